This design comes from an exercise in tuning for small area, a short achievable clock period and few clock cycles on the open sky130 flow, not from production work. RTL that was checked went through simulation tests only; none was proved equivalent to the original. Runs are listed by start time; runs that overlapped did not see each other's results, and the first one shown may already differ from the original design. Some runs may be left out. An edit can pass the tests and still lose a function that they never use. The RTL of runs 3 to 7, 10, 13 to 16, 20 to 33, 36, 37, 39, 40, 55 and 60 to 64 was laid out without a check of its function.

==> flow/config.mk <==
export PLATFORM = sky130hd
export DESIGN_NAME = axiApbBridgeTop
export DESIGN_NICKNAME = axiApbBridgeTop
export VERILOG_FILES = /design/flow/design.v
export SDC_FILE = /design/flow/constraint.sdc
export NUM_CORES = 4
export LEC_CHECK = 0
export CAP_MARGIN = 20
export CORE_MARGIN = 2
export CORE_UTILIZATION = 40
export PLACE_DENSITY = 0.6
export SLEW_MARGIN = 20
==> flow/constraint.sdc <==
create_clock -name core_clock -period 5.0 [get_ports {pclk}]
set_input_delay 1.0000 -clock core_clock [delete_from_list [all_inputs] [get_ports {pclk}]]
set_output_delay 1.0000 -clock core_clock [all_outputs]
set_load 0.01 [all_outputs]
==> flow/design.v <==
package axiPkg;
  typedef logic [31:0] addr_t;
  typedef logic [31:0] data_t;
  typedef logic [3:0]  strb_t;
  typedef logic [7:0]  id_t;
  typedef logic [7:0]  len_t;
  typedef logic [2:0]  prot_t;
  localparam int unsigned BeatBytes = 4;
  localparam int unsigned AddrReqBits = 32 + 8 + 8 + 2 + 3;
  localparam int unsigned WBeatBits   = 32 + 4;
  localparam int unsigned RBeatBits   = 32 + 2 + 8 + 1;
  localparam int unsigned BRspBits    = 2 + 8;
  typedef enum logic [1:0] {
    FIXED = 2'd0,
    INCR  = 2'd1
  } burst_e;
  typedef enum logic [1:0] {
    OKAY   = 2'd0,
    SLVERR = 2'd2,
    DECERR = 2'd3
  } resp_e;
  typedef struct packed {
    addr_t  addr;
    id_t    id;
    len_t   len;
    burst_e burst;
    prot_t  prot;
  } addrReq_t;
  typedef struct packed {
    data_t data;
    strb_t strb;
  } wBeat_t;
  typedef struct packed {
    data_t data;
    resp_e resp;
    id_t   id;
    logic  last;
  } rBeat_t;
  typedef struct packed {
    resp_e resp;
    id_t   id;
  } bRsp_t;
endpackage
package apbPkg;
  typedef enum logic [1:0] {
    IDLE   = 2'd0,
    SETUP  = 2'd1,
    ACCESS = 2'd2
  } apbState_e;
  typedef struct packed {
    logic [31:0]   paddr;
    logic [31:0]   pwdata;
    logic [3:0]    pstrb;
    logic [2:0]    pprot;
    logic          pwrite;
  } apbReq_t;
endpackage
module syncFifo #(
  parameter int unsigned Width = 8,
  parameter int unsigned Depth = 4
) (
  input  logic             pclk,
  input  logic             preset_n,
  input  logic [Width-1:0] inData,
  input  logic             inValid,
  output logic             inReady,
  output logic [Width-1:0] outData,
  output logic             outValid,
  input  logic             outReady
);
  localparam int unsigned PtrBits = (Depth > 1) ? $clog2(Depth) : 1;
  localparam int unsigned CntBits = $clog2(Depth + 1);
  logic [Width-1:0]   mem [Depth];
  logic [PtrBits-1:0] wrPtr;
  logic [PtrBits-1:0] rdPtr;
  logic [CntBits-1:0] count;
  logic               push;
  logic               pop;
  assign inReady  = (count != CntBits'(Depth));
  assign outValid = (count != '0);
  assign outData  = mem[rdPtr];
  assign push     = inValid & inReady;
  assign pop      = outValid & outReady;
  always_ff @(posedge pclk) begin
    if (push) begin
      mem[wrPtr] <= inData;
    end
  end
  always_ff @(posedge pclk or negedge preset_n) begin
    if (!preset_n) begin
      wrPtr <= '0;
      rdPtr <= '0;
      count <= '0;
    end else begin
      if (push) begin
        wrPtr <= (wrPtr == PtrBits'(Depth - 1)) ? '0 : wrPtr + 1'b1;
      end
      if (pop) begin
        rdPtr <= (rdPtr == PtrBits'(Depth - 1)) ? '0 : rdPtr + 1'b1;
      end
      case ({push, pop})
        2'b10:   count <= count + 1'b1;
        2'b01:   count <= count - 1'b1;
        default: count <= count;
      endcase
    end
  end
endmodule
module readPath #(
  parameter int unsigned FifoDepth = 4
) (
  input  logic             pclk,
  input  logic             preset_n,
  input  axiPkg::addrReq_t arReq,
  input  logic             arValid,
  output logic             arReady,
  output axiPkg::rBeat_t   rBeat,
  output logic             rValid,
  input  logic             rReady,
  output axiPkg::addrReq_t rdCmd,
  output logic             rdCmdValid,
  input  logic             rdCmdReady,
  input  axiPkg::rBeat_t   rdBeat,
  input  logic             rdBeatValid,
  output logic             rdBeatReady
);
  syncFifo #(
    .Width(axiPkg::AddrReqBits),
    .Depth(FifoDepth)
  ) arFifo_i (
    .pclk    (pclk),
    .preset_n(preset_n),
    .inData  (arReq),
    .inValid (arValid),
    .inReady (arReady),
    .outData (rdCmd),
    .outValid(rdCmdValid),
    .outReady(rdCmdReady)
  );
  syncFifo #(
    .Width(axiPkg::RBeatBits),
    .Depth(FifoDepth)
  ) rFifo_i (
    .pclk    (pclk),
    .preset_n(preset_n),
    .inData  (rdBeat),
    .inValid (rdBeatValid),
    .inReady (rdBeatReady),
    .outData (rBeat),
    .outValid(rValid),
    .outReady(rReady)
  );
endmodule
module writePath #(
  parameter int unsigned FifoDepth = 4
) (
  input  logic             pclk,
  input  logic             preset_n,
  input  axiPkg::addrReq_t awReq,
  input  logic             awValid,
  output logic             awReady,
  input  axiPkg::wBeat_t   wBeat,
  input  logic             wValid,
  output logic             wReady,
  output axiPkg::bRsp_t    bRsp,
  output logic             bValid,
  input  logic             bReady,
  output axiPkg::addrReq_t wrCmd,
  output logic             wrCmdValid,
  input  logic             wrCmdReady,
  output axiPkg::wBeat_t   wrData,
  output logic             wrDataValid,
  input  logic             wrDataReady,
  input  axiPkg::bRsp_t    wrRsp,
  input  logic             wrRspValid,
  output logic             wrRspReady
);
  syncFifo #(
    .Width(axiPkg::AddrReqBits),
    .Depth(FifoDepth)
  ) awFifo_i (
    .pclk    (pclk),
    .preset_n(preset_n),
    .inData  (awReq),
    .inValid (awValid),
    .inReady (awReady),
    .outData (wrCmd),
    .outValid(wrCmdValid),
    .outReady(wrCmdReady)
  );
  syncFifo #(
    .Width(axiPkg::WBeatBits),
    .Depth(FifoDepth)
  ) wFifo_i (
    .pclk    (pclk),
    .preset_n(preset_n),
    .inData  (wBeat),
    .inValid (wValid),
    .inReady (wReady),
    .outData (wrData),
    .outValid(wrDataValid),
    .outReady(wrDataReady)
  );
  syncFifo #(
    .Width(axiPkg::BRspBits),
    .Depth(FifoDepth)
  ) bFifo_i (
    .pclk    (pclk),
    .preset_n(preset_n),
    .inData  (wrRsp),
    .inValid (wrRspValid),
    .inReady (wrRspReady),
    .outData (bRsp),
    .outValid(bValid),
    .outReady(bReady)
  );
endmodule
module apbSequencer #(
  parameter int unsigned NumSlaves = 4,
  parameter int unsigned WinBits   = 12
) (
  input  logic                           pclk,
  input  logic                           preset_n,
  input  axiPkg::addrReq_t               rdCmd,
  input  logic                           rdCmdValid,
  output logic                           rdCmdReady,
  output axiPkg::rBeat_t                 rdBeat,
  output logic                           rdBeatValid,
  input  logic                           rdBeatReady,
  input  axiPkg::addrReq_t               wrCmd,
  input  logic                           wrCmdValid,
  output logic                           wrCmdReady,
  input  axiPkg::wBeat_t                 wrData,
  input  logic                           wrDataValid,
  output logic                           wrDataReady,
  output axiPkg::bRsp_t                  wrRsp,
  output logic                           wrRspValid,
  input  logic                           wrRspReady,
  output apbPkg::apbReq_t                apbReq,
  output logic [NumSlaves-1:0]           psel,
  output logic                           penable,
  input  logic [NumSlaves-1:0]           pready,
  input  logic [NumSlaves-1:0][31:0]   prdata,
  input  logic [NumSlaves-1:0]           pslverr
);
  localparam int unsigned AddrBits = 32;
  localparam int unsigned IdxBits  = AddrBits - WinBits;
  apbPkg::apbState_e    state;
  logic                 active;
  logic                 isWrite;
  logic                 lastWrite;
  logic                 pickWrite;
  axiPkg::addr_t        curAddr;
  axiPkg::len_t         beatCnt;
  axiPkg::resp_e        wrErr;
  axiPkg::addrReq_t     cmd;
  axiPkg::addrReq_t     newCmd;
  logic [IdxBits-1:0]   winIdx;
  logic [NumSlaves-1:0] slvHit;
  logic                 decErr;
  logic                 readySel;
  logic                 errSel;
  axiPkg::data_t        rdataSel;
  axiPkg::resp_e        beatResp;
  axiPkg::resp_e        burstResp;
  logic                 beatGo;
  logic                 beatDone;
  logic                 lastBeat;
  assign pickWrite = wrCmdValid & (~rdCmdValid | ~lastWrite);
  assign newCmd    = pickWrite ? wrCmd : rdCmd;
  assign cmd       = isWrite ? wrCmd : rdCmd;
  assign winIdx = curAddr[AddrBits-1:WinBits];
  always_comb begin
    for (int k = 0; k < NumSlaves; k++) begin
      slvHit[k] = (winIdx == IdxBits'(k));
    end
  end
  assign decErr   = ~|slvHit;
  assign readySel = |(pready & slvHit);
  assign errSel   = |(pslverr & slvHit);
  always_comb begin
    rdataSel = '0;
    for (int k = 0; k < NumSlaves; k++) begin
      if (slvHit[k]) begin
        rdataSel = prdata[k];
      end
    end
  end
  always_comb begin
    if (decErr) begin
      beatResp = axiPkg::DECERR;
    end else if (errSel) begin
      beatResp = axiPkg::SLVERR;
    end else begin
      beatResp = axiPkg::OKAY;
    end
  end
  assign burstResp = (beatResp > wrErr) ? beatResp : wrErr;
  assign lastBeat = (beatCnt == cmd.len);
  assign beatGo   = isWrite ? (wrDataValid & (wrRspReady | (beatCnt != '0))) : rdBeatReady;
  assign beatDone = (state == apbPkg::ACCESS) & (decErr | readySel);
  always_ff @(posedge pclk or negedge preset_n) begin
    if (!preset_n) begin
      state     <= apbPkg::IDLE;
      active    <= 1'b0;
      isWrite   <= 1'b0;
      lastWrite <= 1'b1;
      curAddr   <= '0;
      beatCnt   <= '0;
      wrErr     <= axiPkg::OKAY;
    end else begin
      case (state)
        apbPkg::IDLE: begin
          if (!active) begin
            if (rdCmdValid | wrCmdValid) begin
              active    <= 1'b1;
              isWrite   <= pickWrite;
              lastWrite <= pickWrite;
              curAddr   <= newCmd.addr;
              beatCnt   <= '0;
              wrErr     <= axiPkg::OKAY;
            end
          end else if (beatGo) begin
            state <= apbPkg::SETUP;
          end
        end
        apbPkg::SETUP: begin
          state <= apbPkg::ACCESS;
        end
        apbPkg::ACCESS: begin
          if (beatDone) begin
            state <= apbPkg::IDLE;
            wrErr <= burstResp;
            if (lastBeat) begin
              active <= 1'b0;
            end else begin
              beatCnt <= beatCnt + 1'b1;
              if (cmd.burst != axiPkg::FIXED) begin
                curAddr <= curAddr + axiPkg::addr_t'(axiPkg::BeatBytes);
              end
            end
          end
        end
        default: begin
          state <= apbPkg::IDLE;
        end
      endcase
    end
  end
  assign psel    = (state == apbPkg::IDLE) ? '0 : slvHit;
  assign penable = (state == apbPkg::ACCESS);
  always_comb begin
    apbReq.paddr  = curAddr;
    apbReq.pwdata = isWrite ? wrData.data : '0;
    apbReq.pstrb  = isWrite ? wrData.strb : '0;
    apbReq.pprot  = cmd.prot;
    apbReq.pwrite = isWrite;
  end
  assign rdBeatValid = beatDone & ~isWrite;
  assign rdCmdReady  = beatDone & ~isWrite & lastBeat;
  assign wrDataReady = beatDone & isWrite;
  assign wrCmdReady  = beatDone & isWrite & lastBeat;
  assign wrRspValid  = beatDone & isWrite & lastBeat;
  always_comb begin
    rdBeat.data = rdataSel;
    rdBeat.resp = beatResp;
    rdBeat.id   = rdCmd.id;
    rdBeat.last = lastBeat;
    wrRsp.resp  = burstResp;
    wrRsp.id    = wrCmd.id;
  end
endmodule
module axiApbBridge #(
  parameter int unsigned NumSlaves = 4,
  parameter int unsigned WinBits   = 12,
  parameter int unsigned FifoDepth = 4
) (
  input  logic                           pclk,
  input  logic                           preset_n,
  input  axiPkg::addrReq_t               arReq,
  input  logic                           arValid,
  output logic                           arReady,
  input  axiPkg::addrReq_t               awReq,
  input  logic                           awValid,
  output logic                           awReady,
  input  axiPkg::wBeat_t                 wBeat,
  input  logic                           wValid,
  output logic                           wReady,
  output axiPkg::rBeat_t                 rBeat,
  output logic                           rValid,
  input  logic                           rReady,
  output axiPkg::bRsp_t                  bRsp,
  output logic                           bValid,
  input  logic                           bReady,
  output apbPkg::apbReq_t                apbReq,
  output logic [NumSlaves-1:0]           psel,
  output logic                           penable,
  input  logic [NumSlaves-1:0]           pready,
  input  logic [NumSlaves-1:0][31:0]   prdata,
  input  logic [NumSlaves-1:0]           pslverr
);
  axiPkg::addrReq_t rdCmd;
  logic             rdCmdValid;
  logic             rdCmdReady;
  axiPkg::rBeat_t   rdBeat;
  logic             rdBeatValid;
  logic             rdBeatReady;
  axiPkg::addrReq_t wrCmd;
  logic             wrCmdValid;
  logic             wrCmdReady;
  axiPkg::wBeat_t   wrData;
  logic             wrDataValid;
  logic             wrDataReady;
  axiPkg::bRsp_t    wrRsp;
  logic             wrRspValid;
  logic             wrRspReady;
  readPath #(.FifoDepth(FifoDepth)) readPath_i (
    .pclk, .preset_n,
    .arReq, .arValid, .arReady,
    .rBeat, .rValid, .rReady,
    .rdCmd, .rdCmdValid, .rdCmdReady,
    .rdBeat, .rdBeatValid, .rdBeatReady
  );
  writePath #(.FifoDepth(FifoDepth)) writePath_i (
    .pclk, .preset_n,
    .awReq, .awValid, .awReady,
    .wBeat, .wValid, .wReady,
    .bRsp, .bValid, .bReady,
    .wrCmd, .wrCmdValid, .wrCmdReady,
    .wrData, .wrDataValid, .wrDataReady,
    .wrRsp, .wrRspValid, .wrRspReady
  );
  apbSequencer #(
    .NumSlaves(NumSlaves),
    .WinBits  (WinBits)
  ) apbSequencer_i (
    .pclk, .preset_n,
    .rdCmd, .rdCmdValid, .rdCmdReady,
    .rdBeat, .rdBeatValid, .rdBeatReady,
    .wrCmd, .wrCmdValid, .wrCmdReady,
    .wrData, .wrDataValid, .wrDataReady,
    .wrRsp, .wrRspValid, .wrRspReady,
    .apbReq, .psel, .penable,
    .pready, .prdata, .pslverr
  );
endmodule
module axiApbBridgeTop (
  input  logic         pclk,
  input  logic         preset_n,
  input  logic [31:0]  ar_addr,
  input  logic [7:0]   ar_id,
  input  logic [7:0]   ar_len,
  input  logic [1:0]   ar_burst,
  input  logic [2:0]   ar_prot,
  input  logic         ar_valid,
  output logic         ar_ready,
  input  logic [31:0]  aw_addr,
  input  logic [7:0]   aw_id,
  input  logic [7:0]   aw_len,
  input  logic [1:0]   aw_burst,
  input  logic [2:0]   aw_prot,
  input  logic         aw_valid,
  output logic         aw_ready,
  input  logic [31:0]  w_data,
  input  logic [3:0]   w_strb,
  input  logic         w_valid,
  output logic         w_ready,
  output logic [31:0]  r_data,
  output logic [1:0]   r_resp,
  output logic [7:0]   r_id,
  output logic         r_last,
  output logic         r_valid,
  input  logic         r_ready,
  output logic [1:0]   b_resp,
  output logic [7:0]   b_id,
  output logic         b_valid,
  input  logic         b_ready,
  output logic [31:0]  paddr,
  output logic [31:0]  pwdata,
  output logic [3:0]   pstrb,
  output logic [2:0]   pprot,
  output logic         pwrite,
  output logic [3:0]   psel,
  output logic         penable,
  input  logic [3:0]   pready,
  input  logic [127:0] prdata,
  input  logic [3:0]   pslverr
);
  axiPkg::addrReq_t arReq;
  axiPkg::addrReq_t awReq;
  axiPkg::wBeat_t   wBeat;
  axiPkg::rBeat_t   rBeat;
  axiPkg::bRsp_t    bRsp;
  apbPkg::apbReq_t  apbReq;
  assign arReq = {ar_addr, ar_id, ar_len, ar_burst, ar_prot};
  assign awReq = {aw_addr, aw_id, aw_len, aw_burst, aw_prot};
  assign wBeat = {w_data, w_strb};
  assign {r_data, r_resp, r_id, r_last} = rBeat;
  assign {b_resp, b_id}                 = bRsp;
  assign {paddr, pwdata, pstrb, pprot, pwrite} = apbReq;
  axiApbBridge #(
    .NumSlaves(4),
    .WinBits  (12),
    .FifoDepth(4)
  ) bridge_i (
    .pclk     (pclk),
    .preset_n (preset_n),
    .arReq    (arReq),
    .arValid  (ar_valid),
    .arReady  (ar_ready),
    .awReq    (awReq),
    .awValid  (aw_valid),
    .awReady  (aw_ready),
    .wBeat    (wBeat),
    .wValid   (w_valid),
    .wReady   (w_ready),
    .rBeat    (rBeat),
    .rValid   (r_valid),
    .rReady   (r_ready),
    .bRsp     (bRsp),
    .bValid   (b_valid),
    .bReady   (b_ready),
    .apbReq   (apbReq),
    .psel     (psel),
    .penable  (penable),
    .pready   (pready),
    .prdata   (prdata),
    .pslverr  (pslverr)
  );
endmodule
==> flow/run.sh <==
#!/bin/bash
# synth_recipe.tcl (not shown) runs the flow's synth.tcl, then flattens the netlist and writes it again
# the make line also repeats each setting of config.mk as NAME=value (left out here)
make -C /OpenROAD-flow-scripts/flow DESIGN_CONFIG=/design/flow/config.mk WORK_HOME=/design/flow/orfs CLKGATE_MAP_FILE= SYNTH_SCRIPT=/design/flow/synth_recipe.tcl finish
==> summary.md, run 1 <==
| Metric | Value |
|---|---|
| Status | `finished clean` |
| Number of flops mapped to enable cells by yosys | `780` |
| Layout area overhead | `24.5%` |
| Chain of cells forming the critical path | `or4_4 -> or3_2 -> nor4_1 -> clkdlybuf4s50_1` |
| Port Buffers | `419` |
| Critical path's slowest cell | `clkdlybuf4s50_1` |
| Main synth FF type | `edfxtp_1` |
| Hold buffers post-CTS | `0` |
| Synth Cell Area | `34900 µm²` |
| Leading area contributor after synthesis | `edfxtp_1` |
| Area of the multi-input gates | `8920 µm²` |
| DPL Wire Length | `56200 µm` |
| Most frequent cells in the layout | `edfxtp_1, clkdlybuf4s50_1, mux4_2` |
| Register area share after synthesis | `73.0%` |
| Post-CTS Resized | `0` |
| Fmax | `223 MHz` |
| H-tree levels | `3` |
| RePlAce Congestion | `0.879` |
| Syn Inst Count | `1822` |
| Adder-Cell Fraction of Synth Area | `1.58%` |
| Largest family of logic cells by synthesized area | `multiplexers` |
| Starting Density | `40.3%` |
| First-pass GRT wire length | `125000 µm` |
| Tmin final | `4480 ps` |
| Setup tns final | `0 ps` |
| Worst Setup Start Kind | `flip-flop` |
| Routed Antenna Nets | `0` |
| Synth Warn # | `5` |
| Fin crit share | `89.7%` |
| Synth top area share | `67.1%` |
| Critical Path RT | `4000 ps` |
| Fin nets | `2608` |
| Worst hold margin | `367 ps` |
| RSZ-0062 raised after global routing | `no` |
| Max incr delay on CP | `680 ps` |
| Setup Viol. Count Final | `0` |
| Most common cell after layout, fill and taps aside | `edfxtp_1` |
| Worst-path fanout max | `5` |
| Top-level port count | `420` |
| Core area | `86600 µm²` |
| Simple-Gate Fraction of Synth Area | `5.30%` |
| Total number of vias | `18779` |
| Pre-antenna DRT Iters | `7` |
| GRT Overall Usage | `18.7%` |
| Ratio of cells with drive above 1 in the final layout | `18.2%` |
| Initial antenna violation count | `11` |
| CTS tree | `done` |
| Rows | `108` |
| Total global routing overflow | `0` |
| Clk sinks | `862` |
| Xor/xnor share of the synthesized area | `0.402%` |
| Setup Skew | `23.5 ps` |
| Final hold violations | `0` |
| Die ar. | `89600 µm²` |
| WL/cell | `24.1 µm` |
| Synth cell types | `69` |
| WS Path Type | `flip-flop to output pin` |
| Clock latency (worst-skew pair) | `640 ps` |
| Number of global-route vias before repair | `19708` |
| Ranking of synthesized cells by area | `edfxtp_1, mux4_2, dfrtp_1` |
| Hold WC Path Type | `input port to asynchronous set/reset pin` |
| Slew Limit Fails | `0` |
| Die Wd | `299 µm` |
| Relative slew slack | `35.8%` |
| Post-synthesis mux area share | `15.1%` |
| Bufs on Longest Clock Path | `3` |
| DRC | `0` |
| Final wirelength | `84700 µm` |
| Flops & latches, synth | `862` |
| Clock root buffer | `clkbuf_16` |
| Starting DRT DRC Count | `1167` |
| Area fraction in compound gates after synthesis | `3.08%` |
| Die height | `299 µm` |
| Avg Cell Area, Syn | `19.1 µm²` |
| Max Cap Violations | `0` |
| Post-CTS Setup Inserts | `0` |
| Cts bufs inserted | `90` |
| Post-synth ARST share | `9.51%` |
| Crit path arrival time | `3480 ps` |
| Setup crit end kind | `output pin` |
| CTS clk-pin slew, worst paths | `60 ps` |
| Reg area | `25500 µm²` |
| Fill cell count | `7063` |
| Via density per instance | `5.35` |
| Largest net degree at the start of global routing | `54` |
| Worst Max-Slew Pin Slew | `963 ps` |
==> final cells by class <==
type	count	area share [%]
Clock inverter	52	1.26
Multi-Input combinational cell	832	20.6
Inverter	43	0.372
Clock buffer	109	5.45
Antenna cell	2	0.0115
Sequential cell	862	58.7
Timing Repair Buffer	453	10.3
Tap cell	1155	3.33
==> synthesized netlist by cell type, drive strengths merged, types with 13 or more instances <==
master and n:
and3 41, nor2 45, mux2i 32, nand2 115, and2 44, nor3 19, mux2 17, ha 36
edfxtp 780, o22ai 14, dfrtp 81, nor2b 32, nand3 31, inv 42, o21ai 35, buf 40
a311oi 13, a21oi 22, clkbuf 45, mux4 211
==> cells by family (layout without fill, tap and decap cells) <==
group / count (synthesis) / after routing
flops: 862 / 862
simple gates: 364 / 364
mux: 260 / 260
compound gates: 151 / 151
buf+inv: 128 / 657
fa+ha+maj: 41 / 41
xor+xnor: 16 / 16
other cells: 0 / 2
==> metrics by stage <==
| step | setup slack (ps) | util, % | cell area [µm²] | cells |
|---|---|---|---|---|
| floorplan | 1570 | - | 34900 | 1822 |
| global placement | 1040 | 46.8 | 40500 | 3345 |
| detailed placement | 919 | 46.8 | 40500 | 3345 |
| CTS | 505 | 50.1 | 43400 | 3506 |
| global route | 437 | 50.1 | 43400 | 3507 |
| finish | 515 | 50.1 | 43400 | 3508 |
==> metal layers <==
metal	vias to the layer above	GRT usage [%]	wire length, µm
li1	8292	-	-
met1	9722	23.0	33200
met2	619	32.1	43100
met3	130	5.35	6380
met4	16	5.57	1850
met5	-	0	102
==> critical path: cells and delay by family (launching register included) <==
kind / cells / cell delay [ps]
buf+inv: 1 / 680
flops: 1 / 440
simple gates: 3 / 1720
==> path summary, 6_finish.rpt <==
kind,start,end,slack (ps),cells after the start
worst min register to register,bridge_i.apbSequencer_i.wrErr[1],bridge_i.apbSequencer_i.wrErr[1],480,2
worst max-delay path,bridge_i.apbSequencer_i.curAddr[22],psel[1],520,4
worst min-delay path,preset_n,bridge_i.writePath_i.wFifo_i.wrPtr[0],370,1
worst max register to register,bridge_i.readPath_i.arFifo_i.rdPtr[1],bridge_i.writePath_i.awFifo_i.count[2],890,14
min in group core_clock,bridge_i.apbSequencer_i.wrErr[1],bridge_i.apbSequencer_i.wrErr[1],480,2
max in group asynchronous,preset_n,bridge_i.writePath_i.wFifo_i.rdPtr[0],3580,2
==> sequential cells by signal, indices dropped and copies added (netlist names), 3 cells and up <==
name                                 flops
bridge_i.readPath_i.arFifo_i.count       3
bridge_i.readPath_i.arFifo_i.mem       212
bridge_i.apbSequencer_i.beatCnt          8
bridge_i.readPath_i.rFifo_i.count        3
bridge_i.writePath_i.bFifo_i.mem        40
bridge_i.readPath_i.rFifo_i.mem        172
bridge_i.apbSequencer_i.curAddr         32
bridge_i.writePath_i.awFifo_i.mem      212
bridge_i.writePath_i.wFifo_i.mem       144
bridge_i.writePath_i.wFifo_i.count       3
bridge_i.writePath_i.awFifo_i.count      3
bridge_i.writePath_i.bFifo_i.count       3
Testbench counts, summed over its fixed seeds: cycles 14,958.
Power of run 1 is not shown: the default activity estimate is doubtful for this run.
==> inputs of run 2 (changes only) <==
--- a/flow/design.v
+++ b/flow/design.v
@@ -486,45 +486,127 @@
   input  logic [127:0] prdata,
   input  logic [3:0]   pslverr
 );
-  axiPkg::addrReq_t arReq;
-  axiPkg::addrReq_t awReq;
-  axiPkg::wBeat_t   wBeat;
-  axiPkg::rBeat_t   rBeat;
-  axiPkg::bRsp_t    bRsp;
-  apbPkg::apbReq_t  apbReq;
-  assign arReq = {ar_addr, ar_id, ar_len, ar_burst, ar_prot};
-  assign awReq = {aw_addr, aw_id, aw_len, aw_burst, aw_prot};
-  assign wBeat = {w_data, w_strb};
-  assign {r_data, r_resp, r_id, r_last} = rBeat;
-  assign {b_resp, b_id}                 = bRsp;
-  assign {paddr, pwdata, pstrb, pprot, pwrite} = apbReq;
-  axiApbBridge #(
-    .NumSlaves(4),
-    .WinBits  (12),
-    .FifoDepth(4)
-  ) bridge_i (
-    .pclk     (pclk),
-    .preset_n (preset_n),
-    .arReq    (arReq),
-    .arValid  (ar_valid),
-    .arReady  (ar_ready),
-    .awReq    (awReq),
-    .awValid  (aw_valid),
-    .awReady  (aw_ready),
-    .wBeat    (wBeat),
-    .wValid   (w_valid),
-    .wReady   (w_ready),
-    .rBeat    (rBeat),
-    .rValid   (r_valid),
-    .rReady   (r_ready),
-    .bRsp     (bRsp),
-    .bValid   (b_valid),
-    .bReady   (b_ready),
-    .apbReq   (apbReq),
-    .psel     (psel),
-    .penable  (penable),
-    .pready   (pready),
-    .prdata   (prdata),
-    .pslverr  (pslverr)
-  );
+  logic        act;        
+  logic        wr;         
+  logic        acc;        
+  logic        lastWr;     
+  logic        fixed;      
+  logic [31:0] curAddr;    
+  logic [7:0]  left;       
+  logic [1:0]  wrErr;      
+  logic        rv;
+  logic        rl;
+  logic [31:0] rd;
+  logic [1:0]  rr;
+  logic        bv;
+  logic [3:0]  hit;
+  logic        dec;
+  logic        go;
+  logic        done;
+  logic        decDone;
+  logic        fin;
+  logic        last;
+  logic [1:0]  beatResp;
+  logic        rdAvail;
+  logic        wrAvail;
+  logic        free;
+  logic        start;
+  logic        pickW;
+  logic [31:0] rdSel;
+  always_comb begin
+    for (int k = 0; k < 4; k++) begin
+      hit[k] = (curAddr[31:12] == 20'(k));
+    end
+  end
+  assign dec = ~|hit;
+  assign go      = wr ? w_valid : (~rv | r_ready);
+  assign done    = acc & |(pready & hit);
+  assign decDone = act & dec & (wr ? w_valid : ~rv);
+  assign fin     = done | decDone;
+  assign last    = (left == 8'd0);
+  assign beatResp = dec ? 2'd3 : (|(pslverr & hit) ? 2'd2 : 2'd0);
+  assign rdAvail = ar_valid & ~(act & ~wr) & ~(rv & rl);
+  assign wrAvail = aw_valid & ~(act & wr) & ~bv;
+  assign free    = ~act | (fin & last);
+  assign start   = free & (rdAvail | wrAvail);
+  assign pickW   = wrAvail & (~rdAvail | ~lastWr);
+  always_comb begin
+    rdSel = '0;
+    for (int k = 0; k < 4; k++) begin
+      rdSel = rdSel | (prdata[32*k +: 32] & {32{hit[k]}});
+    end
+  end
+  always_ff @(posedge pclk or negedge preset_n) begin
+    if (!preset_n) begin
+      act    <= 1'b0;
+      wr     <= 1'b0;
+      acc    <= 1'b0;
+      lastWr <= 1'b1;
+      rv     <= 1'b0;
+      bv     <= 1'b0;
+    end else begin
+      if (acc) begin
+        acc <= ~done;
+      end else begin
+        acc <= act & ~dec & go;
+      end
+      if (start) begin
+        act    <= 1'b1;
+        wr     <= pickW;
+        lastWr <= pickW;
+      end else if (fin & last) begin
+        act <= 1'b0;
+      end
+      if (fin & ~wr) begin
+        rv <= 1'b1;
+      end else if (r_ready) begin
+        rv <= 1'b0;
+      end
+      if (fin & wr & last) begin
+        bv <= 1'b1;
+      end else if (b_ready) begin
+        bv <= 1'b0;
+      end
+    end
+  end
+  always_ff @(posedge pclk) begin
+    if (start) begin
+      curAddr <= pickW ? aw_addr : ar_addr;
+      left    <= pickW ? aw_len : ar_len;
+      fixed   <= pickW ? (aw_burst == 2'd0) : (ar_burst == 2'd0);
+    end else if (fin) begin
+      left <= left - 8'd1;
+      if (!fixed) begin
+        curAddr[31:2] <= curAddr[31:2] + 30'd1;
+      end
+    end
+    if (start & pickW) begin
+      wrErr <= 2'd0;
+    end else if (fin & wr) begin
+      wrErr <= wrErr | beatResp;
+    end
+    if (!rv) begin
+      rd <= rdSel;
+      rr <= beatResp;
+      rl <= last;
+    end
+  end
+  assign psel    = hit & {4{act & (acc | go)}};
+  assign penable = acc;
+  assign paddr   = curAddr;
+  assign pwrite  = wr;
+  assign pprot   = wr ? aw_prot : ar_prot;
+  assign pwdata  = w_data;
+  assign pstrb   = w_strb & {4{wr}};
+  assign w_ready = fin & wr;
+  assign r_valid  = rv;
+  assign r_data   = rd;
+  assign r_resp   = rr;
+  assign r_last   = rl;
+  assign r_id     = ar_id;
+  assign ar_ready = rv & rl & r_ready;
+  assign b_valid  = bv;
+  assign b_resp   = wrErr;
+  assign b_id     = aw_id;
+  assign aw_ready = bv & b_ready;
 endmodule
==> summary.md, run 2 <==
| Metric | Value |
|---|---|
| Cell Count, Final, Fillers Out | `924 (-74%)` |
| DRC | `0 (unchanged)` |
| Area fraction in compound gates after synthesis | `2.33% (-0.75 points)` |
| Layout non-clock buf frac | `35.9% (+26 points)` |
| Worst reg2reg path depth | `6 (-8)` |
| Clk sinks | `84 (-90%)` |
| Post-synthesis mux area share | `28.3% (+13 points)` |
| Hold buffers post-CTS | `0 (unchanged)` |
| Clkbuf count | `11 (-90%)` |
| Fin nets | `1023 (-61%)` |
| Synth Warn # | `1 (-4)` |
| Buf/Inv on CP | `1 (unchanged)` |
| Die ar. | `15600 µm² (-83%)` |
| Fin crit share | `85.5% (-4.2 points)` |
| Initial antenna violation count | `0 (-11)` |
| Register area share after synthesis | `42.3% (-31 points)` |
| Max incr delay on CP | `710 ps (+30 ps)` |
| CTS tree | `done` |
| Met2 usage | `43.0% (+11 points)` |
| Bufs on Longest Clock Path | `2 (-1)` |
| Antenna cell count | `0 (-2)` |
| Total number of vias | `4767 (-75%)` |
| Fill cell count | `1164 (-84%)` |
| Layout area overhead | `56.4%` |
| Setup Viol. Count Final | `0 (unchanged)` |
| Clock root buffer | `clkbuf_16` |
| Xor/xnor share of the synthesized area | `4.94% (+4.5 points)` |
| Ranking of synthesized cells by area | `edfxtp_1, mux4_2, mux2i_1` |
| Non-CTS buffers | `330 (-27%)` |
| Synth top area share | `39.0% (-28 points)` |
| Starting Density | `40.6% (+0.27 points)` |
| Top-level port count | `420 (unchanged)` |
| Avg Cell Area, Syn | `12.5 µm² (-35%)` |
| Most used routing layer | `met2` |
| Main synth FF type | `edfxtp_1` |
| CTS clk-pin slew, worst paths | `60 ps (about the same)` |
| Fmax | `234 MHz (+4.9%)` |
| Final sequential cell count | `84 (-90%)` |
| Worst-path fanout max | `8 (+3)` |
| Max Cap Violations | `0 (unchanged)` |
| H-tree levels | `3 (unchanged)` |
| Die height | `125 µm (-58%)` |
| Rows | `44 (-59%)` |
| Worst Max-Slew Pin Slew | `733 ps (-229 ps)` |
| Status | `finished clean` |
| Crit path arrival time | `3270 ps (-210 ps)` |
| Critical Path Source | `curAddr[16]` |
| Top cell category | `non-clock buffers` |
| DP Worst Slack | `980 ps (+60.4 ps)` |
| Number of global-route vias before repair | `4984 (-75%)` |
| Crit. path cell count | `5 (+1)` |
| Simple-Gate Fraction of Synth Area | `11.8% (+6.5 points)` |
| Largest net degree at the start of global routing | `46 (-15%)` |
| Via density per instance | `5.16 (-3.6%)` |
| Routed Antenna Nets | `0 (unchanged)` |
| Area of the multi-input gates | `2830 µm² (-68%)` |
| Sequential cell area share | `27.0% (-32 points)` |
| Most frequent cell after synthesis | `edfxtp_1` |
| Pre-antenna DRT Iters | `4 (-3)` |
| Hold WC Path Type | `flip-flop to flip-flop` |
| Setup tns final | `0 ps (unchanged)` |
| Total global routing overflow | `0 (unchanged)` |
| Leading area contributor after synthesis | `edfxtp_1` |
| R2r endpoint | `curAddr[3]` |
| Tmin final | `4270 ps (-211 ps)` |
| Flops & latches, synth | `84 (-90%)` |
| Core area | `14400 µm² (-83%)` |
| First-pass GRT wire length | `29300 µm (-77%)` |
| Post-CTS Resized | `0 (unchanged)` |
| Ratio of cells with drive above 1 in the final layout | `9.59% (-8.7 points)` |
| Most instantiated cells after synthesis | `edfxtp_1, mux2i_1, buf_4` |
run 2: changes by cell type in the layout (fill, tap and decap cells not counted), moves of 31 or more:
cell	previous run	this run
mux2i_1	32	74
inv_1	42	9
and2_1	43	6
clkdlybuf4s50_1	418	323
nand2_1	113	17
clkbuf_16	91	9
mux4_2	211	34
dfrtp_1	71	5
ha_1	36	3
o21ai_0	35	4
edfxtp_1	780	76
run 2: how the worst min path moves through the flow:
stage | startpoint | to | cells past startpoint
floorplan | wrErr[1] | wrErr[1] | 2
global placement | wrErr[1] | wrErr[1] | 2
detailed placement | wrErr[0] | wrErr[0] | 2
CTS | wrErr[1] | wrErr[1] | 2
global route | wrErr[0] | wrErr[0] | 2
finish | wrErr[1] | wrErr[1] | 2
run 2: tightest hold or removal path, stage by stage (launching register included):
cell,delay [ps]
dfxtp_1,330
a31oi_1,50
a21oi_1,100
run 2: per-stage QoR:
stage | hold slack (ps) | cell area (µm²) | util [%]
final | 508 | 9150 | 63.4
after detailed placement | 500 | 8860 | 61.4
after global placement | 495 | 8860 | 61.4
after floorplan | 532 | 5850 | -
after CTS | 513 | 9150 | 63.4
after global routing | 537 | 9150 | 63.4
run 2: cells by family (layout without fill, tap and decap cells):
| kind of cell | after synthesis | after routing |
|---|---|---|
| muxes | 120 | 120 |
| adders and majority gates | 3 | 3 |
| and+or+nand+nor | 125 | 125 |
| AOI/OAI and AO/OA | 19 | 19 |
| DFF | 84 | 84 |
| xor gates and xnor gates | 33 | 33 |
| buffers and inverters | 84 | 356 |
run 2: metal layers:
metal	share of wire (%)	routed length, µm
met4	2.6	496
met5	0	0
met2	51	9910
met3	9.2	1790
met1	37	7240
Testbench counts for the RTL of run 2, summed over its fixed seeds: cycles 10,238.
Power of run 2 is not shown: the default activity estimate is doubtful for this run.
==> inputs of run 3 (changes only) <==
--- a/flow/design.v
+++ b/flow/design.v
@@ -491,7 +491,9 @@
   logic        acc;        
   logic        lastWr;     
   logic        fixed;      
-  logic [31:0] curAddr;    
+  logic [13:0] curAddr;    
+  logic        upZero;     
+  logic        upOnes;     
   logic [7:0]  left;       
   logic [1:0]  wrErr;      
   logic        rv;
@@ -515,10 +517,10 @@
   logic [31:0] rdSel;
   always_comb begin
     for (int k = 0; k < 4; k++) begin
-      hit[k] = (curAddr[31:12] == 20'(k));
+      hit[k] = upZero & (curAddr[13:12] == 2'(k));
     end
   end
-  assign dec = ~|hit;
+  assign dec = ~upZero;
   assign go      = wr ? w_valid : (~rv | r_ready);
   assign done    = acc & |(pready & hit);
   assign decDone = act & dec & (wr ? w_valid : ~rv);
@@ -571,13 +573,19 @@
   end
   always_ff @(posedge pclk) begin
     if (start) begin
-      curAddr <= pickW ? aw_addr : ar_addr;
+      curAddr <= pickW ? aw_addr[13:0] : ar_addr[13:0];
+      upZero  <= pickW ? (aw_addr[31:14] == '0) : (ar_addr[31:14] == '0);
+      upOnes  <= pickW ? (aw_addr[31:14] == '1) : (ar_addr[31:14] == '1);
       left    <= pickW ? aw_len : ar_len;
       fixed   <= pickW ? (aw_burst == 2'd0) : (ar_burst == 2'd0);
     end else if (fin) begin
       left <= left - 8'd1;
       if (!fixed) begin
-        curAddr[31:2] <= curAddr[31:2] + 30'd1;
+        curAddr[13:2] <= curAddr[13:2] + 12'd1;
+        if (&curAddr[13:2]) begin
+          upZero <= upOnes;
+          upOnes <= 1'b0;
+        end
       end
     end
     if (start & pickW) begin
@@ -593,7 +601,7 @@
   end
   assign psel    = hit & {4{act & (acc | go)}};
   assign penable = acc;
-  assign paddr   = curAddr;
+  assign paddr   = {18'd0, curAddr};
   assign pwrite  = wr;
   assign pprot   = wr ? aw_prot : ar_prot;
   assign pwdata  = w_data;
--- a/flow/config.mk
+++ b/flow/config.mk
@@ -9,4 +9,5 @@
 export CORE_MARGIN = 2
 export CORE_UTILIZATION = 40
 export PLACE_DENSITY = 0.6
+export SETUP_SLACK_MARGIN = 2.6
 export SLEW_MARGIN = 20
==> summary.md, run 3 <==
| Metric | Value |
|---|---|
| Status | `stopped before the end` |
| Last stage | `I/O pin placement` |
| Err | `[ERROR PPL-0024] Number of IO pins (420) exceeds maximum number of available positions (394). Increase the die perimeter from 444.86um to 571.20um.` |
| Post-synth ARST share | `8.82%` |
| Number of flops mapped to enable cells by yosys | `60` |
| Post-synthesis mux area share | `11.4% (-17 points)` |
| Adder-Cell Fraction of Synth Area | `0.544%` |
| Avg Cell Area, Syn | `10.4 µm² (-17%)` |
| Synth Cell Area | `4600 µm²` |
| Main synth FF type | `edfxtp_1` |
| Leading area contributor after synthesis | `edfxtp_1` |
| Largest family of logic cells by synthesized area | `compound AO/OA/AOI/OAI gates` |
| Ranking of synthesized cells by area | `edfxtp_1, buf_4, a22oi_1` |
| Synth top area share | `39.2% (+0.17 points)` |
| Starting Density | `40.6% (+0.063 points)` |
| Area fraction in compound gates after synthesis | `14.0% (+12 points)` |
| Simple-Gate Fraction of Synth Area | `13.9% (+2.0 points)` |
| Register area share after synthesis | `43.3% (+1.1 points)` |
| Rows | `39 (-11%)` |
| Synth cell types | `49` |
| Die height | `111 µm (-11%)` |
| Xor/xnor share of the synthesized area | `3.05% (-1.9 points)` |
| Most instantiated cells after synthesis | `buf_4, a22oi_1, edfxtp_1` |
| Syn Inst Count | `443` |
| Most frequent cell after synthesis | `buf_4` |
| Synth Warn # | `1 (unchanged)` |
| Flops & latches, synth | `68 (-19%)` |
| Die Wd | `111 µm` |
run 3: kinds of logic after synthesis:
kind of cell / count (synthesis)
AND/OR/NAND/NOR: 125
buffers and inverters: 99
AO/OA/AOI/OAI: 82
flip-flops: 68
multiplexers: 50
XOR/XNOR: 16
adder cells (fa/ha/maj): 2
other: 1
==> inputs of run 4 (changes only) <==
--- a/flow/config.mk
+++ b/flow/config.mk
@@ -9,5 +9,4 @@
 export CORE_MARGIN = 2
 export CORE_UTILIZATION = 40
 export PLACE_DENSITY = 0.6
-export SETUP_SLACK_MARGIN = 2.6
 export SLEW_MARGIN = 20
==> summary.md, run 4 <==
| Metric | Value |
|---|---|
| Synth top area share | `39.2% (unchanged)` |
| Most instantiated cells after synthesis | `buf_4, a22oi_1, edfxtp_1` |
| Most frequent cell after synthesis | `buf_4` |
| Post-synthesis mux area share | `11.4% (unchanged)` |
| Leading area contributor after synthesis | `edfxtp_1` |
| Register area share after synthesis | `43.3% (unchanged)` |
| Main synth FF type | `edfxtp_1` |
| Rows | `39 (unchanged)` |
| Err | `[ERROR PPL-0024] Number of IO pins (420) exceeds maximum number of available positions (394). Increase the die perimeter from 444.86um to 571.20um.` |
| Largest family of logic cells by synthesized area | `compound AO/OA/AOI/OAI gates` |
| Starting Density | `40.6% (unchanged)` |
| Area fraction in compound gates after synthesis | `14.0% (unchanged)` |
| Ranking of synthesized cells by area | `edfxtp_1, buf_4, a22oi_1` |
| Post-synth ARST share | `8.82% (unchanged)` |
| Synth cell types | `49 (unchanged)` |
| Number of flops mapped to enable cells by yosys | `60 (unchanged)` |
| Die Wd | `111 µm (unchanged)` |
| Flops & latches, synth | `68 (unchanged)` |
| Xor/xnor share of the synthesized area | `3.05% (unchanged)` |
| Synth Warn # | `1 (unchanged)` |
| Synth Cell Area | `4600 µm² (unchanged)` |
| Syn Inst Count | `443 (unchanged)` |
| Avg Cell Area, Syn | `10.4 µm² (unchanged)` |
| Last stage | `I/O pin placement` |
| Adder-Cell Fraction of Synth Area | `0.544% (unchanged)` |
| Die height | `111 µm (unchanged)` |
| Status | `stopped before the end` |
| Simple-Gate Fraction of Synth Area | `13.9% (unchanged)` |
run 4: cells by family after synthesis:
group | count (synthesis)
simple gates | 125
buf+inv | 99
compound gates | 82
flops | 68
mux | 50
xor+xnor | 16
fa+ha+maj | 2
other cells | 1
==> inputs of run 5 (changes only) <==
--- a/flow/config.mk
+++ b/flow/config.mk
@@ -6,7 +6,7 @@
 export NUM_CORES = 4
 export LEC_CHECK = 0
 export CAP_MARGIN = 20
-export CORE_MARGIN = 2
-export CORE_UTILIZATION = 40
+export CORE_AREA = 2.5 2.5 142.5 142.5
+export DIE_AREA = 0 0 145 145
 export PLACE_DENSITY = 0.6
 export SLEW_MARGIN = 20
==> summary.md, run 5 <==
| Metric | Value |
|---|---|
| Cts bufs inserted | `9` |
| Starting Density | `23.8% (-17 points)` |
| Register area share after synthesis | `43.3% (unchanged)` |
| Slew Limit Fails | `0` |
| Fin nets | `986` |
| Max Cap Violations | `0` |
| Initial antenna violation count | `0` |
| Syn Inst Count | `443 (unchanged)` |
| Synth cell types | `49 (unchanged)` |
| Leading area contributor after synthesis | `edfxtp_1` |
| Total number of vias | `4311` |
| Rows | `51 (+31%)` |
| Final wirelength | `17900 µm` |
| Most frequent cells in the layout | `clkdlybuf4s50_1, a22oi_1, edfxtp_1` |
| Critical Path RT | `4000 ps` |
| Worst-path fanout max | `4` |
| Area of the multi-input gates | `2040 µm²` |
| Total global routing overflow | `0` |
| GRT Overall Usage | `16.7%` |
| Port Buffers | `305` |
| Register bank with the most flops | `rd` |
| Number of flops mapped to enable cells by yosys | `60 (unchanged)` |
| DRC | `0` |
| Relative slew slack | `44.8%` |
| Number of global-route vias before repair | `4437` |
| CTS clk-pin slew, worst paths | `50 ps` |
| Pre-antenna DRT Iters | `5` |
| Antenna cell count | `0` |
| WS Path Type | `input port to output pin` |
| Fill cell count | `1914` |
| Ratio of cells with drive above 1 in the final layout | `6.11%` |
| Worst Setup Start Kind | `input port` |
| Most common cell after layout, fill and taps aside | `clkdlybuf4s50_1` |
| Starting DRT DRC Count | `229` |
| Fmax | `254 MHz` |
| Setup crit end kind | `output pin` |
| Tmin final | `3940 ps` |
| Setup tns final | `0 ps` |
| Largest net degree at the start of global routing | `37` |
| RePlAce Congestion | `0.831` |
| Reg area | `1990 µm²` |
| DPL Wire Length | `14400 µm` |
| Cell Count, Final, Fillers Out | `969` |
| Clk sinks | `68` |
| Layout area overhead | `70.4%` |
| RSZ-0062 raised after global routing | `no` |
| Hold buffers post-CTS | `0` |
| Clock latency (worst-skew pair) | `340 ps` |
| Fin crit share | `78.8%` |
| Avg Cell Area, Syn | `10.4 µm² (unchanged)` |
| Routed Antenna Nets | `0` |
| Die Wd | `145 µm (+30%)` |
| Via density per instance | `4.45` |
| Post-CTS Setup Inserts | `0` |
| Largest register FFs | `32` |
| Post-synth ARST share | `8.82% (unchanged)` |
| Placed instance count | `953` |
| Top-level port count | `420` |
| First-pass GRT wire length | `26900 µm` |
| Most instantiated cells after synthesis | `buf_4, a22oi_1, edfxtp_1` |
| Most frequent cell after synthesis | `buf_4` |
| Synth Warn # | `1 (unchanged)` |
| Worst Max-Slew Pin Slew | `819 ps` |
| Flops & latches, synth | `68 (unchanged)` |
| Clock root buffer | `clkbuf_16` |
| Bufs on Longest Clock Path | `2` |
| Ranking of synthesized cells by area | `edfxtp_1, buf_4, a22oi_1` |
| Die height | `145 µm (+30%)` |
| Setup Skew | `6.22 ps` |
| Main synth FF type | `edfxtp_1` |
| Status | `finished clean` |
| Core area | `19300 µm²` |
| Post-CTS Resized | `0` |
| Final hold violations | `0` |
| Die ar. | `21000 µm²` |
| Synth Cell Area | `4600 µm² (unchanged)` |
| Hold WC Path Type | `flip-flop to flip-flop` |
| WL/cell | `18.5 µm` |
| CTS tree | `done` |
| Biggest regs | `rd (32), curAddr (14), left (8)` |
| Setup Viol. Count Final | `0` |
| H-tree levels | `3` |
| Crit path arrival time | `2940 ps` |
| Synth top area share | `39.2% (unchanged)` |
## run 5: final cells by class
cell class	count	share of cell area [%]
timing repair buffer	314	39.8
multi-input combinational	293	26.1
clock inverter	5	0.671
sequential	68	25.4
tap	265	4.23
clock buffer	11	3.10
inverter	13	0.623
## run 5: final timing paths
path,endpoint,depth (start not counted),slack (ps),start
worst min-delay path,wrErr[0],1,490,wrErr[0]
min in group asynchronous,rv,1,920,preset_n
worst max-delay path,psel[2],6,1060,w_valid
worst max register to register,curAddr[8],6,2400,left[2]
max in group asynchronous,lastWr,1,3800,preset_n
worst min register to register,wrErr[0],1,490,wrErr[0]
## run 5: cell families after synthesis
logic type,Yosys count,share of synthesized area (%)
other,1,0.0816
DFF,68,43.3
buffers and inverters,99,13.8
xor gates and xnor gates,16,3.05
AOI/OAI and AO/OA,82,14.0
muxes,50,11.4
adders and majority gates,2,0.544
and+or+nand+nor,125,13.9
## run 5: routing by layer
metal  wire [µm]  up-vias  track usage [%]
met5           0        -                0
met4         628        0             6.99
met3        1550       49             5.50
met2        8290      194             26.0
met1        7470     1978             21.2
li1            -     2090                -
## run 5: worst max-delay path: stages
cell and delay (ps):
clkdlybuf4s50_1 400, nor2b_1 190, a21oi_1 90, o21ai_0 660, nor3_1 90, clkdlybuf4s50_1 510
## run 5: per-stage QoR
| stage | cell area [µm²] | setup slack (ps) | hold slack (ps) | utilization [%] |
|---|---|---|---|---|
| after floorplan | 4660 | 2290 | 501 | - |
| after global placement | 7540 | 1080 | 484 | 39.0 |
| after detailed placement | 7540 | 1070 | 483 | 39.0 |
| after CTS | 7830 | 1060 | 494 | 40.5 |
| after global routing | 7830 | 875 | 506 | 40.5 |
| final | 7830 | 1060 | 491 | 40.5 |
Power of run 5 is not shown: the default activity estimate is doubtful for this run.
==> inputs of run 6 (changes only) <==
--- a/flow/config.mk
+++ b/flow/config.mk
@@ -9,4 +9,5 @@
 export CORE_AREA = 2.5 2.5 142.5 142.5
 export DIE_AREA = 0 0 145 145
 export PLACE_DENSITY = 0.6
+export SETUP_SLACK_MARGIN = 2.6
 export SLEW_MARGIN = 20
==> summary.md, run 6 <==
| Metric | Value |
|---|---|
| Status | `finished clean` |
| DPL Wire Length | `13600 µm (-5.1%)` |
| Antenna cell count | `0 (unchanged)` |
| Top-level port count | `420 (unchanged)` |
| Fin nets | `1026 (+4.1%)` |
| Reg-to-reg startpoint | `curAddr[12]` |
| Setup crit end kind | `output pin` |
| Post-synth ARST share | `8.82% (unchanged)` |
| Hold Crit Start | `wrErr[1]` |
| Most instantiated cells after synthesis | `buf_4, a22oi_1, edfxtp_1` |
| Clk sinks | `68 (unchanged)` |
| Adder-Cell Fraction of Synth Area | `0.544% (unchanged)` |
| Synth Warn # | `1 (unchanged)` |
| Xor/xnor share of the synthesized area | `3.05% (unchanged)` |
| Clock latency (worst-skew pair) | `340 ps (about the same)` |
| Cts bufs inserted | `9 (unchanged)` |
| Via density per instance | `4.48 (+0.62%)` |
| H-tree levels | `3 (unchanged)` |
| Number of global-route vias before repair | `4478 (+0.92%)` |
| Most frequent cells in the layout | `clkdlybuf4s50_1, a22oi_1, edfxtp_1` |
| Setup Viol. Count Final | `0 (unchanged)` |
| Clock root buffer | `clkbuf_16` |
| Buf/Inv on CP | `2 (unchanged)` |
| Total global routing overflow | `0 (unchanged)` |
| Total number of vias | `4517 (+4.8%)` |
| Starting Density | `23.8% (unchanged)` |
| Die ar. | `21000 µm² (unchanged)` |
| Chain of cells forming the critical path | `buf_6 -> mux2i_4 -> o22ai_4 -> a22oi_4 -> nor2_2 -> buf_2` |
| Fin crit share | `55.6% (-23 points)` |
| Largest family of logic cells by synthesized area | `compound AO/OA/AOI/OAI gates` |
| Simple-Gate Fraction of Synth Area | `13.9% (unchanged)` |
| Bufs on Longest Clock Path | `2 (unchanged)` |
| Register bank with the most flops | `rd` |
| Tmin final | `2780 ps (-1160 ps)` |
| Ranking of synthesized cells by area | `edfxtp_1, buf_4, a22oi_1` |
| Number of flops mapped to enable cells by yosys | `60 (unchanged)` |
| Largest net degree at the start of global routing | `37 (unchanged)` |
| Hold buffers post-CTS | `0 (unchanged)` |
| Flops & latches, synth | `68 (unchanged)` |
| Main synth FF type | `edfxtp_1` |
| Avg Cell Area, Syn | `10.4 µm² (unchanged)` |
| Post-synthesis mux area share | `11.4% (unchanged)` |
| Syn Inst Count | `443 (unchanged)` |
| Critical Path RT | `4000 ps (about the same)` |
| Setup Skew | `6.07 ps (-0.155 ps)` |
| Port Buffers | `305 (unchanged)` |
| Max Cap Violations | `0 (unchanged)` |
| R2r endpoint | `upOnes` |
| WS Path Type | `input port to output pin` |
==> run 6: cell counts after synthesis <==
No cell type changed its count.
==> run 6: metal layers <==
layer	global-route usage (%)	wire, µm	vias to the layer above
met5	0	0	-
met4	5.92	456	0
met3	4.91	1190	43
met2	28.0	8890	185
met1	21.6	7920	2121
li1	-	-	2168
==> run 6: area by class of cell <==
class	instances	area (µm²)
Fill cell	1904	11000
Timing Repair Buffer	353	3450
Multi-Input combinational cell	294	2220
Sequential cell	68	2000
Tap cell	265	332
Clock buffer	9	225
Clock inverter	7	91.3
Inverter	13	55.1
==> run 6: logic make-up (layout without fill, tap and decap cells) <==
kind of cell,count (synthesis),in the layout
muxes,50,50
and+or+nand+nor,125,126
other,1,18
buffers and inverters,99,382
xor gates and xnor gates,16,16
adders and majority gates,2,2
DFF,68,68
AOI/OAI and AO/OA,82,82
==> run 6: timing repair <==
item                       in CTS  in global routing
setup endpoints to repair      62                 56
gates cloned                    4                  0
setup buffers                  23                 13
pin swaps                      12                 12
gates resized for setup       172                 19
==> run 6: how the worst max path moves through the flow <==
stage                     slack [ps]      end       from  cells after the start
final                           2220  w_ready  pready[2]                      6
after global routing            2170  w_ready  pready[2]                      6
after CTS                       2160  w_ready  pready[0]                      6
after detailed placement        1260  w_ready  pready[3]                      6
after global placement          1290  w_ready  pready[3]                      6
after floorplan                 2410  w_ready  pready[0]                      4
==> run 6: stage by stage <==
step           cells  hold slack, ps  util, %  setup slack [ps]  instance area (µm²)
2_1_floorplan    460             501        -              2410                 4690
3_3_place_gp     953             479     39.2              1290                 7570
3_5_place_dp     953             487     39.2              1260                 7570
4_1_cts          996             497     42.4              2160                 8200
5_1_grt         1009             527     43.3              2170                 8380
6_report        1009             495     43.3              2220                 8380
Power of run 6 is not shown: the default activity estimate is doubtful for this run.
==> inputs of run 7 (changes only) <==
--- a/flow/design.v
+++ b/flow/design.v
@@ -515,6 +515,10 @@
   logic        start;
   logic        pickW;
   logic [31:0] rdSel;
+  logic        gA;
+  logic        gW;
+  logic        gR;
+  logic [3:0]  wAcc;
   always_comb begin
     for (int k = 0; k < 4; k++) begin
       hit[k] = upZero & (curAddr[13:12] == 2'(k));
@@ -599,14 +603,22 @@
       rl <= last;
     end
   end
-  assign psel    = hit & {4{act & (acc | go)}};
+  assign gA      = acc | (act & ~wr & ~rv);
+  assign gW      = act & ~acc & wr;
+  assign gR      = act & ~acc & ~wr & rv;
+  always_comb begin
+    for (int k = 0; k < 4; k++) begin
+      psel[k] = (hit[k] & gA) | (hit[k] & gW & w_valid) | (hit[k] & gR & r_ready);
+    end
+  end
   assign penable = acc;
   assign paddr   = {18'd0, curAddr};
   assign pwrite  = wr;
   assign pprot   = wr ? aw_prot : ar_prot;
   assign pwdata  = w_data;
   assign pstrb   = w_strb & {4{wr}};
-  assign w_ready = fin & wr;
+  assign wAcc    = hit & {4{acc & wr}};
+  assign w_ready = |(pready & wAcc) | (act & dec & wr);
   assign r_valid  = rv;
   assign r_data   = rd;
   assign r_resp   = rr;
==> summary.md, run 7 <==
| Metric | Value |
|---|---|
| Most frequent cells in the layout | `clkdlybuf4s50_1, a22oi_1, edfxtp_1` |
| Port Buffers | `305 (unchanged)` |
| Chain of cells forming the critical path | `buf_6 -> nand2b_4 -> nor2_4 -> nor3b_4 -> nor2_4 -> nor3_2 -> buf_2` |
| Post-CTS Resized | `139 (-19%)` |
| Register bank with the most flops | `rd` |
| Starting Density | `23.9% (+0.097 points)` |
| Most common cell after layout, fill and taps aside | `clkdlybuf4s50_1` |
| Total global routing overflow | `0 (unchanged)` |
| Ranking of synthesized cells by area | `edfxtp_1, buf_4, a22oi_1` |
| DRC | `0` |
| Top-level port count | `420 (unchanged)` |
| Rows | `51` |
| Critical Path RT | `4000 ps (about the same)` |
| Synth Warn # | `1 (unchanged)` |
| Setup Skew | `5.20 ps (-0.871 ps)` |
| Top Metal Used | `met4` |
| First-pass GRT wire length | `28600 µm` |
| Synth top area share | `39.0%` |
| Starting DRT DRC Count | `197` |
| Flops & latches, synth | `68 (unchanged)` |
| Fin crit share | `57.1% (+1.5 points)` |
| Cell Count, Final, Fillers Out | `1004 (-0.50%)` |
| Bufs on Longest Clock Path | `2 (unchanged)` |
| Buf/Inv on CP | `2 (unchanged)` |
| Clock root buffer | `clkbuf_16` |
| RSZ-0062 raised after global routing | `yes` |
| Number of global-route vias before repair | `4861 (+8.6%)` |
| Setup crit end kind | `output pin` |
| Most instantiated cells after synthesis | `buf_4, a22oi_1, edfxtp_1` |
| Main synth FF type | `edfxtp_1` |
| WL/cell | `19.1 µm` |
| CTS clk-pin slew, worst paths | `60 ps` |
| Hold buffers post-CTS | `0 (unchanged)` |
| Largest net degree at the start of global routing | `33 (-11%)` |
| Clock latency (worst-skew pair) | `340 ps (about the same)` |
| DPL Wire Length | `14600 µm (+7.1%)` |
| Avg Cell Area, Syn | `10.4 µm² (about the same)` |
| Tmin final | `2850 ps (+73.4 ps)` |
| GR met3 Demand/Resource | `4.56% (-0.35 points)` |
| Via density per instance | `4.60 (+2.7%)` |
| Met2 wire len | `9780 µm (+10%)` |
| Setup Viol. Count Final | `0 (unchanged)` |
| Synth Cell Area | `4620 µm²` |
| Cts bufs inserted | `9 (unchanged)` |
| Most used routing layer | `met2` |
| Final hold violations | `0` |
| Placed instance count | `947 (-0.63%)` |
| Relative slew slack | `44.4%` |
| Post-CTS Setup Inserts | `32 (+39%)` |
| Antenna cell count | `0 (unchanged)` |
| Biggest regs | `rd (32), curAddr (14), left (8)` |
| WS Path Type | `input port to output pin` |
| H-tree levels | `3 (unchanged)` |
| Syn Inst Count | `445 (+0.45%)` |
| Fill cell count | `1845 (-3.1%)` |
| Clk sinks | `68 (unchanged)` |
| Fin nets | `1021 (-0.49%)` |
| Post-synth ARST share | `8.82% (unchanged)` |
| Met2 usage | `30.6% (+2.7 points)` |
| Met1 Track Usage GR | `19.9% (-1.7 points)` |
| Met3 WL | `1390 µm (+17%)` |
| Die ar. | `21000 µm² (unchanged)` |
| CTS tree | `done` |
| Wl on met1 | `7290 µm (-8.0%)` |
| Max incr delay on CP | `200 ps` |
| Setup tns final | `0 ps` |
| Total number of vias | `4615 (+2.2%)` |
| Number of flops mapped to enable cells by yosys | `60 (unchanged)` |
| Crit path arrival time | `1850 ps` |
| Status | `finished clean` |
| Max Cap Violations | `0 (unchanged)` |
run 7: cell count changes after synthesis, sizes merged, moves of 2 or more:
cell     change
inv          -3
nor2         +3
o22ai        -2
o2bb2ai      +2
run 7: final cells by class:
class / instances / area, µm² / area share, %
sequential: 68 / 2000 / 24.2
inverter: 10 / 37.5 / 0.454
clock inverter: 7 / 90.1 / 1.09
multi-input combinational: 300 / 2260 / 27.4
clock buffer: 9 / 225 / 2.73
timing repair buffer: 345 / 3320 / 40.2
tap: 265 / 332 / 4.01
run 7: kinds of logic (layout without fill, tap and decap cells):
group | count (synthesis) | in the layout | synth area share, %
buffers and inverters | 96 | 371 | 13.8
and+or+nand+nor | 130 | 132 | 14.4
DFF | 68 | 68 | 43.2
xor gates and xnor gates | 16 | 16 | 3.04
AOI/OAI and AO/OA | 83 | 83 | 13.8
muxes | 49 | 49 | 11.1
other | 1 | 18 | 0.0812
adders and majority gates | 2 | 2 | 0.542
run 7: path summary, 6_finish.rpt:
path                          start     endpoint  slack [ps]  cells past startpoint
max in group asynchronous  preset_n       lastWr        3800                      1
max reg2reg                  upZero  curAddr[12]        2700                      9
max                         r_ready      psel[1]        2150                      7
min                          lastWr       lastWr         470                      2
min reg2reg                  lastWr       lastWr         470                      2
min in group asynchronous  preset_n          act         920                      1
run 7: worst reg2reg max path, cell delays in order (launching register included):
cell and delay (ps):
edfxtp_1 460, buf_4 190, nand2b_4 150, o22ai_2 100, buf_4 140, buf_4 130, a32oi_2 440, o21a_1 220
nor2_4 50, buf_12 160
run 7: through the flow:
step	utilization, %	hold WS (ps)	cell area (µm²)	setup slack [ps]
finish	42.7	466	8260	2150
floorplan	-	440	4720	2330
global route	42.7	487	8260	2090
CTS	42.2	468	8160	2140
global placement	38.9	448	7530	1270
detailed placement	39.0	459	7550	1210
Power of run 7 is not shown: the default activity estimate is doubtful for this run.
==> inputs of run 8 (changes only) <==
--- a/flow/design.v
+++ b/flow/design.v
@@ -489,9 +489,8 @@
   logic        act;        
   logic        wr;         
   logic        acc;        
-  logic        lastWr;     
   logic        fixed;      
-  logic [13:0] curAddr;    
+  logic [13:2] curAddr;    
   logic        upZero;     
   logic        upOnes;     
   logic [7:0]  left;       
@@ -535,19 +534,19 @@
   assign wrAvail = aw_valid & ~(act & wr) & ~bv;
   assign free    = ~act | (fin & last);
   assign start   = free & (rdAvail | wrAvail);
-  assign pickW   = wrAvail & (~rdAvail | ~lastWr);
+  assign pickW   = wrAvail & (~rdAvail | ~wr);
+  assign fixed   = wr ? (aw_burst == 2'd0) : (ar_burst == 2'd0);
   always_comb begin
     rdSel = '0;
     for (int k = 0; k < 4; k++) begin
-      rdSel = rdSel | (prdata[32*k +: 32] & {32{hit[k]}});
+      rdSel = rdSel | (prdata[32*k +: 32] & {32{hit[k] & ~rv}});
     end
   end
   always_ff @(posedge pclk or negedge preset_n) begin
     if (!preset_n) begin
       act    <= 1'b0;
-      wr     <= 1'b0;
+      wr     <= 1'b1;
       acc    <= 1'b0;
-      lastWr <= 1'b1;
       rv     <= 1'b0;
       bv     <= 1'b0;
     end else begin
@@ -559,7 +558,6 @@
       if (start) begin
         act    <= 1'b1;
         wr     <= pickW;
-        lastWr <= pickW;
       end else if (fin & last) begin
         act <= 1'b0;
       end
@@ -577,11 +575,10 @@
   end
   always_ff @(posedge pclk) begin
     if (start) begin
-      curAddr <= pickW ? aw_addr[13:0] : ar_addr[13:0];
+      curAddr <= pickW ? aw_addr[13:2] : ar_addr[13:2];
       upZero  <= pickW ? (aw_addr[31:14] == '0) : (ar_addr[31:14] == '0);
       upOnes  <= pickW ? (aw_addr[31:14] == '1) : (ar_addr[31:14] == '1);
       left    <= pickW ? aw_len : ar_len;
-      fixed   <= pickW ? (aw_burst == 2'd0) : (ar_burst == 2'd0);
     end else if (fin) begin
       left <= left - 8'd1;
       if (!fixed) begin
@@ -597,8 +594,8 @@
     end else if (fin & wr) begin
       wrErr <= wrErr | beatResp;
     end
+    rd <= rdSel | (rd & {32{rv}});
     if (!rv) begin
-      rd <= rdSel;
       rr <= beatResp;
       rl <= last;
     end
@@ -612,7 +609,7 @@
     end
   end
   assign penable = acc;
-  assign paddr   = {18'd0, curAddr};
+  assign paddr   = {18'd0, curAddr, wr ? aw_addr[1:0] : ar_addr[1:0]};
   assign pwrite  = wr;
   assign pprot   = wr ? aw_prot : ar_prot;
   assign pwdata  = w_data;
==> flow/flow/run.sh (new file) <==
#!/bin/bash
# Standard layout; port buffers of the smallest plain buffer; CTS without dummy loads.
export BUFFER_PORTS_ARGS="-buffer_cell sky130_fd_sc_hd__buf_1"
export CTS_ARGS="-sink_clustering_enable -repair_clock_nets -dont_use_dummy_load"
bash standard.sh > standard.log 2>&1
==> flow/standard.sh (new file) <==
#!/bin/bash
# synth_recipe.tcl (not shown) runs the flow's synth.tcl, then flattens the netlist and writes it again
# the make line also repeats each setting of config.mk as NAME=value (left out here)
make -C /OpenROAD-flow-scripts/flow DESIGN_CONFIG=/design/flow/config.mk WORK_HOME=/design/flow/orfs CLKGATE_MAP_FILE= SYNTH_SCRIPT=/design/flow/synth_recipe.tcl "${@:-finish}"
--- a/flow/config.mk
+++ b/flow/config.mk
@@ -9,5 +9,5 @@
 export CORE_AREA = 2.5 2.5 142.5 142.5
 export DIE_AREA = 0 0 145 145
 export PLACE_DENSITY = 0.6
-export SETUP_SLACK_MARGIN = 2.6
+export SETUP_SLACK_MARGIN = 2.0
 export SLEW_MARGIN = 20
removed: flow/run.sh
==> summary.md, run 8 <==
| Metric | Value |
|---|---|
| Status | `finished clean` |
| Setup Viol. Count Final | `0 (unchanged)` |
| First-pass GRT wire length | `24700 µm (-14%)` |
| Placed instance count | `964 (+1.8%)` |
| Number of global-route vias before repair | `4378 (-9.9%)` |
| DPL Wire Length | `13000 µm (-11%)` |
| Total number of vias | `4463 (-3.3%)` |
| Worst Setup Start Kind | `input port` |
| Cts bufs inserted | `9 (unchanged)` |
| Tmin final | `2950 ps (+101 ps)` |
| Avg Cell Area, Syn | `9.35 µm² (-9.9%)` |
| Biggest regs | `rd (32), curAddr (12), left (8)` |
| Most common cell after layout, fill and taps aside | `buf_1` |
| Setup tns final | `0 ps (unchanged)` |
| Top-level port count | `420 (unchanged)` |
| Reg-to-reg startpoint | `left[3]` |
| Port Buffers | `305 (unchanged)` |
| CTS clk-pin slew, worst paths | `40 ps (-20 ps)` |
| Slew Limit Fails | `0` |
| Synth Cell Area | `4300 µm² (-6.9%)` |
| Fin crit share | `59.1% (+2.0 points)` |
| CTS tree | `done` |
| Starting Density | `22.2% (-1.6 points)` |
| Worst hold margin | `448 ps (-18.2 ps)` |
| Setup Skew | `13.6 ps (+8.44 ps)` |
| Post-CTS Setup Inserts | `3 (-91%)` |
| Hold buffers post-CTS | `0 (unchanged)` |
| Bufs on Longest Clock Path | `2 (unchanged)` |
| Most instantiated cells after synthesis | `buf_4, nand2_1, a22oi_1` |
| Post-CTS Resized | `9 (-94%)` |
| Chain of cells forming the critical path | `buf_1 -> nand2b_1 -> o211a_4 -> o21ai_4 -> nor3_1 -> buf_2` |
| Hold Crit Start | `wrErr[1]` |
| Layout area overhead | `31.2%` |
| Starting DRT DRC Count | `251 (+27%)` |
| Post-synth ARST share | `7.81% (-1.0 points)` |
| Setup crit end kind | `output pin` |
| RSZ-0062 raised after global routing | `no` |
| Placement Cell Area | `5280 µm² (-30%)` |
| Number of flops mapped to enable cells by yosys | `25 (-58%)` |
| Ranking of synthesized cells by area | `edfxtp_1, dfxtp_1, buf_4` |
| Die ar. | `21000 µm² (unchanged)` |
| Clk sinks | `64 (-5.9%)` |
| Fill cell count | `2117 (+15%)` |
| Setup ws final | `2050 ps (-101 ps)` |
| Largest net degree at the start of global routing | `39 (+18%)` |
| Max incr delay on CP | `260 ps (+60 ps)` |
| Antenna cell count | `0 (unchanged)` |
| Synth Warn # | `1 (unchanged)` |
| H-tree levels | `3 (unchanged)` |
| Post-Route Utilization | `29.2% (-14 points)` |
| Crit path arrival time | `1950 ps (+100 ps)` |
| Fin area | `5640 µm² (-32%)` |
| Rows | `51 (unchanged)` |
| DP Worst Slack | `1680 ps (+470 ps)` |
| Synth cell types | `53` |
| Routed Antenna Nets | `0` |
| WS Path Type | `input port to output pin` |
| Fin nets | `1010 (-1.1%)` |
| Main synth FF type | `dfxtp_1` |
| Most frequent cells in the layout | `buf_1, nand2_1, a22oi_1` |
| WL/cell | `16.5 µm (-14%)` |
| Via density per instance | `4.53 (-1.5%)` |
| Synth top area share | `17.5% (-22 points)` |
| Relative slew slack | `51.3% (+6.9 points)` |
| Clock latency (worst-skew pair) | `330 ps (about the same)` |
| Cell Count, Final, Fillers Out | `986 (-1.8%)` |
| Max Cap Violations | `0 (unchanged)` |
| Clock root buffer | `clkbuf_16` |
| Critical Path RT | `4000 ps (about the same)` |
| DRC | `0 (unchanged)` |
| Syn Inst Count | `460 (+3.4%)` |
## run 8: cell types whose count changed in the layout (fill, tap and decap cells not counted), sizes merged, moves of 7 or more
| cell | previous run | this run |
|---|---|---|
| a222oi | 0 | 21 |
| a22oi | 65 | 43 |
| buf | 69 | 325 |
| clkdlybuf4s50 | 267 | 0 |
| dfxtp | 2 | 34 |
| edfxtp | 60 | 25 |
| nand3 | 13 | 20 |
## run 8: area by class of cell
cell class / instances / area (µm²) / share of cell area, %
Clock buffer: 9 / 225 / 3.99
Inverter: 11 / 41.3 / 0.732
Multi-Input combinational cell: 312 / 2190 / 38.8
Sequential cell: 64 / 1560 / 27.7
Tap cell: 265 / 332 / 5.88
Timing Repair Buffer: 325 / 1290 / 22.9
## run 8: metal layers
metal  global-route usage, %  vias to the layer above  wire, µm
met5                       0                        -        43
li1                        -                     2160         -
met4                    3.69                        2       187
met1                    17.6                     2049      6610
met2                    27.1                      238      8250
met3                    4.34                       14      1130
## run 8: cell families (layout without fill, tap and decap cells)
family / Yosys count / count (layout) / share of synthesized area, %
AOI/OAI and AO/OA: 87 / 87 / 15.9
xor gates and xnor gates: 16 / 16 / 3.26
adders and majority gates: 2 / 2 / 0.582
buffers and inverters: 102 / 345 / 15.7
DFF: 64 / 64 / 36.2
muxes: 49 / 49 / 11.9
other: 1 / 18 / 0.0872
and+or+nand+nor: 139 / 140 / 16.3
## run 8: final timing paths
kind,to,slack [ps],cells after the start
worst max-delay path,psel[0],2050,6
worst min-delay path,wrErr[1],450,2
worst max register to register,curAddr[3],2160,5
worst min register to register,wrErr[1],450,2
max in group asynchronous,wr,4220,1
min in group asynchronous,bv,510,1
## run 8: critical path: cells and delay by family
family	cells	cell delay (ps)
AND/OR/NAND/NOR	2	230
AO/OA/AOI/OAI	2	490
buffers and inverters	2	230
Testbench counts for the RTL of run 8, summed over its fixed seeds: cycles 10,238.
Power of run 8 is not shown: the default activity estimate is doubtful for this run.
==> inputs of run 9 (changes only) <==
==> flow/flow/run.sh (replaced) <==
#!/bin/bash
# Standard layout; port buffers of the smallest plain buffer; smaller clock tree.
export BUFFER_PORTS_ARGS="-buffer_cell sky130_fd_sc_hd__buf_1"
export CTS_ARGS="-sink_clustering_enable -repair_clock_nets -dont_use_dummy_load -root_buf sky130_fd_sc_hd__clkbuf_8 -buf_list sky130_fd_sc_hd__clkbuf_4"
bash standard.sh > standard.log 2>&1
==> summary.md, run 9 <==
| Metric | Value |
|---|---|
| Top Family by Delay on Critical Path | `compound AO/OA/AOI/OAI gates` |
| Post-Route Utilization | `28.7% (-0.52 points)` |
| Most frequent cells in the layout | `buf_1, nand2_1, a22oi_1` |
| Slew Limit Fails | `0 (unchanged)` |
| Max incr delay on CP | `260 ps (about the same)` |
| Register bank with the most flops | `rd` |
| Critical Path RT | `4000 ps (about the same)` |
| Syn Inst Count | `460 (unchanged)` |
| Biggest regs | `rd (32), curAddr (12), left (8)` |
| Synth Cell Area | `4300 µm² (unchanged)` |
| Die ar. | `21000 µm² (unchanged)` |
| Clock root buffer | `clkbuf_8` |
| Area of the multi-input gates | `2190 µm² (unchanged)` |
| RSZ-0062 raised after global routing | `yes` |
| Clock latency (worst-skew pair) | `350 ps (+20 ps)` |
| Port Buffers | `305 (unchanged)` |
| Placement Cell Area | `5280 µm² (unchanged)` |
| Setup crit end kind | `output pin` |
| Fin nets | `1010 (unchanged)` |
| Setup Viol. Count Final | `0 (unchanged)` |
| Cts bufs inserted | `9 (unchanged)` |
| Main synth FF type | `dfxtp_1` |
| CTS tree | `done` |
| DPL Wire Length | `13000 µm (unchanged)` |
| Crit path arrival time | `1940 ps (about the same)` |
| Synth cell types | `53 (unchanged)` |
| Worst Setup Start Kind | `input port` |
| Relative slew slack | `50.9% (-0.43 points)` |
| WL/cell | `16.4 µm (about the same)` |
| WS Path Type | `input port to output pin` |
| Routed Antenna Nets | `0 (unchanged)` |
| Chain of cells forming the critical path | `buf_1 -> nand2b_1 -> o211a_4 -> o21ai_4 -> nor3_1 -> buf_2` |
| Synth top area share | `17.5% (unchanged)` |
| CTS clk-pin slew, worst paths | `50 ps (about the same)` |
| Most common cell after layout, fill and taps aside | `buf_1` |
| Tmin final | `2940 ps (-12.0 ps)` |
| Reg area | `1560 µm² (unchanged)` |
| Total number of vias | `4470 (+0.16%)` |
| Fin area | `5540 µm² (-1.8%)` |
| Clk sinks | `64 (unchanged)` |
| Top-level port count | `420 (unchanged)` |
| Die height | `145 µm` |
| Setup Skew | `20.3 ps (+6.65 ps)` |
| Status | `finished clean` |
| Buf/Inv on CP | `2 (unchanged)` |
| Hold buffers post-CTS | `0 (unchanged)` |
| Post-synth ARST share | `7.81% (unchanged)` |
| Synth Warn # | `1 (unchanged)` |
| DRC | `0 (unchanged)` |
| Number of flops mapped to enable cells by yosys | `25 (unchanged)` |
| Initial antenna violation count | `0` |
| Layout area overhead | `28.8%` |
| Ranking of synthesized cells by area | `edfxtp_1, dfxtp_1, buf_4` |
| Number of global-route vias before repair | `4374 (-0.091%)` |
| Fill cell count | `2125 (+0.38%)` |
| Starting Density | `22.2% (unchanged)` |
| Starting DRT DRC Count | `240 (-4.4%)` |
| Most instantiated cells after synthesis | `buf_4, nand2_1, a22oi_1` |
| First-pass GRT wire length | `24600 µm (-0.17%)` |
| Bufs on Longest Clock Path | `2 (unchanged)` |
| Max Cap Violations | `0 (unchanged)` |
| Avg Cell Area, Syn | `9.35 µm² (unchanged)` |
| H-tree levels | `3 (unchanged)` |
| Most frequent cell after synthesis | `buf_4` |
| Largest net degree at the start of global routing | `39 (unchanged)` |
| Largest register FFs | `32` |
| Fin crit share | `58.8% (-0.24 points)` |
| Setup tns final | `0 ps (unchanged)` |
| Antenna cell count | `0 (unchanged)` |
| Critical path's slowest cell | `o211a_4` |
| Rows | `51 (unchanged)` |
[run 9: final timing paths]
check,slack (ps),to,from,cells after the start
max in group asynchronous,4240,wr,preset_n,1
worst max register to register,2140,curAddr[3],left[3],5
worst min-delay path,450,wrErr[1],wrErr[1],2
min in group asynchronous,490,bv,preset_n,1
worst max-delay path,2060,psel[0],r_ready,6
worst min register to register,450,wrErr[1],wrErr[1],2
[run 9: cell type report]
class / count / area share (%)
inverter: 11 / 0.745
sequential: 64 / 28.2
multi-input combinational: 312 / 39.5
clock buffer: 9 / 2.24
tap: 265 / 5.98
timing repair buffer: 325 / 23.4
[run 9: stage by stage]
step / worst slack (ps) / std cells / hold slack (ps)
after floorplan: 2160 / 477 / 470
after global placement: 1650 / 963 / 436
after detailed placement: 1680 / 964 / 446
after CTS: 1980 / 977 / 455
after global routing: 2000 / 986 / 483
final: 2060 / 986 / 449
[run 9: tightest hold or removal path, cell delays in order (launching register included)]
cell and delay (ps):
dfxtp_1 300, inv_1 40, a21oi_1 50
[run 9: per-layer routing]
layer	routed length [µm]	vias up	global-route usage, %	part of all wire [%]
met3	1100	10	4.31	6.8
met2	8290	233	27.0	51
met5	43	-	0	0.27
met1	6650	2063	17.7	41
li1	-	2162	-	-
met4	131	2	3.64	0.81
[run 9: logic make-up after synthesis]
family	share of synthesized area, %
multiplexers	11.9
XOR/XNOR	3.26
other	0.0872
buffers and inverters	15.7
flip-flops	36.2
AND/OR/NAND/NOR	16.3
AO/OA/AOI/OAI	15.9
adder cells (fa/ha/maj)	0.582
[run 9: timing repair]
| item | 4_1_cts | 5_1_grt |
|---|---|---|
| setup endpoints to repair | 26 | 4 |
| setup buffers | 3 | 9 |
| resized for setup | 9 | 0 |
| pin swaps | 2 | 1 |
| gates cloned | 1 | 0 |
Power of run 9 is not shown: the default activity estimate is doubtful for this run.
==> inputs of run 10 (changes only) <==
--- a/flow/design.v
+++ b/flow/design.v
@@ -489,24 +489,29 @@
   logic        act;        
   logic        wr;         
   logic        acc;        
-  logic        fixed;      
   logic [13:2] curAddr;    
   logic        upZero;     
   logic        upOnes;     
   logic [7:0]  left;       
+  logic        last;       
   logic [1:0]  wrErr;      
-  logic        rv;
+  logic        rv;         
   logic        rl;
   logic [31:0] rd;
   logic [1:0]  rr;
   logic        bv;
+  logic [3:0]  pA;         
+  logic [3:0]  pW;         
+  logic [3:0]  pR;         
+  logic [3:0]  wa;         
+  logic        fDW;        
   logic [3:0]  hit;
   logic        dec;
-  logic        go;
+  logic        fixed;
   logic        done;
   logic        decDone;
   logic        fin;
-  logic        last;
+  logic        setup;
   logic [1:0]  beatResp;
   logic        rdAvail;
   logic        wrAvail;
@@ -514,21 +519,23 @@
   logic        start;
   logic        pickW;
   logic [31:0] rdSel;
-  logic        gA;
-  logic        gW;
-  logic        gR;
-  logic [3:0]  wAcc;
+  logic        actN;
+  logic        wrN;
+  logic        accN;
+  logic        rvN;
+  logic        decN;
+  logic [13:2] addrN;
+  logic [3:0]  hitN;
   always_comb begin
     for (int k = 0; k < 4; k++) begin
       hit[k] = upZero & (curAddr[13:12] == 2'(k));
     end
   end
   assign dec = ~upZero;
-  assign go      = wr ? w_valid : (~rv | r_ready);
   assign done    = acc & |(pready & hit);
   assign decDone = act & dec & (wr ? w_valid : ~rv);
   assign fin     = done | decDone;
-  assign last    = (left == 8'd0);
+  assign setup   = act & ~acc & ~dec & (wr ? w_valid : (~rv | r_ready));
   assign beatResp = dec ? 2'd3 : (|(pslverr & hit) ? 2'd2 : 2'd0);
   assign rdAvail = ar_valid & ~(act & ~wr) & ~(rv & rl);
   assign wrAvail = aw_valid & ~(act & wr) & ~bv;
@@ -542,47 +549,66 @@
       rdSel = rdSel | (prdata[32*k +: 32] & {32{hit[k] & ~rv}});
     end
   end
+  always_comb begin
+    actN = start | (act & ~(fin & last));
+    wrN  = start ? pickW : wr;
+    accN = acc ? ~done : setup;
+    rvN  = (fin & ~wr) | (rv & ~r_ready);
+    addrN = curAddr;
+    decN  = dec;
+    if (start) begin
+      addrN = pickW ? aw_addr[13:2] : ar_addr[13:2];
+      decN  = pickW ? (aw_addr[31:14] != '0) : (ar_addr[31:14] != '0);
+    end else if (fin && !fixed) begin
+      addrN = curAddr + 12'd1;
+      if (&curAddr) begin
+        decN = ~upOnes;
+      end
+    end
+    for (int k = 0; k < 4; k++) begin
+      hitN[k] = ~decN & (addrN[13:12] == 2'(k));
+    end
+  end
   always_ff @(posedge pclk or negedge preset_n) begin
     if (!preset_n) begin
-      act    <= 1'b0;
-      wr     <= 1'b1;
-      acc    <= 1'b0;
-      rv     <= 1'b0;
-      bv     <= 1'b0;
+      act <= 1'b0;
+      wr  <= 1'b1;
+      acc <= 1'b0;
+      rv  <= 1'b0;
+      bv  <= 1'b0;
+      pA  <= '0;
+      pW  <= '0;
+      pR  <= '0;
+      wa  <= '0;
+      fDW <= 1'b0;
     end else begin
-      if (acc) begin
-        acc <= ~done;
-      end else begin
-        acc <= act & ~dec & go;
-      end
-      if (start) begin
-        act    <= 1'b1;
-        wr     <= pickW;
-      end else if (fin & last) begin
-        act <= 1'b0;
-      end
-      if (fin & ~wr) begin
-        rv <= 1'b1;
-      end else if (r_ready) begin
-        rv <= 1'b0;
-      end
+      act <= actN;
+      wr  <= wrN;
+      acc <= accN;
+      rv  <= rvN;
       if (fin & wr & last) begin
         bv <= 1'b1;
       end else if (b_ready) begin
         bv <= 1'b0;
       end
+      pA  <= hitN & {4{accN | (actN & ~wrN & ~rvN)}};
+      pW  <= hitN & {4{actN & ~accN & wrN}};
+      pR  <= hitN & {4{actN & ~accN & ~wrN & rvN}};
+      wa  <= hitN & {4{accN & wrN}};
+      fDW <= actN & decN & wrN;
     end
   end
   always_ff @(posedge pclk) begin
+    curAddr <= addrN;
     if (start) begin
-      curAddr <= pickW ? aw_addr[13:2] : ar_addr[13:2];
       upZero  <= pickW ? (aw_addr[31:14] == '0) : (ar_addr[31:14] == '0);
       upOnes  <= pickW ? (aw_addr[31:14] == '1) : (ar_addr[31:14] == '1);
       left    <= pickW ? aw_len : ar_len;
+      last    <= pickW ? (aw_len == '0) : (ar_len == '0);
     end else if (fin) begin
       left <= left - 8'd1;
+      last <= (left == 8'd1);
       if (!fixed) begin
-        curAddr[13:2] <= curAddr[13:2] + 12'd1;
         if (&curAddr[13:2]) begin
           upZero <= upOnes;
           upOnes <= 1'b0;
@@ -600,12 +626,9 @@
       rl <= last;
     end
   end
-  assign gA      = acc | (act & ~wr & ~rv);
-  assign gW      = act & ~acc & wr;
-  assign gR      = act & ~acc & ~wr & rv;
   always_comb begin
     for (int k = 0; k < 4; k++) begin
-      psel[k] = (hit[k] & gA) | (hit[k] & gW & w_valid) | (hit[k] & gR & r_ready);
+      psel[k] = pA[k] | (pW[k] & w_valid) | (pR[k] & r_ready);
     end
   end
   assign penable = acc;
@@ -614,8 +637,7 @@
   assign pprot   = wr ? aw_prot : ar_prot;
   assign pwdata  = w_data;
   assign pstrb   = w_strb & {4{wr}};
-  assign wAcc    = hit & {4{acc & wr}};
-  assign w_ready = |(pready & wAcc) | (act & dec & wr);
+  assign w_ready = |(pready & wa) | fDW;
   assign r_valid  = rv;
   assign r_data   = rd;
   assign r_resp   = rr;
==> flow/flow/run.sh (replaced) <==
#!/bin/bash
# Standard layout; port buffers of the smallest plain buffer; smaller clock tree.
export BUFFER_PORTS_ARGS="-buffer_cell sky130_fd_sc_hd__buf_1"
export CTS_ARGS="-sink_clustering_enable -repair_clock_nets -dont_use_dummy_load -buf_list sky130_fd_sc_hd__clkbuf_8 -sink_clustering_size 40 -sink_clustering_max_diameter 150"
bash standard.sh > standard.log 2>&1
--- a/flow/config.mk
+++ b/flow/config.mk
@@ -9,5 +9,5 @@
 export CORE_AREA = 2.5 2.5 142.5 142.5
 export DIE_AREA = 0 0 145 145
 export PLACE_DENSITY = 0.6
-export SETUP_SLACK_MARGIN = 2.0
+export SETUP_SLACK_MARGIN = 2.5
 export SLEW_MARGIN = 20
==> summary.md, run 10 <==
| Metric | Value |
|---|---|
| Setup tns final | `0 ps (unchanged)` |
| Number of flops mapped to enable cells by yosys | `24 (-4.0%)` |
| Met3 WL | `1540 µm (+40%)` |
| Critical Path RT | `4000 ps (about the same)` |
| Top Metal Used | `met4` |
| Cts bufs inserted | `9 (unchanged)` |
| Most common cell after layout, fill and taps aside | `buf_1` |
| Starting DRT DRC Count | `549 (+130%)` |
| Layout area overhead | `35.3%` |
| Max Cap Violations | `0 (unchanged)` |
| DRC | `0 (unchanged)` |
| Slew Limit Fails | `0 (unchanged)` |
| Worst Setup Start Kind | `input port` |
| Relative slew slack | `47.6% (-3.2 points)` |
| Setup Skew | `16.3 ps (-4.00 ps)` |
| Syn Inst Count | `554 (+20%)` |
| Most instantiated cells after synthesis | `nand2_1, buf_4, dfxtp_1` |
| Register bank with the most flops | `rd` |
| Setup crit end kind | `output pin` |
| Met1 Track Usage GR | `21.9% (+4.2 points)` |
| Post-synth ARST share | `26.8% (+19 points)` |
| Clock root buffer | `clkbuf_8` |
| Main synth FF type | `dfxtp_1` |
| Routed Antenna Nets | `0 (unchanged)` |
| Top-level port count | `420 (unchanged)` |
| Initial antenna violation count | `2 (+2)` |
| Biggest regs | `rd (32), curAddr (12), left (8)` |
| Met2 wire len | `10600 µm (+28%)` |
| DPL Wire Length | `15800 µm (+22%)` |
| Ranking of synthesized cells by area | `dfxtp_1, edfxtp_1, dfrtp_1` |
| Synth Cell Area | `5170 µm² (+20%)` |
| WS Path Type | `input port to output pin` |
| Setup Viol. Count Final | `0 (unchanged)` |
| Fin area | `6990 µm² (+26%)` |
| Largest net degree at the start of global routing | `33 (-15%)` |
| Met2 usage | `33.2% (+6.3 points)` |
| Fin crit share | `52.6% (-6.2 points)` |
| Fin nets | `1108 (+9.7%)` |
| CTS clk-pin slew, worst paths | `80 ps (+30 ps)` |
| Die height | `145 µm (unchanged)` |
| Most frequent cell after synthesis | `nand2_1` |
| Status | `finished clean` |
| Number of global-route vias before repair | `5341 (+22%)` |
| Critical Path Source | `pready[0]` |
| Bufs on Longest Clock Path | `2 (unchanged)` |
| Crit path arrival time | `1630 ps (-310 ps)` |
| Reg-to-reg startpoint | `wr` |
| Clk sinks | `82 (+28%)` |
| Rows | `51 (unchanged)` |
| Tmin final | `2630 ps (-310 ps)` |
| Synth top area share | `13.9% (-3.5 points)` |
| WL/cell | `19.2 µm (+17%)` |
| H-tree levels | `3 (unchanged)` |
| Hold Crit Start | `wrErr[0]` |
| Synth Warn # | `1 (unchanged)` |
| Most used routing layer | `met2` |
| Clock latency (worst-skew pair) | `370 ps (+20 ps)` |
| Largest register FFs | `32 (unchanged)` |
| Hold buffers post-CTS | `0 (unchanged)` |
| Post-Route Utilization | `36.2% (+7.5 points)` |
| Most frequent cells in the layout | `buf_1, nand2_1, dfxtp_1` |
| RSZ-0062 raised after global routing | `yes` |
| Starting Density | `26.7% (+4.5 points)` |
| Avg Cell Area, Syn | `9.33 µm² (-0.23%)` |
| Synth cell types | `78 (+47%)` |
| GR met3 Demand/Resource | `4.56% (+0.25 points)` |
| Placement Cell Area | `6180 µm² (+17%)` |
| Wl on met1 | `8000 µm (+20%)` |
| Die ar. | `21000 µm² (unchanged)` |
| R2R setup slack | `2450 ps (+310 ps)` |
| Fill cell count | `2001 (-5.8%)` |
-- run 10: changes by cell type in the layout (fill, tap and decap cells not counted), sizes merged, moves of 7 or more --
cell    before  now
a222oi      21   33
a22oi       43   33
a31oi        1   11
dfrtp        4   21
mux2i       40    9
nand2       47   77
nand3       20    9
nand4        9   16
nor2        19   26
nor4         9   21
o21ai        3   11
-- run 10: cells by family after synthesis --
kind of cell / synth area share, %
XOR/XNOR: 2.71
other: 0.0726
adder cells (fa/ha/maj): 0.726
AO/OA/AOI/OAI: 21.4
flip-flops: 38.6
AND/OR/NAND/NOR: 19.2
buffers and inverters: 13.1
multiplexers: 4.24
-- run 10: path summary, 6_finish.rpt --
| kind | endpoint | depth (start not counted) |
|---|---|---|
| worst max-delay path | w_ready | 4 |
| worst min-delay path | wrErr[0] | 2 |
| worst max register to register | pR[2] | 7 |
| worst min register to register | wrErr[0] | 2 |
| max in group asynchronous | rv | 1 |
| min in group asynchronous | fDW | 1 |
-- run 10: per-stage QoR --
step                setup slack (ps)  std cells  hold slack, ps
CTS                             2350       1069             484
floorplan                       2430        571             505
global route                    2330       1085             523
global placement                1570       1049             473
finish                          2370       1085             484
detailed placement              1470       1049             466
-- run 10: timing repair --
action                                  in CTS  in global routing
setup buffers                               10                 12
gates resized for setup                     57                 53
pin swaps                                   10                 11
endpoints found under the setup margin      80                 45
gates cloned                                 1                  2
-- run 10: layout make-up --
class	instances	area share, %
Antenna cell	2	0.0716
Clock buffer	9	1.77
Inverter	12	0.734
Multi-Input combinational cell	384	42.0
Sequential cell	82	28.7
Tap cell	265	4.74
Timing Repair Buffer	330	21.9
Timing Repair inverter	1	0.107
-- run 10: worst max-delay path, stage by stage --
cell      delay [ps]
buf_6            100
a222oi_1         290
nand2_1          110
buf_6            140
Power of run 10 is not shown: the default activity estimate is doubtful for this run.
==> inputs of run 11 (changes only) <==
==> flow/design.v: back to that of run 8 <==
--- a/flow/config.mk
+++ b/flow/config.mk
@@ -9,5 +9,5 @@
 export CORE_AREA = 2.5 2.5 142.5 142.5
 export DIE_AREA = 0 0 145 145
 export PLACE_DENSITY = 0.6
-export SETUP_SLACK_MARGIN = 2.5
+export SETUP_SLACK_MARGIN = 1.8
 export SLEW_MARGIN = 20
==> summary.md, run 11 <==
| Metric | Value |
|---|---|
| Cts bufs inserted | `9 (unchanged)` |
| Slew Limit Fails | `0 (unchanged)` |
| Ranking of synthesized cells by area | `edfxtp_1, dfxtp_1, buf_4` |
| Final hold violations | `0` |
| CTS clk-pin slew, worst paths | `80 ps (about the same)` |
| Hold depth | `2 (unchanged)` |
| Clock root buffer | `clkbuf_8` |
| Initial antenna violation count | `0 (-2)` |
| Starting Density | `22.2% (-4.5 points)` |
| Synth top area share | `17.5% (+3.5 points)` |
| Post-CTS Resized | `2 (-96%)` |
| Rows | `51 (unchanged)` |
| RSZ-0062 raised after global routing | `no` |
| Setup Viol. Count Final | `0 (unchanged)` |
| Largest net degree at the start of global routing | `39 (+18%)` |
| Fin crit share | `61.5% (+8.8 points)` |
| Die ar. | `21000 µm² (unchanged)` |
| Most frequent cells in the layout | `buf_1, nand2_1, a22oi_1` |
| Adder-Cell Fraction of Synth Area | `0.582% (-0.14 points)` |
| Syn Inst Count | `460 (-17%)` |
| Bufs on Longest Clock Path | `2 (unchanged)` |
| Most instantiated cells after synthesis | `buf_4, nand2_1, a22oi_1` |
| Routed Antenna Nets | `0 (unchanged)` |
| Top-level port count | `420 (unchanged)` |
| R2R setup slack | `1950 ps (-500 ps)` |
| Worst reg2reg path depth | `5 (-2)` |
| Post-synth ARST share | `7.81% (-19 points)` |
| Tmin final | `3070 ps (+442 ps)` |
| Xor/xnor share of the synthesized area | `3.26% (+0.55 points)` |
| DPL Wire Length | `13000 µm (-18%)` |
| DRC | `0 (unchanged)` |
| Critical Path RT | `4000 ps (about the same)` |
| Synth Warn # | `1 (unchanged)` |
| Hold Crit Start | `wrErr[1]` |
| Layout area overhead | `26.5%` |
| Number of flops mapped to enable cells by yosys | `25 (+4.2%)` |
| Main synth FF type | `dfxtp_1` |
| R2r endpoint | `left[4]` |
| Clk sinks | `64 (-22%)` |
| Status | `finished clean` |
| Synth cell types | `53 (-32%)` |
| Worst Setup Start Kind | `flip-flop` |
| Register bank with the most flops | `rd` |
| Crit path arrival time | `2070 ps (+440 ps)` |
| Largest register FFs | `32 (unchanged)` |
| Sink of the worst hold path | `wrErr[1]` |
| H-tree levels | `3 (unchanged)` |
| Starting DRT DRC Count | `257 (-53%)` |
| Synth Cell Area | `4300 µm² (-17%)` |
| Max Cap Violations | `0 (unchanged)` |
| Most frequent cell after synthesis | `buf_4` |
| Most common cell after layout, fill and taps aside | `buf_1` |
| Post-CTS Setup Inserts | `0 (-10)` |
| Setup Skew | `16.8 ps (+0.494 ps)` |
| Relative slew slack | `45.1% (-2.5 points)` |
| WL/cell | `16.3 µm (-15%)` |
| Post-Route Utilization | `28.1% (-8.0 points)` |
| Fill cell count | `2129 (+6.4%)` |
| RePlAce Congestion | `0.845` |
| Die height | `145 µm (unchanged)` |
| Simple-Gate Fraction of Synth Area | `16.3% (-2.9 points)` |
| Avg Cell Area, Syn | `9.35 µm² (+0.23%)` |
| Setup tns final | `0 ps (unchanged)` |
| Biggest regs | `rd (32), curAddr (12), left (8)` |
| Hold buffers post-CTS | `0 (unchanged)` |
| Number of global-route vias before repair | `4343 (-19%)` |
| Reg-to-reg startpoint | `left[3]` |
| Antenna cell count | `0 (-2)` |
| Setup crit end kind | `output pin` |
| Largest family of logic cells by synthesized area | `simple AND/OR/NAND/NOR gates` |
| WS Path Type | `flip-flop to output pin` |
==> run 11: cell count changes after synthesis, moves of 8 or more <==
cell      change
a31oi_1      -10
nand3_1      +12
nand2_1      -26
nor4_1       -12
a222oi_1     -12
mux2i_1      +32
a22oi_1      +10
dfrtp_1      -17
nor2_1        -8
==> run 11: through the flow <==
step           instances  setup slack (ps)  instance area [µm²]
6_report             975              1930                 5440
5_1_grt              975              1830                 5440
4_1_cts              974              1810                 5410
3_5_place_dp         964              1680                 5280
3_3_place_gp         963              1650                 5270
2_1_floorplan        477              2160                 4360
==> run 11: how the worst max path moves through the flow <==
stage | end | depth (start not counted) | slack [ps] | from
after global routing | left[7] | 5 | 1830 | left[3]
after detailed placement | psel[3] | 6 | 1680 | w_valid
after floorplan | psel[0] | 4 | 2160 | w_valid
after global placement | psel[0] | 6 | 1650 | w_valid
after CTS | w_ready | 5 | 1810 | curAddr[12]
final | psel[0] | 5 | 1930 | wr
==> run 11: critical path, stage by stage, from the launching register on <==
cell and delay [ps]:
dfstp_4 740, or2b_2 350, o211a_1 190, o21ai_4 210, nor3_1 70, buf_1 150
==> run 11: layer usage <==
metal / GRT usage (%) / vias up / wire length (µm) / part of all wire (%)
met5: 0 / - / 43 / 0.27
met2: 26.8 / 231 / 8110 / 51
met3: 4.31 / 15 / 1130 / 7.1
li1: - / 2136 / - / -
met4: 3.59 / 2 / 182 / 1.1
met1: 17.4 / 2035 / 6460 / 41
==> run 11: area by class of cell <==
cell class / instances / area share, %
multi-input cells: 312 / 39.9
flip-flops and latches: 64 / 28.7
repair buffers: 314 / 22.2
well taps: 265 / 6.09
clock buffers: 9 / 2.28
inverters: 11 / 0.759
Testbench counts for the RTL of run 11, summed over its fixed seeds: cycles 10,238.
Power of run 11 is not shown: the default activity estimate is doubtful for this run.
==> inputs of run 12 (changes only) <==
--- a/flow/config.mk
+++ b/flow/config.mk
@@ -9,5 +9,5 @@
 export CORE_AREA = 2.5 2.5 142.5 142.5
 export DIE_AREA = 0 0 145 145
 export PLACE_DENSITY = 0.6
-export SETUP_SLACK_MARGIN = 1.8
+export SETUP_SLACK_MARGIN = 2.2
 export SLEW_MARGIN = 20
==> summary.md, run 12 <==
| Metric | Value |
|---|---|
| Status | `finished clean` |
| Fin crit share | `58.1% (-3.4 points)` |
| Hold depth | `2 (unchanged)` |
| DP Worst Slack | `1740 ps (+59.6 ps)` |
| Post-synthesis mux area share | `11.9%` |
| Bufs on Longest Clock Path | `2 (unchanged)` |
| Initial antenna violation count | `0 (unchanged)` |
| Setup tns final | `0 ps (unchanged)` |
| Simple-Gate Fraction of Synth Area | `16.3% (unchanged)` |
| RePlAce Congestion | `0.860 (+1.8%)` |
| Largest register FFs | `32 (unchanged)` |
| WL/cell | `16.7 µm (+2.3%)` |
| Synth cell types | `53 (unchanged)` |
| Register bank with the most flops | `rd` |
| Fmax | `344 MHz` |
| Critical Path RT | `4000 ps (about the same)` |
| Flops & latches, synth | `64` |
| Setup crit end kind | `output pin` |
| Final hold violations | `0 (unchanged)` |
| Max Cap Violations | `0 (unchanged)` |
| Placement Cell Area | `5280 µm² (about the same)` |
| Routed Antenna Nets | `0 (unchanged)` |
| Worst reg2reg path depth | `5 (unchanged)` |
| H-tree levels | `3 (unchanged)` |
| Synth top area share | `17.5% (unchanged)` |
| Cell Count, Final, Fillers Out | `988 (+1.3%)` |
| Biggest regs | `rd (32), curAddr (12), left (8)` |
| Synth Warn # | `1 (unchanged)` |
| Sink of the worst hold path | `wrErr[0]` |
| Setup ws final | `2100 ps (+171 ps)` |
| Starting Density | `22.2% (unchanged)` |
| Layout area overhead | `31.0%` |
| Hold Crit Start | `wrErr[0]` |
| WS Path Type | `input port to output pin` |
| R2R setup slack | `2260 ps (+310 ps)` |
| Syn Inst Count | `460 (unchanged)` |
| Synth Cell Area | `4300 µm² (unchanged)` |
| Starting DRT DRC Count | `288 (+12%)` |
| Hold buffers post-CTS | `0 (unchanged)` |
| Reg-to-reg startpoint | `left[3]` |
| Most frequent cell after synthesis | `buf_4` |
| Xor/xnor share of the synthesized area | `3.26% (unchanged)` |
| Main synth FF type | `dfxtp_1` |
| CTS clk-pin slew, worst paths | `70 ps (about the same)` |
| Most frequent cells in the layout | `buf_1, nand2_1, a22oi_1` |
| Cts bufs inserted | `9 (unchanged)` |
| Die ar. | `21000 µm² (unchanged)` |
| Clk sinks | `64 (unchanged)` |
| Avg Cell Area, Syn | `9.35 µm² (unchanged)` |
| R2r endpoint | `curAddr[3]` |
| DRC | `0 (unchanged)` |
| Clock root buffer | `clkbuf_8` |
| Relative slew slack | `45.9% (+0.82 points)` |
| Antenna cell count | `0 (unchanged)` |
| Tmin final | `2900 ps (-171 ps)` |
| Number of global-route vias before repair | `4429 (+2.0%)` |
| Number of flops mapped to enable cells by yosys | `25 (unchanged)` |
| Top-level port count | `420 (unchanged)` |
| RSZ-0062 raised after global routing | `yes` |
| Slew Limit Fails | `0 (unchanged)` |
| Crit path arrival time | `1900 ps (-170 ps)` |
| Fin area | `5630 µm² (+3.5%)` |
| Die height | `145 µm (unchanged)` |
| Post-synth ARST share | `7.81% (unchanged)` |
| Most common cell after layout, fill and taps aside | `buf_1` |
| Setup Viol. Count Final | `0 (unchanged)` |
| Ranking of synthesized cells by area | `edfxtp_1, dfxtp_1, buf_4` |
| Largest net degree at the start of global routing | `33 (-15%)` |
| Setup Skew | `32.4 ps (+15.6 ps)` |
| Placed instance count | `963 (-0.10%)` |
| Adder-Cell Fraction of Synth Area | `0.582% (unchanged)` |
run 12: changes by cell type in the layout (fill, tap and decap cells not counted), moves of 2 or more:
cell,previous run,this run
buf_1,305,298
buf_12,0,2
buf_2,1,5
buf_4,8,20
nor2_1,14,12
run 12: layout make-up:
class                      instances  area (µm²)
clock buffer                       9         124
tap                              265         332
multi-input combinational        312        2220
inverter                          11        41.3
fill                            2103       13700
sequential                        64        1560
timing repair buffer             327        1350
run 12: routing by layer:
layer  track usage, %  share of wire (%)
met1             17.3                 40
met2             26.5                 50
met3             4.75                8.2
met4             4.81                1.9
met5                0                  0
run 12: worst max-delay path, stage by stage:
cell and delay (ps):
buf_1 70, or2b_4 250, o211a_4 150, o21ai_4 220
nor2_1 60, buf_2 140
run 12: how the worst max path moves through the flow:
stage	startpoint	endpoint	depth (start not counted)
3_5_place_dp	pready[3]	curAddr[3]	6
2_1_floorplan	w_valid	psel[0]	4
6_report	w_valid	psel[3]	6
4_1_cts	w_valid	psel[1]	6
5_1_grt	w_valid	psel[3]	6
3_3_place_gp	pready[3]	curAddr[3]	6
run 12: logic make-up after synthesis:
kind of cell | Yosys count
adders and majority gates | 2
muxes | 49
other | 1
and+or+nand+nor | 139
xor gates and xnor gates | 16
DFF | 64
buffers and inverters | 102
AOI/OAI and AO/OA | 87
run 12: repair_timing:
item	CTS	global route
cloned	1	0
setup buffers	10	5
pin swaps	7	11
gates resized for setup	19	6
endpoints found under the setup margin	40	33
run 12: through the flow:
step | hold WS [ps] | utilization, %
2_1_floorplan | 470 | -
3_3_place_gp | 443 | 27.3
3_5_place_dp | 452 | 27.3
4_1_cts | 465 | 28.8
5_1_grt | 482 | 29.1
6_report | 456 | 29.1
Power of run 12 is not shown: the default activity estimate is doubtful for this run.
==> inputs of run 13 (changes only) <==
==> flow/design.v: back to that of run 10 <==
--- a/flow/config.mk
+++ b/flow/config.mk
@@ -9,5 +9,5 @@
 export CORE_AREA = 2.5 2.5 142.5 142.5
 export DIE_AREA = 0 0 145 145
 export PLACE_DENSITY = 0.6
-export SETUP_SLACK_MARGIN = 2.2
+export SETUP_SLACK_MARGIN = 2.3
 export SLEW_MARGIN = 20
==> summary.md, run 13 <==
| Metric | Value |
|---|---|
| Status | `finished clean` |
| RSZ-0062 raised after global routing | `no` |
| Most frequent cells in the layout | `buf_1, nand2_1, dfxtp_1` |
| WL/cell | `17.9 µm (+7.1%)` |
| Avg Cell Area, Syn | `9.33 µm² (-0.23%)` |
| Setup tns final | `0 ps (unchanged)` |
| Layout non-clock buf frac | `19.4% (-4.5 points)` |
| H-tree levels | `3 (unchanged)` |
| R2r endpoint | `pW[2]` |
| RePlAce Congestion | `0.891 (+3.6%)` |
| Max Cap Violations | `0 (unchanged)` |
| Sink of the worst hold path | `rd[4]` |
| Fin nets | `1089` |
| Number of global-route vias before repair | `5138 (+16%)` |
| Final hold violations | `0 (unchanged)` |
| Clock buf/inv share | `1.93% (-0.27 points)` |
| Number of flops mapped to enable cells by yosys | `24 (-4.0%)` |
| Synth top area share | `13.9% (-3.5 points)` |
| Setup crit end kind | `output pin` |
| Wl on met1 | `7530 µm (+14%)` |
| Fill cell count | `2082 (-1.0%)` |
| Register bank with the most flops | `rd` |
| Tmin final | `2640 ps (-266 ps)` |
| Met1 Track Usage GR | `20.8% (+3.4 points)` |
| Antenna cell count | `0 (unchanged)` |
| Crit path arrival time | `1640 ps (-260 ps)` |
| Initial antenna violation count | `0 (unchanged)` |
| Most used routing layer | `met2` |
| Biggest regs | `rd (32), curAddr (12), left (8)` |
| Count of multi-input gates | `382 (+22%)` |
| Fmax | `379 MHz (+10%)` |
| Setup Viol. Count Final | `0 (unchanged)` |
| Bufs on Longest Clock Path | `2 (unchanged)` |
| Post-synth ARST share | `26.8% (+19 points)` |
| Tap cell count | `265 (unchanged)` |
| R2R setup slack | `2460 ps (+200 ps)` |
| Syn Inst Count | `554 (+20%)` |
| Synth Cell Area | `5170 µm² (+20%)` |
| Hold Crit Start | `rd[4]` |
| Met2 usage | `29.8% (+3.3 points)` |
| Starting Density | `26.7% (+4.5 points)` |
| Synth Warn # | `1 (unchanged)` |
| Hold depth | `2 (unchanged)` |
| Slew Limit Fails | `0 (unchanged)` |
| CTS clk-pin slew, worst paths | `60 ps (about the same)` |
| Sequential cell area share | `31.2% (+3.5 points)` |
| Synth cell types | `78 (+47%)` |
| Reg-to-reg startpoint | `curAddr[13]` |
| Die ar. | `21000 µm² (unchanged)` |
| Top-level port count | `420 (unchanged)` |
| Final sequential cell count | `82 (+28%)` |
| Critical Path RT | `4000 ps (about the same)` |
| Die height | `145 µm (unchanged)` |
| Relative slew slack | `47.9% (+2.0 points)` |
| Clk sinks | `82 (+28%)` |
| Most frequent cell after synthesis | `nand2_1` |
| Buf/Inv on CP | `2 (unchanged)` |
| GR met3 Demand/Resource | `6.01% (+1.3 points)` |
| Non-CTS buffers | `314 (-4.0%)` |
| Area of the multi-input gates | `2660 µm² (+20%)` |
| Top cell category | `multi-input gates` |
| Ranking of synthesized cells by area | `dfxtp_1, edfxtp_1, dfrtp_1` |
| Setup Skew | `18.7 ps (-13.7 ps)` |
| DRC | `0 (unchanged)` |
| Largest register FFs | `32 (unchanged)` |
| Met2 wire len | `9340 µm (+14%)` |
| Clock root buffer | `clkbuf_8` |
| Fin crit share | `52.8% (-5.3 points)` |
| Top Family by Delay on Critical Path | `compound AO/OA/AOI/OAI gates` |
| Layout area overhead | `24.0%` |
| Max incr delay on CP | `290 ps (+40 ps)` |
==> run 13: cell count changes in the layout (fill, tap and decap cells not counted), moves of 11 or more <==
cell,change
buf_4,-13
nand2_1,+25
dfrtp_1,+17
a222oi_1,+12
nor4_1,+11
nand3_1,-12
mux2i_1,-32
==> run 13: logic make-up after synthesis <==
kind of cell,after synthesis,synth area share (%)
xor+xnor,16,2.71
mux,17,4.24
compound gates,136,21.4
other cells,1,0.0726
fa+ha+maj,3,0.726
buf+inv,107,13.1
flops,82,38.6
simple gates,192,19.2
==> run 13: worst max-delay path by stage <==
stage | start | to | slack [ps] | cells after the start
floorplan | pready[3] | last | 2360 | 4
global placement | ar_valid | pW[0] | 1580 | 8
detailed placement | ar_valid | pW[0] | 1530 | 8
CTS | ar_valid | wa[0] | 2310 | 7
global route | pready[1] | w_ready | 2300 | 4
finish | pready[1] | w_ready | 2360 | 4
==> run 13: per-stage QoR <==
| stage | cell area [µm²] | worst slack (ps) | hold slack (ps) | cells | utilization, % |
|---|---|---|---|---|---|
| global placement | 6120 | 1580 | 473 | 1049 | 31.7 |
| floorplan | 5240 | 2360 | 505 | 571 | - |
| CTS | 6300 | 2310 | 495 | 1059 | 32.6 |
| global route | 6410 | 2300 | 511 | 1064 | 33.1 |
| finish | 6410 | 2360 | 490 | 1064 | 33.1 |
| detailed placement | 6120 | 1530 | 475 | 1049 | 31.7 |
==> run 13: timing repair <==
item                                    CTS  global route
pin swaps                                 1             6
gates resized for setup                   9            16
endpoints found under the setup margin   60            27
cloned                                    0             0
setup buffers                             1             5
==> run 13: worst reg2reg max path, cell delays in order (launching register included) <==
cell and delay (ps):
dfxtp_1 620, mux4_2 370, nand3_4 140, a2111oi_4 410, xor2_1 160, o21ai_2 240, inv_2 130, nor4_1 340
Power of run 13 is not shown: the default activity estimate is doubtful for this run.
==> inputs of run 14 (changes only) <==
--- a/flow/config.mk
+++ b/flow/config.mk
@@ -9,5 +9,5 @@
 export CORE_AREA = 2.5 2.5 142.5 142.5
 export DIE_AREA = 0 0 145 145
 export PLACE_DENSITY = 0.6
-export SETUP_SLACK_MARGIN = 2.3
+export SETUP_SLACK_MARGIN = 2.0
 export SLEW_MARGIN = 20
==> summary.md, run 14 <==
| Metric | Value |
|---|---|
| Status | `finished clean` |
| Die height | `145 µm (unchanged)` |
| Setup Viol. Count Final | `0 (unchanged)` |
| Tmin final | `2790 ps (+156 ps)` |
| Synth top area share | `13.9% (unchanged)` |
| Post-synth ARST share | `26.8% (unchanged)` |
| Xor/xnor share of the synthesized area | `2.71% (unchanged)` |
| Worst Setup Start Kind | `flip-flop` |
| DPL Wire Length | `15400 µm` |
| Initial antenna violation count | `3 (+3)` |
| Setup ws final | `2210 ps (-156 ps)` |
| Relative slew slack | `33.1% (-15 points)` |
| Layout area overhead | `21.4%` |
| Top Metal Used | `met5` |
| Ranking of synthesized cells by area | `dfxtp_1, edfxtp_1, dfrtp_1` |
| Synth Cell Area | `5170 µm² (unchanged)` |
| Synth Warn # | `1 (unchanged)` |
| Most instantiated cells after synthesis | `nand2_1, buf_4, dfxtp_1` |
| DP Worst Slack | `1500 ps (-34.2 ps)` |
| Biggest regs | `rd (32), curAddr (12), left (8)` |
| Worst-path fanout max | `26` |
| Area fraction in compound gates after synthesis | `21.4% (unchanged)` |
| Post-synthesis mux area share | `4.24% (unchanged)` |
| Area of the multi-input gates | `2590 µm² (-2.6%)` |
| Syn Inst Count | `554 (unchanged)` |
| CTS clk-pin slew, worst paths | `90 ps (+30 ps)` |
| RePlAce Congestion | `0.953 (+6.9%)` |
| Bufs on Longest Clock Path | `2 (unchanged)` |
| Number of global-route vias before repair | `5096 (-0.82%)` |
| Flops & latches, synth | `82` |
| Fill cell count | `2089 (+0.34%)` |
| Final hold violations | `0 (unchanged)` |
| Max Cap Violations | `0 (unchanged)` |
| RSZ-0062 raised after global routing | `no` |
| Slew Limit Fails | `0 (unchanged)` |
| Largest family of logic cells by synthesized area | `compound AO/OA/AOI/OAI gates` |
| Most frequent cell after synthesis | `nand2_1` |
| Clk sinks | `82 (unchanged)` |
| Setup Skew | `29.1 ps (+10.4 ps)` |
| Fin crit share | `55.9% (+3.1 points)` |
| Total number of vias | `5250` |
| Avg Cell Area, Syn | `9.33 µm² (unchanged)` |
| Top-level port count | `420 (unchanged)` |
| Largest register FFs | `32 (unchanged)` |
| Register bank with the most flops | `rd` |
| Die ar. | `21000 µm² (unchanged)` |
| WL/cell | `17.9 µm (about the same)` |
| Clock root buffer | `clkbuf_8` |
| Most common cell after layout, fill and taps aside | `buf_1` |
| Met2 wire len | `9350 µm (about the same)` |
| Starting DRT DRC Count | `537` |
| First-pass GRT wire length | `29000 µm` |
| Via density per instance | `4.94` |
| Worst Max-Slew Pin Slew | `999 ps` |
| Wl on met1 | `7670 µm (+1.9%)` |
| Synth cell types | `78 (unchanged)` |
| Fmax | `358 MHz (-5.6%)` |
| Starting Density | `26.7% (unchanged)` |
| Adder-Cell Fraction of Synth Area | `0.726% (unchanged)` |
| Fin nets | `1085 (-0.37%)` |
| Simple-Gate Fraction of Synth Area | `19.2% (unchanged)` |
| Cts bufs inserted | `9` |
| Setup crit end kind | `flip-flop` |
| Core area | `19300 µm²` |
| Number of flops mapped to enable cells by yosys | `24 (unchanged)` |
| Setup tns final | `0 ps (unchanged)` |
| H-tree levels | `3 (unchanged)` |
| Most frequent cells in the layout | `buf_1, nand2_1, dfxtp_1` |
| DRC | `0 (unchanged)` |
| Critical Path RT | `5270 ps (+1270 ps)` |
| Crit path arrival time | `3060 ps (+1420 ps)` |
-- run 14: area by class of cell --
| class | instances | area share [%] |
|---|---|---|
| multi-input cells | 382 | 41.3 |
| diodes | 2 | 0.0798 |
| inverters | 12 | 0.758 |
| clock buffers | 9 | 1.97 |
| flip-flops and latches | 82 | 31.8 |
| well taps | 265 | 5.29 |
| repair buffers | 310 | 18.9 |
-- run 14: final timing paths --
kind | from | endpoint | slack [ps] | cells past startpoint
hold reg to reg | rd[15] | rd[15] | 490 | 2
min in group asynchronous | preset_n | fDW | 570 | 1
setup / recovery | wr | pA[0] | 2210 | 7
setup reg to reg | wr | pA[0] | 2210 | 7
max in group asynchronous | preset_n | act | 4070 | 1
hold / removal | rd[15] | rd[15] | 490 | 2
-- run 14: repair_timing --
item | in CTS | in global routing
gates cloned | 0 | 0
resized for setup | 1 | 3
setup buffers | 0 | 0
setup endpoints to repair | 9 | 11
endpoints found under the hold margin | 0 | 0
-- run 14: worst max-delay path: stages, from the launching register on --
cell	delay [ps]
dfstp_2	810
or2b_2	380
nand4_4	170
o211ai_2	150
nand2_4	310
mux2i_4	460
inv_4	100
nor4_1	280
-- run 14: metrics by stage --
stage               area, µm²  hold slack, ps  utilization, %  cells
floorplan                5230             505               -    571
CTS                      6260             496            32.4   1060
global placement         6130             473            31.7   1051
detailed placement       6130             474            31.7   1051
global route             6270             515            32.4   1062
finish                   6270             490            32.4   1062
-- run 14: per-layer routing --
layer	GRT usage (%)	up-vias
met3	5.06	23
met2	30.3	263
li1	-	2528
met5	0	-
met4	5.97	2
met1	21.1	2434
Power of run 14 is not shown: the default activity estimate is doubtful for this run.
==> inputs of run 15 (changes only) <==
--- a/flow/design.v
+++ b/flow/design.v
@@ -489,29 +489,24 @@
   logic        act;        
   logic        wr;         
   logic        acc;        
+  logic        fixed;      
   logic [13:2] curAddr;    
   logic        upZero;     
   logic        upOnes;     
   logic [7:0]  left;       
-  logic        last;       
   logic [1:0]  wrErr;      
-  logic        rv;         
+  logic        rv;
   logic        rl;
   logic [31:0] rd;
   logic [1:0]  rr;
   logic        bv;
-  logic [3:0]  pA;         
-  logic [3:0]  pW;         
-  logic [3:0]  pR;         
-  logic [3:0]  wa;         
-  logic        fDW;        
   logic [3:0]  hit;
   logic        dec;
-  logic        fixed;
+  logic        go;
   logic        done;
   logic        decDone;
   logic        fin;
-  logic        setup;
+  logic        last;
   logic [1:0]  beatResp;
   logic        rdAvail;
   logic        wrAvail;
@@ -519,23 +514,25 @@
   logic        start;
   logic        pickW;
   logic [31:0] rdSel;
-  logic        actN;
-  logic        wrN;
-  logic        accN;
-  logic        rvN;
-  logic        decN;
-  logic [13:2] addrN;
-  logic [3:0]  hitN;
+  logic        gA;
+  logic        gW;
+  logic        gR;
+  logic [3:0]  wAcc;
+  logic        wDec;
+  logic [3:0]  sA;
+  logic [3:0]  sW;
+  logic [3:0]  sR;
   always_comb begin
     for (int k = 0; k < 4; k++) begin
       hit[k] = upZero & (curAddr[13:12] == 2'(k));
     end
   end
   assign dec = ~upZero;
+  assign go      = wr ? w_valid : (~rv | r_ready);
   assign done    = acc & |(pready & hit);
   assign decDone = act & dec & (wr ? w_valid : ~rv);
   assign fin     = done | decDone;
-  assign setup   = act & ~acc & ~dec & (wr ? w_valid : (~rv | r_ready));
+  assign last    = (left == 8'd0);
   assign beatResp = dec ? 2'd3 : (|(pslverr & hit) ? 2'd2 : 2'd0);
   assign rdAvail = ar_valid & ~(act & ~wr) & ~(rv & rl);
   assign wrAvail = aw_valid & ~(act & wr) & ~bv;
@@ -549,66 +546,47 @@
       rdSel = rdSel | (prdata[32*k +: 32] & {32{hit[k] & ~rv}});
     end
   end
-  always_comb begin
-    actN = start | (act & ~(fin & last));
-    wrN  = start ? pickW : wr;
-    accN = acc ? ~done : setup;
-    rvN  = (fin & ~wr) | (rv & ~r_ready);
-    addrN = curAddr;
-    decN  = dec;
-    if (start) begin
-      addrN = pickW ? aw_addr[13:2] : ar_addr[13:2];
-      decN  = pickW ? (aw_addr[31:14] != '0) : (ar_addr[31:14] != '0);
-    end else if (fin && !fixed) begin
-      addrN = curAddr + 12'd1;
-      if (&curAddr) begin
-        decN = ~upOnes;
-      end
-    end
-    for (int k = 0; k < 4; k++) begin
-      hitN[k] = ~decN & (addrN[13:12] == 2'(k));
-    end
-  end
   always_ff @(posedge pclk or negedge preset_n) begin
     if (!preset_n) begin
-      act <= 1'b0;
-      wr  <= 1'b1;
-      acc <= 1'b0;
-      rv  <= 1'b0;
-      bv  <= 1'b0;
-      pA  <= '0;
-      pW  <= '0;
-      pR  <= '0;
-      wa  <= '0;
-      fDW <= 1'b0;
+      act    <= 1'b0;
+      wr     <= 1'b1;
+      acc    <= 1'b0;
+      rv     <= 1'b0;
+      bv     <= 1'b0;
     end else begin
-      act <= actN;
-      wr  <= wrN;
-      acc <= accN;
-      rv  <= rvN;
+      if (acc) begin
+        acc <= ~done;
+      end else begin
+        acc <= act & ~dec & go;
+      end
+      if (start) begin
+        act    <= 1'b1;
+        wr     <= pickW;
+      end else if (fin & last) begin
+        act <= 1'b0;
+      end
+      if (fin & ~wr) begin
+        rv <= 1'b1;
+      end else if (r_ready) begin
+        rv <= 1'b0;
+      end
       if (fin & wr & last) begin
         bv <= 1'b1;
       end else if (b_ready) begin
         bv <= 1'b0;
       end
-      pA  <= hitN & {4{accN | (actN & ~wrN & ~rvN)}};
-      pW  <= hitN & {4{actN & ~accN & wrN}};
-      pR  <= hitN & {4{actN & ~accN & ~wrN & rvN}};
-      wa  <= hitN & {4{accN & wrN}};
-      fDW <= actN & decN & wrN;
     end
   end
   always_ff @(posedge pclk) begin
-    curAddr <= addrN;
     if (start) begin
+      curAddr <= pickW ? aw_addr[13:2] : ar_addr[13:2];
       upZero  <= pickW ? (aw_addr[31:14] == '0) : (ar_addr[31:14] == '0);
       upOnes  <= pickW ? (aw_addr[31:14] == '1) : (ar_addr[31:14] == '1);
       left    <= pickW ? aw_len : ar_len;
-      last    <= pickW ? (aw_len == '0) : (ar_len == '0);
     end else if (fin) begin
       left <= left - 8'd1;
-      last <= (left == 8'd1);
       if (!fixed) begin
+        curAddr[13:2] <= curAddr[13:2] + 12'd1;
         if (&curAddr[13:2]) begin
           upZero <= upOnes;
           upOnes <= 1'b0;
@@ -626,18 +604,34 @@
       rl <= last;
     end
   end
-  always_comb begin
-    for (int k = 0; k < 4; k++) begin
-      psel[k] = pA[k] | (pW[k] & w_valid) | (pR[k] & r_ready);
-    end
-  end
+  assign gA      = acc | (act & ~wr & ~rv);
+  assign gW      = act & ~acc & wr;
+  assign gR      = act & ~acc & ~wr & rv;
+  assign sA      = hit & {4{gA}};
+  assign sW      = hit & {4{gW}};
+  assign sR      = hit & {4{gR}};
+  pselGate pselGate_i (
+    .sA    (sA),
+    .sW    (sW),
+    .sR    (sR),
+    .wValid(w_valid),
+    .rReady(r_ready),
+    .psel  (psel)
+  );
   assign penable = acc;
   assign paddr   = {18'd0, curAddr, wr ? aw_addr[1:0] : ar_addr[1:0]};
   assign pwrite  = wr;
   assign pprot   = wr ? aw_prot : ar_prot;
   assign pwdata  = w_data;
   assign pstrb   = w_strb & {4{wr}};
-  assign w_ready = |(pready & wa) | fDW;
+  assign wAcc    = hit & {4{acc & wr}};
+  assign wDec    = act & dec & wr;
+  wReadyGate wReadyGate_i (
+    .pready(pready),
+    .sWA   (wAcc),
+    .dW    (wDec),
+    .wReady(w_ready)
+  );
   assign r_valid  = rv;
   assign r_data   = rd;
   assign r_resp   = rr;
@@ -649,3 +643,21 @@
   assign b_id     = aw_id;
   assign aw_ready = bv & b_ready;
 endmodule
+module pselGate (
+  input  logic [3:0] sA,       
+  input  logic [3:0] sW,       
+  input  logic [3:0] sR,       
+  input  logic       wValid,
+  input  logic       rReady,
+  output logic [3:0] psel
+);
+  assign psel = sA | (sW & {4{wValid}}) | (sR & {4{rReady}});
+endmodule
+module wReadyGate (
+  input  logic [3:0] pready,
+  input  logic [3:0] sWA,      
+  input  logic       dW,       
+  output logic       wReady
+);
+  assign wReady = |(pready & sWA) | dW;
+endmodule
--- a/flow/config.mk
+++ b/flow/config.mk
@@ -9,5 +9,7 @@
 export CORE_AREA = 2.5 2.5 142.5 142.5
 export DIE_AREA = 0 0 145 145
 export PLACE_DENSITY = 0.6
-export SETUP_SLACK_MARGIN = 2.0
+export SETUP_SLACK_MARGIN = 2.4
 export SLEW_MARGIN = 20
+export SYNTH_HIERARCHICAL = 1
+export SYNTH_MINIMUM_KEEP_SIZE = 0
==> summary.md, run 15 <==
| Metric | Value |
|---|---|
| Setup Viol. Count Final | `0 (unchanged)` |
| Tmin final | `2920 ps (+122 ps)` |
| Clock buf/inv share | `2.09% (+0.11 points)` |
| Top-level port count | `420 (unchanged)` |
| Synth Warn # | `7 (+6)` |
| Number of global-route vias before repair | `4571 (-10%)` |
| DP Worst Slack | `1800 ps (+305 ps)` |
| Wl on met1 | `7110 µm (-7.4%)` |
| Layout non-clock buf frac | `24.8% (+5.9 points)` |
| Fill cell count | `2128 (+1.9%)` |
| Clk sinks | `64 (-22%)` |
| Biggest regs | `rd (32), curAddr (12), left (8)` |
| Bufs on Longest Clock Path | `2 (unchanged)` |
| Max Cap Violations | `0 (unchanged)` |
| Non-CTS buffers | `336 (+8.4%)` |
| Top cell category | `multi-input gates` |
| Clkbuf count | `9 (unchanged)` |
| Fin nets | `1055 (-2.8%)` |
| Register bank with the most flops | `rd` |
| Core area | `19300 µm² (unchanged)` |
| Clock root buffer | `clkbuf_8` |
| Sequential cell area share | `26.3% (-5.5 points)` |
| Most common cell after layout, fill and taps aside | `buf_1` |
| H-tree levels | `3 (unchanged)` |
| Final sequential cell count | `64 (-22%)` |
| Via density per instance | `4.73 (-4.3%)` |
| Tap cell count | `265 (unchanged)` |
| Ranking of synthesized cells by area | `edfxtp_1, dfxtp_1, buf_4` |
| Most instantiated cells after synthesis | `buf_4, a22oi_1, nand2_1, nand3_1, mux2i_1` |
| Relative slew slack | `58.5% (+25 points)` |
| Critical Path RT | `4000 ps (-1270 ps)` |
| Worst Setup Start Kind | `flip-flop` |
| Number of flops mapped to enable cells by yosys | `25 (+4.2%)` |
| RSZ-0062 raised after global routing | `yes` |
| Final hold violations | `0 (unchanged)` |
| Initial antenna violation count | `0 (-3)` |
| First-pass GRT wire length | `26800 µm (-7.7%)` |
| Synth cell types | `52 (-33%)` |
| Syn Inst Count | `494 (-11%)` |
| Synth top area share | `16.8% (+2.9 points)` |
| Fin crit share | `58.3% (+2.4 points)` |
| Largest register FFs | `32 (unchanged)` |
| Setup Skew | `14.6 ps (-14.5 ps)` |
| Fmax | `343 MHz (-4.2%)` |
| Layout area overhead | `33.0%` |
| DRC | `0 (unchanged)` |
| RePlAce Congestion | `0.896 (-5.9%)` |
| Starting DRT DRC Count | `273 (-49%)` |
| Die ar. | `21000 µm² (unchanged)` |
| DPL Wire Length | `14400 µm (-6.5%)` |
| Most frequent cells in the layout | `buf_1, a22oi_1, nand3_1, nand2_1, mux2i_1` |
| Area of the multi-input gates | `2410 µm² (-6.7%)` |
| Starting Density | `23.1% (-3.6 points)` |
| Synth Cell Area | `4470 µm² (-14%)` |
| Die height | `145 µm (unchanged)` |
| CTS clk-pin slew, worst paths | `60 ps (-30 ps)` |
| Setup crit end kind | `output pin` |
| Antenna cell count | `0 (-2)` |
| Setup ws final | `2080 ps (-122 ps)` |
| Slew Limit Fails | `0 (unchanged)` |
| Most frequent cell after synthesis | `buf_4` |
| Crit path arrival time | `1920 ps (-1140 ps)` |
| Flops & latches, synth | `64 (-22%)` |
| Status | `finished clean` |
| Count of multi-input gates | `349 (-8.6%)` |
| Post-synth ARST share | `7.81% (-19 points)` |
| Setup tns final | `0 ps (unchanged)` |
| WL/cell | `17.9 µm (+0.10%)` |
| Total number of vias | `4876 (-7.1%)` |
| Worst-path fanout max | `2 (-92%)` |
| Avg Cell Area, Syn | `9.04 µm² (-3.1%)` |
[run 15: final timing paths]
check	slack, ps	end	cells after the start	start
max in group asynchronous	4180	wr	1	preset_n
min	510	wrErr[0]	2	wrErr[0]
max reg2reg	2490	upZero	9	wr
max	2080	psel[0]	5	wr
min reg2reg	510	wrErr[0]	2	wrErr[0]
min in group asynchronous	530	acc	1	preset_n
[run 15: stage by stage]
step                utilization, %  instances  hold WS [ps]  instance area [µm²]
floorplan                        -        511           501                 4530
global placement              28.2        996           489                 5450
detailed placement            28.2        996           482                 5450
CTS                           30.3       1029           501                 5860
global route                  30.7       1031           516                 5940
finish                        30.7       1031           507                 5940
[run 15: cell families after synthesis]
kind of cell,count (synthesis),synth area share [%]
fa+ha+maj,2,0.560
xor+xnor,16,3.14
other cells,1,0.0840
compound gates,93,15.7
mux,51,12.0
simple gates,168,19.2
flops,64,34.9
buf+inv,99,14.5
[run 15: per-layer routing]
metal / track usage, % / up-vias
met2: 27.7 / 273
met4: 9.76 / 0
li1: - / 2293
met3: 4.09 / 48
met5: 0 / -
met1: 19.3 / 2262
[run 15: per-module statistics from Yosys (local to each module, per instance)]
module           copies in the design  cells inside
wReadyGate                          1             3
pselGate                            1             4
axiApbBridgeTop                     1           487
[run 15: timing repair]
action | in CTS | in global routing
pin swaps | 6 | 3
cloned | 1 | 1
setup buffers | 23 | 1
gates resized for setup | 23 | 11
endpoints found under the setup margin | 36 | 56
[run 15: critical path, stage by stage, from the launching register on]
cell        delay [ps]
dfstp_4            650
clkinvlp_4         110
and3_4             190
o21a_1             160
a221o_1            310
buf_6              150
Power of run 15 is not shown: the default activity estimate is doubtful for this run.
==> inputs of run 16 (changes only) <==
--- a/flow/config.mk
+++ b/flow/config.mk
@@ -9,7 +9,7 @@
 export CORE_AREA = 2.5 2.5 142.5 142.5
 export DIE_AREA = 0 0 145 145
 export PLACE_DENSITY = 0.6
-export SETUP_SLACK_MARGIN = 2.4
+export SETUP_SLACK_MARGIN = 2.0
 export SLEW_MARGIN = 20
 export SYNTH_HIERARCHICAL = 1
 export SYNTH_MINIMUM_KEEP_SIZE = 0
==> summary.md, run 16 <==
| Metric | Value |
|---|---|
| Layout area overhead | `29.2%` |
| Number of global-route vias before repair | `4428 (-3.1%)` |
| Die height | `145 µm (unchanged)` |
| Syn Inst Count | `494 (unchanged)` |
| Relative slew slack | `63.2% (+4.7 points)` |
| Layout non-clock buf frac | `23.5% (-1.3 points)` |
| Simple-Gate Fraction of Synth Area | `19.2% (unchanged)` |
| Slew Limit Fails | `0 (unchanged)` |
| Initial antenna violation count | `0 (unchanged)` |
| Setup Viol. Count Final | `0 (unchanged)` |
| Most frequent cells in the layout | `buf_1, a22oi_1, nand2_1` |
| Most frequent cell after synthesis | `buf_4` |
| Xor/xnor share of the synthesized area | `3.14% (unchanged)` |
| Clock root buffer | `clkbuf_8` |
| Most instantiated cells after synthesis | `buf_4, a22oi_1, nand2_1, nand3_1, mux2i_1` |
| Register bank with the most flops | `rd` |
| Status | `finished clean` |
| Fmax | `345 MHz (+0.58%)` |
| Post-CTS Resized | `8 (-65%)` |
| Adder-Cell Fraction of Synth Area | `0.560% (unchanged)` |
| Post-CTS Setup Inserts | `2 (-91%)` |
| Sequential cell area share | `27.1% (+0.77 points)` |
| Max incr delay on CP | `640 ps (about the same)` |
| Area fraction in compound gates after synthesis | `15.7% (unchanged)` |
| Hold depth | `2 (unchanged)` |
| Avg Cell Area, Syn | `9.04 µm² (unchanged)` |
| Core area | `19300 µm² (unchanged)` |
| DPL Wire Length | `14200 µm (-1.5%)` |
| Non-CTS buffers | `327 (-2.7%)` |
| Post-synth ARST share | `7.81% (unchanged)` |
| Critical path's slowest cell | `dfstp_4` |
| Worst reg2reg path depth | `6 (-3)` |
| Antenna cell count | `0 (unchanged)` |
| Tmin final | `2900 ps (-16.9 ps)` |
| Number of flops mapped to enable cells by yosys | `25 (unchanged)` |
| Setup crit end kind | `output pin` |
| Synth Cell Area | `4470 µm² (unchanged)` |
| RePlAce Congestion | `0.920 (+2.6%)` |
| Largest family of logic cells by synthesized area | `simple AND/OR/NAND/NOR gates` |
| Total number of vias | `4703 (-3.5%)` |
| Clkbuf count | `9 (unchanged)` |
| Flops & latches, synth | `64 (unchanged)` |
| Worst-path fanout max | `3 (+1)` |
| Top-level port count | `420 (unchanged)` |
| Die ar. | `21000 µm² (unchanged)` |
| Area of the multi-input gates | `2360 µm² (-2.2%)` |
| Fin nets | `1045 (-0.95%)` |
| Buf/Inv on CP | `2 (unchanged)` |
| Cell Count, Final, Fillers Out | `1021 (-0.97%)` |
| Setup tns final | `0 ps (unchanged)` |
| Starting Density | `23.1% (unchanged)` |
| Final hold violations | `0 (unchanged)` |
| Fill cell count | `2137 (+0.42%)` |
| Ranking of synthesized cells by area | `edfxtp_1, dfxtp_1, buf_4` |
| Max Cap Violations | `0 (unchanged)` |
| Worst Setup Start Kind | `flip-flop` |
| Post-synthesis mux area share | `12.0% (unchanged)` |
| Crit path arrival time | `1900 ps (-20 ps)` |
| Via density per instance | `4.61 (-2.6%)` |
| Final sequential cell count | `64 (unchanged)` |
| WL/cell | `17.5 µm (-2.2%)` |
| Synth top area share | `16.8% (unchanged)` |
| Bufs on Longest Clock Path | `2 (unchanged)` |
| Starting DRT DRC Count | `208 (-24%)` |
| Critical Path RT | `4000 ps (about the same)` |
| Clock buf/inv share | `2.15% (+0.061 points)` |
| Setup Skew | `10.9 ps (-3.65 ps)` |
| Crit. path cell count | `6 (+1)` |
| Most common cell after layout, fill and taps aside | `buf_1` |
| DRC | `0 (unchanged)` |
| H-tree levels | `3 (unchanged)` |
-- run 16: cell types whose count changed in the layout (fill, tap and decap cells not counted), moves of 2 or more --
cell / delta
buf_1: +6
buf_12: -3
buf_2: -4
buf_4: -4
buf_6: -4
nor2b_1: +2
-- run 16: worst paths after layout --
kind                           from      end  slack [ps]
max in group asynchronous  preset_n       wr        4120
max                              wr  psel[3]        2100
min reg2reg                   rd[6]    rd[6]         500
max reg2reg                      wr   upZero        2350
min                           rd[6]    rd[6]         500
min in group asynchronous  preset_n       rv         550
-- run 16: layer usage --
layer | GRT usage, % | vias up | share of wire, %
met5 | 0 | - | 0
met4 | 6.50 | 0 | 2.9
met3 | 4.03 | 28 | 7.1
met2 | 27.7 | 222 | 50
met1 | 19.7 | 2177 | 40
li1 | - | 2276 | -
-- run 16: through the flow --
stage | worst slack [ps] | hold slack [ps] | cell area [µm²]
final | 2100 | 505 | 5770
after global routing | 2000 | 529 | 5770
after CTS | 1990 | 508 | 5650
after detailed placement | 1510 | 491 | 5450
after global placement | 1550 | 489 | 5450
after floorplan | 2210 | 501 | 4530
-- run 16: logic make-up (layout without fill, tap and decap cells) --
group / after synthesis / in the layout
AO/OA/AOI/OAI: 93 / 93
buffers and inverters: 99 / 344
other: 1 / 18
flip-flops: 64 / 64
AND/OR/NAND/NOR: 168 / 168
multiplexers: 51 / 51
adder cells (fa/ha/maj): 2 / 2
XOR/XNOR: 16 / 16
-- run 16: Yosys stat by module, one instance, submodules excluded --
module / flops+latches / cells inside / cell area (µm²)
axiApbBridgeTop: 64 / 487 / 4410
pselGate: 0 / 4 / 40.0
wReadyGate: 0 / 3 / 18.8
Power of run 16 is not shown: the default activity estimate is doubtful for this run.
==> inputs of run 17 (changes only) <==
--- a/flow/design.v
+++ b/flow/design.v
@@ -518,10 +518,6 @@
   logic        gW;
   logic        gR;
   logic [3:0]  wAcc;
-  logic        wDec;
-  logic [3:0]  sA;
-  logic [3:0]  sW;
-  logic [3:0]  sR;
   always_comb begin
     for (int k = 0; k < 4; k++) begin
       hit[k] = upZero & (curAddr[13:12] == 2'(k));
@@ -607,17 +603,11 @@
   assign gA      = acc | (act & ~wr & ~rv);
   assign gW      = act & ~acc & wr;
   assign gR      = act & ~acc & ~wr & rv;
-  assign sA      = hit & {4{gA}};
-  assign sW      = hit & {4{gW}};
-  assign sR      = hit & {4{gR}};
-  pselGate pselGate_i (
-    .sA    (sA),
-    .sW    (sW),
-    .sR    (sR),
-    .wValid(w_valid),
-    .rReady(r_ready),
-    .psel  (psel)
-  );
+  always_comb begin
+    for (int k = 0; k < 4; k++) begin
+      psel[k] = (hit[k] & gA) | (hit[k] & gW & w_valid) | (hit[k] & gR & r_ready);
+    end
+  end
   assign penable = acc;
   assign paddr   = {18'd0, curAddr, wr ? aw_addr[1:0] : ar_addr[1:0]};
   assign pwrite  = wr;
@@ -625,13 +615,7 @@
   assign pwdata  = w_data;
   assign pstrb   = w_strb & {4{wr}};
   assign wAcc    = hit & {4{acc & wr}};
-  assign wDec    = act & dec & wr;
-  wReadyGate wReadyGate_i (
-    .pready(pready),
-    .sWA   (wAcc),
-    .dW    (wDec),
-    .wReady(w_ready)
-  );
+  assign w_ready = |(pready & wAcc) | (act & dec & wr);
   assign r_valid  = rv;
   assign r_data   = rd;
   assign r_resp   = rr;
@@ -643,21 +627,3 @@
   assign b_id     = aw_id;
   assign aw_ready = bv & b_ready;
 endmodule
-module pselGate (
-  input  logic [3:0] sA,       
-  input  logic [3:0] sW,       
-  input  logic [3:0] sR,       
-  input  logic       wValid,
-  input  logic       rReady,
-  output logic [3:0] psel
-);
-  assign psel = sA | (sW & {4{wValid}}) | (sR & {4{rReady}});
-endmodule
-module wReadyGate (
-  input  logic [3:0] pready,
-  input  logic [3:0] sWA,      
-  input  logic       dW,       
-  output logic       wReady
-);
-  assign wReady = |(pready & sWA) | dW;
-endmodule
--- a/flow/config.mk
+++ b/flow/config.mk
@@ -11,5 +11,3 @@
 export PLACE_DENSITY = 0.6
 export SETUP_SLACK_MARGIN = 2.0
 export SLEW_MARGIN = 20
-export SYNTH_HIERARCHICAL = 1
-export SYNTH_MINIMUM_KEEP_SIZE = 0
==> summary.md, run 17 <==
| Metric | Value |
|---|---|
| Status | `finished clean` |
| Fin crit share | `58.8%` |
| Most common cell after layout, fill and taps aside | `buf_1` |
| Avg Cell Area, Syn | `9.35 µm² (+3.4%)` |
| Clock root buffer | `clkbuf_8` |
| Post-synth ARST share | `7.81% (unchanged)` |
| Hold WC Path Type | `flip-flop to flip-flop` |
| DPL Wire Length | `13000 µm (-8.4%)` |
| Critical Path Source | `r_ready` |
| Synth top area share | `17.5% (+0.65 points)` |
| Layout area overhead | `28.8%` |
| WS Path Type | `input port to output pin` |
| Synth Cell Area | `4300 µm² (-3.7%)` |
| Final wirelength | `16200 µm` |
| Die height | `145 µm (unchanged)` |
| RePlAce Congestion | `0.845 (-8.2%)` |
| Setup Skew | `20.3 ps (+9.38 ps)` |
| Worst-path fanout max | `4 (+1)` |
| Port Buffers | `305` |
| Clock latency (worst-skew pair) | `350 ps` |
| Setup ws final | `2060 ps (-42.7 ps)` |
| Fin nets | `1010 (-3.3%)` |
| Hold depth | `2 (unchanged)` |
| Crit path capture | `psel[0]` |
| Top-level port count | `420 (unchanged)` |
| Sink of the worst hold path | `wrErr[1]` |
| Starting Density | `22.2% (-0.85 points)` |
| Most frequent cells in the layout | `buf_1, nand2_1, a22oi_1` |
| Fmax | `340 MHz (-1.5%)` |
| Starting DRT DRC Count | `240 (+15%)` |
| First-pass GRT wire length | `24600 µm` |
| Number of global-route vias before repair | `4374 (-1.2%)` |
| WL/cell | `16.4 µm (-6.1%)` |
| Antenna cell count | `0 (unchanged)` |
| Most frequent cell after synthesis | `buf_4` |
| Relative slew slack | `50.9% (-12 points)` |
| Max Cap Violations | `0 (unchanged)` |
| Most instantiated cells after synthesis | `buf_4, nand2_1, a22oi_1` |
| CTS clk-pin slew, worst paths | `50 ps` |
| Critical Path RT | `4000 ps (about the same)` |
| Worst reg2reg path depth | `5 (-1)` |
| Ranking of synthesized cells by area | `edfxtp_1, dfxtp_1, buf_4` |
| Total global routing overflow | `0` |
| Tmin final | `2940 ps (+42.7 ps)` |
| Bufs on Longest Clock Path | `2 (unchanged)` |
| Core area | `19300 µm² (unchanged)` |
| Reg-to-reg startpoint | `left[3]` |
| GRT Overall Usage | `15.0%` |
| Flops & latches, synth | `64 (unchanged)` |
| Worst Setup Start Kind | `input port` |
| DP Worst Slack | `1680 ps (+161 ps)` |
| Slew Limit Fails | `0 (unchanged)` |
| Via density per instance | `4.53 (-1.6%)` |
| DRC | `0 (unchanged)` |
| Final hold violations | `0 (unchanged)` |
| Crit path arrival time | `1940 ps (+40 ps)` |
| Setup crit end kind | `output pin` |
| Setup tns final | `0 ps (unchanged)` |
| Number of flops mapped to enable cells by yosys | `25 (unchanged)` |
| R2r endpoint | `curAddr[3]` |
| Hold Crit Start | `wrErr[1]` |
| Pre-antenna DRT Iters | `5` |
| Total number of vias | `4470 (-5.0%)` |
| Syn Inst Count | `460 (-6.9%)` |
| Die ar. | `21000 µm² (unchanged)` |
| R2R setup slack | `2140 ps (-210 ps)` |
| Initial antenna violation count | `0 (unchanged)` |
| Register bank with the most flops | `rd` |
| Setup Viol. Count Final | `0 (unchanged)` |
| H-tree levels | `3 (unchanged)` |
| Synth cell types | `53` |
[run 17: kinds of logic (layout without fill, tap and decap cells)]
logic type               count (synthesis)  count (layout)  share of synthesized area [%]
adder cells (fa/ha/maj)                  2               2                          0.582
buffers and inverters                  102             345                           15.7
AO/OA/AOI/OAI                           87              87                           15.9
XOR/XNOR                                16              16                           3.26
multiplexers                            49              49                           11.9
other                                    1              18                         0.0872
AND/OR/NAND/NOR                        139             140                           16.3
flip-flops                              64              64                           36.2
[run 17: critical path, cell delays in order]
cell      delay, ps
buf_1            90
nand2b_1        160
o211a_4         260
o21ai_4         220
nor3_1           70
buf_2           140
[run 17: layout make-up]
type	count	area, µm²
timing repair buffer	325	1290
clock buffer	9	124
sequential	64	1560
inverter	11	41.3
fill	2125	13800
tap	265	332
multi-input combinational	312	2190
[run 17: per-layer routing]
layer  share of wire [%]  up-vias  global-route usage, %
met5                0.27        -                      0
met4                0.81        2                   3.64
met3                 6.8       10                   4.31
met2                  51      233                   27.0
met1                  41     2063                   17.7
li1                    -     2162                      -
[run 17: repair_timing]
| item | in CTS | in global routing |
|---|---|---|
| endpoints found under the setup margin | 26 | 4 |
| setup buffers | 3 | 9 |
| pin swaps | 2 | 1 |
| gates resized for setup | 9 | 0 |
| gates cloned | 1 | 0 |
[run 17: stage by stage]
| stage | cells | area, µm² | hold WS (ps) | utilization [%] |
|---|---|---|---|---|
| after floorplan | 477 | 4360 | 470 | - |
| after global placement | 963 | 5270 | 436 | 27.3 |
| after detailed placement | 964 | 5280 | 446 | 27.3 |
| after CTS | 977 | 5470 | 455 | 28.3 |
| after global routing | 986 | 5540 | 483 | 28.7 |
| final | 986 | 5540 | 449 | 28.7 |
Testbench counts for the RTL of run 17, summed over its fixed seeds: cycles 10,238.
Power of run 17 is not shown: the default activity estimate is doubtful for this run.
==> inputs of run 18 (changes only) <==
--- a/flow/config.mk
+++ b/flow/config.mk
@@ -5,6 +5,7 @@
 export SDC_FILE = /design/flow/constraint.sdc
 export NUM_CORES = 4
 export LEC_CHECK = 0
+export ABC_AREA = 1
 export CAP_MARGIN = 20
 export CORE_AREA = 2.5 2.5 142.5 142.5
 export DIE_AREA = 0 0 145 145
==> summary.md, run 18 <==
| Metric | Value |
|---|---|
| Fmax | `339 MHz (-0.31%)` |
| Post-Route Utilization | `29.9% (+1.3 points)` |
| Top Family by Delay on Critical Path | `compound AO/OA/AOI/OAI gates` |
| RSZ-0062 raised after global routing | `yes` |
| Core area | `19300 µm² (unchanged)` |
| Die ar. | `21000 µm² (unchanged)` |
| Critical Path Source | `r_ready` |
| Setup Skew | `25.7 ps (+5.43 ps)` |
| Port Buffers | `305 (unchanged)` |
| Most frequent cells in the layout | `buf_1, nand2_1, nand3_1` |
| DRC | `0 (unchanged)` |
| Layout area overhead | `25.4%` |
| Synth Cell Area | `4610 µm² (+7.2%)` |
| Pre-antenna DRT Iters | `4 (-1)` |
| Antenna cell count | `0 (unchanged)` |
| Crit path arrival time | `1950 ps (about the same)` |
| H-tree levels | `3 (unchanged)` |
| Starting Density | `23.9% (+1.6 points)` |
| Post-synth ARST share | `7.81% (unchanged)` |
| WS Path Type | `input port to output pin` |
| Setup Viol. Count Final | `0 (unchanged)` |
| Worst-path fanout max | `4 (unchanged)` |
| Critical path's slowest cell | `a311oi_4` |
| Synth cell types | `42 (-21%)` |
| Syn Inst Count | `656 (+43%)` |
| Chain of cells forming the critical path | `buf_1 -> inv_2 -> o21ai_1 -> a311oi_4 -> nor2_1 -> clkbuf_2` |
| Clock latency (worst-skew pair) | `350 ps (about the same)` |
| Avg Cell Area, Syn | `7.03 µm² (-25%)` |
| Clock root buffer | `clkbuf_8` |
| Fin crit share | `59.0% (+0.18 points)` |
| Fin nets | `1191 (+18%)` |
| Worst Setup Start Kind | `input port` |
| Number of global-route vias before repair | `5014 (+15%)` |
| Worst hold margin | `504 ps (+55.4 ps)` |
| Ranking of synthesized cells by area | `nand2_1, edfxtp_1, dfxtp_1` |
| Final wirelength | `17600 µm (+8.8%)` |
| Total number of vias | `5207 (+16%)` |
| Register bank with the most flops | `rd` |
| Initial antenna violation count | `0 (unchanged)` |
| Final hold violations | `0 (unchanged)` |
| Most instantiated cells after synthesis | `nand2_1, buf_4, nand3_1` |
| Number of flops mapped to enable cells by yosys | `25 (unchanged)` |
| Cell Count, Final, Fillers Out | `1167 (+18%)` |
| CTS clk-pin slew, worst paths | `80 ps (+30 ps)` |
| Clk sinks | `64` |
| Starting DRT DRC Count | `171 (-29%)` |
| Slew Limit Fails | `0 (unchanged)` |
| Total global routing overflow | `0 (unchanged)` |
| Tmin final | `2950 ps (+9.04 ps)` |
| WL/cell | `15.1 µm (-8.1%)` |
| Bufs on Longest Clock Path | `2 (unchanged)` |
| DPL Wire Length | `14000 µm (+7.7%)` |
| Placed instance count | `1150 (+19%)` |
| Max Cap Violations | `0 (unchanged)` |
| Most common cell after layout, fill and taps aside | `buf_1` |
| Top-level port count | `420 (unchanged)` |
| Buf/Inv on CP | `3 (+1)` |
| GRT Overall Usage | `16.1% (+1.1 points)` |
| Status | `finished clean` |
| Reg-to-reg startpoint | `wr` |
| Setup tns final | `0 ps (unchanged)` |
| Flops & latches, synth | `64 (unchanged)` |
| Synth top area share | `20.5% (+3.1 points)` |
| Most frequent cell after synthesis | `nand2_1` |
| Relative slew slack | `26.3% (-25 points)` |
| Hold WC Path Type | `input port to asynchronous set/reset pin` |
| Max incr delay on CP | `460 ps (+200 ps)` |
| Die height | `145 µm (unchanged)` |
| RePlAce Congestion | `0.833 (-1.4%)` |
| First-pass GRT wire length | `26900 µm (+9.2%)` |
| Register area share after synthesis | `33.8%` |
==> run 18: per-stage QoR <==
step,instance area [µm²],setup slack [ps]
detailed placement,5530,1610
global placement,5530,1670
global route,5780,2000
floorplan,4680,2300
CTS,5720,2020
finish,5780,2050
==> run 18: final timing paths <==
path                               to  slack (ps)  depth (start not counted)
max                           psel[3]        2050                          6
min                                bv         500                          1
max reg2reg                curAddr[2]        2270                          6
min reg2reg                     rd[2]         520                          2
max in group asynchronous          wr        4210                          1
min in group core_clock         rd[2]         520                          2
==> run 18: cells by family (layout without fill, tap and decap cells) <==
kind of cell	after synthesis	in the layout	synth area share, %
flip-flops	64	64	33.8
other	1	18	0.0813
buffers and inverters	132	361	17.1
AO/OA/AOI/OAI	47	47	8.87
adder cells (fa/ha/maj)	2	2	0.543
AND/OR/NAND/NOR	395	395	36.7
XOR/XNOR	15	15	2.85
==> run 18: what timing repair did <==
| action | in CTS | in global routing |
|---|---|---|
| setup buffers | 5 | 1 |
| pin swaps | 1 | 1 |
| gates cloned | 0 | 1 |
| endpoints found under the setup margin | 5 | 29 |
| hold buffers | 0 | 0 |
| resized for setup | 5 | 9 |
==> run 18: final cells by class <==
class                   count  area, µm²
multi-input cells         477       2350
clock buffers               9        124
inverters                  35        140
well taps                 265        332
fillers                  2192      13600
flip-flops and latches     64       1560
repair inverters            1       7.51
repair buffers            316       1260
==> run 18: layer usage <==
| layer | vias to the layer above | part of all wire (%) | track usage (%) |
|---|---|---|---|
| met5 | - | 0 | 0 |
| met4 | 0 | 2.6 | 6.46 |
| met3 | 24 | 8.6 | 4.31 |
| met2 | 302 | 50 | 29.0 |
| met1 | 2297 | 39 | 18.1 |
| li1 | 2584 | - | - |
Power of run 18 is not shown: the default activity estimate is doubtful for this run.
==> inputs of run 19 (changes only) <==
==> flow/flow/run.sh (replaced) <==
#!/bin/bash
# Standard layout; port buffers of the smallest plain buffer; smaller clock tree.
export BUFFER_PORTS_ARGS="-buffer_cell sky130_fd_sc_hd__buf_1"
export CTS_ARGS="-sink_clustering_enable -repair_clock_nets -dont_use_dummy_load -buf_list sky130_fd_sc_hd__clkbuf_8 -sink_clustering_size 64 -sink_clustering_max_diameter 400 -sink_clustering_levels 1"
bash standard.sh > standard.log 2>&1
--- a/flow/config.mk
+++ b/flow/config.mk
@@ -5,7 +5,6 @@
 export SDC_FILE = /design/flow/constraint.sdc
 export NUM_CORES = 4
 export LEC_CHECK = 0
-export ABC_AREA = 1
 export CAP_MARGIN = 20
 export CORE_AREA = 2.5 2.5 142.5 142.5
 export DIE_AREA = 0 0 145 145
==> summary.md, run 19 <==
| Metric | Value |
|---|---|
| Fin crit share | `58.8% (-0.18 points)` |
| Fraction of area in multi-input gates | `39.5% (-1.2 points)` |
| Bufs on Longest Clock Path | `2 (unchanged)` |
| Worst reg2reg path depth | `5 (-1)` |
| Flops & latches, synth | `64 (unchanged)` |
| GRT Overall Usage | `15.0% (-1.1 points)` |
| Layout area overhead | `28.8%` |
| Clock latency (worst-skew pair) | `350 ps (about the same)` |
| Starting Density | `22.2% (-1.6 points)` |
| Antenna cell count | `0 (unchanged)` |
| Syn Inst Count | `460 (-30%)` |
| Most instantiated cells after synthesis | `buf_4, nand2_1, a22oi_1` |
| Clk sinks | `64 (unchanged)` |
| Setup Skew | `20.3 ps (-5.43 ps)` |
| Setup Viol. Count Final | `0 (unchanged)` |
| Most frequent cells in the layout | `buf_1, nand2_1, a22oi_1` |
| Hold depth | `2` |
| Non-clk invs | `11 (-69%)` |
| R2R setup slack | `2140 ps (-130 ps)` |
| Worst Setup Start Kind | `input port` |
| Top-level port count | `420 (unchanged)` |
| Register bank with the most flops | `rd` |
| Status | `finished clean` |
| Placement Cell Area | `5280 µm² (-4.6%)` |
| Area fraction in compound gates after synthesis | `15.9% (+7.0 points)` |
| Avg Cell Area, Syn | `9.35 µm² (+33%)` |
| Total global routing overflow | `0 (unchanged)` |
| Core area | `19300 µm² (unchanged)` |
| WS Path Type | `input port to output pin` |
| Reg-to-reg startpoint | `left[3]` |
| WL/cell | `16.4 µm (+8.8%)` |
| Max Cap Violations | `0 (unchanged)` |
| Most common cell after layout, fill and taps aside | `buf_1` |
| RSZ-0062 raised after global routing | `yes` |
| Fill cell count | `2125 (-3.1%)` |
| Ranking of synthesized cells by area | `edfxtp_1, dfxtp_1, buf_4` |
| Layout non-clock buf frac | `23.4% (+1.5 points)` |
| Count of multi-input gates | `312 (-35%)` |
| Post-synthesis mux area share | `11.9% (+12 points)` |
| Clkbuf count | `9 (unchanged)` |
| Setup tns final | `0 ps (unchanged)` |
| Final hold violations | `0 (unchanged)` |
| Tap cell count | `265 (unchanged)` |
| H-tree levels | `3 (unchanged)` |
| Die ar. | `21000 µm² (unchanged)` |
| RePlAce Congestion | `0.845 (+1.4%)` |
| Most frequent cell after synthesis | `buf_4` |
| Top cell category | `multi-input gates` |
| Tmin final | `2940 ps (-9.04 ps)` |
| Fmax | `340 MHz (+0.31%)` |
| Clock buf/inv share | `2.24% (+0.094 points)` |
| Synth top area share | `17.5% (-3.1 points)` |
| Pre-antenna DRT Iters | `5 (+1)` |
| Fin nets | `1010 (-15%)` |
| Non-CTS buffers | `325 (+2.8%)` |
| GR met3 Demand/Resource | `4.31% (unchanged)` |
| Synth Cell Area | `4300 µm² (-6.8%)` |
| Number of global-route vias before repair | `4374 (-13%)` |
| Hold WC Path Type | `flip-flop to flip-flop` |
| Area of the multi-input gates | `2190 µm² (-7.1%)` |
| Most used routing layer | `met2` |
| Met2 usage | `27.0% (-2.0 points)` |
| Met1 Track Usage GR | `17.7% (-0.47 points)` |
| Clock root buffer | `clkbuf_8` |
| Crit path arrival time | `1940 ps (about the same)` |
| First-pass GRT wire length | `24600 µm (-8.4%)` |
| Reg area | `1560 µm² (unchanged)` |
| Number of flops mapped to enable cells by yosys | `25 (unchanged)` |
| Final wirelength | `16200 µm (-8.1%)` |
| Final sequential cell count | `64 (unchanged)` |
| Die height | `145 µm (unchanged)` |
## run 19: routing by layer
| metal | share of wire (%) | routed length (µm) | vias to the layer above |
|---|---|---|---|
| li1 | - | - | 2162 |
| met1 | 41 | 6650 | 2063 |
| met2 | 51 | 8290 | 233 |
| met3 | 6.8 | 1100 | 10 |
| met4 | 0.81 | 131 | 2 |
| met5 | 0.27 | 43 | - |
## run 19: kinds of logic after synthesis
| kind of cell | Yosys count |
|---|---|
| buf+inv | 102 |
| flops | 64 |
| mux | 49 |
| simple gates | 139 |
| xor+xnor | 16 |
| fa+ha+maj | 2 |
| other cells | 1 |
| compound gates | 87 |
## run 19: stage by stage
step | hold WS, ps | cells | worst slack, ps | utilization [%]
3_3_place_gp | 436 | 963 | 1650 | 27.3
3_5_place_dp | 446 | 964 | 1680 | 27.3
2_1_floorplan | 470 | 477 | 2160 | -
4_1_cts | 455 | 977 | 1980 | 28.3
5_1_grt | 483 | 986 | 2000 | 28.7
6_report | 449 | 986 | 2060 | 28.7
## run 19: worst max path at each step
stage	startpoint	to	cells past startpoint	slack, ps
after global routing	upZero	w_ready	5	2000
after floorplan	w_valid	psel[0]	4	2160
after detailed placement	w_valid	psel[3]	6	1680
after CTS	left[3]	curAddr[3]	5	1980
final	r_ready	psel[0]	6	2060
after global placement	w_valid	psel[0]	6	1650
## run 19: timing repair
item / 4_1_cts / 5_1_grt
gates cloned: 1 / 0
resized for setup: 9 / 0
endpoints found under the setup margin: 26 / 4
pin swaps: 2 / 1
hold endpoints to repair: 0 / 0
setup buffers: 3 / 9
hold buffers: 0 / 0
## run 19: critical path: stages
cell and delay [ps]:
buf_1 90, nand2b_1 160, o211a_4 260, o21ai_4 220
nor3_1 70, buf_2 140
Power of run 19 is not shown: the default activity estimate is doubtful for this run.
==> inputs of run 20 (changes only) <==
--- a/flow/design.v
+++ b/flow/design.v
@@ -489,24 +489,30 @@
   logic        act;        
   logic        wr;         
   logic        acc;        
-  logic        fixed;      
-  logic [13:2] curAddr;    
+  logic [11:2] curAddr;    
+  logic [3:0]  oh;         
   logic        upZero;     
   logic        upOnes;     
   logic [7:0]  left;       
+  logic        last;       
   logic [1:0]  wrErr;      
-  logic        rv;
+  logic        rv;         
   logic        rl;
   logic [31:0] rd;
   logic [1:0]  rr;
   logic        bv;
+  logic        fA;         
+  logic        fW;         
+  logic        fR;         
+  logic        fWA;        
+  logic        fDW;        
   logic [3:0]  hit;
   logic        dec;
-  logic        go;
+  logic        fixed;
   logic        done;
   logic        decDone;
   logic        fin;
-  logic        last;
+  logic        setup;
   logic [1:0]  beatResp;
   logic        rdAvail;
   logic        wrAvail;
@@ -514,21 +520,18 @@
   logic        start;
   logic        pickW;
   logic [31:0] rdSel;
-  logic        gA;
-  logic        gW;
-  logic        gR;
-  logic [3:0]  wAcc;
-  always_comb begin
-    for (int k = 0; k < 4; k++) begin
-      hit[k] = upZero & (curAddr[13:12] == 2'(k));
-    end
-  end
+  logic [3:0]  sWA;
+  logic        actN;
+  logic        wrN;
+  logic        accN;
+  logic        rvN;
+  logic        decN;
+  assign hit = oh & {4{upZero}};
   assign dec = ~upZero;
-  assign go      = wr ? w_valid : (~rv | r_ready);
-  assign done    = acc & |(pready & hit);
+  assign done    = acc & |(pready & oh);
   assign decDone = act & dec & (wr ? w_valid : ~rv);
   assign fin     = done | decDone;
-  assign last    = (left == 8'd0);
+  assign setup   = act & ~acc & ~dec & (wr ? w_valid : (~rv | r_ready));
   assign beatResp = dec ? 2'd3 : (|(pslverr & hit) ? 2'd2 : 2'd0);
   assign rdAvail = ar_valid & ~(act & ~wr) & ~(rv & rl);
   assign wrAvail = aw_valid & ~(act & wr) & ~bv;
@@ -542,50 +545,69 @@
       rdSel = rdSel | (prdata[32*k +: 32] & {32{hit[k] & ~rv}});
     end
   end
+  always_comb begin
+    actN = start | (act & ~(fin & last));
+    wrN  = start ? pickW : wr;
+    accN = acc ? ~done : setup;
+    rvN  = (fin & ~wr) | (rv & ~r_ready);
+    if (start) begin
+      decN = pickW ? (aw_addr[31:14] != '0) : (ar_addr[31:14] != '0);
+    end else if (fin && !fixed && oh[3] && (&curAddr[11:2])) begin
+      decN = ~upOnes;
+    end else begin
+      decN = dec;
+    end
+  end
   always_ff @(posedge pclk or negedge preset_n) begin
     if (!preset_n) begin
-      act    <= 1'b0;
-      wr     <= 1'b1;
-      acc    <= 1'b0;
-      rv     <= 1'b0;
-      bv     <= 1'b0;
+      act <= 1'b0;
+      wr  <= 1'b1;
+      acc <= 1'b0;
+      rv  <= 1'b0;
+      bv  <= 1'b0;
+      fA  <= 1'b0;
+      fW  <= 1'b0;
+      fR  <= 1'b0;
+      fWA <= 1'b0;
+      fDW <= 1'b0;
     end else begin
-      if (acc) begin
-        acc <= ~done;
-      end else begin
-        acc <= act & ~dec & go;
-      end
-      if (start) begin
-        act    <= 1'b1;
-        wr     <= pickW;
-      end else if (fin & last) begin
-        act <= 1'b0;
-      end
-      if (fin & ~wr) begin
-        rv <= 1'b1;
-      end else if (r_ready) begin
-        rv <= 1'b0;
-      end
+      act <= actN;
+      wr  <= wrN;
+      acc <= accN;
+      rv  <= rvN;
       if (fin & wr & last) begin
         bv <= 1'b1;
       end else if (b_ready) begin
         bv <= 1'b0;
       end
+      fA  <= accN | (actN & ~decN & ~wrN & ~rvN);
+      fW  <= actN & ~accN & ~decN & wrN;
+      fR  <= actN & ~accN & ~decN & ~wrN & rvN;
+      fWA <= accN & wrN;
+      fDW <= actN & decN & wrN;
     end
   end
   always_ff @(posedge pclk) begin
     if (start) begin
-      curAddr <= pickW ? aw_addr[13:2] : ar_addr[13:2];
+      curAddr <= pickW ? aw_addr[11:2] : ar_addr[11:2];
+      for (int k = 0; k < 4; k++) begin
+        oh[k] <= pickW ? (aw_addr[13:12] == 2'(k)) : (ar_addr[13:12] == 2'(k));
+      end
       upZero  <= pickW ? (aw_addr[31:14] == '0) : (ar_addr[31:14] == '0);
       upOnes  <= pickW ? (aw_addr[31:14] == '1) : (ar_addr[31:14] == '1);
       left    <= pickW ? aw_len : ar_len;
+      last    <= pickW ? (aw_len == '0) : (ar_len == '0);
     end else if (fin) begin
       left <= left - 8'd1;
+      last <= (left == 8'd1);
       if (!fixed) begin
-        curAddr[13:2] <= curAddr[13:2] + 12'd1;
-        if (&curAddr[13:2]) begin
-          upZero <= upOnes;
-          upOnes <= 1'b0;
+        curAddr <= curAddr + 10'd1;
+        if (&curAddr) begin
+          oh <= {oh[2:0], oh[3]};
+          if (oh[3]) begin
+            upZero <= upOnes;
+            upOnes <= 1'b0;
+          end
         end
       end
     end
@@ -600,22 +622,28 @@
       rl <= last;
     end
   end
-  assign gA      = acc | (act & ~wr & ~rv);
-  assign gW      = act & ~acc & wr;
-  assign gR      = act & ~acc & ~wr & rv;
-  always_comb begin
-    for (int k = 0; k < 4; k++) begin
-      psel[k] = (hit[k] & gA) | (hit[k] & gW & w_valid) | (hit[k] & gR & r_ready);
-    end
-  end
+  pselGate pselGate_i (
+    .oh    (oh),
+    .fA    (fA),
+    .fW    (fW),
+    .fR    (fR),
+    .wValid(w_valid),
+    .rReady(r_ready),
+    .psel  (psel)
+  );
   assign penable = acc;
-  assign paddr   = {18'd0, curAddr, wr ? aw_addr[1:0] : ar_addr[1:0]};
+  assign paddr   = {18'd0, oh[3] | oh[2], oh[3] | oh[1], curAddr, wr ? aw_addr[1:0] : ar_addr[1:0]};
   assign pwrite  = wr;
   assign pprot   = wr ? aw_prot : ar_prot;
   assign pwdata  = w_data;
   assign pstrb   = w_strb & {4{wr}};
-  assign wAcc    = hit & {4{acc & wr}};
-  assign w_ready = |(pready & wAcc) | (act & dec & wr);
+  assign sWA     = oh & {4{fWA}};
+  wReadyGate wReadyGate_i (
+    .pready(pready),
+    .sWA   (sWA),
+    .dW    (fDW),
+    .wReady(w_ready)
+  );
   assign r_valid  = rv;
   assign r_data   = rd;
   assign r_resp   = rr;
@@ -627,3 +655,22 @@
   assign b_id     = aw_id;
   assign aw_ready = bv & b_ready;
 endmodule
+module pselGate (
+  input  logic [3:0] oh,       
+  input  logic       fA,       
+  input  logic       fW,       
+  input  logic       fR,       
+  input  logic       wValid,
+  input  logic       rReady,
+  output logic [3:0] psel
+);
+  assign psel = oh & {4{fA | (fW & wValid) | (fR & rReady)}};
+endmodule
+module wReadyGate (
+  input  logic [3:0] pready,
+  input  logic [3:0] sWA,      
+  input  logic       dW,       
+  output logic       wReady
+);
+  assign wReady = |(pready & sWA) | dW;
+endmodule
==> flow/flow/run.sh (replaced) <==
#!/bin/bash
# Standard layout; port buffers of the smallest plain buffer; smaller clock tree.
export BUFFER_PORTS_ARGS="-buffer_cell sky130_fd_sc_hd__buf_1"
export CTS_ARGS="-sink_clustering_enable -repair_clock_nets -dont_use_dummy_load -buf_list sky130_fd_sc_hd__clkbuf_8 -sink_clustering_size 40 -sink_clustering_max_diameter 150"
bash standard.sh > standard.log 2>&1
--- a/flow/config.mk
+++ b/flow/config.mk
@@ -9,5 +9,7 @@
 export CORE_AREA = 2.5 2.5 142.5 142.5
 export DIE_AREA = 0 0 145 145
 export PLACE_DENSITY = 0.6
-export SETUP_SLACK_MARGIN = 2.0
+export SETUP_SLACK_MARGIN = 2.2
 export SLEW_MARGIN = 20
+export SYNTH_HIERARCHICAL = 1
+export SYNTH_MINIMUM_KEEP_SIZE = 0
==> summary.md, run 20 <==
| Metric | Value |
|---|---|
| Top-level port count | `420 (unchanged)` |
| Critical Path RT | `4980 ps` |
| GRT Overall Usage | `16.1% (+1.1 points)` |
| Relative slew slack | `38.2%` |
| Layout area overhead | `22.3%` |
| RePlAce Congestion | `0.846 (+0.21%)` |
| WS Path Type | `input port to flip-flop` |
| Tmin final | `2750 ps (-192 ps)` |
| Setup tns final | `0 ps (unchanged)` |
| Clock latency (worst-skew pair) | `370 ps (+20 ps)` |
| First-pass GRT wire length | `26500 µm (+7.5%)` |
| Avg Cell Area, Syn | `9.44 µm² (+0.94%)` |
| Most common cell after layout, fill and taps aside | `buf_1` |
| Post-synth ARST share | `13.9%` |
| Fmax | `364 MHz (+7.0%)` |
| Register bank with the most flops | `rd` |
| WL/cell | `17.0 µm (+3.6%)` |
| Number of global-route vias before repair | `4677 (+6.9%)` |
| Hold Crit Start | `wrErr[0]` |
| Worst reg2reg path depth | `5 (unchanged)` |
| Status | `finished clean` |
| Number of flops mapped to enable cells by yosys | `28 (+12%)` |
| Bufs on Longest Clock Path | `2 (unchanged)` |
| Flops & latches, synth | `72 (+13%)` |
| Setup Skew | `39.2 ps (+18.9 ps)` |
| Die height | `145 µm (unchanged)` |
| Fin nets | `1055 (+4.5%)` |
| Most frequent cells in the layout | `buf_1, a22oi_1, nand2_1` |
| R2R setup slack | `2340 ps (+200 ps)` |
| Setup Viol. Count Final | `0 (unchanged)` |
| Fin area | `6020 µm²` |
| Cts bufs inserted | `9` |
| Pre-antenna DRT Iters | `5 (unchanged)` |
| Clk sinks | `72 (+13%)` |
| Total global routing overflow | `0 (unchanged)` |
| Max incr delay on CP | `860 ps (+600 ps)` |
| Max Cap Violations | `0 (unchanged)` |
| Crit path arrival time | `2730 ps (+790 ps)` |
| Synth top area share | `17.1% (-0.39 points)` |
| Syn Inst Count | `522 (+13%)` |
| Clock root buffer | `clkbuf_8` |
| Critical path's slowest cell | `o41ai_1` |
| Biggest regs | `rd (32), curAddr (10), left (8)` |
| Setup crit end kind | `flip-flop` |
| Die ar. | `21000 µm² (unchanged)` |
| Final hold violations | `0 (unchanged)` |
| Placement Cell Area | `5860 µm² (+11%)` |
| Most frequent cell after synthesis | `buf_4` |
| Port Buffers | `305` |
| Core area | `19300 µm² (unchanged)` |
| Final wirelength | `17600 µm (+8.3%)` |
| Starting Density | `25.5% (+3.2 points)` |
| Via density per instance | `4.75` |
| Top Family by Delay on Critical Path | `compound AO/OA/AOI/OAI gates` |
| CTS tree | `done` |
| H-tree levels | `3 (unchanged)` |
| RSZ-0062 raised after global routing | `yes` |
| Fin crit share | `55.0% (-3.8 points)` |
| Hold depth | `1 (-1)` |
| Die Wd | `145 µm` |
| Post-Route Utilization | `31.2% (+2.5 points)` |
| Most instantiated cells after synthesis | `buf_4, a22oi_1, nand2_1` |
| Worst hold margin | `478 ps (+28.8 ps)` |
| DRC | `0` |
| Synth Cell Area | `4930 µm² (+15%)` |
| Ranking of synthesized cells by area | `edfxtp_1, dfxtp_1, buf_4` |
| Chain of cells forming the critical path | `buf_1 -> nand2b_1 -> o2111ai_2 -> and2_2 -> o41ai_1` |
| Hold WC Path Type | `flip-flop to flip-flop` |
| Buf/Inv on CP | `1 (-1)` |
| Worst Setup Start Kind | `input port` |
| Reg-to-reg startpoint | `oh[0]` |
run 20: worst max path at each step:
stage | end | from | cells after the start
floorplan | curAddr[10] | aw_valid | 6
global placement | left[5] | aw_valid | 6
detailed placement | left[5] | aw_valid | 6
CTS | w_ready | oh[2] | 4
global route | w_ready | oh[2] | 4
finish | oh[0] | w_valid | 5
run 20: cell families after synthesis:
kind of cell	share of synthesized area (%)
mux	9.58
xor+xnor	2.49
fa+ha+maj	0.762
flops	36.0
buf+inv	13.9
other cells	0.0761
simple gates	17.4
compound gates	19.8
run 20: per-stage QoR:
step | setup slack (ps) | std cells
2_1_floorplan | 2250 | 539
3_3_place_gp | 2020 | 1019
3_5_place_dp | 1980 | 1019
4_1_cts | 2180 | 1029
5_1_grt | 2170 | 1031
6_report | 2250 | 1031
run 20: area by class of cell:
type | instances | area [µm²]
diodes | 1 | 2.50
clock buffers | 9 | 124
fillers | 2140 | 13300
inverters | 10 | 37.5
multi-input cells | 362 | 2550
flip-flops and latches | 72 | 1780
well taps | 265 | 332
repair buffers | 312 | 1200
run 20: per-module statistics from Yosys (local to each module, per instance):
module / area [µm²] / cells / times used / flops+latches
axiApbBridgeTop: 4870 / 514 / 1 / 72
wReadyGate: 18.8 / 3 / 1 / 0
pselGate: 40.0 / 5 / 1 / 0
run 20: layer usage:
layer  routed length (µm)  track usage [%]
met4                  527             6.60
met3                 1280             5.03
met2                 8170             25.2
met1                 7600             20.8
met5                    0                0
run 20: what timing repair did:
item	CTS	global route
resized for setup	1	2
setup buffers	1	1
endpoints found under the setup margin	6	5
pin swaps	0	0
endpoints found under the hold margin	0	0
hold buffers	0	0
Power of run 20 is not shown: the default activity estimate is doubtful for this run.
==> inputs of run 21 (changes only) <==
--- a/flow/config.mk
+++ b/flow/config.mk
@@ -9,7 +9,7 @@
 export CORE_AREA = 2.5 2.5 142.5 142.5
 export DIE_AREA = 0 0 145 145
 export PLACE_DENSITY = 0.6
-export SETUP_SLACK_MARGIN = 2.2
+export SETUP_SLACK_MARGIN = 2.4
 export SLEW_MARGIN = 20
 export SYNTH_HIERARCHICAL = 1
 export SYNTH_MINIMUM_KEEP_SIZE = 0
==> summary.md, run 21 <==
| Metric | Value |
|---|---|
| Clk sinks | `72 (unchanged)` |
| Starting Density | `25.5% (unchanged)` |
| Fmax | `371 MHz (+2.0%)` |
| Post-Route Utilization | `31.8% (+0.61 points)` |
| Register bank with the most flops | `rd` |
| WL/cell | `16.9 µm (-1.1%)` |
| Synth Cell Area | `4930 µm² (unchanged)` |
| Post-synth ARST share | `13.9% (unchanged)` |
| Die height | `145 µm (unchanged)` |
| First-pass GRT wire length | `26400 µm (-0.34%)` |
| Clock root buffer | `clkbuf_8` |
| Synth top area share | `17.1% (unchanged)` |
| Chain of cells forming the critical path | `buf_6 -> a222oi_1 -> nand2_1 -> buf_6` |
| Hold WC Path Type | `flip-flop to flip-flop` |
| Fin nets | `1063 (+0.76%)` |
| Most instantiated cells after synthesis | `buf_4, a22oi_1, nand2_1` |
| Placed instance count | `1018 (-0.098%)` |
| RePlAce Congestion | `0.867 (+2.5%)` |
| Die Wd | `145 µm (unchanged)` |
| Crit. path cell count | `4 (-1)` |
| Cts bufs inserted | `9 (unchanged)` |
| Number of flops mapped to enable cells by yosys | `28 (unchanged)` |
| Buf/Inv on CP | `2 (+1)` |
| Setup ws final | `2310 ps (+55.3 ps)` |
| Setup Viol. Count Final | `0 (unchanged)` |
| GRT Overall Usage | `16.1% (-0.079 points)` |
| Layout area overhead | `24.7%` |
| Placement Cell Area | `5860 µm² (about the same)` |
| Avg Cell Area, Syn | `9.44 µm² (unchanged)` |
| DRC | `0 (unchanged)` |
| Worst hold margin | `476 ps (-1.26 ps)` |
| Core area | `19300 µm² (unchanged)` |
| Ranking of synthesized cells by area | `edfxtp_1, dfxtp_1, buf_4` |
| Setup tns final | `0 ps (unchanged)` |
| Max incr delay on CP | `280 ps (-580 ps)` |
| Largest net degree at the start of global routing | `40` |
| Antenna cell count | `0 (-1)` |
| Clock latency (worst-skew pair) | `350 ps (-20 ps)` |
| Status | `finished clean` |
| Flops & latches, synth | `72 (unchanged)` |
| Reg-to-reg startpoint | `oh[0]` |
| Reg area | `1780 µm² (unchanged)` |
| Top Family by Delay on Critical Path | `compound AO/OA/AOI/OAI gates` |
| Hold buffers post-CTS | `0 (unchanged)` |
| Most common cell after layout, fill and taps aside | `buf_1` |
| CTS tree | `done` |
| DP Worst Slack | `2030 ps (+43.1 ps)` |
| Worst Setup Start Kind | `input port` |
| Final wirelength | `17500 µm (-0.39%)` |
| R2R setup slack | `2550 ps (+210 ps)` |
| Cell Count, Final, Fillers Out | `1038 (+0.68%)` |
| Final hold violations | `0 (unchanged)` |
| Biggest regs | `rd (32), curAddr (10), left (8)` |
| Most frequent cell after synthesis | `buf_4` |
| Bufs on Longest Clock Path | `2 (unchanged)` |
| Hold Crit Start | `wrErr[0]` |
| Die ar. | `21000 µm² (unchanged)` |
| Relative slew slack | `56.0% (+18 points)` |
| Number of global-route vias before repair | `4674 (-0.064%)` |
| Tmin final | `2690 ps (-55.3 ps)` |
| Port Buffers | `305 (unchanged)` |
| RSZ-0062 raised after global routing | `yes` |
| Worst reg2reg path depth | `6 (+1)` |
| Crit path arrival time | `1690 ps (-1040 ps)` |
| Setup crit end kind | `output pin` |
| Most frequent cells in the layout | `buf_1, a22oi_1, nand2_1` |
| Fin crit share | `53.9% (-1.1 points)` |
| Fill cell count | `2097 (-2.0%)` |
| Area of the multi-input gates | `2570 µm² (+0.54%)` |
| Via density per instance | `4.76 (+0.20%)` |
| Max Cap Violations | `0 (unchanged)` |
[run 21: cell counts after synthesis]
No cell type changed its count.
[run 21: timing repair]
item | 4_1_cts | 5_1_grt
gates resized for setup | 11 | 11
endpoints found under the setup margin | 37 | 25
setup buffers | 4 | 7
pin swaps | 3 | 3
cloned | 0 | 0
hold endpoints to repair | 0 | 0
[run 21: Yosys stat by module, one instance, submodules excluded]
module           flip-flops and latches  area, µm²  cells inside  times used
axiApbBridgeTop                      72       4870           514           1
pselGate                              0       40.0             5           1
wReadyGate                            0       18.8             3           1
[run 21: routing by layer]
metal | global-route usage, % | vias to the layer above | part of all wire (%)
li1 | - | 2388 | -
met1 | 20.9 | 2268 | 43
met2 | 25.8 | 260 | 47
met3 | 4.75 | 25 | 8.0
met4 | 4.85 | 0 | 2.2
met5 | 0 | - | 0
[run 21: worst max path at each step]
stage / startpoint / endpoint / slack [ps]
after floorplan: w_valid / oh[0] / 2430
after global placement: ar_valid / left[5] / 2060
after detailed placement: w_valid / oh[1] / 2030
after CTS: pready[0] / w_ready / 2270
after global routing: pready[0] / w_ready / 2270
final: pready[0] / w_ready / 2310
[run 21: final cells by class]
class / count / share of cell area [%]
clock buffer: 9 / 2.02
inverter: 10 / 0.611
multi-input combinational: 362 / 41.8
sequential: 72 / 28.9
tap: 265 / 5.40
timing repair buffer: 320 / 21.2
[run 21: logic make-up (layout without fill, tap and decap cells)]
group | count (synthesis) | count (layout) | share of synthesized area [%]
AND/OR/NAND/NOR | 166 | 166 | 17.4
XOR/XNOR | 14 | 14 | 2.49
multiplexers | 46 | 46 | 9.58
adder cells (fa/ha/maj) | 3 | 3 | 0.762
flip-flops | 72 | 72 | 36.0
AO/OA/AOI/OAI | 115 | 115 | 19.8
buffers and inverters | 105 | 339 | 13.9
other | 1 | 18 | 0.0761
Power of run 21 is not shown: the default activity estimate is doubtful for this run.
==> inputs of run 22 (changes only) <==
--- a/flow/design.v
+++ b/flow/design.v
@@ -489,30 +489,23 @@
   logic        act;        
   logic        wr;         
   logic        acc;        
-  logic [11:2] curAddr;    
-  logic [3:0]  oh;         
+  logic        fixed;      
+  logic [13:2] curAddr;    
   logic        upZero;     
-  logic        upOnes;     
   logic [7:0]  left;       
-  logic        last;       
   logic [1:0]  wrErr;      
-  logic        rv;         
+  logic        rv;
   logic        rl;
   logic [31:0] rd;
   logic [1:0]  rr;
   logic        bv;
-  logic        fA;         
-  logic        fW;         
-  logic        fR;         
-  logic        fWA;        
-  logic        fDW;        
   logic [3:0]  hit;
   logic        dec;
-  logic        fixed;
+  logic        go;
   logic        done;
   logic        decDone;
   logic        fin;
-  logic        setup;
+  logic        last;
   logic [1:0]  beatResp;
   logic        rdAvail;
   logic        wrAvail;
@@ -520,18 +513,21 @@
   logic        start;
   logic        pickW;
   logic [31:0] rdSel;
-  logic [3:0]  sWA;
-  logic        actN;
-  logic        wrN;
-  logic        accN;
-  logic        rvN;
-  logic        decN;
-  assign hit = oh & {4{upZero}};
+  logic        gA;
+  logic        gW;
+  logic        gR;
+  logic [3:0]  wAcc;
+  always_comb begin
+    for (int k = 0; k < 4; k++) begin
+      hit[k] = upZero & (curAddr[13:12] == 2'(k));
+    end
+  end
   assign dec = ~upZero;
-  assign done    = acc & |(pready & oh);
+  assign go      = wr ? w_valid : (~rv | r_ready);
+  assign done    = acc & |(pready & hit);
   assign decDone = act & dec & (wr ? w_valid : ~rv);
   assign fin     = done | decDone;
-  assign setup   = act & ~acc & ~dec & (wr ? w_valid : (~rv | r_ready));
+  assign last    = (left == 8'd0);
   assign beatResp = dec ? 2'd3 : (|(pslverr & hit) ? 2'd2 : 2'd0);
   assign rdAvail = ar_valid & ~(act & ~wr) & ~(rv & rl);
   assign wrAvail = aw_valid & ~(act & wr) & ~bv;
@@ -545,69 +541,48 @@
       rdSel = rdSel | (prdata[32*k +: 32] & {32{hit[k] & ~rv}});
     end
   end
-  always_comb begin
-    actN = start | (act & ~(fin & last));
-    wrN  = start ? pickW : wr;
-    accN = acc ? ~done : setup;
-    rvN  = (fin & ~wr) | (rv & ~r_ready);
-    if (start) begin
-      decN = pickW ? (aw_addr[31:14] != '0) : (ar_addr[31:14] != '0);
-    end else if (fin && !fixed && oh[3] && (&curAddr[11:2])) begin
-      decN = ~upOnes;
-    end else begin
-      decN = dec;
-    end
-  end
   always_ff @(posedge pclk or negedge preset_n) begin
     if (!preset_n) begin
-      act <= 1'b0;
-      wr  <= 1'b1;
-      acc <= 1'b0;
-      rv  <= 1'b0;
-      bv  <= 1'b0;
-      fA  <= 1'b0;
-      fW  <= 1'b0;
-      fR  <= 1'b0;
-      fWA <= 1'b0;
-      fDW <= 1'b0;
+      act    <= 1'b0;
+      wr     <= 1'b1;
+      acc    <= 1'b0;
+      rv     <= 1'b0;
+      bv     <= 1'b0;
     end else begin
-      act <= actN;
-      wr  <= wrN;
-      acc <= accN;
-      rv  <= rvN;
+      if (acc) begin
+        acc <= ~done;
+      end else begin
+        acc <= act & ~dec & go;
+      end
+      if (start) begin
+        act    <= 1'b1;
+        wr     <= pickW;
+      end else if (fin & last) begin
+        act <= 1'b0;
+      end
+      if (fin & ~wr) begin
+        rv <= 1'b1;
+      end else if (r_ready) begin
+        rv <= 1'b0;
+      end
       if (fin & wr & last) begin
         bv <= 1'b1;
       end else if (b_ready) begin
         bv <= 1'b0;
       end
-      fA  <= accN | (actN & ~decN & ~wrN & ~rvN);
-      fW  <= actN & ~accN & ~decN & wrN;
-      fR  <= actN & ~accN & ~decN & ~wrN & rvN;
-      fWA <= accN & wrN;
-      fDW <= actN & decN & wrN;
     end
   end
   always_ff @(posedge pclk) begin
     if (start) begin
-      curAddr <= pickW ? aw_addr[11:2] : ar_addr[11:2];
-      for (int k = 0; k < 4; k++) begin
-        oh[k] <= pickW ? (aw_addr[13:12] == 2'(k)) : (ar_addr[13:12] == 2'(k));
-      end
+      curAddr <= pickW ? aw_addr[13:2] : ar_addr[13:2];
       upZero  <= pickW ? (aw_addr[31:14] == '0) : (ar_addr[31:14] == '0);
-      upOnes  <= pickW ? (aw_addr[31:14] == '1) : (ar_addr[31:14] == '1);
       left    <= pickW ? aw_len : ar_len;
-      last    <= pickW ? (aw_len == '0) : (ar_len == '0);
     end else if (fin) begin
       left <= left - 8'd1;
-      last <= (left == 8'd1);
       if (!fixed) begin
-        curAddr <= curAddr + 10'd1;
-        if (&curAddr) begin
-          oh <= {oh[2:0], oh[3]};
-          if (oh[3]) begin
-            upZero <= upOnes;
-            upOnes <= 1'b0;
-          end
+        curAddr[13:2] <= curAddr[13:2] + 12'd1;
+        if (&curAddr[13:2]) begin
+          upZero <= wr ? (&aw_addr[31:14]) : (&ar_addr[31:14]);
         end
       end
     end
@@ -622,28 +597,22 @@
       rl <= last;
     end
   end
-  pselGate pselGate_i (
-    .oh    (oh),
-    .fA    (fA),
-    .fW    (fW),
-    .fR    (fR),
-    .wValid(w_valid),
-    .rReady(r_ready),
-    .psel  (psel)
-  );
+  assign gA      = acc | (act & ~wr & ~rv);
+  assign gW      = act & ~acc & wr;
+  assign gR      = act & ~acc & ~wr & rv;
+  always_comb begin
+    for (int k = 0; k < 4; k++) begin
+      psel[k] = (hit[k] & gA) | (hit[k] & gW & w_valid) | (hit[k] & gR & r_ready);
+    end
+  end
   assign penable = acc;
-  assign paddr   = {18'd0, oh[3] | oh[2], oh[3] | oh[1], curAddr, wr ? aw_addr[1:0] : ar_addr[1:0]};
+  assign paddr   = {18'd0, curAddr, wr ? aw_addr[1:0] : ar_addr[1:0]};
   assign pwrite  = wr;
   assign pprot   = wr ? aw_prot : ar_prot;
   assign pwdata  = w_data;
   assign pstrb   = w_strb & {4{wr}};
-  assign sWA     = oh & {4{fWA}};
-  wReadyGate wReadyGate_i (
-    .pready(pready),
-    .sWA   (sWA),
-    .dW    (fDW),
-    .wReady(w_ready)
-  );
+  assign wAcc    = hit & {4{acc & wr}};
+  assign w_ready = |(pready & wAcc) | (act & dec & wr);
   assign r_valid  = rv;
   assign r_data   = rd;
   assign r_resp   = rr;
@@ -655,22 +624,3 @@
   assign b_id     = aw_id;
   assign aw_ready = bv & b_ready;
 endmodule
-module pselGate (
-  input  logic [3:0] oh,       
-  input  logic       fA,       
-  input  logic       fW,       
-  input  logic       fR,       
-  input  logic       wValid,
-  input  logic       rReady,
-  output logic [3:0] psel
-);
-  assign psel = oh & {4{fA | (fW & wValid) | (fR & rReady)}};
-endmodule
-module wReadyGate (
-  input  logic [3:0] pready,
-  input  logic [3:0] sWA,      
-  input  logic       dW,       
-  output logic       wReady
-);
-  assign wReady = |(pready & sWA) | dW;
-endmodule
--- a/flow/config.mk
+++ b/flow/config.mk
@@ -9,7 +9,5 @@
 export CORE_AREA = 2.5 2.5 142.5 142.5
 export DIE_AREA = 0 0 145 145
 export PLACE_DENSITY = 0.6
-export SETUP_SLACK_MARGIN = 2.4
+export SETUP_SLACK_MARGIN = 2.0
 export SLEW_MARGIN = 20
-export SYNTH_HIERARCHICAL = 1
-export SYNTH_MINIMUM_KEEP_SIZE = 0
==> summary.md, run 22 <==
| Metric | Value |
|---|---|
| Status | `finished clean` |
| Fmax | `338 MHz (-9.0%)` |
| CTS tree | `done` |
| Xor/xnor share of the synthesized area | `3.32% (+0.83 points)` |
| Most used routing layer | `met2` |
| Setup tns final | `0 ps (unchanged)` |
| Clock latency (worst-skew pair) | `360 ps (about the same)` |
| Critical Path RT | `4000 ps` |
| Number of flops mapped to enable cells by yosys | `24 (-14%)` |
| Crit path arrival time | `1960 ps (+270 ps)` |
| Post-CTS Resized | `14 (+3)` |
| Fin nets | `990 (-6.9%)` |
| Met2 wire len | `7910 µm (-3.4%)` |
| Synth top area share | `17.1% (about the same)` |
| Clock root buffer | `clkbuf_8` |
| Die height | `145 µm (unchanged)` |
| Number of global-route vias before repair | `4215 (-9.8%)` |
| Setup Viol. Count Final | `0 (unchanged)` |
| Synth Warn # | `1` |
| Bufs on Longest Clock Path | `2 (unchanged)` |
| Post-CTS Setup Inserts | `3 (-1)` |
| GRT Overall Usage | `15.4% (-0.65 points)` |
| Core area | `19300 µm² (unchanged)` |
| Post-synth ARST share | `7.94% (-6.0 points)` |
| Largest family of logic cells by synthesized area | `compound AO/OA/AOI/OAI gates` |
| Final hold violations | `0 (unchanged)` |
| Register bank with the most flops | `rd` |
| Hold buffers post-CTS | `0 (unchanged)` |
| Die Wd | `145 µm (unchanged)` |
| WL/cell | `17.4 µm (+3.0%)` |
| Ratio of cells with drive above 1 in the final layout | `7.99%` |
| Tmin final | `2960 ps (+266 ps)` |
| Layout area overhead | `30.4%` |
| R2R setup slack | `2230 ps (-320 ps)` |
| Largest net degree at the start of global routing | `36 (-10%)` |
| Final wirelength | `16800 µm (-4.0%)` |
| RSZ-0062 raised after global routing | `yes` |
| RePlAce Congestion | `0.871 (+0.46%)` |
| Top Metal Used | `met4` |
| Met3 WL | `1240 µm (-12%)` |
| Area fraction in compound gates after synthesis | `16.6% (-3.2 points)` |
| Post-synthesis mux area share | `12.6% (+3.0 points)` |
| DP Worst Slack | `1600 ps (-428 ps)` |
| Cell Count, Final, Fillers Out | `967 (-6.8%)` |
| Port Buffers | `305 (unchanged)` |
| Synth Cell Area | `4220 µm² (-14%)` |
| Fin crit share | `59.2% (+5.3 points)` |
| Adder-Cell Fraction of Synth Area | `0.593% (-0.17 points)` |
| Setup crit end kind | `output pin` |
| Setup ws final | `2040 ps (-266 ps)` |
| Biggest regs | `rd (32), curAddr (12), left (8)` |
| Simple-Gate Fraction of Synth Area | `15.1% (-2.3 points)` |
| Most frequent cell after synthesis | `buf_4` |
| Avg Cell Area, Syn | `9.51 µm² (+0.73%)` |
| Relative slew slack | `42.9% (-13 points)` |
| Met2 usage | `24.4% (-1.4 points)` |
| Hold WC Path Type | `flip-flop to flip-flop` |
| Die ar. | `21000 µm² (unchanged)` |
| Via density per instance | `4.58 (-3.7%)` |
| Most instantiated cells after synthesis | `buf_4, mux2i_1, a22oi_1, nand2_1, dfxtp_1` |
| Starting Density | `21.8% (-3.6 points)` |
| Placed instance count | `949 (-6.8%)` |
| Ranking of synthesized cells by area | `edfxtp_1, dfxtp_1, buf_4` |
| Most common cell after layout, fill and taps aside | `buf_1` |
| Most frequent cells in the layout | `buf_1, nand2_1, mux2i_1, a22oi_1, dfxtp_1` |
| GR met3 Demand/Resource | `3.36% (-1.4 points)` |
| Clk sinks | `63 (-13%)` |
| Max Cap Violations | `0 (unchanged)` |
| Worst Setup Start Kind | `input port` |
| Met1 Track Usage GR | `19.9% (-1.0 points)` |
| Cts bufs inserted | `9 (unchanged)` |
==> run 22: cell types whose count changed in the layout (fill, tap and decap cells not counted), moves of 7 or more <==
cell and delta:
nand3_1 -16, a22oi_1 -14, a222oi_1 +11, nor2b_1 -8, nand2_1 -7, xnor2_1 +7
==> run 22: logic make-up (layout without fill, tap and decap cells) <==
| family | Yosys count | after routing |
|---|---|---|
| adder cells (fa/ha/maj) | 2 | 2 |
| multiplexers | 51 | 51 |
| flip-flops | 63 | 63 |
| buffers and inverters | 100 | 340 |
| AO/OA/AOI/OAI | 84 | 84 |
| XOR/XNOR | 16 | 16 |
| AND/OR/NAND/NOR | 127 | 127 |
| other | 1 | 19 |
==> run 22: per-stage QoR <==
stage / hold WS [ps] / cell area (µm²) / utilization (%)
floorplan: 505 / 4280 / -
global placement: 473 / 5220 / 27.0
detailed placement: 474 / 5220 / 27.0
CTS: 493 / 5440 / 28.1
global route: 512 / 5500 / 28.5
finish: 486 / 5510 / 28.5
==> run 22: final cells by class <==
class	count	area (µm²)
sequential	63	1530
clock buffer	9	124
antenna	1	2.50
inverter	10	37.5
tap	265	332
timing repair buffer	321	1300
multi-input combinational	298	2180
fill	2142	13800
==> run 22: final timing paths <==
| path | from | to | cells past startpoint |
|---|---|---|---|
| max in group asynchronous | preset_n | wr | 1 |
| min in group asynchronous | preset_n | bv | 1 |
| worst min register to register | rd[6] | rd[6] | 2 |
| worst max-delay path | r_ready | psel[0] | 8 |
| worst min-delay path | rd[6] | rd[6] | 2 |
| worst max register to register | wr | curAddr[12] | 7 |
==> run 22: worst max-delay path, cell delays in order <==
cell and delay (ps):
buf_6 80, nand2b_4 120, nor2_4 40, nor3_4 180, o21ai_4 80, buf_12 160, nor3_2 140, buf_2 150
Power of run 22 is not shown: the default activity estimate is doubtful for this run.
==> inputs of run 23 (changes only) <==
--- a/flow/design.v
+++ b/flow/design.v
@@ -489,23 +489,30 @@
   logic        act;        
   logic        wr;         
   logic        acc;        
-  logic        fixed;      
-  logic [13:2] curAddr;    
+  logic [11:2] curAddr;    
+  logic [3:0]  oh;         
   logic        upZero;     
+  logic        upOnes;     
   logic [7:0]  left;       
+  logic        last;       
   logic [1:0]  wrErr;      
-  logic        rv;
+  logic        rv;         
   logic        rl;
   logic [31:0] rd;
   logic [1:0]  rr;
   logic        bv;
+  logic        fA;         
+  logic        fW;         
+  logic        fR;         
+  logic        fWA;        
+  logic        fDW;        
   logic [3:0]  hit;
   logic        dec;
-  logic        go;
+  logic        fixed;
   logic        done;
   logic        decDone;
   logic        fin;
-  logic        last;
+  logic        setup;
   logic [1:0]  beatResp;
   logic        rdAvail;
   logic        wrAvail;
@@ -513,21 +520,18 @@
   logic        start;
   logic        pickW;
   logic [31:0] rdSel;
-  logic        gA;
-  logic        gW;
-  logic        gR;
-  logic [3:0]  wAcc;
-  always_comb begin
-    for (int k = 0; k < 4; k++) begin
-      hit[k] = upZero & (curAddr[13:12] == 2'(k));
-    end
-  end
+  logic [3:0]  sWA;
+  logic        actN;
+  logic        wrN;
+  logic        accN;
+  logic        rvN;
+  logic        decN;
+  assign hit = oh & {4{upZero}};
   assign dec = ~upZero;
-  assign go      = wr ? w_valid : (~rv | r_ready);
-  assign done    = acc & |(pready & hit);
+  assign done    = acc & |(pready & oh);
   assign decDone = act & dec & (wr ? w_valid : ~rv);
   assign fin     = done | decDone;
-  assign last    = (left == 8'd0);
+  assign setup   = act & ~acc & ~dec & (wr ? w_valid : (~rv | r_ready));
   assign beatResp = dec ? 2'd3 : (|(pslverr & hit) ? 2'd2 : 2'd0);
   assign rdAvail = ar_valid & ~(act & ~wr) & ~(rv & rl);
   assign wrAvail = aw_valid & ~(act & wr) & ~bv;
@@ -541,48 +545,68 @@
       rdSel = rdSel | (prdata[32*k +: 32] & {32{hit[k] & ~rv}});
     end
   end
+  assign upOnes = wr ? (&aw_addr[31:14]) : (&ar_addr[31:14]);
+  always_comb begin
+    actN = start | (act & ~(fin & last));
+    wrN  = start ? pickW : wr;
+    accN = acc ? ~done : setup;
+    rvN  = (fin & ~wr) | (rv & ~r_ready);
+    if (start) begin
+      decN = pickW ? (aw_addr[31:14] != '0) : (ar_addr[31:14] != '0);
+    end else if (fin && !fixed && oh[3] && (&curAddr[11:2])) begin
+      decN = ~upOnes;
+    end else begin
+      decN = dec;
+    end
+  end
   always_ff @(posedge pclk or negedge preset_n) begin
     if (!preset_n) begin
-      act    <= 1'b0;
-      wr     <= 1'b1;
-      acc    <= 1'b0;
-      rv     <= 1'b0;
-      bv     <= 1'b0;
+      act <= 1'b0;
+      wr  <= 1'b1;
+      acc <= 1'b0;
+      rv  <= 1'b0;
+      bv  <= 1'b0;
+      fA  <= 1'b0;
+      fW  <= 1'b0;
+      fR  <= 1'b0;
+      fWA <= 1'b0;
+      fDW <= 1'b0;
     end else begin
-      if (acc) begin
-        acc <= ~done;
-      end else begin
-        acc <= act & ~dec & go;
-      end
-      if (start) begin
-        act    <= 1'b1;
-        wr     <= pickW;
-      end else if (fin & last) begin
-        act <= 1'b0;
-      end
-      if (fin & ~wr) begin
-        rv <= 1'b1;
-      end else if (r_ready) begin
-        rv <= 1'b0;
-      end
+      act <= actN;
+      wr  <= wrN;
+      acc <= accN;
+      rv  <= rvN;
       if (fin & wr & last) begin
         bv <= 1'b1;
       end else if (b_ready) begin
         bv <= 1'b0;
       end
+      fA  <= accN | (actN & ~decN & ~wrN & ~rvN);
+      fW  <= actN & ~accN & ~decN & wrN;
+      fR  <= actN & ~accN & ~decN & ~wrN & rvN;
+      fWA <= accN & wrN;
+      fDW <= actN & decN & wrN;
     end
   end
   always_ff @(posedge pclk) begin
     if (start) begin
-      curAddr <= pickW ? aw_addr[13:2] : ar_addr[13:2];
+      curAddr <= pickW ? aw_addr[11:2] : ar_addr[11:2];
+      for (int k = 0; k < 4; k++) begin
+        oh[k] <= pickW ? (aw_addr[13:12] == 2'(k)) : (ar_addr[13:12] == 2'(k));
+      end
       upZero  <= pickW ? (aw_addr[31:14] == '0) : (ar_addr[31:14] == '0);
       left    <= pickW ? aw_len : ar_len;
+      last    <= pickW ? (aw_len == '0) : (ar_len == '0);
     end else if (fin) begin
       left <= left - 8'd1;
+      last <= (left == 8'd1);
       if (!fixed) begin
-        curAddr[13:2] <= curAddr[13:2] + 12'd1;
-        if (&curAddr[13:2]) begin
-          upZero <= wr ? (&aw_addr[31:14]) : (&ar_addr[31:14]);
+        curAddr <= curAddr + 10'd1;
+        if (&curAddr) begin
+          oh <= {oh[2:0], oh[3]};
+          if (oh[3]) begin
+            upZero <= upOnes;
+          end
         end
       end
     end
@@ -597,22 +621,28 @@
       rl <= last;
     end
   end
-  assign gA      = acc | (act & ~wr & ~rv);
-  assign gW      = act & ~acc & wr;
-  assign gR      = act & ~acc & ~wr & rv;
-  always_comb begin
-    for (int k = 0; k < 4; k++) begin
-      psel[k] = (hit[k] & gA) | (hit[k] & gW & w_valid) | (hit[k] & gR & r_ready);
-    end
-  end
+  pselGate pselGate_i (
+    .oh    (oh),
+    .fA    (fA),
+    .fW    (fW),
+    .fR    (fR),
+    .wValid(w_valid),
+    .rReady(r_ready),
+    .psel  (psel)
+  );
   assign penable = acc;
-  assign paddr   = {18'd0, curAddr, wr ? aw_addr[1:0] : ar_addr[1:0]};
+  assign paddr   = {18'd0, oh[3] | oh[2], oh[3] | oh[1], curAddr, wr ? aw_addr[1:0] : ar_addr[1:0]};
   assign pwrite  = wr;
   assign pprot   = wr ? aw_prot : ar_prot;
   assign pwdata  = w_data;
   assign pstrb   = w_strb & {4{wr}};
-  assign wAcc    = hit & {4{acc & wr}};
-  assign w_ready = |(pready & wAcc) | (act & dec & wr);
+  assign sWA     = oh & {4{fWA}};
+  wReadyGate wReadyGate_i (
+    .pready(pready),
+    .sWA   (sWA),
+    .dW    (fDW),
+    .wReady(w_ready)
+  );
   assign r_valid  = rv;
   assign r_data   = rd;
   assign r_resp   = rr;
@@ -624,3 +654,22 @@
   assign b_id     = aw_id;
   assign aw_ready = bv & b_ready;
 endmodule
+module pselGate (
+  input  logic [3:0] oh,       
+  input  logic       fA,       
+  input  logic       fW,       
+  input  logic       fR,       
+  input  logic       wValid,
+  input  logic       rReady,
+  output logic [3:0] psel
+);
+  assign psel = oh & {4{fA | (fW & wValid) | (fR & rReady)}};
+endmodule
+module wReadyGate (
+  input  logic [3:0] pready,
+  input  logic [3:0] sWA,      
+  input  logic       dW,       
+  output logic       wReady
+);
+  assign wReady = |(pready & sWA) | dW;
+endmodule
--- a/flow/config.mk
+++ b/flow/config.mk
@@ -9,5 +9,7 @@
 export CORE_AREA = 2.5 2.5 142.5 142.5
 export DIE_AREA = 0 0 145 145
 export PLACE_DENSITY = 0.6
-export SETUP_SLACK_MARGIN = 2.0
+export SETUP_SLACK_MARGIN = 2.6
 export SLEW_MARGIN = 20
+export SYNTH_HIERARCHICAL = 1
+export SYNTH_MINIMUM_KEEP_SIZE = 0
==> summary.md, run 23 <==
| Metric | Value |
|---|---|
| Status | `finished clean` |
| Syn Inst Count | `520` |
| Setup tns final | `0 ps (unchanged)` |
| Largest net degree at the start of global routing | `39 (+8.3%)` |
| Synth Warn # | `7 (+6)` |
| Antenna cell count | `0 (-1)` |
| RePlAce Congestion | `0.839 (-3.7%)` |
| Core area | `19300 µm² (unchanged)` |
| Layout area overhead | `36.1%` |
| CTS tree | `done` |
| Via density per instance | `4.80 (+4.7%)` |
| Final hold violations | `0 (unchanged)` |
| Worst Setup Start Kind | `input port` |
| Hold Crit Start | `rd[10]` |
| Pre-antenna DRT Iters | `7` |
| Starting DRT DRC Count | `334` |
| Synth top area share | `17.4% (+0.36 points)` |
| Placed instance count | `1015 (+7.0%)` |
| Reg-to-reg startpoint | `wr` |
| H-tree levels | `3` |
| Synth Cell Area | `4650 µm² (+10%)` |
| Ranking of synthesized cells by area | `edfxtp_1, dfxtp_1, buf_4` |
| Post-synth ARST share | `14.1% (+6.1 points)` |
| Fin crit share | `53.5% (-5.7 points)` |
| Die ar. | `21000 µm² (unchanged)` |
| Placement Cell Area | `5640 µm² (+8.1%)` |
| Critical Path Source | `w_valid` |
| Critical Path RT | `4000 ps (about the same)` |
| Cts bufs inserted | `9 (unchanged)` |
| Final wirelength | `18500 µm (+10%)` |
| Number of global-route vias before repair | `4845 (+15%)` |
| Worst Max-Slew Pin Slew | `751 ps` |
| Fin area | `6330 µm² (+15%)` |
| Register bank with the most flops | `rd` |
| Tmin final | `2680 ps (-286 ps)` |
| Starting Density | `24.1% (+2.2 points)` |
| Hold WC Path Type | `flip-flop to flip-flop` |
| Hold buffers post-CTS | `0 (unchanged)` |
| Ratio of cells with drive above 1 in the final layout | `13.1% (+5.1 points)` |
| Clk sinks | `71 (+13%)` |
| WL/cell | `17.6 µm (+1.2%)` |
| Synth cell types | `54` |
| Most frequent cell after synthesis | `buf_4` |
| Clock latency (worst-skew pair) | `360 ps (about the same)` |
| Setup Viol. Count Final | `0 (unchanged)` |
| Most instantiated cells after synthesis | `buf_4, nand2_1, a22oi_1` |
| Crit path arrival time | `1680 ps (-280 ps)` |
| Fmax | `374 MHz (+11%)` |
| Clock root buffer | `clkbuf_8` |
| Cell Count, Final, Fillers Out | `1053 (+8.9%)` |
| Relative slew slack | `49.4% (+6.5 points)` |
| Fill cell count | `2095 (-2.2%)` |
| Top-level port count | `420` |
| Fin nets | `1078 (+8.9%)` |
| DP Worst Slack | `1980 ps (+378 ps)` |
| Die Wd | `145 µm (unchanged)` |
| Most frequent cells in the layout | `buf_1, nand2_1, a22oi_1` |
| Biggest regs | `rd (32), curAddr (10), left (8)` |
| Port Buffers | `305 (unchanged)` |
| Setup crit end kind | `output pin` |
| Number of flops mapped to enable cells by yosys | `27 (+13%)` |
| Avg Cell Area, Syn | `8.94 µm² (-5.9%)` |
| Max Cap Violations | `0 (unchanged)` |
| Bufs on Longest Clock Path | `2 (unchanged)` |
| GRT Overall Usage | `16.6% (+1.1 points)` |
| Initial antenna violation count | `1` |
| Die height | `145 µm (unchanged)` |
| Setup ws final | `2320 ps (+286 ps)` |
| Leading area contributor after synthesis | `edfxtp_1` |
| Most common cell after layout, fill and taps aside | `buf_1` |
| RSZ-0062 raised after global routing | `yes` |
## run 23: cells by family after synthesis
kind of cell,Yosys count,share of synthesized area [%]
compound gates,120,19.7
buf+inv,106,14.4
simple gates,182,19.8
fa+ha+maj,3,0.807
other cells,1,0.0806
mux,23,5.08
flops,71,37.5
xor+xnor,14,2.64
## run 23: path summary, 6_finish.rpt
check,endpoint,depth (start not counted),slack (ps)
worst max-delay path,psel[0],4,2320
worst min-delay path,rd[10],2,490
worst max register to register,fDW,10,2530
worst min register to register,rd[10],2,490
max in group asynchronous,wr,1,4010
min in group asynchronous,fWA,1,600
## run 23: per-module statistics from Yosys (local to each module, per instance)
| module | cells inside | flip-flops and latches | cell area, µm² | times used |
|---|---|---|---|---|
| axiApbBridgeTop | 512 | 71 | 4590 | 1 |
| pselGate | 5 | 0 | 40.0 | 1 |
| wReadyGate | 3 | 0 | 18.8 | 1 |
## run 23: stage by stage
stage | hold WS [ps] | utilization (%)
floorplan | 475 | -
global placement | 474 | 29.2
detailed placement | 479 | 29.2
CTS | 494 | 31.8
global route | 516 | 32.7
finish | 487 | 32.7
## run 23: area by class of cell
type	instances	area, µm²	share of cell area (%)
multi-input combinational	361	2500	39.5
sequential	71	1750	27.6
clock buffer	9	124	1.96
tap	265	332	5.24
inverter	9	33.8	0.534
timing repair buffer	338	1590	25.2
## run 23: layer usage
metal | global-route usage [%] | wire length (µm)
met5 | 0 | 0
met1 | 20.9 | 7960
met2 | 26.7 | 8590
met3 | 5.00 | 1580
met4 | 6.12 | 378
## run 23: worst max-delay path: stages
cell and delay [ps]:
buf_8 100, a221oi_4 340, nor2b_1 90, buf_2 150
## run 23: repair_timing
item,in CTS,in global routing
cloned,1,1
pin swaps,7,5
setup buffers,22,5
endpoints found under the setup margin,60,55
resized for setup,44,40
Power of run 23 is not shown: the default activity estimate is doubtful for this run.
==> inputs of run 24 (changes only) <==
--- a/flow/config.mk
+++ b/flow/config.mk
@@ -9,7 +9,7 @@
 export CORE_AREA = 2.5 2.5 142.5 142.5
 export DIE_AREA = 0 0 145 145
 export PLACE_DENSITY = 0.6
-export SETUP_SLACK_MARGIN = 2.6
+export SETUP_SLACK_MARGIN = 2.4
 export SLEW_MARGIN = 20
 export SYNTH_HIERARCHICAL = 1
 export SYNTH_MINIMUM_KEEP_SIZE = 0
==> summary.md, run 24 <==
| Metric | Value |
|---|---|
| Status | `finished clean` |
| Most common cell after layout, fill and taps aside | `buf_1` |
| Post-Route Utilization | `30.7% (-2.1 points)` |
| Clock latency (worst-skew pair) | `360 ps (about the same)` |
| Setup tns final | `0 ps (unchanged)` |
| Worst Max-Slew Pin Slew | `666 ps (-85.2 ps)` |
| Layout area overhead | `27.5%` |
| Worst Setup Start Kind | `input port` |
| Ratio of cells with drive above 1 in the final layout | `8.44% (-4.6 points)` |
| WL/cell | `17.1 µm (-2.5%)` |
| Top Metal Used | `met4` |
| Die height | `145 µm (unchanged)` |
| Synth Cell Area | `4650 µm² (unchanged)` |
| Fmax | `368 MHz (-1.5%)` |
| Antenna cell count | `0 (unchanged)` |
| Hold buffers post-CTS | `0 (unchanged)` |
| Cts bufs inserted | `9 (unchanged)` |
| Most frequent cell after synthesis | `buf_4` |
| Core area | `19300 µm² (unchanged)` |
| Critical Path RT | `4000 ps (about the same)` |
| Setup crit end kind | `output pin` |
| Bufs on Longest Clock Path | `2 (unchanged)` |
| Clk sinks | `71 (unchanged)` |
| Starting DRT DRC Count | `436 (+31%)` |
| Top Family by Delay on Critical Path | `compound AO/OA/AOI/OAI gates` |
| Setup ws final | `2280 ps (-41.9 ps)` |
| Die ar. | `21000 µm² (unchanged)` |
| RSZ-0062 raised after global routing | `yes` |
| Hold WC Path Type | `flip-flop to flip-flop` |
| Fin area | `5930 µm² (-6.3%)` |
| Die Wd | `145 µm (unchanged)` |
| Synth top area share | `17.4% (unchanged)` |
| H-tree levels | `3 (unchanged)` |
| Cell Count, Final, Fillers Out | `1035 (-1.7%)` |
| Final hold violations | `0 (unchanged)` |
| Chain of cells forming the critical path | `buf_8 -> a221oi_4 -> nor2b_2 -> buf_2` |
| DP Worst Slack | `1320 ps (-659 ps)` |
| Synth cell types | `54 (unchanged)` |
| Max Cap Violations | `0 (unchanged)` |
| Largest net degree at the start of global routing | `34 (-13%)` |
| Register bank with the most flops | `rd` |
| Top-level port count | `420 (unchanged)` |
| Number of global-route vias before repair | `4592 (-5.2%)` |
| Port Buffers | `305 (unchanged)` |
| Biggest regs | `rd (32), curAddr (10), left (8)` |
| Fill cell count | `2127 (+1.5%)` |
| CTS tree | `done` |
| Final wirelength | `17700 µm (-4.2%)` |
| Buf/Inv on CP | `2 (unchanged)` |
| Wl on met1 | `7670 µm (-3.6%)` |
| Syn Inst Count | `520 (unchanged)` |
| Met2 wire len | `8220 µm (-4.3%)` |
| Fin crit share | `54.3% (+0.84 points)` |
| Post-synth ARST share | `14.1% (unchanged)` |
| Clock root buffer | `clkbuf_8` |
| Max incr delay on CP | `370 ps (+30 ps)` |
| Placed instance count | `1016 (+0.099%)` |
| Via density per instance | `4.75 (-0.92%)` |
| Reg area | `1750 µm² (unchanged)` |
| Ranking of synthesized cells by area | `edfxtp_1, dfxtp_1, buf_4` |
| Most instantiated cells after synthesis | `buf_4, nand2_1, a22oi_1` |
| Setup Viol. Count Final | `0 (unchanged)` |
| Starting Density | `24.1% (unchanged)` |
| Fin nets | `1060 (-1.7%)` |
| GRT Overall Usage | `16.2% (-0.34 points)` |
| RePlAce Congestion | `0.866 (+3.3%)` |
| Met3 WL | `1690 µm (+7.6%)` |
| Placement Cell Area | `5620 µm² (-0.40%)` |
| Area of the multi-input gates | `2400 µm² (-4.0%)` |
| Worst hold margin | `488 ps (+1.55 ps)` |
| Pre-antenna DRT Iters | `7 (unchanged)` |
-- run 24: changes by cell type in the layout (fill, tap and decap cells not counted), sizes merged --
cell and delta:
buf -20, clkbuf +2
-- run 24: cells by family after synthesis --
logic type	count (synthesis)	synth area share, %
adder cells (fa/ha/maj)	3	0.807
AO/OA/AOI/OAI	120	19.7
buffers and inverters	106	14.4
other	1	0.0806
XOR/XNOR	14	2.64
flip-flops	71	37.5
multiplexers	23	5.08
AND/OR/NAND/NOR	182	19.8
-- run 24: per-module statistics from Yosys, one instance, submodules excluded --
| module | cell area (µm²) | cells | times used |
|---|---|---|---|
| axiApbBridgeTop | 4590 | 512 | 1 |
| wReadyGate | 18.8 | 3 | 1 |
| pselGate | 40.0 | 5 | 1 |
-- run 24: timing repair --
item / CTS / global route
pin swaps: 2 / 4
hold endpoints to repair: 0 / 0
resized for setup: 13 / 16
cloned: 0 / 1
endpoints found under the setup margin: 55 / 22
setup buffers: 5 / 4
-- run 24: routing by layer --
metal / vias up / global-route usage [%]
met5: - / 0
met4: 0 / 3.74
met3: 16 / 5.00
met2: 286 / 25.5
met1: 2259 / 21.9
li1: 2360 / -
-- run 24: path summary, 6_finish.rpt --
check / cells after the start / slack (ps) / end / startpoint
worst max-delay path: 4 / 2280 / psel[1] / w_valid
worst min-delay path: 2 / 490 / rd[13] / rd[13]
worst max register to register: 8 / 2450 / fR / wr
worst min register to register: 2 / 490 / rd[13] / rd[13]
max in group asynchronous: 1 / 3940 / rv / preset_n
min in group asynchronous: 1 / 630 / bv / preset_n
-- run 24: layout make-up --
type	instances	share of cell area [%]
Clock buffer	9	2.09
Tap cell	265	5.59
Multi-Input combinational cell	361	40.5
Sequential cell	71	29.5
Timing Repair Buffer	320	21.8
Inverter	9	0.570
Power of run 24 is not shown: the default activity estimate is doubtful for this run.
==> inputs of run 25 (changes only) <==
--- a/flow/design.v
+++ b/flow/design.v
@@ -521,6 +521,9 @@
   logic        pickW;
   logic [31:0] rdSel;
   logic [3:0]  sWA;
+  logic [3:0]  sA;
+  logic [3:0]  sW;
+  logic [3:0]  sR;
   logic        actN;
   logic        wrN;
   logic        accN;
@@ -621,11 +624,13 @@
       rl <= last;
     end
   end
+  assign sA = oh & {4{fA}};
+  assign sW = oh & {4{fW}};
+  assign sR = oh & {4{fR}};
   pselGate pselGate_i (
-    .oh    (oh),
-    .fA    (fA),
-    .fW    (fW),
-    .fR    (fR),
+    .sA    (sA),
+    .sW    (sW),
+    .sR    (sR),
     .wValid(w_valid),
     .rReady(r_ready),
     .psel  (psel)
@@ -655,15 +660,14 @@
   assign aw_ready = bv & b_ready;
 endmodule
 module pselGate (
-  input  logic [3:0] oh,       
-  input  logic       fA,       
-  input  logic       fW,       
-  input  logic       fR,       
+  input  logic [3:0] sA,       
+  input  logic [3:0] sW,       
+  input  logic [3:0] sR,       
   input  logic       wValid,
   input  logic       rReady,
   output logic [3:0] psel
 );
-  assign psel = oh & {4{fA | (fW & wValid) | (fR & rReady)}};
+  assign psel = sA | (sW & {4{wValid}}) | (sR & {4{rReady}});
 endmodule
 module wReadyGate (
   input  logic [3:0] pready,
==> summary.md, run 25 <==
| Metric | Value |
|---|---|
| Clock root buffer | `clkbuf_8` |
| Synth cell types | `56 (+3.7%)` |
| Most used routing layer | `met2` |
| Chain of cells forming the critical path | `buf_6 -> a222oi_1 -> nand2_1 -> buf_2` |
| Die ar. | `21000 µm² (unchanged)` |
| Most frequent cell after synthesis | `nand2_1` |
| Met2 usage | `29.5% (+4.1 points)` |
| Max Cap Violations | `0 (unchanged)` |
| Setup Viol. Count Final | `0 (unchanged)` |
| Final hold violations | `0 (unchanged)` |
| Worst Setup Start Kind | `input port` |
| GR met3 Demand/Resource | `3.55% (-1.4 points)` |
| Largest net degree at the start of global routing | `35 (+2.9%)` |
| Clk sinks | `71 (unchanged)` |
| Die height | `145 µm (unchanged)` |
| Hold WC Path Type | `flip-flop to flip-flop` |
| Fin crit share | `54.9% (+0.57 points)` |
| Synth top area share | `16.9% (-0.52 points)` |
| Rows | `51` |
| Most common cell after layout, fill and taps aside | `buf_1` |
| Via density per instance | `4.90 (+3.0%)` |
| Antenna cell count | `0 (unchanged)` |
| Ratio of cells with drive above 1 in the final layout | `8.37% (-0.068 points)` |
| Layout area overhead | `27.6% (about the same)` |
| Worst Max-Slew Pin Slew | `686 ps (+20.4 ps)` |
| Hold buffers post-CTS | `0 (unchanged)` |
| Post-synth ARST share | `14.1% (unchanged)` |
| Main synth FF type | `dfxtp_1` |
| Biggest regs | `rd (32), curAddr (10), left (8)` |
| Core area | `19300 µm² (unchanged)` |
| GRT Overall Usage | `16.7% (+0.51 points)` |
| Port Buffers | `305 (unchanged)` |
| Starting DRT DRC Count | `437 (+0.23%)` |
| Synth Cell Area | `4790 µm² (+3.1%)` |
| R2R setup slack | `2580 ps (+130 ps)` |
| Setup crit end kind | `output pin` |
| Buf/Inv on CP | `2 (unchanged)` |
| Setup tns final | `0 ps (unchanged)` |
| Die Wd | `145 µm (unchanged)` |
| Ranking of synthesized cells by area | `edfxtp_1, dfxtp_1, buf_4` |
| Fmax | `364 MHz (-1.0%)` |
| Top-level port count | `420 (unchanged)` |
| Bufs on Longest Clock Path | `2 (unchanged)` |
| Area of the multi-input gates | `2480 µm² (+3.5%)` |
| Register bank with the most flops | `rd` |
| Routed Antenna Nets | `0` |
| WL/cell | `16.7 µm (-2.6%)` |
| H-tree levels | `3 (unchanged)` |
| Post-Route Utilization | `31.6% (+0.97 points)` |
| CTS tree | `done` |
| RePlAce Congestion | `0.859 (-0.80%)` |
| Top Family by Delay on Critical Path | `compound AO/OA/AOI/OAI gates` |
| Status | `finished clean` |
| Placement Cell Area | `5760 µm² (+2.6%)` |
| Number of global-route vias before repair | `5145 (+12%)` |
| Final wirelength | `18200 µm (+2.5%)` |
| Reg area | `1750 µm² (unchanged)` |
| Most instantiated cells after synthesis | `nand2_1, buf_4, a22oi_1` |
| Critical Path RT | `4000 ps (about the same)` |
| Fill cell count | `2143 (+0.75%)` |
| Cts bufs inserted | `9 (unchanged)` |
| Fin nets | `1114 (+5.1%)` |
| Max incr delay on CP | `340 ps (-30 ps)` |
| RSZ-0062 raised after global routing | `yes` |
| Syn Inst Count | `571 (+9.8%)` |
| Synth Warn # | `7` |
| Fin area | `6120 µm² (+3.2%)` |
| Clock latency (worst-skew pair) | `360 ps (about the same)` |
| Pre-antenna DRT Iters | `8 (+1)` |
| Starting Density | `24.8% (+0.74 points)` |
| Met1 Track Usage GR | `20.0% (-1.9 points)` |
[run 25: tightest hold or removal path: stages (launching register included)]
cell,delay (ps)
dfxtp_1,330
a22oi_1,80
nand2_1,60
[run 25: final timing paths]
path	from	to	cells past startpoint
worst max-delay path	pready[0]	w_ready	4
worst min-delay path	rd[21]	rd[21]	2
worst max register to register	wr	fR	8
worst min register to register	rd[21]	rd[21]	2
max in group asynchronous	preset_n	fA	1
min in group asynchronous	preset_n	acc	1
[run 25: cells by family after synthesis]
group,synth area share (%)
simple gates,23.4
compound gates,20.7
buf+inv,14.1
flops,36.4
xor+xnor,2.56
mux,2.04
fa+ha+maj,0.783
other cells,0.0782
[run 25: timing repair]
action,CTS,global route
setup endpoints to repair,60,29
cloned,0,0
pin swaps,5,5
resized for setup,24,10
setup buffers,14,2
[run 25: per-stage QoR]
stage                     hold slack (ps)  setup WS, ps  std cells
after floorplan                       504          2460        588
after global placement                473          1700       1064
after detailed placement              479          1610       1064
after CTS                             498          2240       1087
after global routing                  513          2230       1089
final                                 495          2250       1089
[run 25: per-module statistics from Yosys, one instance, submodules excluded]
module | cells inside | flip-flops and latches | copies in the design | cell area, µm²
pselGate | 4 | 0 | 1 | 40.0
wReadyGate | 3 | 0 | 1 | 18.8
axiApbBridgeTop | 564 | 71 | 1 | 4730
[run 25: routing by layer]
metal / wire length [µm] / vias to the layer above
met5: 0 / -
met4: 386 / 0
met3: 1260 / 31
met2: 9190 / 251
met1: 7350 / 2531
li1: - / 2522
[run 25: cell type report]
cell class,count,share of cell area (%)
well taps,265,5.42
inverters,10,0.614
multi-input cells,406,40.6
flip-flops and latches,71,28.6
clock buffers,9,2.02
repair buffers,328,22.8
Power of run 25 is not shown: the default activity estimate is doubtful for this run.
==> inputs of run 26 (changes only) <==
--- a/flow/config.mk
+++ b/flow/config.mk
@@ -9,7 +9,7 @@
 export CORE_AREA = 2.5 2.5 142.5 142.5
 export DIE_AREA = 0 0 145 145
 export PLACE_DENSITY = 0.6
-export SETUP_SLACK_MARGIN = 2.4
+export SETUP_SLACK_MARGIN = 2.2
 export SLEW_MARGIN = 20
 export SYNTH_HIERARCHICAL = 1
 export SYNTH_MINIMUM_KEEP_SIZE = 0
==> summary.md, run 26 <==
| Metric | Value |
|---|---|
| Ranking of synthesized cells by area | `edfxtp_1, dfxtp_1, buf_4` |
| Clk sinks | `71 (unchanged)` |
| Most frequent cell after synthesis | `nand2_1` |
| Hold Crit Start | `rd[21]` |
| Fin crit share | `54.6% (-0.36 points)` |
| Most instantiated cells after synthesis | `nand2_1, buf_4, a22oi_1` |
| Worst-path fanout max | `2` |
| Worst hold margin | `489 ps (-6.27 ps)` |
| Worst reg2reg path depth | `6 (-2)` |
| Register bank with the most flops | `rd` |
| Setup Viol. Count Final | `0 (unchanged)` |
| Placed instance count | `1062 (-0.19%)` |
| Final wirelength | `17900 µm (-1.7%)` |
| Layout area overhead | `23.9%` |
| Pre-antenna DRT Iters | `7 (-1)` |
| Die Wd | `145 µm (unchanged)` |
| Starting DRT DRC Count | `222 (-49%)` |
| Port Buffers | `305 (unchanged)` |
| Total number of vias | `5162` |
| Via density per instance | `4.78 (-2.3%)` |
| RePlAce Congestion | `0.829 (-3.5%)` |
| Ratio of cells with drive above 1 in the final layout | `6.03% (-2.3 points)` |
| GRT Overall Usage | `16.3% (-0.39 points)` |
| Fmax | `367 MHz (+0.66%)` |
| Starting Density | `24.8% (unchanged)` |
| CTS tree | `done` |
| Cts bufs inserted | `9 (unchanged)` |
| Synth cell types | `56 (unchanged)` |
| Hold WC Path Type | `flip-flop to flip-flop` |
| Synth Cell Area | `4790 µm² (unchanged)` |
| Clock root buffer | `clkbuf_8` |
| Top-level port count | `420 (unchanged)` |
| Largest register FFs | `32` |
| Hold buffers post-CTS | `0 (unchanged)` |
| Final hold violations | `0 (unchanged)` |
| Setup tns final | `0 ps (unchanged)` |
| Number of global-route vias before repair | `5067 (-1.5%)` |
| Crit path capture | `w_ready` |
| RSZ-0062 raised after global routing | `no` |
| Tmin final | `2730 ps` |
| Synth top area share | `16.9% (unchanged)` |
| R2R setup slack | `2490 ps (-90 ps)` |
| Fin nets | `1103 (-0.99%)` |
| Biggest regs | `rd (32), curAddr (10), left (8)` |
| Main synth FF type | `dfxtp_1` |
| WL/cell | `16.6 µm (-0.78%)` |
| R2r endpoint | `fR` |
| Max Cap Violations | `0 (unchanged)` |
| Critical Path RT | `4000 ps (about the same)` |
| Cell Count, Final, Fillers Out | `1079 (-0.92%)` |
| Syn Inst Count | `571 (unchanged)` |
| Post-synth ARST share | `14.1% (unchanged)` |
| Core area | `19300 µm² (unchanged)` |
| Critical Path Source | `pready[0]` |
| Reg-to-reg startpoint | `rv` |
| Synth Warn # | `7 (unchanged)` |
| Largest net degree at the start of global routing | `44 (+26%)` |
| Status | `finished clean` |
| Setup crit end kind | `output pin` |
| Bufs on Longest Clock Path | `2 (unchanged)` |
| Die ar. | `21000 µm² (unchanged)` |
| Most common cell after layout, fill and taps aside | `buf_1` |
| Die height | `145 µm (unchanged)` |
| Routed Antenna Nets | `0 (unchanged)` |
| Rows | `51 (unchanged)` |
| Hold depth | `2 (unchanged)` |
| Post-Route Utilization | `30.7% (-0.91 points)` |
| Worst Setup Start Kind | `input port` |
| H-tree levels | `3 (unchanged)` |
| Worst Max-Slew Pin Slew | `662 ps (-24.5 ps)` |
| Clock latency (worst-skew pair) | `360 ps (about the same)` |
-- run 26: repair_timing --
| action | CTS | global route |
|---|---|---|
| gates resized for setup | 2 | 4 |
| setup buffers | 1 | 6 |
| endpoints found under the setup margin | 26 | 22 |
-- run 26: layout make-up --
class	count	area [µm²]
timing repair buffer	317	1240
multi-input combinational	406	2460
inverter	10	37.5
sequential	71	1750
fill	2183	13400
tap	265	332
antenna	1	2.50
clock buffer	9	124
-- run 26: cells by family after synthesis --
logic type                 share of synthesized area [%]
buffers and inverters                               14.1
muxes                                               2.04
other                                             0.0782
DFF                                                 36.4
and+or+nand+nor                                     23.4
AOI/OAI and AO/OA                                   20.7
xor gates and xnor gates                            2.56
adders and majority gates                          0.783
-- run 26: worst min-delay path by stage --
stage	end	slack [ps]
finish	rd[21]	490
global route	rd[4]	510
CTS	rd[21]	490
detailed placement	rd[21]	480
global placement	rd[23]	470
floorplan	rl	500
-- run 26: worst max-delay path, stage by stage --
cell and delay [ps]:
buf_1 90, a222oi_1 350, nand2_1 140, buf_1 150
-- run 26: layer usage --
layer | routed length (µm) | share of wire [%] | global-route usage (%)
met5 | 0 | 0 | 0
met4 | 593 | 3.3 | 7.09
met3 | 1170 | 6.6 | 4.03
met2 | 8840 | 49 | 28.3
met1 | 7270 | 41 | 19.1
-- run 26: metrics by stage --
step                area (µm²)  worst slack [ps]
floorplan                 4860              2290
global placement          5740              1950
detailed placement        5740              1900
CTS                       5880              2220
global route              5940              2210
finish                    5940              2270
-- run 26: Yosys stat by module, one instance, submodules excluded --
module           flip-flops and latches  area, µm²  times used
wReadyGate                            0       18.8           1
axiApbBridgeTop                      71       4730           1
pselGate                              0       40.0           1
Power of run 26 is not shown: the default activity estimate is doubtful for this run.
==> inputs of run 27 (changes only) <==
--- a/flow/design.v
+++ b/flow/design.v
@@ -501,11 +501,6 @@
   logic [31:0] rd;
   logic [1:0]  rr;
   logic        bv;
-  logic        fA;         
-  logic        fW;         
-  logic        fR;         
-  logic        fWA;        
-  logic        fDW;        
   logic [3:0]  hit;
   logic        dec;
   logic        fixed;
@@ -528,7 +523,6 @@
   logic        wrN;
   logic        accN;
   logic        rvN;
-  logic        decN;
   assign hit = oh & {4{upZero}};
   assign dec = ~upZero;
   assign done    = acc & |(pready & oh);
@@ -554,13 +548,6 @@
     wrN  = start ? pickW : wr;
     accN = acc ? ~done : setup;
     rvN  = (fin & ~wr) | (rv & ~r_ready);
-    if (start) begin
-      decN = pickW ? (aw_addr[31:14] != '0) : (ar_addr[31:14] != '0);
-    end else if (fin && !fixed && oh[3] && (&curAddr[11:2])) begin
-      decN = ~upOnes;
-    end else begin
-      decN = dec;
-    end
   end
   always_ff @(posedge pclk or negedge preset_n) begin
     if (!preset_n) begin
@@ -569,11 +556,6 @@
       acc <= 1'b0;
       rv  <= 1'b0;
       bv  <= 1'b0;
-      fA  <= 1'b0;
-      fW  <= 1'b0;
-      fR  <= 1'b0;
-      fWA <= 1'b0;
-      fDW <= 1'b0;
     end else begin
       act <= actN;
       wr  <= wrN;
@@ -584,11 +566,6 @@
       end else if (b_ready) begin
         bv <= 1'b0;
       end
-      fA  <= accN | (actN & ~decN & ~wrN & ~rvN);
-      fW  <= actN & ~accN & ~decN & wrN;
-      fR  <= actN & ~accN & ~decN & ~wrN & rvN;
-      fWA <= accN & wrN;
-      fDW <= actN & decN & wrN;
     end
   end
   always_ff @(posedge pclk) begin
@@ -624,9 +601,9 @@
       rl <= last;
     end
   end
-  assign sA = oh & {4{fA}};
-  assign sW = oh & {4{fW}};
-  assign sR = oh & {4{fR}};
+  assign sA = oh & {4{acc | (act & upZero & ~wr & ~rv)}};
+  assign sW = oh & {4{act & ~acc & upZero & wr}};
+  assign sR = oh & {4{act & ~acc & upZero & ~wr & rv}};
   pselGate pselGate_i (
     .sA    (sA),
     .sW    (sW),
@@ -641,11 +618,11 @@
   assign pprot   = wr ? aw_prot : ar_prot;
   assign pwdata  = w_data;
   assign pstrb   = w_strb & {4{wr}};
-  assign sWA     = oh & {4{fWA}};
+  assign sWA     = oh & {4{acc & wr}};
   wReadyGate wReadyGate_i (
     .pready(pready),
     .sWA   (sWA),
-    .dW    (fDW),
+    .dW    (act & dec & wr),
     .wReady(w_ready)
   );
   assign r_valid  = rv;
--- a/flow/config.mk
+++ b/flow/config.mk
@@ -9,7 +9,7 @@
 export CORE_AREA = 2.5 2.5 142.5 142.5
 export DIE_AREA = 0 0 145 145
 export PLACE_DENSITY = 0.6
-export SETUP_SLACK_MARGIN = 2.2
+export SETUP_SLACK_MARGIN = 2.4
 export SLEW_MARGIN = 20
 export SYNTH_HIERARCHICAL = 1
 export SYNTH_MINIMUM_KEEP_SIZE = 0
==> summary.md, run 27 <==
| Metric | Value |
|---|---|
| Die Wd | `145 µm (unchanged)` |
| Register bank with the most flops | `rd` |
| Post-synthesis mux area share | `11.6% (+9.5 points)` |
| Die ar. | `21000 µm² (unchanged)` |
| Pre-antenna DRT Iters | `5 (-2)` |
| Clock buf/inv share | `2.09% (+0.0048 points)` |
| Sequential cell area share | `27.4% (-2.0 points)` |
| Final hold violations | `0 (unchanged)` |
| Clock root buffer | `clkbuf_8` |
| Non-clk invs | `7 (-3)` |
| Die height | `145 µm (unchanged)` |
| Adder-Cell Fraction of Synth Area | `0.815% (+0.032 points)` |
| Clock latency (worst-skew pair) | `350 ps (about the same)` |
| Ratio of cells with drive above 1 in the final layout | `7.81% (+1.8 points)` |
| Setup tns final | `0 ps (unchanged)` |
| Total number of vias | `4877 (-5.5%)` |
| Largest register FFs | `32 (unchanged)` |
| Area fraction in compound gates after synthesis | `16.3% (-4.4 points)` |
| Biggest regs | `rd (32), curAddr (10), left (8)` |
| Ranking of synthesized cells by area | `edfxtp_1, dfxtp_1, buf_4` |
| Setup Viol. Count Final | `0 (unchanged)` |
| Routed Antenna Nets | `0 (unchanged)` |
| Antenna cell count | `0 (-1)` |
| Fraction of area in multi-input gates | `41.7% (+0.27 points)` |
| Largest net degree at the start of global routing | `33 (-25%)` |
| Worst Max-Slew Pin Slew | `603 ps (-58.8 ps)` |
| Number of global-route vias before repair | `4683 (-7.6%)` |
| Core area | `19300 µm² (unchanged)` |
| Reg-to-reg startpoint | `wr` |
| Via density per instance | `4.78 (about the same)` |
| CTS tree | `done` |
| Most instantiated cells after synthesis | `buf_4, a22oi_1, nand2_1` |
| WL/cell | `17.6 µm (+6.1%)` |
| Top Family by Delay on Critical Path | `flip-flops` |
| Port Buffers | `305 (unchanged)` |
| H-tree levels | `3 (unchanged)` |
| RePlAce Congestion | `0.897 (+8.3%)` |
| Synth cell types | `51 (-8.9%)` |
| Synth Cell Area | `4600 µm² (-3.9%)` |
| Worst Setup Start Kind | `flip-flop` |
| Xor/xnor share of the synthesized area | `2.66% (+0.10 points)` |
| Hold WC Path Type | `flip-flop to flip-flop` |
| Worst-path fanout max | `5 (+3)` |
| Critical Path Source | `wr` |
| Count of multi-input gates | `350 (-14%)` |
| Buf/Inv on CP | `1 (-1)` |
| Top-level port count | `420 (unchanged)` |
| Non-CTS buffers | `323 (+1.9%)` |
| Setup crit end kind | `output pin` |
| Status | `finished clean` |
| Max incr delay on CP | `660 ps (+310 ps)` |
| Syn Inst Count | `502 (-12%)` |
| Clk sinks | `66 (-7.0%)` |
| Max Cap Violations | `0 (unchanged)` |
| Layout non-clock buf frac | `22.8% (+1.9 points)` |
| Fmax | `355 MHz (-3.0%)` |
| Critical Path RT | `4000 ps (about the same)` |
| Crit path arrival time | `1810 ps` |
| Chain of cells forming the critical path | `nand2b_4 -> nor3_4 -> and2_4 -> a221o_1 -> buf_2` |
| Final sequential cell count | `66 (-7.0%)` |
| Clkbuf count | `9 (unchanged)` |
| Tmin final | `2810 ps (+85.6 ps)` |
| Fin nets | `1045 (-5.3%)` |
| GRT Overall Usage | `16.4% (+0.093 points)` |
| Largest family of logic cells by synthesized area | `simple AND/OR/NAND/NOR gates` |
| Critical path's slowest cell | `dfstp_4` |
| Bufs on Longest Clock Path | `2 (unchanged)` |
| Synth Warn # | `7 (unchanged)` |
| Fin crit share | `56.3% (+1.7 points)` |
| Hold Crit Start | `wrErr[1]` |
| Most frequent cell after synthesis | `buf_4` |
[run 27: final timing paths]
check / end / slack, ps / cells after the start
setup / recovery: psel[1] / 2190 / 5
hold / removal: wrErr[1] / 490 / 2
setup reg to reg: oh[3] / 2540 / 7
hold reg to reg: wrErr[1] / 490 / 2
max in group asynchronous: wr / 4220 / 1
min in group asynchronous: bv / 500 / 1
[run 27: cells by family after synthesis]
kind of cell / Yosys count
other: 1
multiplexers: 52
XOR/XNOR: 14
adder cells (fa/ha/maj): 3
AO/OA/AOI/OAI: 96
flip-flops: 66
buffers and inverters: 104
AND/OR/NAND/NOR: 166
[run 27: timing repair]
action | CTS | global route
endpoints found under the setup margin | 64 | 41
hold buffers | 0 | 0
pin swaps | 6 | 2
resized for setup | 22 | 8
gates cloned | 2 | 0
setup buffers | 11 | 0
[run 27: through the flow]
| stage | cell area (µm²) | utilization (%) | worst slack (ps) | cells |
|---|---|---|---|---|
| after floorplan | 4670 | - | 2410 | 519 |
| after global placement | 5560 | 28.8 | 1640 | 998 |
| after detailed placement | 5560 | 28.8 | 1610 | 998 |
| after CTS | 5900 | 30.5 | 2160 | 1020 |
| after global routing | 5930 | 30.7 | 2140 | 1020 |
| final | 5930 | 30.7 | 2190 | 1020 |
[run 27: metal layers]
metal | routed length, µm | share of wire [%] | track usage [%] | vias to the layer above
li1 | - | - | - | 2309
met5 | 7 | 0.039 | 0 | -
met1 | 7540 | 42 | 20.7 | 2305
met4 | 310 | 1.7 | 4.81 | 2
met3 | 1220 | 6.8 | 3.90 | 24
met2 | 8850 | 49 | 28.0 | 237
[run 27: per-module statistics from Yosys (local to each module, per instance)]
module / copies in the design / flip-flops and latches
axiApbBridgeTop: 1 / 66
wReadyGate: 1 / 0
pselGate: 1 / 0
Power of run 27 is not shown: the default activity estimate is doubtful for this run.
==> inputs of run 28 (changes only) <==
--- a/flow/config.mk
+++ b/flow/config.mk
@@ -9,7 +9,7 @@
 export CORE_AREA = 2.5 2.5 142.5 142.5
 export DIE_AREA = 0 0 145 145
 export PLACE_DENSITY = 0.6
-export SETUP_SLACK_MARGIN = 2.4
+export SETUP_SLACK_MARGIN = 2.2
 export SLEW_MARGIN = 20
 export SYNTH_HIERARCHICAL = 1
 export SYNTH_MINIMUM_KEEP_SIZE = 0
==> summary.md, run 28 <==
| Metric | Value |
|---|---|
| Status | `finished clean` |
| Hold buffers post-CTS | `0 (unchanged)` |
| Synth Warn # | `7 (unchanged)` |
| WL/cell | `17.6 µm (about the same)` |
| Antenna cell count | `0 (unchanged)` |
| Cts bufs inserted | `9` |
| Critical Path RT | `4000 ps (about the same)` |
| Register area share after synthesis | `35.1%` |
| Number of flops mapped to enable cells by yosys | `27` |
| Setup crit end kind | `output pin` |
| Ranking of synthesized cells by area | `edfxtp_1, dfxtp_1, buf_4` |
| Worst Max-Slew Pin Slew | `740 ps (+137 ps)` |
| Biggest regs | `rd (32), curAddr (10), left (8)` |
| Most common cell after layout, fill and taps aside | `buf_1` |
| Die Wd | `145 µm (unchanged)` |
| Max Cap Violations | `0 (unchanged)` |
| Fin area | `5900 µm² (-0.42%)` |
| Final hold violations | `0 (unchanged)` |
| Placement Cell Area | `5560 µm² (about the same)` |
| Pre-antenna DRT Iters | `5 (unchanged)` |
| Critical path's slowest cell | `edfxtp_1` |
| Rows | `51` |
| Fin nets | `1046 (+0.096%)` |
| Largest register FFs | `32 (unchanged)` |
| Top-level port count | `420 (unchanged)` |
| Largest net degree at the start of global routing | `33 (unchanged)` |
| Relative slew slack | `50.5%` |
| Flops & latches, synth | `66` |
| Chain of cells forming the critical path | `nand2_1 -> nor3b_2 -> and2_1 -> a221o_1 -> clkbuf_2` |
| Clock latency (worst-skew pair) | `350 ps (about the same)` |
| Synth cell types | `51 (unchanged)` |
| Core area | `19300 µm² (unchanged)` |
| Avg Cell Area, Syn | `9.17 µm²` |
| Hold WC Path Type | `flip-flop to flip-flop` |
| Crit path arrival time | `1880 ps (+70 ps)` |
| Clock root buffer | `clkbuf_8` |
| Number of global-route vias before repair | `4688 (+0.11%)` |
| Fmax | `347 MHz (-2.2%)` |
| H-tree levels | `3 (unchanged)` |
| Slew Limit Fails | `0` |
| Total number of vias | `4890 (+0.27%)` |
| Setup tns final | `0 ps (unchanged)` |
| Most frequent cells in the layout | `buf_1, a22oi_1, nand2_1` |
| Syn Inst Count | `502 (unchanged)` |
| Bufs on Longest Clock Path | `2 (unchanged)` |
| Synth Cell Area | `4600 µm² (unchanged)` |
| Clk sinks | `66 (unchanged)` |
| Max incr delay on CP | `470 ps (-190 ps)` |
| Routed Antenna Nets | `0 (unchanged)` |
| Setup Viol. Count Final | `0 (unchanged)` |
| CTS tree | `done` |
| Worst-path fanout max | `4 (-1)` |
| Die height | `145 µm (unchanged)` |
| Register bank with the most flops | `rd` |
| Worst Setup Start Kind | `flip-flop` |
| Tmin final | `2880 ps (+64.7 ps)` |
| Die ar. | `21000 µm² (unchanged)` |
| Most frequent cell after synthesis | `buf_4` |
| Total global routing overflow | `0` |
| GRT Overall Usage | `16.4% (-0.035 points)` |
| Most instantiated cells after synthesis | `buf_4, a22oi_1, nand2_1` |
| Top Family by Delay on Critical Path | `simple AND/OR/NAND/NOR gates` |
| Synth top area share | `17.6%` |
| Initial antenna violation count | `1` |
| Fin crit share | `57.6% (+1.3 points)` |
| Buf/Inv on CP | `1 (unchanged)` |
| RePlAce Congestion | `0.850 (-5.2%)` |
| Post-Route Utilization | `30.5% (-0.13 points)` |
| Via density per instance | `4.79 (+0.17%)` |
| Port Buffers | `305 (unchanged)` |
| Ratio of cells with drive above 1 in the final layout | `7.28% (-0.54 points)` |
## run 28: path summary, 6_finish.rpt
path                           from          to  slack, ps  depth (start not counted)
setup / recovery             upZero     psel[3]       2120                          5
hold / removal             wrErr[1]    wrErr[1]        480                          2
setup reg to reg                 wr  curAddr[3]       2350                          6
hold reg to reg            wrErr[1]    wrErr[1]        480                          2
max in group asynchronous  preset_n          wr       4230                          1
min in group asynchronous  preset_n          bv        500                          1
## run 28: per-stage QoR
step                      hold slack (ps)  std cells  setup WS (ps)
after detailed placement              465        998           1540
final                                 484       1021           2120
after floorplan                       485        519           2340
after CTS                             480       1018           2120
after global placement                470        998           1620
after global routing                  482       1021           2070
## run 28: area by class of cell
class                   count  share of cell area, %
inverters                   7                  0.445
multi-input cells         349                   41.2
well taps                 265                   5.62
clock buffers               9                   2.10
repair buffers            325                   23.1
flip-flops and latches     66                   27.5
## run 28: routing by layer
metal | track usage (%) | vias to the layer above | part of all wire [%]
met1 | 20.5 | 2306 | 41
met2 | 27.1 | 246 | 49
met5 | 0 | - | 0.067
met4 | 5.97 | 2 | 2.4
met3 | 4.43 | 28 | 6.8
li1 | - | 2308 | -
## run 28: logic make-up (layout without fill, tap and decap cells)
family	count (synthesis)	count (layout)	share of synthesized area (%)
XOR/XNOR	14	14	2.66
AND/OR/NAND/NOR	166	166	18.8
adder cells (fa/ha/maj)	3	3	0.815
other	1	18	0.0814
multiplexers	52	52	11.6
flip-flops	66	66	35.1
AO/OA/AOI/OAI	96	96	16.3
buffers and inverters	104	341	14.6
## run 28: repair_timing
| item | in CTS | in global routing |
|---|---|---|
| pin swaps | 3 | 7 |
| endpoints found under the hold margin | 0 | 0 |
| endpoints found under the setup margin | 50 | 11 |
| setup buffers | 10 | 3 |
| resized for setup | 11 | 15 |
| gates cloned | 1 | 0 |
Power of run 28 is not shown: the default activity estimate is doubtful for this run.
==> inputs of run 29 (changes only) <==
==> flow/design.v: back to that of run 22 <==
--- a/flow/config.mk
+++ b/flow/config.mk
@@ -9,7 +9,6 @@
 export CORE_AREA = 2.5 2.5 142.5 142.5
 export DIE_AREA = 0 0 145 145
 export PLACE_DENSITY = 0.6
-export SETUP_SLACK_MARGIN = 2.2
+export SETUP_SLACK_MARGIN = 2.0
 export SLEW_MARGIN = 20
-export SYNTH_HIERARCHICAL = 1
-export SYNTH_MINIMUM_KEEP_SIZE = 0
+export TNS_END_PERCENT = 10
==> summary.md, run 29 <==
| Metric | Value |
|---|---|
| Status | `finished clean` |
| Total number of vias | `4400 (-10%)` |
| Number of flops mapped to enable cells by yosys | `24 (-11%)` |
| Rows | `51 (unchanged)` |
| Hold depth | `2 (unchanged)` |
| Register area share after synthesis | `36.2% (+1.1 points)` |
| Synth Cell Area | `4220 µm² (-8.3%)` |
| Die height | `145 µm (unchanged)` |
| Placement Cell Area | `5220 µm² (-6.1%)` |
| Setup crit end kind | `output pin` |
| Max Cap Violations | `0 (unchanged)` |
| Critical Path RT | `4000 ps (about the same)` |
| Setup Viol. Count Final | `0 (unchanged)` |
| Worst Max-Slew Pin Slew | `846 ps (+107 ps)` |
| Crit path arrival time | `1980 ps (+100 ps)` |
| Layout area overhead | `28.8%` |
| Clk sinks | `63 (-4.5%)` |
| Via density per instance | `4.57 (-4.5%)` |
| Routed Antenna Nets | `0 (unchanged)` |
| Slew Limit Fails | `0 (unchanged)` |
| Area fraction in compound gates after synthesis | `16.6% (+0.33 points)` |
| Most common cell after layout, fill and taps aside | `buf_1` |
| Adder-Cell Fraction of Synth Area | `0.593% (-0.22 points)` |
| Core area | `19300 µm² (unchanged)` |
| Port Buffers | `305 (unchanged)` |
| H-tree levels | `3 (unchanged)` |
| Worst-path fanout max | `4 (unchanged)` |
| Largest family of logic cells by synthesized area | `compound AO/OA/AOI/OAI gates` |
| Simple-Gate Fraction of Synth Area | `15.1% (-3.7 points)` |
| Hold WC Path Type | `flip-flop to flip-flop` |
| Post-Route Utilization | `28.1% (-2.4 points)` |
| Biggest regs | `rd (32), curAddr (12), left (8)` |
| Synth Warn # | `1 (-6)` |
| Flops & latches, synth | `63 (-4.5%)` |
| Hold buffers post-CTS | `0 (unchanged)` |
| Top-level port count | `420 (unchanged)` |
| Initial antenna violation count | `1 (unchanged)` |
| Clock latency (worst-skew pair) | `360 ps (about the same)` |
| Setup tns final | `0 ps (unchanged)` |
| Die ar. | `21000 µm² (unchanged)` |
| Fin area | `5440 µm² (-7.9%)` |
| Number of global-route vias before repair | `4214 (-10%)` |
| Total global routing overflow | `0 (unchanged)` |
| Worst reg2reg path depth | `6 (unchanged)` |
| Most instantiated cells after synthesis | `buf_4, mux2i_1, a22oi_1, nand2_1, dfxtp_1` |
| Most frequent cells in the layout | `buf_1, nand2_1, mux2i_1, a22oi_1, dfxtp_1` |
| Largest register FFs | `32 (unchanged)` |
| Avg Cell Area, Syn | `9.51 µm² (+3.6%)` |
| Synth top area share | `17.1% (-0.53 points)` |
| Cts bufs inserted | `9 (unchanged)` |
| Placed instance count | `949 (-4.9%)` |
| Fin nets | `985 (-5.8%)` |
| Ranking of synthesized cells by area | `edfxtp_1, dfxtp_1, buf_4` |
| GRT Overall Usage | `15.4% (-1.0 points)` |
| Clock root buffer | `clkbuf_8` |
| Starting DRT DRC Count | `344` |
| Largest net degree at the start of global routing | `36 (+9.1%)` |
| Cell Count, Final, Fillers Out | `962 (-5.8%)` |
| Die Wd | `145 µm (unchanged)` |
| WL/cell | `17.4 µm (-0.70%)` |
| RePlAce Congestion | `0.871 (+2.5%)` |
| CTS tree | `done` |
| Syn Inst Count | `444 (-12%)` |
| Worst Setup Start Kind | `input port` |
| Bufs on Longest Clock Path | `2 (unchanged)` |
| Pre-antenna DRT Iters | `6 (+1)` |
| Xor/xnor share of the synthesized area | `3.32% (+0.66 points)` |
| Most frequent cell after synthesis | `buf_4` |
| Relative slew slack | `42.9% (-7.6 points)` |
| Post-synthesis mux area share | `12.6% (+1.0 points)` |
| Fin crit share | `59.6% (+2.0 points)` |
## run 29: worst paths after layout
kind	from	end	slack [ps]
worst max register to register	wr	curAddr[12]	2230
worst min register to register	rd[6]	rd[6]	490
max in group asynchronous	preset_n	wr	4200
worst max-delay path	r_ready	psel[0]	2020
min in group asynchronous	preset_n	bv	510
worst min-delay path	rd[6]	rd[6]	490
## run 29: what timing repair did
action                     in CTS  in global routing
hold endpoints to repair        0                  0
setup buffers                   3                  0
setup endpoints to repair      17                 17
pin swaps                       3                  3
resized for setup              12                  2
## run 29: critical path, stage by stage
cell      delay [ps]
buf_6             80
nand2b_4         110
nor2_2            50
nor3_4           180
o21ai_4           80
buf_12           160
nor3_1           160
buf_2            160
## run 29: through the flow
step / worst slack, ps / hold slack, ps
detailed placement: 1600 / 474
finish: 2020 / 486
floorplan: 2260 / 505
global route: 1960 / 512
CTS: 1970 / 493
global placement: 1580 / 473
## run 29: layer usage
metal / track usage (%) / part of all wire (%) / vias to the layer above / routed length [µm]
met5: 0 / 0 / - / 0
li1: - / - / 2091 / -
met4: 7.52 / 3.4 / 0 / 563
met3: 3.36 / 7.2 / 47 / 1210
met1: 19.7 / 42 / 2033 / 7120
met2: 24.5 / 47 / 229 / 7890
## run 29: final cells by class
class                           instances  area [µm²]
Antenna cell                            1        2.50
Inverter                               10        37.5
Tap cell                              265         332
Sequential cell                        63        1530
Timing Repair Buffer                  316        1250
Multi-Input combinational cell        298        2160
Fill cell                            2154       13900
Clock buffer                            9         124
Power of run 29 is not shown: the default activity estimate is doubtful for this run.
==> inputs of run 30 (changes only) <==
--- a/flow/config.mk
+++ b/flow/config.mk
@@ -5,10 +5,9 @@
 export SDC_FILE = /design/flow/constraint.sdc
 export NUM_CORES = 4
 export LEC_CHECK = 0
-export CAP_MARGIN = 20
+export CAP_MARGIN = 0
 export CORE_AREA = 2.5 2.5 142.5 142.5
 export DIE_AREA = 0 0 145 145
 export PLACE_DENSITY = 0.6
 export SETUP_SLACK_MARGIN = 2.0
-export SLEW_MARGIN = 20
-export TNS_END_PERCENT = 10
+export SLEW_MARGIN = 0
==> summary.md, run 30 <==
| Metric | Value |
|---|---|
| Max Cap Violations | `0 (unchanged)` |
| Die ar. | `21000 µm² (unchanged)` |
| Most common cell after layout, fill and taps aside | `buf_1` |
| Largest register FFs | `32 (unchanged)` |
| Biggest regs | `rd (32), curAddr (12), left (8)` |
| Synth Warn # | `1 (unchanged)` |
| Die Wd | `145 µm (unchanged)` |
| Cts bufs inserted | `9 (unchanged)` |
| Total global routing overflow | `0 (unchanged)` |
| Fin nets | `990 (+0.51%)` |
| Layout area overhead | `30.4%` |
| CTS tree | `done` |
| Met3 WL | `1240 µm (+2.5%)` |
| Most frequent cell after synthesis | `buf_4` |
| Clock latency (worst-skew pair) | `360 ps (about the same)` |
| Pre-antenna DRT Iters | `8 (+2)` |
| Top Metal Used | `met4` |
| WL/cell | `17.4 µm (-0.42%)` |
| Hold WC Path Type | `flip-flop to flip-flop` |
| Most frequent cells in the layout | `buf_1, nand2_1, mux2i_1, a22oi_1, dfxtp_1` |
| Clock root buffer | `clkbuf_8` |
| Placed instance count | `949 (unchanged)` |
| Routed Antenna Nets | `0 (unchanged)` |
| Setup tns final | `0 ps (unchanged)` |
| Reg-to-reg startpoint | `wr` |
| Hold buffers post-CTS | `0 (unchanged)` |
| Die height | `145 µm (unchanged)` |
| Top-level port count | `420 (unchanged)` |
| Post-Route Utilization | `28.5% (+0.36 points)` |
| R2R setup slack | `2230 ps (about the same)` |
| WS Path Type | `input port to output pin` |
| Met1 Track Usage GR | `19.9% (+0.15 points)` |
| Via density per instance | `4.58 (+0.21%)` |
| Crit path arrival time | `1960 ps (-20 ps)` |
| Met2 usage | `24.4% (-0.047 points)` |
| Number of global-route vias before repair | `4215 (+0.024%)` |
| Initial antenna violation count | `1 (unchanged)` |
| Crit path capture | `psel[0]` |
| Worst Max-Slew Pin Slew | `846 ps (+0.000119 ps)` |
| Status | `finished clean` |
| Cell Count, Final, Fillers Out | `967 (+0.52%)` |
| Register area share after synthesis | `36.2% (unchanged)` |
| H-tree levels | `3 (unchanged)` |
| GR met3 Demand/Resource | `3.36% (unchanged)` |
| Final hold violations | `0` |
| Wl on met1 | `7080 µm (-0.66%)` |
| Flops & latches, synth | `63 (unchanged)` |
| Port Buffers | `305 (unchanged)` |
| Clk sinks | `63 (unchanged)` |
| Number of flops mapped to enable cells by yosys | `24 (unchanged)` |
| Total number of vias | `4432 (+0.73%)` |
| Synth Cell Area | `4220 µm² (unchanged)` |
| Starting DRT DRC Count | `358 (+4.1%)` |
| Worst Setup Start Kind | `input port` |
| Setup Viol. Count Final | `0 (unchanged)` |
| RePlAce Congestion | `0.871 (unchanged)` |
| Largest net degree at the start of global routing | `36 (unchanged)` |
| Syn Inst Count | `444 (unchanged)` |
| R2r endpoint | `curAddr[12]` |
| Critical Path RT | `4000 ps (about the same)` |
| Fmax | `338 MHz` |
| Most instantiated cells after synthesis | `buf_4, mux2i_1, a22oi_1, nand2_1, dfxtp_1` |
| Relative slew slack | `42.9% (unchanged)` |
| Rows | `51 (unchanged)` |
| Worst-path fanout max | `4 (unchanged)` |
| Most used routing layer | `met2` |
| Avg Cell Area, Syn | `9.51 µm² (unchanged)` |
| Setup crit end kind | `output pin` |
| Slew Limit Fails | `0 (unchanged)` |
| GRT Overall Usage | `15.4% (+0.039 points)` |
| Synth top area share | `17.1% (unchanged)` |
## run 30: worst min-delay path by stage
stage | startpoint | to | slack, ps | cells past startpoint
3_5_place_dp | rd[6] | rd[6] | 470 | 2
6_report | rd[6] | rd[6] | 490 | 2
4_1_cts | rd[6] | rd[6] | 490 | 2
2_1_floorplan | wrErr[0] | wrErr[0] | 500 | 2
3_3_place_gp | rd[0] | rd[0] | 470 | 2
5_1_grt | preset_n | rv | 510 | 1
## run 30: timing repair
action	CTS	global route
endpoints found under the setup margin	17	17
setup buffers	3	5
hold endpoints to repair	0	0
pin swaps	3	3
gates cloned	0	0
resized for setup	14	6
## run 30: area by class of cell
type | instances | area (µm²) | area share (%)
Clock buffer | 9 | 124 | 2.25
Timing Repair Buffer | 321 | 1300 | 23.7
Tap cell | 265 | 332 | 6.02
Sequential cell | 63 | 1530 | 27.8
Inverter | 10 | 37.5 | 0.682
Multi-Input combinational cell | 298 | 2180 | 39.5
Antenna cell | 1 | 2.50 | 0.0455
## run 30: logic make-up (layout without fill, tap and decap cells)
logic type,after synthesis,in the layout,synth area share [%]
other,1,19,0.0889
AND/OR/NAND/NOR,127,127,15.1
flip-flops,63,63,36.2
multiplexers,51,51,12.6
XOR/XNOR,16,16,3.32
AO/OA/AOI/OAI,84,84,16.6
buffers and inverters,100,340,15.5
adder cells (fa/ha/maj),2,2,0.593
## run 30: per-stage QoR
stage	hold WS, ps	setup WS, ps	area, µm²
6_report	486	2040	5510
5_1_grt	512	1970	5500
4_1_cts	493	1990	5440
3_5_place_dp	474	1600	5220
3_3_place_gp	473	1580	5220
2_1_floorplan	505	2260	4280
## run 30: worst max-delay path, cell delays in order
cell and delay [ps]:
buf_6 80, nand2b_4 120, nor2_4 40, nor3_4 180
o21ai_4 80, buf_12 160, nor3_2 140, buf_2 150
Power of run 30 is not shown: the default activity estimate is doubtful for this run.
==> inputs of run 31 (changes only) <==
--- a/flow/design.v
+++ b/flow/design.v
@@ -489,23 +489,25 @@
   logic        act;        
   logic        wr;         
   logic        acc;        
-  logic        fixed;      
-  logic [13:2] curAddr;    
+  logic [11:2] curAddr;    
+  logic [3:0]  oh;         
   logic        upZero;     
+  logic        upOnes;     
   logic [7:0]  left;       
+  logic        last;       
   logic [1:0]  wrErr;      
-  logic        rv;
+  logic        rv;         
   logic        rl;
   logic [31:0] rd;
   logic [1:0]  rr;
   logic        bv;
   logic [3:0]  hit;
   logic        dec;
-  logic        go;
+  logic        fixed;
   logic        done;
   logic        decDone;
   logic        fin;
-  logic        last;
+  logic        setup;
   logic [1:0]  beatResp;
   logic        rdAvail;
   logic        wrAvail;
@@ -513,21 +515,20 @@
   logic        start;
   logic        pickW;
   logic [31:0] rdSel;
-  logic        gA;
-  logic        gW;
-  logic        gR;
-  logic [3:0]  wAcc;
-  always_comb begin
-    for (int k = 0; k < 4; k++) begin
-      hit[k] = upZero & (curAddr[13:12] == 2'(k));
-    end
-  end
+  logic [3:0]  sWA;
+  logic [3:0]  sA;
+  logic [3:0]  sW;
+  logic [3:0]  sR;
+  logic        actN;
+  logic        wrN;
+  logic        accN;
+  logic        rvN;
+  assign hit = oh & {4{upZero}};
   assign dec = ~upZero;
-  assign go      = wr ? w_valid : (~rv | r_ready);
-  assign done    = acc & |(pready & hit);
+  assign done    = acc & |(pready & oh);
   assign decDone = act & dec & (wr ? w_valid : ~rv);
   assign fin     = done | decDone;
-  assign last    = (left == 8'd0);
+  assign setup   = act & ~acc & ~dec & (wr ? w_valid : (~rv | r_ready));
   assign beatResp = dec ? 2'd3 : (|(pslverr & hit) ? 2'd2 : 2'd0);
   assign rdAvail = ar_valid & ~(act & ~wr) & ~(rv & rl);
   assign wrAvail = aw_valid & ~(act & wr) & ~bv;
@@ -541,30 +542,25 @@
       rdSel = rdSel | (prdata[32*k +: 32] & {32{hit[k] & ~rv}});
     end
   end
+  assign upOnes = wr ? (&aw_addr[31:14]) : (&ar_addr[31:14]);
+  always_comb begin
+    actN = start | (act & ~(fin & last));
+    wrN  = start ? pickW : wr;
+    accN = acc ? ~done : setup;
+    rvN  = (fin & ~wr) | (rv & ~r_ready);
+  end
   always_ff @(posedge pclk or negedge preset_n) begin
     if (!preset_n) begin
-      act    <= 1'b0;
-      wr     <= 1'b1;
-      acc    <= 1'b0;
-      rv     <= 1'b0;
-      bv     <= 1'b0;
+      act <= 1'b0;
+      wr     <= 1'b0;
+      acc <= 1'b0;
+      rv  <= 1'b0;
+      bv  <= 1'b0;
     end else begin
-      if (acc) begin
-        acc <= ~done;
-      end else begin
-        acc <= act & ~dec & go;
-      end
-      if (start) begin
-        act    <= 1'b1;
-        wr     <= pickW;
-      end else if (fin & last) begin
-        act <= 1'b0;
-      end
-      if (fin & ~wr) begin
-        rv <= 1'b1;
-      end else if (r_ready) begin
-        rv <= 1'b0;
-      end
+      act <= actN;
+      wr  <= wrN;
+      acc <= accN;
+      rv  <= rvN;
       if (fin & wr & last) begin
         bv <= 1'b1;
       end else if (b_ready) begin
@@ -574,15 +570,23 @@
   end
   always_ff @(posedge pclk) begin
     if (start) begin
-      curAddr <= pickW ? aw_addr[13:2] : ar_addr[13:2];
+      curAddr <= pickW ? aw_addr[11:2] : ar_addr[11:2];
+      for (int k = 0; k < 4; k++) begin
+        oh[k] <= pickW ? (aw_addr[13:12] == 2'(k)) : (ar_addr[13:12] == 2'(k));
+      end
       upZero  <= pickW ? (aw_addr[31:14] == '0) : (ar_addr[31:14] == '0);
       left    <= pickW ? aw_len : ar_len;
+      last    <= pickW ? (aw_len == '0) : (ar_len == '0);
     end else if (fin) begin
       left <= left - 8'd1;
+      last <= (left == 8'd1);
       if (!fixed) begin
-        curAddr[13:2] <= curAddr[13:2] + 12'd1;
-        if (&curAddr[13:2]) begin
-          upZero <= wr ? (&aw_addr[31:14]) : (&ar_addr[31:14]);
+        curAddr <= curAddr + 10'd1;
+        if (&curAddr) begin
+          oh <= {oh[2:0], oh[3]};
+          if (oh[3]) begin
+            upZero <= upOnes;
+          end
         end
       end
     end
@@ -597,22 +601,30 @@
       rl <= last;
     end
   end
-  assign gA      = acc | (act & ~wr & ~rv);
-  assign gW      = act & ~acc & wr;
-  assign gR      = act & ~acc & ~wr & rv;
-  always_comb begin
-    for (int k = 0; k < 4; k++) begin
-      psel[k] = (hit[k] & gA) | (hit[k] & gW & w_valid) | (hit[k] & gR & r_ready);
-    end
-  end
+  assign sA = oh & {4{acc | (act & upZero & ~wr & ~rv)}};
+  assign sW = oh & {4{act & ~acc & upZero & wr}};
+  assign sR = oh & {4{act & ~acc & upZero & ~wr & rv}};
+  pselGate pselGate_i (
+    .sA    (sA),
+    .sW    (sW),
+    .sR    (sR),
+    .wValid(w_valid),
+    .rReady(r_ready),
+    .psel  (psel)
+  );
   assign penable = acc;
-  assign paddr   = {18'd0, curAddr, wr ? aw_addr[1:0] : ar_addr[1:0]};
+  assign paddr   = {18'd0, oh[3] | oh[2], oh[3] | oh[1], curAddr, wr ? aw_addr[1:0] : ar_addr[1:0]};
   assign pwrite  = wr;
   assign pprot   = wr ? aw_prot : ar_prot;
   assign pwdata  = w_data;
   assign pstrb   = w_strb & {4{wr}};
-  assign wAcc    = hit & {4{acc & wr}};
-  assign w_ready = |(pready & wAcc) | (act & dec & wr);
+  assign sWA     = oh & {4{acc & wr}};
+  wReadyGate wReadyGate_i (
+    .pready(pready),
+    .sWA   (sWA),
+    .dW    (act & dec & wr),
+    .wReady(w_ready)
+  );
   assign r_valid  = rv;
   assign r_data   = rd;
   assign r_resp   = rr;
@@ -624,3 +636,21 @@
   assign b_id     = aw_id;
   assign aw_ready = bv & b_ready;
 endmodule
+module pselGate (
+  input  logic [3:0] sA,       
+  input  logic [3:0] sW,       
+  input  logic [3:0] sR,       
+  input  logic       wValid,
+  input  logic       rReady,
+  output logic [3:0] psel
+);
+  assign psel = sA | (sW & {4{wValid}}) | (sR & {4{rReady}});
+endmodule
+module wReadyGate (
+  input  logic [3:0] pready,
+  input  logic [3:0] sWA,      
+  input  logic       dW,       
+  output logic       wReady
+);
+  assign wReady = |(pready & sWA) | dW;
+endmodule
==> flow/config.mk (replaced) <==
export PLATFORM = sky130hd
export DESIGN_NAME = axiApbBridgeTop
export DESIGN_NICKNAME = axiApbBridgeTop
export VERILOG_FILES = /design/flow/design.v
export SDC_FILE = /design/flow/constraint.sdc
export NUM_CORES = 4
export LEC_CHECK = 0
export CAP_MARGIN = 20
export CORE_AREA = 2.5 2.5 142.5 142.5
export DIE_AREA = 0 0 145 145
export PLACE_DENSITY = 0.6
export SETUP_SLACK_MARGIN = 2.4
export SLEW_MARGIN = 20
export SYNTH_HIERARCHICAL = 1
export SYNTH_MINIMUM_KEEP_SIZE = 0
==> summary.md, run 31 <==
| Metric | Value |
|---|---|
| Biggest regs | `rd (32), curAddr (10), left (8)` |
| Met1 Track Usage GR | `20.5% (+0.64 points)` |
| CTS tree | `done` |
| Pre-antenna DRT Iters | `7 (-1)` |
| Layout non-clock buf frac | `25.2% (+1.6 points)` |
| Status | `finished clean` |
| Setup Skew | `30.9 ps` |
| Met2 usage | `28.5% (+4.1 points)` |
| Hold WC Path Type | `flip-flop to flip-flop` |
| Most frequent cell after synthesis | `buf_4` |
| Clock root buffer | `clkbuf_8` |
| Top cell category | `multi-input gates` |
| Die height | `145 µm (unchanged)` |
| Most common cell after layout, fill and taps aside | `buf_1` |
| Clock latency (worst-skew pair) | `360 ps (about the same)` |
| Port Buffers | `305 (unchanged)` |
| Die Wd | `145 µm (unchanged)` |
| Sequential cell area share | `26.7% (-1.1 points)` |
| Clkbuf count | `9 (unchanged)` |
| Fin nets | `1055 (+6.6%)` |
| Avg Cell Area, Syn | `9.17 µm² (-3.5%)` |
| Setup Viol. Count Final | `0 (unchanged)` |
| Top Metal Used | `met4` |
| Flops & latches, synth | `66 (+4.8%)` |
| Met3 WL | `1350 µm (+9.5%)` |
| Synth Warn # | `7 (+6)` |
| Worst-path fanout max | `6 (+2)` |
| Most frequent cells in the layout | `buf_1, a22oi_1, nand2_1` |
| Total number of vias | `4974 (+12%)` |
| Reg area | `1620 µm² (+5.9%)` |
| Final sequential cell count | `66 (+4.8%)` |
| Tap cell count | `265 (unchanged)` |
| Worst Setup Start Kind | `flip-flop` |
| Crit path arrival time | `1730 ps (-230 ps)` |
| Post-Route Utilization | `31.4% (+3.0 points)` |
| Register area share after synthesis | `35.1% (-1.1 points)` |
| Wl on met1 | `7500 µm (+6.0%)` |
| Non-clk invs | `7 (-3)` |
| Layout area overhead | `32.0%` |
| Fraction of area in multi-input gates | `40.1% (+0.59 points)` |
| Max Cap Violations | `0 (unchanged)` |
| H-tree levels | `3 (unchanged)` |
| Top-level port count | `420 (unchanged)` |
| Final hold violations | `0 (unchanged)` |
| Clk sinks | `66 (+4.8%)` |
| Hold buffers post-CTS | `0 (unchanged)` |
| Setup crit end kind | `output pin` |
| Setup tns final | `0 ps (unchanged)` |
| GRT Overall Usage | `17.0% (+1.6 points)` |
| Post-CTS Setup Inserts | `15 (+12)` |
| WL/cell | `18.1 µm (+4.0%)` |
| Initial antenna violation count | `1 (unchanged)` |
| RePlAce Congestion | `0.928 (+6.5%)` |
| Syn Inst Count | `502 (+13%)` |
| Synth Cell Area | `4600 µm² (+9.1%)` |
| Cts bufs inserted | `9 (unchanged)` |
| Total global routing overflow | `0 (unchanged)` |
| Area of the multi-input gates | `2440 µm² (+12%)` |
| Fill cell count | `2085` |
| Number of global-route vias before repair | `4792 (+14%)` |
| Critical Path RT | `4000 ps (about the same)` |
| Non-CTS buffers | `334 (+4.0%)` |
| Slew Limit Fails | `0 (unchanged)` |
| WS Path Type | `flip-flop to output pin` |
| Synth top area share | `17.6% (+0.54 points)` |
| GR met3 Demand/Resource | `4.69% (+1.3 points)` |
| Count of multi-input gates | `349 (+17%)` |
| Number of flops mapped to enable cells by yosys | `27 (+13%)` |
| Relative slew slack | `59.1% (+16 points)` |
| Most used routing layer | `met2` |
| Die ar. | `21000 µm² (unchanged)` |
## run 31: cell types whose count changed after synthesis, sizes merged, moves of 4 or more
cell,previous run,this run
a221o,0,4
a222oi,22,16
a22oi,42,52
and2,5,13
and3,3,13
clkbuf,16,20
nand2,42,49
nand2b,5,9
nand3,16,28
nor2,18,12
nor2b,2,6
nor4,10,17
## run 31: kinds of logic (layout without fill, tap and decap cells)
kind of cell / count (synthesis) / after routing / synth area share (%)
compound gates: 96 / 96 / 16.3
xor+xnor: 14 / 14 / 2.66
fa+ha+maj: 3 / 3 / 0.816
buf+inv: 104 / 350 / 14.7
flops: 66 / 66 / 35.1
mux: 52 / 52 / 11.6
other cells: 1 / 19 / 0.0815
simple gates: 166 / 166 / 18.8
## run 31: path summary, 6_finish.rpt
path	from	end	slack, ps	cells after the start
setup reg to reg	oh[0]	oh[1]	2550	7
hold reg to reg	wrErr[0]	wrErr[0]	480	2
setup / recovery	upZero	psel[0]	2270	5
hold / removal	wrErr[0]	wrErr[0]	480	2
max in group asynchronous	preset_n	acc	4240	1
min in group asynchronous	preset_n	rv	490	1
## run 31: through the flow
step,std cells,hold slack [ps],area (µm²),setup WS (ps)
floorplan,519,485,4670,2410
global placement,999,474,5570,1660
detailed placement,999,459,5570,1570
CTS,1026,473,5990,2230
global route,1030,488,6070,2190
finish,1031,481,6080,2270
## run 31: Yosys stat by module (local to each module, per instance)
| module | cells inside | copies in the design |
|---|---|---|
| pselGate | 4 | 1 |
| axiApbBridgeTop | 495 | 1 |
| wReadyGate | 3 | 1 |
## run 31: worst max-delay path, stage by stage, from the launching register on
cell and delay (ps):
edfxtp_1 510, nand2_2 170, nor3b_4 60, and2_1 160, a221o_1 350, clkbuf_2 150
Power of run 31 is not shown: the default activity estimate is doubtful for this run.
==> inputs of run 32 (changes only) <==
--- a/flow/design.v
+++ b/flow/design.v
@@ -489,25 +489,23 @@
   logic        act;        
   logic        wr;         
   logic        acc;        
-  logic [11:2] curAddr;    
-  logic [3:0]  oh;         
+  logic        fixed;      
+  logic [13:2] curAddr;    
   logic        upZero;     
-  logic        upOnes;     
   logic [7:0]  left;       
-  logic        last;       
   logic [1:0]  wrErr;      
-  logic        rv;         
+  logic        rv;
   logic        rl;
   logic [31:0] rd;
   logic [1:0]  rr;
   logic        bv;
   logic [3:0]  hit;
   logic        dec;
-  logic        fixed;
+  logic        go;
   logic        done;
   logic        decDone;
   logic        fin;
-  logic        setup;
+  logic        last;
   logic [1:0]  beatResp;
   logic        rdAvail;
   logic        wrAvail;
@@ -515,20 +513,21 @@
   logic        start;
   logic        pickW;
   logic [31:0] rdSel;
-  logic [3:0]  sWA;
-  logic [3:0]  sA;
-  logic [3:0]  sW;
-  logic [3:0]  sR;
-  logic        actN;
-  logic        wrN;
-  logic        accN;
-  logic        rvN;
-  assign hit = oh & {4{upZero}};
+  logic        gA;
+  logic        gW;
+  logic        gR;
+  logic [3:0]  wAcc;
+  always_comb begin
+    for (int k = 0; k < 4; k++) begin
+      hit[k] = upZero & (curAddr[13:12] == 2'(k));
+    end
+  end
   assign dec = ~upZero;
-  assign done    = acc & |(pready & oh);
+  assign go      = wr ? w_valid : (~rv | r_ready);
+  assign done    = acc & |(pready & hit);
   assign decDone = act & dec & (wr ? w_valid : ~rv);
   assign fin     = done | decDone;
-  assign setup   = act & ~acc & ~dec & (wr ? w_valid : (~rv | r_ready));
+  assign last    = (left == 8'd0);
   assign beatResp = dec ? 2'd3 : (|(pslverr & hit) ? 2'd2 : 2'd0);
   assign rdAvail = ar_valid & ~(act & ~wr) & ~(rv & rl);
   assign wrAvail = aw_valid & ~(act & wr) & ~bv;
@@ -542,25 +541,30 @@
       rdSel = rdSel | (prdata[32*k +: 32] & {32{hit[k] & ~rv}});
     end
   end
-  assign upOnes = wr ? (&aw_addr[31:14]) : (&ar_addr[31:14]);
-  always_comb begin
-    actN = start | (act & ~(fin & last));
-    wrN  = start ? pickW : wr;
-    accN = acc ? ~done : setup;
-    rvN  = (fin & ~wr) | (rv & ~r_ready);
-  end
   always_ff @(posedge pclk or negedge preset_n) begin
     if (!preset_n) begin
-      act <= 1'b0;
+      act    <= 1'b0;
       wr     <= 1'b0;
-      acc <= 1'b0;
-      rv  <= 1'b0;
-      bv  <= 1'b0;
+      acc    <= 1'b0;
+      rv     <= 1'b0;
+      bv     <= 1'b0;
     end else begin
-      act <= actN;
-      wr  <= wrN;
-      acc <= accN;
-      rv  <= rvN;
+      if (acc) begin
+        acc <= ~done;
+      end else begin
+        acc <= act & ~dec & go;
+      end
+      if (start) begin
+        act    <= 1'b1;
+        wr     <= pickW;
+      end else if (fin & last) begin
+        act <= 1'b0;
+      end
+      if (fin & ~wr) begin
+        rv <= 1'b1;
+      end else if (r_ready) begin
+        rv <= 1'b0;
+      end
       if (fin & wr & last) begin
         bv <= 1'b1;
       end else if (b_ready) begin
@@ -570,23 +574,15 @@
   end
   always_ff @(posedge pclk) begin
     if (start) begin
-      curAddr <= pickW ? aw_addr[11:2] : ar_addr[11:2];
-      for (int k = 0; k < 4; k++) begin
-        oh[k] <= pickW ? (aw_addr[13:12] == 2'(k)) : (ar_addr[13:12] == 2'(k));
-      end
+      curAddr <= pickW ? aw_addr[13:2] : ar_addr[13:2];
       upZero  <= pickW ? (aw_addr[31:14] == '0) : (ar_addr[31:14] == '0);
       left    <= pickW ? aw_len : ar_len;
-      last    <= pickW ? (aw_len == '0) : (ar_len == '0);
     end else if (fin) begin
       left <= left - 8'd1;
-      last <= (left == 8'd1);
       if (!fixed) begin
-        curAddr <= curAddr + 10'd1;
-        if (&curAddr) begin
-          oh <= {oh[2:0], oh[3]};
-          if (oh[3]) begin
-            upZero <= upOnes;
-          end
+        curAddr[13:2] <= curAddr[13:2] + 12'd1;
+        if (&curAddr[13:2]) begin
+          upZero <= wr ? (&aw_addr[31:14]) : (&ar_addr[31:14]);
         end
       end
     end
@@ -601,30 +597,22 @@
       rl <= last;
     end
   end
-  assign sA = oh & {4{acc | (act & upZero & ~wr & ~rv)}};
-  assign sW = oh & {4{act & ~acc & upZero & wr}};
-  assign sR = oh & {4{act & ~acc & upZero & ~wr & rv}};
-  pselGate pselGate_i (
-    .sA    (sA),
-    .sW    (sW),
-    .sR    (sR),
-    .wValid(w_valid),
-    .rReady(r_ready),
-    .psel  (psel)
-  );
+  assign gA      = acc | (act & ~wr & ~rv);
+  assign gW      = act & ~acc & wr;
+  assign gR      = act & ~acc & ~wr & rv;
+  always_comb begin
+    for (int k = 0; k < 4; k++) begin
+      psel[k] = (hit[k] & gA) | (hit[k] & gW & w_valid) | (hit[k] & gR & r_ready);
+    end
+  end
   assign penable = acc;
-  assign paddr   = {18'd0, oh[3] | oh[2], oh[3] | oh[1], curAddr, wr ? aw_addr[1:0] : ar_addr[1:0]};
+  assign paddr   = {18'd0, curAddr, wr ? aw_addr[1:0] : ar_addr[1:0]};
   assign pwrite  = wr;
   assign pprot   = wr ? aw_prot : ar_prot;
   assign pwdata  = w_data;
   assign pstrb   = w_strb & {4{wr}};
-  assign sWA     = oh & {4{acc & wr}};
-  wReadyGate wReadyGate_i (
-    .pready(pready),
-    .sWA   (sWA),
-    .dW    (act & dec & wr),
-    .wReady(w_ready)
-  );
+  assign wAcc    = hit & {4{acc & wr}};
+  assign w_ready = |(pready & wAcc) | (act & dec & wr);
   assign r_valid  = rv;
   assign r_data   = rd;
   assign r_resp   = rr;
@@ -636,21 +624,3 @@
   assign b_id     = aw_id;
   assign aw_ready = bv & b_ready;
 endmodule
-module pselGate (
-  input  logic [3:0] sA,       
-  input  logic [3:0] sW,       
-  input  logic [3:0] sR,       
-  input  logic       wValid,
-  input  logic       rReady,
-  output logic [3:0] psel
-);
-  assign psel = sA | (sW & {4{wValid}}) | (sR & {4{rReady}});
-endmodule
-module wReadyGate (
-  input  logic [3:0] pready,
-  input  logic [3:0] sWA,      
-  input  logic       dW,       
-  output logic       wReady
-);
-  assign wReady = |(pready & sWA) | dW;
-endmodule
--- a/flow/config.mk
+++ b/flow/config.mk
@@ -9,7 +9,5 @@
 export CORE_AREA = 2.5 2.5 142.5 142.5
 export DIE_AREA = 0 0 145 145
 export PLACE_DENSITY = 0.6
-export SETUP_SLACK_MARGIN = 2.4
+export SETUP_SLACK_MARGIN = 2.3
 export SLEW_MARGIN = 20
-export SYNTH_HIERARCHICAL = 1
-export SYNTH_MINIMUM_KEEP_SIZE = 0
==> summary.md, run 32 <==
| Metric | Value |
|---|---|
| Status | `finished clean` |
| Layout area overhead | `31.1%` |
| Relative slew slack | `62.2% (+3.1 points)` |
| Hold buffers post-CTS | `0 (unchanged)` |
| Total number of vias | `4431 (-11%)` |
| Worst-path fanout max | `4 (-2)` |
| Setup crit end kind | `output pin` |
| Chain of cells forming the critical path | `buf_6 -> nand2b_4 -> nor2_4 -> nor3_4 -> o21ai_4 -> nor2_1 -> buf_2` |
| Post-synth ARST share | `7.94%` |
| Clock root buffer | `clkbuf_8` |
| WS Path Type | `input port to output pin` |
| GRT Overall Usage | `15.1% (-1.9 points)` |
| Met3 WL | `1090 µm (-19%)` |
| Number of global-route vias before repair | `4224 (-12%)` |
| Port Buffers | `305 (unchanged)` |
| Top Metal Used | `met4` |
| Final hold violations | `0 (unchanged)` |
| Critical Path RT | `4000 ps (about the same)` |
| Clock latency (worst-skew pair) | `350 ps (about the same)` |
| Die height | `145 µm (unchanged)` |
| Wl on met1 | `7250 µm (-3.4%)` |
| Register area share after synthesis | `36.2% (+1.1 points)` |
| Worst Setup Start Kind | `input port` |
| GR met3 Demand/Resource | `3.84% (-0.85 points)` |
| Number of flops mapped to enable cells by yosys | `24 (-11%)` |
| CTS tree | `done` |
| Die ar. | `21000 µm² (unchanged)` |
| Largest register FFs | `32` |
| Max incr delay on CP | `250 ps (-260 ps)` |
| RePlAce Congestion | `0.860 (-7.3%)` |
| Post-CTS Setup Inserts | `9 (-6)` |
| Fin nets | `993 (-5.9%)` |
| Total global routing overflow | `0 (unchanged)` |
| Cts bufs inserted | `9 (unchanged)` |
| Rows | `51` |
| Setup Viol. Count Final | `0 (unchanged)` |
| Met1 Track Usage GR | `19.8% (-0.74 points)` |
| Max Cap Violations | `0 (unchanged)` |
| R2R setup slack | `2420 ps (-130 ps)` |
| Crit path arrival time | `1850 ps (+120 ps)` |
| Pre-antenna DRT Iters | `8 (+1)` |
| Synth top area share | `17.1% (-0.53 points)` |
| Largest net degree at the start of global routing | `33` |
| Syn Inst Count | `444 (-12%)` |
| Critical path's slowest cell | `o21ai_4` |
| DRC | `0` |
| Starting Density | `21.8%` |
| Most used routing layer | `met2` |
| Most frequent cells in the layout | `buf_1, mux2i_1, a22oi_1` |
| Most common cell after layout, fill and taps aside | `buf_1` |
| Fin crit share | `57.0%` |
| H-tree levels | `3 (unchanged)` |
| Top-level port count | `420 (unchanged)` |
| Via density per instance | `4.57` |
| Flops & latches, synth | `63 (-4.5%)` |
| Slew Limit Fails | `0 (unchanged)` |
| Hold WC Path Type | `flip-flop to flip-flop` |
| Initial antenna violation count | `1 (unchanged)` |
| Avg Cell Area, Syn | `9.50 µm² (+3.6%)` |
| Most frequent cell after synthesis | `buf_4` |
| Met2 usage | `24.0% (-4.5 points)` |
| Synth Warn # | `1 (-6)` |
| WL/cell | `16.9 µm (-6.2%)` |
| Biggest regs | `rd (32), curAddr (12), left (8)` |
| Setup tns final | `0 ps (unchanged)` |
| Ratio of cells with drive above 1 in the final layout | `9.23%` |
| Setup Skew | `20.8 ps (-10.1 ps)` |
| Die Wd | `145 µm (unchanged)` |
| Synth Cell Area | `4220 µm² (-8.3%)` |
| Core area | `19300 µm²` |
| Clk sinks | `63 (-4.5%)` |
run 32: cell types whose count changed in the layout (fill, tap and decap cells not counted), moves of 6 or more:
cell,change
nor4_1,-7
nand3_1,-12
and2_1,-8
and3_1,-10
a222oi_1,+6
a22oi_1,-10
run 32: area by class of cell:
type	count	area, µm²
sequential	63	1530
tap	265	332
multi-input combinational	298	2180
fill	2122	13800
clock buffer	9	124
inverter	10	37.5
antenna	1	2.50
timing repair buffer	324	1320
run 32: final timing paths:
check,start,end,depth (start not counted)
setup / recovery,r_ready,psel[3],7
hold / removal,wrErr[0],wrErr[0],2
setup reg to reg,rv,curAddr[3],7
hold reg to reg,wrErr[0],wrErr[0],2
max in group asynchronous,preset_n,rv,1
min in group asynchronous,preset_n,bv,1
run 32: stage by stage:
| stage | instances | area (µm²) | hold slack (ps) | util, % | setup slack [ps] |
|---|---|---|---|---|---|
| final | 970 | 5530 | 472 | 28.6 | 2150 |
| after global routing | 969 | 5530 | 517 | 28.6 | 2100 |
| after CTS | 966 | 5480 | 477 | 28.4 | 2060 |
| after detailed placement | 948 | 5210 | 459 | 27.0 | 1430 |
| after global placement | 948 | 5210 | 452 | 27.0 | 1420 |
| after floorplan | 461 | 4290 | 505 | - | 2270 |
run 32: cell families (layout without fill, tap and decap cells):
group | after synthesis | after routing | share of synthesized area (%)
xor+xnor | 16 | 16 | 3.32
mux | 51 | 51 | 12.6
flops | 63 | 63 | 36.2
other cells | 1 | 19 | 0.0889
simple gates | 127 | 127 | 15.1
fa+ha+maj | 2 | 2 | 0.593
buf+inv | 100 | 343 | 15.5
compound gates | 84 | 84 | 16.6
run 32: worst max-delay path: cells and delay by family:
kind                   cells  cell delay (ps)
buffers and inverters      2              240
AOI/OAI and AO/OA          1              250
and+or+nand+nor            4              350
Power of run 32 is not shown: the default activity estimate is doubtful for this run.
==> inputs of run 33 (changes only) <==
--- a/flow/config.mk
+++ b/flow/config.mk
@@ -9,5 +9,5 @@
 export CORE_AREA = 2.5 2.5 142.5 142.5
 export DIE_AREA = 0 0 145 145
 export PLACE_DENSITY = 0.6
-export SETUP_SLACK_MARGIN = 2.3
+export SETUP_SLACK_MARGIN = 2.0
 export SLEW_MARGIN = 20
==> summary.md, run 33 <==
| Metric | Value |
|---|---|
| Reg area | `1530 µm² (-0.41%)` |
| Number of flops mapped to enable cells by yosys | `24 (unchanged)` |
| Met1 Track Usage GR | `17.8% (-2.0 points)` |
| Cell Count, Final, Fillers Out | `969 (-0.10%)` |
| Post-synth ARST share | `7.94% (unchanged)` |
| GRT Overall Usage | `14.6% (-0.52 points)` |
| Relative slew slack | `57.9% (-4.3 points)` |
| Critical path's slowest cell | `nor3_4` |
| DRC | `0 (unchanged)` |
| CTS clk-pin slew, worst paths | `70 ps` |
| Setup Viol. Count Final | `0 (unchanged)` |
| H-tree levels | `3 (unchanged)` |
| Antenna cell count | `0 (-1)` |
| Fin nets | `993 (unchanged)` |
| Post-synthesis mux area share | `12.6% (unchanged)` |
| Hold buffers post-CTS | `0 (unchanged)` |
| Adder-Cell Fraction of Synth Area | `0.593% (unchanged)` |
| Placed instance count | `948 (unchanged)` |
| Worst-path fanout max | `4 (unchanged)` |
| GR met3 Demand/Resource | `3.93% (+0.094 points)` |
| Clock root buffer | `clkbuf_8` |
| Most frequent cell after synthesis | `buf_4` |
| Setup crit end kind | `output pin` |
| Critical Path Source | `r_ready` |
| Total global routing overflow | `0 (unchanged)` |
| Synth Cell Area | `4220 µm² (unchanged)` |
| WL/cell | `16.6 µm (-1.9%)` |
| Status | `finished clean` |
| Buf/Inv on CP | `3 (+1)` |
| RePlAce Congestion | `0.816 (-5.2%)` |
| Biggest regs | `rd (32), curAddr (12), left (8)` |
| Crit path arrival time | `1930 ps (+80 ps)` |
| Number of global-route vias before repair | `4312 (+2.1%)` |
| Fill cell count | `2135 (+0.61%)` |
| Largest family of logic cells by synthesized area | `compound AO/OA/AOI/OAI gates` |
| Die height | `145 µm (unchanged)` |
| Most used routing layer | `met2` |
| Clock latency (worst-skew pair) | `340 ps (about the same)` |
| Worst Setup Start Kind | `input port` |
| Starting Density | `21.8% (unchanged)` |
| Hold WC Path Type | `flip-flop to flip-flop` |
| Die Wd | `145 µm (unchanged)` |
| Setup ws final | `2070 ps (-81.3 ps)` |
| Most common cell after layout, fill and taps aside | `buf_1` |
| DP Worst Slack | `1570 ps (+145 ps)` |
| Setup tns final | `0 ps (unchanged)` |
| Port Buffers | `305 (unchanged)` |
| Setup Skew | `12.5 ps (-8.34 ps)` |
| Fin crit share | `58.7% (+1.6 points)` |
| Slew Limit Fails | `0 (unchanged)` |
| Placement Cell Area | `5210 µm² (about the same)` |
| WS Path Type | `input port to output pin` |
| Area of the multi-input gates | `2160 µm² (-0.98%)` |
| Synth Warn # | `1 (unchanged)` |
| Xor/xnor share of the synthesized area | `3.32% (unchanged)` |
| Top-level port count | `420 (unchanged)` |
| Layout area overhead | `30.1%` |
| Rows | `51 (unchanged)` |
| Pre-antenna DRT Iters | `6 (-2)` |
| Via density per instance | `4.56 (-0.28%)` |
| Top Family by Delay on Critical Path | `simple AND/OR/NAND/NOR gates` |
| Max Cap Violations | `0 (unchanged)` |
| Critical Path RT | `4000 ps (about the same)` |
| Register area share after synthesis | `36.2% (unchanged)` |
| Simple-Gate Fraction of Synth Area | `15.1% (unchanged)` |
| Core area | `19300 µm² (unchanged)` |
| Largest net degree at the start of global routing | `39 (+18%)` |
| Clk sinks | `63 (unchanged)` |
| Reg-to-reg startpoint | `wr` |
| Die ar. | `21000 µm² (unchanged)` |
| Syn Inst Count | `444 (unchanged)` |
-- run 33: stage by stage --
stage,hold slack [ps],util (%)
CTS,446,27.9
detailed placement,462,26.9
finish,473,28.4
global route,488,28.4
global placement,464,26.9
floorplan,505,-
-- run 33: timing repair --
item | 4_1_cts | 5_1_grt
endpoints found under the setup margin | 22 | 33
setup buffers | 3 | 9
pin swaps | 3 | 7
resized for setup | 10 | 7
-- run 33: worst register-to-register path, stage by stage, from the launching register on --
cell,delay (ps)
dfrtp_2,610
inv_1,300
a2111oi_4,420
nor2_2,120
o31ai_4,220
buf_4,190
buf_4,300
mux2_2,380
-- run 33: kinds of logic after synthesis --
group | Yosys count
adder cells (fa/ha/maj) | 2
AO/OA/AOI/OAI | 84
other | 1
flip-flops | 63
XOR/XNOR | 16
multiplexers | 51
AND/OR/NAND/NOR | 127
buffers and inverters | 100
-- run 33: final timing paths --
kind                               to  slack (ps)  depth (start not counted)
max in group asynchronous          wr        4290                          1
setup reg to reg           curAddr[3]        2210                          7
setup / recovery              psel[1]        2070                          8
hold / removal               wrErr[1]         470                          2
hold reg to reg              wrErr[1]         470                          2
min in group asynchronous         act         490                          1
-- run 33: layout make-up --
class | count | area share [%]
clock buffer | 9 | 2.26
inverter | 10 | 0.684
multi-input combinational | 298 | 39.3
sequential | 63 | 27.8
tap | 265 | 6.04
timing repair buffer | 324 | 23.9
-- run 33: layer usage --
metal	vias up	routed length (µm)
met5	-	0
met4	0	544
met3	47	1300
met2	223	7530
met1	2043	6740
li1	2101	-
Power of run 33 is not shown: the default activity estimate is doubtful for this run.
==> inputs of run 34 (changes only) <==
--- a/flow/design.v
+++ b/flow/design.v
@@ -489,23 +489,30 @@
   logic        act;        
   logic        wr;         
   logic        acc;        
-  logic        fixed;      
-  logic [13:2] curAddr;    
+  logic [11:2] curAddr;    
+  logic [3:0]  oh;         
   logic        upZero;     
+  logic        upOnes;     
   logic [7:0]  left;       
+  logic        last;       
   logic [1:0]  wrErr;      
-  logic        rv;
+  logic        rv;         
   logic        rl;
   logic [31:0] rd;
   logic [1:0]  rr;
   logic        bv;
+  logic        fA;         
+  logic        fW;         
+  logic        fR;         
+  logic        fWA;        
+  logic        fDW;        
   logic [3:0]  hit;
   logic        dec;
-  logic        go;
+  logic        fixed;
   logic        done;
   logic        decDone;
   logic        fin;
-  logic        last;
+  logic        setup;
   logic [1:0]  beatResp;
   logic        rdAvail;
   logic        wrAvail;
@@ -513,21 +520,18 @@
   logic        start;
   logic        pickW;
   logic [31:0] rdSel;
-  logic        gA;
-  logic        gW;
-  logic        gR;
-  logic [3:0]  wAcc;
-  always_comb begin
-    for (int k = 0; k < 4; k++) begin
-      hit[k] = upZero & (curAddr[13:12] == 2'(k));
-    end
-  end
+  logic [3:0]  sWA;
+  logic        actN;
+  logic        wrN;
+  logic        accN;
+  logic        rvN;
+  logic        decN;
+  assign hit = oh & {4{upZero}};
   assign dec = ~upZero;
-  assign go      = wr ? w_valid : (~rv | r_ready);
-  assign done    = acc & |(pready & hit);
+  assign done    = acc & |(pready & oh);
   assign decDone = act & dec & (wr ? w_valid : ~rv);
   assign fin     = done | decDone;
-  assign last    = (left == 8'd0);
+  assign setup   = act & ~acc & ~dec & (wr ? w_valid : (~rv | r_ready));
   assign beatResp = dec ? 2'd3 : (|(pslverr & hit) ? 2'd2 : 2'd0);
   assign rdAvail = ar_valid & ~(act & ~wr) & ~(rv & rl);
   assign wrAvail = aw_valid & ~(act & wr) & ~bv;
@@ -541,48 +545,68 @@
       rdSel = rdSel | (prdata[32*k +: 32] & {32{hit[k] & ~rv}});
     end
   end
+  assign upOnes = wr ? (&aw_addr[31:14]) : (&ar_addr[31:14]);
+  always_comb begin
+    actN = start | (act & ~(fin & last));
+    wrN  = start ? pickW : wr;
+    accN = acc ? ~done : setup;
+    rvN  = (fin & ~wr) | (rv & ~r_ready);
+    if (start) begin
+      decN = pickW ? (aw_addr[31:14] != '0) : (ar_addr[31:14] != '0);
+    end else if (fin && !fixed && oh[3] && (&curAddr[11:2])) begin
+      decN = ~upOnes;
+    end else begin
+      decN = dec;
+    end
+  end
   always_ff @(posedge pclk or negedge preset_n) begin
     if (!preset_n) begin
-      act    <= 1'b0;
+      act <= 1'b0;
       wr     <= 1'b0;
-      acc    <= 1'b0;
-      rv     <= 1'b0;
-      bv     <= 1'b0;
+      acc <= 1'b0;
+      rv  <= 1'b0;
+      bv  <= 1'b0;
+      fA  <= 1'b0;
+      fW  <= 1'b0;
+      fR  <= 1'b0;
+      fWA <= 1'b0;
+      fDW <= 1'b0;
     end else begin
-      if (acc) begin
-        acc <= ~done;
-      end else begin
-        acc <= act & ~dec & go;
-      end
-      if (start) begin
-        act    <= 1'b1;
-        wr     <= pickW;
-      end else if (fin & last) begin
-        act <= 1'b0;
-      end
-      if (fin & ~wr) begin
-        rv <= 1'b1;
-      end else if (r_ready) begin
-        rv <= 1'b0;
-      end
+      act <= actN;
+      wr  <= wrN;
+      acc <= accN;
+      rv  <= rvN;
       if (fin & wr & last) begin
         bv <= 1'b1;
       end else if (b_ready) begin
         bv <= 1'b0;
       end
+      fA  <= accN | (actN & ~decN & ~wrN & ~rvN);
+      fW  <= actN & ~accN & ~decN & wrN;
+      fR  <= actN & ~accN & ~decN & ~wrN & rvN;
+      fWA <= accN & wrN;
+      fDW <= actN & decN & wrN;
     end
   end
   always_ff @(posedge pclk) begin
     if (start) begin
-      curAddr <= pickW ? aw_addr[13:2] : ar_addr[13:2];
+      curAddr <= pickW ? aw_addr[11:2] : ar_addr[11:2];
+      for (int k = 0; k < 4; k++) begin
+        oh[k] <= pickW ? (aw_addr[13:12] == 2'(k)) : (ar_addr[13:12] == 2'(k));
+      end
       upZero  <= pickW ? (aw_addr[31:14] == '0) : (ar_addr[31:14] == '0);
       left    <= pickW ? aw_len : ar_len;
+      last    <= pickW ? (aw_len == '0) : (ar_len == '0);
     end else if (fin) begin
       left <= left - 8'd1;
+      last <= (left == 8'd1);
       if (!fixed) begin
-        curAddr[13:2] <= curAddr[13:2] + 12'd1;
-        if (&curAddr[13:2]) begin
-          upZero <= wr ? (&aw_addr[31:14]) : (&ar_addr[31:14]);
+        curAddr <= curAddr + 10'd1;
+        if (&curAddr) begin
+          oh <= {oh[2:0], oh[3]};
+          if (oh[3]) begin
+            upZero <= upOnes;
+          end
         end
       end
     end
@@ -597,22 +621,28 @@
       rl <= last;
     end
   end
-  assign gA      = acc | (act & ~wr & ~rv);
-  assign gW      = act & ~acc & wr;
-  assign gR      = act & ~acc & ~wr & rv;
-  always_comb begin
-    for (int k = 0; k < 4; k++) begin
-      psel[k] = (hit[k] & gA) | (hit[k] & gW & w_valid) | (hit[k] & gR & r_ready);
-    end
-  end
+  pselGate pselGate_i (
+    .oh    (oh),
+    .fA    (fA),
+    .fW    (fW),
+    .fR    (fR),
+    .wValid(w_valid),
+    .rReady(r_ready),
+    .psel  (psel)
+  );
   assign penable = acc;
-  assign paddr   = {18'd0, curAddr, wr ? aw_addr[1:0] : ar_addr[1:0]};
+  assign paddr   = {18'd0, oh[3] | oh[2], oh[3] | oh[1], curAddr, wr ? aw_addr[1:0] : ar_addr[1:0]};
   assign pwrite  = wr;
   assign pprot   = wr ? aw_prot : ar_prot;
   assign pwdata  = w_data;
   assign pstrb   = w_strb & {4{wr}};
-  assign wAcc    = hit & {4{acc & wr}};
-  assign w_ready = |(pready & wAcc) | (act & dec & wr);
+  assign sWA     = oh & {4{fWA}};
+  wReadyGate wReadyGate_i (
+    .pready(pready),
+    .sWA   (sWA),
+    .dW    (fDW),
+    .wReady(w_ready)
+  );
   assign r_valid  = rv;
   assign r_data   = rd;
   assign r_resp   = rr;
@@ -624,3 +654,22 @@
   assign b_id     = aw_id;
   assign aw_ready = bv & b_ready;
 endmodule
+module pselGate (
+  input  logic [3:0] oh,       
+  input  logic       fA,       
+  input  logic       fW,       
+  input  logic       fR,       
+  input  logic       wValid,
+  input  logic       rReady,
+  output logic [3:0] psel
+);
+  assign psel = oh & {4{fA | (fW & wValid) | (fR & rReady)}};
+endmodule
+module wReadyGate (
+  input  logic [3:0] pready,
+  input  logic [3:0] sWA,      
+  input  logic       dW,       
+  output logic       wReady
+);
+  assign wReady = |(pready & sWA) | dW;
+endmodule
--- a/flow/config.mk
+++ b/flow/config.mk
@@ -9,5 +9,7 @@
 export CORE_AREA = 2.5 2.5 142.5 142.5
 export DIE_AREA = 0 0 145 145
 export PLACE_DENSITY = 0.6
-export SETUP_SLACK_MARGIN = 2.0
+export SETUP_SLACK_MARGIN = 2.6
 export SLEW_MARGIN = 20
+export SYNTH_HIERARCHICAL = 1
+export SYNTH_MINIMUM_KEEP_SIZE = 0
==> summary.md, run 34 <==
| Metric | Value |
|---|---|
| Slew Limit Fails | `0 (unchanged)` |
| Crit path arrival time | `1680 ps (-250 ps)` |
| Met2 wire len | `8550 µm (+14%)` |
| Status | `finished clean` |
| Antenna cell count | `0 (unchanged)` |
| Post-synth ARST share | `14.1% (+6.1 points)` |
| Fin nets | `1076 (+8.4%)` |
| Clk sinks | `71 (+13%)` |
| WL/cell | `17.1 µm (+3.1%)` |
| Largest net degree at the start of global routing | `39 (unchanged)` |
| Critical Path Source | `pready[0]` |
| Routed Antenna Nets | `0` |
| Rows | `51 (unchanged)` |
| GRT Overall Usage | `15.9% (+1.3 points)` |
| Starting Density | `24.0% (+2.2 points)` |
| Setup tns final | `0 ps (unchanged)` |
| Biggest regs | `rd (32), curAddr (10), left (8)` |
| Worst Setup Start Kind | `input port` |
| Die Wd | `145 µm (unchanged)` |
| Layout area overhead | `34.7%` |
| Die height | `145 µm (unchanged)` |
| DP Worst Slack | `1610 ps (+39.9 ps)` |
| CTS clk-pin slew, worst paths | `50 ps (-20 ps)` |
| Number of global-route vias before repair | `4608 (+6.9%)` |
| Largest register FFs | `32` |
| Met1 Track Usage GR | `21.4% (+3.6 points)` |
| Worst hold margin | `492 ps (+19.4 ps)` |
| Synth Warn # | `7 (+6)` |
| Most common cell after layout, fill and taps aside | `buf_1` |
| Area of the multi-input gates | `2510 µm² (+16%)` |
| RePlAce Congestion | `0.848 (+3.9%)` |
| Clock root buffer | `clkbuf_8` |
| Wl on met1 | `7710 µm (+14%)` |
| Critical path's slowest cell | `a222oi_1` |
| Reg-to-reg startpoint | `wr` |
| Synth Cell Area | `4650 µm² (+10%)` |
| H-tree levels | `3 (unchanged)` |
| Clock latency (worst-skew pair) | `370 ps (+30 ps)` |
| Setup ws final | `2320 ps (+252 ps)` |
| Setup crit end kind | `output pin` |
| Port Buffers | `305 (unchanged)` |
| Placement Cell Area | `5640 µm² (+8.2%)` |
| Placed instance count | `1015 (+7.1%)` |
| WS Path Type | `input port to output pin` |
| Met3 WL | `1550 µm (+19%)` |
| Critical Path RT | `4000 ps (about the same)` |
| Post-Route Utilization | `32.4% (+4.0 points)` |
| Hold buffers post-CTS | `0 (unchanged)` |
| Reg area | `1750 µm² (+14%)` |
| Top Metal Used | `met4` |
| Core area | `19300 µm² (unchanged)` |
| Setup Viol. Count Final | `0 (unchanged)` |
| GR met3 Demand/Resource | `4.62% (+0.69 points)` |
| Hold WC Path Type | `flip-flop to flip-flop` |
| Syn Inst Count | `520 (+17%)` |
| Number of flops mapped to enable cells by yosys | `27 (+13%)` |
| Via density per instance | `4.72 (+3.6%)` |
| Die ar. | `21000 µm² (unchanged)` |
| Fill cell count | `2148 (+0.61%)` |
| Fin crit share | `53.6% (-5.0 points)` |
| Total global routing overflow | `0 (unchanged)` |
| Top-level port count | `420 (unchanged)` |
| DRC | `0 (unchanged)` |
| Register area share after synthesis | `37.5% (+1.3 points)` |
| Leading area contributor after synthesis | `edfxtp_1` |
| Pre-antenna DRT Iters | `6 (unchanged)` |
| Max Cap Violations | `0 (unchanged)` |
| Worst-path fanout max | `2 (-2)` |
| Synth cell types | `53` |
| Relative slew slack | `57.7% (-0.25 points)` |
| Setup Skew | `34.2 ps (+21.7 ps)` |
[run 34: changes by cell type in the layout (fill, tap and decap cells not counted), moves of 5 or more]
cell and change:
o21ai_0 +7, mux2i_1 -28, a21oi_1 +14, and2_1 +8
nand2_1 +19, buf_1 -12, dfrtp_1 +5, nor2b_1 +7
buf_6 +11, nor2_1 +8, buf_4 +5
[run 34: what timing repair did]
action,in CTS,in global routing
setup buffers,15,9
pin swaps,6,9
endpoints found under the setup margin,68,56
cloned,0,3
endpoints found under the hold margin,0,0
gates resized for setup,36,33
[run 34: final cells by class]
type                       count  share of cell area [%]
timing repair buffer         335                    24.3
sequential                    71                    27.9
tap                          265                    5.29
multi-input combinational    362                    40.0
inverter                       9                   0.539
clock buffer                   9                    1.98
[run 34: path summary, 6_finish.rpt]
path | slack, ps | endpoint | depth (start not counted)
setup reg to reg | 2580 | fR | 7
setup / recovery | 2320 | w_ready | 4
hold / removal | 490 | rd[11] | 2
hold reg to reg | 490 | rd[11] | 2
min in group asynchronous | 610 | bv | 1
max in group asynchronous | 3950 | wr | 1
[run 34: kinds of logic (layout without fill, tap and decap cells)]
logic type,after synthesis,after routing,synth area share [%]
muxes,23,23,5.09
xor gates and xnor gates,14,14,2.64
buffers and inverters,106,353,14.4
other,1,18,0.0807
adders and majority gates,3,3,0.807
and+or+nand+nor,182,184,19.8
AOI/OAI and AO/OA,120,120,19.7
DFF,71,71,37.5
[run 34: worst max-delay path, delay by kind of cell]
| family | cells | cell delay (ps) |
|---|---|---|
| AND/OR/NAND/NOR | 1 | 130 |
| buffers and inverters | 2 | 230 |
| AO/OA/AOI/OAI | 1 | 310 |
Testbench counts for the RTL of run 34, summed over its fixed seeds: cycles 10,238.
Power of run 34 is not shown: the default activity estimate is doubtful for this run.
==> inputs of run 35 (changes only) <==
--- a/flow/config.mk
+++ b/flow/config.mk
@@ -9,7 +9,8 @@
 export CORE_AREA = 2.5 2.5 142.5 142.5
 export DIE_AREA = 0 0 145 145
 export PLACE_DENSITY = 0.6
-export SETUP_SLACK_MARGIN = 2.6
+export SETUP_SLACK_MARGIN = 2.4
 export SLEW_MARGIN = 20
 export SYNTH_HIERARCHICAL = 1
 export SYNTH_MINIMUM_KEEP_SIZE = 0
+export TNS_END_PERCENT = 10
==> summary.md, run 35 <==
| Metric | Value |
|---|---|
| Starting Density | `24.0% (unchanged)` |
| Area of the multi-input gates | `2340 µm² (-6.8%)` |
| Number of flops mapped to enable cells by yosys | `27 (unchanged)` |
| Relative slew slack | `57.6% (-0.074 points)` |
| Max Cap Violations | `0 (unchanged)` |
| Register area share after synthesis | `37.5% (unchanged)` |
| Most common cell after layout, fill and taps aside | `buf_1` |
| Worst reg2reg path depth | `8 (+1)` |
| Setup crit end kind | `output pin` |
| Worst-path fanout max | `4 (+2)` |
| Total global routing overflow | `0 (unchanged)` |
| Critical path's slowest cell | `a221oi_4` |
| Hold depth | `2 (unchanged)` |
| H-tree levels | `3 (unchanged)` |
| Clock root buffer | `clkbuf_8` |
| Top Family by Delay on Critical Path | `compound AO/OA/AOI/OAI gates` |
| Leading area contributor after synthesis | `edfxtp_1` |
| Setup Viol. Count Final | `0 (unchanged)` |
| Die Wd | `145 µm (unchanged)` |
| Via density per instance | `4.73 (+0.18%)` |
| Synth cell types | `53 (unchanged)` |
| DRC | `0 (unchanged)` |
| Fill cell count | `2134 (-0.65%)` |
| Rows | `51 (unchanged)` |
| Worst hold margin | `492 ps (-0.130 ps)` |
| CTS tree | `done` |
| Slew Limit Fails | `0 (unchanged)` |
| Crit. path cell count | `4 (unchanged)` |
| Worst Max-Slew Pin Slew | `636 ps` |
| Die ar. | `21000 µm² (unchanged)` |
| Pre-antenna DRT Iters | `5 (-1)` |
| RePlAce Congestion | `0.877 (+3.5%)` |
| Syn Inst Count | `520 (unchanged)` |
| Critical Path RT | `4000 ps (about the same)` |
| Synth Cell Area | `4650 µm² (unchanged)` |
| R2R setup slack | `2460 ps (-120 ps)` |
| Largest register FFs | `32 (unchanged)` |
| Worst Setup Start Kind | `input port` |
| Clock latency (worst-skew pair) | `370 ps (about the same)` |
| Setup Skew | `37.2 ps (+3.00 ps)` |
| Port Buffers | `305 (unchanged)` |
| Hold buffers post-CTS | `0 (unchanged)` |
| Setup ws final | `2290 ps (-28.3 ps)` |
| Status | `finished clean` |
| Crit path arrival time | `1710 ps (+30 ps)` |
| GRT Overall Usage | `15.8% (-0.14 points)` |
| DP Worst Slack | `1850 ps (+239 ps)` |
| CTS clk-pin slew, worst paths | `80 ps (+30 ps)` |
| Antenna cell count | `0 (unchanged)` |
| WL/cell | `16.6 µm (-3.1%)` |
| Reg-to-reg startpoint | `rv` |
| Bufs on Longest Clock Path | `2` |
| Die height | `145 µm (unchanged)` |
| Post-synth ARST share | `14.1% (unchanged)` |
| Setup tns final | `0 ps (unchanged)` |
| Fin nets | `1053 (-2.1%)` |
| Buf/Inv on CP | `2 (unchanged)` |
| Biggest regs | `rd (32), curAddr (10), left (8)` |
| WS Path Type | `input port to output pin` |
| Hold WC Path Type | `flip-flop to flip-flop` |
| Critical Path Source | `w_valid` |
| Clk sinks | `71 (unchanged)` |
| Fin crit share | `54.2% (+0.57 points)` |
| Top-level port count | `420 (unchanged)` |
| Synth Warn # | `7 (unchanged)` |
| Placement Cell Area | `5610 µm² (-0.40%)` |
| Core area | `19300 µm² (unchanged)` |
| Routed Antenna Nets | `0 (unchanged)` |
| Largest net degree at the start of global routing | `37 (-5.1%)` |
| Layout area overhead | `25.0%` |
| Number of global-route vias before repair | `4649 (+0.89%)` |
[run 35: worst min-delay path, stage by stage (launching register included)]
cell and delay, ps:
dfxtp_1 330, a22oi_1 80, nand2_1 60
[run 35: final timing paths]
path / to
max in group asynchronous: wr
worst max register to register: fR
worst min-delay path: rd[7]
min in group asynchronous: fWA
worst min register to register: rd[7]
worst max-delay path: psel[0]
[run 35: through the flow]
step | util [%] | std cells
6_report | 30.1 | 1028
2_1_floorplan | - | 537
3_3_place_gp | 29.0 | 1016
3_5_place_dp | 29.0 | 1016
5_1_grt | 30.1 | 1028
4_1_cts | 29.9 | 1028
[run 35: modules after synthesis (local to each module, per instance)]
module	cell area, µm²	cells inside	flip-flops and latches	copies in the design
pselGate	40.0	5	0	1
wReadyGate	18.8	3	0	1
axiApbBridgeTop	4590	512	71	1
[run 35: repair_timing]
| action | CTS | global route |
|---|---|---|
| resized for setup | 10 | 9 |
| setup buffers | 3 | 0 |
| endpoints found under the setup margin | 40 | 33 |
| pin swaps | 1 | 1 |
[run 35: cell families after synthesis]
family	Yosys count	synth area share, %
muxes	23	5.09
xor gates and xnor gates	14	2.64
and+or+nand+nor	182	19.8
buffers and inverters	106	14.4
other	1	0.0807
AOI/OAI and AO/OA	120	19.7
DFF	71	37.5
adders and majority gates	3	0.807
[run 35: final cells by class]
cell class | instances | area share, %
Multi-Input combinational cell | 360 | 40.2
Sequential cell | 71 | 30.0
Timing Repair Buffer | 314 | 21.4
Tap cell | 265 | 5.70
Clock buffer | 9 | 2.13
Inverter | 9 | 0.581
[run 35: metal layers]
metal	global-route usage (%)	vias up	share of wire, %	wire length, µm
met5	0	-	0	0
met4	5.00	0	1.5	264
met3	4.56	26	8.8	1500
met2	24.8	275	46	7820
met1	20.8	2215	44	7510
li1	-	2343	-	-
Power of run 35 is not shown: the default activity estimate is doubtful for this run.
==> inputs of run 36 (changes only) <==
==> flow/design.v: back to that of run 32 <==
--- a/flow/config.mk
+++ b/flow/config.mk
@@ -9,8 +9,5 @@
 export CORE_AREA = 2.5 2.5 142.5 142.5
 export DIE_AREA = 0 0 145 145
 export PLACE_DENSITY = 0.6
-export SETUP_SLACK_MARGIN = 2.4
+export SETUP_SLACK_MARGIN = 2.5
 export SLEW_MARGIN = 20
-export SYNTH_HIERARCHICAL = 1
-export SYNTH_MINIMUM_KEEP_SIZE = 0
-export TNS_END_PERCENT = 10
==> summary.md, run 36 <==
| Metric | Value |
|---|---|
| Simple-Gate Fraction of Synth Area | `15.1% (-4.8 points)` |
| CTS clk-pin slew, worst paths | `60 ps (-20 ps)` |
| Area fraction in compound gates after synthesis | `16.6% (-3.1 points)` |
| Synth top area share | `17.1%` |
| Core area | `19300 µm² (unchanged)` |
| Largest net degree at the start of global routing | `33 (-11%)` |
| Clock latency (worst-skew pair) | `360 ps (about the same)` |
| Most common cell after layout, fill and taps aside | `buf_1` |
| Die Wd | `145 µm (unchanged)` |
| Top-level port count | `420 (unchanged)` |
| WS Path Type | `input port to output pin` |
| Layout area overhead | `32.6%` |
| Area of the multi-input gates | `2200 µm² (-6.0%)` |
| RePlAce Congestion | `0.862 (-1.8%)` |
| Die ar. | `21000 µm² (unchanged)` |
| Adder-Cell Fraction of Synth Area | `0.593% (-0.21 points)` |
| H-tree levels | `3 (unchanged)` |
| Starting DRT DRC Count | `292` |
| Max Cap Violations | `0 (unchanged)` |
| Relative slew slack | `40.0% (-18 points)` |
| GRT Overall Usage | `15.1% (-0.61 points)` |
| Bufs on Longest Clock Path | `2 (unchanged)` |
| Cell Count, Final, Fillers Out | `972 (-5.4%)` |
| Hold WC Path Type | `flip-flop to flip-flop` |
| WL/cell | `17.0 µm (+2.1%)` |
| Starting Density | `21.8% (-2.2 points)` |
| Fmax | `333 MHz` |
| Die height | `145 µm (unchanged)` |
| Crit path arrival time | `2010 ps (+300 ps)` |
| Setup Viol. Count Final | `0 (unchanged)` |
| Largest register FFs | `32 (unchanged)` |
| Port Buffers | `305 (unchanged)` |
| Leading area contributor after synthesis | `edfxtp_1` |
| Clock root buffer | `clkbuf_8` |
| Number of flops mapped to enable cells by yosys | `24 (-11%)` |
| Routed Antenna Nets | `0 (unchanged)` |
| Synth Cell Area | `4220 µm² (-9.3%)` |
| Synth Warn # | `1 (-6)` |
| Synth cell types | `48 (-9.4%)` |
| Largest family of logic cells by synthesized area | `compound AO/OA/AOI/OAI gates` |
| Worst Max-Slew Pin Slew | `889 ps (+253 ps)` |
| Total global routing overflow | `0 (unchanged)` |
| Cts bufs inserted | `9` |
| Status | `finished clean` |
| Ratio of cells with drive above 1 in the final layout | `9.90%` |
| Fin crit share | `60.1% (+5.9 points)` |
| Placed instance count | `949 (-6.6%)` |
| Setup crit end kind | `output pin` |
| DRC | `0 (unchanged)` |
| Final hold violations | `0` |
| First-pass GRT wire length | `24500 µm` |
| Setup Skew | `18.4 ps (-18.9 ps)` |
| DP Worst Slack | `1710 ps (-145 ps)` |
| Number of global-route vias before repair | `4265 (-8.3%)` |
| Register area share after synthesis | `36.2% (-1.3 points)` |
| Critical path's slowest cell | `o21ai_4` |
| Via density per instance | `4.63 (-1.9%)` |
| CTS tree | `done` |
| Critical Path RT | `4000 ps (about the same)` |
| Setup ws final | `1990 ps (-296 ps)` |
| Xor/xnor share of the synthesized area | `3.32% (+0.68 points)` |
| Rows | `51 (unchanged)` |
| Antenna cell count | `0 (unchanged)` |
| Post-synthesis mux area share | `12.6% (+7.5 points)` |
| Post-synth ARST share | `7.94% (-6.1 points)` |
| Worst Setup Start Kind | `input port` |
| Final wirelength | `16500 µm` |
| Fin nets | `996 (-5.4%)` |
| Syn Inst Count | `444 (-15%)` |
| Fill cell count | `2104 (-1.4%)` |
| Setup tns final | `0 ps (unchanged)` |
run 36: timing repair:
item                                    in CTS  in global routing
pin swaps                                    4                  3
resized for setup                           23                 11
endpoints found under the setup margin      44                 32
setup buffers                               12                  2
hold buffers                                 0                  0
run 36: through the flow:
stage	util [%]	hold slack, ps	area (µm²)
after floorplan	-	505	4290
after global placement	27.0	458	5220
after detailed placement	27.0	462	5220
after CTS	28.6	481	5540
after global routing	28.9	493	5600
final	28.9	490	5600
run 36: per-layer routing:
layer | GRT usage, % | up-vias | wire length [µm] | share of wire [%]
met2 | 26.3 | 241 | 8260 | 50
met4 | 6.99 | 0 | 597 | 3.6
met5 | 0 | - | 0 | 0
met3 | 4.84 | 41 | 1390 | 8.4
met1 | 16.9 | 2111 | 6260 | 38
li1 | - | 2112 | - | -
run 36: cell type report:
class	instances	area share, %
Tap cell	265	5.93
Timing Repair Buffer	327	24.6
Clock buffer	9	2.21
Multi-Input combinational cell	298	39.3
Inverter	10	0.671
Sequential cell	63	27.3
run 36: final timing paths:
check | from | endpoint | slack [ps] | cells past startpoint
setup / recovery | r_ready | psel[1] | 1990 | 8
hold / removal | rd[15] | rd[15] | 490 | 2
setup reg to reg | wr | curAddr[3] | 2660 | 7
hold reg to reg | rd[15] | rd[15] | 490 | 2
max in group asynchronous | preset_n | acc | 4250 | 1
min in group asynchronous | preset_n | wr | 500 | 1
run 36: critical path: cells and delay by family:
family / cells / cell delay, ps
and+or+nand+nor: 4 / 370
buffers and inverters: 3 / 390
AOI/OAI and AO/OA: 1 / 240
Power of run 36 is not shown: the default activity estimate is doubtful for this run.
==> inputs of run 37 (changes only) <==
--- a/flow/config.mk
+++ b/flow/config.mk
@@ -9,5 +9,6 @@
 export CORE_AREA = 2.5 2.5 142.5 142.5
 export DIE_AREA = 0 0 145 145
 export PLACE_DENSITY = 0.6
-export SETUP_SLACK_MARGIN = 2.5
+export SETUP_SLACK_MARGIN = 2.3
 export SLEW_MARGIN = 20
+export TNS_END_PERCENT = 10
==> summary.md, run 37 <==
| Metric | Value |
|---|---|
| Port Buffers | `305 (unchanged)` |
| Final wirelength | `16500 µm (-0.29%)` |
| Bufs on Longest Clock Path | `2 (unchanged)` |
| GRT Overall Usage | `15.1% (-0.062 points)` |
| Synth Warn # | `1 (unchanged)` |
| WS Path Type | `input port to output pin` |
| Max Cap Violations | `0 (unchanged)` |
| Setup Viol. Count Final | `0 (unchanged)` |
| Largest register FFs | `32 (unchanged)` |
| Synth top area share | `17.1% (unchanged)` |
| Number of global-route vias before repair | `4220 (-1.1%)` |
| Setup crit end kind | `output pin` |
| Ratio of cells with drive above 1 in the final layout | `8.69% (-1.2 points)` |
| Fill cell count | `2124 (+0.95%)` |
| Post-synth ARST share | `7.94% (unchanged)` |
| Die height | `145 µm (unchanged)` |
| Hold Crit Start | `wrErr[0]` |
| Starting Density | `21.8% (unchanged)` |
| Met1 Track Usage GR | `19.7% (+2.8 points)` |
| Largest net degree at the start of global routing | `33 (unchanged)` |
| RePlAce Congestion | `0.860 (-0.16%)` |
| Hold WC Path Type | `flip-flop to flip-flop` |
| Clock root buffer | `clkbuf_8` |
| Reg-to-reg startpoint | `rv` |
| Worst Setup Start Kind | `input port` |
| Setup Skew | `20.6 ps (+2.25 ps)` |
| Fin nets | `991 (-0.50%)` |
| H-tree levels | `3 (unchanged)` |
| Most used routing layer | `met2` |
| Synth cell types | `48 (unchanged)` |
| Top Metal Used | `met4` |
| WL/cell | `17.0 µm (+0.12%)` |
| Worst Max-Slew Pin Slew | `555 ps (-334 ps)` |
| Fin crit share | `57.7% (-2.5 points)` |
| DRC | `0 (unchanged)` |
| Wl on met1 | `7240 µm (+16%)` |
| CTS clk-pin slew, worst paths | `70 ps (about the same)` |
| Hold buffers post-CTS | `0 (unchanged)` |
| Status | `finished clean` |
| Critical Path Source | `r_ready` |
| Relative slew slack | `62.6% (+23 points)` |
| Core area | `19300 µm² (unchanged)` |
| Top-level port count | `420 (unchanged)` |
| Synth Cell Area | `4220 µm² (unchanged)` |
| Fin area | `5490 µm² (-1.9%)` |
| Critical Path RT | `4000 ps (about the same)` |
| Fmax | `347 MHz (+4.3%)` |
| Via density per instance | `4.55 (-1.8%)` |
| Number of flops mapped to enable cells by yosys | `24 (unchanged)` |
| Most common cell after layout, fill and taps aside | `buf_1` |
| Met2 usage | `24.1% (-2.2 points)` |
| Total global routing overflow | `0 (unchanged)` |
| CTS tree | `done` |
| Rows | `51 (unchanged)` |
| Cts bufs inserted | `9 (unchanged)` |
| Die ar. | `21000 µm² (unchanged)` |
| Met3 WL | `1120 µm (-19%)` |
| Syn Inst Count | `444 (unchanged)` |
| Setup tns final | `0 ps (unchanged)` |
| Crit path arrival time | `1880 ps (-130 ps)` |
| First-pass GRT wire length | `24500 µm (-0.22%)` |
| GR met3 Demand/Resource | `3.87% (-0.97 points)` |
| Layout area overhead | `30.1%` |
| Clock latency (worst-skew pair) | `350 ps (about the same)` |
| Leading area contributor after synthesis | `edfxtp_1` |
| Met2 wire len | `7720 µm (-6.6%)` |
| Register area share after synthesis | `36.2% (unchanged)` |
| Routed Antenna Nets | `0 (unchanged)` |
| Final hold violations | `0 (unchanged)` |
| Placement Cell Area | `5210 µm² (-0.19%)` |
| Starting DRT DRC Count | `374 (+28%)` |
## run 37: cell counts after synthesis
No cell type changed its count.
## run 37: repair_timing
item	CTS	global route
resized for setup	17	8
pin swaps	5	4
setup buffers	6	4
setup endpoints to repair	66	46
## run 37: path summary, 6_finish.rpt
| kind | end | slack, ps | cells past startpoint |
|---|---|---|---|
| max in group asynchronous | rv | 4190 | 1 |
| min in group asynchronous | bv | 520 | 1 |
| max reg2reg | curAddr[3] | 2310 | 6 |
| min reg2reg | wrErr[0] | 470 | 2 |
| min | wrErr[0] | 470 | 2 |
| max | psel[1] | 2120 | 7 |
## run 37: cell families after synthesis
| kind of cell | share of synthesized area [%] |
|---|---|
| multiplexers | 12.6 |
| adder cells (fa/ha/maj) | 0.593 |
| flip-flops | 36.2 |
| buffers and inverters | 15.5 |
| AND/OR/NAND/NOR | 15.1 |
| other | 0.0889 |
| AO/OA/AOI/OAI | 16.6 |
| XOR/XNOR | 3.32 |
## run 37: worst max-delay path, stage by stage
cell and delay (ps):
buf_6 100, nand2b_4 140, nor2_4 100, nor3_4 60, o21ai_4 250, nor2_4 80
buf_2 150
## run 37: layout make-up
cell class                      count  area, µm²  area share (%)
Inverter                           10       37.5           0.684
Tap cell                          265        332            6.04
Sequential cell                    63       1530            27.9
Clock buffer                        9        124            2.26
Timing Repair Buffer              322       1290            23.4
Antenna cell                        1       2.50          0.0456
Multi-Input combinational cell    298       2170            39.6
## run 37: through the flow
step	setup WS (ps)	util [%]	hold WS, ps	cells
after floorplan	2270	-	505	461
after global placement	1420	27.0	452	948
after detailed placement	1430	27.0	459	948
after CTS	2040	28.1	477	963
after global routing	2080	28.4	517	967
final	2120	28.4	472	968
Power of run 37 is not shown: the default activity estimate is doubtful for this run.
==> inputs of run 38 (changes only) <==
==> flow/design.v: back to that of run 34 <==
--- a/flow/config.mk
+++ b/flow/config.mk
@@ -9,6 +9,7 @@
 export CORE_AREA = 2.5 2.5 142.5 142.5
 export DIE_AREA = 0 0 145 145
 export PLACE_DENSITY = 0.6
-export SETUP_SLACK_MARGIN = 2.3
+export SETUP_SLACK_MARGIN = 2.4
 export SLEW_MARGIN = 20
-export TNS_END_PERCENT = 10
+export SYNTH_HIERARCHICAL = 1
+export SYNTH_MINIMUM_KEEP_SIZE = 0
==> summary.md, run 38 <==
| Metric | Value |
|---|---|
| Via density per instance | `4.75 (+4.4%)` |
| Critical Path Source | `w_valid` |
| Most common cell after layout, fill and taps aside | `buf_1` |
| Reg-to-reg startpoint | `oh[0]` |
| Largest register FFs | `32 (unchanged)` |
| Cts bufs inserted | `9 (unchanged)` |
| Buf/Inv on CP | `2 (unchanged)` |
| Syn Inst Count | `520 (+17%)` |
| Leading area contributor after synthesis | `edfxtp_1` |
| Fin nets | `1060 (+7.0%)` |
| Total global routing overflow | `0 (unchanged)` |
| Core area | `19300 µm² (unchanged)` |
| Clk sinks | `71` |
| Register area share after synthesis | `37.5% (+1.3 points)` |
| Relative slew slack | `56.7% (-5.9 points)` |
| RePlAce Congestion | `0.926 (+7.6%)` |
| Clock latency (worst-skew pair) | `360 ps (about the same)` |
| Post-synth ARST share | `14.1% (+6.1 points)` |
| Largest net degree at the start of global routing | `36 (+9.1%)` |
| Starting Density | `24.0% (+2.2 points)` |
| Worst Setup Start Kind | `input port` |
| Number of global-route vias before repair | `4699 (+11%)` |
| Hold WC Path Type | `flip-flop to flip-flop` |
| Synth top area share | `17.4% (+0.36 points)` |
| First-pass GRT wire length | `26900 µm (+10%)` |
| Max Cap Violations | `0 (unchanged)` |
| Fin crit share | `53.1% (-4.6 points)` |
| Top-level port count | `420 (unchanged)` |
| Worst reg2reg path depth | `7 (+1)` |
| Die height | `145 µm (unchanged)` |
| Final hold violations | `0 (unchanged)` |
| Die ar. | `21000 µm² (unchanged)` |
| WS Path Type | `input port to output pin` |
| Setup crit end kind | `output pin` |
| Synth Warn # | `7 (+6)` |
| Post-CTS Setup Inserts | `5 (-1)` |
| Routed Antenna Nets | `0 (unchanged)` |
| Post-CTS Resized | `13 (-4)` |
| Critical Path RT | `4000 ps (about the same)` |
| Crit. path cell count | `4 (-3)` |
| Placement Cell Area | `5620 µm² (+7.7%)` |
| Initial antenna violation count | `3` |
| Fin area | `5860 µm² (+6.8%)` |
| Hold Crit Start | `rd[11]` |
| Bufs on Longest Clock Path | `2 (unchanged)` |
| Final wirelength | `18100 µm (+10%)` |
| Layout area overhead | `26.1%` |
| Setup tns final | `0 ps (unchanged)` |
| Ranking of synthesized cells by area | `edfxtp_1, dfxtp_1, buf_4` |
| Ratio of cells with drive above 1 in the final layout | `7.27% (-1.4 points)` |
| Rows | `51 (unchanged)` |
| Chain of cells forming the critical path | `buf_8 -> a221oi_4 -> nor2b_1 -> buf_2` |
| WL/cell | `17.5 µm (+2.7%)` |
| Top Family by Delay on Critical Path | `compound AO/OA/AOI/OAI gates` |
| Synth cell types | `53 (+10%)` |
| Port Buffers | `305 (unchanged)` |
| CTS tree | `done` |
| Status | `finished clean` |
| Fmax | `377 MHz (+8.6%)` |
| Hold buffers post-CTS | `0 (unchanged)` |
| H-tree levels | `3 (unchanged)` |
| Max incr delay on CP | `330 ps (+80 ps)` |
| Worst Max-Slew Pin Slew | `650 ps (+95.3 ps)` |
| Fill cell count | `2158 (+1.6%)` |
| CTS clk-pin slew, worst paths | `50 ps (-20 ps)` |
| DRC | `0 (unchanged)` |
| Starting DRT DRC Count | `330 (-12%)` |
| Critical path's slowest cell | `a221oi_4` |
| Setup Viol. Count Final | `0 (unchanged)` |
| Hold depth | `2 (unchanged)` |
| Worst hold margin | `487 ps (+14.6 ps)` |
-- run 38: path summary, 6_finish.rpt --
| check | endpoint | slack, ps |
|---|---|---|
| setup / recovery | psel[1] | 2350 |
| max in group asynchronous | wr | 3930 |
| setup reg to reg | fR | 2540 |
| hold / removal | rd[11] | 490 |
| hold reg to reg | rd[11] | 490 |
| min in group asynchronous | fDW | 610 |
-- run 38: through the flow --
step / setup slack (ps) / cells / utilization, %
final: 2350 / 1036 / 30.3
after CTS: 2320 / 1030 / 30.1
after global placement: 1470 / 1016 / 29.0
after global routing: 2290 / 1036 / 30.3
after detailed placement: 1400 / 1016 / 29.0
after floorplan: 2380 / 537 / -
-- run 38: per-layer routing --
layer | wire length, µm | part of all wire [%] | GRT usage [%] | vias to the layer above
met5 | 13 | 0.072 | 0 | -
met3 | 1800 | 9.9 | 5.79 | 33
li1 | - | - | - | 2359
met4 | 497 | 2.7 | 6.55 | 2
met2 | 8130 | 45 | 24.6 | 289
met1 | 7650 | 42 | 21.8 | 2236
-- run 38: modules after synthesis, one instance, submodules excluded --
module | flops+latches | copies in the design | cells | cell area, µm²
pselGate | 0 | 1 | 5 | 40.0
axiApbBridgeTop | 71 | 1 | 512 | 4590
wReadyGate | 0 | 1 | 3 | 18.8
-- run 38: cell families after synthesis --
kind of cell	share of synthesized area, %
compound gates	19.7
xor+xnor	2.64
fa+ha+maj	0.807
buf+inv	14.4
flops	37.5
mux	5.09
other cells	0.0807
simple gates	19.8
-- run 38: layout make-up --
class / instances / area, µm² / share of cell area, %
multi-input combinational: 361 / 2350 / 40.0
sequential: 71 / 1750 / 29.8
timing repair buffer: 320 / 1280 / 21.8
tap: 265 / 332 / 5.66
clock buffer: 9 / 124 / 2.11
inverter: 9 / 33.8 / 0.576
antenna: 1 / 2.50 / 0.0427
Testbench counts for the RTL of run 38, summed over its fixed seeds: cycles 10,238.
Power of run 38 is not shown: the default activity estimate is doubtful for this run.
==> inputs of run 39 (changes only) <==
--- a/flow/design.v
+++ b/flow/design.v
@@ -489,7 +489,7 @@
   logic        act;        
   logic        wr;         
   logic        acc;        
-  logic [11:2] curAddr;    
+  logic [13:2] curAddr;    
   logic [3:0]  oh;         
   logic        upZero;     
   logic        upOnes;     
@@ -504,8 +504,6 @@
   logic        fA;         
   logic        fW;         
   logic        fR;         
-  logic        fWA;        
-  logic        fDW;        
   logic [3:0]  hit;
   logic        dec;
   logic        fixed;
@@ -526,6 +524,11 @@
   logic        accN;
   logic        rvN;
   logic        decN;
+  always_comb begin
+    for (int k = 0; k < 4; k++) begin
+      oh[k] = (curAddr[13:12] == 2'(k));
+    end
+  end
   assign hit = oh & {4{upZero}};
   assign dec = ~upZero;
   assign done    = acc & |(pready & oh);
@@ -553,7 +556,7 @@
     rvN  = (fin & ~wr) | (rv & ~r_ready);
     if (start) begin
       decN = pickW ? (aw_addr[31:14] != '0) : (ar_addr[31:14] != '0);
-    end else if (fin && !fixed && oh[3] && (&curAddr[11:2])) begin
+    end else if (fin && !fixed && (&curAddr[13:2])) begin
       decN = ~upOnes;
     end else begin
       decN = dec;
@@ -569,8 +572,6 @@
       fA  <= 1'b0;
       fW  <= 1'b0;
       fR  <= 1'b0;
-      fWA <= 1'b0;
-      fDW <= 1'b0;
     end else begin
       act <= actN;
       wr  <= wrN;
@@ -584,16 +585,11 @@
       fA  <= accN | (actN & ~decN & ~wrN & ~rvN);
       fW  <= actN & ~accN & ~decN & wrN;
       fR  <= actN & ~accN & ~decN & ~wrN & rvN;
-      fWA <= accN & wrN;
-      fDW <= actN & decN & wrN;
     end
   end
   always_ff @(posedge pclk) begin
     if (start) begin
-      curAddr <= pickW ? aw_addr[11:2] : ar_addr[11:2];
-      for (int k = 0; k < 4; k++) begin
-        oh[k] <= pickW ? (aw_addr[13:12] == 2'(k)) : (ar_addr[13:12] == 2'(k));
-      end
+      curAddr <= pickW ? aw_addr[13:2] : ar_addr[13:2];
       upZero  <= pickW ? (aw_addr[31:14] == '0) : (ar_addr[31:14] == '0);
       left    <= pickW ? aw_len : ar_len;
       last    <= pickW ? (aw_len == '0) : (ar_len == '0);
@@ -601,12 +597,9 @@
       left <= left - 8'd1;
       last <= (left == 8'd1);
       if (!fixed) begin
-        curAddr <= curAddr + 10'd1;
+        curAddr <= curAddr + 12'd1;
         if (&curAddr) begin
-          oh <= {oh[2:0], oh[3]};
-          if (oh[3]) begin
-            upZero <= upOnes;
-          end
+          upZero <= upOnes;
         end
       end
     end
@@ -631,16 +624,16 @@
     .psel  (psel)
   );
   assign penable = acc;
-  assign paddr   = {18'd0, oh[3] | oh[2], oh[3] | oh[1], curAddr, wr ? aw_addr[1:0] : ar_addr[1:0]};
+  assign paddr   = {18'd0, curAddr, wr ? aw_addr[1:0] : ar_addr[1:0]};
   assign pwrite  = wr;
   assign pprot   = wr ? aw_prot : ar_prot;
   assign pwdata  = w_data;
   assign pstrb   = w_strb & {4{wr}};
-  assign sWA     = oh & {4{fWA}};
+  assign sWA     = oh & {4{acc & wr}};
   wReadyGate wReadyGate_i (
     .pready(pready),
     .sWA   (sWA),
-    .dW    (fDW),
+    .dW    (act & dec & wr),
     .wReady(w_ready)
   );
   assign r_valid  = rv;
--- a/flow/config.mk
+++ b/flow/config.mk
@@ -9,7 +9,7 @@
 export CORE_AREA = 2.5 2.5 142.5 142.5
 export DIE_AREA = 0 0 145 145
 export PLACE_DENSITY = 0.6
-export SETUP_SLACK_MARGIN = 2.4
+export SETUP_SLACK_MARGIN = 2.3
 export SLEW_MARGIN = 20
 export SYNTH_HIERARCHICAL = 1
 export SYNTH_MINIMUM_KEEP_SIZE = 0
==> summary.md, run 39 <==
| Metric | Value |
|---|---|
| Status | `finished clean` |
| Largest net degree at the start of global routing | `34 (-5.6%)` |
| Layout area overhead | `27.0%` |
| Chain of cells forming the critical path | `buf_8 -> a221oi_4 -> buf_12 -> nor2b_1 -> buf_2` |
| Register area share after synthesis | `35.5% (-2.0 points)` |
| Largest register FFs | `32 (unchanged)` |
| Fill cell count | `2126 (-1.5%)` |
| Max incr delay on CP | `290 ps (-40 ps)` |
| Worst Max-Slew Pin Slew | `521 ps (-129 ps)` |
| Port Buffers | `305 (unchanged)` |
| Final wirelength | `16800 µm (-7.3%)` |
| Starting Density | `23.8% (-0.25 points)` |
| Xor/xnor share of the synthesized area | `3.05% (+0.41 points)` |
| Top-level port count | `420 (unchanged)` |
| Synth top area share | `16.3% (-1.1 points)` |
| Buf/Inv on CP | `3 (+1)` |
| Setup crit end kind | `output pin` |
| Simple-Gate Fraction of Synth Area | `19.1% (-0.69 points)` |
| Met2 usage | `26.0% (+1.4 points)` |
| Most common cell after layout, fill and taps aside | `buf_1` |
| Initial antenna violation count | `0 (-3)` |
| Post-synth ARST share | `11.9% (-2.1 points)` |
| Synth cell types | `57 (+7.5%)` |
| Via density per instance | `4.63 (-2.5%)` |
| Post-synthesis mux area share | `9.00% (+3.9 points)` |
| Reg-to-reg startpoint | `rv` |
| Hold Crit Start | `wrErr[0]` |
| R2r endpoint | `rd[23]` |
| Top Family by Delay on Critical Path | `buffers and inverters` |
| Largest family of logic cells by synthesized area | `simple AND/OR/NAND/NOR gates` |
| Synth Warn # | `7 (unchanged)` |
| Cts bufs inserted | `9 (unchanged)` |
| Cell Count, Final, Fillers Out | `1027 (-0.87%)` |
| GR met3 Demand/Resource | `4.47% (-1.3 points)` |
| WL/cell | `16.3 µm (-6.5%)` |
| Starting DRT DRC Count | `234 (-29%)` |
| Syn Inst Count | `509 (-2.1%)` |
| CTS clk-pin slew, worst paths | `70 ps (+20 ps)` |
| Final hold violations | `0 (unchanged)` |
| Hold buffers post-CTS | `0 (unchanged)` |
| Ratio of cells with drive above 1 in the final layout | `8.27% (+0.99 points)` |
| Die ar. | `21000 µm² (unchanged)` |
| Area fraction in compound gates after synthesis | `17.7% (-2.0 points)` |
| First-pass GRT wire length | `25400 µm (-5.6%)` |
| Max Cap Violations | `0 (unchanged)` |
| Total global routing overflow | `0 (unchanged)` |
| Worst reg2reg path depth | `7 (unchanged)` |
| Routed Antenna Nets | `0 (unchanged)` |
| Top Metal Used | `met4` |
| DRC | `0 (unchanged)` |
| Fin nets | `1052 (-0.75%)` |
| Met2 wire len | `8130 µm (about the same)` |
| Relative slew slack | `65.0% (+8.3 points)` |
| Fin crit share | `54.8% (+1.8 points)` |
| Hold WC Path Type | `flip-flop to flip-flop` |
| Clock latency (worst-skew pair) | `360 ps (about the same)` |
| Met3 WL | `1420 µm (-21%)` |
| Critical path's slowest cell | `a221oi_4` |
| R2R setup slack | `2580 ps (+40 ps)` |
| Core area | `19300 µm² (unchanged)` |
| Antenna cell count | `0 (-1)` |
| Ranking of synthesized cells by area | `edfxtp_1, dfxtp_1, buf_4` |
| Fmax | `365 MHz (-3.2%)` |
| Most used routing layer | `met2` |
| Bufs on Longest Clock Path | `2 (unchanged)` |
| Placed instance count | `1010 (-0.59%)` |
| Setup tns final | `0 ps (unchanged)` |
| Leading area contributor after synthesis | `edfxtp_1` |
| Number of global-route vias before repair | `4600 (-2.1%)` |
| Die height | `145 µm (unchanged)` |
| Setup Viol. Count Final | `0 (unchanged)` |
==> run 39: logic make-up (layout without fill, tap and decap cells) <==
kind of cell             after synthesis  count (layout)
AND/OR/NAND/NOR                      174             174
AO/OA/AOI/OAI                        105             105
buffers and inverters                105             341
flip-flops                            67              67
multiplexers                          38              38
XOR/XNOR                              16              16
adder cells (fa/ha/maj)                3               3
other                                  1              18
==> run 39: final cells by class <==
cell class	count	area, µm²	share of cell area [%]
repair buffers	320	1310	22.4
multi-input cells	354	2400	41.0
clock buffers	9	124	2.12
flip-flops and latches	67	1640	28.0
well taps	265	332	5.67
inverters	12	45.0	0.771
==> run 39: timing repair <==
action / CTS / global route
pin swaps: 1 / 1
setup buffers: 7 / 1
resized for setup: 9 / 12
hold endpoints to repair: 0 / 0
endpoints found under the setup margin: 21 / 16
==> run 39: how the worst min path moves through the flow <==
stage / end / slack (ps) / cells after the start
after CTS: wrErr[0] / 480 / 2
after global placement: wrErr[0] / 450 / 2
after floorplan: wrErr[0] / 500 / 2
after detailed placement: wrErr[1] / 460 / 2
after global routing: wrErr[0] / 510 / 2
final: wrErr[0] / 480 / 2
==> run 39: stage by stage <==
stage	worst slack, ps	utilization, %	area (µm²)	hold slack [ps]
floorplan	2560	-	4660	505
global placement	1780	28.8	5570	451
detailed placement	2010	28.9	5580	462
finish	2260	30.2	5840	479
global route	2220	30.2	5840	511
CTS	2270	30.0	5800	481
==> run 39: tightest hold or removal path, stage by stage (launching register included) <==
cell and delay (ps):
dfxtp_1 330, a31oi_1 50, nor2_1 70
==> run 39: per-module statistics from Yosys, one instance, submodules excluded <==
module           cell area [µm²]  times used  flip-flops and latches  cells
axiApbBridgeTop             4540           1                      67    501
pselGate                    40.0           1                       0      5
wReadyGate                  18.8           1                       0      3
Power of run 39 is not shown: the default activity estimate is doubtful for this run.
==> inputs of run 40 (changes only) <==
--- a/flow/config.mk
+++ b/flow/config.mk
@@ -9,7 +9,7 @@
 export CORE_AREA = 2.5 2.5 142.5 142.5
 export DIE_AREA = 0 0 145 145
 export PLACE_DENSITY = 0.6
-export SETUP_SLACK_MARGIN = 2.3
+export SETUP_SLACK_MARGIN = 2.4
 export SLEW_MARGIN = 20
 export SYNTH_HIERARCHICAL = 1
 export SYNTH_MINIMUM_KEEP_SIZE = 0
==> summary.md, run 40 <==
| Metric | Value |
|---|---|
| Chain of cells forming the critical path | `buf_4 -> a221oi_4 -> buf_12 -> nor2b_1 -> buf_2` |
| Fin nets | `1052 (unchanged)` |
| Avg Cell Area, Syn | `9.04 µm²` |
| Die Wd | `145 µm` |
| Fin area | `5860 µm² (+0.19%)` |
| Most common cell after layout, fill and taps aside | `buf_1` |
| Total global routing overflow | `0 (unchanged)` |
| Largest family of logic cells by synthesized area | `simple AND/OR/NAND/NOR gates` |
| Synth top area share | `16.3% (unchanged)` |
| Fin crit share | `54.8% (about the same)` |
| Placement Cell Area | `5580 µm² (unchanged)` |
| Setup tns final | `0 ps (unchanged)` |
| Core area | `19300 µm² (unchanged)` |
| Register area share after synthesis | `35.5% (unchanged)` |
| Die ar. | `21000 µm² (unchanged)` |
| Antenna cell count | `0 (unchanged)` |
| Total number of vias | `4738` |
| Flops & latches, synth | `67` |
| Most frequent cell after synthesis | `buf_4` |
| Port Buffers | `305 (unchanged)` |
| Setup crit end kind | `output pin` |
| Starting DRT DRC Count | `245 (+4.7%)` |
| Bufs on Longest Clock Path | `2 (unchanged)` |
| Cts bufs inserted | `9 (unchanged)` |
| DRC | `0 (unchanged)` |
| Area fraction in compound gates after synthesis | `17.7% (unchanged)` |
| Final wirelength | `16700 µm (-0.23%)` |
| Clock root buffer | `clkbuf_8` |
| Status | `finished clean` |
| Clock latency (worst-skew pair) | `360 ps (about the same)` |
| Largest register FFs | `32 (unchanged)` |
| Layout area overhead | `27.3%` |
| Worst Max-Slew Pin Slew | `517 ps (-3.34 ps)` |
| Syn Inst Count | `509 (unchanged)` |
| Leading area contributor after synthesis | `edfxtp_1` |
| Buf/Inv on CP | `3 (unchanged)` |
| Fmax | `365 MHz (about the same)` |
| Post-synth ARST share | `11.9% (unchanged)` |
| Adder-Cell Fraction of Synth Area | `0.816%` |
| RSZ-0062 raised after global routing | `yes` |
| Synth cell types | `57 (unchanged)` |
| Setup Skew | `15.2 ps` |
| DPL Wire Length | `13700 µm` |
| First-pass GRT wire length | `25400 µm (unchanged)` |
| Relative slew slack | `65.2% (+0.22 points)` |
| Top-level port count | `420 (unchanged)` |
| WL/cell | `16.3 µm (-0.23%)` |
| Ranking of synthesized cells by area | `edfxtp_1, dfxtp_1, buf_4` |
| Synth Warn # | `7 (unchanged)` |
| Register bank with the most flops | `rd` |
| Worst hold margin | `478 ps (-1.61 ps)` |
| Largest net degree at the start of global routing | `34 (unchanged)` |
| Starting Density | `23.8% (unchanged)` |
| Final hold violations | `0 (unchanged)` |
| Via density per instance | `4.61 (-0.32%)` |
| Xor/xnor share of the synthesized area | `3.05% (unchanged)` |
| Critical path's slowest cell | `a221oi_4` |
| Die height | `145 µm (unchanged)` |
| CTS clk-pin slew, worst paths | `80 ps (about the same)` |
| Routed Antenna Nets | `0 (unchanged)` |
| Setup Viol. Count Final | `0 (unchanged)` |
| Simple-Gate Fraction of Synth Area | `19.1% (unchanged)` |
| Max incr delay on CP | `260 ps (-30 ps)` |
| Initial antenna violation count | `0 (unchanged)` |
| WS Path Type | `input port to output pin` |
| Number of global-route vias before repair | `4600 (unchanged)` |
| Top Family by Delay on Critical Path | `buffers and inverters` |
| Hold WC Path Type | `flip-flop to flip-flop` |
| Max Cap Violations | `0 (unchanged)` |
| Ratio of cells with drive above 1 in the final layout | `8.53% (+0.26 points)` |
| Post-synthesis mux area share | `9.00% (unchanged)` |
run 40: cell counts after synthesis:
Identical to the previous run, type by type.
run 40: per-stage QoR:
step                worst slack [ps]  instances  utilization [%]
floorplan                       2560        526                -
finish                          2260       1027             30.3
global placement                1780       1009             28.8
CTS                             2270       1026             30.0
global route                    2220       1027             30.3
detailed placement              2010       1010             28.9
run 40: per-layer routing:
| layer | part of all wire (%) | GRT usage [%] | vias to the layer above |
|---|---|---|---|
| li1 | - | - | 2322 |
| met1 | 39 | 18.3 | 2124 |
| met2 | 49 | 26.0 | 256 |
| met3 | 9.0 | 4.47 | 36 |
| met4 | 3.1 | 6.41 | 0 |
| met5 | 0 | 0 | - |
run 40: area by class of cell:
cell class,instances,area [µm²]
tap,265,332
timing repair buffer,320,1310
fill,2125,13500
clock buffer,9,124
inverter,12,45.0
multi-input combinational,354,2410
sequential,67,1640
run 40: kinds of logic (layout without fill, tap and decap cells):
logic type | count (synthesis) | in the layout
compound gates | 105 | 105
xor+xnor | 16 | 16
fa+ha+maj | 3 | 3
buf+inv | 105 | 341
flops | 67 | 67
mux | 38 | 38
other cells | 1 | 18
simple gates | 174 | 174
run 40: path summary, 6_finish.rpt:
check                             from        to  slack (ps)  depth (start not counted)
min in group asynchronous     preset_n        bv         560                          1
hold / removal                wrErr[1]  wrErr[1]         480                          2
setup reg to reg           curAddr[13]      last        2560                          8
hold reg to reg               wrErr[1]  wrErr[1]         480                          2
setup / recovery               r_ready   psel[2]        2260                          5
max in group asynchronous     preset_n        wr        4070                          1
run 40: worst min-delay path, cell delays in order, from the launching register on:
cell	delay, ps
dfxtp_1	340
a31oi_1	40
nor2_1	70
run 40: repair_timing:
item	in CTS	in global routing
setup buffers	7	1
gates resized for setup	9	15
setup endpoints to repair	45	31
pin swaps	1	1
hold buffers	0	0
Power of run 40 is not shown: the default activity estimate is doubtful for this run.
==> inputs of run 41 (changes only) <==
==> flow/design.v: back to that of run 34 <==
==> flow/flow/run.sh (replaced) <==
#!/bin/bash
# Standard layout; port buffers of the smallest plain buffer; smaller clock tree;
# the pins of each same-cycle input-to-output path placed side by side.
export BUFFER_PORTS_ARGS="-buffer_cell sky130_fd_sc_hd__buf_1"
export CTS_ARGS="-sink_clustering_enable -repair_clock_nets -dont_use_dummy_load -buf_list sky130_fd_sc_hd__clkbuf_8 -sink_clustering_size 40 -sink_clustering_max_diameter 150"
export PLACE_PINS_ARGS="-group_pins {w_valid r_ready pready[0] pready[1] pready[2] pready[3] psel[0] psel[1] psel[2] psel[3] w_ready} -group_pins {ar_ready aw_ready b_ready} -group_pins {pprot[0] pprot[1] pprot[2] ar_prot[0] ar_prot[1] ar_prot[2] aw_prot[0] aw_prot[1] aw_prot[2] paddr[0] paddr[1] ar_addr[0] ar_addr[1] aw_addr[0] aw_addr[1]} -group_pins {pstrb[0] pstrb[1] pstrb[2] pstrb[3] w_strb[0] w_strb[1] w_strb[2] w_strb[3]}"
bash standard.sh > standard.log 2>&1
==> summary.md, run 41 <==
| Metric | Value |
|---|---|
| Crit path arrival time | `1650 ps` |
| Register area share after synthesis | `37.5% (+2.0 points)` |
| Total number of vias | `4910 (+3.6%)` |
| Total global routing overflow | `0 (unchanged)` |
| Non-CTS buffers | `317 (-0.94%)` |
| Synth cell types | `53 (-7.0%)` |
| Clkbuf count | `9 (unchanged)` |
| Initial antenna violation count | `3 (+3)` |
| WL/cell | `17.3 µm (+6.0%)` |
| Most common cell after layout, fill and taps aside | `buf_1` |
| Area of the multi-input gates | `2350 µm² (-2.5%)` |
| Synth Warn # | `7 (unchanged)` |
| Fill cell count | `2147 (+1.0%)` |
| Starting DRT DRC Count | `285 (+16%)` |
| Clock root buffer | `clkbuf_8` |
| Fin crit share | `53.1% (-1.8 points)` |
| Tap cell count | `265 (unchanged)` |
| Bufs on Longest Clock Path | `2 (unchanged)` |
| Fraction of area in multi-input gates | `40.1% (-0.99 points)` |
| Avg Cell Area, Syn | `8.94 µm² (-1.1%)` |
| Setup tns final | `0 ps (unchanged)` |
| Setup Viol. Count Final | `0 (unchanged)` |
| Layout area overhead | `25.8%` |
| Synth top area share | `17.4% (+1.1 points)` |
| Layout non-clock buf frac | `21.6% (-0.88 points)` |
| Most frequent cell after synthesis | `buf_4` |
| Register bank with the most flops | `rd` |
| Fin area | `5850 µm² (about the same)` |
| Final wirelength | `17800 µm (+6.6%)` |
| Flops & latches, synth | `71 (+6.0%)` |
| Setup ws final | `2350 ps (+88.7 ps)` |
| RSZ-0062 raised after global routing | `yes` |
| Via density per instance | `4.75 (+3.0%)` |
| Count of multi-input gates | `360 (+1.7%)` |
| Placed instance count | `1018 (+0.79%)` |
| Clock buf/inv share | `2.12% (about the same)` |
| Hold buffers post-CTS | `0 (unchanged)` |
| Antenna cell count | `2 (+2)` |
| Top cell category | `multi-input gates` |
| Hold WC Path Type | `flip-flop to flip-flop` |
| Ranking of synthesized cells by area | `edfxtp_1, dfxtp_1, buf_4` |
| Status | `finished clean` |
| Fin nets | `1056 (+0.38%)` |
| Final hold violations | `0 (unchanged)` |
| Cell Count, Final, Fillers Out | `1033 (+0.58%)` |
| Die Wd | `145 µm (unchanged)` |
| DP Worst Slack | `2020 ps (+3.53 ps)` |
| Rows | `51` |
| Fmax | `377 MHz (+3.3%)` |
| Syn Inst Count | `520 (+2.2%)` |
| Die height | `145 µm (unchanged)` |
| Max Cap Violations | `0 (unchanged)` |
| Clock latency (worst-skew pair) | `360 ps (about the same)` |
| Die ar. | `21000 µm² (unchanged)` |
| Non-clk invs | `9 (-3)` |
| Leading area contributor after synthesis | `edfxtp_1` |
| Core area | `19300 µm² (unchanged)` |
| Starting Density | `24.0% (+0.25 points)` |
| Ratio of cells with drive above 1 in the final layout | `6.53% (-2.0 points)` |
| DPL Wire Length | `14600 µm (+6.2%)` |
| First-pass GRT wire length | `26600 µm (+4.5%)` |
| Cts bufs inserted | `9 (unchanged)` |
| CTS clk-pin slew, worst paths | `50 ps (-30 ps)` |
| Largest net degree at the start of global routing | `33 (-2.9%)` |
| Setup Skew | `28.4 ps (+13.2 ps)` |
| Port Buffers | `305 (unchanged)` |
| Reg area | `1750 µm² (+7.0%)` |
| Worst-path fanout max | `4` |
| Setup crit end kind | `output pin` |
| Number of global-route vias before repair | `4691 (+2.0%)` |
| Routed Antenna Nets | `0 (unchanged)` |
==> run 41: Yosys stat by module (local to each module, per instance) <==
module	flops+latches	cells inside
wReadyGate	0	3
pselGate	0	5
axiApbBridgeTop	71	512
==> run 41: logic make-up after synthesis <==
family	count (synthesis)	synth area share (%)
muxes	23	5.09
buffers and inverters	106	14.4
xor gates and xnor gates	14	2.64
DFF	71	37.5
and+or+nand+nor	182	19.8
other	1	0.0807
adders and majority gates	3	0.807
AOI/OAI and AO/OA	120	19.7
==> run 41: path summary, 6_finish.rpt <==
| path | end | slack (ps) | depth (start not counted) | startpoint |
|---|---|---|---|---|
| max | psel[3] | 2350 | 4 | w_valid |
| min | rd[9] | 480 | 2 | rd[9] |
| max reg2reg | left[6] | 2550 | 7 | oh[0] |
| min reg2reg | rd[9] | 480 | 2 | rd[9] |
| max in group asynchronous | wr | 3900 | 1 | preset_n |
| min in group asynchronous | fA | 630 | 1 | preset_n |
==> run 41: what timing repair did <==
| item | CTS | global route |
|---|---|---|
| setup buffers | 1 | 3 |
| pin swaps | 2 | 1 |
| setup endpoints to repair | 43 | 32 |
| gates resized for setup | 12 | 7 |
==> run 41: per-layer routing <==
layer | track usage [%] | part of all wire, %
met5 | 0 | 0.073
met1 | 20.3 | 41
met2 | 25.9 | 45
met4 | 6.89 | 3.4
met3 | 5.97 | 10
==> run 41: stage by stage <==
stage	hold slack, ps	utilization (%)
detailed placement	477	29.1
CTS	494	30.0
global placement	472	29.1
global route	518	30.2
floorplan	475	-
finish	484	30.3
==> run 41: critical path, cell delays in order <==
cell	delay [ps]
buf_8	100
a221oi_4	330
nor2b_1	80
buf_2	140
Testbench counts for the RTL of run 41, summed over its fixed seeds: cycles 10,238.
Power of run 41 is not shown: the default activity estimate is doubtful for this run.
==> inputs of run 42 (changes only) <==
==> flow/flow/run.sh (replaced) <==
#!/bin/bash
# Standard layout; port buffers of the smallest plain buffer; smaller clock tree.
export BUFFER_PORTS_ARGS="-buffer_cell sky130_fd_sc_hd__buf_1"
export CTS_ARGS="-sink_clustering_enable -repair_clock_nets -dont_use_dummy_load -buf_list sky130_fd_sc_hd__clkbuf_8 -sink_clustering_size 40 -sink_clustering_max_diameter 150"
bash standard.sh > standard.log 2>&1
--- a/flow/config.mk
+++ b/flow/config.mk
@@ -8,7 +8,7 @@
 export CAP_MARGIN = 20
 export CORE_AREA = 2.5 2.5 142.5 142.5
 export DIE_AREA = 0 0 145 145
-export PLACE_DENSITY = 0.6
+export PLACE_DENSITY = 0.8
 export SETUP_SLACK_MARGIN = 2.4
 export SLEW_MARGIN = 20
 export SYNTH_HIERARCHICAL = 1
==> summary.md, run 42 <==
| Metric | Value |
|---|---|
| Ratio of cells with drive above 1 in the final layout | `8.25% (+1.7 points)` |
| Fill cell count | `2058 (-4.1%)` |
| Register area share after synthesis | `37.5% (unchanged)` |
| Total global routing overflow | `0 (unchanged)` |
| Worst-path fanout max | `4 (unchanged)` |
| Status | `finished clean` |
| Hold Crit Start | `rd[7]` |
| Critical path's slowest cell | `a221oi_4` |
| Via density per instance | `4.92 (+3.6%)` |
| Die height | `145 µm (unchanged)` |
| Placed instance count | `1017 (-0.098%)` |
| Hold WC Path Type | `flip-flop to flip-flop` |
| Routed Antenna Nets | `0 (unchanged)` |
| RePlAce Congestion | `0.851` |
| Adder-Cell Fraction of Synth Area | `0.807% (unchanged)` |
| Most frequent cell after synthesis | `buf_4` |
| Total number of vias | `5134 (+4.6%)` |
| Clock latency (worst-skew pair) | `360 ps (about the same)` |
| Xor/xnor share of the synthesized area | `2.64% (unchanged)` |
| Final hold violations | `0 (unchanged)` |
| Fin area | `5980 µm² (+2.1%)` |
| Simple-Gate Fraction of Synth Area | `19.8% (unchanged)` |
| Placement Cell Area | `5620 µm²` |
| Layout area overhead | `28.5%` |
| Starting DRT DRC Count | `414 (+45%)` |
| Register bank with the most flops | `rd` |
| Port Buffers | `305 (unchanged)` |
| Setup Skew | `28.9 ps (+0.501 ps)` |
| Fin crit share | `54.7% (+1.6 points)` |
| Hold depth | `2 (unchanged)` |
| Setup ws final | `2270 ps (-81.0 ps)` |
| First-pass GRT wire length | `26800 µm (+0.83%)` |
| DP Worst Slack | `1490 ps (-526 ps)` |
| DPL Wire Length | `13900 µm (-4.9%)` |
| Avg Cell Area, Syn | `8.94 µm² (unchanged)` |
| Largest net degree at the start of global routing | `36 (+9.1%)` |
| Number of global-route vias before repair | `4600 (-1.9%)` |
| R2r endpoint | `upZero` |
| Bufs on Longest Clock Path | `2 (unchanged)` |
| WL/cell | `18.0 µm (+4.3%)` |
| Most common cell after layout, fill and taps aside | `buf_1` |
| Synth top area share | `17.4% (unchanged)` |
| Final wirelength | `18800 µm (+5.3%)` |
| Crit path arrival time | `1730 ps (+80 ps)` |
| Reg-to-reg startpoint | `oh[2]` |
| Fin nets | `1066 (+0.95%)` |
| Sink of the worst hold path | `rd[7]` |
| Starting Density | `24.0% (unchanged)` |
| Setup tns final | `0 ps (unchanged)` |
| Max Cap Violations | `0 (unchanged)` |
| Worst reg2reg path depth | `7 (unchanged)` |
| Flops & latches, synth | `71 (unchanged)` |
| Syn Inst Count | `520 (unchanged)` |
| Cts bufs inserted | `9 (unchanged)` |
| Core area | `19300 µm² (unchanged)` |
| Post-Route Utilization | `30.9% (+0.65 points)` |
| Worst hold margin | `492 ps (+8.53 ps)` |
| Leading area contributor after synthesis | `edfxtp_1` |
| Die ar. | `21000 µm² (unchanged)` |
| Ranking of synthesized cells by area | `edfxtp_1, dfxtp_1, buf_4` |
| Top Family by Delay on Critical Path | `compound AO/OA/AOI/OAI gates` |
| Chain of cells forming the critical path | `buf_6 -> a221oi_4 -> nor2b_1 -> buf_2` |
| Cell Count, Final, Fillers Out | `1043 (+0.97%)` |
| Max incr delay on CP | `390 ps (+60 ps)` |
| Area fraction in compound gates after synthesis | `19.7% (unchanged)` |
| Synth Cell Area | `4650 µm²` |
| Fmax | `366 MHz (-3.0%)` |
| Post-synthesis mux area share | `5.09% (unchanged)` |
| Rows | `51 (unchanged)` |
| Synth cell types | `53 (unchanged)` |
| Die Wd | `145 µm (unchanged)` |
run 42: cell counts after synthesis:
Identical to the previous run, type by type.
run 42: worst reg2reg max path: cells and delay by family (launching register included):
kind	cells	cell delay, ps
and+or+nand+nor	3	740
AOI/OAI and AO/OA	2	580
DFF	1	510
buffers and inverters	2	440
run 42: layer usage:
layer | track usage [%] | routed length [µm]
met1 | 21.4 | 7920
met2 | 25.2 | 8460
met3 | 6.64 | 1990
met4 | 5.24 | 394
met5 | 0 | 0
run 42: what timing repair did:
action                                  in CTS  in global routing
resized for setup                           11                 16
hold buffers                                 0                  0
cloned                                       1                  1
pin swaps                                    2                  3
endpoints found under the setup margin      64                 34
setup buffers                                7                  6
run 42: area by class of cell:
class / count / area [µm²] / share of cell area [%]
multi-input cells: 362 / 2390 / 39.9
diodes: 2 / 5.00 / 0.0838
flip-flops and latches: 71 / 1750 / 29.2
well taps: 265 / 332 / 5.55
inverters: 9 / 33.8 / 0.565
clock buffers: 9 / 124 / 2.07
repair buffers: 325 / 1350 / 22.6
run 42: worst max-delay path by stage:
| stage | start | to | slack [ps] | depth (start not counted) |
|---|---|---|---|---|
| 2_1_floorplan | ar_valid | oh[0] | 2380 | 6 |
| 3_3_place_gp | pready[2] | oh[1] | 1500 | 6 |
| 3_5_place_dp | pready[2] | oh[2] | 1490 | 6 |
| 4_1_cts | w_valid | psel[1] | 2290 | 4 |
| 5_1_grt | w_valid | psel[1] | 2260 | 4 |
| 6_report | w_valid | psel[1] | 2270 | 4 |
run 42: kinds of logic (layout without fill, tap and decap cells):
family / Yosys count / after routing
adders and majority gates: 3 / 3
other: 1 / 20
and+or+nand+nor: 182 / 183
muxes: 23 / 23
xor gates and xnor gates: 14 / 14
AOI/OAI and AO/OA: 120 / 121
buffers and inverters: 106 / 343
DFF: 71 / 71
Power of run 42 is not shown: the default activity estimate is doubtful for this run.
==> inputs of run 43 (changes only) <==
--- a/flow/design.v
+++ b/flow/design.v
@@ -521,6 +521,12 @@
   logic        pickW;
   logic [31:0] rdSel;
   logic [3:0]  sWA;
+  logic [3:0]  sAn;
+  logic [3:0]  sW;
+  logic [3:0]  sR;
+  logic [3:0]  xW;
+  logic [3:0]  xR;
+  logic [3:0]  xP;
   logic        actN;
   logic        wrN;
   logic        accN;
@@ -621,15 +627,14 @@
       rl <= last;
     end
   end
-  pselGate pselGate_i (
-    .oh    (oh),
-    .fA    (fA),
-    .fW    (fW),
-    .fR    (fR),
-    .wValid(w_valid),
-    .rReady(r_ready),
-    .psel  (psel)
-  );
+  assign sAn = ~(oh & {4{fA}});
+  assign sW  = oh & {4{fW}};
+  assign sR  = oh & {4{fR}};
+  for (genvar k = 0; k < 4; k++) begin : g_psel
+    nand2Gate wGate_i (.a(sW[k]), .b(w_valid), .y(xW[k]));
+    nand2Gate rGate_i (.a(sR[k]), .b(r_ready), .y(xR[k]));
+    nand3Gate sGate_i (.a(sAn[k]), .b(xW[k]), .c(xR[k]), .y(psel[k]));
+  end
   assign penable = acc;
   assign paddr   = {18'd0, oh[3] | oh[2], oh[3] | oh[1], curAddr, wr ? aw_addr[1:0] : ar_addr[1:0]};
   assign pwrite  = wr;
@@ -637,12 +642,11 @@
   assign pwdata  = w_data;
   assign pstrb   = w_strb & {4{wr}};
   assign sWA     = oh & {4{fWA}};
-  wReadyGate wReadyGate_i (
-    .pready(pready),
-    .sWA   (sWA),
-    .dW    (fDW),
-    .wReady(w_ready)
-  );
+  for (genvar k = 0; k < 3; k++) begin : g_wready
+    nand2Gate pGate_i (.a(sWA[k]), .b(pready[k]), .y(xP[k]));
+  end
+  a21oiGate pGate3_i (.a1(sWA[3]), .a2(pready[3]), .b1(fDW), .y(xP[3]));
+  nand4Gate wGate_i (.a(xP[0]), .b(xP[1]), .c(xP[2]), .d(xP[3]), .y(w_ready));
   assign r_valid  = rv;
   assign r_data   = rd;
   assign r_resp   = rr;
@@ -654,22 +658,35 @@
   assign b_id     = aw_id;
   assign aw_ready = bv & b_ready;
 endmodule
-module pselGate (
-  input  logic [3:0] oh,       
-  input  logic       fA,       
-  input  logic       fW,       
-  input  logic       fR,       
-  input  logic       wValid,
-  input  logic       rReady,
-  output logic [3:0] psel
+module nand2Gate (
+  input  logic a,
+  input  logic b,
+  output logic y
+);
+  assign y = ~(a & b);
+endmodule
+module nand3Gate (
+  input  logic a,
+  input  logic b,
+  input  logic c,
+  output logic y
+);
+  assign y = ~(a & b & c);
+endmodule
+module nand4Gate (
+  input  logic a,
+  input  logic b,
+  input  logic c,
+  input  logic d,
+  output logic y
 );
-  assign psel = oh & {4{fA | (fW & wValid) | (fR & rReady)}};
+  assign y = ~(a & b & c & d);
 endmodule
-module wReadyGate (
-  input  logic [3:0] pready,
-  input  logic [3:0] sWA,      
-  input  logic       dW,       
-  output logic       wReady
+module a21oiGate (
+  input  logic a1,
+  input  logic a2,
+  input  logic b1,
+  output logic y
 );
-  assign wReady = |(pready & sWA) | dW;
+  assign y = ~((a1 & a2) | b1);
 endmodule
--- a/flow/config.mk
+++ b/flow/config.mk
@@ -8,8 +8,8 @@
 export CAP_MARGIN = 20
 export CORE_AREA = 2.5 2.5 142.5 142.5
 export DIE_AREA = 0 0 145 145
-export PLACE_DENSITY = 0.8
-export SETUP_SLACK_MARGIN = 2.4
+export PLACE_DENSITY = 0.6
+export SETUP_SLACK_MARGIN = 2.6
 export SLEW_MARGIN = 20
 export SYNTH_HIERARCHICAL = 1
 export SYNTH_MINIMUM_KEEP_SIZE = 0
==> summary.md, run 43 <==
| Metric | Value |
|---|---|
| Hold WC Path Type | `flip-flop to flip-flop` |
| Fin crit share | `49.3% (-5.4 points)` |
| Synth top area share | `16.9% (-0.53 points)` |
| Fin nets | `1130 (+6.0%)` |
| Placed instance count | `1075 (+5.7%)` |
| Starting DRT DRC Count | `306 (-26%)` |
| Routed Antenna Nets | `0 (unchanged)` |
| Clock latency (worst-skew pair) | `370 ps (about the same)` |
| Cts bufs inserted | `9 (unchanged)` |
| Leading area contributor after synthesis | `edfxtp_1` |
| First-pass GRT wire length | `26900 µm (+0.36%)` |
| Post-Route Utilization | `33.1% (+2.2 points)` |
| Final wirelength | `18500 µm (-1.2%)` |
| Rows | `51 (unchanged)` |
| Post-synthesis mux area share | `2.04% (-3.1 points)` |
| DPL Wire Length | `14300 µm (+3.5%)` |
| Core area | `19300 µm² (unchanged)` |
| Fmax | `406 MHz (+11%)` |
| Layout area overhead | `33.4%` |
| Max Cap Violations | `0 (unchanged)` |
| Port Buffers | `305 (unchanged)` |
| Cell Count, Final, Fillers Out | `1105 (+5.9%)` |
| DP Worst Slack | `1970 ps (+474 ps)` |
| Fin area | `6390 µm² (+7.0%)` |
| WL/cell | `16.8 µm (-6.8%)` |
| Placement Cell Area | `5780 µm² (+2.8%)` |
| Max incr delay on CP | `250 ps (-140 ps)` |
| Starting Density | `24.8% (+0.75 points)` |
| Critical path's slowest cell | `mux2_2` |
| Crit path arrival time | `1470 ps (-260 ps)` |
| Top Family by Delay on Critical Path | `multiplexers` |
| Antenna cell count | `0 (-2)` |
| Area fraction in compound gates after synthesis | `19.7% (-0.023 points)` |
| Register bank with the most flops | `rd` |
| Ranking of synthesized cells by area | `edfxtp_1, dfxtp_1, buf_4` |
| Setup tns final | `0 ps (unchanged)` |
| Flops & latches, synth | `71 (unchanged)` |
| Reg area | `1740 µm² (about the same)` |
| RePlAce Congestion | `0.930 (+9.2%)` |
| Register area share after synthesis | `36.3% (-1.1 points)` |
| Area of the multi-input gates | `2610 µm² (+9.2%)` |
| Via density per instance | `4.90 (-0.46%)` |
| Ratio of cells with drive above 1 in the final layout | `13.0% (+4.7 points)` |
| Setup ws final | `2530 ps (+269 ps)` |
| Status | `finished clean` |
| Final hold violations | `0 (unchanged)` |
| Synth cell types | `56 (+5.7%)` |
| Worst hold margin | `493 ps (+0.375 ps)` |
| Initial antenna violation count | `0` |
| Total global routing overflow | `0 (unchanged)` |
| Number of global-route vias before repair | `5063 (+10%)` |
| Most frequent cell after synthesis | `nand2_1` |
| RSZ-0062 raised after global routing | `yes` |
| Worst-path fanout max | `1 (-3)` |
| H-tree levels | `3` |
| Fill cell count | `2097 (+1.9%)` |
| Total number of vias | `5414 (+5.5%)` |
| Tmin final | `2470 ps` |
| Adder-Cell Fraction of Synth Area | `0.783% (-0.024 points)` |
| Die ar. | `21000 µm² (unchanged)` |
| Die height | `145 µm (unchanged)` |
| Chain of cells forming the critical path | `buf_1 -> mux2_2 -> clkbuf_2` |
| Avg Cell Area, Syn | `8.25 µm² (-7.7%)` |
| Bufs on Longest Clock Path | `2 (unchanged)` |
| Most common cell after layout, fill and taps aside | `buf_1` |
| Synth Cell Area | `4790 µm² (+3.1%)` |
| Setup Skew | `36.1 ps (+7.26 ps)` |
| Simple-Gate Fraction of Synth Area | `24.4% (+4.6 points)` |
| Synth Warn # | `7` |
| Syn Inst Count | `581 (+12%)` |
| Largest net degree at the start of global routing | `44 (+22%)` |
[run 43: cell count changes after synthesis, sizes merged, moves of 7 or more]
cell,before,now
a21oi,18,11
a31oi,4,19
nand2,63,113
mux2i,18,3
nand3,20,29
nor2,21,32
o21ai,13,5
[run 43: worst paths after layout]
path                            startpoint  endpoint  slack [ps]  depth (start not counted)
worst max-delay path            ar_addr[0]  paddr[0]        2530                          3
worst min-delay path                rd[19]    rd[19]         490                          2
worst max register to register       oh[0]        fR        2650                          7
worst min register to register      rd[19]    rd[19]         490                          2
max in group asynchronous         preset_n        rv        3960                          1
min in group asynchronous         preset_n        wr         620                          1
[run 43: tightest hold or removal path, cell delays in order (launching register included)]
cell and delay (ps):
dfxtp_1 330, a22oi_1 80, nand2_1 60
[run 43: final cells by class]
| class | count | share of cell area [%] |
|---|---|---|
| Multi-Input combinational cell | 416 | 40.8 |
| Clock buffer | 9 | 1.94 |
| Sequential cell | 71 | 27.3 |
| Inverter | 10 | 0.587 |
| Timing Repair Buffer | 334 | 24.2 |
| Tap cell | 265 | 5.19 |
[run 43: cell families (layout without fill, tap and decap cells)]
logic type | count (synthesis) | in the layout
simple gates | 250 | 250
compound gates | 122 | 122
flops | 71 | 71
buf+inv | 111 | 353
mux | 9 | 9
xor+xnor | 14 | 14
other cells | 1 | 18
fa+ha+maj | 3 | 3
[run 43: per-layer routing]
layer / part of all wire, % / vias up / track usage, %
met1: 39 / 2581 / 18.0
met3: 6.9 / 32 / 4.03
met4: 2.8 / 0 / 6.75
li1: - / 2551 / -
met5: 0 / - / 0
met2: 51 / 250 / 29.6
[run 43: repair_timing]
action,4_1_cts,5_1_grt
setup buffers,12,7
gates cloned,0,2
setup endpoints to repair,72,36
hold endpoints to repair,0,0
hold buffers,0,0
pin swaps,7,14
gates resized for setup,54,38
Testbench counts for the RTL of run 43, summed over its fixed seeds: cycles 10,238.
Power of run 43 is not shown: the default activity estimate is doubtful for this run.
==> inputs of run 44 (changes only) <==
--- a/flow/config.mk
+++ b/flow/config.mk
@@ -9,7 +9,7 @@
 export CORE_AREA = 2.5 2.5 142.5 142.5
 export DIE_AREA = 0 0 145 145
 export PLACE_DENSITY = 0.6
-export SETUP_SLACK_MARGIN = 2.6
+export SETUP_SLACK_MARGIN = 2.4
 export SLEW_MARGIN = 20
 export SYNTH_HIERARCHICAL = 1
 export SYNTH_MINIMUM_KEEP_SIZE = 0
==> summary.md, run 44 <==
| Metric | Value |
|---|---|
| CTS clk-pin slew, worst paths | `70 ps` |
| Largest net degree at the start of global routing | `33 (-25%)` |
| Bufs on Longest Clock Path | `2 (unchanged)` |
| Worst-path fanout max | `15 (+14)` |
| Synth top area share | `16.9% (unchanged)` |
| Simple-Gate Fraction of Synth Area | `24.4% (unchanged)` |
| Most common cell after layout, fill and taps aside | `buf_1` |
| Total number of vias | `5101 (-5.8%)` |
| H-tree levels | `3 (unchanged)` |
| Adder-Cell Fraction of Synth Area | `0.783% (unchanged)` |
| Layout area overhead | `24.4%` |
| Synth Warn # | `7 (unchanged)` |
| Via density per instance | `4.69 (-4.2%)` |
| Register bank with the most flops | `rd` |
| Fin nets | `1112 (-1.6%)` |
| Initial antenna violation count | `1 (+1)` |
| Chain of cells forming the critical path | `buf_1 -> a21boi_2 -> mux2_2 -> o22ai_1 -> or2_2 -> or3_1 -> a211oi_2` |
| Fin crit share | `50.6% (+1.2 points)` |
| First-pass GRT wire length | `28000 µm (+3.9%)` |
| Total global routing overflow | `0 (unchanged)` |
| DPL Wire Length | `14600 µm (+1.4%)` |
| Wl on met1 | `7120 µm (-1.4%)` |
| Avg Cell Area, Syn | `8.25 µm² (unchanged)` |
| Setup Skew | `37.0 ps (+0.910 ps)` |
| Die ar. | `21000 µm² (unchanged)` |
| Max Cap Violations | `0 (unchanged)` |
| Met2 wire len | `9410 µm (-1.2%)` |
| Rows | `51 (unchanged)` |
| Register area share after synthesis | `36.3% (unchanged)` |
| GRT Overall Usage | `16.9%` |
| Cts bufs inserted | `9 (unchanged)` |
| Fmax | `396 MHz (-2.4%)` |
| Reg area | `1740 µm² (about the same)` |
| Antenna cell count | `0 (unchanged)` |
| Routed Antenna Nets | `0 (unchanged)` |
| Worst reg2reg path depth | `7 (unchanged)` |
| Die height | `145 µm (unchanged)` |
| RSZ-0062 raised after global routing | `yes` |
| Synth Cell Area | `4790 µm² (unchanged)` |
| Hold buffers post-CTS | `0 (unchanged)` |
| Number of global-route vias before repair | `5193 (+2.6%)` |
| Post-synthesis mux area share | `2.04% (unchanged)` |
| Port Buffers | `305 (unchanged)` |
| Critical path's slowest cell | `or2_2` |
| Crit. path cell count | `7 (+4)` |
| Final wirelength | `18200 µm (-2.1%)` |
| Core area | `19300 µm² (unchanged)` |
| Tmin final | `2530 ps (+61.5 ps)` |
| Top Family by Delay on Critical Path | `simple AND/OR/NAND/NOR gates` |
| Most frequent cell after synthesis | `nand2_1` |
| Area fraction in compound gates after synthesis | `19.7% (unchanged)` |
| Ratio of cells with drive above 1 in the final layout | `6.45% (-6.5 points)` |
| Syn Inst Count | `581 (unchanged)` |
| Leading area contributor after synthesis | `edfxtp_1` |
| Fill cell count | `2129 (+1.5%)` |
| Flops & latches, synth | `71 (unchanged)` |
| Status | `finished clean` |
| RePlAce Congestion | `0.815 (-12%)` |
| Starting DRT DRC Count | `220 (-28%)` |
| Largest family of logic cells by synthesized area | `simple AND/OR/NAND/NOR gates` |
| Top Metal Used | `met4` |
| Synth cell types | `56 (unchanged)` |
| WL/cell | `16.7 µm (-0.44%)` |
| Ranking of synthesized cells by area | `edfxtp_1, dfxtp_1, buf_4` |
| Hold depth | `2 (unchanged)` |
| Met3 WL | `1280 µm (unchanged)` |
| Crit path arrival time | `2790 ps (+1320 ps)` |
| Max incr delay on CP | `470 ps (+220 ps)` |
| Setup tns final | `0 ps (unchanged)` |
| Final hold violations | `0 (unchanged)` |
| Hold WC Path Type | `flip-flop to flip-flop` |
==> run 44: cell counts after synthesis <==
No cell type changed its count.
==> run 44: logic make-up after synthesis <==
kind of cell | count (synthesis)
buffers and inverters | 111
XOR/XNOR | 14
AO/OA/AOI/OAI | 122
flip-flops | 71
multiplexers | 9
other | 1
AND/OR/NAND/NOR | 250
adder cells (fa/ha/maj) | 3
==> run 44: worst paths after layout <==
path / startpoint / to / slack [ps]
worst max-delay path: ar_valid / fR / 2470
max in group asynchronous: preset_n / rv / 3930
worst min register to register: rd[28] / rd[28] / 490
min in group asynchronous: preset_n / fDW / 610
worst min-delay path: rd[28] / rd[28] / 490
worst max register to register: wr / fR / 2690
==> run 44: through the flow <==
step	instance area, µm²	std cells	hold slack, ps	worst slack (ps)	utilization [%]
detailed placement	5750	1073	483	1720	29.7
floorplan	4860	598	504	2460	-
global route	5970	1087	525	2340	30.9
finish	5970	1087	494	2470	30.9
CTS	5910	1083	501	2380	30.6
global placement	5750	1073	472	1790	29.7
==> run 44: metal layers <==
metal | track usage (%) | vias up
li1 | - | 2518
met4 | 6.02 | 0
met1 | 18.8 | 2311
met5 | 0 | -
met2 | 30.9 | 248
met3 | 4.59 | 24
==> run 44: cell type report <==
cell class	count	share of cell area (%)
Multi-Input combinational cell	416	41.7
Timing Repair Buffer	316	20.8
Clock buffer	9	2.08
Inverter	10	0.629
Tap cell	265	5.56
Sequential cell	71	29.2
==> run 44: worst reg2reg max path, cell delays in order (launching register included) <==
cell and delay (ps):
dfrtp_1 420, buf_8 240, inv_2 110, mux2_2 230, o22ai_1 130, or2_2 470, or3_1 430, a211oi_2 220
==> run 44: timing repair <==
action                     4_1_cts  5_1_grt
cloned                           0        0
pin swaps                        1        0
setup endpoints to repair       63       28
gates resized for setup         10        3
setup buffers                    1        4
Power of run 44 is not shown: the default activity estimate is doubtful for this run.
==> inputs of run 45 (changes only) <==
--- a/flow/design.v
+++ b/flow/design.v
@@ -521,6 +521,13 @@
   logic        pickW;
   logic [31:0] rdSel;
   logic [3:0]  sWA;
+  logic        rdSel1;
+  logic [4:0]  awBits;
+  logic [4:0]  arBits;
+  logic [4:0]  xAw;
+  logic [4:0]  xAr;
+  logic [4:0]  cmdBits;
+  logic [1:0]  cmdLow;
   logic [3:0]  sAn;
   logic [3:0]  sW;
   logic [3:0]  sR;
@@ -636,9 +643,18 @@
     nand3Gate sGate_i (.a(sAn[k]), .b(xW[k]), .c(xR[k]), .y(psel[k]));
   end
   assign penable = acc;
-  assign paddr   = {18'd0, oh[3] | oh[2], oh[3] | oh[1], curAddr, wr ? aw_addr[1:0] : ar_addr[1:0]};
+  assign paddr   = {18'd0, oh[3] | oh[2], oh[3] | oh[1], curAddr, cmdLow};
   assign pwrite  = wr;
-  assign pprot   = wr ? aw_prot : ar_prot;
+  for (genvar k = 0; k < 5; k++) begin : g_cmd
+    nand2Gate awGate_i (.a(wr), .b(awBits[k]), .y(xAw[k]));
+    nand2Gate arGate_i (.a(rdSel1), .b(arBits[k]), .y(xAr[k]));
+    nand2Gate oGate_i (.a(xAw[k]), .b(xAr[k]), .y(cmdBits[k]));
+  end
+  assign rdSel1  = ~wr;
+  assign awBits  = {aw_prot, aw_addr[1:0]};
+  assign arBits  = {ar_prot, ar_addr[1:0]};
+  assign pprot   = cmdBits[4:2];
+  assign cmdLow  = cmdBits[1:0];
   assign pwdata  = w_data;
   assign pstrb   = w_strb & {4{wr}};
   assign sWA     = oh & {4{fWA}};
==> summary.md, run 45 <==
| Metric | Value |
|---|---|
| Setup Skew | `39.4 ps (+2.33 ps)` |
| Synth Cell Area | `4790 µm² (unchanged)` |
| Flops & latches, synth | `71 (unchanged)` |
| First-pass GRT wire length | `25800 µm (-7.6%)` |
| Hold buffers post-CTS | `0 (unchanged)` |
| Port Buffers | `305 (unchanged)` |
| Slew Limit Fails | `0` |
| Fin area | `5960 µm² (-0.15%)` |
| Worst Setup Start Kind | `input port` |
| Fin crit share | `50.3% (-0.26 points)` |
| Die height | `145 µm (unchanged)` |
| Bufs on Longest Clock Path | `2 (unchanged)` |
| Register bank with the most flops | `rd` |
| Leading area contributor after synthesis | `edfxtp_1` |
| Fmax | `398 MHz (+0.53%)` |
| GRT Overall Usage | `15.5% (-1.5 points)` |
| Crit path arrival time | `1510 ps (-1280 ps)` |
| Worst-path fanout max | `6 (-9)` |
| Status | `finished clean` |
| Relative slew slack | `58.3%` |
| Cts bufs inserted | `9 (unchanged)` |
| Avg Cell Area, Syn | `8.67 µm² (+5.1%)` |
| Synth cell types | `58 (+3.6%)` |
| Synth Warn # | `7 (unchanged)` |
| Routed Antenna Nets | `0 (unchanged)` |
| Fill cell count | `2178 (+2.3%)` |
| Most common cell after layout, fill and taps aside | `buf_1` |
| Ranking of synthesized cells by area | `edfxtp_1, dfxtp_1, buf_4` |
| Synth top area share | `16.9% (unchanged)` |
| Placement Cell Area | `5730 µm² (-0.37%)` |
| Ratio of cells with drive above 1 in the final layout | `6.39% (-0.057 points)` |
| WL/cell | `16.3 µm (-2.7%)` |
| Rows | `51 (unchanged)` |
| H-tree levels | `3 (unchanged)` |
| Layout area overhead | `24.2%` |
| Register area share after synthesis | `36.3% (unchanged)` |
| Placed instance count | `1046 (-2.5%)` |
| Largest net degree at the start of global routing | `53 (+61%)` |
| Tmin final | `2510 ps (-13.2 ps)` |
| Total number of vias | `4987 (-2.2%)` |
| Hold WC Path Type | `flip-flop to flip-flop` |
| Total global routing overflow | `0 (unchanged)` |
| Clock latency (worst-skew pair) | `360 ps` |
| Antenna cell count | `0 (unchanged)` |
| Setup tns final | `0 ps (unchanged)` |
| Top-level port count | `420` |
| Max Cap Violations | `0 (unchanged)` |
| Setup Viol. Count Final | `0` |
| Post-CTS Resized | `6 (-4)` |
| DRC | `0` |
| Core area | `19300 µm² (unchanged)` |
| Final hold violations | `0 (unchanged)` |
| Largest register FFs | `32` |
| Final wirelength | `17300 µm (-4.9%)` |
| RePlAce Congestion | `0.860 (+5.4%)` |
| Syn Inst Count | `553 (-4.8%)` |
| Via density per instance | `4.69 (about the same)` |
| RSZ-0062 raised after global routing | `no` |
| CTS clk-pin slew, worst paths | `60 ps (about the same)` |
| Cell Count, Final, Fillers Out | `1063 (-2.2%)` |
| Worst Max-Slew Pin Slew | `625 ps` |
| Number of global-route vias before repair | `4613 (-11%)` |
| Starting DRT DRC Count | `269 (+22%)` |
| Starting Density | `24.8%` |
| Most frequent cell after synthesis | `nand2_1` |
| DPL Wire Length | `13800 µm (-4.9%)` |
| Fin nets | `1088 (-2.2%)` |
| Post-CTS Setup Inserts | `3 (+2)` |
| CTS tree | `done` |
| Initial antenna violation count | `1 (unchanged)` |
| Die ar. | `21000 µm² (unchanged)` |
-- run 45: cells by family after synthesis --
group / count (synthesis) / synth area share (%)
compound gates: 131 / 20.9
xor+xnor: 14 / 2.56
fa+ha+maj: 3 / 0.783
buf+inv: 107 / 14.2
flops: 71 / 36.3
mux: 10 / 2.09
other cells: 1 / 0.0782
simple gates: 216 / 23.1
-- run 45: worst max-delay path: stages --
cell and delay (ps):
buf_2 140, and3_1 190, buf_1 180
-- run 45: stage by stage --
stage | hold slack (ps) | utilization (%) | setup slack, ps
2_1_floorplan | 475 | - | 2510
3_3_place_gp | 478 | 29.6 | 1650
3_5_place_dp | 488 | 29.6 | 1590
4_1_cts | 505 | 30.5 | 2430
5_1_grt | 532 | 30.8 | 2410
6_report | 504 | 30.8 | 2490
-- run 45: cell type report --
cell class / count / area (µm²) / area share (%)
Inverter: 8 / 33.8 / 0.567
Timing Repair Buffer: 317 / 1240 / 20.8
Clock buffer: 9 / 124 / 2.08
Multi-Input combinational cell: 393 / 2480 / 41.7
Tap cell: 265 / 332 / 5.57
Sequential cell: 71 / 1750 / 29.3
-- run 45: metal layers --
metal  track usage, %  routed length [µm]
met5                0                  10
met4             3.30                 133
met3             5.00                1430
met2             26.1                8460
met1             19.3                7240
-- run 45: path summary, 6_finish.rpt --
check	start	endpoint	slack, ps	cells past startpoint
hold reg to reg	rd[0]	rd[0]	500	2
min in group asynchronous	preset_n	fWA	610	1
setup reg to reg	wr	oh[3]	2670	6
max in group asynchronous	preset_n	wr	3940	1
hold / removal	rd[0]	rd[0]	500	2
setup / recovery	r_ready	ar_ready	2490	3
Testbench counts for the RTL of run 45, summed over its fixed seeds: cycles 10,238.
Power of run 45 is not shown: the default activity estimate is doubtful for this run.
==> inputs of run 46 (changes only) <==
--- a/flow/config.mk
+++ b/flow/config.mk
@@ -9,7 +9,7 @@
 export CORE_AREA = 2.5 2.5 142.5 142.5
 export DIE_AREA = 0 0 145 145
 export PLACE_DENSITY = 0.6
-export SETUP_SLACK_MARGIN = 2.4
+export SETUP_SLACK_MARGIN = 2.5
 export SLEW_MARGIN = 20
 export SYNTH_HIERARCHICAL = 1
 export SYNTH_MINIMUM_KEEP_SIZE = 0
==> summary.md, run 46 <==
| Metric | Value |
|---|---|
| Layout area overhead | `26.7%` |
| Die height | `145 µm (unchanged)` |
| Clock latency (worst-skew pair) | `360 ps (about the same)` |
| DP Worst Slack | `1590 ps (unchanged)` |
| Setup tns final | `0 ps (unchanged)` |
| Worst-path fanout max | `6 (unchanged)` |
| RSZ-0062 raised after global routing | `yes` |
| Register area share after synthesis | `36.3% (unchanged)` |
| H-tree levels | `3 (unchanged)` |
| Xor/xnor share of the synthesized area | `2.56% (unchanged)` |
| WL/cell | `16.3 µm (+0.53%)` |
| Number of global-route vias before repair | `4684 (+1.5%)` |
| Placed instance count | `1046 (unchanged)` |
| Fin nets | `1097 (+0.83%)` |
| Area fraction in compound gates after synthesis | `20.9% (unchanged)` |
| Core area | `19300 µm² (unchanged)` |
| Most common cell after layout, fill and taps aside | `buf_1` |
| Fill cell count | `2171 (-0.32%)` |
| Hold WC Path Type | `flip-flop to flip-flop` |
| Adder-Cell Fraction of Synth Area | `0.783% (unchanged)` |
| Total global routing overflow | `0 (unchanged)` |
| Cts bufs inserted | `9 (unchanged)` |
| Simple-Gate Fraction of Synth Area | `23.1% (unchanged)` |
| Post-synthesis mux area share | `2.09% (unchanged)` |
| Hold buffers post-CTS | `0 (unchanged)` |
| Top-level port count | `420 (unchanged)` |
| CTS clk-pin slew, worst paths | `60 ps (about the same)` |
| GRT Overall Usage | `16.0% (+0.51 points)` |
| Port Buffers | `305 (unchanged)` |
| Fin area | `6070 µm² (+2.0%)` |
| Worst hold margin | `504 ps (-0.238 ps)` |
| Initial antenna violation count | `1 (unchanged)` |
| Final hold violations | `0 (unchanged)` |
| Syn Inst Count | `553 (unchanged)` |
| Bufs on Longest Clock Path | `2 (unchanged)` |
| Critical Path Source | `r_ready` |
| Area of the multi-input gates | `2510 µm² (+1.1%)` |
| DRC | `0 (unchanged)` |
| Placement Cell Area | `5730 µm² (unchanged)` |
| Synth Warn # | `7 (unchanged)` |
| First-pass GRT wire length | `26600 µm (+2.9%)` |
| Ranking of synthesized cells by area | `edfxtp_1, dfxtp_1, buf_4` |
| Most frequent cell after synthesis | `nand2_1` |
| Crit path capture | `ar_ready` |
| Fin crit share | `49.3% (-0.94 points)` |
| Worst reg2reg path depth | `7 (+1)` |
| Total number of vias | `5015 (+0.56%)` |
| Setup Viol. Count Final | `0 (unchanged)` |
| Crit path arrival time | `1470 ps (-40 ps)` |
| Largest family of logic cells by synthesized area | `simple AND/OR/NAND/NOR gates` |
| RePlAce Congestion | `0.860 (unchanged)` |
| Synth cell types | `58 (unchanged)` |
| Rows | `51 (unchanged)` |
| Synth top area share | `16.9% (unchanged)` |
| Ratio of cells with drive above 1 in the final layout | `8.55% (+2.2 points)` |
| Relative slew slack | `57.7% (-0.69 points)` |
| Leading area contributor after synthesis | `edfxtp_1` |
| Via density per instance | `4.67 (-0.38%)` |
| CTS tree | `done` |
| Status | `finished clean` |
| Cell Count, Final, Fillers Out | `1073 (+0.94%)` |
| Starting DRT DRC Count | `299 (+11%)` |
| Synth Cell Area | `4790 µm² (unchanged)` |
| Worst Max-Slew Pin Slew | `635 ps (+10.3 ps)` |
| Fmax | `405 MHz (+1.9%)` |
| Tmin final | `2470 ps (-46.9 ps)` |
| Die ar. | `21000 µm² (unchanged)` |
| Avg Cell Area, Syn | `8.67 µm² (unchanged)` |
| DPL Wire Length | `13800 µm (unchanged)` |
| Max Cap Violations | `0 (unchanged)` |
| Post-Route Utilization | `31.4% (+0.61 points)` |
## run 46: cell counts after synthesis
No cell type changed its count.
## run 46: timing repair
action                     4_1_cts  5_1_grt
pin swaps                        1        8
setup buffers                    8        8
setup endpoints to repair       71       30
resized for setup               11       17
gates cloned                     1        0
## run 46: final cells by class
cell class | instances | share of cell area (%)
Antenna cell | 1 | 0.0412
Clock buffer | 9 | 2.04
Inverter | 8 | 0.556
Multi-Input combinational cell | 393 | 41.4
Sequential cell | 71 | 28.7
Tap cell | 265 | 5.46
Timing Repair Buffer | 326 | 21.8
## run 46: worst min path at each step
stage	from	to	slack, ps	cells past startpoint
finish	rd[0]	rd[0]	500	2
global route	rd[20]	rd[20]	530	2
CTS	rd[7]	rd[7]	510	2
detailed placement	rd[7]	rd[7]	490	2
global placement	rd[24]	rd[24]	480	2
floorplan	last	rl	480	0
## run 46: critical path, cell delays in order
cell and delay (ps):
clkbuf_4 140, and3_4 180, buf_2 140
## run 46: cells by family (layout without fill, tap and decap cells)
family | Yosys count | after routing
DFF | 71 | 71
buffers and inverters | 107 | 343
muxes | 10 | 10
other | 1 | 19
adders and majority gates | 3 | 3
AOI/OAI and AO/OA | 131 | 131
and+or+nand+nor | 216 | 217
xor gates and xnor gates | 14 | 14
## run 46: per-module statistics from Yosys (local to each module, per instance)
module,cells,cell area (µm²)
a21oiGate,1,8.76
axiApbBridgeTop,521,4660
nand2Gate,1,3.75
nand3Gate,1,5.00
nand4Gate,1,6.26
## run 46: per-layer routing
| metal | up-vias | wire length [µm] | track usage [%] |
|---|---|---|---|
| met5 | - | 0 | 0 |
| met4 | 0 | 131 | 3.30 |
| met3 | 12 | 1430 | 5.00 |
| met2 | 251 | 8640 | 27.1 |
| met1 | 2295 | 7330 | 20.0 |
| li1 | 2457 | - | - |
Power of run 46 is not shown: the default activity estimate is doubtful for this run.
==> inputs of run 47 (changes only) <==
==> flow/flow/run.sh (replaced) <==
#!/bin/bash
# Standard layout; port buffers of the smallest plain buffer; smaller clock tree;
# one tie cell for the constant outputs.
export BUFFER_PORTS_ARGS="-buffer_cell sky130_fd_sc_hd__buf_1"
export CTS_ARGS="-sink_clustering_enable -repair_clock_nets -dont_use_dummy_load -buf_list sky130_fd_sc_hd__clkbuf_8 -sink_clustering_size 40 -sink_clustering_max_diameter 150"
export SKIP_REPAIR_TIE_FANOUT=1
bash standard.sh > standard.log 2>&1
==> summary.md, run 47 <==
| Metric | Value |
|---|---|
| DPL Wire Length | `13400 µm (-3.3%)` |
| Sink of the worst hold path | `rd[23]` |
| Critical path's slowest cell | `edfxtp_1` |
| Synth Cell Area | `4790 µm² (unchanged)` |
| Hold buffers post-CTS | `0 (unchanged)` |
| Fin crit share | `49.5% (+0.16 points)` |
| Tmin final | `2480 ps (+7.97 ps)` |
| Cts bufs inserted | `9 (unchanged)` |
| Hold WC Path Type | `flip-flop to flip-flop` |
| Flops & latches, synth | `71` |
| Setup Viol. Count Final | `0 (unchanged)` |
| DRC | `0 (unchanged)` |
| Ratio of cells with drive above 1 in the final layout | `8.60% (+0.047 points)` |
| Synth cell types | `58 (unchanged)` |
| Worst hold margin | `494 ps (-9.10 ps)` |
| Cell Count, Final, Fillers Out | `1057 (-1.5%)` |
| Port Buffers | `305 (unchanged)` |
| Core area | `19300 µm² (unchanged)` |
| Crit. path cell count | `4 (+1)` |
| Die ar. | `21000 µm² (unchanged)` |
| H-tree levels | `3 (unchanged)` |
| Crit path arrival time | `1480 ps (about the same)` |
| Relative slew slack | `48.1% (-9.5 points)` |
| Leading area contributor after synthesis | `edfxtp_1` |
| Rows | `51 (unchanged)` |
| Clock latency (worst-skew pair) | `380 ps (+20 ps)` |
| Total global routing overflow | `0 (unchanged)` |
| First-pass GRT wire length | `26700 µm (+0.47%)` |
| Largest register FFs | `32` |
| Synth Warn # | `7 (unchanged)` |
| RePlAce Congestion | `0.828 (-3.6%)` |
| Fin area | `6000 µm² (-1.2%)` |
| WL/cell | `16.9 µm (+3.4%)` |
| Placement Cell Area | `5660 µm² (-1.2%)` |
| Placed instance count | `1028 (-1.7%)` |
| DP Worst Slack | `1640 ps (+46.0 ps)` |
| Fmax | `404 MHz (-0.32%)` |
| Bufs on Longest Clock Path | `2 (unchanged)` |
| Ranking of synthesized cells by area | `edfxtp_1, dfxtp_1, buf_4` |
| Max Cap Violations | `0 (unchanged)` |
| Final hold violations | `0 (unchanged)` |
| Fin nets | `1081 (-1.5%)` |
| Post-Route Utilization | `31.0% (-0.37 points)` |
| Initial antenna violation count | `1 (unchanged)` |
| Worst-path fanout max | `6 (unchanged)` |
| CTS tree | `done` |
| Top Family by Delay on Critical Path | `flip-flops` |
| Layout area overhead | `25.2%` |
| Synth top area share | `16.9% (unchanged)` |
| Max incr delay on CP | `550 ps (+370 ps)` |
| Register area share after synthesis | `36.3% (unchanged)` |
| Status | `finished clean` |
| Syn Inst Count | `553 (unchanged)` |
| Chain of cells forming the critical path | `and2_1 -> nand2_1 -> nand4_1 -> clkbuf_2` |
| Setup tns final | `0 ps (unchanged)` |
| Critical Path Source | `oh[0]` |
| Worst reg2reg path depth | `7 (unchanged)` |
| Most frequent cell after synthesis | `nand2_1` |
| Most common cell after layout, fill and taps aside | `buf_1` |
| Avg Cell Area, Syn | `8.67 µm² (unchanged)` |
| Via density per instance | `4.76 (+1.9%)` |
| Fill cell count | `2133 (-1.8%)` |
| Hold Crit Start | `rd[23]` |
| CTS clk-pin slew, worst paths | `70 ps (about the same)` |
| Worst Max-Slew Pin Slew | `776 ps (+141 ps)` |
| Hold depth | `2 (unchanged)` |
| Starting DRT DRC Count | `239 (-20%)` |
| RSZ-0062 raised after global routing | `yes` |
| Crit path capture | `w_ready` |
| Post-synth ARST share | `14.1%` |
| Total number of vias | `5036 (+0.42%)` |
## run 47: cell types whose count changed in the layout (fill, tap and decap cells not counted), moves of 2 or more
cell      previous run  this run
conb_1              18         1
buf_2                2         6
buf_4               19        16
a211oi_2             1         3
clkbuf_2             4         2
nand2_1             87        89
nand2_2              4         2
## run 47: final cells by class
type	count	area share, %
Multi-Input combinational cell	378	40.7
Sequential cell	71	29.1
Timing Repair Buffer	325	22.0
Tap cell	265	5.52
Clock buffer	9	2.06
Inverter	8	0.563
Antenna cell	1	0.0417
## run 47: logic make-up after synthesis
group                      count (synthesis)  share of synthesized area (%)
muxes                                     10                           2.09
buffers and inverters                    107                           14.2
other                                      1                         0.0782
adders and majority gates                  3                          0.783
and+or+nand+nor                          216                           23.1
DFF                                       71                           36.3
xor gates and xnor gates                  14                           2.56
AOI/OAI and AO/OA                        131                           20.9
## run 47: modules after synthesis, one instance, submodules excluded
| module | flops+latches | times used | cell area, µm² | cells |
|---|---|---|---|---|
| a21oiGate | 0 | 1 | 8.76 | 1 |
| axiApbBridgeTop | 71 | 1 | 4660 | 521 |
| nand2Gate | 0 | 26 | 3.75 | 1 |
| nand3Gate | 0 | 4 | 5.00 | 1 |
| nand4Gate | 0 | 1 | 6.26 | 1 |
## run 47: layer usage
metal | share of wire (%) | track usage, % | up-vias
met2 | 47 | 26.4 | 257
met3 | 7.6 | 4.65 | 26
met5 | 0 | 0 | -
met4 | 2.2 | 5.24 | 0
met1 | 43 | 20.5 | 2300
li1 | - | - | 2453
## run 47: repair_timing
item | CTS | global route
cloned | 2 | 1
setup buffers | 8 | 8
endpoints found under the setup margin | 70 | 21
resized for setup | 16 | 5
pin swaps | 1 | 1
Power of run 47 is not shown: the default activity estimate is doubtful for this run.
==> inputs of run 48 (changes only) <==
--- a/flow/design.v
+++ b/flow/design.v
@@ -504,8 +504,6 @@
   logic        fA;         
   logic        fW;         
   logic        fR;         
-  logic        fWA;        
-  logic        fDW;        
   logic [3:0]  hit;
   logic        dec;
   logic        fixed;
@@ -521,6 +519,7 @@
   logic        pickW;
   logic [31:0] rdSel;
   logic [3:0]  sWA;
+  logic        dW;
   logic        rdSel1;
   logic [4:0]  awBits;
   logic [4:0]  arBits;
@@ -582,8 +581,6 @@
       fA  <= 1'b0;
       fW  <= 1'b0;
       fR  <= 1'b0;
-      fWA <= 1'b0;
-      fDW <= 1'b0;
     end else begin
       act <= actN;
       wr  <= wrN;
@@ -597,8 +594,6 @@
       fA  <= accN | (actN & ~decN & ~wrN & ~rvN);
       fW  <= actN & ~accN & ~decN & wrN;
       fR  <= actN & ~accN & ~decN & ~wrN & rvN;
-      fWA <= accN & wrN;
-      fDW <= actN & decN & wrN;
     end
   end
   always_ff @(posedge pclk) begin
@@ -657,11 +652,12 @@
   assign cmdLow  = cmdBits[1:0];
   assign pwdata  = w_data;
   assign pstrb   = w_strb & {4{wr}};
-  assign sWA     = oh & {4{fWA}};
+  assign sWA     = oh & {4{acc & wr}};
+  assign dW      = act & dec & wr;
   for (genvar k = 0; k < 3; k++) begin : g_wready
     nand2Gate pGate_i (.a(sWA[k]), .b(pready[k]), .y(xP[k]));
   end
-  a21oiGate pGate3_i (.a1(sWA[3]), .a2(pready[3]), .b1(fDW), .y(xP[3]));
+  a21oiGate pGate3_i (.a1(sWA[3]), .a2(pready[3]), .b1(dW), .y(xP[3]));
   nand4Gate wGate_i (.a(xP[0]), .b(xP[1]), .c(xP[2]), .d(xP[3]), .y(w_ready));
   assign r_valid  = rv;
   assign r_data   = rd;
==> flow/flow/run.sh (replaced) <==
#!/bin/bash
# Standard layout; port buffers of the smallest plain buffer; smaller clock tree.
export BUFFER_PORTS_ARGS="-buffer_cell sky130_fd_sc_hd__buf_1"
export CTS_ARGS="-sink_clustering_enable -repair_clock_nets -dont_use_dummy_load -buf_list sky130_fd_sc_hd__clkbuf_8 -sink_clustering_size 40 -sink_clustering_max_diameter 150"
bash standard.sh > standard.log 2>&1
==> summary.md, run 48 <==
| Metric | Value |
|---|---|
| Syn Inst Count | `563 (+1.8%)` |
| Max incr delay on CP | `550 ps (about the same)` |
| Setup Viol. Count Final | `0 (unchanged)` |
| Cts bufs inserted | `9 (unchanged)` |
| R2R setup slack | `2670 ps` |
| DRC | `0 (unchanged)` |
| Flops & latches, synth | `69 (-2.8%)` |
| Worst reg2reg path depth | `9 (+2)` |
| Status | `finished clean` |
| Hold depth | `2 (unchanged)` |
| Tmin final | `2480 ps (+2.35 ps)` |
| Simple-Gate Fraction of Synth Area | `24.2% (+1.2 points)` |
| Xor/xnor share of the synthesized area | `2.59% (+0.029 points)` |
| Via density per instance | `4.67 (-2.0%)` |
| Initial antenna violation count | `1 (unchanged)` |
| DPL Wire Length | `14300 µm (+7.1%)` |
| H-tree levels | `3 (unchanged)` |
| Avg Cell Area, Syn | `8.42 µm² (-2.9%)` |
| Rows | `51 (unchanged)` |
| Reg-to-reg startpoint | `wr` |
| Fin crit share | `49.6% (about the same)` |
| Max Cap Violations | `0 (unchanged)` |
| Setup Skew | `46.9 ps` |
| CTS tree | `done` |
| Starting DRT DRC Count | `302 (+26%)` |
| Final hold violations | `0 (unchanged)` |
| RePlAce Congestion | `0.853 (+2.9%)` |
| Adder-Cell Fraction of Synth Area | `0.792% (+0.0089 points)` |
| Largest family of logic cells by synthesized area | `simple AND/OR/NAND/NOR gates` |
| Layout area overhead | `26.0%` |
| Ratio of cells with drive above 1 in the final layout | `7.48% (-1.1 points)` |
| First-pass GRT wire length | `27800 µm (+4.0%)` |
| Synth top area share | `17.1% (+0.19 points)` |
| Core area | `19300 µm² (unchanged)` |
| Setup tns final | `0 ps (unchanged)` |
| Fmax | `404 MHz (about the same)` |
| Largest register FFs | `32 (unchanged)` |
| Port Buffers | `305 (unchanged)` |
| Sink of the worst hold path | `wrErr[0]` |
| Routed Antenna Nets | `0` |
| Synth Cell Area | `4740 µm² (-1.1%)` |
| Post-synthesis mux area share | `4.65% (+2.6 points)` |
| Main synth FF type | `dfxtp_1` |
| Crit path arrival time | `1480 ps (about the same)` |
| Fill cell count | `2148 (+0.70%)` |
| RSZ-0062 raised after global routing | `yes` |
| Post-synth ARST share | `11.6% (-2.5 points)` |
| Synth Warn # | `7 (unchanged)` |
| Chain of cells forming the critical path | `and3_1 -> a21oi_2 -> nand4_1 -> buf_1` |
| Leading area contributor after synthesis | `edfxtp_1` |
| Clock latency (worst-skew pair) | `370 ps (about the same)` |
| Hold Crit Start | `wrErr[0]` |
| Top Family by Delay on Critical Path | `flip-flops` |
| Hold WC Path Type | `flip-flop to flip-flop` |
| Die ar. | `21000 µm² (unchanged)` |
| Synth cell types | `53 (-8.6%)` |
| Antenna cell count | `0 (-1)` |
| Most frequent cell after synthesis | `nand2_1` |
| Worst-path fanout max | `8 (+2)` |
| Bufs on Longest Clock Path | `2 (unchanged)` |
| Area fraction in compound gates after synthesis | `17.8% (-3.1 points)` |
| Fin nets | `1106 (+2.3%)` |
| Most common cell after layout, fill and taps aside | `buf_1` |
| Critical path's slowest cell | `edfxtp_1` |
| CTS clk-pin slew, worst paths | `100 ps (+30 ps)` |
| Biggest regs | `rd (32), curAddr (10), left (8)` |
| Register area share after synthesis | `35.7% (-0.64 points)` |
| Total number of vias | `5049 (+0.26%)` |
| Ranking of synthesized cells by area | `edfxtp_1, dfxtp_1, buf_4` |
| Relative slew slack | `56.2% (+8.1 points)` |
| Worst Max-Slew Pin Slew | `648 ps (-128 ps)` |
-- run 48: per-module statistics from Yosys (local to each module, per instance) --
module / copies in the design / flip-flops and latches
nand4Gate: 1 / 0
axiApbBridgeTop: 1 / 69
a21oiGate: 1 / 0
nand2Gate: 26 / 0
nand3Gate: 4 / 0
-- run 48: per-stage QoR --
stage	std cells	utilization (%)	cell area, µm²	setup WS [ps]	hold slack (ps)
after CTS	1075	30.5	5900	2490	490
after detailed placement	1060	29.5	5700	1860	465
final	1081	30.9	5970	2520	487
after global placement	1060	29.5	5700	1920	456
after global routing	1081	30.9	5970	2440	540
after floorplan	580	-	4810	2520	505
-- run 48: tightest hold or removal path, cell delays in order, from the launching register on --
cell and delay, ps:
dfxtp_1 340, a31oi_1 40, nor2_1 70
-- run 48: layer usage --
metal  up-vias  global-route usage [%]  routed length [µm]
li1       2458                       -                   -
met1      2317                    20.9                7560
met2       249                    28.0                8590
met3        23                    5.91                1560
met4         2                    4.17                 325
met5         -                       0                  10
-- run 48: final cells by class --
cell class,instances,area [µm²],share of cell area [%]
Clock buffer,9,124,2.07
Inverter,9,33.8,0.566
Multi-Input combinational cell,404,2450,41.1
Sequential cell,69,1700,28.4
Tap cell,265,332,5.55
Timing Repair Buffer,325,1340,22.4
-- run 48: worst max-delay path by stage --
stage,startpoint,to,slack [ps],cells past startpoint
floorplan,ar_valid,curAddr[10],2520,7
global placement,w_valid,left[5],1920,6
detailed placement,w_valid,left[5],1860,6
CTS,oh[2],w_ready,2490,4
global route,oh[3],w_ready,2440,4
finish,oh[3],w_ready,2520,4
-- run 48: timing repair --
action / in CTS / in global routing
hold buffers: 0 / 0
pin swaps: 0 / 2
gates resized for setup: 15 / 12
endpoints found under the setup margin: 68 / 55
setup buffers: 6 / 6
Testbench counts for the RTL of run 48, summed over its fixed seeds: cycles 10,238.
Power of run 48 is not shown: the default activity estimate is doubtful for this run.
==> inputs of run 49 (changes only) <==
==> flow/flow/run.sh (replaced) <==
#!/bin/bash
# Standard layout; port buffers of the smallest plain buffer; smaller clock tree;
# one tie cell for the constant outputs.
export BUFFER_PORTS_ARGS="-buffer_cell sky130_fd_sc_hd__buf_1"
export CTS_ARGS="-sink_clustering_enable -repair_clock_nets -dont_use_dummy_load -buf_list sky130_fd_sc_hd__clkbuf_8 -sink_clustering_size 40 -sink_clustering_max_diameter 150"
export SKIP_REPAIR_TIE_FANOUT=1
bash standard.sh > standard.log 2>&1
--- a/flow/config.mk
+++ b/flow/config.mk
@@ -9,7 +9,7 @@
 export CORE_AREA = 2.5 2.5 142.5 142.5
 export DIE_AREA = 0 0 145 145
 export PLACE_DENSITY = 0.6
-export SETUP_SLACK_MARGIN = 2.5
+export SETUP_SLACK_MARGIN = 2.4
 export SLEW_MARGIN = 20
 export SYNTH_HIERARCHICAL = 1
 export SYNTH_MINIMUM_KEEP_SIZE = 0
==> summary.md, run 49 <==
| Metric | Value |
|---|---|
| Max incr delay on CP | `600 ps (+50 ps)` |
| Status | `finished clean` |
| Crit path arrival time | `1490 ps (about the same)` |
| Avg Cell Area, Syn | `8.42 µm² (unchanged)` |
| Most frequent cells in the layout | `buf_1, nand2_1, a22oi_1` |
| Number of global-route vias before repair | `4809` |
| H-tree levels | `3 (unchanged)` |
| Simple-Gate Fraction of Synth Area | `24.2% (unchanged)` |
| Post-synth ARST share | `11.6% (unchanged)` |
| Worst Max-Slew Pin Slew | `579 ps (-68.8 ps)` |
| Final hold violations | `0 (unchanged)` |
| Fin crit share | `49.7% (+0.16 points)` |
| Largest register FFs | `32 (unchanged)` |
| Initial antenna violation count | `0 (-1)` |
| DRC | `0 (unchanged)` |
| Chain of cells forming the critical path | `and2_1 -> nand2_1 -> nand3_1 -> buf_1` |
| Most common cell after layout, fill and taps aside | `buf_1` |
| Top Family by Delay on Critical Path | `flip-flops` |
| GRT Overall Usage | `15.6%` |
| Leading area contributor after synthesis | `edfxtp_1` |
| Placement Cell Area | `5640 µm² (-1.2%)` |
| Post-synthesis mux area share | `4.65% (unchanged)` |
| Synth Warn # | `7 (unchanged)` |
| Bufs on Longest Clock Path | `2 (unchanged)` |
| Largest family of logic cells by synthesized area | `simple AND/OR/NAND/NOR gates` |
| Critical path's slowest cell | `edfxtp_1` |
| Register area share after synthesis | `35.7% (unchanged)` |
| Rows | `51 (unchanged)` |
| CTS clk-pin slew, worst paths | `80 ps (-20 ps)` |
| Cts bufs inserted | `9 (unchanged)` |
| Xor/xnor share of the synthesized area | `2.59% (unchanged)` |
| Setup tns final | `0 ps (unchanged)` |
| Fin nets | `1087 (-1.7%)` |
| Tmin final | `2490 ps (+7.75 ps)` |
| Syn Inst Count | `563 (unchanged)` |
| Ratio of cells with drive above 1 in the final layout | `6.27% (-1.2 points)` |
| Fmax | `402 MHz (-0.31%)` |
| Setup Viol. Count Final | `0 (unchanged)` |
| Synth cell types | `53 (unchanged)` |
| Layout area overhead | `23.8%` |
| Routed Antenna Nets | `0 (unchanged)` |
| Starting DRT DRC Count | `247 (-18%)` |
| Total number of vias | `4936 (-2.2%)` |
| Core area | `19300 µm² (unchanged)` |
| DPL Wire Length | `13700 µm (-4.5%)` |
| First-pass GRT wire length | `25900 µm (-6.8%)` |
| RSZ-0062 raised after global routing | `yes` |
| Synth Cell Area | `4740 µm² (unchanged)` |
| Die ar. | `21000 µm² (unchanged)` |
| Area fraction in compound gates after synthesis | `17.8% (unchanged)` |
| Post-CTS Setup Inserts | `2 (-4)` |
| Flops & latches, synth | `69 (unchanged)` |
| Biggest regs | `rd (32), curAddr (10), left (8)` |
| Fin area | `5870 µm² (-1.8%)` |
| Port Buffers | `305 (unchanged)` |
| Post-CTS Resized | `3 (-12)` |
| Fill cell count | `2114 (-1.6%)` |
| Max Cap Violations | `0 (unchanged)` |
| Hold buffers post-CTS | `0 (unchanged)` |
| RePlAce Congestion | `0.873 (+2.4%)` |
| Relative slew slack | `61.4% (+5.2 points)` |
| Clock latency (worst-skew pair) | `360 ps (about the same)` |
| Number of flops mapped to enable cells by yosys | `27` |
| Hold WC Path Type | `flip-flop to flip-flop` |
| Setup Skew | `25.8 ps (-21.2 ps)` |
| Adder-Cell Fraction of Synth Area | `0.792% (unchanged)` |
| Most frequent cell after synthesis | `nand2_1` |
| Ranking of synthesized cells by area | `edfxtp_1, dfxtp_1, buf_4` |
| Antenna cell count | `0 (unchanged)` |
| Synth top area share | `17.1% (unchanged)` |
| CTS tree | `done` |
run 49: cell types whose count changed in the layout (fill, tap and decap cells not counted), sizes merged:
cell / delta
conb: -17
buf: -3
clkinvlp: +1
inv: -1
clkbuf: +1
run 49: area by class of cell:
type	instances	area [µm²]	share of cell area, %
Inverter	9	37.5	0.640
Tap cell	265	332	5.65
Sequential cell	69	1700	28.9
Clock buffer	9	124	2.11
Multi-Input combinational cell	387	2380	40.5
Timing Repair Buffer	323	1300	22.2
run 49: per-stage QoR:
step | hold WS (ps) | instances | utilization (%) | worst slack [ps]
6_report | 483 | 1062 | 30.4 | 2510
2_1_floorplan | 505 | 563 | - | 2420
3_5_place_dp | 463 | 1043 | 29.2 | 2150
4_1_cts | 489 | 1054 | 29.9 | 2400
5_1_grt | 510 | 1062 | 30.4 | 2390
3_3_place_gp | 463 | 1043 | 29.2 | 2160
run 49: routing by layer:
metal  global-route usage [%]  vias up  share of wire, %
li1                         -     2439                 -
met1                     19.7     2240                43
met2                     25.5      242                46
met3                     5.53       15               9.4
met4                     3.98        0               1.1
met5                        0        -                 0
run 49: Yosys stat by module (local to each module, per instance):
module / cells / flip-flops and latches / area (µm²)
a21oiGate: 1 / 0 / 8.76
axiApbBridgeTop: 531 / 69 / 4610
nand2Gate: 1 / 0 / 3.75
nand3Gate: 1 / 0 / 5.00
nand4Gate: 1 / 0 / 6.26
run 49: path summary, 6_finish.rpt:
path                       cells past startpoint  startpoint        to  slack (ps)
max reg2reg                                    7          rv   left[4]        2600
max                                            4       oh[1]   psel[1]        2510
min                                            2    wrErr[0]  wrErr[0]         480
max in group asynchronous                      1    preset_n        wr        4070
min reg2reg                                    2    wrErr[0]  wrErr[0]         480
min in group asynchronous                      1    preset_n        bv         560
Power of run 49 is not shown: the default activity estimate is doubtful for this run.
==> inputs of run 50 (changes only) <==
--- a/flow/config.mk
+++ b/flow/config.mk
@@ -9,7 +9,7 @@
 export CORE_AREA = 2.5 2.5 142.5 142.5
 export DIE_AREA = 0 0 145 145
 export PLACE_DENSITY = 0.6
-export SETUP_SLACK_MARGIN = 2.4
+export SETUP_SLACK_MARGIN = 2.6
 export SLEW_MARGIN = 20
 export SYNTH_HIERARCHICAL = 1
 export SYNTH_MINIMUM_KEEP_SIZE = 0
==> summary.md, run 50 <==
| Metric | Value |
|---|---|
| Hold WC Path Type | `flip-flop to flip-flop` |
| GRT Overall Usage | `16.2% (+0.62 points)` |
| R2R setup slack | `2610 ps (about the same)` |
| Register area share after synthesis | `35.7% (unchanged)` |
| Critical Path Source | `pready[3]` |
| Fin crit share | `49.2% (-0.48 points)` |
| Xor/xnor share of the synthesized area | `2.59% (unchanged)` |
| Met2 wire len | `8510 µm (+7.7%)` |
| Post-synthesis mux area share | `4.65% (unchanged)` |
| Met3 WL | `1460 µm (-9.0%)` |
| DRC | `0 (unchanged)` |
| Hold depth | `2 (unchanged)` |
| Routed Antenna Nets | `0 (unchanged)` |
| Bufs on Longest Clock Path | `2 (unchanged)` |
| Sink of the worst hold path | `wrErr[0]` |
| GR met3 Demand/Resource | `5.25% (-0.28 points)` |
| RSZ-0062 raised after global routing | `yes` |
| Setup ws final | `2540 ps (+24.0 ps)` |
| Synth Cell Area | `4740 µm² (unchanged)` |
| DPL Wire Length | `13800 µm (+0.97%)` |
| Cell Count, Final, Fillers Out | `1072 (+0.94%)` |
| Crit path arrival time | `1460 ps (-30 ps)` |
| Setup Viol. Count Final | `0 (unchanged)` |
| Status | `finished clean` |
| Top Metal Used | `met4` |
| Fill cell count | `2094 (-0.95%)` |
| Initial antenna violation count | `0 (unchanged)` |
| Post-Route Utilization | `31.9% (+1.5 points)` |
| Setup Skew | `32.9 ps (+7.15 ps)` |
| Adder-Cell Fraction of Synth Area | `0.792% (unchanged)` |
| Tmin final | `2460 ps (-24.0 ps)` |
| Post-synth ARST share | `11.6% (unchanged)` |
| CTS tree | `done` |
| Placed instance count | `1044 (+0.096%)` |
| Antenna cell count | `0 (unchanged)` |
| Relative slew slack | `65.1% (+3.7 points)` |
| Crit path capture | `w_ready` |
| Ratio of cells with drive above 1 in the final layout | `11.8% (+5.5 points)` |
| Most frequent cell after synthesis | `nand2_1` |
| Cts bufs inserted | `9 (unchanged)` |
| R2r endpoint | `oh[1]` |
| Flops & latches, synth | `69 (unchanged)` |
| RePlAce Congestion | `0.860 (-1.5%)` |
| Synth cell types | `53 (unchanged)` |
| Most used routing layer | `met2` |
| Number of global-route vias before repair | `4858 (+1.0%)` |
| Avg Cell Area, Syn | `8.42 µm² (unchanged)` |
| Biggest regs | `rd (32), curAddr (10), left (8)` |
| Number of flops mapped to enable cells by yosys | `27 (unchanged)` |
| Hold buffers post-CTS | `0 (unchanged)` |
| Die ar. | `21000 µm² (unchanged)` |
| Met1 Track Usage GR | `20.3% (+0.53 points)` |
| Core area | `19300 µm² (unchanged)` |
| Synth Warn # | `7 (unchanged)` |
| Rows | `51 (unchanged)` |
| Syn Inst Count | `563 (unchanged)` |
| Reg-to-reg startpoint | `wr` |
| Ranking of synthesized cells by area | `edfxtp_1, dfxtp_1, buf_4` |
| Setup tns final | `0 ps (unchanged)` |
| Total number of vias | `5030 (+1.9%)` |
| Fin nets | `1097 (+0.92%)` |
| DP Worst Slack | `1920 ps (-237 ps)` |
| Port Buffers | `305 (unchanged)` |
| Worst Max-Slew Pin Slew | `517 ps (-61.8 ps)` |
| Max Cap Violations | `0 (unchanged)` |
| H-tree levels | `3 (unchanged)` |
| Simple-Gate Fraction of Synth Area | `24.2% (unchanged)` |
| Fmax | `406 MHz (+0.97%)` |
| First-pass GRT wire length | `27000 µm (+4.3%)` |
| Layout area overhead | `29.9%` |
| Area fraction in compound gates after synthesis | `17.8% (unchanged)` |
run 50: cell types whose count changed in the layout (fill, tap and decap cells not counted), sizes merged:
cell and delta:
bufbuf +1, buf +9
run 50: timing repair:
action / in CTS / in global routing
cloned: 1 / 0
hold endpoints to repair: 0 / 0
gates resized for setup: 35 / 33
endpoints found under the setup margin: 70 / 31
setup buffers: 10 / 8
pin swaps: 3 / 14
run 50: cells by family (layout without fill, tap and decap cells):
| kind of cell | count (synthesis) | count (layout) |
|---|---|---|
| AOI/OAI and AO/OA | 110 | 110 |
| xor gates and xnor gates | 14 | 14 |
| adders and majority gates | 3 | 3 |
| buffers and inverters | 107 | 351 |
| DFF | 69 | 69 |
| muxes | 22 | 22 |
| other | 1 | 1 |
| and+or+nand+nor | 237 | 237 |
run 50: through the flow:
stage / hold WS, ps / cell area [µm²]
3_5_place_dp: 461 / 5660
4_1_cts: 479 / 5990
2_1_floorplan: 505 / 4760
5_1_grt: 528 / 6160
3_3_place_gp: 456 / 5660
6_report: 477 / 6160
run 50: critical path, cell delays in order:
cell and delay, ps:
clkbuf_2 110, a21oi_2 130, nand4_1 80, buf_2 150
run 50: per-module statistics from Yosys, one instance, submodules excluded:
| module | flops+latches | cell area (µm²) | cells |
|---|---|---|---|
| nand3Gate | 0 | 5.00 | 1 |
| nand4Gate | 0 | 6.26 | 1 |
| a21oiGate | 0 | 8.76 | 1 |
| axiApbBridgeTop | 69 | 4610 | 531 |
| nand2Gate | 0 | 3.75 | 1 |
run 50: layout make-up:
cell class,instances,area (µm²),share of cell area [%]
Timing Repair Buffer,333,1500,24.4
Multi-Input combinational cell,387,2470,40.1
Inverter,9,37.5,0.610
Tap cell,265,332,5.38
Clock buffer,9,124,2.01
Sequential cell,69,1690,27.5
Power of run 50 is not shown: the default activity estimate is doubtful for this run.
==> inputs of run 51 (changes only) <==
--- a/flow/config.mk
+++ b/flow/config.mk
@@ -9,7 +9,7 @@
 export CORE_AREA = 2.5 2.5 142.5 142.5
 export DIE_AREA = 0 0 145 145
 export PLACE_DENSITY = 0.6
-export SETUP_SLACK_MARGIN = 2.6
+export SETUP_SLACK_MARGIN = 2.5
 export SLEW_MARGIN = 20
 export SYNTH_HIERARCHICAL = 1
 export SYNTH_MINIMUM_KEEP_SIZE = 0
==> summary.md, run 51 <==
| Metric | Value |
|---|---|
| Fin nets | `1088 (-0.82%)` |
| Synth Cell Area | `4740 µm² (unchanged)` |
| Buf/Inv on CP | `2 (unchanged)` |
| Status | `finished clean` |
| Setup Viol. Count Final | `0 (unchanged)` |
| Tmin final | `2480 ps (+18.4 ps)` |
| Number of flops mapped to enable cells by yosys | `27 (unchanged)` |
| DPL Wire Length | `14400 µm (+4.0%)` |
| Post-CTS Setup Inserts | `8 (-2)` |
| Critical path's slowest cell | `and2_1` |
| Avg Cell Area, Syn | `8.42 µm² (unchanged)` |
| Largest register FFs | `32` |
| Met2 wire len | `8430 µm (-0.93%)` |
| Synth cell types | `53 (unchanged)` |
| Placement Cell Area | `5630 µm² (-0.55%)` |
| GR met3 Demand/Resource | `5.97% (+0.72 points)` |
| Chain of cells forming the critical path | `buf_1 -> and2_1 -> clkbuf_2` |
| Reg area | `1700 µm² (about the same)` |
| Relative slew slack | `62.8% (-2.2 points)` |
| H-tree levels | `3 (unchanged)` |
| Max Cap Violations | `0 (unchanged)` |
| RSZ-0062 raised after global routing | `yes` |
| Setup tns final | `0 ps (unchanged)` |
| Worst Max-Slew Pin Slew | `550 ps (+32.9 ps)` |
| Layout area overhead | `24.0%` |
| Ranking of synthesized cells by area | `edfxtp_1, dfxtp_1, buf_4` |
| CTS tree | `done` |
| Die ar. | `21000 µm² (unchanged)` |
| Post-CTS Resized | `13 (-63%)` |
| Met1 Track Usage GR | `19.6% (-0.68 points)` |
| Cts bufs inserted | `9 (unchanged)` |
| DRC | `0 (unchanged)` |
| Max incr delay on CP | `220 ps (+70 ps)` |
| Area of the multi-input gates | `2380 µm² (-3.4%)` |
| Port Buffers | `305 (unchanged)` |
| Bufs on Longest Clock Path | `2 (unchanged)` |
| Met2 usage | `27.0%` |
| CTS clk-pin slew, worst paths | `80 ps` |
| Fill cell count | `2127 (+1.6%)` |
| Top Metal Used | `met4` |
| Hold WC Path Type | `flip-flop to flip-flop` |
| Post-Route Utilization | `30.4% (-1.4 points)` |
| Register area share after synthesis | `35.7% (unchanged)` |
| Wl on met1 | `7430 µm` |
| Most used routing layer | `met2` |
| Post-synth ARST share | `11.6% (unchanged)` |
| GRT Overall Usage | `16.2% (-0.040 points)` |
| Crit path arrival time | `1480 ps (+20 ps)` |
| Worst hold margin | `483 ps (+6.58 ps)` |
| Fin area | `5880 µm² (-4.5%)` |
| Syn Inst Count | `563 (unchanged)` |
| Final wirelength | `17900 µm` |
| Core area | `19300 µm² (unchanged)` |
| Met3 WL | `1740 µm (+19%)` |
| Biggest regs | `rd (32), curAddr (10), left (8)` |
| Fin crit share | `49.6% (+0.37 points)` |
| RePlAce Congestion | `0.863 (+0.36%)` |
| Total number of vias | `5049 (+0.38%)` |
| Synth Warn # | `7 (unchanged)` |
| Hold buffers post-CTS | `0 (unchanged)` |
| Number of global-route vias before repair | `4762 (-2.0%)` |
| First-pass GRT wire length | `26400 µm (-2.1%)` |
| Starting Density | `24.5%` |
| Most frequent cell after synthesis | `nand2_1` |
| Fmax | `403 MHz (-0.74%)` |
| Setup Skew | `22.2 ps (-10.7 ps)` |
| Initial antenna violation count | `1 (+1)` |
| Top Family by Delay on Critical Path | `buffers and inverters` |
| Flops & latches, synth | `69 (unchanged)` |
| Rows | `51 (unchanged)` |
| Ratio of cells with drive above 1 in the final layout | `7.52% (-4.3 points)` |
## run 51: cell counts after synthesis
No cell type changed its count.
## run 51: final cells by class
class                           count  area share, %
Inverter                            9          0.575
Tap cell                          265           5.64
Antenna cell                        1         0.0426
Timing Repair Buffer              324           22.3
Sequential cell                    69           28.8
Multi-Input combinational cell    387           40.5
Clock buffer                        9           2.11
## run 51: cell families after synthesis
| family | count (synthesis) | share of synthesized area (%) |
|---|---|---|
| other cells | 1 | 0.0791 |
| buf+inv | 107 | 14.2 |
| fa+ha+maj | 3 | 0.792 |
| flops | 69 | 35.7 |
| xor+xnor | 14 | 2.59 |
| compound gates | 110 | 17.8 |
| mux | 22 | 4.64 |
| simple gates | 237 | 24.2 |
## run 51: worst paths after layout
| kind | startpoint | endpoint | slack (ps) | cells after the start |
|---|---|---|---|---|
| setup / recovery | w_strb[0] | pstrb[0] | 2520 | 3 |
| hold / removal | wrErr[1] | wrErr[1] | 480 | 2 |
| setup reg to reg | wr | fW | 2710 | 7 |
| hold reg to reg | wrErr[1] | wrErr[1] | 480 | 2 |
| max in group asynchronous | preset_n | wr | 4110 | 1 |
| min in group asynchronous | preset_n | wr | 550 | 1 |
## run 51: modules after synthesis (local to each module, per instance)
module	copies in the design	cells inside	cell area [µm²]
a21oiGate	1	1	8.76
axiApbBridgeTop	1	531	4610
nand2Gate	26	1	3.75
nand3Gate	4	1	5.00
nand4Gate	1	1	6.26
## run 51: stage by stage
stage               std cells  worst slack (ps)
finish                   1064              2520
global route             1064              2480
CTS                      1059              2500
detailed placement       1042              1560
global placement         1042              1680
floorplan                 563              2520
## run 51: tightest hold or removal path, stage by stage (launching register included)
cell and delay [ps]:
dfxtp_1 340, a31oi_1 40, nor2_1 70
Power of run 51 is not shown: the default activity estimate is doubtful for this run.
==> inputs of run 52 (changes only) <==
==> flow/flow/run.sh (replaced) <==
#!/bin/bash
# Standard layout; port buffers of the smallest plain buffer; smaller clock tree;
# one tie cell for the constant outputs.
export BUFFER_PORTS_ARGS="-buffer_cell sky130_fd_sc_hd__buf_1"
export CTS_ARGS="-sink_clustering_enable -repair_clock_nets -dont_use_dummy_load -root_buf sky130_fd_sc_hd__clkbuf_8 -buf_list sky130_fd_sc_hd__clkbuf_2"
export SKIP_REPAIR_TIE_FANOUT=1
bash standard.sh > standard.log 2>&1
==> summary.md, run 52 <==
| Metric | Value |
|---|---|
| Starting Density | `24.5% (unchanged)` |
| Bufs on Longest Clock Path | `2 (unchanged)` |
| Number of global-route vias before repair | `4762 (unchanged)` |
| Biggest regs | `rd (32), curAddr (10), left (8)` |
| WL/cell | `16.9 µm` |
| DRC | `0 (unchanged)` |
| Syn Inst Count | `563 (unchanged)` |
| Setup Skew | `22.2 ps (unchanged)` |
| Avg Cell Area, Syn | `8.42 µm² (unchanged)` |
| Synth Warn # | `7 (unchanged)` |
| GRT Overall Usage | `16.2% (unchanged)` |
| Flops & latches, synth | `69 (unchanged)` |
| Synth Cell Area | `4740 µm² (unchanged)` |
| H-tree levels | `3 (unchanged)` |
| Reg area | `1700 µm² (unchanged)` |
| Setup tns final | `0 ps (unchanged)` |
| Synth cell types | `53 (unchanged)` |
| Fill cell count | `2127 (unchanged)` |
| Ranking of synthesized cells by area | `edfxtp_1, dfxtp_1, buf_4` |
| Layout area overhead | `24.0% (unchanged)` |
| Most common cell after layout, fill and taps aside | `buf_1` |
| Area of the multi-input gates | `2380 µm² (unchanged)` |
| Port Buffers | `305 (unchanged)` |
| Relative slew slack | `62.8% (unchanged)` |
| Die height | `145 µm` |
| Setup Viol. Count Final | `0 (unchanged)` |
| Top Family by Delay on Critical Path | `buffers and inverters` |
| Total number of vias | `5049 (unchanged)` |
| Post-synth ARST share | `11.6% (unchanged)` |
| Top-level port count | `420` |
| Buf/Inv on CP | `2 (unchanged)` |
| Post-Route Utilization | `30.4% (unchanged)` |
| CTS clk-pin slew, worst paths | `80 ps (about the same)` |
| RSZ-0062 raised after global routing | `yes` |
| Rows | `51 (unchanged)` |
| Ratio of cells with drive above 1 in the final layout | `7.52% (unchanged)` |
| Placement Cell Area | `5630 µm² (unchanged)` |
| Most frequent cell after synthesis | `nand2_1` |
| DPL Wire Length | `14400 µm (unchanged)` |
| RePlAce Congestion | `0.863 (unchanged)` |
| Crit path arrival time | `1480 ps (about the same)` |
| Leading area contributor after synthesis | `edfxtp_1` |
| Chain of cells forming the critical path | `buf_1 -> and2_1 -> clkbuf_2` |
| First-pass GRT wire length | `26400 µm (unchanged)` |
| Fin area | `5880 µm² (unchanged)` |
| Synth top area share | `17.1%` |
| Fmax | `403 MHz (unchanged)` |
| Max Cap Violations | `0 (unchanged)` |
| Initial antenna violation count | `1 (unchanged)` |
| Fin nets | `1088 (unchanged)` |
| Fin crit share | `49.6% (unchanged)` |
| Most instantiated cells after synthesis | `nand2_1, buf_4, a22oi_1` |
| CTS tree | `done` |
| Largest register FFs | `32 (unchanged)` |
| Final wirelength | `17900 µm (unchanged)` |
| Register area share after synthesis | `35.7% (unchanged)` |
| Clock latency (worst-skew pair) | `350 ps` |
| Slew Limit Fails | `0` |
| Status | `finished clean` |
| Number of flops mapped to enable cells by yosys | `27 (unchanged)` |
| Critical path's slowest cell | `and2_1` |
| Worst hold margin | `483 ps (unchanged)` |
| Hold buffers post-CTS | `0 (unchanged)` |
| Max incr delay on CP | `220 ps (about the same)` |
| Hold WC Path Type | `flip-flop to flip-flop` |
| Via density per instance | `4.75` |
| Tmin final | `2480 ps (unchanged)` |
| Cts bufs inserted | `9 (unchanged)` |
| Die ar. | `21000 µm² (unchanged)` |
| Core area | `19300 µm² (unchanged)` |
| Worst Max-Slew Pin Slew | `550 ps (unchanged)` |
run 52: cell counts in the layout (fill, tap and decap cells not counted):
Identical to the previous run, type by type.
run 52: timing repair:
action / in CTS / in global routing
resized for setup: 13 / 5
setup buffers: 8 / 4
endpoints found under the setup margin: 54 / 17
run 52: stage by stage:
step	std cells	worst slack (ps)
final	1064	2520
after global routing	1064	2480
after CTS	1059	2500
after detailed placement	1042	1560
after global placement	1042	1680
after floorplan	563	2520
run 52: cell families after synthesis:
group / after synthesis / share of synthesized area, %
AND/OR/NAND/NOR: 237 / 24.2
AO/OA/AOI/OAI: 110 / 17.8
buffers and inverters: 107 / 14.2
flip-flops: 69 / 35.7
multiplexers: 22 / 4.64
XOR/XNOR: 14 / 2.59
adder cells (fa/ha/maj): 3 / 0.792
other: 1 / 0.0791
run 52: final cells by class:
type                       count  area share [%]
inverter                       9           0.575
sequential                    69            28.8
timing repair buffer         324            22.3
clock buffer                   9            2.11
multi-input combinational    387            40.5
tap                          265            5.64
antenna                        1          0.0426
run 52: path summary, 6_finish.rpt:
check                           slack [ps]  depth (start not counted)      start  endpoint
min in group asynchronous              550                          1   preset_n        wr
worst max-delay path                  2520                          3  w_strb[0]  pstrb[0]
max in group asynchronous             4110                          1   preset_n        wr
worst min-delay path                   480                          2   wrErr[1]  wrErr[1]
worst max register to register        2710                          7         wr        fW
worst min register to register         480                          2   wrErr[1]  wrErr[1]
run 52: per-layer routing:
layer / part of all wire [%] / vias to the layer above / global-route usage (%)
met3: 9.7 / 24 / 5.97
met1: 41 / 2315 / 19.6
met4: 1.8 / 0 / 4.71
met5: 0 / - / 0
li1: - / 2448 / -
met2: 47 / 262 / 27.0
Power of run 52 is not shown: the default activity estimate is doubtful for this run.
==> inputs of run 53 (changes only) <==
==> flow/flow/run.sh (replaced) <==
#!/bin/bash
# Standard layout; port buffers of the smallest plain buffer; smaller clock tree;
# one tie cell for the constant outputs.
export BUFFER_PORTS_ARGS="-buffer_cell sky130_fd_sc_hd__buf_1"
export CTS_ARGS="-sink_clustering_enable -repair_clock_nets -dont_use_dummy_load -buf_list sky130_fd_sc_hd__clkbuf_4"
export SKIP_REPAIR_TIE_FANOUT=1
bash standard.sh > standard.log 2>&1
==> summary.md, run 53 <==
| Metric | Value |
|---|---|
| First-pass GRT wire length | `26500 µm (+0.19%)` |
| Synth Warn # | `7 (unchanged)` |
| Worst hold margin | `455 ps (-28.2 ps)` |
| Register area share after synthesis | `35.7% (unchanged)` |
| H-tree levels | `3 (unchanged)` |
| WL/cell | `16.9 µm (+0.27%)` |
| Core area | `19300 µm² (unchanged)` |
| Starting DRT DRC Count | `270` |
| Slew Limit Fails | `0 (unchanged)` |
| Setup tns final | `0 ps (unchanged)` |
| Post-Route Utilization | `30.4% (about the same)` |
| RePlAce Congestion | `0.863 (unchanged)` |
| Die ar. | `21000 µm² (unchanged)` |
| Cell Count, Final, Fillers Out | `1066 (+0.19%)` |
| Hold buffers post-CTS | `0 (unchanged)` |
| Port Buffers | `305 (unchanged)` |
| GRT Overall Usage | `16.3% (+0.068 points)` |
| Post-synth ARST share | `11.6% (unchanged)` |
| Ranking of synthesized cells by area | `edfxtp_1, dfxtp_1, buf_4` |
| Synth Cell Area | `4740 µm² (unchanged)` |
| Avg Cell Area, Syn | `8.42 µm² (unchanged)` |
| Worst Max-Slew Pin Slew | `541 ps (-8.84 ps)` |
| Largest register FFs | `32 (unchanged)` |
| Fin area | `5880 µm² (about the same)` |
| Setup Viol. Count Final | `0 (unchanged)` |
| Status | `finished clean` |
| Syn Inst Count | `563 (unchanged)` |
| Setup Skew | `36.3 ps (+14.1 ps)` |
| Total number of vias | `5052 (+0.059%)` |
| Clock latency (worst-skew pair) | `440 ps (+90 ps)` |
| DPL Wire Length | `14400 µm (unchanged)` |
| Crit path arrival time | `1540 ps (+60 ps)` |
| Cts bufs inserted | `9 (unchanged)` |
| Layout area overhead | `24.1% (about the same)` |
| DRC | `0 (unchanged)` |
| Leading area contributor after synthesis | `edfxtp_1` |
| Most instantiated cells after synthesis | `nand2_1, buf_4, a22oi_1` |
| Relative slew slack | `63.4% (+0.60 points)` |
| Total global routing overflow | `0` |
| Fin crit share | `50.8% (+1.2 points)` |
| Register bank with the most flops | `rd` |
| Ratio of cells with drive above 1 in the final layout | `8.13% (+0.61 points)` |
| CTS tree | `done` |
| DP Worst Slack | `1560 ps (unchanged)` |
| Synth top area share | `17.1% (unchanged)` |
| Max Cap Violations | `0 (unchanged)` |
| Synth cell types | `53 (unchanged)` |
| Tmin final | `2540 ps (+62.4 ps)` |
| Rows | `51 (unchanged)` |
| Fin nets | `1090 (+0.18%)` |
| Most common cell after layout, fill and taps aside | `buf_1` |
| Number of global-route vias before repair | `4758 (-0.084%)` |
| Bufs on Longest Clock Path | `2 (unchanged)` |
| Flops & latches, synth | `69 (unchanged)` |
| Via density per instance | `4.74 (-0.13%)` |
| Top-level port count | `420 (unchanged)` |
| Placed instance count | `1042 (unchanged)` |
| Placement Cell Area | `5630 µm² (unchanged)` |
| Final wirelength | `18000 µm (+0.46%)` |
| Biggest regs | `rd (32), curAddr (10), left (8)` |
| Setup ws final | `2460 ps (-62.4 ps)` |
| Starting Density | `24.5% (unchanged)` |
| Routed Antenna Nets | `0` |
| Most frequent cell after synthesis | `nand2_1` |
| Initial antenna violation count | `1 (unchanged)` |
| Number of flops mapped to enable cells by yosys | `27 (unchanged)` |
| Fmax | `393 MHz (-2.5%)` |
| Hold WC Path Type | `input port to asynchronous set/reset pin` |
| Die height | `145 µm (unchanged)` |
| CTS clk-pin slew, worst paths | `120 ps (+40 ps)` |
| RSZ-0062 raised after global routing | `yes` |
[run 53: cell counts after synthesis]
Identical to the previous run, type by type.
[run 53: timing repair]
| item | 4_1_cts | 5_1_grt |
|---|---|---|
| setup endpoints to repair | 56 | 25 |
| gates resized for setup | 17 | 12 |
| cloned | 0 | 0 |
| setup buffers | 13 | 1 |
| pin swaps | 0 | 4 |
[run 53: final timing paths]
path	startpoint	cells past startpoint	slack, ps	to
max reg2reg	wr	7	2700	fW
min in group core_clock	wrErr[1]	2	500	wrErr[1]
max	wr	4	2460	w_ready
min	preset_n	1	450	wr
min reg2reg	wrErr[1]	2	500	wrErr[1]
max in group asynchronous	preset_n	1	4200	rv
[run 53: area by class of cell]
cell class	count	area, µm²
inverters	9	33.8
multi-input cells	387	2410
diodes	1	2.50
flip-flops and latches	69	1700
well taps	265	332
clock buffers	9	67.6
repair buffers	326	1350
fillers	2128	13500
[run 53: kinds of logic (layout without fill, tap and decap cells)]
family / count (synthesis) / after routing / synth area share [%]
AOI/OAI and AO/OA: 110 / 110 / 17.8
and+or+nand+nor: 237 / 237 / 24.2
DFF: 69 / 69 / 35.7
other: 1 / 2 / 0.0791
xor gates and xnor gates: 14 / 14 / 2.59
adders and majority gates: 3 / 3 / 0.792
buffers and inverters: 107 / 344 / 14.2
muxes: 22 / 22 / 4.64
[run 53: worst max-delay path: stages, from the launching register on]
cell and delay [ps]:
dfrtp_4 550, and3_1 210, a21oi_2 120, nand4_1 90, buf_1 130
[run 53: per-layer routing]
metal | routed length, µm | part of all wire (%) | GRT usage (%) | up-vias
met3 | 1690 | 9.4 | 6.01 | 21
met4 | 322 | 1.8 | 4.66 | 0
met1 | 7580 | 42 | 19.9 | 2325
met2 | 8430 | 47 | 26.9 | 257
li1 | - | - | - | 2449
met5 | 0 | 0 | 0 | -
Power of run 53 is not shown: the default activity estimate is doubtful for this run.
==> inputs of run 54 (changes only) <==
==> flow/flow/run.sh (replaced) <==
#!/bin/bash
# Standard layout; port buffers of the smallest plain buffer; smaller clock tree;
# one tie cell for the constant outputs.
export BUFFER_PORTS_ARGS="-buffer_cell sky130_fd_sc_hd__buf_1"
export CTS_ARGS="-sink_clustering_enable -repair_clock_nets -dont_use_dummy_load -buf_list sky130_fd_sc_hd__clkbuf_8 -sink_clustering_size 40 -sink_clustering_max_diameter 150"
export SKIP_REPAIR_TIE_FANOUT=1
bash standard.sh > standard.log 2>&1
--- a/flow/config.mk
+++ b/flow/config.mk
@@ -13,3 +13,4 @@
 export SLEW_MARGIN = 20
 export SYNTH_HIERARCHICAL = 1
 export SYNTH_MINIMUM_KEEP_SIZE = 0
+export TNS_END_PERCENT = 50
==> summary.md, run 54 <==
| Metric | Value |
|---|---|
| DRC | `0 (unchanged)` |
| Final wirelength | `18000 µm (-0.34%)` |
| Fmax | `392 MHz (-0.24%)` |
| Placement Cell Area | `5630 µm² (unchanged)` |
| Tmin final | `2550 ps (+6.20 ps)` |
| Fin crit share | `51.0% (+0.12 points)` |
| Total number of vias | `5065 (+0.26%)` |
| GRT Overall Usage | `16.2% (-0.068 points)` |
| Post-Route Utilization | `30.3% (-0.17 points)` |
| Relative slew slack | `63.3% (-0.12 points)` |
| Fin nets | `1086 (-0.37%)` |
| Starting Density | `24.5% (unchanged)` |
| Number of flops mapped to enable cells by yosys | `27 (unchanged)` |
| Synth top area share | `17.1% (unchanged)` |
| First-pass GRT wire length | `26400 µm (-0.18%)` |
| Crit path arrival time | `1550 ps (about the same)` |
| Ratio of cells with drive above 1 in the final layout | `6.28% (-1.8 points)` |
| Xor/xnor share of the synthesized area | `2.59% (unchanged)` |
| Max Cap Violations | `0 (unchanged)` |
| Post-synthesis mux area share | `4.65% (unchanged)` |
| Routed Antenna Nets | `0 (unchanged)` |
| Largest register FFs | `32 (unchanged)` |
| Register area share after synthesis | `35.7% (unchanged)` |
| Adder-Cell Fraction of Synth Area | `0.792% (unchanged)` |
| Hold WC Path Type | `flip-flop to flip-flop` |
| Most frequent cell after synthesis | `nand2_1` |
| Clock latency (worst-skew pair) | `350 ps (-90 ps)` |
| Die height | `145 µm (unchanged)` |
| RePlAce Congestion | `0.863 (unchanged)` |
| Most instantiated cells after synthesis | `nand2_1, buf_4, a22oi_1` |
| Setup Skew | `22.6 ps (-13.6 ps)` |
| Core area | `19300 µm² (unchanged)` |
| Total global routing overflow | `0 (unchanged)` |
| Worst Max-Slew Pin Slew | `543 ps (+1.85 ps)` |
| Register bank with the most flops | `rd` |
| CTS clk-pin slew, worst paths | `80 ps (-40 ps)` |
| Status | `finished clean` |
| Initial antenna violation count | `1 (unchanged)` |
| WL/cell | `16.9 µm (about the same)` |
| Most common cell after layout, fill and taps aside | `buf_1` |
| Synth cell types | `53 (unchanged)` |
| Synth Cell Area | `4740 µm² (unchanged)` |
| Area fraction in compound gates after synthesis | `17.8% (unchanged)` |
| Simple-Gate Fraction of Synth Area | `24.2% (unchanged)` |
| Post-synth ARST share | `11.6% (unchanged)` |
| Cell Count, Final, Fillers Out | `1062 (-0.38%)` |
| Cts bufs inserted | `9 (unchanged)` |
| Fill cell count | `2123 (-0.23%)` |
| Biggest regs | `rd (32), curAddr (10), left (8)` |
==> run 54: what timing repair did <==
item | 4_1_cts | 5_1_grt
setup buffers | 8 | 2
endpoints found under the hold margin | 0 | 0
pin swaps | 0 | 0
hold buffers | 0 | 0
setup endpoints to repair | 54 | 20
cloned | 0 | 0
gates resized for setup | 5 | 4
==> run 54: layer usage <==
layer	vias up	wire length [µm]
li1	2442	-
met2	269	8400
met3	26	1700
met5	-	0
met1	2328	7520
met4	0	336
==> run 54: kinds of logic after synthesis <==
family | count (synthesis)
DFF | 69
adders and majority gates | 3
AOI/OAI and AO/OA | 110
and+or+nand+nor | 237
other | 1
buffers and inverters | 107
xor gates and xnor gates | 14
muxes | 22
==> run 54: final timing paths <==
| check | startpoint | cells after the start | slack (ps) | endpoint |
|---|---|---|---|---|
| max | w_strb[3] | 3 | 2450 | pstrb[3] |
| min | wrErr[1] | 2 | 480 | wrErr[1] |
| max reg2reg | rv | 7 | 2650 | fW |
| min reg2reg | wrErr[1] | 2 | 480 | wrErr[1] |
| max in group asynchronous | preset_n | 1 | 4100 | wr |
| min in group asynchronous | preset_n | 1 | 550 | wr |
==> run 54: Yosys stat by module, one instance, submodules excluded <==
module           cells inside  flip-flops and latches
a21oiGate                   1                       0
axiApbBridgeTop           531                      69
nand2Gate                   1                       0
nand3Gate                   1                       0
nand4Gate                   1                       0
==> run 54: final cells by class <==
class / count / area [µm²] / area share (%)
multi-input combinational: 387 / 2380 / 40.7
clock buffer: 9 / 124 / 2.12
sequential: 69 / 1700 / 29.0
tap: 265 / 332 / 5.67
timing repair buffer: 322 / 1280 / 21.9
antenna: 1 / 2.50 / 0.0428
inverter: 9 / 33.8 / 0.577
==> run 54: worst max-delay path, cell delays in order <==
cell and delay, ps:
buf_1 160, and2_1 200, buf_1 180
Power of run 54 is not shown: the default activity estimate is doubtful for this run.
==> inputs of run 55 (changes only) <==
--- a/flow/design.v
+++ b/flow/design.v
@@ -519,6 +519,7 @@
   logic        pickW;
   logic [31:0] rdSel;
   logic [3:0]  sWA;
+  logic        rvl;
   logic        dW;
   logic        rdSel1;
   logic [4:0]  awBits;
@@ -664,7 +665,8 @@
   assign r_resp   = rr;
   assign r_last   = rl;
   assign r_id     = ar_id;
-  assign ar_ready = rv & rl & r_ready;
+  assign rvl      = rv & rl;
+  and2Gate arGate_i (.a(rvl), .b(r_ready), .y(ar_ready));
   assign b_valid  = bv;
   assign b_resp   = wrErr;
   assign b_id     = aw_id;
@@ -677,6 +679,13 @@
 );
   assign y = ~(a & b);
 endmodule
+module and2Gate (
+  input  logic a,
+  input  logic b,
+  output logic y
+);
+  assign y = a & b;
+endmodule
 module nand3Gate (
   input  logic a,
   input  logic b,
--- a/flow/config.mk
+++ b/flow/config.mk
@@ -13,4 +13,3 @@
 export SLEW_MARGIN = 20
 export SYNTH_HIERARCHICAL = 1
 export SYNTH_MINIMUM_KEEP_SIZE = 0
-export TNS_END_PERCENT = 50
==> summary.md, run 55 <==
| Metric | Value |
|---|---|
| Largest register FFs | `32 (unchanged)` |
| Synth top area share | `17.0% (-0.11 points)` |
| WS Path Type | `flip-flop to output pin` |
| Final hold violations | `0` |
| Setup Skew | `41.6 ps (+18.9 ps)` |
| Synth Cell Area | `4770 µm² (+0.66%)` |
| Bufs on Longest Clock Path | `2` |
| Cts bufs inserted | `9 (unchanged)` |
| Simple-Gate Fraction of Synth Area | `24.3% (+0.025 points)` |
| RePlAce Congestion | `0.913 (+5.9%)` |
| Die Wd | `145 µm` |
| Core area | `19300 µm² (unchanged)` |
| Routed Antenna Nets | `0 (unchanged)` |
| Rows | `51` |
| Fin nets | `1098 (+1.1%)` |
| Hold depth | `2 (unchanged)` |
| Starting Density | `24.7% (+0.16 points)` |
| Most frequent cell after synthesis | `nand2_1` |
| DRC | `0 (unchanged)` |
| Setup crit end kind | `output pin` |
| Initial antenna violation count | `2 (+1)` |
| Crit path arrival time | `1530 ps (-20 ps)` |
| Number of global-route vias before repair | `4907` |
| Synth cell types | `56 (+5.7%)` |
| Post-synth ARST share | `11.6% (unchanged)` |
| First-pass GRT wire length | `27500 µm (+4.0%)` |
| R2R setup slack | `2670 ps (+20 ps)` |
| Register bank with the most flops | `rd` |
| Status | `finished clean` |
| Worst Setup Start Kind | `flip-flop` |
| Syn Inst Count | `563` |
| Register area share after synthesis | `35.4% (-0.23 points)` |
| Tmin final | `2530 ps (-16.1 ps)` |
| Fin crit share | `50.7% (-0.32 points)` |
| Critical path's slowest cell | `dfrtp_4` |
| Reg-to-reg startpoint | `wr` |
| Pre-antenna DRT Iters | `5` |
| Biggest regs | `rd (32), curAddr (10), left (8)` |
| Via density per instance | `4.73` |
| Area fraction in compound gates after synthesis | `18.7% (+0.88 points)` |
| DP Worst Slack | `1870 ps` |
| Fill cell count | `2123 (unchanged)` |
| CTS clk-pin slew, worst paths | `70 ps (about the same)` |
| Ratio of cells with drive above 1 in the final layout | `10.3% (+4.0 points)` |
| Total global routing overflow | `0 (unchanged)` |
| Max incr delay on CP | `510 ps (+310 ps)` |
| Cell Count, Final, Fillers Out | `1075 (+1.2%)` |
| Clk sinks | `69` |
| Most instantiated cells after synthesis | `nand2_1, buf_4, a22oi_1` |
| Hold WC Path Type | `flip-flop to flip-flop` |
| Synth Warn # | `7` |
| Total number of vias | `5088 (+0.45%)` |
| Post-synthesis mux area share | `3.59% (-1.1 points)` |
| Final wirelength | `18500 µm (+2.9%)` |
| Number of flops mapped to enable cells by yosys | `27 (unchanged)` |
| Worst reg2reg path depth | `9 (+2)` |
| Port Buffers | `305` |
| CTS tree | `done` |
| Hold Crit Start | `rd[0]` |
| Clock latency (worst-skew pair) | `370 ps (+20 ps)` |
| WL/cell | `17.2 µm (+1.7%)` |
| Xor/xnor share of the synthesized area | `2.57% (-0.017 points)` |
| Most common cell after layout, fill and taps aside | `buf_1` |
| Die height | `145 µm (unchanged)` |
| Adder-Cell Fraction of Synth Area | `0.787% (-0.0052 points)` |
| Chain of cells forming the critical path | `buf_4 -> clkbuf_16 -> buf_4 -> nand2_1 -> nand2_1 -> buf_2` |
| R2r endpoint | `left[0]` |
| Sink of the worst hold path | `rd[0]` |
| GRT Overall Usage | `16.7% (+0.47 points)` |
| Fmax | `395 MHz (+0.64%)` |
| Max Cap Violations | `0 (unchanged)` |
-- run 55: critical path, delay by kind of cell (launching register included) --
family                 cells  cell delay [ps]
buffers and inverters      4              570
AND/OR/NAND/NOR            2              120
flip-flops                 1              510
-- run 55: area by class of cell --
class	instances	area, µm²	share of cell area [%]
Inverter	8	33.8	0.554
Antenna cell	2	5.00	0.0820
Tap cell	265	332	5.43
Multi-Input combinational cell	387	2440	40.0
Sequential cell	69	1700	27.8
Timing Repair Buffer	335	1470	24.1
Clock buffer	9	124	2.03
-- run 55: cells by family (layout without fill, tap and decap cells) --
logic type,after synthesis,in the layout
mux,17,17
simple gates,236,236
buf+inv,107,352
xor+xnor,14,14
flops,69,69
compound gates,116,116
fa+ha+maj,3,3
other cells,1,3
-- run 55: worst max-delay path by stage --
stage,endpoint,start
4_1_cts,w_ready,wr
3_5_place_dp,left[4],w_valid
3_3_place_gp,left[4],w_valid
6_report,pprot[2],wr
2_1_floorplan,curAddr[10],w_valid
5_1_grt,w_ready,wr
-- run 55: metrics by stage --
step,util (%),hold WS [ps],cell area [µm²]
2_1_floorplan,-,505,4780
3_3_place_gp,29.3,467,5660
3_5_place_dp,29.3,468,5660
4_1_cts,30.7,497,5930
5_1_grt,31.6,516,6100
6_report,31.6,490,6100
-- run 55: repair_timing --
item                       4_1_cts  5_1_grt
hold buffers                     0        0
gates cloned                     0        2
pin swaps                        0        7
gates resized for setup         26       17
setup buffers                   11        8
setup endpoints to repair       41       19
-- run 55: metal layers --
| metal | GRT usage [%] | wire length, µm |
|---|---|---|
| met1 | 18.9 | 7250 |
| met2 | 28.4 | 9150 |
| met3 | 6.16 | 1640 |
| met4 | 6.60 | 459 |
| met5 | 0 | 0 |
Power of run 55 is not shown: the default activity estimate is doubtful for this run.
==> inputs of run 56 (changes only) <==
--- a/flow/design.v
+++ b/flow/design.v
@@ -519,7 +519,6 @@
   logic        pickW;
   logic [31:0] rdSel;
   logic [3:0]  sWA;
-  logic        rvl;
   logic        dW;
   logic        rdSel1;
   logic [4:0]  awBits;
@@ -665,8 +664,7 @@
   assign r_resp   = rr;
   assign r_last   = rl;
   assign r_id     = ar_id;
-  assign rvl      = rv & rl;
-  and2Gate arGate_i (.a(rvl), .b(r_ready), .y(ar_ready));
+  assign ar_ready = rv & rl & r_ready;
   assign b_valid  = bv;
   assign b_resp   = wrErr;
   assign b_id     = aw_id;
@@ -679,13 +677,6 @@
 );
   assign y = ~(a & b);
 endmodule
-module and2Gate (
-  input  logic a,
-  input  logic b,
-  output logic y
-);
-  assign y = a & b;
-endmodule
 module nand3Gate (
   input  logic a,
   input  logic b,
--- a/flow/config.mk
+++ b/flow/config.mk
@@ -9,7 +9,7 @@
 export CORE_AREA = 2.5 2.5 142.5 142.5
 export DIE_AREA = 0 0 145 145
 export PLACE_DENSITY = 0.6
-export SETUP_SLACK_MARGIN = 2.5
+export SETUP_SLACK_MARGIN = 2.45
 export SLEW_MARGIN = 20
 export SYNTH_HIERARCHICAL = 1
 export SYNTH_MINIMUM_KEEP_SIZE = 0
==> summary.md, run 56 <==
| Metric | Value |
|---|---|
| Crit. path cell count | `3 (-3)` |
| RePlAce Congestion | `0.863 (-5.6%)` |
| Xor/xnor share of the synthesized area | `2.59% (+0.017 points)` |
| WS Path Type | `input port to output pin` |
| Die height | `145 µm (unchanged)` |
| Critical path's slowest cell | `buf_1` |
| Post-Route Utilization | `30.2% (-1.4 points)` |
| Biggest regs | `rd (32), curAddr (10), left (8)` |
| Chain of cells forming the critical path | `buf_1 -> and2_1 -> buf_1` |
| Fin crit share | `50.1% (-0.53 points)` |
| Top Family by Delay on Critical Path | `buffers and inverters` |
| Adder-Cell Fraction of Synth Area | `0.792% (+0.0052 points)` |
| Tmin final | `2510 ps (-26.4 ps)` |
| Syn Inst Count | `563 (unchanged)` |
| Most instantiated cells after synthesis | `nand2_1, buf_4, a22oi_1` |
| Worst hold margin | `483 ps (-7.23 ps)` |
| Buf/Inv on CP | `2 (-2)` |
| Largest register FFs | `32 (unchanged)` |
| Most frequent cells in the layout | `buf_1, nand2_1, a22oi_1` |
| Cell Count, Final, Fillers Out | `1059 (-1.5%)` |
| CTS tree | `done` |
| Via density per instance | `4.75 (+0.31%)` |
| Register bank with the most flops | `rd` |
| Worst Setup Start Kind | `input port` |
| R2r endpoint | `curAddr[6]` |
| GRT Overall Usage | `16.1% (-0.56 points)` |
| Final wirelength | `18000 µm (-2.5%)` |
| Final hold violations | `0 (unchanged)` |
| Hold depth | `2 (unchanged)` |
| Status | `finished clean` |
| Worst Max-Slew Pin Slew | `544 ps` |
| WL/cell | `17.0 µm (-1.1%)` |
| Number of global-route vias before repair | `4703 (-4.2%)` |
| Port Buffers | `305 (unchanged)` |
| Hold WC Path Type | `flip-flop to flip-flop` |
| Fmax | `399 MHz (+1.1%)` |
| Die Wd | `145 µm (unchanged)` |
| Fin area | `5840 µm² (-4.4%)` |
| First-pass GRT wire length | `26300 µm (-4.6%)` |
| Reg-to-reg startpoint | `wr` |
| Post-synthesis mux area share | `4.65% (+1.1 points)` |
| H-tree levels | `3` |
| Synth Cell Area | `4740 µm² (-0.66%)` |
| Max incr delay on CP | `210 ps (-300 ps)` |
| Most common cell after layout, fill and taps aside | `buf_1` |
| Register area share after synthesis | `35.7% (+0.23 points)` |
| Synth cell types | `53 (-5.4%)` |
| Worst reg2reg path depth | `6 (-3)` |
| Total global routing overflow | `0 (unchanged)` |
| Starting Density | `24.5% (-0.16 points)` |
| Rows | `51 (unchanged)` |
| Setup crit end kind | `output pin` |
| Synth Warn # | `7 (unchanged)` |
| Simple-Gate Fraction of Synth Area | `24.2% (-0.025 points)` |
| Sink of the worst hold path | `wrErr[1]` |
| Max Cap Violations | `0 (unchanged)` |
| CTS clk-pin slew, worst paths | `80 ps (about the same)` |
| Initial antenna violation count | `1 (-1)` |
| Placement Cell Area | `5630 µm² (-0.49%)` |
| Bufs on Longest Clock Path | `2 (unchanged)` |
| Pre-antenna DRT Iters | `5 (unchanged)` |
| Clk sinks | `69 (unchanged)` |
| Hold Crit Start | `wrErr[1]` |
| Cts bufs inserted | `9 (unchanged)` |
| R2R setup slack | `2700 ps (+30 ps)` |
| Setup Skew | `24.0 ps (-17.6 ps)` |
| Flops & latches, synth | `69` |
| Core area | `19300 µm² (unchanged)` |
| Number of flops mapped to enable cells by yosys | `27 (unchanged)` |
| Synth top area share | `17.1% (+0.11 points)` |
| Post-synth ARST share | `11.6% (unchanged)` |
## run 56: cell count changes after synthesis, moves of 3 or more
cell	delta
clkbuf_1	+3
mux2i_1	+6
nor2_1	+5
and2_1	-3
nand3_1	+3
and3_1	-7
buf_6	-3
## run 56: cell type report
class                           instances  area, µm²
Timing Repair Buffer                  319       1260
Clock buffer                            9        124
Inverter                                9       33.8
Tap cell                              265        332
Fill cell                            2132      13500
Multi-Input combinational cell        387       2380
Sequential cell                        69       1700
Antenna cell                            1       2.50
## run 56: kinds of logic after synthesis
logic type | count (synthesis)
xor+xnor | 14
fa+ha+maj | 3
compound gates | 110
mux | 22
flops | 69
buf+inv | 107
simple gates | 237
other cells | 1
## run 56: how the worst max path moves through the flow
stage / start / endpoint / slack (ps)
4_1_cts: oh[3] / w_ready / 2450
3_5_place_dp: w_valid / left[6] / 1560
6_report: w_strb[2] / pstrb[2] / 2490
2_1_floorplan: ar_valid / curAddr[10] / 2520
3_3_place_gp: w_valid / left[6] / 1680
5_1_grt: wr / pstrb[1] / 2440
## run 56: per-module statistics from Yosys, one instance, submodules excluded
module	cells inside	flip-flops and latches	cell area, µm²
nand4Gate	1	0	6.26
nand3Gate	1	0	5.00
a21oiGate	1	0	8.76
axiApbBridgeTop	531	69	4610
nand2Gate	1	0	3.75
## run 56: per-layer routing
layer / vias to the layer above / part of all wire, % / global-route usage (%)
met1: 2311 / 42 / 19.5
met4: 0 / 1.8 / 4.66
met5: - / 0 / 0
met3: 24 / 9.2 / 5.91
met2: 261 / 47 / 26.8
li1: 2432 / - / -
## run 56: repair_timing
action                                  CTS  global route
gates resized for setup                   7             6
endpoints found under the setup margin   53            15
setup buffers                             2             5
Testbench counts for the RTL of run 56, summed over its fixed seeds: cycles 10,238.
Power of run 56 is not shown: the default activity estimate is doubtful for this run.
==> inputs of run 57 (changes only) <==
--- a/flow/config.mk
+++ b/flow/config.mk
@@ -9,7 +9,7 @@
 export CORE_AREA = 2.5 2.5 142.5 142.5
 export DIE_AREA = 0 0 145 145
 export PLACE_DENSITY = 0.6
-export SETUP_SLACK_MARGIN = 2.45
+export SETUP_SLACK_MARGIN = 2.55
 export SLEW_MARGIN = 20
 export SYNTH_HIERARCHICAL = 1
 export SYNTH_MINIMUM_KEEP_SIZE = 0
==> summary.md, run 57 <==
| Metric | Value |
|---|---|
| Status | `finished clean` |
| Cell Count, Final, Fillers Out | `1070 (+1.0%)` |
| Placement Cell Area | `5650 µm² (+0.22%)` |
| Number of flops mapped to enable cells by yosys | `27 (unchanged)` |
| Final hold violations | `0 (unchanged)` |
| Fill cell count | `2111 (-0.98%)` |
| Port Buffers | `305 (unchanged)` |
| Core area | `19300 µm² (unchanged)` |
| Synth top area share | `17.1% (unchanged)` |
| Synth Warn # | `7 (unchanged)` |
| Reg area | `1700 µm² (about the same)` |
| Rows | `51 (unchanged)` |
| Clock buf/inv share | `2.06% (-0.060 points)` |
| Starting Density | `24.5% (unchanged)` |
| Cts bufs inserted | `9 (unchanged)` |
| Fmax | `409 MHz (+2.4%)` |
| RePlAce Congestion | `0.860 (-0.29%)` |
| Clkbuf count | `9 (unchanged)` |
| Xor/xnor share of the synthesized area | `2.59% (unchanged)` |
| Synth Cell Area | `4740 µm² (unchanged)` |
| Antenna cell count | `1 (unchanged)` |
| Starting DRT DRC Count | `282` |
| Simple-Gate Fraction of Synth Area | `24.2% (unchanged)` |
| Most common cell after layout, fill and taps aside | `buf_1` |
| Tap cell count | `265 (unchanged)` |
| Fin area | `6000 µm² (+2.9%)` |
| First-pass GRT wire length | `26700 µm (+1.7%)` |
| Hold WC Path Type | `flip-flop to flip-flop` |
| Post-Route Utilization | `31.1% (+0.87 points)` |
| Largest register FFs | `32 (unchanged)` |
| Clk sinks | `69 (unchanged)` |
| Fin crit share | `49.0% (-1.2 points)` |
| WS Path Type | `input port to output pin` |
| Count of multi-input gates | `387 (unchanged)` |
| Layout non-clock buf frac | `23.3% (+1.6 points)` |
| Worst hold margin | `491 ps (+8.49 ps)` |
| Setup Skew | `42.0 ps (+18.0 ps)` |
| Most instantiated cells after synthesis | `nand2_1, buf_4, a22oi_1` |
| Number of global-route vias before repair | `4721 (+0.38%)` |
| Top cell category | `multi-input gates` |
| Tmin final | `2450 ps (-58.3 ps)` |
| Die height | `145 µm (unchanged)` |
| H-tree levels | `3 (unchanged)` |
| Synth cell types | `53 (unchanged)` |
| Most frequent cells in the layout | `buf_1, nand2_1, a22oi_1` |
| WL/cell | `16.7 µm (-1.6%)` |
| Setup crit end kind | `output pin` |
| Worst Max-Slew Pin Slew | `620 ps (+76.4 ps)` |
| Die Wd | `145 µm (unchanged)` |
| Adder-Cell Fraction of Synth Area | `0.792% (unchanged)` |
| Post-synth ARST share | `11.6% (unchanged)` |
| CTS tree | `done` |
| Max Cap Violations | `0 (unchanged)` |
| Final sequential cell count | `69 (unchanged)` |
| Pre-antenna DRT Iters | `5 (unchanged)` |
| Biggest regs | `rd (32), curAddr (10), left (8)` |
| Worst Setup Start Kind | `input port` |
| Bufs on Longest Clock Path | `2 (unchanged)` |
| Register bank with the most flops | `rd` |
| Syn Inst Count | `563 (unchanged)` |
| Fraction of area in multi-input gates | `40.2% (-0.61 points)` |
| Initial antenna violation count | `2 (+1)` |
| Non-CTS buffers | `330 (+3.4%)` |
| Total global routing overflow | `0 (unchanged)` |
| Non-clk invs | `9 (unchanged)` |
| Via density per instance | `4.72 (-0.65%)` |
| Final wirelength | `17900 µm (-0.59%)` |
| Flops & latches, synth | `69 (unchanged)` |
| Post-synthesis mux area share | `4.65% (unchanged)` |
| R2R setup slack | `2680 ps (-20 ps)` |
| Sequential cell area share | `28.3% (-0.80 points)` |
run 57: cell counts after synthesis:
No cell type changed its count.
run 57: modules after synthesis, one instance, submodules excluded:
| module | cells inside | flip-flops and latches | copies in the design | cell area, µm² |
|---|---|---|---|---|
| a21oiGate | 1 | 0 | 1 | 8.76 |
| nand3Gate | 1 | 0 | 4 | 5.00 |
| nand2Gate | 1 | 0 | 26 | 3.75 |
| nand4Gate | 1 | 0 | 1 | 6.26 |
| axiApbBridgeTop | 531 | 69 | 1 | 4610 |
run 57: logic make-up (layout without fill, tap and decap cells):
group / Yosys count / count (layout)
AO/OA/AOI/OAI: 110 / 110
buffers and inverters: 107 / 348
adder cells (fa/ha/maj): 3 / 3
flip-flops: 69 / 69
other: 1 / 2
multiplexers: 22 / 22
AND/OR/NAND/NOR: 237 / 237
XOR/XNOR: 14 / 14
run 57: layer usage:
| layer | share of wire, % | global-route usage, % | vias up | wire length [µm] |
|---|---|---|---|---|
| li1 | - | - | 2457 | - |
| met1 | 43 | 20.2 | 2323 | 7630 |
| met2 | 46 | 26.0 | 242 | 8210 |
| met3 | 9.3 | 6.42 | 23 | 1660 |
| met4 | 2.2 | 4.76 | 2 | 388 |
| met5 | 0.095 | 0 | - | 17 |
run 57: critical path: stages:
cell	delay, ps
buf_2	120
nand2_1	90
nand3_2	100
buf_6	130
run 57: worst paths after layout:
path	from	end	cells after the start
worst max-delay path	w_valid	psel[2]	4
worst min-delay path	wrErr[0]	wrErr[0]	2
worst max register to register	wr	fA	9
worst min register to register	wrErr[0]	wrErr[0]	2
max in group asynchronous	preset_n	wr	1
min in group asynchronous	preset_n	fR	1
run 57: timing repair:
action                     in CTS  in global routing
setup endpoints to repair      72                 14
pin swaps                       2                  4
setup buffers                  13                  4
gates resized for setup        19                 17
Power of run 57 is not shown: the default activity estimate is doubtful for this run.
==> inputs of run 58 (changes only) <==
--- a/flow/config.mk
+++ b/flow/config.mk
@@ -8,8 +8,8 @@
 export CAP_MARGIN = 20
 export CORE_AREA = 2.5 2.5 142.5 142.5
 export DIE_AREA = 0 0 145 145
-export PLACE_DENSITY = 0.6
-export SETUP_SLACK_MARGIN = 2.55
+export PLACE_DENSITY = 0.5
+export SETUP_SLACK_MARGIN = 2.5
 export SLEW_MARGIN = 20
 export SYNTH_HIERARCHICAL = 1
 export SYNTH_MINIMUM_KEEP_SIZE = 0
==> summary.md, run 58 <==
| Metric | Value |
|---|---|
| Worst hold margin | `484 ps (-6.95 ps)` |
| Setup Skew | `22.3 ps (-19.7 ps)` |
| Number of flops mapped to enable cells by yosys | `27 (unchanged)` |
| Adder-Cell Fraction of Synth Area | `0.792% (unchanged)` |
| Cell Count, Final, Fillers Out | `1070 (unchanged)` |
| Starting Density | `24.5% (unchanged)` |
| Via density per instance | `4.67 (-0.99%)` |
| Starting DRT DRC Count | `206 (-27%)` |
| Top Family by Delay on Critical Path | `buffers and inverters` |
| Critical path's slowest cell | `a21oi_2` |
| Die Wd | `145 µm (unchanged)` |
| Fin crit share | `49.5% (+0.58 points)` |
| Post-Route Utilization | `31.0% (-0.071 points)` |
| Synth Cell Area | `4740 µm² (unchanged)` |
| GRT Overall Usage | `16.4%` |
| Number of global-route vias before repair | `4633 (-1.9%)` |
| DP Worst Slack | `1620 ps` |
| Post-synthesis mux area share | `4.65% (unchanged)` |
| Post-synth ARST share | `11.6% (unchanged)` |
| Synth cell types | `53 (unchanged)` |
| Status | `finished clean` |
| Total global routing overflow | `0 (unchanged)` |
| Placement Cell Area | `5640 µm² (about the same)` |
| Largest register FFs | `32 (unchanged)` |
| Final wirelength | `18300 µm (+2.0%)` |
| Setup crit end kind | `output pin` |
| Cts bufs inserted | `9 (unchanged)` |
| Fill cell count | `2158 (+2.2%)` |
| Critical Path Source | `pready[3]` |
| Max Cap Violations | `0 (unchanged)` |
| WS Path Type | `input port to output pin` |
| Clk sinks | `69 (unchanged)` |
| Fmax | `404 MHz (-1.2%)` |
| Syn Inst Count | `563 (unchanged)` |
| Area fraction in compound gates after synthesis | `17.8%` |
| Flops & latches, synth | `69 (unchanged)` |
| CTS tree | `done` |
| Antenna cell count | `0 (-1)` |
| Port Buffers | `305 (unchanged)` |
| Synth Warn # | `7 (unchanged)` |
| Rows | `51 (unchanged)` |
| Die height | `145 µm (unchanged)` |
| WL/cell | `17.1 µm (+2.0%)` |
| Chain of cells forming the critical path | `clkbuf_2 -> a21oi_2 -> nand4_1 -> buf_2` |
| Hold Crit Start | `wrErr[1]` |
| RePlAce Congestion | `0.816 (-5.1%)` |
| Register bank with the most flops | `rd` |
| Core area | `19300 µm² (unchanged)` |
| Initial antenna violation count | `1 (-1)` |
| Tmin final | `2480 ps (+28.9 ps)` |
| Bufs on Longest Clock Path | `2 (unchanged)` |
| Fin area | `5990 µm² (-0.23%)` |
| Reg-to-reg startpoint | `wr` |
| Placed instance count | `1043` |
| CTS clk-pin slew, worst paths | `60 ps` |
| Synth top area share | `17.1% (unchanged)` |
| Hold WC Path Type | `flip-flop to flip-flop` |
| Max incr delay on CP | `140 ps (about the same)` |
| First-pass GRT wire length | `26900 µm (+0.88%)` |
| Most common cell after layout, fill and taps aside | `buf_1` |
| Biggest regs | `rd (32), curAddr (10), left (8)` |
| Pre-antenna DRT Iters | `4 (-1)` |
| Buf/Inv on CP | `2 (unchanged)` |
| Most instantiated cells after synthesis | `nand2_1, buf_4, a22oi_1` |
| Worst Max-Slew Pin Slew | `597 ps (-22.5 ps)` |
| Most frequent cells in the layout | `buf_1, nand2_1, a22oi_1` |
| Worst Setup Start Kind | `input port` |
| Xor/xnor share of the synthesized area | `2.59% (unchanged)` |
| Final hold violations | `0 (unchanged)` |
| Simple-Gate Fraction of Synth Area | `24.2% (unchanged)` |
| H-tree levels | `3 (unchanged)` |
[run 58: timing repair]
| action | 4_1_cts | 5_1_grt |
|---|---|---|
| resized for setup | 13 | 11 |
| setup endpoints to repair | 47 | 28 |
| pin swaps | 0 | 3 |
| setup buffers | 8 | 8 |
| cloned | 1 | 1 |
[run 58: cell families after synthesis]
family | after synthesis
and+or+nand+nor | 237
AOI/OAI and AO/OA | 110
buffers and inverters | 107
DFF | 69
muxes | 22
xor gates and xnor gates | 14
adders and majority gates | 3
other | 1
[run 58: Yosys stat by module (local to each module, per instance)]
module | area [µm²] | copies in the design | flip-flops and latches
axiApbBridgeTop | 4610 | 1 | 69
a21oiGate | 8.76 | 1 | 0
nand4Gate | 6.26 | 1 | 0
nand3Gate | 5.00 | 4 | 0
nand2Gate | 3.75 | 26 | 0
[run 58: area by class of cell]
cell class / count / area (µm²) / share of cell area, %
Sequential cell: 69 / 1690 / 28.3
Inverter: 9 / 37.5 / 0.627
Timing Repair Buffer: 330 / 1390 / 23.2
Clock buffer: 9 / 124 / 2.07
Multi-Input combinational cell: 388 / 2410 / 40.3
Tap cell: 265 / 332 / 5.53
[run 58: final timing paths]
check	cells after the start	end	slack, ps
max reg2reg	9	fA	2640
min in group asynchronous	1	bv	570
min reg2reg	2	wrErr[1]	480
max in group asynchronous	1	acc	4050
max	4	w_ready	2520
min	2	wrErr[1]	480
[run 58: per-layer routing]
metal / routed length [µm] / GRT usage (%) / share of wire, %
met1: 7620 / 20.1 / 42
met2: 8790 / 27.0 / 48
met3: 1580 / 6.42 / 8.7
met4: 246 / 4.22 / 1.3
met5: 17 / 0 / 0.093
Power of run 58 is not shown: the default activity estimate is doubtful for this run.
==> inputs of run 59 (changes only) <==
--- a/flow/config.mk
+++ b/flow/config.mk
@@ -8,7 +8,7 @@
 export CAP_MARGIN = 20
 export CORE_AREA = 2.5 2.5 142.5 142.5
 export DIE_AREA = 0 0 145 145
-export PLACE_DENSITY = 0.5
+export PLACE_DENSITY = 0.7
 export SETUP_SLACK_MARGIN = 2.5
 export SLEW_MARGIN = 20
 export SYNTH_HIERARCHICAL = 1
==> summary.md, run 59 <==
| Metric | Value |
|---|---|
| Status | `finished clean` |
| Fin crit share | `49.6% (+0.10 points)` |
| Top cell category | `multi-input gates` |
| Final hold violations | `0 (unchanged)` |
| Crit path capture | `w_ready` |
| Initial antenna violation count | `0 (-1)` |
| Non-clk invs | `9 (unchanged)` |
| Worst Setup Start Kind | `flip-flop` |
| Starting DRT DRC Count | `340 (+65%)` |
| Number of global-route vias before repair | `4830 (+4.3%)` |
| Pre-antenna DRT Iters | `6 (+2)` |
| CTS clk-pin slew, worst paths | `70 ps (about the same)` |
| Bufs on Longest Clock Path | `2 (unchanged)` |
| Buf/Inv on CP | `1 (-1)` |
| Sequential cell area share | `28.6% (+0.33 points)` |
| Fraction of area in multi-input gates | `40.3% (about the same)` |
| Tap cell count | `265 (unchanged)` |
| Most instantiated cells after synthesis | `nand2_1, buf_4, a22oi_1` |
| Placed instance count | `1043 (unchanged)` |
| Die height | `145 µm (unchanged)` |
| Core area | `19300 µm² (unchanged)` |
| DP Worst Slack | `1870 ps (+246 ps)` |
| Setup crit end kind | `output pin` |
| WS Path Type | `flip-flop to output pin` |
| Largest register FFs | `32 (unchanged)` |
| Most frequent cells in the layout | `buf_1, nand2_1, a22oi_1` |
| Most common cell after layout, fill and taps aside | `buf_1` |
| Critical path's slowest cell | `dfrtp_4` |
| Antenna cell count | `0 (unchanged)` |
| Tmin final | `2480 ps (+5.16 ps)` |
| Largest net degree at the start of global routing | `39` |
| Critical Path Source | `wr` |
| Total global routing overflow | `0 (unchanged)` |
| H-tree levels | `3 (unchanged)` |
| Port Buffers | `305 (unchanged)` |
| Biggest regs | `rd (32), curAddr (10), left (8)` |
| Synth cell types | `53 (unchanged)` |
| Starting Density | `24.5% (unchanged)` |
| Max incr delay on CP | `540 ps (+400 ps)` |
| CTS tree | `done` |
| Clk sinks | `69 (unchanged)` |
| Synth Warn # | `7 (unchanged)` |
| Cell Count, Final, Fillers Out | `1068 (-0.19%)` |
| Cts bufs inserted | `9 (unchanged)` |
| Chain of cells forming the critical path | `and3_1 -> a21oi_2 -> nand4_1 -> buf_1` |
| Non-CTS buffers | `329 (-0.30%)` |
| Post-synth ARST share | `11.6% (unchanged)` |
| Synth Cell Area | `4740 µm² (unchanged)` |
| Setup ws final | `2520 ps` |
| Final sequential cell count | `69 (unchanged)` |
| Die Wd | `145 µm (unchanged)` |
| Via density per instance | `4.74 (+1.6%)` |
| WL/cell | `16.1 µm (-5.6%)` |
| Hold WC Path Type | `flip-flop to flip-flop` |
| Layout non-clock buf frac | `22.8% (-0.44 points)` |
| Number of flops mapped to enable cells by yosys | `27 (unchanged)` |
| Reg-to-reg startpoint | `wr` |
| Fmax | `403 MHz (-0.21%)` |
| Post-CTS Resized | `11 (-2)` |
| Final wirelength | `17200 µm (-5.8%)` |
| Post-CTS Setup Inserts | `3 (-5)` |
| Worst Max-Slew Pin Slew | `665 ps (+67.7 ps)` |
| Area of the multi-input gates | `2390 µm² (-0.98%)` |
| Clock buf/inv share | `2.09% (+0.021 points)` |
| Flops & latches, synth | `69 (unchanged)` |
| R2R setup slack | `2690 ps (+50 ps)` |
| Clkbuf count | `9 (unchanged)` |
| Synth top area share | `17.1% (unchanged)` |
| R2r endpoint | `fW` |
| Reg area | `1700 µm² (+0.15%)` |
| First-pass GRT wire length | `25700 µm (-4.8%)` |
## run 59: cell counts after synthesis
Identical to the previous run, type by type.
## run 59: logic make-up after synthesis
kind of cell | count (synthesis) | synth area share [%]
muxes | 22 | 4.64
other | 1 | 0.0791
DFF | 69 | 35.7
xor gates and xnor gates | 14 | 2.59
and+or+nand+nor | 237 | 24.2
AOI/OAI and AO/OA | 110 | 17.8
adders and majority gates | 3 | 0.792
buffers and inverters | 107 | 14.2
## run 59: metal layers
layer	global-route usage (%)	share of wire, %	wire length (µm)
met5	0	0	0
met4	5.34	1.9	335
met3	5.47	9.3	1590
met2	26.0	47	8070
met1	18.8	42	7210
## run 59: through the flow
step,util (%),cell area (µm²),hold WS (ps)
after floorplan,-,4740,505
after global placement,29.2,5640,450
after detailed placement,29.2,5640,467
after CTS,30.0,5800,483
after global routing,30.7,5930,511
final,30.7,5930,482
## run 59: worst min path at each step
stage               startpoint       end  slack (ps)  depth (start not counted)
floorplan             wrErr[0]  wrErr[0]         500                          2
global placement      wrErr[0]  wrErr[0]         450                          2
detailed placement    wrErr[0]  wrErr[0]         470                          2
CTS                   wrErr[0]  wrErr[0]         480                          2
global route          wrErr[0]  wrErr[0]         510                          2
finish                wrErr[0]  wrErr[0]         480                          2
## run 59: Yosys stat by module (local to each module, per instance)
module           times used  flops+latches  cell area [µm²]
axiApbBridgeTop           1             69             4610
nand2Gate                26              0             3.75
a21oiGate                 1              0             8.76
nand4Gate                 1              0             6.26
nand3Gate                 4              0             5.00
## run 59: tightest hold or removal path: stages, from the launching register on
cell and delay [ps]:
dfxtp_1 330, a31oi_1 40, nor2_1 70
Power of run 59 is not shown: the default activity estimate is doubtful for this run.
==> inputs of run 60 (changes only) <==
--- a/flow/design.v
+++ b/flow/design.v
@@ -519,6 +519,7 @@
   logic        pickW;
   logic [31:0] rdSel;
   logic [3:0]  sWA;
+  logic        step;
   logic        dW;
   logic        rdSel1;
   logic [4:0]  awBits;
@@ -596,20 +597,24 @@
       fR  <= actN & ~accN & ~decN & ~wrN & rvN;
     end
   end
+  assign step = fin & ~fixed;
   always_ff @(posedge pclk) begin
     if (start) begin
       curAddr <= pickW ? aw_addr[11:2] : ar_addr[11:2];
+      left    <= pickW ? aw_len : ar_len;
+    end else begin
+      curAddr <= curAddr + {9'd0, step};
+      left    <= left - {7'd0, fin};
+    end
+    if (start) begin
       for (int k = 0; k < 4; k++) begin
         oh[k] <= pickW ? (aw_addr[13:12] == 2'(k)) : (ar_addr[13:12] == 2'(k));
       end
       upZero  <= pickW ? (aw_addr[31:14] == '0) : (ar_addr[31:14] == '0);
-      left    <= pickW ? aw_len : ar_len;
       last    <= pickW ? (aw_len == '0) : (ar_len == '0);
     end else if (fin) begin
-      left <= left - 8'd1;
       last <= (left == 8'd1);
       if (!fixed) begin
-        curAddr <= curAddr + 10'd1;
         if (&curAddr) begin
           oh <= {oh[2:0], oh[3]};
           if (oh[3]) begin
@@ -618,11 +623,7 @@
         end
       end
     end
-    if (start & pickW) begin
-      wrErr <= 2'd0;
-    end else if (fin & wr) begin
-      wrErr <= wrErr | beatResp;
-    end
+    wrErr <= {2{~(start & pickW)}} & (wrErr | (beatResp & {2{fin & wr}}));
     rd <= rdSel | (rd & {32{rv}});
     if (!rv) begin
       rr <= beatResp;
--- a/flow/config.mk
+++ b/flow/config.mk
@@ -8,8 +8,8 @@
 export CAP_MARGIN = 20
 export CORE_AREA = 2.5 2.5 142.5 142.5
 export DIE_AREA = 0 0 145 145
-export PLACE_DENSITY = 0.7
-export SETUP_SLACK_MARGIN = 2.5
+export PLACE_DENSITY = 0.6
+export SETUP_SLACK_MARGIN = 2.4
 export SLEW_MARGIN = 20
 export SYNTH_HIERARCHICAL = 1
 export SYNTH_MINIMUM_KEEP_SIZE = 0
==> summary.md, run 60 <==
| Metric | Value |
|---|---|
| Fmax | `384 MHz (-4.8%)` |
| Most frequent cells in the layout | `buf_1, nand2_1, dfxtp_1` |
| Synth Warn # | `7 (unchanged)` |
| Clk sinks | `69 (unchanged)` |
| Port Buffers | `305 (unchanged)` |
| Total global routing overflow | `0 (unchanged)` |
| Placed instance count | `1050 (+0.67%)` |
| Synth top area share | `23.1% (+6.0 points)` |
| Post-Route Utilization | `29.8% (-0.82 points)` |
| DP Worst Slack | `1740 ps (-132 ps)` |
| Setup crit end kind | `flip-flop` |
| Worst Max-Slew Pin Slew | `713 ps (+48.3 ps)` |
| Largest net degree at the start of global routing | `40 (+2.6%)` |
| Die height | `145 µm (unchanged)` |
| Chain of cells forming the critical path | `buf_6 -> a22oi_2 -> a21boi_2 -> or2_4 -> and2_4 -> ha_4 -> ha_4 -> and3_4 -> and3_4 -> xor2_1 -> nor2_1 -> a31oi_1` |
| Crit path arrival time | `2820 ps` |
| Final wirelength | `18100 µm (+5.1%)` |
| Most common cell after layout, fill and taps aside | `buf_1` |
| Die Wd | `145 µm (unchanged)` |
| Post-CTS Setup Inserts | `3 (unchanged)` |
| Fin crit share | `52.1% (+2.5 points)` |
| Max incr delay on CP | `270 ps (-270 ps)` |
| Fin area | `5770 µm² (-2.7%)` |
| Avg Cell Area, Syn | `7.85 µm²` |
| Starting Density | `23.3% (-1.2 points)` |
| Synth Cell Area | `4510 µm² (-4.8%)` |
| H-tree levels | `3 (unchanged)` |
| WL/cell | `16.8 µm (+4.2%)` |
| Hold WC Path Type | `flip-flop to flip-flop` |
| Pre-antenna DRT Iters | `5 (-1)` |
| Slew Limit Fails | `0` |
| Main synth FF type | `dfxtp_1` |
| Flops & latches, synth | `69 (unchanged)` |
| Worst hold margin | `497 ps (+14.8 ps)` |
| Setup Viol. Count Final | `0` |
| Number of global-route vias before repair | `4977 (+3.0%)` |
| Tmin final | `2610 ps (+124 ps)` |
| Fin nets | `1103` |
| Cell Count, Final, Fillers Out | `1078 (+0.94%)` |
| Bufs on Longest Clock Path | `2 (unchanged)` |
| Status | `finished clean` |
| CTS clk-pin slew, worst paths | `70 ps (about the same)` |
| Via density per instance | `4.78 (+0.73%)` |
| Post-CTS Resized | `8 (-3)` |
| Hold buffers post-CTS | `0` |
| Setup tns final | `0 ps` |
| Biggest regs | `rd (32), curAddr (10), left (8)` |
| Critical Path RT | `5210 ps` |
| Clock root buffer | `clkbuf_8` |
| First-pass GRT wire length | `27100 µm (+5.8%)` |
| Buf/Inv on CP | `1 (unchanged)` |
| Critical path's slowest cell | `or2_4` |
| Initial antenna violation count | `1 (+1)` |
| Worst Setup Start Kind | `input port` |
| Starting DRT DRC Count | `290 (-15%)` |
| Number of flops mapped to enable cells by yosys | `9 (-67%)` |
| Layout area overhead | `27.9%` |
| Most instantiated cells after synthesis | `nand2_1, buf_4, dfxtp_1` |
| Cts bufs inserted | `9 (unchanged)` |
| Final hold violations | `0 (unchanged)` |
| Core area | `19300 µm² (unchanged)` |
| CTS tree | `done` |
| Max Cap Violations | `0` |
| Setup ws final | `2390 ps (-124 ps)` |
| Synth cell types | `55 (+3.8%)` |
| WS Path Type | `input port to flip-flop` |
| Clock latency (worst-skew pair) | `360 ps` |
| Routed Antenna Nets | `0` |
| Placement Cell Area | `5460 µm² (-3.3%)` |
| Largest register FFs | `32 (unchanged)` |
| Post-synth ARST share | `11.6% (unchanged)` |
-- run 60: changes by cell type in the layout (fill, tap and decap cells not counted), moves of 3 or more --
cell,delta
o21ai_0,-6
buf_1,+3
mux2i_1,-20
edfxtp_1,-18
dfxtp_1,+18
a31oi_1,+14
nand3_1,-8
buf_2,-6
a21oi_1,-7
nor2_1,+3
a22oi_1,-12
nand2_1,+26
a222oi_1,+11
-- run 60: logic make-up after synthesis --
kind of cell    after synthesis  share of synthesized area, %
simple gates                265                          27.9
compound gates              111                          19.4
buf+inv                     109                          14.8
flops                        69                          33.5
xor+xnor                     14                          2.72
fa+ha+maj                     4                          1.11
mux                           2                         0.444
other cells                   1                        0.0831
-- run 60: layout make-up --
| cell class | instances | area [µm²] |
|---|---|---|
| timing repair buffer | 328 | 1340 |
| antenna | 1 | 2.50 |
| multi-input combinational | 397 | 2420 |
| clock buffer | 9 | 124 |
| inverter | 9 | 37.5 |
| fill | 2141 | 13600 |
| tap | 265 | 332 |
| sequential | 69 | 1520 |
-- run 60: final timing paths --
kind,startpoint,to,slack (ps),depth (start not counted)
worst max-delay path,pready[2],curAddr[10],2390,12
worst min register to register,rd[9],rd[9],500,2
worst max register to register,rv,curAddr[10],2480,12
worst min-delay path,rd[9],rd[9],500,2
min in group asynchronous,preset_n,fR,560,1
max in group asynchronous,preset_n,wr,4040,1
-- run 60: per-layer routing --
| layer | wire (µm) | track usage [%] |
|---|---|---|
| met2 | 8680 | 27.7 |
| met4 | 461 | 6.70 |
| met3 | 1720 | 5.06 |
| met5 | 0 | 0 |
| met1 | 7230 | 19.3 |
-- run 60: per-module statistics from Yosys (local to each module, per instance) --
module	flops+latches	cell area, µm²
a21oiGate	0	8.76
axiApbBridgeTop	69	4380
nand2Gate	0	3.75
nand3Gate	0	5.00
nand4Gate	0	6.26
Power of run 60 is not shown: the default activity estimate is doubtful for this run.
==> inputs of run 61 (changes only) <==
--- a/flow/config.mk
+++ b/flow/config.mk
@@ -9,7 +9,7 @@
 export CORE_AREA = 2.5 2.5 142.5 142.5
 export DIE_AREA = 0 0 145 145
 export PLACE_DENSITY = 0.6
-export SETUP_SLACK_MARGIN = 2.4
+export SETUP_SLACK_MARGIN = 2.5
 export SLEW_MARGIN = 20
 export SYNTH_HIERARCHICAL = 1
 export SYNTH_MINIMUM_KEEP_SIZE = 0
==> summary.md, run 61 <==
| Metric | Value |
|---|---|
| Hold depth | `2 (unchanged)` |
| Critical Path RT | `5240 ps (+30 ps)` |
| Hold WC Path Type | `flip-flop to flip-flop` |
| Worst Setup Start Kind | `input port` |
| Most instantiated cells after synthesis | `nand2_1, buf_4, dfxtp_1` |
| Fin crit share | `51.3% (-0.85 points)` |
| Placed instance count | `1050 (unchanged)` |
| Cts bufs inserted | `9 (unchanged)` |
| Synth top area share | `23.1% (unchanged)` |
| Biggest regs | `rd (32), curAddr (10), left (8)` |
| Die Wd | `145 µm (unchanged)` |
| Layout area overhead | `30.6%` |
| Starting DRT DRC Count | `212 (-27%)` |
| Worst reg2reg path depth | `11 (-1)` |
| Core area | `19300 µm² (unchanged)` |
| WS Path Type | `input port to flip-flop` |
| Hold buffers post-CTS | `0 (unchanged)` |
| Placement Cell Area | `5460 µm² (about the same)` |
| Antenna cell count | `0 (-1)` |
| Synth Warn # | `7 (unchanged)` |
| Fin area | `5890 µm² (+2.1%)` |
| Most common cell after layout, fill and taps aside | `buf_1` |
| Number of global-route vias before repair | `4973 (-0.080%)` |
| DP Worst Slack | `1790 ps (+58.8 ps)` |
| Largest register FFs | `32 (unchanged)` |
| Clk sinks | `69 (unchanged)` |
| Fill cell count | `2142 (+0.047%)` |
| Setup tns final | `0 ps (unchanged)` |
| Critical Path Source | `pready[0]` |
| Crit path capture | `curAddr[10]` |
| Main synth FF type | `dfxtp_1` |
| R2R setup slack | `2540 ps (+60 ps)` |
| First-pass GRT wire length | `27100 µm (about the same)` |
| Clock root buffer | `clkbuf_8` |
| Starting Density | `23.3% (unchanged)` |
| Max Cap Violations | `0 (unchanged)` |
| Hold Crit Start | `wrErr[1]` |
| Fin nets | `1111 (+0.73%)` |
| Total global routing overflow | `0 (unchanged)` |
| Worst hold margin | `496 ps (-0.841 ps)` |
| Avg Cell Area, Syn | `7.85 µm² (unchanged)` |
| Post-Route Utilization | `30.5% (+0.63 points)` |
| Slew Limit Fails | `0 (unchanged)` |
| Setup crit end kind | `flip-flop` |
| Most frequent cells in the layout | `buf_1, nand2_1, dfxtp_1` |
| Sink of the worst hold path | `wrErr[1]` |
| R2r endpoint | `curAddr[10]` |
| Routed Antenna Nets | `0 (unchanged)` |
| Worst Max-Slew Pin Slew | `716 ps (+2.58 ps)` |
| CTS clk-pin slew, worst paths | `80 ps (about the same)` |
| Largest net degree at the start of global routing | `36 (-10%)` |
| Setup Viol. Count Final | `0 (unchanged)` |
| Clock latency (worst-skew pair) | `360 ps (about the same)` |
| Synth Cell Area | `4510 µm² (unchanged)` |
| Final hold violations | `0 (unchanged)` |
| Synth cell types | `55 (unchanged)` |
| Via density per instance | `4.77 (-0.20%)` |
| H-tree levels | `3 (unchanged)` |
| Cell Count, Final, Fillers Out | `1085 (+0.65%)` |
| Flops & latches, synth | `69 (unchanged)` |
| Pre-antenna DRT Iters | `5 (unchanged)` |
| Status | `finished clean` |
| Initial antenna violation count | `1 (unchanged)` |
| WL/cell | `16.6 µm (-1.2%)` |
| Leading area contributor after synthesis | `dfxtp_1` |
| Setup ws final | `2440 ps (+42.6 ps)` |
| Bufs on Longest Clock Path | `2 (unchanged)` |
| Tmin final | `2560 ps (-42.6 ps)` |
| Crit path arrival time | `2800 ps (-20 ps)` |
| Reg-to-reg startpoint | `oh[0]` |
| Die height | `145 µm (unchanged)` |
==> run 61: cell counts after synthesis <==
Identical to the previous run, type by type.
==> run 61: area by class of cell <==
| type | instances | area [µm²] | share of cell area (%) |
|---|---|---|---|
| clock buffer | 9 | 124 | 2.10 |
| inverter | 9 | 37.5 | 0.637 |
| multi-input combinational | 397 | 2450 | 41.5 |
| sequential | 69 | 1520 | 25.7 |
| tap | 265 | 332 | 5.63 |
| timing repair buffer | 336 | 1440 | 24.4 |
==> run 61: modules after synthesis, one instance, submodules excluded <==
module,copies in the design,cells inside,flip-flops and latches,cell area (µm²)
nand2Gate,26,1,0,3.75
a21oiGate,1,1,0,8.76
axiApbBridgeTop,1,543,69,4380
nand3Gate,4,1,0,5.00
nand4Gate,1,1,0,6.26
==> run 61: layer usage <==
layer,vias to the layer above,track usage [%],share of wire (%)
met5,-,0,0
met4,0,4.03,1.4
met3,23,4.84,7.5
met2,255,27.9,48
met1,2392,20.3,43
li1,2504,-,-
==> run 61: logic make-up after synthesis <==
kind of cell	synth area share, %
other	0.0831
XOR/XNOR	2.72
adder cells (fa/ha/maj)	1.11
AO/OA/AOI/OAI	19.4
buffers and inverters	14.8
AND/OR/NAND/NOR	27.9
flip-flops	33.5
multiplexers	0.444
==> run 61: critical path: stages <==
cell and delay, ps:
buf_6 100, a22oi_2 230, a21boi_2 110, or2_4 260, and2_4 150, ha_4 170
ha_4 150, and3_4 180, and3_4 160, xor2_1 140, nor2_1 110, a31oi_1 50
==> run 61: timing repair <==
item | 4_1_cts | 5_1_grt
gates resized for setup | 20 | 20
pin swaps | 5 | 6
hold endpoints to repair | 0 | 0
setup buffers | 16 | 10
endpoints found under the setup margin | 52 | 18
Power of run 61 is not shown: the default activity estimate is doubtful for this run.
==> inputs of run 62 (changes only) <==
--- a/flow/design.v
+++ b/flow/design.v
@@ -489,7 +489,7 @@
   logic        act;        
   logic        wr;         
   logic        acc;        
-  logic [11:2] curAddr;    
+  logic [13:2] curAddr;    
   logic [3:0]  oh;         
   logic        upZero;     
   logic        upOnes;     
@@ -539,6 +539,11 @@
   logic        accN;
   logic        rvN;
   logic        decN;
+  always_comb begin
+    for (int k = 0; k < 4; k++) begin
+      oh[k] = (curAddr[13:12] == 2'(k));
+    end
+  end
   assign hit = oh & {4{upZero}};
   assign dec = ~upZero;
   assign done    = acc & |(pready & oh);
@@ -566,7 +571,7 @@
     rvN  = (fin & ~wr) | (rv & ~r_ready);
     if (start) begin
       decN = pickW ? (aw_addr[31:14] != '0) : (ar_addr[31:14] != '0);
-    end else if (fin && !fixed && oh[3] && (&curAddr[11:2])) begin
+    end else if (fin && !fixed && (&curAddr[13:2])) begin
       decN = ~upOnes;
     end else begin
       decN = dec;
@@ -600,26 +605,20 @@
   assign step = fin & ~fixed;
   always_ff @(posedge pclk) begin
     if (start) begin
-      curAddr <= pickW ? aw_addr[11:2] : ar_addr[11:2];
+      curAddr <= pickW ? aw_addr[13:2] : ar_addr[13:2];
       left    <= pickW ? aw_len : ar_len;
     end else begin
-      curAddr <= curAddr + {9'd0, step};
+      curAddr <= curAddr + {11'd0, step};
       left    <= left - {7'd0, fin};
     end
     if (start) begin
-      for (int k = 0; k < 4; k++) begin
-        oh[k] <= pickW ? (aw_addr[13:12] == 2'(k)) : (ar_addr[13:12] == 2'(k));
-      end
       upZero  <= pickW ? (aw_addr[31:14] == '0) : (ar_addr[31:14] == '0);
       last    <= pickW ? (aw_len == '0) : (ar_len == '0);
     end else if (fin) begin
       last <= (left == 8'd1);
       if (!fixed) begin
         if (&curAddr) begin
-          oh <= {oh[2:0], oh[3]};
-          if (oh[3]) begin
-            upZero <= upOnes;
-          end
+          upZero <= upOnes;
         end
       end
     end
@@ -639,7 +638,7 @@
     nand3Gate sGate_i (.a(sAn[k]), .b(xW[k]), .c(xR[k]), .y(psel[k]));
   end
   assign penable = acc;
-  assign paddr   = {18'd0, oh[3] | oh[2], oh[3] | oh[1], curAddr, cmdLow};
+  assign paddr   = {18'd0, curAddr, cmdLow};
   assign pwrite  = wr;
   for (genvar k = 0; k < 5; k++) begin : g_cmd
     nand2Gate awGate_i (.a(wr), .b(awBits[k]), .y(xAw[k]));
==> summary.md, run 62 <==
| Metric | Value |
|---|---|
| R2r endpoint | `fA` |
| Fill cell count | `2110 (-1.5%)` |
| Buf/Inv on CP | `2 (+1)` |
| Most frequent cells in the layout | `buf_1, nand2_1, dfxtp_1` |
| Met3 WL | `1580 µm (+17%)` |
| Synth cell types | `51 (-7.3%)` |
| Layout area overhead | `35.0%` |
| Area of the multi-input gates | `2680 µm² (+9.4%)` |
| Wl on met1 | `7550 µm (-3.3%)` |
| Largest register FFs | `32 (unchanged)` |
| Most used routing layer | `met2` |
| Met1 Track Usage GR | `20.6% (+0.31 points)` |
| Number of global-route vias before repair | `4824 (-3.0%)` |
| Reg-to-reg startpoint | `curAddr[13]` |
| Via density per instance | `4.77 (about the same)` |
| Pre-antenna DRT Iters | `5 (unchanged)` |
| Critical path's slowest cell | `buf_6` |
| Total global routing overflow | `0 (unchanged)` |
| Clock latency (worst-skew pair) | `350 ps (about the same)` |
| Synth top area share | `24.0% (+0.91 points)` |
| Critical Path Source | `pready[3]` |
| Hold WC Path Type | `flip-flop to flip-flop` |
| Chain of cells forming the critical path | `buf_6 -> a21oi_2 -> nand4_1 -> buf_6` |
| Max Cap Violations | `0 (unchanged)` |
| Critical Path RT | `4000 ps (-1240 ps)` |
| Biggest regs | `rd (32), curAddr (12), left (8)` |
| Slew Limit Fails | `0 (unchanged)` |
| Most common cell on crit path | `buf_6` |
| Reg area | `1440 µm² (-5.1%)` |
| Die Wd | `145 µm (unchanged)` |
| Crit. path cell count | `4 (-8)` |
| Avg Cell Area, Syn | `8.23 µm² (+4.8%)` |
| Initial antenna violation count | `0 (-1)` |
| Status | `finished clean` |
| Hold Crit Start | `rd[4]` |
| Most common cell after layout, fill and taps aside | `buf_1` |
| Fin nets | `1092 (-1.7%)` |
| WS Path Type | `input port to output pin` |
| Top Family by Delay on Critical Path | `buffers and inverters` |
| First-pass GRT wire length | `26900 µm (-0.79%)` |
| Synth Cell Area | `4510 µm² (-0.11%)` |
| WL/cell | `16.7 µm (+0.73%)` |
| Tmin final | `2600 ps (+32.2 ps)` |
| Core area | `19300 µm² (unchanged)` |
| Cts bufs inserted | `9 (unchanged)` |
| Die height | `145 µm (unchanged)` |
| Routed Antenna Nets | `0 (unchanged)` |
| Port Buffers | `305` |
| Met2 usage | `25.4% (-2.5 points)` |
| Crit path capture | `w_ready` |
| Setup tns final | `0 ps (unchanged)` |
| Most instantiated cells after synthesis | `nand2_1, buf_4, dfxtp_1` |
| Max incr delay on CP | `200 ps (-60 ps)` |
| Leading area contributor after synthesis | `dfxtp_1` |
| Met2 wire len | `8200 µm (-4.5%)` |
| Top Metal Used | `met4` |
| Largest net degree at the start of global routing | `38 (+5.6%)` |
| Bufs on Longest Clock Path | `2 (unchanged)` |
| Synth Warn # | `7 (unchanged)` |
| GR met3 Demand/Resource | `6.10% (+1.3 points)` |
| Antenna cell count | `0 (unchanged)` |
| Worst Max-Slew Pin Slew | `657 ps (-59.4 ps)` |
| Final hold violations | `0 (unchanged)` |
| Clock root buffer | `clkbuf_8` |
| Flops & latches, synth | `67 (-2.9%)` |
| Main synth FF type | `dfxtp_1` |
| Worst reg2reg path depth | `8 (-3)` |
| Sink of the worst hold path | `rd[4]` |
| Starting Density | `23.3% (-0.026 points)` |
| Crit path arrival time | `1600 ps (-1200 ps)` |
| R2R setup slack | `2570 ps (+30 ps)` |
## run 62: cell count changes in the layout (fill, tap and decap cells not counted), sizes merged, moves of 6 or more
cell and delta:
a21oi +13, and3 -10, o21ai +6, mux2 +17, a31oi -14, mux2i +6, nand2 -31
## run 62: timing repair
item / CTS / global route
hold buffers: 0 / 0
resized for setup: 36 / 33
pin swaps: 7 / 11
setup endpoints to repair: 38 / 31
gates cloned: 4 / 0
setup buffers: 13 / 10
## run 62: cell families (layout without fill, tap and decap cells)
logic type,after synthesis,in the layout,share of synthesized area [%]
AO/OA/AOI/OAI,109,111,19.0
XOR/XNOR,16,16,3.11
adder cells (fa/ha/maj),4,4,1.11
buffers and inverters,105,355,14.9
flip-flops,67,67,31.8
multiplexers,26,26,6.61
other,1,1,0.0832
AND/OR/NAND/NOR,220,221,23.4
## run 62: Yosys stat by module, one instance, submodules excluded
module           copies in the design  cells inside  flip-flops and latches  area [µm²]
a21oiGate                           1             1                       0        8.76
axiApbBridgeTop                     1           516                      67        4380
nand2Gate                          26             1                       0        3.75
nand3Gate                           4             1                       0        5.00
nand4Gate                           1             1                       0        6.26
## run 62: final cells by class
type                            count  area share (%)
Timing Repair Buffer              335            24.2
Multi-Input combinational cell    379            44.0
Sequential cell                    67            23.6
Tap cell                          265            5.45
Inverter                           11           0.740
Clock buffer                        9            2.04
## run 62: through the flow
step / utilization [%] / instances / instance area (µm²) / setup WS, ps / hold WS (ps)
2_1_floorplan: - / 548 / 4570 / 2430 / 479
3_3_place_gp: 28.3 / 1030 / 5470 / 1790 / 470
3_5_place_dp: 28.3 / 1030 / 5470 / 1740 / 477
4_1_cts: 30.3 / 1056 / 5870 / 2390 / 494
5_1_grt: 31.5 / 1066 / 6090 / 2350 / 511
6_report: 31.5 / 1066 / 6090 / 2400 / 491
Power of run 62 is not shown: the default activity estimate is doubtful for this run.
==> inputs of run 63 (changes only) <==
--- a/flow/design.v
+++ b/flow/design.v
@@ -489,7 +489,7 @@
   logic        act;        
   logic        wr;         
   logic        acc;        
-  logic [13:2] curAddr;    
+  logic [11:2] curAddr;    
   logic [3:0]  oh;         
   logic        upZero;     
   logic        upOnes;     
@@ -520,6 +520,8 @@
   logic [31:0] rdSel;
   logic [3:0]  sWA;
   logic        step;
+  logic [11:2] incMask;
+  logic [7:0]  decMask;
   logic        dW;
   logic        rdSel1;
   logic [4:0]  awBits;
@@ -539,11 +541,6 @@
   logic        accN;
   logic        rvN;
   logic        decN;
-  always_comb begin
-    for (int k = 0; k < 4; k++) begin
-      oh[k] = (curAddr[13:12] == 2'(k));
-    end
-  end
   assign hit = oh & {4{upZero}};
   assign dec = ~upZero;
   assign done    = acc & |(pready & oh);
@@ -571,7 +568,7 @@
     rvN  = (fin & ~wr) | (rv & ~r_ready);
     if (start) begin
       decN = pickW ? (aw_addr[31:14] != '0) : (ar_addr[31:14] != '0);
-    end else if (fin && !fixed && (&curAddr[13:2])) begin
+    end else if (fin && !fixed && oh[3] && (&curAddr[11:2])) begin
       decN = ~upOnes;
     end else begin
       decN = dec;
@@ -603,22 +600,38 @@
     end
   end
   assign step = fin & ~fixed;
+  always_comb begin
+    incMask[2] = 1'b1;
+    for (int i = 3; i <= 11; i++) begin
+      incMask[i] = incMask[i-1] & curAddr[i-1];
+    end
+    decMask[0] = 1'b1;
+    for (int i = 1; i <= 7; i++) begin
+      decMask[i] = decMask[i-1] & ~left[i-1];
+    end
+  end
   always_ff @(posedge pclk) begin
     if (start) begin
-      curAddr <= pickW ? aw_addr[13:2] : ar_addr[13:2];
+      curAddr <= pickW ? aw_addr[11:2] : ar_addr[11:2];
       left    <= pickW ? aw_len : ar_len;
     end else begin
-      curAddr <= curAddr + {11'd0, step};
-      left    <= left - {7'd0, fin};
+      curAddr <= curAddr ^ (incMask & {10{step}});
+      left    <= left ^ (decMask & {8{fin}});
     end
     if (start) begin
+      for (int k = 0; k < 4; k++) begin
+        oh[k] <= pickW ? (aw_addr[13:12] == 2'(k)) : (ar_addr[13:12] == 2'(k));
+      end
       upZero  <= pickW ? (aw_addr[31:14] == '0) : (ar_addr[31:14] == '0);
       last    <= pickW ? (aw_len == '0) : (ar_len == '0);
     end else if (fin) begin
       last <= (left == 8'd1);
       if (!fixed) begin
         if (&curAddr) begin
-          upZero <= upOnes;
+          oh <= {oh[2:0], oh[3]};
+          if (oh[3]) begin
+            upZero <= upOnes;
+          end
         end
       end
     end
@@ -638,7 +651,7 @@
     nand3Gate sGate_i (.a(sAn[k]), .b(xW[k]), .c(xR[k]), .y(psel[k]));
   end
   assign penable = acc;
-  assign paddr   = {18'd0, curAddr, cmdLow};
+  assign paddr   = {18'd0, oh[3] | oh[2], oh[3] | oh[1], curAddr, cmdLow};
   assign pwrite  = wr;
   for (genvar k = 0; k < 5; k++) begin : g_cmd
     nand2Gate awGate_i (.a(wr), .b(awBits[k]), .y(xAw[k]));
==> summary.md, run 63 <==
| Metric | Value |
|---|---|
| Top Metal Used | `met4` |
| Starting Density | `23.5% (+0.18 points)` |
| Port Buffers | `305 (unchanged)` |
| Fmax | `395 MHz` |
| Routed Antenna Nets | `0 (unchanged)` |
| Leading area contributor after synthesis | `dfxtp_1` |
| WS Path Type | `flip-flop to output pin` |
| Relative slew slack | `57.5%` |
| Hold WC Path Type | `flip-flop to flip-flop` |
| Most frequent cell after synthesis | `nand2_1` |
| WL/cell | `17.3 µm (+3.8%)` |
| Synth Warn # | `7 (unchanged)` |
| Max Cap Violations | `0 (unchanged)` |
| Synth cell types | `52 (+2.0%)` |
| Biggest regs | `rd (32), curAddr (10), left (8)` |
| Clock root buffer | `clkbuf_8` |
| Initial antenna violation count | `5 (+5)` |
| Met1 Track Usage GR | `21.2% (+0.60 points)` |
| Chain of cells forming the critical path | `buf_6 -> and3_1 -> nand2_1 -> nand4_1 -> buf_2` |
| Bufs on Longest Clock Path | `2 (unchanged)` |
| Most instantiated cells after synthesis | `nand2_1, buf_4, dfxtp_1` |
| Most used routing layer | `met2` |
| Critical Path RT | `4000 ps (about the same)` |
| Status | `finished clean` |
| Worst-path fanout max | `11` |
| Flops & latches, synth | `69 (+3.0%)` |
| Crit path arrival time | `1530 ps (-70 ps)` |
| Setup tns final | `0 ps (unchanged)` |
| Clk sinks | `69` |
| Pre-antenna DRT Iters | `6 (+1)` |
| Crit. path cell count | `5 (+1)` |
| Met2 usage | `26.5% (+1.1 points)` |
| Worst reg2reg path depth | `7 (-1)` |
| Met3 WL | `1580 µm (+0.32%)` |
| Ranking of synthesized cells by area | `dfxtp_1, buf_4, a22oi_1` |
| Core area | `19300 µm² (unchanged)` |
| Most frequent cells in the layout | `buf_1, nand2_1, dfxtp_1` |
| Worst Setup Start Kind | `flip-flop` |
| Setup Skew | `17.6 ps` |
| DPL Wire Length | `14000 µm` |
| Number of global-route vias before repair | `4814 (-0.21%)` |
| RSZ-0062 raised after global routing | `yes` |
| Cts bufs inserted | `9 (unchanged)` |
| Worst Max-Slew Pin Slew | `631 ps (-25.1 ps)` |
| Main synth FF type | `dfxtp_1` |
| Buf/Inv on CP | `2 (unchanged)` |
| Most common cell after layout, fill and taps aside | `buf_1` |
| Die height | `145 µm (unchanged)` |
| Layout area overhead | `32.4%` |
| Clock latency (worst-skew pair) | `350 ps (about the same)` |
| Avg Cell Area, Syn | `8.31 µm² (+0.96%)` |
| Slew Limit Fails | `0 (unchanged)` |
| Synth top area share | `22.9% (-1.1 points)` |
| Largest register FFs | `32 (unchanged)` |
| Via density per instance | `4.77 (about the same)` |
| First-pass GRT wire length | `27400 µm (+2.0%)` |
| Max incr delay on CP | `520 ps (+320 ps)` |
| Final hold violations | `0 (unchanged)` |
| Top Family by Delay on Critical Path | `flip-flops` |
| Met2 wire len | `8390 µm (+2.4%)` |
| Total global routing overflow | `0 (unchanged)` |
| Wl on met1 | `8060 µm (+6.8%)` |
| Synth Cell Area | `4540 µm² (+0.78%)` |
| Tmin final | `2530 ps (-66.2 ps)` |
| Largest net degree at the start of global routing | `33 (-13%)` |
| GR met3 Demand/Resource | `6.32% (+0.22 points)` |
| Critical path's slowest cell | `dfrtp_4` |
| Syn Inst Count | `547` |
| Die Wd | `145 µm (unchanged)` |
| DRC | `0` |
| Fin nets | `1083 (-0.82%)` |
==> run 63: per-module statistics from Yosys (local to each module, per instance) <==
| module | cell area, µm² | copies in the design | flip-flops and latches |
|---|---|---|---|
| nand4Gate | 6.26 | 1 | 0 |
| axiApbBridgeTop | 4410 | 1 | 69 |
| nand2Gate | 3.75 | 26 | 0 |
| a21oiGate | 8.76 | 1 | 0 |
| nand3Gate | 5.00 | 4 | 0 |
==> run 63: final cells by class <==
cell class,instances,area (µm²)
repair buffers,334,1490
clock buffers,9,124
diodes,4,10.0
inverters,12,48.8
fillers,2129,13300
well taps,265,332
flip-flops and latches,69,1520
multi-input cells,370,2490
==> run 63: path summary, 6_finish.rpt <==
| kind | from | to | slack [ps] |
|---|---|---|---|
| max | wr | w_ready | 2470 |
| min | left[5] | left[5] | 480 |
| max reg2reg | wr | fA | 2510 |
| min reg2reg | left[5] | left[5] | 480 |
| max in group asynchronous | preset_n | wr | 4100 |
| min in group asynchronous | preset_n | act | 560 |
==> run 63: logic make-up after synthesis <==
kind of cell    synth area share [%]
simple gates                    23.0
compound gates                  21.3
buf+inv                         14.8
flops                           33.3
mux                             4.54
xor+xnor                        2.51
fa+ha+maj                      0.551
other cells                   0.0825
==> run 63: what timing repair did <==
action,4_1_cts,5_1_grt
gates resized for setup,19,33
setup buffers,17,2
hold buffers,0,0
gates cloned,2,1
endpoints found under the setup margin,53,28
pin swaps,6,7
==> run 63: stage by stage <==
stage	setup slack (ps)	hold slack, ps	cells	utilization [%]	area (µm²)
after floorplan	2400	457	547	-	4580
after global placement	1900	471	1028	28.5	5500
after detailed placement	1830	475	1028	28.5	5500
after CTS	2360	489	1056	30.4	5880
after global routing	2380	506	1060	31.1	6010
final	2470	485	1063	31.1	6020
Power of run 63 is not shown: the default activity estimate is doubtful for this run.
==> inputs of run 64 (changes only) <==
--- a/flow/config.mk
+++ b/flow/config.mk
@@ -9,7 +9,7 @@
 export CORE_AREA = 2.5 2.5 142.5 142.5
 export DIE_AREA = 0 0 145 145
 export PLACE_DENSITY = 0.6
-export SETUP_SLACK_MARGIN = 2.5
+export SETUP_SLACK_MARGIN = 2.4
 export SLEW_MARGIN = 20
 export SYNTH_HIERARCHICAL = 1
 export SYNTH_MINIMUM_KEEP_SIZE = 0
==> summary.md, run 64 <==
| Metric | Value |
|---|---|
| Fin nets | `1070 (-1.2%)` |
| Hold WC Path Type | `flip-flop to flip-flop` |
| Fmax | `384 MHz (-2.8%)` |
| Status | `finished clean` |
| GR met3 Demand/Resource | `5.41% (-0.91 points)` |
| Synth cell types | `52 (unchanged)` |
| Critical Path RT | `4000 ps (about the same)` |
| Top Family by Delay on Critical Path | `flip-flops` |
| Die Wd | `145 µm (unchanged)` |
| Starting Density | `23.5% (unchanged)` |
| DPL Wire Length | `13500 µm (-3.6%)` |
| Met1 Track Usage GR | `20.7% (-0.49 points)` |
| Largest net degree at the start of global routing | `35 (+6.1%)` |
| Most frequent cells in the layout | `buf_1, nand2_1, dfxtp_1` |
| Critical path's slowest cell | `dfrtp_4` |
| WL/cell | `16.6 µm (-4.1%)` |
| Tmin final | `2600 ps (+72.7 ps)` |
| Syn Inst Count | `547 (unchanged)` |
| Synth Cell Area | `4540 µm² (unchanged)` |
| Most used routing layer | `met2` |
| Biggest regs | `rd (32), curAddr (10), left (8)` |
| Most instantiated cells after synthesis | `nand2_1, buf_4, dfxtp_1` |
| Met3 WL | `1530 µm (-3.5%)` |
| Die height | `145 µm (unchanged)` |
| Crit path capture | `w_ready` |
| Crit. path cell count | `5 (unchanged)` |
| Most common cell after layout, fill and taps aside | `buf_1` |
| Buf/Inv on CP | `2 (unchanged)` |
| Worst Setup Start Kind | `flip-flop` |
| Worst Max-Slew Pin Slew | `535 ps (-96.7 ps)` |
| Cts bufs inserted | `9 (unchanged)` |
| Synth Warn # | `7 (unchanged)` |
| Ranking of synthesized cells by area | `dfxtp_1, buf_4, a22oi_1` |
| Bufs on Longest Clock Path | `2 (unchanged)` |
| Port Buffers | `305 (unchanged)` |
| Chain of cells forming the critical path | `buf_4 -> and3_1 -> nand2_1 -> nand4_1 -> buf_1` |
| Routed Antenna Nets | `0 (unchanged)` |
| R2r endpoint | `fA` |
| Worst reg2reg path depth | `7 (unchanged)` |
| Clock latency (worst-skew pair) | `360 ps (about the same)` |
| Critical Path Source | `wr` |
| Synth top area share | `22.9% (unchanged)` |
| Top-level port count | `420` |
| Avg Cell Area, Syn | `8.31 µm² (unchanged)` |
| First-pass GRT wire length | `26700 µm (-2.6%)` |
| Initial antenna violation count | `3 (-2)` |
| Largest register FFs | `32 (unchanged)` |
| RSZ-0062 raised after global routing | `yes` |
| Number of global-route vias before repair | `4878 (+1.3%)` |
| Hold buffers post-CTS | `0 (unchanged)` |
| Reg-to-reg startpoint | `wr` |
| WS Path Type | `flip-flop to output pin` |
| Leading area contributor after synthesis | `dfxtp_1` |
| Setup Skew | `21.4 ps (+3.84 ps)` |
| Most frequent cell after synthesis | `nand2_1` |
| Crit path arrival time | `1600 ps (+70 ps)` |
| Flops & latches, synth | `69 (unchanged)` |
| Met2 usage | `25.6% (-0.85 points)` |
| Layout area overhead | `27.3%` |
| Via density per instance | `4.74 (-0.61%)` |
| Register bank with the most flops | `rd` |
| Final hold violations | `0 (unchanged)` |
| Clk sinks | `69 (unchanged)` |
| Pre-antenna DRT Iters | `5 (-1)` |
| Top Metal Used | `met5` |
| Clock root buffer | `clkbuf_8` |
| Worst-path fanout max | `6 (-5)` |
| Max Cap Violations | `0 (unchanged)` |
| R2R setup slack | `2450 ps (-60 ps)` |
| Main synth FF type | `dfxtp_1` |
| Met2 wire len | `7810 µm (-7.0%)` |
[run 64: layout make-up]
type,count,area [µm²]
Fill cell,2166,13600
Inverter,12,48.8
Tap cell,265,332
Antenna cell,1,2.50
Clock buffer,9,124
Multi-Input combinational cell,369,2450
Sequential cell,69,1520
Timing Repair Buffer,322,1310
[run 64: cell families after synthesis]
logic type,after synthesis,synth area share [%]
adders and majority gates,2,0.551
muxes,20,4.54
other,1,0.0825
DFF,69,33.3
and+or+nand+nor,209,23.0
xor gates and xnor gates,13,2.51
buffers and inverters,109,14.8
AOI/OAI and AO/OA,124,21.3
[run 64: worst min-delay path by stage]
stage | from | to
global route | rd[8] | rd[8]
floorplan | left[5] | left[5]
global placement | rd[30] | rd[30]
CTS | left[5] | left[5]
detailed placement | rd[31] | rd[31]
finish | left[5] | left[5]
[run 64: timing repair]
action / CTS / global route
pin swaps: 0 / 0
gates resized for setup: 9 / 8
hold endpoints to repair: 0 / 0
setup buffers: 8 / 3
endpoints found under the setup margin: 51 / 23
cloned: 0 / 0
[run 64: per-stage QoR]
step	instance area, µm²	cells	util, %	hold WS, ps	setup WS (ps)
2_1_floorplan	4580	547	-	457	2350
3_3_place_gp	5490	1026	28.4	473	1880
3_5_place_dp	5490	1026	28.4	478	1800
4_1_cts	5720	1043	29.6	493	2330
5_1_grt	5780	1046	29.9	524	2310
6_report	5780	1047	29.9	490	2400
[run 64: per-module statistics from Yosys (local to each module, per instance)]
module,flops+latches,cell area [µm²],copies in the design,cells inside
a21oiGate,0,8.76,1,1
nand4Gate,0,6.26,1,1
axiApbBridgeTop,69,4410,1,515
nand3Gate,0,5.00,4,1
nand2Gate,0,3.75,26,1
Power of run 64 is not shown: the default activity estimate is doubtful for this run.
==> inputs of run 65 (changes only) <==
--- a/flow/design.v
+++ b/flow/design.v
@@ -519,9 +519,6 @@
   logic        pickW;
   logic [31:0] rdSel;
   logic [3:0]  sWA;
-  logic        step;
-  logic [11:2] incMask;
-  logic [7:0]  decMask;
   logic        dW;
   logic        rdSel1;
   logic [4:0]  awBits;
@@ -599,34 +596,20 @@
       fR  <= actN & ~accN & ~decN & ~wrN & rvN;
     end
   end
-  assign step = fin & ~fixed;
-  always_comb begin
-    incMask[2] = 1'b1;
-    for (int i = 3; i <= 11; i++) begin
-      incMask[i] = incMask[i-1] & curAddr[i-1];
-    end
-    decMask[0] = 1'b1;
-    for (int i = 1; i <= 7; i++) begin
-      decMask[i] = decMask[i-1] & ~left[i-1];
-    end
-  end
   always_ff @(posedge pclk) begin
     if (start) begin
       curAddr <= pickW ? aw_addr[11:2] : ar_addr[11:2];
-      left    <= pickW ? aw_len : ar_len;
-    end else begin
-      curAddr <= curAddr ^ (incMask & {10{step}});
-      left    <= left ^ (decMask & {8{fin}});
-    end
-    if (start) begin
       for (int k = 0; k < 4; k++) begin
         oh[k] <= pickW ? (aw_addr[13:12] == 2'(k)) : (ar_addr[13:12] == 2'(k));
       end
       upZero  <= pickW ? (aw_addr[31:14] == '0) : (ar_addr[31:14] == '0);
+      left    <= pickW ? aw_len : ar_len;
       last    <= pickW ? (aw_len == '0) : (ar_len == '0);
     end else if (fin) begin
+      left <= left - 8'd1;
       last <= (left == 8'd1);
       if (!fixed) begin
+        curAddr <= curAddr + 10'd1;
         if (&curAddr) begin
           oh <= {oh[2:0], oh[3]};
           if (oh[3]) begin
@@ -635,7 +618,11 @@
         end
       end
     end
-    wrErr <= {2{~(start & pickW)}} & (wrErr | (beatResp & {2{fin & wr}}));
+    if (start & pickW) begin
+      wrErr <= 2'd0;
+    end else if (fin & wr) begin
+      wrErr <= wrErr | beatResp;
+    end
     rd <= rdSel | (rd & {32{rv}});
     if (!rv) begin
       rr <= beatResp;
--- a/flow/config.mk
+++ b/flow/config.mk
@@ -8,8 +8,9 @@
 export CAP_MARGIN = 20
 export CORE_AREA = 2.5 2.5 142.5 142.5
 export DIE_AREA = 0 0 145 145
+export GPL_TIMING_DRIVEN = 0
 export PLACE_DENSITY = 0.6
-export SETUP_SLACK_MARGIN = 2.4
+export SETUP_SLACK_MARGIN = 2.5
 export SLEW_MARGIN = 20
 export SYNTH_HIERARCHICAL = 1
 export SYNTH_MINIMUM_KEEP_SIZE = 0
==> summary.md, run 65 <==
| Metric | Value |
|---|---|
| Status | `finished clean` |
| Register bank with the most flops | `rd` |
| Ranking of synthesized cells by area | `edfxtp_1, dfxtp_1, buf_4` |
| Most frequent cell after synthesis | `nand2_1` |
| Buf/Inv on CP | `2 (unchanged)` |
| Area of the multi-input gates | `2450 µm² (-0.15%)` |
| Initial antenna violation count | `1 (-2)` |
| Pre-antenna DRT Iters | `5 (unchanged)` |
| Port Buffers | `353 (+16%)` |
| Die height | `145 µm (unchanged)` |
| Main synth FF type | `dfxtp_1` |
| Layout area overhead | `42.1%` |
| DPL Wire Length | `16200 µm (+20%)` |
| Via density per instance | `4.60 (-3.1%)` |
| Worst Setup Start Kind | `input port` |
| Sequential cell area share | `25.1% (-1.1 points)` |
| Syn Inst Count | `563 (+2.9%)` |
| Fin nets | `1225 (+14%)` |
| Starting Density | `24.5% (+1.0 points)` |
| Post-CTS Setup Inserts | `8 (unchanged)` |
| Hold Crit Start | `wrErr[0]` |
| Leading area contributor after synthesis | `edfxtp_1` |
| Synth top area share | `17.1% (-5.8 points)` |
| Routed Antenna Nets | `0 (unchanged)` |
| Final hold violations | `0 (unchanged)` |
| Top cell category | `multi-input gates` |
| Ratio of cells with drive above 1 in the final layout | `15.0%` |
| Tmin final | `2510 ps (-92.4 ps)` |
| Clock latency (worst-skew pair) | `360 ps (about the same)` |
| First-pass GRT wire length | `29900 µm (+12%)` |
| Tap cell count | `265 (unchanged)` |
| Critical path's slowest cell | `a21oi_2` |
| Reg-to-reg startpoint | `wr` |
| Number of global-route vias before repair | `5340 (+9.5%)` |
| Bufs on Longest Clock Path | `2 (unchanged)` |
| Cts bufs inserted | `9 (unchanged)` |
| Fill cell count | `2107 (-2.7%)` |
| Max Cap Violations | `0 (unchanged)` |
| Fmax | `399 MHz (+3.7%)` |
| Synth cell types | `53 (+1.9%)` |
| RSZ-0062 raised after global routing | `yes` |
| Fraction of area in multi-input gates | `36.3% (-6.1 points)` |
| Clock buf/inv share | `1.84% (-0.30 points)` |
| Final sequential cell count | `69 (unchanged)` |
| Antenna cell count | `1 (unchanged)` |
| WL/cell | `16.4 µm (-1.2%)` |
| Top-level port count | `420 (unchanged)` |
| Worst Max-Slew Pin Slew | `540 ps (+4.85 ps)` |
| Hold buffers post-CTS | `0 (unchanged)` |
| Clkbuf count | `9 (unchanged)` |
| Avg Cell Area, Syn | `8.42 µm² (+1.4%)` |
| Count of multi-input gates | `387 (+4.9%)` |
| Non-clk invs | `9 (-3)` |
| Placement Cell Area | `6400 µm² (+17%)` |
| WS Path Type | `input port to output pin` |
| Layout non-clock buf frac | `31.2% (+8.6 points)` |
| Biggest regs | `rd (32), curAddr (10), left (8)` |
| Synth Cell Area | `4740 µm² (+4.4%)` |
| Clk sinks | `69 (unchanged)` |
| Most common cell after layout, fill and taps aside | `buf_1` |
| Worst-path fanout max | `2 (-4)` |
| Most instantiated cells after synthesis | `nand2_1, buf_4, a22oi_1` |
| Crit path arrival time | `1510 ps (-90 ps)` |
| Die Wd | `145 µm (unchanged)` |
| Post-CTS Resized | `24 (+15)` |
| Synth Warn # | `7 (unchanged)` |
| Flops & latches, synth | `69 (unchanged)` |
| Critical Path RT | `4000 ps (about the same)` |
| Top Family by Delay on Critical Path | `buffers and inverters` |
| Clock root buffer | `clkbuf_8` |
| Critical Path Source | `pready[3]` |
==> run 65: cell count changes in the layout (fill, tap and decap cells not counted), moves of 11 or more <==
cell	previous run	this run
buf_1	302	342
a22oi_1	48	59
edfxtp_1	9	27
nand3_1	29	40
dfxtp_1	52	34
clkbuf_1	0	19
nor2_1	10	26
buf_4	12	77
==> run 65: per-layer routing <==
| layer | wire, µm | vias up | track usage, % |
|---|---|---|---|
| met4 | 208 | 0 | 3.83 |
| met1 | 8390 | 2558 | 22.6 |
| met3 | 1390 | 18 | 4.81 |
| met5 | 0 | - | 0 |
| li1 | - | 2721 | - |
| met2 | 9750 | 224 | 31.0 |
==> run 65: worst paths after layout <==
kind,slack [ps],to,cells after the start
worst max-delay path,2490,w_ready,4
worst min-delay path,480,wrErr[0],2
worst max register to register,2690,curAddr[4],8
worst min register to register,480,wrErr[0],2
max in group asynchronous,4080,wr,1
min in group asynchronous,580,rv,1
==> run 65: kinds of logic after synthesis <==
group | after synthesis | synth area share, %
and+or+nand+nor | 237 | 24.2
AOI/OAI and AO/OA | 110 | 17.8
buffers and inverters | 107 | 14.2
DFF | 69 | 35.7
muxes | 22 | 4.64
xor gates and xnor gates | 14 | 2.59
adders and majority gates | 3 | 0.792
other | 1 | 0.0791
==> run 65: through the flow <==
step | util, % | cells | worst slack (ps) | hold WS (ps)
finish | 34.9 | 1201 | 2490 | 480
global route | 34.9 | 1201 | 2430 | 515
CTS | 34.5 | 1199 | 2440 | 474
detailed placement | 33.1 | 1181 | 1970 | 459
global placement | 33.1 | 1181 | 2010 | 449
floorplan | - | 563 | 2520 | 505
Testbench counts for the RTL of run 65, summed over its fixed seeds: cycles 10,238.
Power of run 65 is not shown: the default activity estimate is doubtful for this run.
==> inputs of run 66 (changes only) <==
--- a/flow/config.mk
+++ b/flow/config.mk
@@ -8,7 +8,7 @@
 export CAP_MARGIN = 20
 export CORE_AREA = 2.5 2.5 142.5 142.5
 export DIE_AREA = 0 0 145 145
-export GPL_TIMING_DRIVEN = 0
+export GPL_ROUTABILITY_DRIVEN = 0
 export PLACE_DENSITY = 0.6
 export SETUP_SLACK_MARGIN = 2.5
 export SLEW_MARGIN = 20
==> summary.md, run 66 <==
| Metric | Value |
|---|---|
| RSZ-0062 raised after global routing | `yes` |
| Most instantiated cells after synthesis | `nand2_1, buf_4, a22oi_1` |
| Worst Max-Slew Pin Slew | `550 ps (+10.6 ps)` |
| Port Buffers | `305 (-14%)` |
| Buf/Inv on CP | `2 (unchanged)` |
| Cell Count, Final, Fillers Out | `1064 (-11%)` |
| Synth Cell Area | `4740 µm² (unchanged)` |
| Via density per instance | `4.75 (+3.2%)` |
| WS Path Type | `input port to output pin` |
| Hold buffers post-CTS | `0 (unchanged)` |
| First-pass GRT wire length | `26400 µm (-12%)` |
| Routed Antenna Nets | `0 (unchanged)` |
| Largest net degree at the start of global routing | `39` |
| Worst-path fanout max | `1 (-1)` |
| Fmax | `403 MHz (+1.2%)` |
| Fill cell count | `2127 (+0.95%)` |
| Starting DRT DRC Count | `339` |
| Initial antenna violation count | `1 (unchanged)` |
| DPL Wire Length | `14400 µm (-11%)` |
| Top-level port count | `420 (unchanged)` |
| Setup Viol. Count Final | `0` |
| Clock latency (worst-skew pair) | `350 ps (about the same)` |
| Worst hold margin | `483 ps (+3.35 ps)` |
| Synth Warn # | `7 (unchanged)` |
| Most frequent cell after synthesis | `nand2_1` |
| Avg Cell Area, Syn | `8.42 µm² (unchanged)` |
| Number of flops mapped to enable cells by yosys | `27` |
| Placed instance count | `1042 (-12%)` |
| Setup ws final | `2520 ps (+29.4 ps)` |
| Fin crit share | `49.6%` |
| Largest register FFs | `32` |
| Max Cap Violations | `0 (unchanged)` |
| DP Worst Slack | `1560 ps (-404 ps)` |
| Layout area overhead | `24.0%` |
| Starting Density | `24.5% (unchanged)` |
| Critical path's slowest cell | `and2_1` |
| Register bank with the most flops | `rd` |
| Tmin final | `2480 ps (-29.4 ps)` |
| Top Family by Delay on Critical Path | `buffers and inverters` |
| Flops & latches, synth | `69 (unchanged)` |
| Final hold violations | `0 (unchanged)` |
| Leading area contributor after synthesis | `edfxtp_1` |
| Number of global-route vias before repair | `4762 (-11%)` |
| Setup tns final | `0 ps` |
| Crit path arrival time | `1480 ps (-30 ps)` |
| Synth cell types | `53 (unchanged)` |
| Die height | `145 µm (unchanged)` |
| Biggest regs | `rd (32), curAddr (10), left (8)` |
| R2R setup slack | `2710 ps (+20 ps)` |
| Cts bufs inserted | `9 (unchanged)` |
| H-tree levels | `3` |
| Bufs on Longest Clock Path | `2 (unchanged)` |
| Clk sinks | `69 (unchanged)` |
| Synth top area share | `17.1% (unchanged)` |
| Setup crit end kind | `output pin` |
| Fin nets | `1088 (-11%)` |
| Placement Cell Area | `5630 µm² (-12%)` |
| Critical Path RT | `4000 ps (about the same)` |
| Syn Inst Count | `563 (unchanged)` |
| Pre-antenna DRT Iters | `6 (+1)` |
| Slew Limit Fails | `0` |
| Post-Route Utilization | `30.4% (-4.4 points)` |
| Main synth FF type | `dfxtp_1` |
| WL/cell | `16.9 µm (+2.6%)` |
| Die Wd | `145 µm (unchanged)` |
| Worst Setup Start Kind | `input port` |
| Status | `finished clean` |
| Ranking of synthesized cells by area | `edfxtp_1, dfxtp_1, buf_4` |
| Most common cell after layout, fill and taps aside | `buf_1` |
| Clock root buffer | `clkbuf_8` |
| Ratio of cells with drive above 1 in the final layout | `7.52% (-7.5 points)` |
-- run 66: area by class of cell --
class / instances / area (µm²) / area share [%]
antenna: 1 / 2.50 / 0.0426
multi-input combinational: 387 / 2380 / 40.5
sequential: 69 / 1700 / 28.8
clock buffer: 9 / 124 / 2.11
timing repair buffer: 324 / 1310 / 22.3
tap: 265 / 332 / 5.64
inverter: 9 / 33.8 / 0.575
-- run 66: logic make-up (layout without fill, tap and decap cells) --
logic type,Yosys count,count (layout),synth area share (%)
AOI/OAI and AO/OA,110,110,17.8
adders and majority gates,3,3,0.792
buffers and inverters,107,342,14.2
muxes,22,22,4.64
DFF,69,69,35.7
other,1,2,0.0791
xor gates and xnor gates,14,14,2.59
and+or+nand+nor,237,237,24.2
-- run 66: metal layers --
metal / track usage [%] / up-vias / part of all wire, %
met5: 0 / - / 0
met4: 4.71 / 0 / 1.8
met3: 5.97 / 24 / 9.7
met2: 27.0 / 262 / 47
met1: 19.6 / 2315 / 41
li1: - / 2448 / -
-- run 66: path summary, 6_finish.rpt --
kind / start / endpoint / cells after the start
worst max-delay path: w_strb[0] / pstrb[0] / 3
worst min-delay path: wrErr[1] / wrErr[1] / 2
worst max register to register: wr / fW / 7
worst min register to register: wrErr[1] / wrErr[1] / 2
max in group asynchronous: preset_n / wr / 1
min in group asynchronous: preset_n / wr / 1
-- run 66: timing repair --
item	4_1_cts	5_1_grt
setup endpoints to repair	54	17
gates resized for setup	13	5
setup buffers	8	4
gates cloned	0	0
-- run 66: worst register-to-register path: stages (launching register included) --
cell      delay (ps)
dfrtp_4          530
buf_6            180
and2_1           190
a211oi_4         160
buf_4            380
o31ai_1          210
a211oi_2         390
nor3b_1           90
Power of run 66 is not shown: the default activity estimate is doubtful for this run.

-- afterwards: timing with drivers on the ports --
No port has a modelled driver above. Below, the same layouts with a new extraction and two added sets of constraints. Step 1 sets driving cells, clkbuf_16 on the clock port and buf_2 on the other inputs (assumed; they add their load-dependent delay and slew). Step 2, shift: input delay + t, output delay - t, t = (earliest + latest rising clock arrival at the registers) / 2. This alone moves slack from input paths to output paths. a / b / c = ideal / step 1 / step 2; a / b = the first two.
| run | t, ns | slack for setup (ns) | worst setup path at the end | slew at the worst register clock pin (ns) | worst data-port slew with drivers (ns) |
|---|---|---|---|---|---|
| run 1 | 0.694 | 0.515 / 0.452 / 0.893 | register to register | 0.06 / 0.06 | 0.17 |
| run 2 | 0.374 | 0.726 / 0.684 / 0.853 | input to output | 0.06 / 0.06 | 0.10 |
| run 5 | 0.369 | 1.059 / 1.034 / 1.034 | input to output | 0.06 / 0.06 | 0.11 |
| run 6 | 0.372 | 2.220 / 2.178 / 2.098 | input to register | 0.06 / 0.06 | 0.09 |
| run 7 | 0.382 | 2.147 / 2.111 / 2.111 | input to output | 0.06 / 0.06 | 0.09 |
| run 8 | 0.365 | 2.046 / 2.026 / 2.026 | input to output | 0.06 / 0.06 | 0.09 |
| run 9 | 0.377 | 2.058 / 2.038 / 2.038 | input to output | 0.08 / 0.08 | 0.09 |
| run 10 | 0.402 | 2.368 / 2.324 / 1.978 | input to register | 0.08 / 0.08 | 0.10 |
| run 11 | 0.378 | 1.926 / 1.890 / 1.953 | register to register | 0.08 / 0.08 | 0.09 |
| run 12 | 0.376 | 2.097 / 2.072 / 1.984 | input to register | 0.08 / 0.08 | 0.11 |
| run 13 | 0.400 | 2.362 / 2.328 / 1.941 | input to register | 0.08 / 0.08 | 0.10 |
| run 14 | 0.392 | 2.206 / 2.206 / 1.816 | input to register | 0.09 / 0.09 | 0.14 |
| run 15 | 0.382 | 2.084 / 2.049 / 2.260 | input to register | 0.07 / 0.07 | 0.19 |
| run 16 | 0.384 | 2.101 / 2.064 / 1.835 | input to register | 0.07 / 0.07 | 0.17 |
| run 17 | 0.377 | 2.058 / 2.038 / 2.038 | input to output | 0.08 / 0.08 | 0.09 |
| run 18 | 0.382 | 2.049 / 2.026 / 1.882 | input to register | 0.08 / 0.08 | 0.11 |
| run 19 | 0.377 | 2.058 / 2.038 / 2.038 | input to output | 0.08 / 0.08 | 0.09 |
| run 20 | 0.387 | 2.250 / 2.224 / 1.858 | input to register | 0.10 / 0.10 | 0.12 |
| run 21 | 0.372 | 2.305 / 2.273 / 2.080 | input to register | 0.08 / 0.08 | 0.11 |
| run 22 | 0.388 | 2.039 / 1.990 / 1.925 | input to register | 0.08 / 0.08 | 0.10 |
| run 23 | 0.387 | 2.325 / 2.279 / 2.196 | input to register | 0.08 / 0.08 | 0.12 |
| run 24 | 0.382 | 2.283 / 2.239 / 2.065 | input to register | 0.08 / 0.08 | 0.13 |
| run 25 | 0.388 | 2.254 / 2.200 / 2.115 | input to register | 0.08 / 0.08 | 0.09 |
| run 26 | 0.385 | 2.272 / 2.216 / 1.884 | input to register | 0.08 / 0.08 | 0.12 |
| run 27 | 0.384 | 2.187 / 2.147 / 2.145 | input to register | 0.08 / 0.08 | 0.11 |
| run 28 | 0.384 | 2.122 / 2.078 / 1.920 | input to register | 0.08 / 0.08 | 0.14 |
| run 29 | 0.388 | 2.019 / 1.971 / 1.946 | input to register | 0.08 / 0.08 | 0.10 |
| run 30 | 0.388 | 2.039 / 1.990 / 1.925 | input to register | 0.08 / 0.08 | 0.10 |
| run 31 | 0.382 | 2.266 / 2.228 / 2.142 | input to register | 0.09 / 0.09 | 0.12 |
| run 32 | 0.373 | 2.148 / 2.113 / 2.049 | input to register | 0.08 / 0.08 | 0.12 |
| run 33 | 0.371 | 2.066 / 2.042 / 1.893 | input to register | 0.07 / 0.07 | 0.10 |
| run 34 | 0.381 | 2.319 / 2.284 / 2.119 | input to register | 0.09 / 0.09 | 0.12 |
| run 35 | 0.381 | 2.290 / 2.242 / 2.014 | input to register | 0.09 / 0.09 | 0.13 |
| run 36 | 0.387 | 1.994 / 1.955 / 1.955 | input to output | 0.08 / 0.08 | 0.12 |
| run 37 | 0.378 | 2.117 / 2.080 / 2.045 | input to register | 0.08 / 0.08 | 0.12 |
| run 38 | 0.379 | 2.346 / 2.304 / 2.163 | input to register | 0.09 / 0.09 | 0.16 |
| run 39 | 0.382 | 2.258 / 2.210 / 2.194 | input to register | 0.07 / 0.07 | 0.10 |
| run 40 | 0.384 | 2.258 / 2.208 / 2.167 | input to register | 0.08 / 0.08 | 0.10 |
| run 41 | 0.378 | 2.346 / 2.299 / 2.142 | input to register | 0.08 / 0.08 | 0.12 |
| run 42 | 0.383 | 2.265 / 2.222 / 2.098 | input to register | 0.09 / 0.09 | 0.11 |
| run 43 | 0.388 | 2.534 / 2.483 / 2.253 | input to register | 0.10 / 0.10 | 0.10 |
| run 44 | 0.390 | 2.472 / 2.395 / 2.070 | input to register | 0.10 / 0.10 | 0.11 |
| run 45 | 0.380 | 2.486 / 2.456 / 2.125 | input to register | 0.09 / 0.09 | 0.10 |
| run 46 | 0.379 | 2.533 / 2.510 / 2.175 | input to register | 0.09 / 0.09 | 0.11 |
| run 47 | 0.400 | 2.525 / 2.485 / 2.173 | input to register | 0.10 / 0.10 | 0.11 |
| run 48 | 0.385 | 2.522 / 2.488 / 2.205 | input to register | 0.10 / 0.10 | 0.11 |
| run 49 | 0.375 | 2.514 / 2.482 / 2.195 | input to register | 0.08 / 0.08 | 0.11 |
| run 50 | 0.376 | 2.538 / 2.495 / 2.261 | input to register | 0.09 / 0.09 | 0.12 |
| run 51 | 0.373 | 2.520 / 2.450 / 2.254 | input to register | 0.08 / 0.08 | 0.12 |
| run 52 | 0.373 | 2.520 / 2.450 / 2.254 | input to register | 0.08 / 0.08 | 0.12 |
| run 53 | 0.450 | 2.458 / 2.427 / 2.266 | input to register | 0.12 / 0.12 | 0.12 |
| run 54 | 0.373 | 2.451 / 2.399 / 2.244 | input to register | 0.08 / 0.08 | 0.12 |
| run 55 | 0.385 | 2.467 / 2.431 / 2.246 | input to register | 0.10 / 0.10 | 0.12 |
| run 56 | 0.373 | 2.494 / 2.420 / 2.258 | input to register | 0.08 / 0.08 | 0.12 |
| run 57 | 0.376 | 2.552 / 2.520 / 2.344 | input to register | 0.09 / 0.09 | 0.16 |
| run 58 | 0.381 | 2.523 / 2.481 / 2.281 | input to register | 0.08 / 0.08 | 0.12 |
| run 59 | 0.369 | 2.518 / 2.486 / 2.251 | input to register | 0.08 / 0.08 | 0.11 |
| run 60 | 0.392 | 2.394 / 2.403 / 2.012 | input to register | 0.09 / 0.09 | 0.11 |
| run 61 | 0.387 | 2.437 / 2.422 / 2.035 | input to register | 0.08 / 0.08 | 0.14 |
| run 62 | 0.376 | 2.405 / 2.371 / 2.120 | input to register | 0.08 / 0.08 | 0.10 |
| run 63 | 0.376 | 2.471 / 2.435 / 2.101 | input to register | 0.08 / 0.08 | 0.13 |
| run 64 | 0.385 | 2.398 / 2.361 / 2.104 | input to register | 0.08 / 0.08 | 0.11 |
| run 65 | 0.378 | 2.491 / 2.467 / 2.185 | input to register | 0.08 / 0.08 | 0.08 |
| run 66 | 0.373 | 2.520 / 2.450 / 2.254 | input to register | 0.08 / 0.08 | 0.12 |
After both steps setup and hold are still met in every run listed. The setup slack of run 13, which loses most, moves by -0.034 ns with the drivers and by -0.421 ns with both steps.
